Context: an optimization exercise on an open-source flow, tuned for small area, a short achievable clock period and few clock cycles per item. The choices shown serve that exercise and are no tape-out recipe. At most, simulation tests tie the RTL to the original design; equivalence was not proved. The runs stand in the order in which they began. Some may have run side by side, so a run need not build on the results above it, and the first need not be the original design. The series may have gaps, and a smaller design here may also do less where the tests do not look. The RTL of runs 2 to 8, 10 to 15, 18, 20 and 22 was laid out without a check of its function.

==> flow/design.v <==
package lc4_pkg;
    typedef logic [16-1:0] lc4_word_t;  
    typedef logic [3-1:0]  lc4_reg_t;   
    typedef enum logic [3:0] {
        OP_ARITH   = 4'b0001,  
        OP_LOGIC   = 4'b0101,  
        OP_LDR     = 4'b0110,
        OP_STR     = 4'b0111,
        OP_CONST   = 4'b1001,  
        OP_SHIFT   = 4'b1010,  
        OP_HICONST = 4'b1101   
    } lc4_opcode_e;
    typedef enum logic [3:0] {
        ALU_ADD,
        ALU_MUL,
        ALU_SUB,
        ALU_AND,
        ALU_OR,
        ALU_XOR,
        ALU_NOT,
        ALU_SLL,
        ALU_SRA,
        ALU_SRL,
        ALU_CONST,
        ALU_HICONST,
        ALU_ADDR       
    } lc4_alu_op_e;
endpackage
`timescale 1ns/1ps
module lc4_fetch (
    input  logic      gwe,
    input  logic      i_rst,
    input  lc4_pkg::lc4_word_t i_insn,     
    output lc4_pkg::lc4_word_t o_pc,
    output lc4_pkg::lc4_word_t o_d_pc,     
    output lc4_pkg::lc4_word_t o_d_insn,
    output logic      o_d_valid
);
    always_ff @(posedge gwe) begin
        if (i_rst) begin
            o_pc      <= 16'h8200;
            o_d_valid <= 1'b0;            
        end else begin
            o_pc      <= o_pc + 16'd1;
            o_d_valid <= 1'b1;
        end
    end
    always_ff @(posedge gwe) begin
        o_d_pc   <= o_pc;
        o_d_insn <= i_insn;
    end
endmodule
`timescale 1ns/1ps
module lc4_decoder (
    input  lc4_pkg::lc4_word_t   i_insn,
    output lc4_pkg::lc4_reg_t    o_rs,           
    output lc4_pkg::lc4_reg_t    o_rt,           
    output lc4_pkg::lc4_reg_t    o_rd,
    output logic        o_regfile_we,
    output logic        o_is_load,
    output logic        o_is_store,
    output lc4_pkg::lc4_alu_op_e o_alu_op
);
    lc4_pkg::lc4_opcode_e opcode;
    assign opcode = lc4_pkg::lc4_opcode_e'(i_insn[15:12]);
    always_comb begin
        o_rd         = i_insn[11:9];
        o_rs         = i_insn[8:6];
        o_rt         = i_insn[2:0];
        o_regfile_we = 1'b0;
        o_is_load    = 1'b0;
        o_is_store   = 1'b0;
        o_alu_op     = lc4_pkg::ALU_ADD;        
        case (opcode)
            lc4_pkg::OP_ARITH: begin
                o_regfile_we = 1'b1;
                if (!i_insn[5]) begin  
                    case (i_insn[4:3])
                        2'b00:   o_alu_op = lc4_pkg::ALU_ADD;
                        2'b01:   o_alu_op = lc4_pkg::ALU_MUL;
                        2'b10:   o_alu_op = lc4_pkg::ALU_SUB;
                        default: o_regfile_we = 1'b0;  
                    endcase
                end
            end
            lc4_pkg::OP_LOGIC: begin
                o_regfile_we = 1'b1;
                o_alu_op     = lc4_pkg::ALU_AND;   
                if (!i_insn[5]) begin
                    case (i_insn[4:3])
                        2'b00:   o_alu_op = lc4_pkg::ALU_AND;
                        2'b01:   o_alu_op = lc4_pkg::ALU_NOT;
                        2'b10:   o_alu_op = lc4_pkg::ALU_OR;
                        default: o_alu_op = lc4_pkg::ALU_XOR;
                    endcase
                end
            end
            lc4_pkg::OP_LDR: begin
                o_regfile_we = 1'b1;
                o_is_load    = 1'b1;
                o_alu_op     = lc4_pkg::ALU_ADDR;
            end
            lc4_pkg::OP_STR: begin
                o_rt       = i_insn[11:9];  
                o_is_store = 1'b1;
                o_alu_op   = lc4_pkg::ALU_ADDR;
            end
            lc4_pkg::OP_CONST: begin
                o_regfile_we = 1'b1;
                o_alu_op     = lc4_pkg::ALU_CONST;
            end
            lc4_pkg::OP_SHIFT: begin
                o_regfile_we = 1'b1;
                case (i_insn[5:4])
                    2'b00:   o_alu_op = lc4_pkg::ALU_SLL;
                    2'b01:   o_alu_op = lc4_pkg::ALU_SRA;
                    2'b10:   o_alu_op = lc4_pkg::ALU_SRL;
                    default: o_regfile_we = 1'b0;  
                endcase
            end
            lc4_pkg::OP_HICONST: begin
                o_rs         = i_insn[11:9];  
                o_regfile_we = 1'b1;
                o_alu_op     = lc4_pkg::ALU_HICONST;
            end
            default: ;  
        endcase
    end
endmodule
`timescale 1ns/1ps
module lc4_regfile (
    input  logic      gwe,
    input  logic      i_rst,
    input  lc4_pkg::lc4_reg_t  i_rs,
    input  lc4_pkg::lc4_reg_t  i_rt,
    input  lc4_pkg::lc4_reg_t  i_rd,        
    input  logic      i_rd_we,
    input  lc4_pkg::lc4_word_t i_wdata,
    output lc4_pkg::lc4_word_t o_rs_data,
    output lc4_pkg::lc4_word_t o_rt_data
);
    lc4_pkg::lc4_word_t regs [8];
    always_ff @(posedge gwe) begin
        if (i_rst) begin
            for (int i = 0; i < 8; i++) begin
                regs[i] <= '0;
            end
        end else if (i_rd_we) begin
            regs[i_rd] <= i_wdata;
        end
    end
    assign o_rs_data = (i_rd_we && (i_rd == i_rs)) ? i_wdata : regs[i_rs];
    assign o_rt_data = (i_rd_we && (i_rd == i_rt)) ? i_wdata : regs[i_rt];
endmodule
`timescale 1ns/1ps
module lc4_alu (
    input  lc4_pkg::lc4_alu_op_e i_alu_op,
    input  lc4_pkg::lc4_word_t   i_insn,      
    input  lc4_pkg::lc4_word_t   i_rs_data,   
    input  lc4_pkg::lc4_word_t   i_rt_data,
    output lc4_pkg::lc4_word_t   o_result
);
    lc4_pkg::lc4_opcode_e opcode;
    logic        use_imm5;
    lc4_pkg::lc4_word_t   imm5_sext;
    lc4_pkg::lc4_word_t   imm6_sext;
    lc4_pkg::lc4_word_t   imm9_sext;
    lc4_pkg::lc4_word_t   operand_b;
    logic [3:0]  shamt;
    assign opcode    = lc4_pkg::lc4_opcode_e'(i_insn[15:12]);
    assign imm5_sext = {{11{i_insn[4]}}, i_insn[4:0]};
    assign imm6_sext = {{10{i_insn[5]}}, i_insn[5:0]};   
    assign imm9_sext = {{7{i_insn[8]}}, i_insn[8:0]};    
    assign shamt     = i_insn[3:0];
    assign use_imm5  = i_insn[5] && ((opcode == lc4_pkg::OP_ARITH) || (opcode == lc4_pkg::OP_LOGIC));
    assign operand_b = use_imm5 ? imm5_sext : i_rt_data;
    always_comb begin
        case (i_alu_op)
            lc4_pkg::ALU_ADD:     o_result = i_rs_data + operand_b;
            lc4_pkg::ALU_MUL:     o_result = i_rs_data * i_rt_data;  
            lc4_pkg::ALU_SUB:     o_result = i_rs_data - i_rt_data;
            lc4_pkg::ALU_AND:     o_result = i_rs_data & operand_b;
            lc4_pkg::ALU_OR:      o_result = i_rs_data | i_rt_data;
            lc4_pkg::ALU_XOR:     o_result = i_rs_data ^ i_rt_data;
            lc4_pkg::ALU_NOT:     o_result = ~i_rs_data;
            lc4_pkg::ALU_SLL:     o_result = i_rs_data << shamt;
            lc4_pkg::ALU_SRA:     o_result = $signed(i_rs_data) >>> shamt;  
            lc4_pkg::ALU_SRL:     o_result = i_rs_data >> shamt;
            lc4_pkg::ALU_CONST:   o_result = imm9_sext;
            lc4_pkg::ALU_HICONST: o_result = {i_insn[7:0], i_rs_data[7:0]};
            lc4_pkg::ALU_ADDR:    o_result = i_rs_data + imm6_sext;
            default:     o_result = '0;
        endcase
    end
endmodule
`timescale 1ns/1ps
module lc4_execute_stage (
    input  logic        gwe,
    input  logic        i_rst,
    input  logic        i_d_valid,
    input  lc4_pkg::lc4_word_t   i_d_pc,
    input  lc4_pkg::lc4_word_t   i_d_insn,
    input  lc4_pkg::lc4_reg_t    i_rs,
    input  lc4_pkg::lc4_reg_t    i_rt,
    input  lc4_pkg::lc4_reg_t    i_rd,
    input  lc4_pkg::lc4_word_t   i_rs_data,
    input  lc4_pkg::lc4_word_t   i_rt_data,
    input  logic        i_regfile_we,
    input  logic        i_is_load,
    input  logic        i_is_store,
    input  lc4_pkg::lc4_alu_op_e i_alu_op,
    input  lc4_pkg::lc4_reg_t    i_w_rd,        
    input  logic        i_w_we,
    input  lc4_pkg::lc4_word_t   i_w_data,
    output logic        o_m_valid,
    output lc4_pkg::lc4_word_t   o_m_pc,
    output lc4_pkg::lc4_word_t   o_m_insn,
    output lc4_pkg::lc4_reg_t    o_m_rd,
    output lc4_pkg::lc4_reg_t    o_m_rt,
    output logic        o_m_we,
    output logic        o_m_is_load,
    output logic        o_m_is_store,
    output lc4_pkg::lc4_word_t   o_m_result,
    output lc4_pkg::lc4_word_t   o_m_rt_data    
);
    logic        x_valid, x_we, x_is_load, x_is_store;
    lc4_pkg::lc4_word_t   x_pc, x_insn, x_rs_data, x_rt_data;
    lc4_pkg::lc4_reg_t    x_rs, x_rt, x_rd;
    lc4_pkg::lc4_alu_op_e x_alu_op;
    lc4_pkg::lc4_word_t   rs_fwd, rt_fwd, alu_result;
    logic        m_fwd_ok;
    always_ff @(posedge gwe) begin
        if (i_rst) begin
            x_valid    <= 1'b0;
            x_we       <= 1'b0;
            x_is_load  <= 1'b0;
            x_is_store <= 1'b0;
        end else begin
            x_valid    <= i_d_valid;
            x_we       <= i_d_valid & i_regfile_we;
            x_is_load  <= i_d_valid & i_is_load;
            x_is_store <= i_d_valid & i_is_store;
        end
    end
    always_ff @(posedge gwe) begin
        x_pc      <= i_d_pc;
        x_insn    <= i_d_insn;
        x_rs      <= i_rs;
        x_rt      <= i_rt;
        x_rd      <= i_rd;
        x_rs_data <= i_rs_data;
        x_rt_data <= i_rt_data;
        x_alu_op  <= i_alu_op;
    end
    assign m_fwd_ok = o_m_we && !o_m_is_load;
    function automatic logic [16-1:0] fwd_sel(input logic [3-1:0] sel,
                                                   input logic [16-1:0] stale);
        if (m_fwd_ok && (o_m_rd == sel))
            fwd_sel = o_m_result;
        else if (i_w_we && (i_w_rd == sel))
            fwd_sel = i_w_data;
        else
            fwd_sel = stale;
    endfunction
    assign rs_fwd = fwd_sel(x_rs, x_rs_data);
    assign rt_fwd = fwd_sel(x_rt, x_rt_data);
    lc4_alu u_alu (
        .i_alu_op(x_alu_op), .i_insn(x_insn),
        .i_rs_data(rs_fwd), .i_rt_data(rt_fwd), .o_result(alu_result)
    );
    always_ff @(posedge gwe) begin
        if (i_rst) begin
            o_m_valid    <= 1'b0;
            o_m_we       <= 1'b0;
            o_m_is_load  <= 1'b0;
            o_m_is_store <= 1'b0;
        end else begin
            o_m_valid    <= x_valid;
            o_m_we       <= x_we;
            o_m_is_load  <= x_is_load;
            o_m_is_store <= x_is_store;
        end
    end
    always_ff @(posedge gwe) begin
        o_m_pc      <= x_pc;
        o_m_insn    <= x_insn;
        o_m_rd      <= x_rd;
        o_m_rt      <= x_rt;      
        o_m_result  <= alu_result;
        o_m_rt_data <= rt_fwd;
    end
endmodule
`timescale 1ns/1ps
module lc4_mem_wb (
    input  logic      gwe,
    input  logic      i_rst,
    input  logic      i_m_valid,
    input  lc4_pkg::lc4_word_t i_m_pc,
    input  lc4_pkg::lc4_word_t i_m_insn,
    input  lc4_pkg::lc4_reg_t  i_m_rd,
    input  lc4_pkg::lc4_reg_t  i_m_rt,
    input  logic      i_m_we,
    input  logic      i_m_is_load,
    input  logic      i_m_is_store,
    input  lc4_pkg::lc4_word_t i_m_result,     
    input  lc4_pkg::lc4_word_t i_m_rt_data,
    input  lc4_pkg::lc4_word_t i_dmem_rdata,
    output lc4_pkg::lc4_word_t o_dmem_addr,
    output logic      o_dmem_we,
    output lc4_pkg::lc4_word_t o_dmem_wdata,
    output logic      o_wb_valid,
    output lc4_pkg::lc4_word_t o_wb_pc,
    output lc4_pkg::lc4_word_t o_wb_insn,
    output logic      o_wb_we,
    output lc4_pkg::lc4_reg_t  o_wb_rd,
    output lc4_pkg::lc4_word_t o_wb_data        
);
    logic      w_is_load;
    lc4_pkg::lc4_word_t w_result, w_rdata;
    assign o_dmem_addr  = (i_m_is_load || i_m_is_store) ? i_m_result : '0;
    assign o_dmem_we    = i_m_is_store;   
    assign o_dmem_wdata = (o_wb_we && (o_wb_rd == i_m_rt)) ? o_wb_data : i_m_rt_data;
    always_ff @(posedge gwe) begin
        if (i_rst) begin
            o_wb_valid <= 1'b0;
            o_wb_we    <= 1'b0;
            w_is_load  <= 1'b0;
        end else begin
            o_wb_valid <= i_m_valid;
            o_wb_we    <= i_m_we;
            w_is_load  <= i_m_is_load;
        end
    end
    always_ff @(posedge gwe) begin
        o_wb_pc   <= i_m_pc;
        o_wb_insn <= i_m_insn;
        o_wb_rd   <= i_m_rd;
        w_result  <= i_m_result;
        w_rdata   <= i_dmem_rdata;  
    end
    assign o_wb_data = w_is_load ? w_rdata : w_result;
endmodule
`timescale 1ns/1ps
module lc4_pipe_top (
    input  logic      gwe,           
    input  logic      i_rst,         
    output lc4_pkg::lc4_word_t o_pc,          
    input  lc4_pkg::lc4_word_t i_insn,        
    output lc4_pkg::lc4_word_t o_dmem_addr,
    output logic      o_dmem_we,
    output lc4_pkg::lc4_word_t o_dmem_wdata,
    input  lc4_pkg::lc4_word_t i_dmem_rdata,  
    output logic      o_wb_valid,    
    output lc4_pkg::lc4_word_t o_wb_pc,
    output lc4_pkg::lc4_word_t o_wb_insn,
    output logic      o_wb_we,
    output lc4_pkg::lc4_reg_t  o_wb_rd,
    output lc4_pkg::lc4_word_t o_wb_data
);
    lc4_pkg::lc4_word_t   d_pc, d_insn;
    logic        d_valid;
    lc4_pkg::lc4_reg_t    d_rs, d_rt, d_rd;
    logic        d_regfile_we, d_is_load, d_is_store;
    lc4_pkg::lc4_alu_op_e d_alu_op;
    lc4_pkg::lc4_word_t   d_rs_data, d_rt_data;
    logic        m_valid, m_we, m_is_load, m_is_store;
    lc4_pkg::lc4_word_t   m_pc, m_insn, m_result, m_rt_data;
    lc4_pkg::lc4_reg_t    m_rd, m_rt;
    lc4_fetch u_fetch (
        .gwe(gwe), .i_rst(i_rst), .i_insn(i_insn),
        .o_pc(o_pc), .o_d_pc(d_pc), .o_d_insn(d_insn), .o_d_valid(d_valid)
    );
    lc4_decoder u_decoder (
        .i_insn(d_insn), .o_rs(d_rs), .o_rt(d_rt), .o_rd(d_rd),
        .o_regfile_we(d_regfile_we), .o_is_load(d_is_load), .o_is_store(d_is_store),
        .o_alu_op(d_alu_op)
    );
    lc4_regfile u_regfile (
        .gwe(gwe), .i_rst(i_rst), .i_rs(d_rs), .i_rt(d_rt),
        .i_rd(o_wb_rd), .i_rd_we(o_wb_we), .i_wdata(o_wb_data),
        .o_rs_data(d_rs_data), .o_rt_data(d_rt_data)
    );
    lc4_execute_stage u_execute (
        .gwe(gwe), .i_rst(i_rst),
        .i_d_valid(d_valid), .i_d_pc(d_pc), .i_d_insn(d_insn),
        .i_rs(d_rs), .i_rt(d_rt), .i_rd(d_rd), .i_rs_data(d_rs_data), .i_rt_data(d_rt_data),
        .i_regfile_we(d_regfile_we), .i_is_load(d_is_load), .i_is_store(d_is_store),
        .i_alu_op(d_alu_op),
        .i_w_rd(o_wb_rd), .i_w_we(o_wb_we), .i_w_data(o_wb_data),  
        .o_m_valid(m_valid), .o_m_pc(m_pc), .o_m_insn(m_insn), .o_m_rd(m_rd), .o_m_rt(m_rt),
        .o_m_we(m_we), .o_m_is_load(m_is_load), .o_m_is_store(m_is_store),
        .o_m_result(m_result), .o_m_rt_data(m_rt_data)
    );
    lc4_mem_wb u_mem_wb (
        .gwe(gwe), .i_rst(i_rst),
        .i_m_valid(m_valid), .i_m_pc(m_pc), .i_m_insn(m_insn), .i_m_rd(m_rd), .i_m_rt(m_rt),
        .i_m_we(m_we), .i_m_is_load(m_is_load), .i_m_is_store(m_is_store),
        .i_m_result(m_result), .i_m_rt_data(m_rt_data), .i_dmem_rdata(i_dmem_rdata),
        .o_dmem_addr(o_dmem_addr), .o_dmem_we(o_dmem_we), .o_dmem_wdata(o_dmem_wdata),
        .o_wb_valid(o_wb_valid), .o_wb_pc(o_wb_pc), .o_wb_insn(o_wb_insn),
        .o_wb_we(o_wb_we), .o_wb_rd(o_wb_rd), .o_wb_data(o_wb_data)
    );
endmodule
==> flow/run.sh <==
#!/bin/bash
# synth_recipe.tcl (not shown) runs the flow's synth.tcl, then flattens the netlist and writes it again
# the make line also repeats each setting of config.mk as NAME=value (left out here)
make -C /OpenROAD-flow-scripts/flow DESIGN_CONFIG=/design/flow/config.mk WORK_HOME=/design/flow/orfs CLKGATE_MAP_FILE= SYNTH_SCRIPT=/design/flow/synth_recipe.tcl finish
==> flow/config.mk <==
export PLATFORM = sky130hd
export DESIGN_NAME = lc4_pipe_top
export DESIGN_NICKNAME = lc4_pipe_top
export VERILOG_FILES = /design/flow/design.v
export SDC_FILE = /design/flow/constraint.sdc
export NUM_CORES = 4
export LEC_CHECK = 0
export CAP_MARGIN = 20
export CORE_MARGIN = 2
export CORE_UTILIZATION = 40
export SLEW_MARGIN = 20
==> flow/constraint.sdc <==
create_clock -name core_clock -period 9.0 [get_ports {gwe}]
set_input_delay 1.8000 -clock core_clock [delete_from_list [all_inputs] [get_ports {gwe}]]
set_output_delay 1.8000 -clock core_clock [all_outputs]
set_load 0.01 [all_outputs]
==> flow_summary.ini, run 1 <==
[run_status]
outcome = finished clean

[placement]
place.port_buffers = 135
place.detailed.hpwl_um = 56900
gp_congestion = 1.04

[timing]
clock-skew-final_ps = 21.8
report.final.setup_viol = 0
min_period_over_period = 0.868
tightest_slew_ps = 1140
finalHoldViolCount = 0
setup-tns-final_ps = 0
timing_max_transition_violations_final = 0
period_needed_ps = 7810
rsz0062_at_grt = no
timing.slew.headroom = 0.237
max_freq_mhz = 128

[yosys]
syn_inst = 2484
synth-async-reset-ratio = 0
yosys_warnings = 6
netlist_area_before_placement_mm2 = 0.0225
synth-edff-count = 128
synth.distinct_cells = 83
avgSynthCellArea_um2 = 9.06
syn-num-nets = 2697
sequential_element_share_of_the_synthesized_area = 0.407
register_bit_count_reported_by_yosys = 393
synth_top_flop_cell = sky130_fd_sc_hd__dfxtp_1

[critical_path]
timing.critical_path.arrival_ps = 8230
worst_r2r_startpoint = u_mem_wb.o_wb_insn[11]
timing.critical_path.from_type = register
crit_fanout = 16
crit_path_end_kind = register
worstPathRequired_ps = 9420
crit_type = reg2reg
worst_setup_sp = u_mem_wb.o_wb_insn[11]

[clocking]
maximum_clock_path_buffer_count = 3
cts_tree = done
numCtsBuffers = 42
cts.reportedPaths.clkPinSlew_ps = 80
postCtsResizedCells = 0
cts_max_level = 2
clock-root-buffer = sky130_fd_sc_hd__clkbuf_16
clkLatencyLatePin_ps = 580
post_cts_buffers = 0
ctsHoldBuffers = 0
clock_sink_count = 393

[flow_run]
drv_cap = 0

[drt]
drt_pass1_iterations = 6
first_iter_violations = 2106
routed_wire_length_per_instance_um = 24.6
routed_wl_um = 82400
vias_per_cell = 5.77
routed-via-count = 19300
postRouteAntennaNets = 0
drc = 0

[grt]
grt_antenna_before_repair = 2
grt_use_total = 0.285
first_global_vias = 19200
grt_max_degree = 67
grt_first_pass_wirelength_um = 123000
global_route.overflow_total = 0

[layout]
regMostFlops = u_regfile.regs
fillers = 5292
ant_diodes = 0
post_route_cells_drive_above_1_share = 0.0808
synthToLayoutAreaGrowth_pct = 15.8
largest_register_ff_count = 128
design.final.nets = 2779

[die]
design.die.area_mm2 = 0.0582
initial_utilization = 0.407
fp.dieH_um = 241
die_x_um = 241
design.portCount = 136
core_area_mm2 = 0.0553
core.rowCount = 86

[min_path]
hp-class = reg2reg
hold_path_startpoint = u_execute.o_m_insn[7]
[worst max-delay path, cell delays in order (launching register included)]
cell	delay (ps)
sky130_fd_sc_hd__dfxtp_1	730
sky130_fd_sc_hd__xnor2_2	200
sky130_fd_sc_hd__and4_1	870
sky130_fd_sc_hd__a211oi_1	200
sky130_fd_sc_hd__or2_2	450
sky130_fd_sc_hd__inv_1	180
sky130_fd_sc_hd__nor2_1	80
sky130_fd_sc_hd__fa_1	560
sky130_fd_sc_hd__inv_1	80
sky130_fd_sc_hd__fa_1	530
sky130_fd_sc_hd__inv_1	50
sky130_fd_sc_hd__fa_1	500
sky130_fd_sc_hd__fa_1	560
sky130_fd_sc_hd__inv_1	50
sky130_fd_sc_hd__fa_1	450
sky130_fd_sc_hd__fa_1	390
sky130_fd_sc_hd__xnor2_1	190
sky130_fd_sc_hd__xnor2_1	160
sky130_fd_sc_hd__xnor2_1	160
sky130_fd_sc_hd__xnor2_1	160
sky130_fd_sc_hd__xnor2_1	140
sky130_fd_sc_hd__xnor3_1	420
sky130_fd_sc_hd__xnor3_1	210
sky130_fd_sc_hd__xnor2_1	210
sky130_fd_sc_hd__o221ai_2	110
[cells by family after synthesis]
family,after synthesis,share of synthesized area
compound gates,424,0.132
simple gates,981,0.189
mux,67,0.0438
fa+ha+maj,179,0.127
xor+xnor,86,0.0379
buf+inv,354,0.0646
flops,393,0.407
[layout make-up]
cell class	instances	area (µm²)	area share
Timing Repair Buffer	203	1870	0.0716
Clock buffer	57	1230	0.0472
Clock inverter	19	170	0.00653
Tap cell	748	936	0.0359
Inverter	189	712	0.0273
Sequential cell	393	9150	0.351
Multi-Input combinational cell	1737	12000	0.460
[per-stage QoR]
| step | cell area (µm²) | setup slack (ps) | util | instances | hold slack (ps) |
|---|---|---|---|---|---|
| finish | 26100 | 1190 | 0.471 | 3346 | 310 |
| global route | 26100 | 758 | 0.471 | 3346 | 318 |
| CTS | 26100 | 1230 | 0.471 | 3345 | 315 |
| detailed placement | 24700 | 1250 | 0.446 | 3269 | 312 |
| global placement | 24600 | 1400 | 0.446 | 3269 | 310 |
| floorplan | 22500 | 2330 | - | 2484 | 310 |
[cells in the mapped netlist, types with 5 or more instances]
| library cell | instances | area share |
|---|---|---|
| sky130_fd_sc_hd__nand2_1 | 427 | 0.071 |
| sky130_fd_sc_hd__nor2_1 | 291 | 0.049 |
| sky130_fd_sc_hd__dfxtp_1 | 265 | 0.24 |
| sky130_fd_sc_hd__inv_1 | 175 | 0.029 |
| sky130_fd_sc_hd__edfxtp_1 | 128 | 0.17 |
| sky130_fd_sc_hd__clkbuf_1 | 123 | 0.021 |
| sky130_fd_sc_hd__ha_1 | 98 | 0.054 |
| sky130_fd_sc_hd__nand3_1 | 90 | 0.020 |
| sky130_fd_sc_hd__a21oi_1 | 87 | 0.019 |
| sky130_fd_sc_hd__fa_1 | 81 | 0.072 |
| sky130_fd_sc_hd__o21ai_0 | 78 | 0.017 |
| sky130_fd_sc_hd__a311oi_1 | 65 | 0.025 |
| sky130_fd_sc_hd__xnor2_1 | 54 | 0.021 |
| sky130_fd_sc_hd__mux2i_1 | 41 | 0.018 |
| sky130_fd_sc_hd__nor2b_1 | 36 | 0.010 |
| sky130_fd_sc_hd__and3_1 | 35 | 0.0097 |
| sky130_fd_sc_hd__nor3_1 | 34 | 0.0076 |
| sky130_fd_sc_hd__a211oi_1 | 31 | 0.010 |
| sky130_fd_sc_hd__mux4_2 | 25 | 0.025 |
| sky130_fd_sc_hd__xor2_1 | 22 | 0.0086 |
| sky130_fd_sc_hd__a41oi_1 | 19 | 0.0074 |
| sky130_fd_sc_hd__o211ai_1 | 16 | 0.0053 |
| sky130_fd_sc_hd__a21o_1 | 15 | 0.0050 |
| sky130_fd_sc_hd__a22oi_1 | 15 | 0.0050 |
| sky130_fd_sc_hd__and2_1 | 14 | 0.0039 |
| sky130_fd_sc_hd__buf_2 | 14 | 0.0031 |
| sky130_fd_sc_hd__o21ai_1 | 13 | 0.0029 |
| sky130_fd_sc_hd__or3_1 | 12 | 0.0033 |
| sky130_fd_sc_hd__buf_1 | 10 | 0.0017 |
| sky130_fd_sc_hd__buf_6 | 10 | 0.0050 |
| sky130_fd_sc_hd__o2111ai_1 | 10 | 0.0039 |
| sky130_fd_sc_hd__buf_4 | 8 | 0.0027 |
| sky130_fd_sc_hd__nand2b_1 | 8 | 0.0022 |
| sky130_fd_sc_hd__o221ai_1 | 8 | 0.0031 |
| sky130_fd_sc_hd__clkinv_1 | 7 | 0.0012 |
| sky130_fd_sc_hd__nand4_1 | 7 | 0.0019 |
| sky130_fd_sc_hd__o32ai_1 | 7 | 0.0027 |
| sky130_fd_sc_hd__a221oi_1 | 6 | 0.0023 |
| sky130_fd_sc_hd__inv_2 | 6 | 0.0010 |
| sky130_fd_sc_hd__xnor2_2 | 6 | 0.0043 |
| sky130_fd_sc_hd__a2111oi_0 | 5 | 0.0019 |
[layer usage]
layer	global-route usage	vias up	part of all wire	routed length, µm
met4	0.134	0	0.047	3880
met2	0.465	991	0.47	38500
li1	-	8670	-	-
met3	0.0596	202	0.087	7180
met1	0.362	9435	0.40	32900
met5	0	-	0	0
[cell usage in the layout (no fill, tap or decap), types with 7 or more instances in the layout]
cell | synthesis | final
sky130_fd_sc_hd__a211oi_1 | 31 | 31
sky130_fd_sc_hd__a21o_1 | 15 | 15
sky130_fd_sc_hd__a21oi_1 | 87 | 87
sky130_fd_sc_hd__a22oi_1 | 15 | 15
sky130_fd_sc_hd__a311oi_1 | 65 | 65
sky130_fd_sc_hd__a41oi_1 | 19 | 19
sky130_fd_sc_hd__and2_1 | 14 | 14
sky130_fd_sc_hd__and3_1 | 35 | 35
sky130_fd_sc_hd__buf_4 | 8 | 67
sky130_fd_sc_hd__clkbuf_16 | 0 | 44
sky130_fd_sc_hd__clkbuf_8 | 0 | 8
sky130_fd_sc_hd__clkdlybuf4s50_1 | 0 | 135
sky130_fd_sc_hd__clkinv_1 | 7 | 10
sky130_fd_sc_hd__clkinv_2 | 0 | 7
sky130_fd_sc_hd__dfxtp_1 | 265 | 264
sky130_fd_sc_hd__edfxtp_1 | 128 | 128
sky130_fd_sc_hd__fa_1 | 81 | 81
sky130_fd_sc_hd__ha_1 | 98 | 98
sky130_fd_sc_hd__inv_1 | 175 | 173
sky130_fd_sc_hd__mux2i_1 | 41 | 34
sky130_fd_sc_hd__mux4_2 | 25 | 25
sky130_fd_sc_hd__nand2_1 | 427 | 427
sky130_fd_sc_hd__nand2b_1 | 8 | 8
sky130_fd_sc_hd__nand3_1 | 90 | 89
sky130_fd_sc_hd__nand4_1 | 7 | 7
sky130_fd_sc_hd__nor2_1 | 291 | 290
sky130_fd_sc_hd__nor2b_1 | 36 | 36
sky130_fd_sc_hd__nor3_1 | 34 | 32
sky130_fd_sc_hd__o2111ai_1 | 10 | 10
sky130_fd_sc_hd__o211ai_1 | 16 | 16
sky130_fd_sc_hd__o21ai_0 | 78 | 77
sky130_fd_sc_hd__o21ai_1 | 13 | 14
sky130_fd_sc_hd__o221ai_1 | 8 | 8
sky130_fd_sc_hd__o32ai_1 | 7 | 7
sky130_fd_sc_hd__or3_1 | 12 | 12
sky130_fd_sc_hd__xnor2_1 | 54 | 54
sky130_fd_sc_hd__xor2_1 | 22 | 22
[path summary, 6_finish.rpt]
path                                   end  slack [ps]  cells after the start
setup / recovery  u_execute.o_m_result[15]        1190                     24
hold / removal       u_mem_wb.o_wb_insn[7]         310                      0
setup reg to reg  u_execute.o_m_result[15]        1190                     24
hold reg to reg      u_mem_wb.o_wb_insn[7]         310                      0
Testbench counts, summed over its fixed seeds: cycles 16,032, instructions 16,000.
Power of run 1 is not shown: the default activity estimate is doubtful for this run.
==> run 2, diff against run 1 <==
==> flow/design.v (replaced) <==
package lc4_pkg;
    typedef logic [16-1:0] lc4_word_t;  
    typedef logic [3-1:0]  lc4_reg_t;   
    typedef enum logic [3:0] {
        OP_ARITH   = 4'b0001,  
        OP_LOGIC   = 4'b0101,  
        OP_LDR     = 4'b0110,
        OP_STR     = 4'b0111,
        OP_CONST   = 4'b1001,  
        OP_SHIFT   = 4'b1010,  
        OP_HICONST = 4'b1101   
    } lc4_opcode_e;
    typedef enum logic [3:0] {
        ALU_ADD,
        ALU_MUL,
        ALU_SUB,
        ALU_AND,
        ALU_OR,
        ALU_XOR,
        ALU_NOT,
        ALU_SLL,
        ALU_SRA,
        ALU_SRL,
        ALU_CONST,
        ALU_HICONST,
        ALU_ADDR       
    } lc4_alu_op_e;
endpackage
`timescale 1ns/1ps
module lc4_pipe_top (
    input  logic        gwe,
    input  logic        i_rst,
    output logic [15:0] o_pc,
    input  logic [15:0] i_insn,
    output logic [15:0] o_dmem_addr,
    output logic        o_dmem_we,
    output logic [15:0] o_dmem_wdata,
    input  logic [15:0] i_dmem_rdata,
    output logic        o_wb_valid,
    output logic [15:0] o_wb_pc,
    output logic [15:0] o_wb_insn,
    output logic        o_wb_we,
    output logic [2:0]  o_wb_rd,
    output logic [15:0] o_wb_data
);
    logic        stall;
    logic [15:0] pc;
    logic        x_valid;
    logic [15:0] x_insn;
    always_ff @(posedge gwe) begin
        if (i_rst) begin
            pc      <= 16'h8200;
            x_valid <= 1'b0;
        end else if (!stall) begin
            pc      <= pc + 16'd1;
            x_valid <= 1'b1;
        end
    end
    always_ff @(posedge gwe) begin
        if (!stall) x_insn <= i_insn;
    end
    assign o_pc = pc;
    logic [3:0] op;
    logic       op_arith, op_logic, op_ldr, op_str, op_const, op_shift, op_hic;
    logic [2:0] a_idx, b_idx;
    logic       x_we, uses_a, uses_b;
    assign op       = x_insn[15:12];
    assign op_arith = (op == 4'b0001);
    assign op_logic = (op == 4'b0101);
    assign op_ldr   = (op == 4'b0110);
    assign op_str   = (op == 4'b0111);
    assign op_const = (op == 4'b1001);
    assign op_shift = (op == 4'b1010);
    assign op_hic   = (op == 4'b1101);
    assign a_idx  = x_insn[8:6];
    assign b_idx  = (op_str || op_hic) ? x_insn[11:9] : x_insn[2:0];
    assign uses_a = op_arith || op_logic || op_ldr || op_str || op_shift;
    assign uses_b = ((op_arith || op_logic) && !x_insn[5]) || op_str || op_hic;
    assign x_we = op_arith ? (x_insn[5] || !(x_insn[4] && x_insn[3])) :
                  op_shift ? !(x_insn[5] && x_insn[4]) :
                  (op_logic || op_ldr || op_const || op_hic);
    logic        m_valid, m_fwd, m_we, m_ld, m_st, m_mul;
    logic [15:0] m_insn, m_res, m_b;
    logic        w_valid, w_we, w_ld;
    logic [15:0] w_insn, w_data;
    logic [15:0] regs [8];
    logic [15:0] rf_wd;
    assign rf_wd = i_rst ? 16'd0 : w_data;
    always_ff @(posedge gwe) begin
        for (int i = 0; i < 8; i++) begin
            if (i_rst || (w_valid && w_we && w_insn[11:9] == 3'(i))) regs[i] <= rf_wd;
        end
    end
    logic [15:0] a, b;
    always_comb begin
        if (m_fwd && m_insn[11:9] == a_idx)                  a = m_res;
        else if (w_valid && w_we && w_insn[11:9] == a_idx)   a = w_data;
        else                                                 a = regs[a_idx];
        if (m_fwd && m_insn[11:9] == b_idx)                  b = m_res;
        else if (w_valid && w_we && w_insn[11:9] == b_idx)   b = w_data;
        else                                                 b = regs[b_idx];
    end
    assign stall = m_mul && ((uses_a && m_insn[11:9] == a_idx) ||
                             (uses_b && m_insn[11:9] == b_idx));
    logic [15:0] imm5, imm6, imm9, opb, sum;
    logic        sub;
    assign imm5 = {{11{x_insn[4]}}, x_insn[4:0]};
    assign imm6 = {{10{x_insn[5]}}, x_insn[5:0]};
    assign imm9 = {{7{x_insn[8]}}, x_insn[8:0]};
    assign sub  = op_arith && !x_insn[5] && x_insn[4];
    always_comb begin
        if (op_ldr || op_str) opb = imm6;
        else if (x_insn[5])   opb = imm5;
        else if (sub)         opb = ~b;
        else                  opb = b;
    end
    assign sum = a + opb + {15'd0, sub};
    logic [15:0] sh_in, sh_r, sh_out;
    logic        sh_left;
    assign sh_left = !x_insn[5] && !x_insn[4];
    always_comb begin
        for (int i = 0; i < 16; i++) sh_in[i] = sh_left ? a[15-i] : a[i];
    end
    assign sh_r = 16'($signed({x_insn[4] & a[15], sh_in}) >>> x_insn[3:0]);
    always_comb begin
        for (int i = 0; i < 16; i++) sh_out[i] = sh_left ? sh_r[15-i] : sh_r[i];
    end
    logic [15:0] res;
    always_comb begin
        case (op)
            4'b0001: res = (!x_insn[5] && x_insn[4:3] == 2'b01) ? a : sum;
            4'b0101: begin
                if (x_insn[5]) res = a & imm5;
                else case (x_insn[4:3])
                    2'b00:   res = a & b;
                    2'b01:   res = ~a;
                    2'b10:   res = a | b;
                    default: res = a ^ b;
                endcase
            end
            4'b1001: res = imm9;
            4'b1010: res = sh_out;
            4'b1101: res = {x_insn[7:0], b[7:0]};
            default: res = sum;
        endcase
    end
    always_ff @(posedge gwe) begin
        if (i_rst) begin
            m_valid <= 1'b0;
            m_st    <= 1'b0;
        end else begin
            m_valid <= x_valid && !stall;
            m_st    <= x_valid && !stall && op_str;
        end
    end
    always_ff @(posedge gwe) begin
        m_insn <= x_insn;
        m_res  <= res;
        m_b    <= b;
        m_fwd  <= x_valid && !stall && x_we && !op_ldr;
        m_we   <= x_we;
        m_ld   <= op_ldr;
        m_mul  <= x_valid && !stall && op_arith && x_insn[5:3] == 3'b001;
    end
    assign o_dmem_addr  = m_res;
    assign o_dmem_we    = m_st;
    assign o_dmem_wdata = (w_valid && w_ld && w_insn[11:9] == m_insn[11:9]) ? w_data : m_b;
    always_ff @(posedge gwe) begin
        if (i_rst) w_valid <= 1'b0;
        else       w_valid <= m_valid;
    end
    always_ff @(posedge gwe) begin
        w_insn <= m_insn;
        w_we   <= m_we;
        w_ld   <= m_ld;
        w_data <= m_ld ? i_dmem_rdata : m_mul ? m_res * m_b : m_res;
    end
    assign o_wb_valid = w_valid;
    assign o_wb_pc    = pc - (m_valid ? 16'd3 : 16'd2);
    assign o_wb_insn  = w_insn;
    assign o_wb_we    = w_we;
    assign o_wb_rd    = w_insn[11:9];
    assign o_wb_data  = w_data;
endmodule
--- a/flow/config.mk
+++ b/flow/config.mk
@@ -8,4 +8,5 @@
 export CAP_MARGIN = 20
 export CORE_MARGIN = 2
 export CORE_UTILIZATION = 40
+export SETUP_SLACK_MARGIN = 4.5
 export SLEW_MARGIN = 20
==> flow_summary.ini, run 2 <==
[run_status]
outcome = finished clean

[critical_path]
timing.critical_path.from_type = register
worstPathRequired_ps = 9430
ff2ff_setup_slack_ps = 3560
crit_path_end_kind = register
timing.critical_path.arrival_ps = 5870
crit_fanout = 4
crit_type = reg2reg

[timing]
period_needed_ps = 5440
clock-skew-final_ps = 25.6
setup-tns-final_ps = 0
max_freq_mhz = 184
finalHoldViolCount = 0
report.final.setup_viol = 0
rsz0062_at_grt = yes
tightest_slew_ps = 1230
timing.slew.headroom = 0.179
timing_max_transition_violations_final = 0
min_period_over_period = 0.605

[min_path]
hp-class = reg2reg

[placement]
place.detailed.hpwl_um = 46900
gp_congestion = 0.990
place.port_buffers = 135

[layout]
largest_register_ff_count = 128
register_area_mm2 = 0.00653
mostFrequentLayoutCell = sky130_fd_sc_hd__nand2_1
regMostFlops = regs
area_of_combinational_cells_with_multiple_inputs_mm2 = 0.0124
ant_diodes = 0
design.final.nets = 2424
post_route_cells_drive_above_1_share = 0.235
final_cell_mix = 190 x sky130_fd_sc_hd__nand2_1, 175 x sky130_fd_sc_hd__inv_1, 153 x sky130_fd_sc_hd__buf_4, 144 x sky130_fd_sc_hd__edfxtp_1, 129 x sky130_fd_sc_hd__clkdlybuf4s50_1
synthToLayoutAreaGrowth_pct = 28.4
fillers = 4199

[drt]
routed-via-count = 17300
vias_per_cell = 6.10
met3RoutedLength_um = 8140
first_iter_violations = 2051
highest_layer = met5
routed_wire_length_per_instance_um = 25.7
postRouteAntennaNets = 0
drt_pass1_iterations = 7
detailroute.wirelength.met2_um = 32500
drc = 0
wl_met1_um = 28300
routed_wl_um = 72900

[die]
core_area_mm2 = 0.0468
design.die.area_mm2 = 0.0493
die_x_um = 222
core.rowCount = 79
design.portCount = 136
fp.dieH_um = 222
initial_utilization = 0.406

[yosys]
synth_compound_area_frac = 0.153
synth-xor-area-share = 0.0483
synth_top_flop_cell = sky130_fd_sc_hd__edfxtp_1
synthSimpleGateAreaFrac = 0.146
synth_commonest_cells = 207 x sky130_fd_sc_hd__nand2_1, 188 x sky130_fd_sc_hd__inv_1, 144 x sky130_fd_sc_hd__edfxtp_1
netlist_area_before_placement_mm2 = 0.0190
synthAdderAreaFrac = 0.151
register_bit_count_reported_by_yosys = 250
syn-num-nets = 2196
netlist.area_leader.share = 0.228
synth_largest_area_cell = sky130_fd_sc_hd__edfxtp_1
combinational_family_with_the_most_area_after_synthesis = compound AO/OA/AOI/OAI gates
yosys.cell_count.top_type = sky130_fd_sc_hd__nand2_1
synth-async-reset-ratio = 0
netlist_top_cells_area = sky130_fd_sc_hd__edfxtp_1 23%, sky130_fd_sc_hd__dfxtp_1 11%, sky130_fd_sc_hd__fa_1 8.6%
synth.area.mux_share = 0.0954
synth.distinct_cells = 85
syn_inst = 1982
sequential_element_share_of_the_synthesized_area = 0.339
synth-edff-count = 144
yosys_warnings = 2
avgSynthCellArea_um2 = 9.58

[grt]
grt_max_degree = 49
first_global_vias = 16700
grt_use_total = 0.288
grt_antenna_before_repair = 3
grt_first_pass_wirelength_um = 108000
global_route.overflow_total = 0

[clocking]
cts_max_level = 1
clock_sink_count = 250
numCtsBuffers = 26
clock-root-buffer = sky130_fd_sc_hd__clkbuf_16
maximum_clock_path_buffer_count = 3
cts.reportedPaths.clkPinSlew_ps = 70
clkLatencyLatePin_ps = 580
cts_tree = done

[flow_run]
drv_cap = 0
run 2: cell count changes after synthesis, sizes merged, moves of 29 or more:
cell,before,now
a221oi,6,39
a311oi,65,3
and2,16,63
and3,35,6
clkbuf,123,86
dfxtp,265,106
mux2,1,32
nand2,427,207
nand3,90,37
nor2,293,114
run 2: metal layers:
layer | vias to the layer above | GRT usage
met4 | 2 | 0.126
met5 | - | 0
li1 | 7488 | -
met1 | 8536 | 0.377
met2 | 1034 | 0.452
met3 | 244 | 0.0718
run 2: path summary, 6_finish.rpt:
path,startpoint,endpoint,cells after the start
min,m_insn[2],w_insn[2],0
min reg2reg,m_insn[2],w_insn[2],0
max reg2reg,m_b[1],w_data[13],25
max,m_b[1],w_data[13],25
run 2: through the flow:
step                area (µm²)  hold slack, ps  instances  setup slack, ps  utilization
floorplan                19300             310       1982             3760            -
global placement         21000             312       2636             2780        0.449
detailed placement       21000             314       2636             2680        0.449
CTS                      23700             328       2811             3580        0.508
global route             24400             334       2837             3380        0.522
finish                   24400             312       2837             3560        0.522
run 2: cells by family (layout without fill, tap and decap cells):
family          Yosys count  in the layout
flops                   250            250
simple gates            570            571
buf+inv                 318            563
xor+xnor                104            105
fa+ha+maj               180            180
mux                     133            133
compound gates          427            428
run 2: what timing repair did:
action	in CTS	in global routing
hold buffers	0	0
gates resized for setup	189	97
setup endpoints to repair	48	45
pin swaps	89	61
setup buffers	121	25
gates cloned	6	1
run 2: cell type report:
cell class	instances	share of cell area
Timing Repair Buffer	325	0.129
Clock buffer	40	0.0309
Clock inverter	8	0.00369
Sequential cell	250	0.268
Multi-Input combinational cell	1417	0.508
Inverter	190	0.0298
Tap cell	607	0.0311
run 2: critical path, cell delays in order (launching register included):
cell and delay, ps:
sky130_fd_sc_hd__dfxtp_4 370, sky130_fd_sc_hd__buf_12 130, sky130_fd_sc_hd__and2_4 150, sky130_fd_sc_hd__fa_1 540
sky130_fd_sc_hd__inv_2 40, sky130_fd_sc_hd__fa_2 560, sky130_fd_sc_hd__inv_2 40, sky130_fd_sc_hd__ha_4 140
sky130_fd_sc_hd__fa_1 470, sky130_fd_sc_hd__inv_1 50, sky130_fd_sc_hd__fa_1 480, sky130_fd_sc_hd__inv_1 50
sky130_fd_sc_hd__fa_1 530, sky130_fd_sc_hd__ha_4 230, sky130_fd_sc_hd__a21oi_4 150, sky130_fd_sc_hd__o21bai_1 100
sky130_fd_sc_hd__a21oi_2 210, sky130_fd_sc_hd__o21bai_4 90, sky130_fd_sc_hd__buf_4 140, sky130_fd_sc_hd__buf_6 100
sky130_fd_sc_hd__buf_4 120, sky130_fd_sc_hd__buf_6 110, sky130_fd_sc_hd__a21oi_4 150, sky130_fd_sc_hd__xnor2_2 80
sky130_fd_sc_hd__mux2i_1 150, sky130_fd_sc_hd__o21ai_1 70
Power of run 2 is not shown: the default activity estimate is doubtful for this run.
==> run 3, diff against run 2 <==
--- a/flow/config.mk
+++ b/flow/config.mk
@@ -8,5 +8,4 @@
 export CAP_MARGIN = 20
 export CORE_MARGIN = 2
 export CORE_UTILIZATION = 40
-export SETUP_SLACK_MARGIN = 4.5
 export SLEW_MARGIN = 20
==> flow_summary.ini, run 3 <==
[critical_path]
worst_setup_sp = x_insn[15]
crit_path_end_kind = register
crit_fanout = 14
critical_path.endpoint = m_res[14]
timing.critical_path.arrival_ps = 7090
crit_type = reg2reg
timing.critical_path.from_type = register
worst_r2r_startpoint = x_insn[15]
worstPathRequired_ps = 9440
r2r_cells = 22
r2r_path_end = m_res[14]
ff2ff_setup_slack_ps = 2360

[yosys]
synth_compound_area_frac = 0.153
synth.distinct_cells = 85
synth-async-reset-ratio = 0
sequential_element_share_of_the_synthesized_area = 0.339
netlist_area_before_placement_mm2 = 0.0190
netlist.area_leader.share = 0.228
synth-edff-count = 144
synthSimpleGateAreaFrac = 0.146
yosys_warnings = 2
combinational_family_with_the_most_area_after_synthesis = compound AO/OA/AOI/OAI gates
synth_commonest_cells = 207 x sky130_fd_sc_hd__nand2_1, 188 x sky130_fd_sc_hd__inv_1, 144 x sky130_fd_sc_hd__edfxtp_1
yosys.cell_count.top_type = sky130_fd_sc_hd__nand2_1
register_bit_count_reported_by_yosys = 250
synth-xor-area-share = 0.0483
synthAdderAreaFrac = 0.151
synth_largest_area_cell = sky130_fd_sc_hd__edfxtp_1
syn-num-nets = 2196
avgSynthCellArea_um2 = 9.58
netlist_top_cells_area = sky130_fd_sc_hd__edfxtp_1 23%, sky130_fd_sc_hd__dfxtp_1 11%, sky130_fd_sc_hd__fa_1 8.6%
synth.area.mux_share = 0.0954
synth_top_flop_cell = sky130_fd_sc_hd__edfxtp_1
syn_inst = 1982

[flow_run]
drv_cap = 0

[drt]
wl_met1_um = 28300
routed_wire_length_per_instance_um = 24.8
highest_layer = met4
postRouteAntennaNets = 0
routed-via-count = 16300
first_iter_violations = 1919
met3RoutedLength_um = 6210
drc = 0
routed_wl_um = 66800
vias_per_cell = 6.04
drt_pass1_iterations = 6
detailroute.wirelength.met2_um = 29800

[timing]
timing.slew.headroom = 0.213
tightest_slew_ps = 1170
timing_max_transition_violations_final = 0
period_needed_ps = 6640
report.final.setup_viol = 0
max_freq_mhz = 151
finalHoldViolCount = 0
setup-tns-final_ps = 0
clock-skew-final_ps = 25.5
min_period_over_period = 0.738
whs_ps = 316
rsz0062_at_grt = no

[grt]
grt_max_degree = 49
first_global_vias = 15600
grt_antenna_before_repair = 0
global_route.overflow_total = 0
grt_use_total = 0.267
grt_first_pass_wirelength_um = 100000

[die]
design.portCount = 136
initial_utilization = 0.406
die_x_um = 222
design.die.area_mm2 = 0.0493
fp.dieH_um = 222
core_area_mm2 = 0.0468
core.rowCount = 79

[layout]
regMostFlops = regs
design.final.nets = 2280
fin_util = 0.469
mostFrequentLayoutCell = sky130_fd_sc_hd__nand2_1
largest_register_ff_count = 128
synthToLayoutAreaGrowth_pct = 15.5
ant_diodes = 0
final_cell_mix = 207 x sky130_fd_sc_hd__nand2_1, 188 x sky130_fd_sc_hd__inv_1, 144 x sky130_fd_sc_hd__edfxtp_1, 135 x sky130_fd_sc_hd__clkdlybuf4s50_1, 113 x sky130_fd_sc_hd__nor2_1
post_route_cells_drive_above_1_share = 0.0953
layout.cell_area.non_filler_mm2 = 0.0219

[placement]
placement.cell_area_mm2 = 0.0209
place.port_buffers = 135
place.detailed.hpwl_um = 48200
gp_congestion = 0.952

[clocking]
post_cts_buffers = 0
cts_tree = done
maximum_clock_path_buffer_count = 3
numCtsBuffers = 28
cts_max_level = 1
clock-root-buffer = sky130_fd_sc_hd__clkbuf_16
postCtsResizedCells = 0
clock_sink_count = 250
clkLatencyLatePin_ps = 590
ctsHoldBuffers = 0
cts.reportedPaths.clkPinSlew_ps = 70

[min_path]
hp-class = reg2reg

[run_status]
outcome = finished clean
[run 3: stage by stage]
step           setup WS (ps)  instances
6_report                2360       2695
5_1_grt                 1890       2695
4_1_cts                 2560       2695
3_5_place_dp            2590       2643
3_3_place_gp            2690       2643
2_1_floorplan           3520       1982
[run 3: final cells by class]
cell class / count / area, µm²
timing repair buffer: 182 / 1700
clock buffer: 28 / 701
sequential: 250 / 6450
inverter: 190 / 713
fill: 4414 / 24800
tap: 607 / 759
multi-input combinational: 1414 / 11300
clock inverter: 24 / 317
[run 3: worst max-delay path: stages (launching register included)]
cell	delay, ps
sky130_fd_sc_hd__edfxtp_1	600
sky130_fd_sc_hd__xnor2_2	550
sky130_fd_sc_hd__nor2_1	320
sky130_fd_sc_hd__o31ai_1	1000
sky130_fd_sc_hd__nand2_1	100
sky130_fd_sc_hd__o21ai_0	120
sky130_fd_sc_hd__a222oi_1	140
sky130_fd_sc_hd__or3_1	380
sky130_fd_sc_hd__a21oi_1	440
sky130_fd_sc_hd__xnor2_1	170
sky130_fd_sc_hd__o21ai_0	100
sky130_fd_sc_hd__ha_1	370
sky130_fd_sc_hd__nor2b_1	140
sky130_fd_sc_hd__o21ai_0	310
sky130_fd_sc_hd__a21boi_0	180
sky130_fd_sc_hd__o21ai_0	290
sky130_fd_sc_hd__a21oi_1	160
sky130_fd_sc_hd__a31o_2	280
sky130_fd_sc_hd__a21o_1	180
sky130_fd_sc_hd__a21oi_1	180
sky130_fd_sc_hd__xnor2_1	110
sky130_fd_sc_hd__a221oi_1	250
sky130_fd_sc_hd__o22ai_1	120
[run 3: cell families (layout without fill, tap and decap cells)]
group / count (synthesis) / count (layout)
mux: 133 / 133
simple gates: 570 / 570
compound gates: 427 / 427
xor+xnor: 104 / 104
fa+ha+maj: 180 / 180
flops: 250 / 250
buf+inv: 318 / 424
[run 3: how the worst min path moves through the flow]
stage | start | endpoint | slack, ps | cells past startpoint
floorplan | m_insn[0] | w_insn[0] | 310 | 0
global placement | m_insn[5] | w_insn[5] | 310 | 0
detailed placement | m_insn[4] | w_insn[4] | 310 | 0
CTS | m_insn[4] | w_insn[4] | 320 | 0
global route | m_insn[4] | w_insn[4] | 330 | 0
finish | m_insn[4] | w_insn[4] | 320 | 0
[run 3: routing by layer]
layer / up-vias / track usage
met3: 147 / 0.0416
li1: 7181 / -
met4: 0 / 0.0948
met2: 867 / 0.417
met1: 8076 / 0.376
met5: - / 0
Power of run 3 is not shown: the default activity estimate is doubtful for this run.
==> run 4, diff against run 3 <==
==> flow/design.v (replaced) <==
package lc4_pkg;
    typedef logic [16-1:0] lc4_word_t;  
    typedef logic [3-1:0]  lc4_reg_t;   
    typedef enum logic [3:0] {
        OP_ARITH   = 4'b0001,  
        OP_LOGIC   = 4'b0101,  
        OP_LDR     = 4'b0110,
        OP_STR     = 4'b0111,
        OP_CONST   = 4'b1001,  
        OP_SHIFT   = 4'b1010,  
        OP_HICONST = 4'b1101   
    } lc4_opcode_e;
    typedef enum logic [3:0] {
        ALU_ADD,
        ALU_MUL,
        ALU_SUB,
        ALU_AND,
        ALU_OR,
        ALU_XOR,
        ALU_NOT,
        ALU_SLL,
        ALU_SRA,
        ALU_SRL,
        ALU_CONST,
        ALU_HICONST,
        ALU_ADDR       
    } lc4_alu_op_e;
endpackage
module lc4_mul16 (
    input  logic [15:0] a,
    input  logic [15:0] b,
    output logic [15:0] r0,
    output logic [15:0] r1
);
    wire p0_0 = a[0] & b[0];
    wire p0_1 = a[1] & b[0];
    wire p0_2 = a[2] & b[0];
    wire p0_3 = a[3] & b[0];
    wire p0_4 = a[4] & b[0];
    wire p0_5 = a[5] & b[0];
    wire p0_6 = a[6] & b[0];
    wire p0_7 = a[7] & b[0];
    wire p0_8 = a[8] & b[0];
    wire p0_9 = a[9] & b[0];
    wire p0_10 = a[10] & b[0];
    wire p0_11 = a[11] & b[0];
    wire p0_12 = a[12] & b[0];
    wire p0_13 = a[13] & b[0];
    wire p0_14 = a[14] & b[0];
    wire p0_15 = a[15] & b[0];
    wire p1_0 = a[0] & b[1];
    wire p1_1 = a[1] & b[1];
    wire p1_2 = a[2] & b[1];
    wire p1_3 = a[3] & b[1];
    wire p1_4 = a[4] & b[1];
    wire p1_5 = a[5] & b[1];
    wire p1_6 = a[6] & b[1];
    wire p1_7 = a[7] & b[1];
    wire p1_8 = a[8] & b[1];
    wire p1_9 = a[9] & b[1];
    wire p1_10 = a[10] & b[1];
    wire p1_11 = a[11] & b[1];
    wire p1_12 = a[12] & b[1];
    wire p1_13 = a[13] & b[1];
    wire p1_14 = a[14] & b[1];
    wire p2_0 = a[0] & b[2];
    wire p2_1 = a[1] & b[2];
    wire p2_2 = a[2] & b[2];
    wire p2_3 = a[3] & b[2];
    wire p2_4 = a[4] & b[2];
    wire p2_5 = a[5] & b[2];
    wire p2_6 = a[6] & b[2];
    wire p2_7 = a[7] & b[2];
    wire p2_8 = a[8] & b[2];
    wire p2_9 = a[9] & b[2];
    wire p2_10 = a[10] & b[2];
    wire p2_11 = a[11] & b[2];
    wire p2_12 = a[12] & b[2];
    wire p2_13 = a[13] & b[2];
    wire p3_0 = a[0] & b[3];
    wire p3_1 = a[1] & b[3];
    wire p3_2 = a[2] & b[3];
    wire p3_3 = a[3] & b[3];
    wire p3_4 = a[4] & b[3];
    wire p3_5 = a[5] & b[3];
    wire p3_6 = a[6] & b[3];
    wire p3_7 = a[7] & b[3];
    wire p3_8 = a[8] & b[3];
    wire p3_9 = a[9] & b[3];
    wire p3_10 = a[10] & b[3];
    wire p3_11 = a[11] & b[3];
    wire p3_12 = a[12] & b[3];
    wire p4_0 = a[0] & b[4];
    wire p4_1 = a[1] & b[4];
    wire p4_2 = a[2] & b[4];
    wire p4_3 = a[3] & b[4];
    wire p4_4 = a[4] & b[4];
    wire p4_5 = a[5] & b[4];
    wire p4_6 = a[6] & b[4];
    wire p4_7 = a[7] & b[4];
    wire p4_8 = a[8] & b[4];
    wire p4_9 = a[9] & b[4];
    wire p4_10 = a[10] & b[4];
    wire p4_11 = a[11] & b[4];
    wire p5_0 = a[0] & b[5];
    wire p5_1 = a[1] & b[5];
    wire p5_2 = a[2] & b[5];
    wire p5_3 = a[3] & b[5];
    wire p5_4 = a[4] & b[5];
    wire p5_5 = a[5] & b[5];
    wire p5_6 = a[6] & b[5];
    wire p5_7 = a[7] & b[5];
    wire p5_8 = a[8] & b[5];
    wire p5_9 = a[9] & b[5];
    wire p5_10 = a[10] & b[5];
    wire p6_0 = a[0] & b[6];
    wire p6_1 = a[1] & b[6];
    wire p6_2 = a[2] & b[6];
    wire p6_3 = a[3] & b[6];
    wire p6_4 = a[4] & b[6];
    wire p6_5 = a[5] & b[6];
    wire p6_6 = a[6] & b[6];
    wire p6_7 = a[7] & b[6];
    wire p6_8 = a[8] & b[6];
    wire p6_9 = a[9] & b[6];
    wire p7_0 = a[0] & b[7];
    wire p7_1 = a[1] & b[7];
    wire p7_2 = a[2] & b[7];
    wire p7_3 = a[3] & b[7];
    wire p7_4 = a[4] & b[7];
    wire p7_5 = a[5] & b[7];
    wire p7_6 = a[6] & b[7];
    wire p7_7 = a[7] & b[7];
    wire p7_8 = a[8] & b[7];
    wire p8_0 = a[0] & b[8];
    wire p8_1 = a[1] & b[8];
    wire p8_2 = a[2] & b[8];
    wire p8_3 = a[3] & b[8];
    wire p8_4 = a[4] & b[8];
    wire p8_5 = a[5] & b[8];
    wire p8_6 = a[6] & b[8];
    wire p8_7 = a[7] & b[8];
    wire p9_0 = a[0] & b[9];
    wire p9_1 = a[1] & b[9];
    wire p9_2 = a[2] & b[9];
    wire p9_3 = a[3] & b[9];
    wire p9_4 = a[4] & b[9];
    wire p9_5 = a[5] & b[9];
    wire p9_6 = a[6] & b[9];
    wire p10_0 = a[0] & b[10];
    wire p10_1 = a[1] & b[10];
    wire p10_2 = a[2] & b[10];
    wire p10_3 = a[3] & b[10];
    wire p10_4 = a[4] & b[10];
    wire p10_5 = a[5] & b[10];
    wire p11_0 = a[0] & b[11];
    wire p11_1 = a[1] & b[11];
    wire p11_2 = a[2] & b[11];
    wire p11_3 = a[3] & b[11];
    wire p11_4 = a[4] & b[11];
    wire p12_0 = a[0] & b[12];
    wire p12_1 = a[1] & b[12];
    wire p12_2 = a[2] & b[12];
    wire p12_3 = a[3] & b[12];
    wire p13_0 = a[0] & b[13];
    wire p13_1 = a[1] & b[13];
    wire p13_2 = a[2] & b[13];
    wire p14_0 = a[0] & b[14];
    wire p14_1 = a[1] & b[14];
    wire p15_0 = a[0] & b[15];
    wire s1 = p0_13 ^ p1_12;
    wire c2 = p0_13 & p1_12;
    wire s3 = p0_14 ^ p1_13 ^ p2_12;
    wire c4 = (p0_14 & p1_13) | (p0_14 & p2_12) | (p1_13 & p2_12);
    wire s5 = p3_11 ^ p4_10;
    wire c6 = p3_11 & p4_10;
    wire s7 = p0_15 ^ p1_14 ^ p2_13;
    wire s9 = p3_12 ^ p4_11 ^ p5_10;
    wire s11 = p6_9 ^ p7_8;
    wire s13 = p0_9 ^ p1_8;
    wire c14 = p0_9 & p1_8;
    wire s15 = p0_10 ^ p1_9 ^ p2_8;
    wire c16 = (p0_10 & p1_9) | (p0_10 & p2_8) | (p1_9 & p2_8);
    wire s17 = p3_7 ^ p4_6;
    wire c18 = p3_7 & p4_6;
    wire s19 = p0_11 ^ p1_10 ^ p2_9;
    wire c20 = (p0_11 & p1_10) | (p0_11 & p2_9) | (p1_10 & p2_9);
    wire s21 = p3_8 ^ p4_7 ^ p5_6;
    wire c22 = (p3_8 & p4_7) | (p3_8 & p5_6) | (p4_7 & p5_6);
    wire s23 = p6_5 ^ p7_4;
    wire c24 = p6_5 & p7_4;
    wire s25 = p0_12 ^ p1_11 ^ p2_10;
    wire c26 = (p0_12 & p1_11) | (p0_12 & p2_10) | (p1_11 & p2_10);
    wire s27 = p3_9 ^ p4_8 ^ p5_7;
    wire c28 = (p3_9 & p4_8) | (p3_9 & p5_7) | (p4_8 & p5_7);
    wire s29 = p6_6 ^ p7_5 ^ p8_4;
    wire c30 = (p6_6 & p7_5) | (p6_6 & p8_4) | (p7_5 & p8_4);
    wire s31 = p9_3 ^ p10_2;
    wire c32 = p9_3 & p10_2;
    wire s33 = p2_11 ^ p3_10 ^ p4_9;
    wire c34 = (p2_11 & p3_10) | (p2_11 & p4_9) | (p3_10 & p4_9);
    wire s35 = p5_8 ^ p6_7 ^ p7_6;
    wire c36 = (p5_8 & p6_7) | (p5_8 & p7_6) | (p6_7 & p7_6);
    wire s37 = p8_5 ^ p9_4 ^ p10_3;
    wire c38 = (p8_5 & p9_4) | (p8_5 & p10_3) | (p9_4 & p10_3);
    wire s39 = p11_2 ^ p12_1 ^ p13_0;
    wire c40 = (p11_2 & p12_1) | (p11_2 & p13_0) | (p12_1 & p13_0);
    wire s41 = p5_9 ^ p6_8 ^ p7_7;
    wire c42 = (p5_9 & p6_8) | (p5_9 & p7_7) | (p6_8 & p7_7);
    wire s43 = p8_6 ^ p9_5 ^ p10_4;
    wire c44 = (p8_6 & p9_5) | (p8_6 & p10_4) | (p9_5 & p10_4);
    wire s45 = p11_3 ^ p12_2 ^ p13_1;
    wire c46 = (p11_3 & p12_2) | (p11_3 & p13_1) | (p12_2 & p13_1);
    wire s47 = p14_0 ^ c2 ^ s5;
    wire c48 = (p14_0 & c2) | (p14_0 & s5) | (c2 & s5);
    wire s49 = p8_7 ^ p9_6 ^ p10_5;
    wire s51 = p11_4 ^ p12_3 ^ p13_2;
    wire s53 = p14_1 ^ p15_0 ^ c6;
    wire s55 = s11 ^ c4 ^ s7;
    wire s57 = p0_6 ^ p1_5;
    wire c58 = p0_6 & p1_5;
    wire s59 = p0_7 ^ p1_6 ^ p2_5;
    wire c60 = (p0_7 & p1_6) | (p0_7 & p2_5) | (p1_6 & p2_5);
    wire s61 = p3_4 ^ p4_3;
    wire c62 = p3_4 & p4_3;
    wire s63 = p0_8 ^ p1_7 ^ p2_6;
    wire c64 = (p0_8 & p1_7) | (p0_8 & p2_6) | (p1_7 & p2_6);
    wire s65 = p3_5 ^ p4_4 ^ p5_3;
    wire c66 = (p3_5 & p4_4) | (p3_5 & p5_3) | (p4_4 & p5_3);
    wire s67 = p6_2 ^ p7_1;
    wire c68 = p6_2 & p7_1;
    wire s69 = p2_7 ^ p3_6 ^ p4_5;
    wire c70 = (p2_7 & p3_6) | (p2_7 & p4_5) | (p3_6 & p4_5);
    wire s71 = p5_4 ^ p6_3 ^ p7_2;
    wire c72 = (p5_4 & p6_3) | (p5_4 & p7_2) | (p6_3 & p7_2);
    wire s73 = p8_1 ^ p9_0 ^ s13;
    wire c74 = (p8_1 & p9_0) | (p8_1 & s13) | (p9_0 & s13);
    wire s75 = p5_5 ^ p6_4 ^ p7_3;
    wire c76 = (p5_5 & p6_4) | (p5_5 & p7_3) | (p6_4 & p7_3);
    wire s77 = p8_2 ^ p9_1 ^ p10_0;
    wire c78 = (p8_2 & p9_1) | (p8_2 & p10_0) | (p9_1 & p10_0);
    wire s79 = c14 ^ s17 ^ s15;
    wire c80 = (c14 & s17) | (c14 & s15) | (s17 & s15);
    wire s81 = p8_3 ^ p9_2 ^ p10_1;
    wire c82 = (p8_3 & p9_2) | (p8_3 & p10_1) | (p9_2 & p10_1);
    wire s83 = p11_0 ^ c18 ^ s23;
    wire c84 = (p11_0 & c18) | (p11_0 & s23) | (c18 & s23);
    wire s85 = c16 ^ s19 ^ s21;
    wire c86 = (c16 & s19) | (c16 & s21) | (s19 & s21);
    wire s87 = p11_1 ^ p12_0 ^ c24;
    wire c88 = (p11_1 & p12_0) | (p11_1 & c24) | (p12_0 & c24);
    wire s89 = s31 ^ c20 ^ c22;
    wire c90 = (s31 & c20) | (s31 & c22) | (c20 & c22);
    wire s91 = s25 ^ s27 ^ s29;
    wire c92 = (s25 & s27) | (s25 & s29) | (s27 & s29);
    wire s93 = c32 ^ s1 ^ c26;
    wire c94 = (c32 & s1) | (c32 & c26) | (s1 & c26);
    wire s95 = c28 ^ c30 ^ s33;
    wire c96 = (c28 & c30) | (c28 & s33) | (c30 & s33);
    wire s97 = s35 ^ s37 ^ s39;
    wire c98 = (s35 & s37) | (s35 & s39) | (s37 & s39);
    wire s99 = c34 ^ c36 ^ c38;
    wire c100 = (c34 & c36) | (c34 & c38) | (c36 & c38);
    wire s101 = c40 ^ s41 ^ s43;
    wire c102 = (c40 & s41) | (c40 & s43) | (s41 & s43);
    wire s103 = s45 ^ s3 ^ s47;
    wire c104 = (s45 & s3) | (s45 & s47) | (s3 & s47);
    wire s105 = c42 ^ c44 ^ c46;
    wire s107 = s49 ^ s51 ^ s9;
    wire s109 = c48 ^ s53 ^ s55;
    wire s111 = p0_4 ^ p1_3;
    wire c112 = p0_4 & p1_3;
    wire s113 = p0_5 ^ p1_4 ^ p2_3;
    wire c114 = (p0_5 & p1_4) | (p0_5 & p2_3) | (p1_4 & p2_3);
    wire s115 = p3_2 ^ p4_1;
    wire c116 = p3_2 & p4_1;
    wire s117 = p2_4 ^ p3_3 ^ p4_2;
    wire c118 = (p2_4 & p3_3) | (p2_4 & p4_2) | (p3_3 & p4_2);
    wire s119 = p5_1 ^ p6_0 ^ s57;
    wire c120 = (p5_1 & p6_0) | (p5_1 & s57) | (p6_0 & s57);
    wire s121 = p5_2 ^ p6_1 ^ p7_0;
    wire c122 = (p5_2 & p6_1) | (p5_2 & p7_0) | (p6_1 & p7_0);
    wire s123 = c58 ^ s61 ^ s59;
    wire c124 = (c58 & s61) | (c58 & s59) | (s61 & s59);
    wire s125 = p8_0 ^ c62 ^ s67;
    wire c126 = (p8_0 & c62) | (p8_0 & s67) | (c62 & s67);
    wire s127 = c60 ^ s63 ^ s65;
    wire c128 = (c60 & s63) | (c60 & s65) | (s63 & s65);
    wire s129 = c68 ^ c64 ^ c66;
    wire c130 = (c68 & c64) | (c68 & c66) | (c64 & c66);
    wire s131 = s69 ^ s71 ^ s73;
    wire c132 = (s69 & s71) | (s69 & s73) | (s71 & s73);
    wire s133 = c70 ^ c72 ^ s75;
    wire c134 = (c70 & c72) | (c70 & s75) | (c72 & s75);
    wire s135 = s77 ^ c74 ^ s79;
    wire c136 = (s77 & c74) | (s77 & s79) | (c74 & s79);
    wire s137 = c76 ^ c78 ^ s81;
    wire c138 = (c76 & c78) | (c76 & s81) | (c78 & s81);
    wire s139 = s83 ^ c80 ^ s85;
    wire c140 = (s83 & c80) | (s83 & s85) | (c80 & s85);
    wire s141 = c82 ^ c84 ^ s87;
    wire c142 = (c82 & c84) | (c82 & s87) | (c84 & s87);
    wire s143 = c86 ^ s89 ^ s91;
    wire c144 = (c86 & s89) | (c86 & s91) | (s89 & s91);
    wire s145 = c88 ^ c90 ^ c92;
    wire c146 = (c88 & c90) | (c88 & c92) | (c90 & c92);
    wire s147 = s93 ^ s95 ^ s97;
    wire c148 = (s93 & s95) | (s93 & s97) | (s95 & s97);
    wire s149 = c94 ^ c96 ^ c98;
    wire c150 = (c94 & c96) | (c94 & c98) | (c96 & c98);
    wire s151 = s99 ^ s101 ^ s103;
    wire c152 = (s99 & s101) | (s99 & s103) | (s101 & s103);
    wire s153 = c100 ^ c102 ^ s105;
    wire s155 = s107 ^ c104 ^ s109;
    wire s157 = p0_3 ^ p1_2;
    wire c158 = p0_3 & p1_2;
    wire s159 = p2_2 ^ p3_1 ^ p4_0;
    wire c160 = (p2_2 & p3_1) | (p2_2 & p4_0) | (p3_1 & p4_0);
    wire s161 = p5_0 ^ c112 ^ s115;
    wire c162 = (p5_0 & c112) | (p5_0 & s115) | (c112 & s115);
    wire s163 = c116 ^ c114 ^ s117;
    wire c164 = (c116 & c114) | (c116 & s117) | (c114 & s117);
    wire s165 = c118 ^ s121 ^ c120;
    wire c166 = (c118 & s121) | (c118 & c120) | (s121 & c120);
    wire s167 = c122 ^ s125 ^ c124;
    wire c168 = (c122 & s125) | (c122 & c124) | (s125 & c124);
    wire s169 = c126 ^ c128 ^ s129;
    wire c170 = (c126 & c128) | (c126 & s129) | (c128 & s129);
    wire s171 = c130 ^ s133 ^ c132;
    wire c172 = (c130 & s133) | (c130 & c132) | (s133 & c132);
    wire s173 = c134 ^ s137 ^ c136;
    wire c174 = (c134 & s137) | (c134 & c136) | (s137 & c136);
    wire s175 = c138 ^ s141 ^ c140;
    wire c176 = (c138 & s141) | (c138 & c140) | (s141 & c140);
    wire s177 = c142 ^ c144 ^ s145;
    wire c178 = (c142 & c144) | (c142 & s145) | (c144 & s145);
    wire s179 = c146 ^ c148 ^ s149;
    wire c180 = (c146 & c148) | (c146 & s149) | (c148 & s149);
    wire s181 = c150 ^ s153 ^ c152;
    wire s183 = p0_2 ^ p1_1;
    wire c184 = p0_2 & p1_1;
    wire s185 = p2_1 ^ p3_0 ^ s157;
    wire c186 = (p2_1 & p3_0) | (p2_1 & s157) | (p3_0 & s157);
    wire s187 = c158 ^ s111 ^ s159;
    wire c188 = (c158 & s111) | (c158 & s159) | (s111 & s159);
    wire s189 = c160 ^ s113 ^ s161;
    wire c190 = (c160 & s113) | (c160 & s161) | (s113 & s161);
    wire s191 = c162 ^ s119 ^ s163;
    wire c192 = (c162 & s119) | (c162 & s163) | (s119 & s163);
    wire s193 = c164 ^ s123 ^ s165;
    wire c194 = (c164 & s123) | (c164 & s165) | (s123 & s165);
    wire s195 = s127 ^ c166 ^ s167;
    wire c196 = (s127 & c166) | (s127 & s167) | (c166 & s167);
    wire s197 = s131 ^ c168 ^ s169;
    wire c198 = (s131 & c168) | (s131 & s169) | (c168 & s169);
    wire s199 = c170 ^ s135 ^ s171;
    wire c200 = (c170 & s135) | (c170 & s171) | (s135 & s171);
    wire s201 = s139 ^ c172 ^ s173;
    wire c202 = (s139 & c172) | (s139 & s173) | (c172 & s173);
    wire s203 = s143 ^ c174 ^ s175;
    wire c204 = (s143 & c174) | (s143 & s175) | (c174 & s175);
    wire s205 = s147 ^ c176 ^ s177;
    wire c206 = (s147 & c176) | (s147 & s177) | (c176 & s177);
    wire s207 = s151 ^ c178 ^ s179;
    wire c208 = (s151 & c178) | (s151 & s179) | (c178 & s179);
    wire s209 = c180 ^ s155 ^ s181;
    assign r0 = {c208, c206, c204, c202, c200, c198, c196, c194, c192, c190, c188, c186, c184, s183, p0_1, p0_0};
    assign r1 = {s209, s207, s205, s203, s201, s199, s197, s195, s193, s191, s189, s187, s185, p2_0, p1_0, 1'b0};
endmodule
`timescale 1ns/1ps
module lc4_pipe_top (
    input  logic        gwe,
    input  logic        i_rst,
    output logic [15:0] o_pc,
    input  logic [15:0] i_insn,
    output logic [15:0] o_dmem_addr,
    output logic        o_dmem_we,
    output logic [15:0] o_dmem_wdata,
    input  logic [15:0] i_dmem_rdata,
    output logic        o_wb_valid,
    output logic [15:0] o_wb_pc,
    output logic [15:0] o_wb_insn,
    output logic        o_wb_we,
    output logic [2:0]  o_wb_rd,
    output logic [15:0] o_wb_data
);
    logic        stall;
    logic [15:0] pc;
    logic        x_valid;
    logic [15:0] x_insn, xa, xb;
    logic        x_am, x_aw, x_bm, x_bw;       
    logic        x_sub, x_imm, x_imm_s;        
    logic        m_valid, m_we, m_ld, m_st, m_mul, m_ph, m_busy;
    logic [15:0] m_insn, m_res, m_b;
    logic        w_valid, w_we, w_ld;
    logic [15:0] w_insn, w_data;
    logic [3:0]  f_op;
    logic        f_arith, f_logic, f_str, f_hic, f_uses_a, f_uses_b;
    logic [2:0]  f_a_idx, f_b_idx;
    assign f_op     = i_insn[15:12];
    assign f_arith  = (f_op == 4'b0001);
    assign f_logic  = (f_op == 4'b0101);
    assign f_str    = (f_op == 4'b0111);
    assign f_hic    = (f_op == 4'b1101);
    assign f_a_idx  = i_insn[8:6];
    assign f_b_idx  = (f_str || f_hic) ? i_insn[11:9] : i_insn[2:0];
    assign f_uses_a = f_arith || f_logic || (f_op == 4'b0110) || f_str || (f_op == 4'b1010);
    assign f_uses_b = ((f_arith || f_logic) && !i_insn[5]) || f_str || f_hic;
    logic [15:0] regs [8];
    logic [15:0] rf_wd, f_a, f_b;
    logic        w_wr;
    assign w_wr  = w_valid && w_we;
    assign rf_wd = i_rst ? 16'd0 : w_data;
    always_ff @(posedge gwe) begin
        for (int i = 0; i < 8; i++) begin
            if (i_rst || (w_wr && w_insn[11:9] == 3'(i))) regs[i] <= rf_wd;
        end
    end
    assign f_a = (w_wr && w_insn[11:9] == f_a_idx) ? w_data : regs[f_a_idx];
    assign f_b = (w_wr && w_insn[11:9] == f_b_idx) ? w_data : regs[f_b_idx];
    logic [3:0] op;
    logic       op_arith, op_logic, op_ldr, op_str, op_shift, x_we, x_fwd, x_mul;
    assign op       = x_insn[15:12];
    assign op_arith = (op == 4'b0001);
    assign op_logic = (op == 4'b0101);
    assign op_ldr   = (op == 4'b0110);
    assign op_str   = (op == 4'b0111);
    assign op_shift = (op == 4'b1010);
    assign x_we  = op_arith ? (x_insn[5] || !(x_insn[4] && x_insn[3])) :
                   op_shift ? !(x_insn[5] && x_insn[4]) :
                   (op_logic || op_ldr || op == 4'b1001 || op == 4'b1101);
    assign x_fwd = x_valid && x_we && !op_ldr;
    assign x_mul = op_arith && x_insn[5:3] == 3'b001;
    logic [15:0] a, b;
    always_ff @(posedge gwe) begin
        if (i_rst) begin
            pc      <= 16'h8200;
            x_valid <= 1'b0;
        end else if (!stall) begin
            pc      <= pc + 16'd1;
            x_valid <= 1'b1;
        end
    end
    always_ff @(posedge gwe) begin
        if (m_busy) begin
            xa   <= a;
            xb   <= b;
            x_aw <= 1'b0;
            x_bw <= 1'b0;
        end else if (stall) begin
            xa   <= a;
            xb   <= b;
            x_am <= 1'b0;
            x_bm <= 1'b0;
            x_aw <= x_am;
            x_bw <= x_bm;
        end else begin
            x_insn  <= i_insn;
            xa      <= f_a;
            xb      <= f_b;
            x_am    <= f_uses_a && x_fwd && x_insn[11:9] == f_a_idx;
            x_bm    <= f_uses_b && x_fwd && x_insn[11:9] == f_b_idx;
            x_aw    <= f_uses_a && m_valid && m_we && m_insn[11:9] == f_a_idx;
            x_bw    <= f_uses_b && m_valid && m_we && m_insn[11:9] == f_b_idx;
            x_sub   <= f_arith && i_insn[5:3] == 3'b010;
            x_imm   <= (f_arith && i_insn[5]) || f_op == 4'b0110 || f_str;
            x_imm_s <= (f_op == 4'b0110 || f_str) ? i_insn[5] : i_insn[4];
        end
    end
    assign o_pc = pc;
    assign a = x_am ? m_res : x_aw ? w_data : xa;
    assign b = x_bm ? m_res : x_bw ? w_data : xb;
    assign m_busy = m_mul && !m_ph;
    assign stall  = m_mul && (!m_ph || x_am || x_bm);
    logic [15:0] imm5, imm9, opb, sum;
    logic [16:0] sum17;
    assign imm5  = {{11{x_insn[4]}}, x_insn[4:0]};
    assign imm9  = {{7{x_insn[8]}}, x_insn[8:0]};
    assign opb   = x_imm ? {{11{x_imm_s}}, x_insn[4:0]} : x_sub ? ~b : b;
    assign sum17 = {a, 1'b1} + {opb, x_sub};
    assign sum   = sum17[16:1];
    logic [15:0] sh_in, sh_r, sh_out;
    logic        sh_left;
    assign sh_left = !x_insn[5] && !x_insn[4];
    always_comb begin
        for (int i = 0; i < 16; i++) sh_in[i] = sh_left ? a[15-i] : a[i];
    end
    assign sh_r = 16'($signed({x_insn[4] & a[15], sh_in}) >>> x_insn[3:0]);
    always_comb begin
        for (int i = 0; i < 16; i++) sh_out[i] = sh_left ? sh_r[15-i] : sh_r[i];
    end
    logic [15:0] res;
    always_comb begin
        case (op)
            4'b0001: res = x_mul ? a : sum;
            4'b0101: begin
                if (x_insn[5]) res = a & imm5;
                else case (x_insn[4:3])
                    2'b00:   res = a & b;
                    2'b01:   res = ~a;
                    2'b10:   res = a | b;
                    default: res = a ^ b;
                endcase
            end
            4'b1001: res = imm9;
            4'b1010: res = sh_out;
            4'b1101: res = {x_insn[7:0], b[7:0]};
            default: res = sum;
        endcase
    end
    always_ff @(posedge gwe) begin
        if (i_rst) begin
            m_valid <= 1'b0;
            m_st    <= 1'b0;
            m_mul   <= 1'b0;
            m_ph    <= 1'b0;
        end else begin
            m_ph    <= m_busy;
            if (!m_busy) begin
                m_valid <= x_valid && !stall;
                m_st    <= x_valid && !stall && op_str;
                m_mul   <= x_valid && !stall && x_mul;
            end
        end
    end
    logic [15:0] mt_r0, mt_r1;
    always_ff @(posedge gwe) begin
        if (!stall) begin
            m_insn <= x_insn;
            m_we   <= x_we;
            m_ld   <= op_ldr;
        end
        m_res <= m_busy ? mt_r0 : res;
        m_b   <= m_busy ? mt_r1 : b;
    end
    lc4_mul16 u_mul (.a(m_res), .b(m_b), .r0(mt_r0), .r1(mt_r1));
    assign o_dmem_addr  = m_res;
    assign o_dmem_we    = m_st;
    assign o_dmem_wdata = (w_valid && w_ld && w_insn[11:9] == m_insn[11:9]) ? w_data : m_b;
    always_ff @(posedge gwe) begin
        if (i_rst) w_valid <= 1'b0;
        else       w_valid <= m_valid && !m_busy;
    end
    always_ff @(posedge gwe) begin
        w_insn <= m_insn;
        w_we   <= m_we;
        w_ld   <= m_ld;
        w_data <= m_ld ? i_dmem_rdata : m_mul ? m_res + m_b : m_res;
    end
    assign o_wb_valid = w_valid;
    assign o_wb_pc    = pc - (m_valid ? 16'd3 : 16'd2);
    assign o_wb_insn  = w_insn;
    assign o_wb_we    = w_we;
    assign o_wb_rd    = w_insn[11:9];
    assign o_wb_data  = w_data;
endmodule
--- a/flow/config.mk
+++ b/flow/config.mk
@@ -8,4 +8,5 @@
 export CAP_MARGIN = 20
 export CORE_MARGIN = 2
 export CORE_UTILIZATION = 40
+export SETUP_SLACK_MARGIN = 5
 export SLEW_MARGIN = 20
==> flow_summary.ini, run 4 <==
[clocking]
cts.reportedPaths.clkPinSlew_ps = 60
clock_sink_count = 289
clkLatencyLatePin_ps = 560
clock-root-buffer = sky130_fd_sc_hd__clkbuf_16
cts_max_level = 2
maximum_clock_path_buffer_count = 3
numCtsBuffers = 35
cts_tree = done

[die]
core.rowCount = 83
design.die.area_mm2 = 0.0538
die_x_um = 232
design.portCount = 136
initial_utilization = 0.405
core_area_mm2 = 0.0513
fp.dieH_um = 232

[yosys]
synth_largest_area_cell = sky130_fd_sc_hd__edfxtp_1
register_bit_count_reported_by_yosys = 289
yosys_warnings = 2
netlist.area_leader.share = 0.241
sequential_element_share_of_the_synthesized_area = 0.359
synth-async-reset-ratio = 0
syn-num-nets = 2340
yosys.cell_count.top_type = sky130_fd_sc_hd__nand2_1
synth_commonest_cells = 228 x sky130_fd_sc_hd__nand2_1, 167 x sky130_fd_sc_hd__edfxtp_1, 137 x sky130_fd_sc_hd__inv_1
avgSynthCellArea_um2 = 9.67
netlist_area_before_placement_mm2 = 0.0208
synth_top_flop_cell = sky130_fd_sc_hd__edfxtp_1
synth.distinct_cells = 82
syn_inst = 2148
synth-edff-count = 167
netlist_top_cells_area = sky130_fd_sc_hd__edfxtp_1 24%, sky130_fd_sc_hd__dfxtp_1 12%, sky130_fd_sc_hd__fa_1 7.7%

[layout]
regMostFlops = regs
post_route_cells_drive_above_1_share = 0.148
design.final.nets = 2461
largest_register_ff_count = 128
mostFrequentLayoutCell = sky130_fd_sc_hd__nand2_1
register_area_mm2 = 0.00751
synthToLayoutAreaGrowth_pct = 18.4
area_of_combinational_cells_with_multiple_inputs_mm2 = 0.0124
fillers = 4793
ant_diodes = 0
final_cell_mix = 226 x sky130_fd_sc_hd__nand2_1, 167 x sky130_fd_sc_hd__edfxtp_1, 134 x sky130_fd_sc_hd__inv_1, 134 x sky130_fd_sc_hd__o21ai_0, 124 x sky130_fd_sc_hd__nor2_1

[run_status]
outcome = finished clean

[drt]
routed_wl_um = 75300
drc = 0
routed_wire_length_per_instance_um = 25.3
routed-via-count = 17700
first_iter_violations = 1779
drt_pass1_iterations = 5
vias_per_cell = 5.94
postRouteAntennaNets = 0

[critical_path]
crit_path_cell_trace = or4_4, or3_4, nor4_4, xor2_1, buf_2
crit_path_end_kind = primary output
cpMaxStageDelayCell = sky130_fd_sc_hd__or4_4
timing.critical_path.arrival_ps = 2340
crit_fanout = 6
ff2ff_setup_slack_ps = 5080
worst_setup_sp = pc[8]
critical_path.endpoint = o_wb_pc[14]
r2r_cells = 10
timing.critical_path.from_type = register
r2r_path_end = m_res[12]
worst_r2r_startpoint = m_res[8]
crit_type = reg2out
critical_path.max_stage_delay_ps = 540
worstPathRequired_ps = 7200

[grt]
grt_antenna_before_repair = 2
grt_max_degree = 56
global_route.overflow_total = 0
grt_use_total = 0.277
first_global_vias = 17200
grt_first_pass_wirelength_um = 111000

[placement]
place.port_buffers = 135
place.detailed.hpwl_um = 52300
gp_congestion = 0.969

[flow_run]
drv_cap = 0

[timing]
tightest_slew_ps = 1040
setup-tns-final_ps = 0
max_freq_mhz = 241
report.final.setup_viol = 0
min_period_over_period = 0.460
timing_max_transition_violations_final = 0
rsz0062_at_grt = yes
finalHoldViolCount = 0
clock-skew-final_ps = 27.4
period_needed_ps = 4140
timing.slew.headroom = 0.308

[min_path]
hp-class = reg2reg
==> run 4: cell families after synthesis <==
| logic type | share of synthesized area |
|---|---|
| compound gates | 0.159 |
| xor+xnor | 0.0467 |
| fa+ha+maj | 0.124 |
| buf+inv | 0.0579 |
| flops | 0.359 |
| mux | 0.111 |
| simple gates | 0.142 |
==> run 4: area by class of cell <==
cell class                      count  area share
Clock buffer                       50      0.0407
Clock inverter                     13     0.00427
Inverter                          148      0.0228
Multi-Input combinational cell   1566       0.503
Sequential cell                   289       0.305
Tap cell                          680      0.0346
Timing Repair Buffer              229      0.0888
==> run 4: how the worst min path moves through the flow <==
stage | startpoint | depth (start not counted) | end | slack, ps
final | m_insn[3] | 0 | w_insn[3] | 340
after global routing | m_insn[14] | 0 | w_insn[14] | 350
after CTS | m_insn[3] | 0 | w_insn[3] | 340
after detailed placement | m_insn[14] | 0 | w_insn[14] | 330
after global placement | m_insn[12] | 0 | w_insn[12] | 330
after floorplan | m_insn[0] | 0 | w_insn[0] | 320
==> run 4: timing repair <==
| item | CTS | global route |
|---|---|---|
| pin swaps | 7 | 13 |
| hold buffers | 0 | 0 |
| cloned | 4 | 2 |
| resized for setup | 151 | 71 |
| setup endpoints to repair | 60 | 50 |
| setup buffers | 13 | 20 |
==> run 4: through the flow <==
step / area [µm²] / setup slack (ps) / util / hold slack, ps / cells
2_1_floorplan: 20800 / 5020 / - / 323 / 2148
6_report: 24600 / 4860 / 0.479 / 340 / 2975
3_5_place_dp: 22800 / 3550 / 0.444 / 329 / 2873
4_1_cts: 24200 / 4760 / 0.471 / 341 / 2953
3_3_place_gp: 22800 / 3630 / 0.444 / 328 / 2873
5_1_grt: 24600 / 4750 / 0.479 / 351 / 2975
==> run 4: worst max-delay path: cells and delay by family, from the launching register on <==
family / cells / cell delay [ps]
flops: 1 / 370
xor+xnor: 1 / 160
simple gates: 3 / 1100
buf+inv: 1 / 150
==> run 4: metal layers <==
layer,GRT usage,share of wire,routed length (µm)
met5,0,0,0
met3,0.0517,0.087,6580
met4,0.110,0.042,3190
met1,0.363,0.40,30300
met2,0.451,0.47,35200
Power of run 4 is not shown: the default activity estimate is doubtful for this run.
==> run 5, diff against run 4 <==
--- a/flow/design.v
+++ b/flow/design.v
@@ -387,13 +387,14 @@
     logic        stall;
     logic [15:0] pc;
     logic        x_valid;
-    logic [15:0] x_insn, xa, xb;
+    logic [15:0] x_insn, xa, xb;                 
     logic        x_am, x_aw, x_bm, x_bw;       
     logic        x_sub, x_imm, x_imm_s;        
-    logic        m_valid, m_we, m_ld, m_st, m_mul, m_ph, m_busy;
+    logic        x_ssum;                       
+    logic        m_valid, m_we, m_ld, m_st, m_mul, m_ph, m_busy, m_sbyp;
     logic [15:0] m_insn, m_res, m_b;
-    logic        w_valid, w_we, w_ld;
-    logic [15:0] w_insn, w_data;
+    logic        w_valid, w_we;
+    logic [15:0] w_insn, w_data, w_pc;
     logic [3:0]  f_op;
     logic        f_arith, f_logic, f_str, f_hic, f_uses_a, f_uses_b;
     logic [2:0]  f_a_idx, f_b_idx;
@@ -403,7 +404,7 @@
     assign f_str    = (f_op == 4'b0111);
     assign f_hic    = (f_op == 4'b1101);
     assign f_a_idx  = i_insn[8:6];
-    assign f_b_idx  = (f_str || f_hic) ? i_insn[11:9] : i_insn[2:0];
+    assign f_b_idx  = (i_insn[14] && i_insn[12] && (i_insn[13] || i_insn[15])) ? i_insn[11:9] : i_insn[2:0];
     assign f_uses_a = f_arith || f_logic || (f_op == 4'b0110) || f_str || (f_op == 4'b1010);
     assign f_uses_b = ((f_arith || f_logic) && !i_insn[5]) || f_str || f_hic;
     logic [15:0] regs [8];
@@ -431,7 +432,11 @@
                    (op_logic || op_ldr || op == 4'b1001 || op == 4'b1101);
     assign x_fwd = x_valid && x_we && !op_ldr;
     assign x_mul = op_arith && x_insn[5:3] == 3'b001;
-    logic [15:0] a, b;
+    logic [15:0] a, b, opbx;
+    logic        f_sub, f_am, f_bm;
+    assign f_sub = f_arith && i_insn[5:3] == 3'b010;
+    assign f_am  = x_fwd && x_insn[11:9] == f_a_idx;
+    assign f_bm  = x_fwd && x_insn[11:9] == f_b_idx;
     always_ff @(posedge gwe) begin
         if (i_rst) begin
             pc      <= 16'h8200;
@@ -444,12 +449,12 @@
     always_ff @(posedge gwe) begin
         if (m_busy) begin
             xa   <= a;
-            xb   <= b;
+            xb   <= opbx;
             x_aw <= 1'b0;
             x_bw <= 1'b0;
         end else if (stall) begin
             xa   <= a;
-            xb   <= b;
+            xb   <= opbx;
             x_am <= 1'b0;
             x_bm <= 1'b0;
             x_aw <= x_am;
@@ -457,26 +462,33 @@
         end else begin
             x_insn  <= i_insn;
             xa      <= f_a;
-            xb      <= f_b;
-            x_am    <= f_uses_a && x_fwd && x_insn[11:9] == f_a_idx;
-            x_bm    <= f_uses_b && x_fwd && x_insn[11:9] == f_b_idx;
-            x_aw    <= f_uses_a && m_valid && m_we && m_insn[11:9] == f_a_idx;
-            x_bw    <= f_uses_b && m_valid && m_we && m_insn[11:9] == f_b_idx;
-            x_sub   <= f_arith && i_insn[5:3] == 3'b010;
+            xb      <= f_b ^ {16{f_sub}};
+            x_am    <= f_uses_a && f_am;
+            x_bm    <= f_uses_b && f_bm;
+            x_aw    <= f_uses_a && !f_am && m_valid && m_we && m_insn[11:9] == f_a_idx;
+            x_bw    <= f_uses_b && !f_bm && m_valid && m_we && m_insn[11:9] == f_b_idx;
+            x_sub   <= f_sub;
             x_imm   <= (f_arith && i_insn[5]) || f_op == 4'b0110 || f_str;
             x_imm_s <= (f_op == 4'b0110 || f_str) ? i_insn[5] : i_insn[4];
+            x_ssum  <= (f_arith && i_insn[5:3] != 3'b001) || f_op == 4'b0110 || f_str;
         end
     end
     assign o_pc = pc;
-    assign a = x_am ? m_res : x_aw ? w_data : xa;
-    assign b = x_bm ? m_res : x_bw ? w_data : xb;
+    logic [15:0] sx;
+    logic        x_ar, x_br;
+    assign x_ar = !(x_am || x_aw);
+    assign x_br = !(x_bm || x_bw);
+    assign sx   = {16{x_sub}};
+    assign a    = ({16{x_am}} & m_res) | ({16{x_aw}} & w_data) | ({16{x_ar}} & xa);
+    assign b    = ({16{x_bm}} & m_res) | ({16{x_bw}} & w_data) | ({16{x_br}} & xb);
+    assign opbx = ({16{x_bm}} & (m_res ^ sx)) | ({16{x_bw}} & (w_data ^ sx)) | ({16{x_br}} & xb);
     assign m_busy = m_mul && !m_ph;
     assign stall  = m_mul && (!m_ph || x_am || x_bm);
     logic [15:0] imm5, imm9, opb, sum;
     logic [16:0] sum17;
     assign imm5  = {{11{x_insn[4]}}, x_insn[4:0]};
     assign imm9  = {{7{x_insn[8]}}, x_insn[8:0]};
-    assign opb   = x_imm ? {{11{x_imm_s}}, x_insn[4:0]} : x_sub ? ~b : b;
+    assign opb   = x_imm ? {{11{x_imm_s}}, x_insn[4:0]} : opbx;
     assign sum17 = {a, 1'b1} + {opb, x_sub};
     assign sum   = sum17[16:1];
     logic [15:0] sh_in, sh_r, sh_out;
@@ -489,23 +501,23 @@
     always_comb begin
         for (int i = 0; i < 16; i++) sh_out[i] = sh_left ? sh_r[15-i] : sh_r[i];
     end
-    logic [15:0] res;
+    logic [15:0] oth;
     always_comb begin
         case (op)
-            4'b0001: res = x_mul ? a : sum;
+            4'b0001: oth = a;
             4'b0101: begin
-                if (x_insn[5]) res = a & imm5;
+                if (x_insn[5]) oth = a & imm5;
                 else case (x_insn[4:3])
-                    2'b00:   res = a & b;
-                    2'b01:   res = ~a;
-                    2'b10:   res = a | b;
-                    default: res = a ^ b;
+                    2'b00:   oth = a & b;
+                    2'b01:   oth = ~a;
+                    2'b10:   oth = a | b;
+                    default: oth = a ^ b;
                 endcase
             end
-            4'b1001: res = imm9;
-            4'b1010: res = sh_out;
-            4'b1101: res = {x_insn[7:0], b[7:0]};
-            default: res = sum;
+            4'b1001: oth = imm9;
+            4'b1010: oth = sh_out;
+            4'b1101: oth = {x_insn[7:0], b[7:0]};
+            default: oth = a;
         endcase
     end
     always_ff @(posedge gwe) begin
@@ -529,26 +541,31 @@
             m_insn <= x_insn;
             m_we   <= x_we;
             m_ld   <= op_ldr;
+            m_sbyp <= op_str && m_valid && m_ld && m_insn[11:9] == x_insn[11:9];
         end
-        m_res <= m_busy ? mt_r0 : res;
+        m_res <= (x_ssum && !m_busy) ? sum : m_busy ? mt_r0 : oth;
         m_b   <= m_busy ? mt_r1 : b;
     end
     lc4_mul16 u_mul (.a(m_res), .b(m_b), .r0(mt_r0), .r1(mt_r1));
     assign o_dmem_addr  = m_res;
     assign o_dmem_we    = m_st;
-    assign o_dmem_wdata = (w_valid && w_ld && w_insn[11:9] == m_insn[11:9]) ? w_data : m_b;
+    assign o_dmem_wdata = m_sbyp ? w_data : m_b;
     always_ff @(posedge gwe) begin
-        if (i_rst) w_valid <= 1'b0;
-        else       w_valid <= m_valid && !m_busy;
+        if (i_rst) begin
+            w_valid <= 1'b0;
+            w_pc    <= 16'h8200;
+        end else begin
+            w_valid <= m_valid && !m_busy;
+            if (w_valid) w_pc <= w_pc + 16'd1;
+        end
     end
     always_ff @(posedge gwe) begin
         w_insn <= m_insn;
         w_we   <= m_we;
-        w_ld   <= m_ld;
         w_data <= m_ld ? i_dmem_rdata : m_mul ? m_res + m_b : m_res;
     end
     assign o_wb_valid = w_valid;
-    assign o_wb_pc    = pc - (m_valid ? 16'd3 : 16'd2);
+    assign o_wb_pc    = w_pc;
     assign o_wb_insn  = w_insn;
     assign o_wb_we    = w_we;
     assign o_wb_rd    = w_insn[11:9];
--- a/flow/config.mk
+++ b/flow/config.mk
@@ -10,3 +10,4 @@
 export CORE_UTILIZATION = 40
 export SETUP_SLACK_MARGIN = 5
 export SLEW_MARGIN = 20
+export TNS_END_PERCENT = 0
==> flow_summary.ini, run 5 <==
[critical_path]
timing.critical_path.arrival_ps = 4540
cpMaxStageDelayCell = sky130_fd_sc_hd__dfxtp_1
crit_fanout = 10
timing.critical_path.from_type = register
worstPathRequired_ps = 9440
crit_type = reg2reg
crit_path_end_kind = register
crit_path_frequent_cell = sky130_fd_sc_hd__fa_1
critical_path.max_stage_delay_ps = 690
crit_path_cell_trace = nand2_1, fa_1, fa_1, fa_1, fa_1, inv_1, fa_1, nand2_1, o21ai_0, nor3_2, nand3b_1

[timing]
timing_max_transition_violations_final = 0
period_needed_ps = 4110
min_period_over_period = 0.456
max_freq_mhz = 244
clock-skew-final_ps = 17.1
tightest_slew_ps = 1130
rsz0062_at_grt = yes
setup-tns-final_ps = 0
timing.slew.headroom = 0.240
finalHoldViolCount = 0
report.final.setup_viol = 0
setup_slack_ps = 4890

[grt]
grt_antenna_before_repair = 1
grt_max_degree = 63
global_route.overflow_total = 0
grt_use_total = 0.263
grt_first_pass_wirelength_um = 112000
first_global_vias = 17600

[drt]
highest_layer = met4
first_iter_violations = 2127
routed-via-count = 18400
drt_pass1_iterations = 6
postRouteAntennaNets = 0
drc = 0
routed_wire_length_per_instance_um = 24.5
wl_met1_um = 31100
vias_per_cell = 6.04
met3RoutedLength_um = 6320
detailroute.wirelength.met2_um = 34300
routed_wl_um = 74700

[yosys]
yosys.cell_count.top_type = sky130_fd_sc_hd__nand2_1
synth_largest_area_cell = sky130_fd_sc_hd__edfxtp_1
syn_inst = 2250
netlist.area_leader.share = 0.237
sequential_element_share_of_the_synthesized_area = 0.365
synth_commonest_cells = 232 x sky130_fd_sc_hd__nand2_1, 169 x sky130_fd_sc_hd__edfxtp_1, 162 x sky130_fd_sc_hd__nor2_1
syn-num-nets = 2441
netlist_area_before_placement_mm2 = 0.0214
yosys_warnings = 2
synth.distinct_cells = 83
synth-edff-count = 169
synth-async-reset-ratio = 0
netlist_top_cells_area = sky130_fd_sc_hd__edfxtp_1 24%, sky130_fd_sc_hd__dfxtp_1 13%, sky130_fd_sc_hd__fa_1 7.5%
register_bit_count_reported_by_yosys = 306
synth_top_flop_cell = sky130_fd_sc_hd__edfxtp_1
avgSynthCellArea_um2 = 9.53

[clocking]
maximum_clock_path_buffer_count = 3
cts_tree = done
clock-root-buffer = sky130_fd_sc_hd__clkbuf_16
clock_sink_count = 306
numCtsBuffers = 37
ctsHoldBuffers = 0
clkLatencyLatePin_ps = 560
cts_max_level = 2
cts.reportedPaths.clkPinSlew_ps = 60

[die]
design.die.area_mm2 = 0.0555
design.portCount = 136
die_x_um = 235
core_area_mm2 = 0.0528
initial_utilization = 0.406
fp.dieH_um = 235
core.rowCount = 84

[placement]
dpl_worst_slack_ps = 3830
placement.cell_area_mm2 = 0.0234
post-place-cells = 2971
place.detailed.hpwl_um = 51700
place.port_buffers = 135
gp_congestion = 0.957

[layout]
mostFrequentLayoutCell = sky130_fd_sc_hd__nand2_1
post_route_non_filler_standard_cell_count = 3044
regMostFlops = regs
final_cell_mix = 232 x sky130_fd_sc_hd__nand2_1, 169 x sky130_fd_sc_hd__edfxtp_1, 159 x sky130_fd_sc_hd__nor2_1, 155 x sky130_fd_sc_hd__a21oi_1, 143 x sky130_fd_sc_hd__inv_1
design.final.nets = 2519
post_route_cells_drive_above_1_share = 0.0993
layout.cell_area.non_filler_mm2 = 0.0248
synthToLayoutAreaGrowth_pct = 15.6
largest_register_ff_count = 128
ant_diodes = 0

[run_status]
outcome = finished clean

[min_path]
hp-class = reg2reg

[flow_run]
drv_cap = 0
run 5: changes by cell type after synthesis, moves of 13 or more:
cell                       change
sky130_fd_sc_hd__nor2_1       +36
sky130_fd_sc_hd__a22o_1       +16
sky130_fd_sc_hd__mux4_2       -18
sky130_fd_sc_hd__a221oi_1     +20
sky130_fd_sc_hd__o21ai_0      -42
sky130_fd_sc_hd__a22oi_1      +20
sky130_fd_sc_hd__o21a_1       -19
sky130_fd_sc_hd__o211ai_1     -17
sky130_fd_sc_hd__a21oi_1      +34
sky130_fd_sc_hd__mux2_2       +13
sky130_fd_sc_hd__dfxtp_1      +15
run 5: kinds of logic (layout without fill, tap and decap cells):
| group | Yosys count | after routing | synth area share |
|---|---|---|---|
| flip-flops | 306 | 306 | 0.365 |
| adder cells (fa/ha/maj) | 157 | 157 | 0.120 |
| buffers and inverters | 300 | 406 | 0.0559 |
| AND/OR/NAND/NOR | 667 | 667 | 0.148 |
| multiplexers | 146 | 146 | 0.0921 |
| AO/OA/AOI/OAI | 569 | 569 | 0.177 |
| XOR/XNOR | 105 | 105 | 0.0429 |
run 5: path summary, 6_finish.rpt:
kind,from,endpoint,slack (ps),depth (start not counted)
hold / removal,m_insn[12],w_insn[12],340,0
setup reg to reg,m_b[7],m_res[15],4890,11
setup / recovery,m_b[7],m_res[15],4890,11
hold reg to reg,m_insn[12],w_insn[12],340,0
run 5: critical path: cells and delay by family, from the launching register on:
family | cells | cell delay (ps)
buffers and inverters | 1 | 50
adders and majority gates | 5 | 2450
and+or+nand+nor | 4 | 650
DFF | 1 | 690
AOI/OAI and AO/OA | 1 | 140
run 5: area by class of cell:
| type | instances | area (µm²) |
|---|---|---|
| Clock buffer | 47 | 995 |
| Clock inverter | 20 | 185 |
| Fill cell | 4975 | 28000 |
| Inverter | 151 | 574 |
| Multi-Input combinational cell | 1644 | 12500 |
| Sequential cell | 306 | 7830 |
| Tap cell | 688 | 861 |
| Timing Repair Buffer | 188 | 1820 |
run 5: timing repair:
action / CTS / global route
pin swaps: 1 / 0
endpoints found under the setup margin: 47 / 46
cloned: 0 / 1
setup buffers: 3 / 2
gates resized for setup: 11 / 28
run 5: metal layers:
metal	global-route usage	vias to the layer above
met5	0	-
met1	0.358	9079
met3	0.0473	163
met4	0.0946	0
li1	-	8238
met2	0.420	899
run 5: per-stage QoR:
stage | utilization | hold slack (ps)
floorplan | - | 323
global placement | 0.443 | 329
detailed placement | 0.443 | 328
CTS | 0.467 | 341
global route | 0.469 | 347
finish | 0.469 | 339
Power of run 5 is not shown: the default activity estimate is doubtful for this run.
==> run 6, diff against run 5 <==
==> flow/flow/run.sh (new file) <==
#!/bin/bash
# The standard layout, with every input and output port buffered by a
# plain buffer (buf_2) instead of the default delay-cell buffer.
set -euo pipefail
export BUFFER_PORTS_ARGS="-buffer_cell sky130_fd_sc_hd__buf_2"
bash standard.sh > standard.log 2>&1
==> flow/standard.sh (new file) <==
#!/bin/bash
# synth_recipe.tcl (not shown) runs the flow's synth.tcl, then flattens the netlist and writes it again
# the make line also repeats each setting of config.mk as NAME=value (left out here)
make -C /OpenROAD-flow-scripts/flow DESIGN_CONFIG=/design/flow/config.mk WORK_HOME=/design/flow/orfs CLKGATE_MAP_FILE= SYNTH_SCRIPT=/design/flow/synth_recipe.tcl "${@:-finish}"
removed: flow/run.sh
==> flow_summary.ini, run 6 <==
[layout]
synthToLayoutAreaGrowth_pct = 12.3
largest_register_ff_count = 128
post_route_cells_drive_above_1_share = 0.156
final_cell_mix = 231 x sky130_fd_sc_hd__nand2_1, 169 x sky130_fd_sc_hd__edfxtp_1, 159 x sky130_fd_sc_hd__nor2_1, 155 x sky130_fd_sc_hd__a21oi_1, 143 x sky130_fd_sc_hd__inv_1
regMostFlops = regs
fillers = 5019
post_route_non_filler_standard_cell_count = 3047
mostFrequentLayoutCell = sky130_fd_sc_hd__nand2_1
design.final.nets = 2526
ant_diodes = 0

[clocking]
clock-root-buffer = sky130_fd_sc_hd__clkbuf_16
clkLatencyLatePin_ps = 560
cts.reportedPaths.clkPinSlew_ps = 60
clock_sink_count = 306
cts_tree = done
maximum_clock_path_buffer_count = 3
numCtsBuffers = 36
cts_max_level = 2

[timing]
timing.slew.headroom = 0.210
period_needed_ps = 4180
finalHoldViolCount = 0
rsz0062_at_grt = yes
setup-tns-final_ps = 0
clock-skew-final_ps = 39.3
min_period_over_period = 0.465
whs_ps = 339
max_freq_mhz = 239
report.final.setup_viol = 0
tightest_slew_ps = 1180
timing_max_transition_violations_final = 0

[flow_run]
drv_cap = 0

[critical_path]
timing.critical_path.arrival_ps = 4620
cpMaxStageDelayCell = sky130_fd_sc_hd__a221oi_1
critical_path.max_stage_delay_ps = 610
crit_path_cell_trace = buf_4, clkinvlp_4, buf_4, o22ai_1, a221oi_1, mux2i_1, ha_1, or4_1, nor2_1, o21ai_0, a31oi_1, o21bai_1, a21o_1, a211oi_1, o22ai_1
r2r_path_end = m_res[14]
worstPathRequired_ps = 9440
ff2ff_setup_slack_ps = 4820
r2r_cells = 15
crit_type = reg2reg
worst_r2r_startpoint = x_bm
crit_fanout = 20
crit_path_end_kind = register
timing.critical_path.from_type = register

[run_status]
outcome = finished clean

[drt]
postRouteAntennaNets = 0
vias_per_cell = 6.06
routed_wl_um = 75200
first_iter_violations = 2068
routed_wire_length_per_instance_um = 24.7
drt_pass1_iterations = 6
drc = 0
routed-via-count = 18500

[die]
fp.dieH_um = 235
initial_utilization = 0.406
design.die.area_mm2 = 0.0555
design.portCount = 136
die_x_um = 235
core.rowCount = 84
core_area_mm2 = 0.0528

[placement]
post-place-cells = 2975
gp_congestion = 0.953
place.port_buffers = 135
place.detailed.hpwl_um = 52300

[grt]
global_route.overflow_total = 0
grt_max_degree = 63
grt_antenna_before_repair = 1
grt_use_total = 0.266
first_global_vias = 18100
grt_first_pass_wirelength_um = 114000

[yosys]
netlist_area_before_placement_mm2 = 0.0214
synth.distinct_cells = 83
synth-async-reset-ratio = 0
register_bit_count_reported_by_yosys = 306
syn_inst = 2250
synth_commonest_cells = 232 x sky130_fd_sc_hd__nand2_1, 169 x sky130_fd_sc_hd__edfxtp_1, 162 x sky130_fd_sc_hd__nor2_1
avgSynthCellArea_um2 = 9.53
sequential_element_share_of_the_synthesized_area = 0.365
netlist.area_leader.share = 0.237
synth_largest_area_cell = sky130_fd_sc_hd__edfxtp_1
netlist_top_cells_area = sky130_fd_sc_hd__edfxtp_1 24%, sky130_fd_sc_hd__dfxtp_1 13%, sky130_fd_sc_hd__fa_1 7.5%
yosys_warnings = 2
synth-edff-count = 169
yosys.cell_count.top_type = sky130_fd_sc_hd__nand2_1
synth_top_flop_cell = sky130_fd_sc_hd__edfxtp_1
syn-num-nets = 2441

[min_path]
hold_path_startpoint = m_insn[4]
endpoint_of_the_worst_hold_timing_path = w_insn[4]
hp-class = reg2reg
holdPathStages = 0
run 6: cell counts after synthesis:
No cell type changed its count.
run 6: timing repair:
item,4_1_cts,5_1_grt
setup endpoints to repair,24,41
setup buffers,10,0
gates resized for setup,10,9
hold buffers,0,0
gates cloned,0,0
run 6: final cells by class:
type	instances	area, µm²	area share
sequential	306	7830	0.325
timing repair buffer	196	1140	0.0476
clock buffer	50	1020	0.0422
inverter	151	578	0.0240
clock inverter	12	153	0.00634
multi-input combinational	1644	12500	0.519
tap	688	861	0.0358
run 6: routing by layer:
metal  track usage  vias to the layer above  part of all wire
li1              -                     8249                 -
met1         0.357                     9106              0.42
met2         0.431                      934              0.46
met3        0.0331                      190             0.074
met4         0.125                        0             0.047
met5             0                        -                 0
run 6: critical path: cells and delay by family, from the launching register on:
kind | cells | cell delay, ps
AOI/OAI and AO/OA | 8 | 1860
and+or+nand+nor | 2 | 670
buffers and inverters | 3 | 540
DFF | 1 | 360
adders and majority gates | 1 | 320
muxes | 1 | 290
run 6: per-stage QoR:
stage               utilization  instance area [µm²]  setup slack (ps)
floorplan                     -                21400              4840
global placement          0.432                22800              4320
detailed placement        0.432                22800              4330
CTS                       0.456                24000              4890
global route              0.456                24100              4800
finish                    0.456                24100              4820
run 6: kinds of logic (layout without fill, tap and decap cells):
family,Yosys count,after routing,synth area share
XOR/XNOR,105,105,0.0429
adder cells (fa/ha/maj),157,157,0.120
buffers and inverters,300,409,0.0559
multiplexers,146,146,0.0921
AND/OR/NAND/NOR,667,667,0.148
AO/OA/AOI/OAI,569,569,0.177
flip-flops,306,306,0.365
run 6: worst max path at each step:
stage                     from        end  slack (ps)  depth (start not counted)
CTS                   m_res[6]  m_res[15]        4890                         13
finish                    x_bm  m_res[14]        4820                         15
detailed placement  i_insn[13]      xb[1]        4330                         11
global placement    i_insn[13]     xb[15]        4320                         10
global route        i_insn[13]      xb[0]        4800                         11
floorplan           i_insn[13]     xb[12]        4840                         10
Power of run 6 is not shown: the default activity estimate is doubtful for this run.
==> run 7, diff against run 6 <==
--- a/flow/design.v
+++ b/flow/design.v
@@ -30,7 +30,8 @@
     input  logic [15:0] a,
     input  logic [15:0] b,
     output logic [15:0] r0,
-    output logic [15:0] r1
+    output logic [15:0] r1,
+    output logic [15:0] r2
 );
     wire p0_0 = a[0] & b[0];
     wire p0_1 = a[1] & b[0];
@@ -337,35 +338,9 @@
     wire s179 = c146 ^ c148 ^ s149;
     wire c180 = (c146 & c148) | (c146 & s149) | (c148 & s149);
     wire s181 = c150 ^ s153 ^ c152;
-    wire s183 = p0_2 ^ p1_1;
-    wire c184 = p0_2 & p1_1;
-    wire s185 = p2_1 ^ p3_0 ^ s157;
-    wire c186 = (p2_1 & p3_0) | (p2_1 & s157) | (p3_0 & s157);
-    wire s187 = c158 ^ s111 ^ s159;
-    wire c188 = (c158 & s111) | (c158 & s159) | (s111 & s159);
-    wire s189 = c160 ^ s113 ^ s161;
-    wire c190 = (c160 & s113) | (c160 & s161) | (s113 & s161);
-    wire s191 = c162 ^ s119 ^ s163;
-    wire c192 = (c162 & s119) | (c162 & s163) | (s119 & s163);
-    wire s193 = c164 ^ s123 ^ s165;
-    wire c194 = (c164 & s123) | (c164 & s165) | (s123 & s165);
-    wire s195 = s127 ^ c166 ^ s167;
-    wire c196 = (s127 & c166) | (s127 & s167) | (c166 & s167);
-    wire s197 = s131 ^ c168 ^ s169;
-    wire c198 = (s131 & c168) | (s131 & s169) | (c168 & s169);
-    wire s199 = c170 ^ s135 ^ s171;
-    wire c200 = (c170 & s135) | (c170 & s171) | (s135 & s171);
-    wire s201 = s139 ^ c172 ^ s173;
-    wire c202 = (s139 & c172) | (s139 & s173) | (c172 & s173);
-    wire s203 = s143 ^ c174 ^ s175;
-    wire c204 = (s143 & c174) | (s143 & s175) | (c174 & s175);
-    wire s205 = s147 ^ c176 ^ s177;
-    wire c206 = (s147 & c176) | (s147 & s177) | (c176 & s177);
-    wire s207 = s151 ^ c178 ^ s179;
-    wire c208 = (s151 & c178) | (s151 & s179) | (c178 & s179);
-    wire s209 = c180 ^ s155 ^ s181;
-    assign r0 = {c208, c206, c204, c202, c200, c198, c196, c194, c192, c190, c188, c186, c184, s183, p0_1, p0_0};
-    assign r1 = {s209, s207, s205, s203, s201, s199, s197, s195, s193, s191, s189, s187, s185, p2_0, p1_0, 1'b0};
+    assign r0 = {c180, c178, c176, c174, c172, c170, c168, c166, c164, c162, c160, c158, s157, p0_2, p0_1, p0_0};
+    assign r1 = {s181, s179, s177, s175, s173, s171, s169, s167, s165, s163, s161, s159, p2_1, p1_1, p1_0, 1'b0};
+    assign r2 = {s155, s151, s147, s143, s139, s135, s131, s127, s123, s119, s113, s111, p3_0, p2_0, 1'b0, 1'b0};
 endmodule
 `timescale 1ns/1ps
 module lc4_pipe_top (
@@ -535,7 +510,7 @@
             end
         end
     end
-    logic [15:0] mt_r0, mt_r1;
+    logic [15:0] mt_r0, mt_r1, mt_r2, m_c;
     always_ff @(posedge gwe) begin
         if (!stall) begin
             m_insn <= x_insn;
@@ -545,8 +520,9 @@
         end
         m_res <= (x_ssum && !m_busy) ? sum : m_busy ? mt_r0 : oth;
         m_b   <= m_busy ? mt_r1 : b;
+        m_c   <= mt_r2;
     end
-    lc4_mul16 u_mul (.a(m_res), .b(m_b), .r0(mt_r0), .r1(mt_r1));
+    lc4_mul16 u_mul (.a(m_res), .b(m_b), .r0(mt_r0), .r1(mt_r1), .r2(mt_r2));
     assign o_dmem_addr  = m_res;
     assign o_dmem_we    = m_st;
     assign o_dmem_wdata = m_sbyp ? w_data : m_b;
@@ -562,7 +538,7 @@
     always_ff @(posedge gwe) begin
         w_insn <= m_insn;
         w_we   <= m_we;
-        w_data <= m_ld ? i_dmem_rdata : m_mul ? m_res + m_b : m_res;
+        w_data <= m_ld ? i_dmem_rdata : m_mul ? m_res + m_b + m_c : m_res;
     end
     assign o_wb_valid = w_valid;
     assign o_wb_pc    = w_pc;
==> flow_summary.ini, run 7 <==
[run_status]
outcome = finished clean

[drt]
drt_pass1_iterations = 6
routed-via-count = 18100
first_iter_violations = 1985
routed_wire_length_per_instance_um = 25.5
drc = 0
vias_per_cell = 6.04
routed_wl_um = 76600
postRouteAntennaNets = 0

[yosys]
synth-edff-count = 169
synth_largest_area_cell = sky130_fd_sc_hd__edfxtp_1
avgSynthCellArea_um2 = 9.73
netlist_top_cells_area = sky130_fd_sc_hd__edfxtp_1 24%, sky130_fd_sc_hd__dfxtp_1 14%, sky130_fd_sc_hd__fa_1 7.5%
synth_top_flop_cell = sky130_fd_sc_hd__edfxtp_1
netlist_area_before_placement_mm2 = 0.0213
sequential_element_share_of_the_synthesized_area = 0.380
register_bit_count_reported_by_yosys = 320
netlist.area_leader.share = 0.238
syn_inst = 2187
yosys_warnings = 2
syn-num-nets = 2383
synth.distinct_cells = 76
synth-async-reset-ratio = 0
yosys.cell_count.top_type = sky130_fd_sc_hd__nand2_1
synth_commonest_cells = 242 x sky130_fd_sc_hd__nand2_1, 169 x sky130_fd_sc_hd__edfxtp_1, 151 x sky130_fd_sc_hd__dfxtp_1

[timing]
max_freq_mhz = 248
setup-tns-final_ps = 0
rsz0062_at_grt = yes
min_period_over_period = 0.449
timing.slew.headroom = 0.295
report.final.setup_viol = 0
timing_max_transition_violations_final = 0
tightest_slew_ps = 1050
finalHoldViolCount = 0
period_needed_ps = 4040
setup_slack_ps = 4960
clock-skew-final_ps = 14.4

[placement]
gp_congestion = 1.01
placement.cell_area_mm2 = 0.0227
place.port_buffers = 135
dpl_worst_slack_ps = 3960
place.detailed.hpwl_um = 55300

[critical_path]
crit_path_end_kind = register
worstPathRequired_ps = 9400
worst_r2r_startpoint = x_am
crit_path_cell_trace = buf_4, a22o_1, a21oi_2, buf_4, inv_1, mux4_2, mux2i_1, a2bb2oi_1, o21ai_0, mux2_2, a221oi_1, a221oi_1
crit_type = reg2reg
critical_path_depth = 12
timing.critical_path.arrival_ps = 4440
critical_path.endpoint = m_res[6]
ff2ff_setup_slack_ps = 4960
critical_path.max_stage_delay_ps = 650
r2r_cells = 12
timing.critical_path.buf_inv = 3
cpMaxStageDelayCell = sky130_fd_sc_hd__edfxtp_1
cpLargestDelayFamily = compound AO/OA/AOI/OAI gates
worst_setup_sp = x_am
timing.critical_path.from_type = register
r2r_path_end = m_res[6]
crit_fanout = 12

[flow_run]
drv_cap = 0

[layout]
synthToLayoutAreaGrowth_pct = 13.5
ant_diodes = 0
largest_register_ff_count = 128
final_cell_mix = 241 x sky130_fd_sc_hd__nand2_1, 169 x sky130_fd_sc_hd__edfxtp_1, 149 x sky130_fd_sc_hd__dfxtp_1, 140 x sky130_fd_sc_hd__o21ai_0, 138 x sky130_fd_sc_hd__a21oi_1
fin_util = 0.460
regMostFlops = regs
post_route_cells_drive_above_1_share = 0.165
mostFrequentLayoutCell = sky130_fd_sc_hd__nand2_1
design.final.nets = 2477
layout.cell_area.non_filler_mm2 = 0.0242

[clocking]
cts.reportedPaths.clkPinSlew_ps = 60
maximum_clock_path_buffer_count = 3
ctsHoldBuffers = 0
numCtsBuffers = 37
cts_max_level = 2
cts_tree = done
clkLatencyLatePin_ps = 570
clock-root-buffer = sky130_fd_sc_hd__clkbuf_16
clock_sink_count = 320

[die]
core_area_mm2 = 0.0526
fp.dieH_um = 235
initial_utilization = 0.405
core.rowCount = 84
design.die.area_mm2 = 0.0551
die_x_um = 235
design.portCount = 136

[min_path]
hold_path_startpoint = m_insn[7]
hp-class = reg2reg

[grt]
grt_use_total = 0.272
global_route.overflow_total = 0
grt_antenna_before_repair = 2
first_global_vias = 17600
grt_max_degree = 57
grt_first_pass_wirelength_um = 114000
[run 7: cell count changes after synthesis, moves of 10 or more]
cell / previous run / this run
sky130_fd_sc_hd__dfxtp_1: 137 / 151
sky130_fd_sc_hd__a211oi_1: 43 / 12
sky130_fd_sc_hd__o21ai_0: 94 / 141
sky130_fd_sc_hd__nand2_1: 232 / 242
sky130_fd_sc_hd__a21oi_1: 156 / 138
sky130_fd_sc_hd__and2_1: 80 / 92
sky130_fd_sc_hd__inv_1: 145 / 122
sky130_fd_sc_hd__nor2_1: 162 / 130
sky130_fd_sc_hd__o22ai_1: 31 / 49
sky130_fd_sc_hd__nor3_1: 38 / 13
sky130_fd_sc_hd__buf_1: 18 / 28
[run 7: how the worst min path moves through the flow]
stage	to	slack, ps	cells past startpoint
2_1_floorplan	w_insn[0]	320	0
3_3_place_gp	w_insn[15]	330	0
3_5_place_dp	w_insn[7]	330	0
4_1_cts	w_insn[7]	340	0
5_1_grt	w_insn[4]	350	0
6_report	w_insn[7]	340	0
[run 7: cell type report]
| class | count | area (µm²) |
|---|---|---|
| Fill cell | 4998 | 28400 |
| Multi-Input combinational cell | 1595 | 12300 |
| Sequential cell | 320 | 8100 |
| Timing Repair Buffer | 200 | 1190 |
| Clock buffer | 51 | 1020 |
| Tap cell | 688 | 861 |
| Inverter | 127 | 484 |
| Clock inverter | 17 | 254 |
[run 7: metrics by stage]
stage / cells / hold slack [ps]
finish: 2998 / 341
global route: 2998 / 354
CTS: 2984 / 341
detailed placement: 2916 / 328
global placement: 2916 / 330
floorplan: 2187 / 323
[run 7: routing by layer]
| layer | vias up | global-route usage | part of all wire |
|---|---|---|---|
| li1 | 8027 | - | - |
| met1 | 8838 | 0.363 | 0.41 |
| met2 | 1056 | 0.425 | 0.44 |
| met3 | 201 | 0.0572 | 0.10 |
| met4 | 0 | 0.124 | 0.050 |
| met5 | - | 0 | 0 |
[run 7: cells by family (layout without fill, tap and decap cells)]
group / count (synthesis) / after routing / share of synthesized area
AO/OA/AOI/OAI: 553 / 553 / 0.168
XOR/XNOR: 119 / 119 / 0.0490
adder cells (fa/ha/maj): 162 / 162 / 0.123
buffers and inverters: 272 / 395 / 0.0500
flip-flops: 320 / 320 / 0.380
multiplexers: 146 / 146 / 0.0946
AND/OR/NAND/NOR: 615 / 615 / 0.135
[run 7: what timing repair did]
action | 4_1_cts | 5_1_grt
endpoints found under the setup margin | 24 | 32
resized for setup | 12 | 9
setup buffers | 0 | 13
gates cloned | 0 | 0
pin swaps | 0 | 3
Power of run 7 is not shown: the default activity estimate is doubtful for this run.
==> run 8, diff against run 7 <==
--- a/flow/design.v
+++ b/flow/design.v
@@ -361,27 +361,42 @@
 );
     logic        stall;
     logic [15:0] pc;
+    logic        f_valid;
+    logic [15:0] f_insn;
     logic        x_valid;
     logic [15:0] x_insn, xa, xb;                 
     logic        x_am, x_aw, x_bm, x_bw;       
     logic        x_sub, x_imm, x_imm_s;        
     logic        x_ssum;                       
-    logic        m_valid, m_we, m_ld, m_st, m_mul, m_ph, m_busy, m_sbyp;
+    logic        m_valid, m_we, m_ld, m_st, m_mul, m_busy, m_sbyp;
     logic [15:0] m_insn, m_res, m_b;
     logic        w_valid, w_we;
     logic [15:0] w_insn, w_data, w_pc;
+    always_ff @(posedge gwe) begin
+        if (i_rst) begin
+            pc      <= 16'h8200;
+            f_valid <= 1'b0;
+        end else if (!stall) begin
+            pc      <= pc + 16'd1;
+            f_valid <= 1'b1;
+        end
+    end
+    always_ff @(posedge gwe) begin
+        if (!stall) f_insn <= i_insn;
+    end
+    assign o_pc = pc;
     logic [3:0]  f_op;
     logic        f_arith, f_logic, f_str, f_hic, f_uses_a, f_uses_b;
     logic [2:0]  f_a_idx, f_b_idx;
-    assign f_op     = i_insn[15:12];
+    assign f_op     = f_insn[15:12];
     assign f_arith  = (f_op == 4'b0001);
     assign f_logic  = (f_op == 4'b0101);
     assign f_str    = (f_op == 4'b0111);
     assign f_hic    = (f_op == 4'b1101);
-    assign f_a_idx  = i_insn[8:6];
-    assign f_b_idx  = (i_insn[14] && i_insn[12] && (i_insn[13] || i_insn[15])) ? i_insn[11:9] : i_insn[2:0];
+    assign f_a_idx  = f_insn[8:6];
+    assign f_b_idx  = (f_insn[14] && f_insn[12] && (f_insn[13] || f_insn[15])) ? f_insn[11:9] : f_insn[2:0];
     assign f_uses_a = f_arith || f_logic || (f_op == 4'b0110) || f_str || (f_op == 4'b1010);
-    assign f_uses_b = ((f_arith || f_logic) && !i_insn[5]) || f_str || f_hic;
+    assign f_uses_b = ((f_arith || f_logic) && !f_insn[5]) || f_str || f_hic;
     logic [15:0] regs [8];
     logic [15:0] rf_wd, f_a, f_b;
     logic        w_wr;
@@ -409,17 +424,12 @@
     assign x_mul = op_arith && x_insn[5:3] == 3'b001;
     logic [15:0] a, b, opbx;
     logic        f_sub, f_am, f_bm;
-    assign f_sub = f_arith && i_insn[5:3] == 3'b010;
+    assign f_sub = f_arith && f_insn[5:3] == 3'b010;
     assign f_am  = x_fwd && x_insn[11:9] == f_a_idx;
     assign f_bm  = x_fwd && x_insn[11:9] == f_b_idx;
     always_ff @(posedge gwe) begin
-        if (i_rst) begin
-            pc      <= 16'h8200;
-            x_valid <= 1'b0;
-        end else if (!stall) begin
-            pc      <= pc + 16'd1;
-            x_valid <= 1'b1;
-        end
+        if (i_rst)       x_valid <= 1'b0;
+        else if (!stall) x_valid <= f_valid;
     end
     always_ff @(posedge gwe) begin
         if (m_busy) begin
@@ -435,7 +445,7 @@
             x_aw <= x_am;
             x_bw <= x_bm;
         end else begin
-            x_insn  <= i_insn;
+            x_insn  <= f_insn;
             xa      <= f_a;
             xb      <= f_b ^ {16{f_sub}};
             x_am    <= f_uses_a && f_am;
@@ -443,12 +453,11 @@
             x_aw    <= f_uses_a && !f_am && m_valid && m_we && m_insn[11:9] == f_a_idx;
             x_bw    <= f_uses_b && !f_bm && m_valid && m_we && m_insn[11:9] == f_b_idx;
             x_sub   <= f_sub;
-            x_imm   <= (f_arith && i_insn[5]) || f_op == 4'b0110 || f_str;
-            x_imm_s <= (f_op == 4'b0110 || f_str) ? i_insn[5] : i_insn[4];
-            x_ssum  <= (f_arith && i_insn[5:3] != 3'b001) || f_op == 4'b0110 || f_str;
+            x_imm   <= (f_arith && f_insn[5]) || f_op == 4'b0110 || f_str;
+            x_imm_s <= (f_op == 4'b0110 || f_str) ? f_insn[5] : f_insn[4];
+            x_ssum  <= (f_arith && f_insn[5:3] != 3'b001) || f_op == 4'b0110 || f_str;
         end
     end
-    assign o_pc = pc;
     logic [15:0] sx;
     logic        x_ar, x_br;
     assign x_ar = !(x_am || x_aw);
@@ -457,8 +466,7 @@
     assign a    = ({16{x_am}} & m_res) | ({16{x_aw}} & w_data) | ({16{x_ar}} & xa);
     assign b    = ({16{x_bm}} & m_res) | ({16{x_bw}} & w_data) | ({16{x_br}} & xb);
     assign opbx = ({16{x_bm}} & (m_res ^ sx)) | ({16{x_bw}} & (w_data ^ sx)) | ({16{x_br}} & xb);
-    assign m_busy = m_mul && !m_ph;
-    assign stall  = m_mul && (!m_ph || x_am || x_bm);
+    assign stall  = m_busy || (m_mul && (x_am || x_bm));
     logic [15:0] imm5, imm9, opb, sum;
     logic [16:0] sum17;
     assign imm5  = {{11{x_insn[4]}}, x_insn[4:0]};
@@ -500,9 +508,9 @@
             m_valid <= 1'b0;
             m_st    <= 1'b0;
             m_mul   <= 1'b0;
-            m_ph    <= 1'b0;
+            m_busy  <= 1'b0;
         end else begin
-            m_ph    <= m_busy;
+            m_busy  <= !m_busy && x_valid && !stall && x_mul;
             if (!m_busy) begin
                 m_valid <= x_valid && !stall;
                 m_st    <= x_valid && !stall && op_str;
==> flow_summary.ini, run 8 <==
[run_status]
outcome = finished clean

[clocking]
clock_sink_count = 337
clkLatencyLatePin_ps = 590
clock-root-buffer = sky130_fd_sc_hd__clkbuf_16
cts_tree = done
numCtsBuffers = 41
cts.reportedPaths.clkPinSlew_ps = 60
maximum_clock_path_buffer_count = 3
cts_max_level = 2

[yosys]
sequential_element_share_of_the_synthesized_area = 0.382
netlist_area_before_placement_mm2 = 0.0225
yosys_warnings = 2
synth-async-reset-ratio = 0
register_bit_count_reported_by_yosys = 337
synth.distinct_cells = 91
synth-edff-count = 185
netlist_top_cells_area = sky130_fd_sc_hd__edfxtp_1 25%, sky130_fd_sc_hd__dfxtp_1 14%, sky130_fd_sc_hd__fa_1 7.1%
avgSynthCellArea_um2 = 9.88
synth_largest_area_cell = sky130_fd_sc_hd__edfxtp_1
netlist.area_leader.share = 0.247
combinational_family_with_the_most_area_after_synthesis = compound AO/OA/AOI/OAI gates
synthAdderAreaFrac = 0.117
synth_top_flop_cell = sky130_fd_sc_hd__edfxtp_1
synth_compound_area_frac = 0.162
synth-xor-area-share = 0.0548
syn_inst = 2278
yosys.cell_count.top_type = sky130_fd_sc_hd__nand2_1
syn-num-nets = 2474
synthSimpleGateAreaFrac = 0.145
synth_commonest_cells = 234 x sky130_fd_sc_hd__nand2_1, 185 x sky130_fd_sc_hd__edfxtp_1, 164 x sky130_fd_sc_hd__a21oi_1
synth.area.mux_share = 0.0887

[grt]
grt_max_degree = 67
grt_first_pass_wirelength_um = 114000
global_route.overflow_total = 0
grt_antenna_before_repair = 0
grt_use_total = 0.261
first_global_vias = 18000

[timing]
timing.slew.headroom = 0.268
min_period_over_period = 0.427
clock-skew-final_ps = 27.9
tightest_slew_ps = 1100
timing_max_transition_violations_final = 0
finalHoldViolCount = 0
period_needed_ps = 3840
rsz0062_at_grt = no
report.final.setup_viol = 0
setup-tns-final_ps = 0
max_freq_mhz = 260

[die]
core.rowCount = 86
initial_utilization = 0.406
die_x_um = 241
core_area_mm2 = 0.0554
fp.dieH_um = 241
design.die.area_mm2 = 0.0582
design.portCount = 136

[drt]
vias_per_cell = 5.91
first_iter_violations = 2133
routed_wl_um = 76600
drt_pass1_iterations = 6
routed_wire_length_per_instance_um = 24.5
routed-via-count = 18500
postRouteAntennaNets = 0
drc = 0

[layout]
fin_util = 0.458
ant_diodes = 0
post_route_cells_drive_above_1_share = 0.164
post_route_non_filler_standard_cell_count = 3133
mostFrequentLayoutCell = sky130_fd_sc_hd__nand2_1
final_cell_mix = 234 x sky130_fd_sc_hd__nand2_1, 185 x sky130_fd_sc_hd__edfxtp_1, 164 x sky130_fd_sc_hd__a21oi_1, 151 x sky130_fd_sc_hd__dfxtp_1, 136 x sky130_fd_sc_hd__buf_2
design.final.nets = 2549
synthToLayoutAreaGrowth_pct = 12.8
regMostFlops = regs
largest_register_ff_count = 128

[critical_path]
timing.critical_path.from_type = register
crit_type = reg2reg
r2r_cells = 12
ff2ff_setup_slack_ps = 5160
worstPathRequired_ps = 9490
worst_r2r_startpoint = m_res[7]
r2r_path_end = m_res[13]
crit_path_end_kind = register
crit_fanout = 15
timing.critical_path.arrival_ps = 4330

[min_path]
hp-class = reg2reg
hold_path_startpoint = m_insn[3]
holdPathStages = 0
endpoint_of_the_worst_hold_timing_path = w_insn[3]

[placement]
place.port_buffers = 135
gp_congestion = 0.914
post-place-cells = 3053
place.detailed.hpwl_um = 53500

[flow_run]
drv_cap = 0
==> run 8: critical path, cell delays in order, from the launching register on <==
cell and delay (ps):
sky130_fd_sc_hd__dfxtp_1 920, sky130_fd_sc_hd__xor2_1 160, sky130_fd_sc_hd__a221oi_1 550, sky130_fd_sc_hd__a21oi_1 180
sky130_fd_sc_hd__ha_1 410, sky130_fd_sc_hd__and3_1 200, sky130_fd_sc_hd__and2_1 190, sky130_fd_sc_hd__o21a_1 140
sky130_fd_sc_hd__nor2_1 50, sky130_fd_sc_hd__a211oi_1 340, sky130_fd_sc_hd__o21ai_0 140, sky130_fd_sc_hd__mux2_2 290
sky130_fd_sc_hd__o221ai_1 170
==> run 8: per-stage QoR <==
stage | hold WS, ps | area [µm²] | setup WS, ps
final | 337 | 25400 | 5160
after global routing | 342 | 25400 | 5000
after CTS | 334 | 25400 | 5040
after detailed placement | 327 | 23900 | 4880
after global placement | 328 | 23900 | 4910
after floorplan | 323 | 22500 | 5060
==> run 8: layout make-up <==
type	instances	area, µm²
Tap cell	748	936
Timing Repair Buffer	191	1100
Sequential cell	337	8600
Fill cell	5178	30000
Inverter	126	475
Clock buffer	53	1180
Multi-Input combinational cell	1656	12800
Clock inverter	22	269
==> run 8: repair_timing <==
action / in CTS / in global routing
gates resized for setup: 1 / 6
hold buffers: 0 / 0
pin swaps: 1 / 0
setup buffers: 2 / 3
endpoints found under the setup margin: 1 / 4
==> run 8: how the worst max path moves through the flow <==
stage                        start   endpoint  slack (ps)  cells past startpoint
after floorplan              x_sub  m_res[13]        5060                     14
after global placement        x_bm  m_res[13]        4910                     13
after detailed placement      x_am  m_res[13]        4880                     13
after CTS                     x_am  m_res[13]        5040                     13
after global routing          x_bm     pc[15]        5000                     10
final                     m_res[7]  m_res[13]        5160                     12
==> run 8: logic make-up (layout without fill, tap and decap cells) <==
group                    count (synthesis)  after routing
AND/OR/NAND/NOR                        676            676
flip-flops                             337            337
XOR/XNOR                               141            141
buffers and inverters                  285            392
adder cells (fa/ha/maj)                162            162
multiplexers                           149            149
AO/OA/AOI/OAI                          528            528
==> run 8: metal layers <==
metal,GRT usage,share of wire,vias to the layer above
met5,0,0,-
met4,0.105,0.038,0
met1,0.352,0.42,9193
met2,0.423,0.47,858
met3,0.0366,0.072,154
li1,-,-,8317
Power of run 8 is not shown: the default activity estimate is doubtful for this run.
==> run 9, diff against run 8 <==
--- a/flow/design.v
+++ b/flow/design.v
@@ -30,8 +30,7 @@
     input  logic [15:0] a,
     input  logic [15:0] b,
     output logic [15:0] r0,
-    output logic [15:0] r1,
-    output logic [15:0] r2
+    output logic [15:0] r1
 );
     wire p0_0 = a[0] & b[0];
     wire p0_1 = a[1] & b[0];
@@ -338,9 +337,35 @@
     wire s179 = c146 ^ c148 ^ s149;
     wire c180 = (c146 & c148) | (c146 & s149) | (c148 & s149);
     wire s181 = c150 ^ s153 ^ c152;
-    assign r0 = {c180, c178, c176, c174, c172, c170, c168, c166, c164, c162, c160, c158, s157, p0_2, p0_1, p0_0};
-    assign r1 = {s181, s179, s177, s175, s173, s171, s169, s167, s165, s163, s161, s159, p2_1, p1_1, p1_0, 1'b0};
-    assign r2 = {s155, s151, s147, s143, s139, s135, s131, s127, s123, s119, s113, s111, p3_0, p2_0, 1'b0, 1'b0};
+    wire s183 = p0_2 ^ p1_1;
+    wire c184 = p0_2 & p1_1;
+    wire s185 = p2_1 ^ p3_0 ^ s157;
+    wire c186 = (p2_1 & p3_0) | (p2_1 & s157) | (p3_0 & s157);
+    wire s187 = c158 ^ s111 ^ s159;
+    wire c188 = (c158 & s111) | (c158 & s159) | (s111 & s159);
+    wire s189 = c160 ^ s113 ^ s161;
+    wire c190 = (c160 & s113) | (c160 & s161) | (s113 & s161);
+    wire s191 = c162 ^ s119 ^ s163;
+    wire c192 = (c162 & s119) | (c162 & s163) | (s119 & s163);
+    wire s193 = c164 ^ s123 ^ s165;
+    wire c194 = (c164 & s123) | (c164 & s165) | (s123 & s165);
+    wire s195 = s127 ^ c166 ^ s167;
+    wire c196 = (s127 & c166) | (s127 & s167) | (c166 & s167);
+    wire s197 = s131 ^ c168 ^ s169;
+    wire c198 = (s131 & c168) | (s131 & s169) | (c168 & s169);
+    wire s199 = c170 ^ s135 ^ s171;
+    wire c200 = (c170 & s135) | (c170 & s171) | (s135 & s171);
+    wire s201 = s139 ^ c172 ^ s173;
+    wire c202 = (s139 & c172) | (s139 & s173) | (c172 & s173);
+    wire s203 = s143 ^ c174 ^ s175;
+    wire c204 = (s143 & c174) | (s143 & s175) | (c174 & s175);
+    wire s205 = s147 ^ c176 ^ s177;
+    wire c206 = (s147 & c176) | (s147 & s177) | (c176 & s177);
+    wire s207 = s151 ^ c178 ^ s179;
+    wire c208 = (s151 & c178) | (s151 & s179) | (c178 & s179);
+    wire s209 = c180 ^ s155 ^ s181;
+    assign r0 = {c208, c206, c204, c202, c200, c198, c196, c194, c192, c190, c188, c186, c184, s183, p0_1, p0_0};
+    assign r1 = {s209, s207, s205, s203, s201, s199, s197, s195, s193, s191, s189, s187, s185, p2_0, p1_0, 1'b0};
 endmodule
 `timescale 1ns/1ps
 module lc4_pipe_top (
@@ -361,42 +386,27 @@
 );
     logic        stall;
     logic [15:0] pc;
-    logic        f_valid;
-    logic [15:0] f_insn;
     logic        x_valid;
-    logic [15:0] x_insn, xa, xb;                 
+    logic [15:0] x_insn, xa, xb;
     logic        x_am, x_aw, x_bm, x_bw;       
     logic        x_sub, x_imm, x_imm_s;        
     logic        x_ssum;                       
-    logic        m_valid, m_we, m_ld, m_st, m_mul, m_busy, m_sbyp;
+    logic        m_valid, m_we, m_ld, m_st, m_mul, m_ph, m_busy, m_sbyp;
     logic [15:0] m_insn, m_res, m_b;
     logic        w_valid, w_we;
     logic [15:0] w_insn, w_data, w_pc;
-    always_ff @(posedge gwe) begin
-        if (i_rst) begin
-            pc      <= 16'h8200;
-            f_valid <= 1'b0;
-        end else if (!stall) begin
-            pc      <= pc + 16'd1;
-            f_valid <= 1'b1;
-        end
-    end
-    always_ff @(posedge gwe) begin
-        if (!stall) f_insn <= i_insn;
-    end
-    assign o_pc = pc;
     logic [3:0]  f_op;
     logic        f_arith, f_logic, f_str, f_hic, f_uses_a, f_uses_b;
     logic [2:0]  f_a_idx, f_b_idx;
-    assign f_op     = f_insn[15:12];
+    assign f_op     = i_insn[15:12];
     assign f_arith  = (f_op == 4'b0001);
     assign f_logic  = (f_op == 4'b0101);
     assign f_str    = (f_op == 4'b0111);
     assign f_hic    = (f_op == 4'b1101);
-    assign f_a_idx  = f_insn[8:6];
-    assign f_b_idx  = (f_insn[14] && f_insn[12] && (f_insn[13] || f_insn[15])) ? f_insn[11:9] : f_insn[2:0];
+    assign f_a_idx  = i_insn[8:6];
+    assign f_b_idx  = (i_insn[14] && i_insn[12] && (i_insn[13] || i_insn[15])) ? i_insn[11:9] : i_insn[2:0];
     assign f_uses_a = f_arith || f_logic || (f_op == 4'b0110) || f_str || (f_op == 4'b1010);
-    assign f_uses_b = ((f_arith || f_logic) && !f_insn[5]) || f_str || f_hic;
+    assign f_uses_b = ((f_arith || f_logic) && !i_insn[5]) || f_str || f_hic;
     logic [15:0] regs [8];
     logic [15:0] rf_wd, f_a, f_b;
     logic        w_wr;
@@ -422,56 +432,53 @@
                    (op_logic || op_ldr || op == 4'b1001 || op == 4'b1101);
     assign x_fwd = x_valid && x_we && !op_ldr;
     assign x_mul = op_arith && x_insn[5:3] == 3'b001;
-    logic [15:0] a, b, opbx;
-    logic        f_sub, f_am, f_bm;
-    assign f_sub = f_arith && f_insn[5:3] == 3'b010;
-    assign f_am  = x_fwd && x_insn[11:9] == f_a_idx;
-    assign f_bm  = x_fwd && x_insn[11:9] == f_b_idx;
+    logic [15:0] a, b;
     always_ff @(posedge gwe) begin
-        if (i_rst)       x_valid <= 1'b0;
-        else if (!stall) x_valid <= f_valid;
+        if (i_rst) begin
+            pc      <= 16'h8200;
+            x_valid <= 1'b0;
+        end else if (!stall) begin
+            pc      <= pc + 16'd1;
+            x_valid <= 1'b1;
+        end
     end
     always_ff @(posedge gwe) begin
         if (m_busy) begin
             xa   <= a;
-            xb   <= opbx;
+            xb   <= b;
             x_aw <= 1'b0;
             x_bw <= 1'b0;
         end else if (stall) begin
             xa   <= a;
-            xb   <= opbx;
+            xb   <= b;
             x_am <= 1'b0;
             x_bm <= 1'b0;
             x_aw <= x_am;
             x_bw <= x_bm;
         end else begin
-            x_insn  <= f_insn;
+            x_insn  <= i_insn;
             xa      <= f_a;
-            xb      <= f_b ^ {16{f_sub}};
-            x_am    <= f_uses_a && f_am;
-            x_bm    <= f_uses_b && f_bm;
-            x_aw    <= f_uses_a && !f_am && m_valid && m_we && m_insn[11:9] == f_a_idx;
-            x_bw    <= f_uses_b && !f_bm && m_valid && m_we && m_insn[11:9] == f_b_idx;
-            x_sub   <= f_sub;
-            x_imm   <= (f_arith && f_insn[5]) || f_op == 4'b0110 || f_str;
-            x_imm_s <= (f_op == 4'b0110 || f_str) ? f_insn[5] : f_insn[4];
-            x_ssum  <= (f_arith && f_insn[5:3] != 3'b001) || f_op == 4'b0110 || f_str;
+            xb      <= f_b;
+            x_am    <= f_uses_a && x_fwd && x_insn[11:9] == f_a_idx;
+            x_bm    <= f_uses_b && x_fwd && x_insn[11:9] == f_b_idx;
+            x_aw    <= f_uses_a && m_valid && m_we && m_insn[11:9] == f_a_idx;
+            x_bw    <= f_uses_b && m_valid && m_we && m_insn[11:9] == f_b_idx;
+            x_sub   <= f_arith && i_insn[5:3] == 3'b010;
+            x_imm   <= (f_arith && i_insn[5]) || f_op == 4'b0110 || f_str;
+            x_imm_s <= (f_op == 4'b0110 || f_str) ? i_insn[5] : i_insn[4];
+            x_ssum  <= (f_arith && i_insn[5:3] != 3'b001) || f_op == 4'b0110 || f_str;
         end
     end
-    logic [15:0] sx;
-    logic        x_ar, x_br;
-    assign x_ar = !(x_am || x_aw);
-    assign x_br = !(x_bm || x_bw);
-    assign sx   = {16{x_sub}};
-    assign a    = ({16{x_am}} & m_res) | ({16{x_aw}} & w_data) | ({16{x_ar}} & xa);
-    assign b    = ({16{x_bm}} & m_res) | ({16{x_bw}} & w_data) | ({16{x_br}} & xb);
-    assign opbx = ({16{x_bm}} & (m_res ^ sx)) | ({16{x_bw}} & (w_data ^ sx)) | ({16{x_br}} & xb);
-    assign stall  = m_busy || (m_mul && (x_am || x_bm));
+    assign o_pc = pc;
+    assign a = x_am ? m_res : x_aw ? w_data : xa;
+    assign b = x_bm ? m_res : x_bw ? w_data : xb;
+    assign m_busy = m_mul && !m_ph;
+    assign stall  = m_mul && (!m_ph || x_am || x_bm);
     logic [15:0] imm5, imm9, opb, sum;
     logic [16:0] sum17;
     assign imm5  = {{11{x_insn[4]}}, x_insn[4:0]};
     assign imm9  = {{7{x_insn[8]}}, x_insn[8:0]};
-    assign opb   = x_imm ? {{11{x_imm_s}}, x_insn[4:0]} : opbx;
+    assign opb   = x_imm ? {{11{x_imm_s}}, x_insn[4:0]} : x_sub ? ~b : b;
     assign sum17 = {a, 1'b1} + {opb, x_sub};
     assign sum   = sum17[16:1];
     logic [15:0] sh_in, sh_r, sh_out;
@@ -484,7 +491,8 @@
     always_comb begin
         for (int i = 0; i < 16; i++) sh_out[i] = sh_left ? sh_r[15-i] : sh_r[i];
     end
-    logic [15:0] oth;
+    logic [15:0] res, oth;
+    assign res = x_ssum ? sum : oth;
     always_comb begin
         case (op)
             4'b0001: oth = a;
@@ -508,9 +516,9 @@
             m_valid <= 1'b0;
             m_st    <= 1'b0;
             m_mul   <= 1'b0;
-            m_busy  <= 1'b0;
+            m_ph    <= 1'b0;
         end else begin
-            m_busy  <= !m_busy && x_valid && !stall && x_mul;
+            m_ph    <= m_busy;
             if (!m_busy) begin
                 m_valid <= x_valid && !stall;
                 m_st    <= x_valid && !stall && op_str;
@@ -518,7 +526,7 @@
             end
         end
     end
-    logic [15:0] mt_r0, mt_r1, mt_r2, m_c;
+    logic [15:0] mt_r0, mt_r1;
     always_ff @(posedge gwe) begin
         if (!stall) begin
             m_insn <= x_insn;
@@ -526,11 +534,10 @@
             m_ld   <= op_ldr;
             m_sbyp <= op_str && m_valid && m_ld && m_insn[11:9] == x_insn[11:9];
         end
-        m_res <= (x_ssum && !m_busy) ? sum : m_busy ? mt_r0 : oth;
+        m_res <= m_busy ? mt_r0 : res;
         m_b   <= m_busy ? mt_r1 : b;
-        m_c   <= mt_r2;
     end
-    lc4_mul16 u_mul (.a(m_res), .b(m_b), .r0(mt_r0), .r1(mt_r1), .r2(mt_r2));
+    lc4_mul16 u_mul (.a(m_res), .b(m_b), .r0(mt_r0), .r1(mt_r1));
     assign o_dmem_addr  = m_res;
     assign o_dmem_we    = m_st;
     assign o_dmem_wdata = m_sbyp ? w_data : m_b;
@@ -546,7 +553,7 @@
     always_ff @(posedge gwe) begin
         w_insn <= m_insn;
         w_we   <= m_we;
-        w_data <= m_ld ? i_dmem_rdata : m_mul ? m_res + m_b + m_c : m_res;
+        w_data <= m_ld ? i_dmem_rdata : m_mul ? m_res + m_b : m_res;
     end
     assign o_wb_valid = w_valid;
     assign o_wb_pc    = w_pc;
==> flow/run.sh (new file) <==
#!/bin/bash
# synth_recipe.tcl (not shown) runs the flow's synth.tcl, then flattens the netlist and writes it again
# the make line also repeats each setting of config.mk as NAME=value (left out here)
make -C /OpenROAD-flow-scripts/flow DESIGN_CONFIG=/design/flow/config.mk WORK_HOME=/design/flow/orfs CLKGATE_MAP_FILE= SYNTH_SCRIPT=/design/flow/synth_recipe.tcl finish
removed: flow/flow/run.sh
removed: flow/standard.sh
==> flow_summary.ini, run 9 <==
[critical_path]
timing.critical_path.from_type = input pin
crit_path_end_kind = register
worstPathRequired_ps = 9380
critical_path.max_stage_delay_ps = 690
crit_path_cell_trace = clkdlybuf4s50_1, o211ai_4, buf_12, mux2i_2, buf_6, xnor2_1, or4_4, o211ai_1, o21ai_0
crit_type = in2reg
cpMaxStageDelayCell = sky130_fd_sc_hd__or4_4
timing.critical_path.arrival_ps = 4410
crit_fanout = 23

[placement]
placement.cell_area_mm2 = 0.0229
place.detailed.hpwl_um = 50600
gp_congestion = 0.970
place.port_buffers = 135

[die]
initial_utilization = 0.405
fp.dieH_um = 232
design.portCount = 136
design.die.area_mm2 = 0.0540
core.rowCount = 83
core_area_mm2 = 0.0515
die_x_um = 232

[layout]
fin_util = 0.471
layout.cell_area.non_filler_mm2 = 0.0243
largest_register_ff_count = 128
register_area_mm2 = 0.00784
area_of_combinational_cells_with_multiple_inputs_mm2 = 0.0121
ant_diodes = 0
fillers = 4893
mostFrequentLayoutCell = sky130_fd_sc_hd__nand2_1
synthToLayoutAreaGrowth_pct = 16.3
regMostFlops = regs
post_route_cells_drive_above_1_share = 0.103
design.final.nets = 2426
final_cell_mix = 244 x sky130_fd_sc_hd__nand2_1, 169 x sky130_fd_sc_hd__edfxtp_1, 139 x sky130_fd_sc_hd__inv_1, 129 x sky130_fd_sc_hd__clkdlybuf4s50_1, 127 x sky130_fd_sc_hd__dfxtp_1

[clocking]
cts_tree = done
clock_sink_count = 306
clock-root-buffer = sky130_fd_sc_hd__clkbuf_16
ctsHoldBuffers = 0
cts_max_level = 2
clkLatencyLatePin_ps = 560
maximum_clock_path_buffer_count = 3
numCtsBuffers = 35
cts.reportedPaths.clkPinSlew_ps = 60

[yosys]
synth-async-reset-ratio = 0
sequential_element_share_of_the_synthesized_area = 0.374
synth_commonest_cells = 244 x sky130_fd_sc_hd__nand2_1, 169 x sky130_fd_sc_hd__edfxtp_1, 139 x sky130_fd_sc_hd__inv_1
avgSynthCellArea_um2 = 9.76
yosys.cell_count.top_type = sky130_fd_sc_hd__nand2_1
syn-num-nets = 2331
synth_top_flop_cell = sky130_fd_sc_hd__edfxtp_1
syn_inst = 2140
synth.distinct_cells = 79
netlist_area_before_placement_mm2 = 0.0209
register_bit_count_reported_by_yosys = 306
yosys_warnings = 2
netlist_top_cells_area = sky130_fd_sc_hd__edfxtp_1 24%, sky130_fd_sc_hd__dfxtp_1 13%, sky130_fd_sc_hd__fa_1 7.7%
netlist.area_leader.share = 0.243
synth-edff-count = 169
synth_largest_area_cell = sky130_fd_sc_hd__edfxtp_1

[timing]
finalHoldViolCount = 0
max_freq_mhz = 248
timing.slew.headroom = 0.374
report.final.setup_viol = 0
setup-tns-final_ps = 0
rsz0062_at_grt = yes
tightest_slew_ps = 940
min_period_over_period = 0.447
clock-skew-final_ps = 19.9
period_needed_ps = 4030
timing_max_transition_violations_final = 0

[drt]
routed_wl_um = 71700
first_iter_violations = 1737
drc = 0
postRouteAntennaNets = 0
routed-via-count = 17400
vias_per_cell = 5.93
routed_wire_length_per_instance_um = 24.4
drt_pass1_iterations = 7

[min_path]
hp-class = reg2reg

[grt]
first_global_vias = 16800
grt_max_degree = 91
grt_use_total = 0.263
grt_antenna_before_repair = 2
global_route.overflow_total = 0
grt_first_pass_wirelength_um = 108000

[run_status]
outcome = finished clean

[flow_run]
drv_cap = 0
run 9: area by class of cell:
cell class	instances	area share
flip-flops and latches	306	0.323
well taps	680	0.0350
repair buffers	195	0.0758
multi-input cells	1553	0.496
inverters	144	0.0223
clock buffers	46	0.0403
clock inverters	17	0.00742
run 9: path summary, 6_finish.rpt:
kind	start	to	slack, ps	cells past startpoint
hold / removal	m_insn[2]	w_insn[2]	330	0
setup / recovery	i_insn[12]	xb[11]	4970	9
setup reg to reg	m_res[0]	m_b[15]	5020	14
hold reg to reg	m_insn[2]	w_insn[2]	330	0
run 9: critical path: cells and delay by family:
family | cells | cell delay [ps]
buf+inv | 3 | 1070
xor+xnor | 1 | 200
simple gates | 1 | 690
mux | 1 | 180
compound gates | 3 | 450
run 9: per-layer routing:
metal	vias up	GRT usage	wire length, µm
li1	7844	-	-
met1	8548	0.357	29900
met2	848	0.427	33500
met3	190	0.0390	5370
met4	2	0.0932	2910
met5	-	0	7
run 9: kinds of logic (layout without fill, tap and decap cells):
family | Yosys count | in the layout | share of synthesized area
simple gates | 623 | 624 | 0.142
fa+ha+maj | 157 | 157 | 0.123
mux | 144 | 144 | 0.0974
buf+inv | 282 | 402 | 0.0540
flops | 306 | 306 | 0.374
xor+xnor | 114 | 114 | 0.0478
compound gates | 514 | 514 | 0.162
run 9: through the flow:
| stage | cells | hold WS, ps | setup slack, ps |
|---|---|---|---|
| 3_3_place_gp | 2867 | 327 | 3500 |
| 2_1_floorplan | 2140 | 323 | 4950 |
| 4_1_cts | 2933 | 335 | 4720 |
| 5_1_grt | 2941 | 342 | 4820 |
| 3_5_place_dp | 2868 | 327 | 3320 |
| 6_report | 2941 | 334 | 4970 |
run 9: timing repair:
action,4_1_cts,5_1_grt
pin swaps,0,2
setup buffers,2,7
gates resized for setup,9,24
endpoints found under the setup margin,42,31
cloned,0,1
Testbench counts for the RTL of run 9, summed over its fixed seeds: cycles 16,936, instructions 16,000.
Power of run 9 is not shown: the default activity estimate is doubtful for this run.
==> run 10, diff against run 9 <==
--- a/flow/design.v
+++ b/flow/design.v
@@ -30,7 +30,8 @@
     input  logic [15:0] a,
     input  logic [15:0] b,
     output logic [15:0] r0,
-    output logic [15:0] r1
+    output logic [15:0] r1,
+    output logic [15:0] r2
 );
     wire p0_0 = a[0] & b[0];
     wire p0_1 = a[1] & b[0];
@@ -337,35 +338,9 @@
     wire s179 = c146 ^ c148 ^ s149;
     wire c180 = (c146 & c148) | (c146 & s149) | (c148 & s149);
     wire s181 = c150 ^ s153 ^ c152;
-    wire s183 = p0_2 ^ p1_1;
-    wire c184 = p0_2 & p1_1;
-    wire s185 = p2_1 ^ p3_0 ^ s157;
-    wire c186 = (p2_1 & p3_0) | (p2_1 & s157) | (p3_0 & s157);
-    wire s187 = c158 ^ s111 ^ s159;
-    wire c188 = (c158 & s111) | (c158 & s159) | (s111 & s159);
-    wire s189 = c160 ^ s113 ^ s161;
-    wire c190 = (c160 & s113) | (c160 & s161) | (s113 & s161);
-    wire s191 = c162 ^ s119 ^ s163;
-    wire c192 = (c162 & s119) | (c162 & s163) | (s119 & s163);
-    wire s193 = c164 ^ s123 ^ s165;
-    wire c194 = (c164 & s123) | (c164 & s165) | (s123 & s165);
-    wire s195 = s127 ^ c166 ^ s167;
-    wire c196 = (s127 & c166) | (s127 & s167) | (c166 & s167);
-    wire s197 = s131 ^ c168 ^ s169;
-    wire c198 = (s131 & c168) | (s131 & s169) | (c168 & s169);
-    wire s199 = c170 ^ s135 ^ s171;
-    wire c200 = (c170 & s135) | (c170 & s171) | (s135 & s171);
-    wire s201 = s139 ^ c172 ^ s173;
-    wire c202 = (s139 & c172) | (s139 & s173) | (c172 & s173);
-    wire s203 = s143 ^ c174 ^ s175;
-    wire c204 = (s143 & c174) | (s143 & s175) | (c174 & s175);
-    wire s205 = s147 ^ c176 ^ s177;
-    wire c206 = (s147 & c176) | (s147 & s177) | (c176 & s177);
-    wire s207 = s151 ^ c178 ^ s179;
-    wire c208 = (s151 & c178) | (s151 & s179) | (c178 & s179);
-    wire s209 = c180 ^ s155 ^ s181;
-    assign r0 = {c208, c206, c204, c202, c200, c198, c196, c194, c192, c190, c188, c186, c184, s183, p0_1, p0_0};
-    assign r1 = {s209, s207, s205, s203, s201, s199, s197, s195, s193, s191, s189, s187, s185, p2_0, p1_0, 1'b0};
+    assign r0 = {c180, c178, c176, c174, c172, c170, c168, c166, c164, c162, c160, c158, s157, p0_2, p0_1, p0_0};
+    assign r1 = {s181, s179, s177, s175, s173, s171, s169, s167, s165, s163, s161, s159, p2_1, p1_1, p1_0, 1'b0};
+    assign r2 = {s155, s151, s147, s143, s139, s135, s131, s127, s123, s119, s113, s111, p3_0, p2_0, 1'b0, 1'b0};
 endmodule
 `timescale 1ns/1ps
 module lc4_pipe_top (
@@ -386,27 +361,42 @@
 );
     logic        stall;
     logic [15:0] pc;
+    logic        f_valid;
+    logic [15:0] f_insn;
     logic        x_valid;
-    logic [15:0] x_insn, xa, xb;
+    logic [15:0] x_insn, xa, xb;                 
     logic        x_am, x_aw, x_bm, x_bw;       
     logic        x_sub, x_imm, x_imm_s;        
-    logic        x_ssum;                       
-    logic        m_valid, m_we, m_ld, m_st, m_mul, m_ph, m_busy, m_sbyp;
+    logic        x_s_sum, x_s_a, x_s_log, x_s_imm9, x_s_sh, x_s_hic;
+    logic        m_valid, m_we, m_ld, m_st, m_mul, m_busy, m_sbyp;
     logic [15:0] m_insn, m_res, m_b;
     logic        w_valid, w_we;
     logic [15:0] w_insn, w_data, w_pc;
+    always_ff @(posedge gwe) begin
+        if (i_rst) begin
+            pc      <= 16'h8200;
+            f_valid <= 1'b0;
+        end else if (!stall) begin
+            pc      <= pc + 16'd1;
+            f_valid <= 1'b1;
+        end
+    end
+    always_ff @(posedge gwe) begin
+        if (!stall) f_insn <= i_insn;
+    end
+    assign o_pc = pc;
     logic [3:0]  f_op;
     logic        f_arith, f_logic, f_str, f_hic, f_uses_a, f_uses_b;
     logic [2:0]  f_a_idx, f_b_idx;
-    assign f_op     = i_insn[15:12];
+    assign f_op     = f_insn[15:12];
     assign f_arith  = (f_op == 4'b0001);
     assign f_logic  = (f_op == 4'b0101);
     assign f_str    = (f_op == 4'b0111);
     assign f_hic    = (f_op == 4'b1101);
-    assign f_a_idx  = i_insn[8:6];
-    assign f_b_idx  = (i_insn[14] && i_insn[12] && (i_insn[13] || i_insn[15])) ? i_insn[11:9] : i_insn[2:0];
+    assign f_a_idx  = f_insn[8:6];
+    assign f_b_idx  = (f_insn[14] && f_insn[12] && (f_insn[13] || f_insn[15])) ? f_insn[11:9] : f_insn[2:0];
     assign f_uses_a = f_arith || f_logic || (f_op == 4'b0110) || f_str || (f_op == 4'b1010);
-    assign f_uses_b = ((f_arith || f_logic) && !i_insn[5]) || f_str || f_hic;
+    assign f_uses_b = ((f_arith || f_logic) && !f_insn[5]) || f_str || f_hic;
     logic [15:0] regs [8];
     logic [15:0] rf_wd, f_a, f_b;
     logic        w_wr;
@@ -432,53 +422,62 @@
                    (op_logic || op_ldr || op == 4'b1001 || op == 4'b1101);
     assign x_fwd = x_valid && x_we && !op_ldr;
     assign x_mul = op_arith && x_insn[5:3] == 3'b001;
-    logic [15:0] a, b;
+    logic [15:0] a, b, opbx;
+    logic [15:0] mt_r0, mt_r1, mt_r2, m_c;
+    logic        f_sub, f_am, f_bm;
+    assign f_sub = f_arith && f_insn[5:3] == 3'b010;
+    assign f_am  = x_fwd && x_insn[11:9] == f_a_idx;
+    assign f_bm  = x_fwd && x_insn[11:9] == f_b_idx;
     always_ff @(posedge gwe) begin
-        if (i_rst) begin
-            pc      <= 16'h8200;
-            x_valid <= 1'b0;
-        end else if (!stall) begin
-            pc      <= pc + 16'd1;
-            x_valid <= 1'b1;
-        end
+        if (i_rst)       x_valid <= 1'b0;
+        else if (!stall) x_valid <= f_valid;
     end
     always_ff @(posedge gwe) begin
         if (m_busy) begin
             xa   <= a;
-            xb   <= b;
+            xb   <= opbx;
             x_aw <= 1'b0;
             x_bw <= 1'b0;
         end else if (stall) begin
             xa   <= a;
-            xb   <= b;
+            xb   <= opbx;
             x_am <= 1'b0;
             x_bm <= 1'b0;
             x_aw <= x_am;
             x_bw <= x_bm;
         end else begin
-            x_insn  <= i_insn;
+            x_insn  <= f_insn;
             xa      <= f_a;
-            xb      <= f_b;
-            x_am    <= f_uses_a && x_fwd && x_insn[11:9] == f_a_idx;
-            x_bm    <= f_uses_b && x_fwd && x_insn[11:9] == f_b_idx;
-            x_aw    <= f_uses_a && m_valid && m_we && m_insn[11:9] == f_a_idx;
-            x_bw    <= f_uses_b && m_valid && m_we && m_insn[11:9] == f_b_idx;
-            x_sub   <= f_arith && i_insn[5:3] == 3'b010;
-            x_imm   <= (f_arith && i_insn[5]) || f_op == 4'b0110 || f_str;
-            x_imm_s <= (f_op == 4'b0110 || f_str) ? i_insn[5] : i_insn[4];
-            x_ssum  <= (f_arith && i_insn[5:3] != 3'b001) || f_op == 4'b0110 || f_str;
+            xb      <= f_b ^ {16{f_sub}};
+            x_am    <= f_uses_a && f_am;
+            x_bm    <= f_uses_b && f_bm;
+            x_aw    <= f_uses_a && !f_am && m_valid && m_we && m_insn[11:9] == f_a_idx;
+            x_bw    <= f_uses_b && !f_bm && m_valid && m_we && m_insn[11:9] == f_b_idx;
+            x_sub   <= f_sub;
+            x_imm   <= (f_arith && f_insn[5]) || f_op == 4'b0110 || f_str;
+            x_imm_s <= (f_op == 4'b0110 || f_str) ? f_insn[5] : f_insn[4];
+            x_s_sum  <= (f_arith && f_insn[5:3] != 3'b001) || f_op == 4'b0110 || f_str;
+            x_s_a    <= f_arith && f_insn[5:3] == 3'b001;
+            x_s_log  <= f_logic;
+            x_s_imm9 <= f_op == 4'b1001;
+            x_s_sh   <= f_op == 4'b1010;
+            x_s_hic  <= f_hic;
         end
     end
-    assign o_pc = pc;
-    assign a = x_am ? m_res : x_aw ? w_data : xa;
-    assign b = x_bm ? m_res : x_bw ? w_data : xb;
-    assign m_busy = m_mul && !m_ph;
-    assign stall  = m_mul && (!m_ph || x_am || x_bm);
+    logic [15:0] sx;
+    logic        x_ar, x_br;
+    assign x_ar = !(x_am || x_aw);
+    assign x_br = !(x_bm || x_bw);
+    assign sx   = {16{x_sub}};
+    assign a    = ({16{x_am}} & m_res) | ({16{x_aw}} & w_data) | ({16{x_ar}} & xa);
+    assign b    = ({16{x_bm}} & m_res) | ({16{x_bw}} & w_data) | ({16{x_br}} & xb);
+    assign opbx = ({16{x_bm}} & (m_res ^ sx)) | ({16{x_bw}} & (w_data ^ sx)) | ({16{x_br}} & xb);
+    assign stall  = m_busy || (m_mul && (x_am || x_bm));
     logic [15:0] imm5, imm9, opb, sum;
     logic [16:0] sum17;
     assign imm5  = {{11{x_insn[4]}}, x_insn[4:0]};
     assign imm9  = {{7{x_insn[8]}}, x_insn[8:0]};
-    assign opb   = x_imm ? {{11{x_imm_s}}, x_insn[4:0]} : x_sub ? ~b : b;
+    assign opb   = x_imm ? {{11{x_imm_s}}, x_insn[4:0]} : opbx;
     assign sum17 = {a, 1'b1} + {opb, x_sub};
     assign sum   = sum17[16:1];
     logic [15:0] sh_in, sh_r, sh_out;
@@ -491,34 +490,34 @@
     always_comb begin
         for (int i = 0; i < 16; i++) sh_out[i] = sh_left ? sh_r[15-i] : sh_r[i];
     end
-    logic [15:0] res, oth;
-    assign res = x_ssum ? sum : oth;
+    logic [15:0] lg;
     always_comb begin
-        case (op)
-            4'b0001: oth = a;
-            4'b0101: begin
-                if (x_insn[5]) oth = a & imm5;
-                else case (x_insn[4:3])
-                    2'b00:   oth = a & b;
-                    2'b01:   oth = ~a;
-                    2'b10:   oth = a | b;
-                    default: oth = a ^ b;
-                endcase
-            end
-            4'b1001: oth = imm9;
-            4'b1010: oth = sh_out;
-            4'b1101: oth = {x_insn[7:0], b[7:0]};
-            default: oth = a;
+        if (x_insn[5]) lg = a & imm5;
+        else case (x_insn[4:3])
+            2'b00:   lg = a & b;
+            2'b01:   lg = ~a;
+            2'b10:   lg = a | b;
+            default: lg = a ^ b;
         endcase
     end
+    logic [15:0] res;
+    logic        nb;
+    assign nb  = !m_busy;
+    assign res = ({16{nb && x_s_sum}}  & sum)
+               | ({16{nb && x_s_a}}    & a)
+               | ({16{nb && x_s_log}}  & lg)
+               | ({16{nb && x_s_imm9}} & imm9)
+               | ({16{nb && x_s_sh}}   & sh_out)
+               | ({16{nb && x_s_hic}}  & {x_insn[7:0], b[7:0]})
+               | ({16{m_busy}}         & mt_r0);
     always_ff @(posedge gwe) begin
         if (i_rst) begin
             m_valid <= 1'b0;
             m_st    <= 1'b0;
             m_mul   <= 1'b0;
-            m_ph    <= 1'b0;
+            m_busy  <= 1'b0;
         end else begin
-            m_ph    <= m_busy;
+            m_busy  <= !m_busy && x_valid && !stall && x_mul;
             if (!m_busy) begin
                 m_valid <= x_valid && !stall;
                 m_st    <= x_valid && !stall && op_str;
@@ -526,7 +525,6 @@
             end
         end
     end
-    logic [15:0] mt_r0, mt_r1;
     always_ff @(posedge gwe) begin
         if (!stall) begin
             m_insn <= x_insn;
@@ -534,10 +532,11 @@
             m_ld   <= op_ldr;
             m_sbyp <= op_str && m_valid && m_ld && m_insn[11:9] == x_insn[11:9];
         end
-        m_res <= m_busy ? mt_r0 : res;
+        m_res <= res;
         m_b   <= m_busy ? mt_r1 : b;
+        m_c   <= mt_r2;
     end
-    lc4_mul16 u_mul (.a(m_res), .b(m_b), .r0(mt_r0), .r1(mt_r1));
+    lc4_mul16 u_mul (.a(m_res), .b(m_b), .r0(mt_r0), .r1(mt_r1), .r2(mt_r2));
     assign o_dmem_addr  = m_res;
     assign o_dmem_we    = m_st;
     assign o_dmem_wdata = m_sbyp ? w_data : m_b;
@@ -553,7 +552,7 @@
     always_ff @(posedge gwe) begin
         w_insn <= m_insn;
         w_we   <= m_we;
-        w_data <= m_ld ? i_dmem_rdata : m_mul ? m_res + m_b : m_res;
+        w_data <= m_ld ? i_dmem_rdata : m_mul ? m_res + m_b + m_c : m_res;
     end
     assign o_wb_valid = w_valid;
     assign o_wb_pc    = w_pc;
==> flow/flow/run.sh (new file) <==
#!/bin/bash
# The standard layout, with every input and output port buffered by a
# plain buffer (buf_2) instead of the default delay-cell buffer.
set -euo pipefail
export BUFFER_PORTS_ARGS="-buffer_cell sky130_fd_sc_hd__buf_2"
bash standard.sh > standard.log 2>&1
==> flow/standard.sh (new file) <==
#!/bin/bash
# synth_recipe.tcl (not shown) runs the flow's synth.tcl, then flattens the netlist and writes it again
# the make line also repeats each setting of config.mk as NAME=value (left out here)
make -C /OpenROAD-flow-scripts/flow DESIGN_CONFIG=/design/flow/config.mk WORK_HOME=/design/flow/orfs CLKGATE_MAP_FILE= SYNTH_SCRIPT=/design/flow/synth_recipe.tcl "${@:-finish}"
removed: flow/run.sh
==> flow_summary.ini, run 10 <==
[yosys]
syn-num-nets = 2410
register_bit_count_reported_by_yosys = 342
syn_inst = 2212
synth_largest_area_cell = sky130_fd_sc_hd__edfxtp_1
yosys_warnings = 2
synth-edff-count = 190
avgSynthCellArea_um2 = 10.1
yosys.cell_count.top_type = sky130_fd_sc_hd__edfxtp_1
synth.distinct_cells = 84
synth_commonest_cells = 190 x sky130_fd_sc_hd__edfxtp_1, 168 x sky130_fd_sc_hd__nand2_1, 152 x sky130_fd_sc_hd__dfxtp_1
sequential_element_share_of_the_synthesized_area = 0.391
netlist_top_cells_area = sky130_fd_sc_hd__edfxtp_1 25%, sky130_fd_sc_hd__dfxtp_1 14%, sky130_fd_sc_hd__fa_1 7.2%
netlist_area_before_placement_mm2 = 0.0224
synth_top_flop_cell = sky130_fd_sc_hd__edfxtp_1
netlist.area_leader.share = 0.255
synth-async-reset-ratio = 0

[timing]
report.final.setup_viol = 0
timing_max_transition_violations_final = 0
tightest_slew_ps = 1170
min_period_over_period = 0.448
setup-tns-final_ps = 0
rsz0062_at_grt = yes
clock-skew-final_ps = 30.4
setup_slack_ps = 4970
max_freq_mhz = 248
period_needed_ps = 4030
timing.slew.headroom = 0.220
whs_ps = 339
finalHoldViolCount = 0

[layout]
fillers = 5211
final_cell_mix = 190 x sky130_fd_sc_hd__edfxtp_1, 168 x sky130_fd_sc_hd__nand2_1, 143 x sky130_fd_sc_hd__dfxtp_1, 138 x sky130_fd_sc_hd__inv_1, 135 x sky130_fd_sc_hd__buf_2
post_route_non_filler_standard_cell_count = 3050
design.final.nets = 2467
regMostFlops = regs
largest_register_ff_count = 128
synthToLayoutAreaGrowth_pct = 12.1
post_route_cells_drive_above_1_share = 0.167
mostFrequentLayoutCell = sky130_fd_sc_hd__edfxtp_1
ant_diodes = 0

[critical_path]
r2r_cells = 12
critical_path.max_stage_delay_ps = 500
crit_path_cell_trace = buf_4, ha_1, ha_1, fa_1, a211o_1, a2111oi_2, nor3_1, a211o_1, o41ai_2, o21ai_0, mux2_2, nand3_1
timing.critical_path.from_type = register
crit_fanout = 18
worstPathRequired_ps = 9520
crit_path_end_kind = register
cpMaxStageDelayCell = sky130_fd_sc_hd__fa_1
worst_r2r_startpoint = m_res[0]
crit_type = reg2reg
ff2ff_setup_slack_ps = 4970
timing.critical_path.arrival_ps = 4550
r2r_path_end = w_data[15]

[die]
core_area_mm2 = 0.0552
initial_utilization = 0.406
fp.dieH_um = 241
design.die.area_mm2 = 0.0579
die_x_um = 241
design.portCount = 136
core.rowCount = 86

[grt]
global_route.overflow_total = 0
grt_antenna_before_repair = 1
first_global_vias = 18000
grt_max_degree = 58
grt_use_total = 0.260
grt_first_pass_wirelength_um = 114000

[placement]
place.detailed.hpwl_um = 52800
gp_congestion = 0.966
place.port_buffers = 135
post-place-cells = 2971
dpl_worst_slack_ps = 4330

[clocking]
cts.reportedPaths.clkPinSlew_ps = 70
cts_tree = done
numCtsBuffers = 41
clkLatencyLatePin_ps = 570
clock_sink_count = 342
cts_max_level = 2
maximum_clock_path_buffer_count = 3
ctsHoldBuffers = 0
clock-root-buffer = sky130_fd_sc_hd__clkbuf_16

[min_path]
hp-class = reg2reg
endpoint_of_the_worst_hold_timing_path = w_insn[7]
holdPathStages = 0
hold_path_startpoint = m_insn[7]

[drt]
drt_pass1_iterations = 5
first_iter_violations = 1829
routed_wire_length_per_instance_um = 24.9
routed-via-count = 18400
drc = 0
routed_wl_um = 75800
vias_per_cell = 6.02
postRouteAntennaNets = 0

[run_status]
outcome = finished clean

[flow_run]
drv_cap = 0
[run 10: changes by cell type after synthesis, sizes merged, moves of 18 or more]
| cell | before | now |
|---|---|---|
| nand2 | 244 | 168 |
| a22oi | 47 | 14 |
| clkbuf | 100 | 131 |
| o211ai | 41 | 11 |
| o21a | 34 | 5 |
| xor2 | 44 | 73 |
| o21ai | 128 | 101 |
| a21oi | 112 | 136 |
| edfxtp | 169 | 190 |
| a221oi | 26 | 44 |
| and2 | 83 | 101 |
[run 10: cell type report]
class                      instances  area (µm²)  share of cell area
clock buffer                      60        1240              0.0495
clock inverter                    16         118             0.00469
inverter                         144         542              0.0216
multi-input combinational       1558       12500               0.496
sequential                       342        8760               0.349
tap                              748         936              0.0373
timing repair buffer             182        1040              0.0414
[run 10: per-stage QoR]
stage / util / area [µm²]
6_report: 0.455 / 25100
5_1_grt: 0.455 / 25100
4_1_cts: 0.454 / 25000
3_5_place_dp: 0.429 / 23700
3_3_place_gp: 0.429 / 23700
2_1_floorplan: - / 22400
[run 10: cell families after synthesis]
logic type	after synthesis	synth area share
AND/OR/NAND/NOR	600	0.134
AO/OA/AOI/OAI	516	0.157
flip-flops	342	0.391
buffers and inverters	312	0.0565
adder cells (fa/ha/maj)	164	0.119
multiplexers	147	0.0915
XOR/XNOR	131	0.0512
[run 10: critical path, delay by kind of cell (launching register included)]
kind	cells	cell delay (ps)
AO/OA/AOI/OAI	5	1650
adder cells (fa/ha/maj)	3	1120
buffers and inverters	1	270
flip-flops	1	420
multiplexers	1	330
AND/OR/NAND/NOR	2	190
[run 10: how the worst max path moves through the flow]
stage             start  slack [ps]  cells past startpoint    endpoint
2_1_floorplan      x_am        5240                      8      xa[10]
5_1_grt        m_res[5]        4870                     13   m_res[14]
3_5_place_dp       x_bw        4330                     13   m_res[14]
6_report       m_res[0]        4970                     12  w_data[15]
4_1_cts        m_res[0]        4930                     12  w_data[15]
3_3_place_gp       x_bw        4400                     13   m_res[14]
[run 10: repair_timing]
| item | 4_1_cts | 5_1_grt |
|---|---|---|
| hold endpoints to repair | 0 | 0 |
| endpoints found under the setup margin | 18 | 16 |
| setup buffers | 1 | 2 |
| gates resized for setup | 8 | 12 |
| pin swaps | 0 | 1 |
[run 10: metal layers]
metal | vias to the layer above | global-route usage | routed length [µm]
li1 | 8080 | - | -
met4 | 0 | 0.106 | 3290
met1 | 9199 | 0.360 | 32000
met5 | - | 0 | 0
met2 | 907 | 0.406 | 34400
met3 | 178 | 0.0436 | 6190
Power of run 10 is not shown: the default activity estimate is doubtful for this run.
==> run 11, diff against run 10 <==
--- a/flow/design.v
+++ b/flow/design.v
@@ -359,15 +359,17 @@
     output logic [2:0]  o_wb_rd,
     output logic [15:0] o_wb_data
 );
-    logic        stall;
+    logic        stall;                        
     logic [15:0] pc;
     logic        f_valid;
     logic [15:0] f_insn;
+    logic [2:0]  f_b_idx;                      
+    logic        f_sub;
     logic        x_valid;
     logic [15:0] x_insn, xa, xb;                 
     logic        x_am, x_aw, x_bm, x_bw;       
     logic        x_sub, x_imm, x_imm_s;        
-    logic        x_s_sum, x_s_a, x_s_log, x_s_imm9, x_s_sh, x_s_hic;
+    logic        x_s_sum, x_s_log, x_s_imm9, x_s_sh, x_s_hic;
     logic        m_valid, m_we, m_ld, m_st, m_mul, m_busy, m_sbyp;
     logic [15:0] m_insn, m_res, m_b;
     logic        w_valid, w_we;
@@ -382,19 +384,22 @@
         end
     end
     always_ff @(posedge gwe) begin
-        if (!stall) f_insn <= i_insn;
+        if (!stall) begin
+            f_insn  <= i_insn;
+            f_b_idx <= (i_insn[14] && i_insn[12] && (i_insn[13] || i_insn[15])) ? i_insn[11:9] : i_insn[2:0];
+            f_sub   <= i_insn[15:12] == 4'b0001 && i_insn[5:3] == 3'b010;
+        end
     end
     assign o_pc = pc;
     logic [3:0]  f_op;
     logic        f_arith, f_logic, f_str, f_hic, f_uses_a, f_uses_b;
-    logic [2:0]  f_a_idx, f_b_idx;
+    logic [2:0]  f_a_idx;
     assign f_op     = f_insn[15:12];
     assign f_arith  = (f_op == 4'b0001);
     assign f_logic  = (f_op == 4'b0101);
     assign f_str    = (f_op == 4'b0111);
     assign f_hic    = (f_op == 4'b1101);
     assign f_a_idx  = f_insn[8:6];
-    assign f_b_idx  = (f_insn[14] && f_insn[12] && (f_insn[13] || f_insn[15])) ? f_insn[11:9] : f_insn[2:0];
     assign f_uses_a = f_arith || f_logic || (f_op == 4'b0110) || f_str || (f_op == 4'b1010);
     assign f_uses_b = ((f_arith || f_logic) && !f_insn[5]) || f_str || f_hic;
     logic [15:0] regs [8];
@@ -423,9 +428,8 @@
     assign x_fwd = x_valid && x_we && !op_ldr;
     assign x_mul = op_arith && x_insn[5:3] == 3'b001;
     logic [15:0] a, b, opbx;
-    logic [15:0] mt_r0, mt_r1, mt_r2, m_c;
-    logic        f_sub, f_am, f_bm;
-    assign f_sub = f_arith && f_insn[5:3] == 3'b010;
+    logic [15:0] mt_r0, mt_r1, mt_r2, m_ma, m_c;
+    logic        f_am, f_bm;
     assign f_am  = x_fwd && x_insn[11:9] == f_a_idx;
     assign f_bm  = x_fwd && x_insn[11:9] == f_b_idx;
     always_ff @(posedge gwe) begin
@@ -457,7 +461,6 @@
             x_imm   <= (f_arith && f_insn[5]) || f_op == 4'b0110 || f_str;
             x_imm_s <= (f_op == 4'b0110 || f_str) ? f_insn[5] : f_insn[4];
             x_s_sum  <= (f_arith && f_insn[5:3] != 3'b001) || f_op == 4'b0110 || f_str;
-            x_s_a    <= f_arith && f_insn[5:3] == 3'b001;
             x_s_log  <= f_logic;
             x_s_imm9 <= f_op == 4'b1001;
             x_s_sh   <= f_op == 4'b1010;
@@ -472,7 +475,12 @@
     assign a    = ({16{x_am}} & m_res) | ({16{x_aw}} & w_data) | ({16{x_ar}} & xa);
     assign b    = ({16{x_bm}} & m_res) | ({16{x_bw}} & w_data) | ({16{x_br}} & xb);
     assign opbx = ({16{x_bm}} & (m_res ^ sx)) | ({16{x_bw}} & (w_data ^ sx)) | ({16{x_br}} & xb);
-    assign stall  = m_busy || (m_mul && (x_am || x_bm));
+    logic stall_next;
+    assign stall_next = m_busy ? (x_am || x_bm) : !stall && x_valid && x_mul;
+    always_ff @(posedge gwe) begin
+        if (i_rst) stall <= 1'b0;
+        else       stall <= stall_next;
+    end
     logic [15:0] imm5, imm9, opb, sum;
     logic [16:0] sum17;
     assign imm5  = {{11{x_insn[4]}}, x_insn[4:0]};
@@ -501,15 +509,11 @@
         endcase
     end
     logic [15:0] res;
-    logic        nb;
-    assign nb  = !m_busy;
-    assign res = ({16{nb && x_s_sum}}  & sum)
-               | ({16{nb && x_s_a}}    & a)
-               | ({16{nb && x_s_log}}  & lg)
-               | ({16{nb && x_s_imm9}} & imm9)
-               | ({16{nb && x_s_sh}}   & sh_out)
-               | ({16{nb && x_s_hic}}  & {x_insn[7:0], b[7:0]})
-               | ({16{m_busy}}         & mt_r0);
+    assign res = ({16{x_s_sum}}  & sum)
+               | ({16{x_s_log}}  & lg)
+               | ({16{x_s_imm9}} & imm9)
+               | ({16{x_s_sh}}   & sh_out)
+               | ({16{x_s_hic}}  & {x_insn[7:0], b[7:0]});
     always_ff @(posedge gwe) begin
         if (i_rst) begin
             m_valid <= 1'b0;
@@ -533,10 +537,11 @@
             m_sbyp <= op_str && m_valid && m_ld && m_insn[11:9] == x_insn[11:9];
         end
         m_res <= res;
+        m_ma  <= m_busy ? mt_r0 : a;
         m_b   <= m_busy ? mt_r1 : b;
         m_c   <= mt_r2;
     end
-    lc4_mul16 u_mul (.a(m_res), .b(m_b), .r0(mt_r0), .r1(mt_r1), .r2(mt_r2));
+    lc4_mul16 u_mul (.a(m_ma), .b(m_b), .r0(mt_r0), .r1(mt_r1), .r2(mt_r2));
     assign o_dmem_addr  = m_res;
     assign o_dmem_we    = m_st;
     assign o_dmem_wdata = m_sbyp ? w_data : m_b;
@@ -552,7 +557,7 @@
     always_ff @(posedge gwe) begin
         w_insn <= m_insn;
         w_we   <= m_we;
-        w_data <= m_ld ? i_dmem_rdata : m_mul ? m_res + m_b + m_c : m_res;
+        w_data <= m_ld ? i_dmem_rdata : m_mul ? m_ma + m_b + m_c : m_res;
     end
     assign o_wb_valid = w_valid;
     assign o_wb_pc    = w_pc;
--- a/flow/config.mk
+++ b/flow/config.mk
@@ -5,6 +5,7 @@
 export SDC_FILE = /design/flow/constraint.sdc
 export NUM_CORES = 4
 export LEC_CHECK = 0
+export ABC_AREA = 1
 export CAP_MARGIN = 20
 export CORE_MARGIN = 2
 export CORE_UTILIZATION = 40
==> flow_summary.ini, run 11 <==
[run_status]
outcome = finished clean

[grt]
first_global_vias = 20500
grt_use_total = 0.304
grt_antenna_before_repair = 3
grt_max_degree = 70
grt_first_pass_wirelength_um = 135000
global_route.usage.met1 = 0.420
global_route.overflow_total = 0
met2_usage = 0.477
gr-usage-met3 = 0.0590
grt_most_used_layer = met2

[clocking]
clkLatencyLatePin_ps = 610
cts_max_level = 2
cts.reportedPaths.clkPinSlew_ps = 60
cts_tree = done
clock-root-buffer = sky130_fd_sc_hd__clkbuf_16
numCtsBuffers = 43
clock_sink_count = 362
maximum_clock_path_buffer_count = 3

[flow_run]
drv_cap = 0

[timing]
rsz0062_at_grt = no
period_needed_ps = 3880
min_period_over_period = 0.431
setup-tns-final_ps = 0
clock-skew-final_ps = 35.9
report.final.setup_viol = 0
tightest_slew_ps = 988
finalHoldViolCount = 0
whs_ps = 341
max_freq_mhz = 258
timing.slew.headroom = 0.341
timing_max_transition_violations_final = 0

[drt]
routed_wire_length_per_instance_um = 24.0
drt_pass1_iterations = 6
routed-via-count = 21500
first_iter_violations = 2546
routed_wl_um = 91600
drc = 0
vias_per_cell = 5.62
postRouteAntennaNets = 0

[yosys]
netlist_area_before_placement_mm2 = 0.0230
synth.distinct_cells = 56
syn_inst = 2945
yosys.cell_count.top_type = sky130_fd_sc_hd__nand2_1
sequential_element_share_of_the_synthesized_area = 0.399
yosys_warnings = 2
synth_largest_area_cell = sky130_fd_sc_hd__edfxtp_1
syn-num-nets = 3143
synth_commonest_cells = 712 x sky130_fd_sc_hd__nand2_1, 438 x sky130_fd_sc_hd__inv_1, 238 x sky130_fd_sc_hd__nand3_1
synth_top_flop_cell = sky130_fd_sc_hd__edfxtp_1
synth-edff-count = 193
avgSynthCellArea_um2 = 7.82
netlist.area_leader.share = 0.252
netlist_top_cells_area = sky130_fd_sc_hd__edfxtp_1 25%, sky130_fd_sc_hd__dfxtp_1 15%, sky130_fd_sc_hd__nand2_1 12%
synth-async-reset-ratio = 0
register_bit_count_reported_by_yosys = 362

[layout]
mostFrequentLayoutCell = sky130_fd_sc_hd__nand2_1
final_cell_mix = 712 x sky130_fd_sc_hd__nand2_1, 437 x sky130_fd_sc_hd__inv_1, 238 x sky130_fd_sc_hd__nand3_1, 193 x sky130_fd_sc_hd__edfxtp_1, 188 x sky130_fd_sc_hd__nor2_1
design.final.nets = 3230
regMostFlops = regs
register_area_mm2 = 0.00918
post_route_cells_drive_above_1_share = 0.0949
area_of_combinational_cells_with_multiple_inputs_mm2 = 0.0115
synthToLayoutAreaGrowth_pct = 11.8
fillers = 5750
ant_diodes = 0
largest_register_ff_count = 128
post_route_non_filler_standard_cell_count = 3822

[critical_path]
cpLargestDelayFamily = flip-flops
crit_path_cell_trace = inv_1, a21oi_1, buf_2
timing.critical_path.arrival_ps = 2080
critical_path.max_stage_delay_ps = 800
worstPathRequired_ps = 7200
cpMaxStageDelayCell = sky130_fd_sc_hd__dfxtp_1
crit_fanout = 6
crit_path_end_kind = primary output
crit_type = reg2out
timing.critical_path.buf_inv = 2
timing.critical_path.from_type = register

[die]
die_x_um = 244
initial_utilization = 0.407
core.rowCount = 87
design.portCount = 136
core_area_mm2 = 0.0566
fp.dieH_um = 244
design.die.area_mm2 = 0.0595

[placement]
place.detailed.hpwl_um = 69500
post-place-cells = 3743
place.port_buffers = 135
gp_congestion = 0.996

[min_path]
hp-class = reg2reg
==> run 11: worst register-to-register path, stage by stage (launching register included) <==
cell                      delay (ps)
sky130_fd_sc_hd__dfxtp_1         910
sky130_fd_sc_hd__nand2_1         110
sky130_fd_sc_hd__inv_1           100
sky130_fd_sc_hd__ha_1            150
sky130_fd_sc_hd__inv_1            50
sky130_fd_sc_hd__fa_1            490
sky130_fd_sc_hd__fa_1            580
sky130_fd_sc_hd__inv_1            70
sky130_fd_sc_hd__fa_1            430
sky130_fd_sc_hd__xnor2_1         200
sky130_fd_sc_hd__xnor2_1         150
sky130_fd_sc_hd__xor2_1          170
sky130_fd_sc_hd__o21ai_0          90
==> run 11: path summary, 6_finish.rpt <==
kind                   start          endpoint  slack [ps]  depth (start not counted)
setup / recovery  w_data[13]  o_dmem_wdata[13]        5120                          3
hold / removal     m_insn[4]         w_insn[4]         340                          0
setup reg to reg      m_b[0]           m_b[15]        5380                         12
hold reg to reg    m_insn[4]         w_insn[4]         340                          0
==> run 11: repair_timing <==
item | CTS | global route
hold buffers | 0 | 0
setup endpoints to repair | 0 | 12
setup buffers | 0 | 0
gates resized for setup | 0 | 3
==> run 11: cell families after synthesis <==
kind of cell	share of synthesized area
buf+inv	0.102
fa+ha+maj	0.116
compound gates	0.129
xor+xnor	0.0217
flops	0.399
mux	0.00147
simple gates	0.232
==> run 11: layout make-up <==
type,count,area share
Tap cell,756,0.0367
Inverter,457,0.0669
Multi-Input combinational cell,1996,0.447
Clock buffer,60,0.0454
Timing Repair Buffer,172,0.0376
Sequential cell,362,0.357
Clock inverter,19,0.0101
==> run 11: through the flow <==
stage	util	instance area, µm²	setup slack, ps
2_1_floorplan	-	23000	5830
3_3_place_gp	0.429	24300	4980
3_5_place_dp	0.430	24300	4930
4_1_cts	0.455	25700	5050
5_1_grt	0.455	25800	5040
6_report	0.455	25800	5120
==> run 11: layer usage <==
metal	vias up	wire length [µm]
li1	9850	-
met1	10400	39200
met2	1072	40800
met3	186	8410
met4	2	3140
met5	-	13
Power of run 11 is not shown: the default activity estimate is doubtful for this run.
==> run 12, diff against run 11 <==
--- a/flow/config.mk
+++ b/flow/config.mk
@@ -5,7 +5,6 @@
 export SDC_FILE = /design/flow/constraint.sdc
 export NUM_CORES = 4
 export LEC_CHECK = 0
-export ABC_AREA = 1
 export CAP_MARGIN = 20
 export CORE_MARGIN = 2
 export CORE_UTILIZATION = 40
==> flow_summary.ini, run 12 <==
[die]
fp.dieH_um = 243
core.rowCount = 87
design.portCount = 136
design.die.area_mm2 = 0.0591
core_area_mm2 = 0.0565
die_x_um = 243
initial_utilization = 0.405

[timing]
clock-skew-final_ps = 22.6
tightest_slew_ps = 1090
timing_max_transition_violations_final = 0
period_needed_ps = 4030
setup_slack_ps = 4970
finalHoldViolCount = 0
min_period_over_period = 0.448
report.final.setup_viol = 0
setup-tns-final_ps = 0
max_freq_mhz = 248
timing.slew.headroom = 0.273
rsz0062_at_grt = yes

[yosys]
yosys.cell_count.top_type = sky130_fd_sc_hd__edfxtp_1
yosys_warnings = 2
syn_inst = 2180
avgSynthCellArea_um2 = 10.5
synth-async-reset-ratio = 0
sequential_element_share_of_the_synthesized_area = 0.401
synth_commonest_cells = 193 x sky130_fd_sc_hd__edfxtp_1, 169 x sky130_fd_sc_hd__dfxtp_1, 153 x sky130_fd_sc_hd__nand2_1
syn-num-nets = 2378
netlist_area_before_placement_mm2 = 0.0229
synth-edff-count = 193
register_bit_count_reported_by_yosys = 362
netlist_top_cells_area = sky130_fd_sc_hd__edfxtp_1 25%, sky130_fd_sc_hd__dfxtp_1 15%, sky130_fd_sc_hd__fa_1 7.1%
netlist.area_leader.share = 0.253
synth_top_flop_cell = sky130_fd_sc_hd__edfxtp_1
synth_largest_area_cell = sky130_fd_sc_hd__edfxtp_1
synth.distinct_cells = 85

[grt]
grt_first_pass_wirelength_um = 112000
grt_max_degree = 64
first_global_vias = 17400
global_route.overflow_total = 0
grt_use_total = 0.248
grt_antenna_before_repair = 3

[critical_path]
timing.critical_path.buf_inv = 1
timing.critical_path.arrival_ps = 2230
crit_type = reg2out
cpLargestDelayFamily = flip-flops
critical_path.max_stage_delay_ps = 1050
crit_path_end_kind = primary output
crit_path_cell_trace = mux2_2, buf_2
timing.critical_path.from_type = register
cpMaxStageDelayCell = sky130_fd_sc_hd__edfxtp_1
worstPathRequired_ps = 7200
crit_fanout = 16

[drt]
vias_per_cell = 5.84
drt_pass1_iterations = 6
routed_wire_length_per_instance_um = 24.3
first_iter_violations = 1856
drc = 0
routed_wl_um = 74000
routed-via-count = 17800
postRouteAntennaNets = 0

[clocking]
cts.reportedPaths.clkPinSlew_ps = 60
ctsHoldBuffers = 0
clock-root-buffer = sky130_fd_sc_hd__clkbuf_16
numCtsBuffers = 42
clock_sink_count = 362
maximum_clock_path_buffer_count = 3
cts_max_level = 2
cts_tree = done
clkLatencyLatePin_ps = 570

[run_status]
outcome = finished clean

[placement]
dpl_worst_slack_ps = 4910
gp_congestion = 0.964
place.detailed.hpwl_um = 53000
place.port_buffers = 135

[layout]
synthToLayoutAreaGrowth_pct = 12.0
ant_diodes = 0
regMostFlops = regs
largest_register_ff_count = 128
fillers = 5196
design.final.nets = 2453
mostFrequentLayoutCell = sky130_fd_sc_hd__edfxtp_1
post_route_cells_drive_above_1_share = 0.167
final_cell_mix = 193 x sky130_fd_sc_hd__edfxtp_1, 169 x sky130_fd_sc_hd__dfxtp_1, 153 x sky130_fd_sc_hd__nand2_1, 138 x sky130_fd_sc_hd__nor2_1, 135 x sky130_fd_sc_hd__buf_2

[flow_run]
drv_cap = 0

[min_path]
hp-class = reg2reg
## run 12: cell types whose count changed in the layout (fill, tap and decap cells not counted), moves of 76 or more
cell                      change
sky130_fd_sc_hd__o21ai_0    -100
sky130_fd_sc_hd__inv_1      -309
sky130_fd_sc_hd__mux2i_1     +76
sky130_fd_sc_hd__nand2_1    -559
sky130_fd_sc_hd__and2_1      +95
sky130_fd_sc_hd__nand3_1    -198
## run 12: final cells by class
| type | count | area, µm² | area share |
|---|---|---|---|
| clock buffers | 51 | 1120 | 0.0436 |
| well taps | 756 | 946 | 0.0369 |
| clock inverters | 26 | 313 | 0.0122 |
| repair buffers | 171 | 946 | 0.0369 |
| flip-flops and latches | 362 | 9180 | 0.359 |
| inverters | 144 | 541 | 0.0211 |
| multi-input cells | 1534 | 12600 | 0.491 |
## run 12: worst paths after layout
path / slack [ps] / end / depth (start not counted) / from
hold / removal: 330 / w_insn[6] / 0 / m_insn[6]
hold reg to reg: 330 / w_insn[6] / 0 / m_insn[6]
setup / recovery: 4970 / o_dmem_wdata[1] / 2 / m_sbyp
setup reg to reg: 5240 / m_res[14] / 13 / x_bw
## run 12: kinds of logic (layout without fill, tap and decap cells)
kind of cell | Yosys count | count (layout) | synth area share
buffers and inverters | 284 | 392 | 0.0501
XOR/XNOR | 146 | 146 | 0.0559
AND/OR/NAND/NOR | 572 | 572 | 0.124
multiplexers | 181 | 181 | 0.106
flip-flops | 362 | 362 | 0.401
adder cells (fa/ha/maj) | 164 | 164 | 0.116
AO/OA/AOI/OAI | 471 | 471 | 0.147
## run 12: worst reg2reg max path, cell delays in order, from the launching register on
cell                        delay (ps)
sky130_fd_sc_hd__dfxtp_1           310
sky130_fd_sc_hd__buf_4             340
sky130_fd_sc_hd__nor2_4            160
sky130_fd_sc_hd__and2_1            210
sky130_fd_sc_hd__a221o_1           300
sky130_fd_sc_hd__mux2_2            300
sky130_fd_sc_hd__ha_1              340
sky130_fd_sc_hd__o21ai_0           250
sky130_fd_sc_hd__o21ai_0           150
sky130_fd_sc_hd__nand2_1           140
sky130_fd_sc_hd__o2111ai_1         190
sky130_fd_sc_hd__a221oi_1          400
sky130_fd_sc_hd__xnor2_1           130
sky130_fd_sc_hd__a2111o_1          430
## run 12: repair_timing
item	4_1_cts	5_1_grt
gates resized for setup	1	1
setup buffers	1	0
setup endpoints to repair	17	17
## run 12: through the flow
| step | hold WS (ps) | area (µm²) | util | std cells |
|---|---|---|---|---|
| after global placement | 328 | 24200 | 0.428 | 2966 |
| after CTS | 327 | 25600 | 0.453 | 3044 |
| after global routing | 335 | 25600 | 0.453 | 3044 |
| final | 327 | 25600 | 0.453 | 3044 |
| after detailed placement | 327 | 24200 | 0.428 | 2966 |
| after floorplan | 323 | 22900 | - | 2180 |
## run 12: routing by layer
| metal | global-route usage | wire length (µm) |
|---|---|---|
| met5 | 0 | 12 |
| met4 | 0.0839 | 2590 |
| met3 | 0.0448 | 5570 |
| met2 | 0.395 | 34300 |
| met1 | 0.341 | 31600 |
Power of run 12 is not shown: the default activity estimate is doubtful for this run.
==> run 13, diff against run 12 <==
--- a/flow/design.v
+++ b/flow/design.v
@@ -402,14 +402,16 @@
     assign f_a_idx  = f_insn[8:6];
     assign f_uses_a = f_arith || f_logic || (f_op == 4'b0110) || f_str || (f_op == 4'b1010);
     assign f_uses_b = ((f_arith || f_logic) && !f_insn[5]) || f_str || f_hic;
+    logic rst_q;
+    always_ff @(posedge gwe) rst_q <= i_rst;
     logic [15:0] regs [8];
     logic [15:0] rf_wd, f_a, f_b;
     logic        w_wr;
     assign w_wr  = w_valid && w_we;
-    assign rf_wd = i_rst ? 16'd0 : w_data;
+    assign rf_wd = rst_q ? 16'd0 : w_data;
     always_ff @(posedge gwe) begin
         for (int i = 0; i < 8; i++) begin
-            if (i_rst || (w_wr && w_insn[11:9] == 3'(i))) regs[i] <= rf_wd;
+            if (rst_q || (w_wr && w_insn[11:9] == 3'(i))) regs[i] <= rf_wd;
         end
     end
     assign f_a = (w_wr && w_insn[11:9] == f_a_idx) ? w_data : regs[f_a_idx];
--- a/flow/config.mk
+++ b/flow/config.mk
@@ -5,6 +5,7 @@
 export SDC_FILE = /design/flow/constraint.sdc
 export NUM_CORES = 4
 export LEC_CHECK = 0
+export ABC_AREA = 1
 export CAP_MARGIN = 20
 export CORE_MARGIN = 2
 export CORE_UTILIZATION = 40
==> flow_summary.ini, run 13 <==
[run_status]
outcome = finished clean

[layout]
largest_register_ff_count = 128
final_cell_mix = 727 x sky130_fd_sc_hd__nand2_1, 433 x sky130_fd_sc_hd__inv_1, 251 x sky130_fd_sc_hd__nand3_1, 197 x sky130_fd_sc_hd__nor2_1, 193 x sky130_fd_sc_hd__edfxtp_1
design.final.nets = 3226
post_route_cells_drive_above_1_share = 0.0901
synthToLayoutAreaGrowth_pct = 11.8
mostFrequentLayoutCell = sky130_fd_sc_hd__nand2_1
ant_diodes = 0
regMostFlops = regs

[clocking]
clkLatencyLatePin_ps = 620
clock-root-buffer = sky130_fd_sc_hd__clkbuf_16
numCtsBuffers = 43
ctsHoldBuffers = 0
cts_max_level = 2
maximum_clock_path_buffer_count = 3
cts_tree = done
clock_sink_count = 363
cts.reportedPaths.clkPinSlew_ps = 60

[placement]
place.port_buffers = 135
gp_congestion = 0.981
place.detailed.hpwl_um = 67400
dpl_worst_slack_ps = 5280

[critical_path]
worst_setup_sp = w_data[13]
cpMaxStageDelayCell = sky130_fd_sc_hd__dfxtp_1
r2r_cells = 23
timing.critical_path.arrival_ps = 2130
worst_r2r_startpoint = x_bw
r2r_path_end = m_res[13]
crit_type = reg2out
ff2ff_setup_slack_ps = 5310
critical_path.max_stage_delay_ps = 750
crit_fanout = 6
worstPathRequired_ps = 7200
crit_path_end_kind = primary output
timing.critical_path.from_type = register
crit_path_cell_trace = inv_1, a21oi_1, buf_2

[min_path]
endpoint_of_the_worst_hold_timing_path = w_insn[3]
hp-class = reg2reg
holdPathStages = 0
hold_path_startpoint = m_insn[3]

[yosys]
synth_top_flop_cell = sky130_fd_sc_hd__edfxtp_1
syn_inst = 2958
yosys.cell_count.top_type = sky130_fd_sc_hd__nand2_1
register_bit_count_reported_by_yosys = 363
synth-edff-count = 193
syn-num-nets = 3156
yosys_warnings = 2
synth.distinct_cells = 60
netlist.area_leader.share = 0.251
netlist_area_before_placement_mm2 = 0.0231
netlist_top_cells_area = sky130_fd_sc_hd__edfxtp_1 25%, sky130_fd_sc_hd__dfxtp_1 15%, sky130_fd_sc_hd__nand2_1 12%
avgSynthCellArea_um2 = 7.81
synth_commonest_cells = 727 x sky130_fd_sc_hd__nand2_1, 434 x sky130_fd_sc_hd__inv_1, 251 x sky130_fd_sc_hd__nand3_1
sequential_element_share_of_the_synthesized_area = 0.398
synth-async-reset-ratio = 0
synth_largest_area_cell = sky130_fd_sc_hd__edfxtp_1

[grt]
grt_first_pass_wirelength_um = 134000
global_route.overflow_total = 0
first_global_vias = 20900
grt_antenna_before_repair = 4
grt_use_total = 0.304
grt_max_degree = 74

[timing]
setup-tns-final_ps = 0
timing_max_transition_violations_final = 0
period_needed_ps = 3930
report.final.setup_viol = 0
timing.slew.headroom = 0.343
rsz0062_at_grt = yes
clock-skew-final_ps = 37.2
max_freq_mhz = 254
min_period_over_period = 0.437
tightest_slew_ps = 984
finalHoldViolCount = 0
setup_slack_ps = 5070

[drt]
routed_wl_um = 91700
wl_met1_um = 37500
drt_pass1_iterations = 5
highest_layer = met5
vias_per_cell = 5.61
routed-via-count = 21500
met3RoutedLength_um = 8490
postRouteAntennaNets = 0
detailroute.wirelength.met2_um = 40600
routed_wire_length_per_instance_um = 23.9
drc = 0
first_iter_violations = 2630

[die]
design.die.area_mm2 = 0.0597
core.rowCount = 88
core_area_mm2 = 0.0574
fp.dieH_um = 244
initial_utilization = 0.403
design.portCount = 136
die_x_um = 244

[flow_run]
drv_cap = 0
==> run 13: cell types whose count changed in the layout (fill, tap and decap cells not counted), moves of 32 or more <==
cell,previous run,this run
sky130_fd_sc_hd__nor2b_1,32,0
sky130_fd_sc_hd__mux2i_1,76,0
sky130_fd_sc_hd__xnor2_1,70,25
sky130_fd_sc_hd__and2_1,96,2
sky130_fd_sc_hd__o22ai_1,8,47
sky130_fd_sc_hd__nor2_1,138,197
sky130_fd_sc_hd__mux2_2,62,3
sky130_fd_sc_hd__a21oi_1,105,154
sky130_fd_sc_hd__mux4_2,39,0
sky130_fd_sc_hd__inv_1,128,433
sky130_fd_sc_hd__xor2_1,76,34
sky130_fd_sc_hd__nand3_1,40,251
sky130_fd_sc_hd__nand2_1,153,727
sky130_fd_sc_hd__o21ai_0,78,169
==> run 13: repair_timing <==
item	4_1_cts	5_1_grt
resized for setup	0	2
setup buffers	2	0
endpoints found under the hold margin	0	0
endpoints found under the setup margin	3	10
==> run 13: worst max-delay path: cells and delay by family, from the launching register on <==
kind / cells / cell delay (ps)
DFF: 1 / 750
AOI/OAI and AO/OA: 1 / 240
buffers and inverters: 2 / 550
==> run 13: cell families after synthesis <==
family / after synthesis / synth area share
simple gates: 1280 / 0.235
compound gates: 504 / 0.125
buf+inv: 585 / 0.103
mux: 3 / 0.00146
flops: 363 / 0.398
fa+ha+maj: 164 / 0.115
xor+xnor: 59 / 0.0224
==> run 13: routing by layer <==
metal | track usage | up-vias
met2 | 0.475 | 1111
met5 | 0 | -
met3 | 0.0572 | 238
met1 | 0.403 | 10300
met4 | 0.151 | 6
li1 | - | 9823
==> run 13: worst max path at each step <==
stage	end	slack, ps	cells after the start
global placement	m_res[13]	5280	24
detailed placement	m_res[13]	5280	24
global route	m_res[13]	4950	23
finish	o_dmem_wdata[13]	5070	3
floorplan	m_b[15]	5830	14
CTS	o_dmem_wdata[14]	4930	3
==> run 13: final cells by class <==
class	instances	area, µm²
tap	765	957
inverter	450	1690
sequential	363	9200
fill	5779	31500
clock buffer	59	1240
timing repair buffer	160	871
clock inverter	21	319
multi-input combinational	2010	11500
==> run 13: per-stage QoR <==
step | utilization | std cells | hold WS [ps] | cell area [µm²]
2_1_floorplan | - | 2958 | 323 | 23100
3_3_place_gp | 0.422 | 3745 | 328 | 24200
3_5_place_dp | 0.423 | 3746 | 328 | 24200
4_1_cts | 0.450 | 3828 | 340 | 25800
5_1_grt | 0.450 | 3828 | 350 | 25800
6_report | 0.450 | 3828 | 335 | 25800
Power of run 13 is not shown: the default activity estimate is doubtful for this run.
==> run 14, diff against run 13 <==
==> flow/flow/run.sh (replaced) <==
#!/bin/bash
# The standard layout, with two changes:
#  - every input and output port is buffered by a plain buffer (buf_2)
#    instead of the default delay-cell buffer;
#  - clock tree synthesis clusters up to 20 flip-flops per leaf buffer and
#    adds no dummy loads.
set -euo pipefail
export BUFFER_PORTS_ARGS="-buffer_cell sky130_fd_sc_hd__buf_2"
export CTS_ARGS="-sink_clustering_enable -repair_clock_nets -sink_clustering_size 20 -sink_clustering_max_diameter 100 -dont_use_dummy_load"
bash standard.sh > standard.log 2>&1
==> flow_summary.ini, run 14 <==
[yosys]
synth-async-reset-ratio = 0
netlist.area_leader.share = 0.251
yosys.cell_count.top_type = sky130_fd_sc_hd__nand2_1
synthSimpleGateAreaFrac = 0.235
synth_largest_area_cell = sky130_fd_sc_hd__edfxtp_1
synth-edff-count = 193
synth_compound_area_frac = 0.125
synth_commonest_cells = 727 x sky130_fd_sc_hd__nand2_1, 434 x sky130_fd_sc_hd__inv_1, 251 x sky130_fd_sc_hd__nand3_1
synth_top_flop_cell = sky130_fd_sc_hd__edfxtp_1
combinational_family_with_the_most_area_after_synthesis = simple AND/OR/NAND/NOR gates
synthAdderAreaFrac = 0.115
avgSynthCellArea_um2 = 7.81
register_bit_count_reported_by_yosys = 363
synth.distinct_cells = 60
yosys_warnings = 2
netlist_area_before_placement_mm2 = 0.0231
syn-num-nets = 3156
netlist_top_cells_area = sky130_fd_sc_hd__edfxtp_1 25%, sky130_fd_sc_hd__dfxtp_1 15%, sky130_fd_sc_hd__nand2_1 12%
syn_inst = 2958
synth.area.mux_share = 0.00146
sequential_element_share_of_the_synthesized_area = 0.398
synth-xor-area-share = 0.0224

[die]
core_area_mm2 = 0.0574
die_x_um = 244
initial_utilization = 0.403
fp.dieH_um = 244
core.rowCount = 88
design.portCount = 136
design.die.area_mm2 = 0.0597

[layout]
largest_register_ff_count = 128
fillers = 5852
layout.cell_area.non_filler_mm2 = 0.0249
synthToLayoutAreaGrowth_pct = 7.64
mostFrequentLayoutCell = sky130_fd_sc_hd__nand2_1
post_route_cells_drive_above_1_share = 0.0762
area_of_combinational_cells_with_multiple_inputs_mm2 = 0.0115
final_cell_mix = 727 x sky130_fd_sc_hd__nand2_1, 433 x sky130_fd_sc_hd__inv_1, 251 x sky130_fd_sc_hd__nand3_1, 197 x sky130_fd_sc_hd__nor2_1, 193 x sky130_fd_sc_hd__edfxtp_1
register_area_mm2 = 0.00920
design.final.nets = 3207
regMostFlops = regs

[clocking]
cts.reportedPaths.clkPinSlew_ps = 80
cts_max_level = 1
numCtsBuffers = 24
clkLatencyLatePin_ps = 580
clock-root-buffer = sky130_fd_sc_hd__clkbuf_16
maximum_clock_path_buffer_count = 3
cts_tree = done
clock_sink_count = 363

[drt]
drc = 0
routed-via-count = 21200
routed_wl_um = 90900
first_iter_violations = 2478
postRouteAntennaNets = 0
vias_per_cell = 5.61
drt_pass1_iterations = 8
routed_wire_length_per_instance_um = 24.1

[timing]
timing.slew.headroom = 0.364
whs_ps = 313
timing_max_transition_violations_final = 0
min_period_over_period = 0.440
tightest_slew_ps = 952
report.final.setup_viol = 0
setup-tns-final_ps = 0
rsz0062_at_grt = yes
period_needed_ps = 3960
clock-skew-final_ps = 29.4
finalHoldViolCount = 0
max_freq_mhz = 252

[critical_path]
cpMaxStageDelayCell = sky130_fd_sc_hd__dfxtp_1
crit_path_end_kind = primary output
crit_type = reg2out
crit_path_cell_trace = inv_1, a21oi_1, buf_2
critical_path.max_stage_delay_ps = 780
timing.critical_path.from_type = register
timing.critical_path.arrival_ps = 2160
r2r_cells = 23
ff2ff_setup_slack_ps = 5330
crit_fanout = 6
worstPathRequired_ps = 7200

[grt]
grt_antenna_before_repair = 4
global_route.overflow_total = 0
grt_use_total = 0.300
first_global_vias = 20600
grt_first_pass_wirelength_um = 133000
grt_max_degree = 74

[min_path]
hp-class = reg2reg
holdPathStages = 0

[run_status]
outcome = finished clean

[placement]
place.port_buffers = 135
placement.cell_area_mm2 = 0.0242
place.detailed.hpwl_um = 67400
gp_congestion = 0.981

[flow_run]
drv_cap = 0
==> run 14: cell count changes in the layout (fill, tap and decap cells not counted), sizes merged <==
cell,before,now
diode,0,1
clkinv,17,8
clkinvlp,3,0
inv,445,442
bufinv,6,0
clkbuf,59,24
==> run 14: layout make-up <==
cell class | count | area share
multi-input cells | 2010 | 0.464
inverters | 450 | 0.0680
clock buffers | 24 | 0.0241
diodes | 1 | 0.000101
flip-flops and latches | 363 | 0.370
repair buffers | 160 | 0.0350
well taps | 765 | 0.0385
==> run 14: routing by layer <==
metal | vias up | routed length [µm] | track usage
li1 | 9741 | - | -
met1 | 10200 | 37500 | 0.401
met2 | 1046 | 40600 | 0.471
met3 | 212 | 8030 | 0.0561
met4 | 6 | 4720 | 0.140
met5 | - | 43 | 0
==> run 14: worst max-delay path, delay by kind of cell, from the launching register on <==
family / cells / cell delay [ps]
AOI/OAI and AO/OA: 1 / 240
buffers and inverters: 2 / 560
DFF: 1 / 780
==> run 14: per-stage QoR <==
stage               std cells   util  setup slack, ps
floorplan                2958      -             5830
global placement         3745  0.422             5280
detailed placement       3746  0.423             5280
CTS                      3772  0.433             4950
global route             3772  0.433             4950
finish                   3773  0.434             5040
==> run 14: timing repair <==
| item | in CTS | in global routing |
|---|---|---|
| setup buffers | 2 | 0 |
| hold endpoints to repair | 0 | 0 |
| pin swaps | 0 | 0 |
| gates resized for setup | 0 | 2 |
| endpoints found under the setup margin | 3 | 10 |
| hold buffers | 0 | 0 |
==> run 14: path summary, 6_finish.rpt <==
path | to | startpoint
max reg2reg | m_res[13] | x_bw
max | o_dmem_wdata[13] | w_data[13]
min | w_insn[3] | m_insn[3]
min reg2reg | w_insn[3] | m_insn[3]
==> run 14: cells by family after synthesis <==
group | count (synthesis)
XOR/XNOR | 59
adder cells (fa/ha/maj) | 164
buffers and inverters | 585
flip-flops | 363
multiplexers | 3
AND/OR/NAND/NOR | 1280
AO/OA/AOI/OAI | 504
Power of run 14 is not shown: the default activity estimate is doubtful for this run.
==> run 15, diff against run 14 <==
==> flow/flow/run.sh (replaced) <==
#!/bin/bash
# The standard layout, with every input and output port buffered by a
# plain buffer (buf_2) instead of the default delay-cell buffer.
set -euo pipefail
export BUFFER_PORTS_ARGS="-buffer_cell sky130_fd_sc_hd__buf_2"
bash standard.sh > standard.log 2>&1
--- a/flow/config.mk
+++ b/flow/config.mk
@@ -11,4 +11,4 @@
 export CORE_UTILIZATION = 40
 export SETUP_SLACK_MARGIN = 5
 export SLEW_MARGIN = 20
-export TNS_END_PERCENT = 0
+export TNS_END_PERCENT = 100
==> flow_summary.ini, run 15 <==
[run_status]
outcome = finished clean

[clocking]
cts_max_level = 2
cts_tree = done
ctsHoldBuffers = 0
clock_sink_count = 363
clkLatencyLatePin_ps = 620
clock-root-buffer = sky130_fd_sc_hd__clkbuf_16
maximum_clock_path_buffer_count = 3
numCtsBuffers = 43
cts.reportedPaths.clkPinSlew_ps = 60

[yosys]
synth-xor-area-share = 0.0224
synth.area.mux_share = 0.00146
yosys_warnings = 2
synth.distinct_cells = 60
synth-edff-count = 193
netlist.area_leader.share = 0.251
synthSimpleGateAreaFrac = 0.235
syn-num-nets = 3156
synth_largest_area_cell = sky130_fd_sc_hd__edfxtp_1
netlist_top_cells_area = sky130_fd_sc_hd__edfxtp_1 25%, sky130_fd_sc_hd__dfxtp_1 15%, sky130_fd_sc_hd__nand2_1 12%
synth_compound_area_frac = 0.125
combinational_family_with_the_most_area_after_synthesis = simple AND/OR/NAND/NOR gates
register_bit_count_reported_by_yosys = 363
synth-async-reset-ratio = 0
syn_inst = 2958
yosys.cell_count.top_type = sky130_fd_sc_hd__nand2_1
synthAdderAreaFrac = 0.115
synth_commonest_cells = 727 x sky130_fd_sc_hd__nand2_1, 434 x sky130_fd_sc_hd__inv_1, 251 x sky130_fd_sc_hd__nand3_1
netlist_area_before_placement_mm2 = 0.0231
synth_top_flop_cell = sky130_fd_sc_hd__edfxtp_1
avgSynthCellArea_um2 = 7.81
sequential_element_share_of_the_synthesized_area = 0.398

[die]
initial_utilization = 0.403
design.die.area_mm2 = 0.0597
design.portCount = 136
die_x_um = 244
core_area_mm2 = 0.0574
fp.dieH_um = 244
core.rowCount = 88

[timing]
rsz0062_at_grt = no
finalHoldViolCount = 0
report.final.setup_viol = 0
clock-skew-final_ps = 37.8
period_needed_ps = 3950
tightest_slew_ps = 984
setup-tns-final_ps = 0
timing.slew.headroom = 0.343
max_freq_mhz = 253
timing_max_transition_violations_final = 0
min_period_over_period = 0.439

[min_path]
hold_path_startpoint = m_insn[3]
hp-class = reg2reg
endpoint_of_the_worst_hold_timing_path = w_insn[3]
holdPathStages = 0

[critical_path]
crit_path_end_kind = primary output
worst_r2r_startpoint = x_bw
ff2ff_setup_slack_ps = 5440
crit_fanout = 6
worst_setup_sp = w_data[13]
crit_path_cell_trace = inv_1, a21oi_1, buf_2
worstPathRequired_ps = 7200
cpMaxStageDelayCell = sky130_fd_sc_hd__dfxtp_1
timing.critical_path.from_type = register
r2r_path_end = m_res[12]
r2r_cells = 18
crit_type = reg2out
critical_path.max_stage_delay_ps = 760
timing.critical_path.arrival_ps = 2150

[drt]
vias_per_cell = 5.62
routed_wire_length_per_instance_um = 23.9
drc = 0
routed_wl_um = 91600
drt_pass1_iterations = 6
routed-via-count = 21500
first_iter_violations = 2638
postRouteAntennaNets = 0

[grt]
grt_first_pass_wirelength_um = 134000
grt_max_degree = 74
grt_antenna_before_repair = 4
first_global_vias = 20900
grt_use_total = 0.304
global_route.overflow_total = 0

[layout]
final_cell_mix = 727 x sky130_fd_sc_hd__nand2_1, 433 x sky130_fd_sc_hd__inv_1, 251 x sky130_fd_sc_hd__nand3_1, 197 x sky130_fd_sc_hd__nor2_1, 193 x sky130_fd_sc_hd__edfxtp_1
fillers = 5779
mostFrequentLayoutCell = sky130_fd_sc_hd__nand2_1
regMostFlops = regs
synthToLayoutAreaGrowth_pct = 11.8
largest_register_ff_count = 128
post_route_cells_drive_above_1_share = 0.0904
ant_diodes = 0
design.final.nets = 3226

[placement]
gp_congestion = 0.981
place.detailed.hpwl_um = 67400
place.port_buffers = 135

[flow_run]
drv_cap = 0
[run 15: cell counts after synthesis]
No cell type changed its count.
[run 15: final cells by class]
class | instances | area, µm² | area share
tap | 765 | 957 | 0.0371
clock inverter | 21 | 319 | 0.0124
sequential | 363 | 9200 | 0.356
inverter | 450 | 1700 | 0.0656
timing repair buffer | 160 | 871 | 0.0337
clock buffer | 59 | 1240 | 0.0479
multi-input combinational | 2010 | 11500 | 0.447
[run 15: stage by stage]
stage | instances | utilization | cell area, µm² | worst slack (ps) | hold WS, ps
detailed placement | 3746 | 0.423 | 24200 | 5280 | 328
global placement | 3745 | 0.422 | 24200 | 5280 | 328
finish | 3828 | 0.450 | 25800 | 5050 | 335
CTS | 3828 | 0.450 | 25800 | 5040 | 340
floorplan | 2958 | - | 23100 | 5830 | 323
global route | 3828 | 0.450 | 25800 | 5020 | 350
[run 15: cells by family after synthesis]
| group | Yosys count |
|---|---|
| AO/OA/AOI/OAI | 504 |
| adder cells (fa/ha/maj) | 164 |
| flip-flops | 363 |
| AND/OR/NAND/NOR | 1280 |
| XOR/XNOR | 59 |
| buffers and inverters | 585 |
| multiplexers | 3 |
[run 15: worst max path at each step]
stage,end,cells after the start,slack (ps)
final,o_dmem_wdata[13],3,5050
after global routing,o_dmem_wdata[13],3,5020
after CTS,o_dmem_wdata[13],3,5040
after detailed placement,m_res[13],24,5280
after global placement,m_res[13],24,5280
after floorplan,m_b[15],14,5830
[run 15: routing by layer]
layer / track usage / part of all wire
met5: 0 / 0.00056
met1: 0.403 / 0.41
met4: 0.151 / 0.055
met3: 0.0572 / 0.093
met2: 0.475 / 0.44
[run 15: repair_timing]
item,4_1_cts,5_1_grt
setup endpoints to repair,3,9
resized for setup,1,2
setup buffers,2,0
hold endpoints to repair,0,0
[run 15: worst max-delay path: cells and delay by family, from the launching register on]
family | cells | cell delay [ps]
AOI/OAI and AO/OA | 1 | 240
buffers and inverters | 2 | 560
DFF | 1 | 760
Power of run 15 is not shown: the default activity estimate is doubtful for this run.
==> run 16, diff against run 15 <==
--- a/flow/design.v
+++ b/flow/design.v
@@ -367,10 +367,12 @@
     logic        f_sub;
     logic        x_valid;
     logic [15:0] x_insn, xa, xb;                 
-    logic        x_am, x_aw, x_bm, x_bw;       
+    logic        x_am, x_aw;                   
+    logic        x_bm_a, x_bw_a, x_bm_p, x_bw_p, x_bm;
+    logic        x_sld;                        
     logic        x_sub, x_imm, x_imm_s;        
     logic        x_s_sum, x_s_log, x_s_imm9, x_s_sh, x_s_hic;
-    logic        m_valid, m_we, m_ld, m_st, m_mul, m_busy, m_sbyp;
+    logic        m_valid, m_we, m_ld, m_st, m_mul, m_busy;
     logic [15:0] m_insn, m_res, m_b;
     logic        w_valid, w_we;
     logic [15:0] w_insn, w_data, w_pc;
@@ -431,7 +433,10 @@
     assign x_mul = op_arith && x_insn[5:3] == 3'b001;
     logic [15:0] a, b, opbx;
     logic [15:0] mt_r0, mt_r1, mt_r2, m_ma, m_c;
-    logic        f_am, f_bm;
+    logic        f_am, f_bm, f_ub_add, f_ub_pl, f_bw;
+    assign f_ub_add = f_arith && !f_insn[5] && !f_insn[3];
+    assign f_ub_pl  = f_uses_b && !f_ub_add;
+    assign f_bw     = !f_bm && m_valid && m_we && m_insn[11:9] == f_b_idx;
     assign f_am  = x_fwd && x_insn[11:9] == f_a_idx;
     assign f_bm  = x_fwd && x_insn[11:9] == f_b_idx;
     always_ff @(posedge gwe) begin
@@ -440,25 +445,33 @@
     end
     always_ff @(posedge gwe) begin
         if (m_busy) begin
-            xa   <= a;
-            xb   <= opbx;
-            x_aw <= 1'b0;
-            x_bw <= 1'b0;
+            xa     <= a;
+            xb     <= (x_bm_a || x_bw_a) ? opbx : b;
+            x_aw   <= 1'b0;
+            x_bw_a <= 1'b0;
+            x_bw_p <= 1'b0;
+            x_sld  <= 1'b0;
         end else if (stall) begin
-            xa   <= a;
-            xb   <= opbx;
-            x_am <= 1'b0;
-            x_bm <= 1'b0;
-            x_aw <= x_am;
-            x_bw <= x_bm;
+            xa     <= a;
+            xb     <= (x_bm_a || x_bw_a) ? opbx : b;
+            x_am   <= 1'b0;
+            x_bm_a <= 1'b0;
+            x_bm_p <= 1'b0;
+            x_aw   <= x_am;
+            x_bw_a <= x_bm_a;
+            x_bw_p <= x_bm_p;
+            x_sld  <= 1'b0;
         end else begin
             x_insn  <= f_insn;
             xa      <= f_a;
             xb      <= f_b ^ {16{f_sub}};
             x_am    <= f_uses_a && f_am;
-            x_bm    <= f_uses_b && f_bm;
+            x_bm_a  <= f_ub_add && f_bm;
+            x_bm_p  <= f_ub_pl && f_bm;
+            x_sld   <= f_str && x_valid && op_ldr && x_insn[11:9] == f_insn[11:9];
             x_aw    <= f_uses_a && !f_am && m_valid && m_we && m_insn[11:9] == f_a_idx;
-            x_bw    <= f_uses_b && !f_bm && m_valid && m_we && m_insn[11:9] == f_b_idx;
+            x_bw_a  <= f_ub_add && f_bw;
+            x_bw_p  <= f_ub_pl && f_bw;
             x_sub   <= f_sub;
             x_imm   <= (f_arith && f_insn[5]) || f_op == 4'b0110 || f_str;
             x_imm_s <= (f_op == 4'b0110 || f_str) ? f_insn[5] : f_insn[4];
@@ -470,13 +483,15 @@
         end
     end
     logic [15:0] sx;
-    logic        x_ar, x_br;
+    logic        x_ar, x_br_a, x_br_p;
     assign x_ar = !(x_am || x_aw);
-    assign x_br = !(x_bm || x_bw);
+    assign x_br_a = !(x_bm_a || x_bw_a);
+    assign x_br_p = !(x_bm_p || x_bw_p);
+    assign x_bm   = x_bm_a || x_bm_p;
     assign sx   = {16{x_sub}};
     assign a    = ({16{x_am}} & m_res) | ({16{x_aw}} & w_data) | ({16{x_ar}} & xa);
-    assign b    = ({16{x_bm}} & m_res) | ({16{x_bw}} & w_data) | ({16{x_br}} & xb);
-    assign opbx = ({16{x_bm}} & (m_res ^ sx)) | ({16{x_bw}} & (w_data ^ sx)) | ({16{x_br}} & xb);
+    assign b    = ({16{x_bm_p}} & m_res) | ({16{x_bw_p}} & w_data) | ({16{x_br_p}} & xb);
+    assign opbx = ({16{x_bm_a}} & (m_res ^ sx)) | ({16{x_bw_a}} & (w_data ^ sx)) | ({16{x_br_a}} & xb);
     logic stall_next;
     assign stall_next = m_busy ? (x_am || x_bm) : !stall && x_valid && x_mul;
     always_ff @(posedge gwe) begin
@@ -536,17 +551,16 @@
             m_insn <= x_insn;
             m_we   <= x_we;
             m_ld   <= op_ldr;
-            m_sbyp <= op_str && m_valid && m_ld && m_insn[11:9] == x_insn[11:9];
         end
         m_res <= res;
         m_ma  <= m_busy ? mt_r0 : a;
-        m_b   <= m_busy ? mt_r1 : b;
+        m_b   <= m_busy ? mt_r1 : x_sld ? i_dmem_rdata : b;
         m_c   <= mt_r2;
     end
     lc4_mul16 u_mul (.a(m_ma), .b(m_b), .r0(mt_r0), .r1(mt_r1), .r2(mt_r2));
     assign o_dmem_addr  = m_res;
     assign o_dmem_we    = m_st;
-    assign o_dmem_wdata = m_sbyp ? w_data : m_b;
+    assign o_dmem_wdata = m_b;
     always_ff @(posedge gwe) begin
         if (i_rst) begin
             w_valid <= 1'b0;
==> flow/flow/run.sh (replaced) <==
#!/bin/bash
# The standard layout, with two changes:
#  - every input and output port is buffered by a plain buffer (buf_2)
#    instead of the default delay-cell buffer;
#  - clock tree synthesis clusters up to 20 flip-flops per leaf buffer and
#    adds no dummy loads.
set -euo pipefail
export BUFFER_PORTS_ARGS="-buffer_cell sky130_fd_sc_hd__buf_2"
export CTS_ARGS="-sink_clustering_enable -repair_clock_nets -sink_clustering_size 20 -sink_clustering_max_diameter 100 -dont_use_dummy_load"
bash standard.sh > standard.log 2>&1
--- a/flow/config.mk
+++ b/flow/config.mk
@@ -11,4 +11,4 @@
 export CORE_UTILIZATION = 40
 export SETUP_SLACK_MARGIN = 5
 export SLEW_MARGIN = 20
-export TNS_END_PERCENT = 100
+export TNS_END_PERCENT = 0
==> flow_summary.ini, run 16 <==
[grt]
grt_antenna_before_repair = 0
gr-usage-met3 = 0.0434
global_route.usage.met1 = 0.409
first_global_vias = 20700
grt_first_pass_wirelength_um = 133000
global_route.overflow_total = 0
met2_usage = 0.468
grt_most_used_layer = met2
grt_use_total = 0.296
grt_max_degree = 58

[die]
core_area_mm2 = 0.0577
initial_utilization = 0.404
fp.dieH_um = 245
die_x_um = 245
core.rowCount = 88
design.die.area_mm2 = 0.0602
design.portCount = 136

[yosys]
netlist_area_before_placement_mm2 = 0.0233
synth-async-reset-ratio = 0
syn-num-nets = 3181
syn_inst = 2983
avgSynthCellArea_um2 = 7.81
netlist.area_leader.share = 0.249
synth_largest_area_cell = sky130_fd_sc_hd__edfxtp_1
sequential_element_share_of_the_synthesized_area = 0.396
yosys.cell_count.top_type = sky130_fd_sc_hd__nand2_1
synth.distinct_cells = 57
yosys_warnings = 2
synth-edff-count = 193
netlist_top_cells_area = sky130_fd_sc_hd__edfxtp_1 25%, sky130_fd_sc_hd__dfxtp_1 15%, sky130_fd_sc_hd__nand2_1 11%
synth_top_flop_cell = sky130_fd_sc_hd__edfxtp_1
register_bit_count_reported_by_yosys = 365
synth_commonest_cells = 703 x sky130_fd_sc_hd__nand2_1, 419 x sky130_fd_sc_hd__inv_1, 236 x sky130_fd_sc_hd__a21oi_1

[critical_path]
ff2ff_setup_slack_ps = 5400
critical_path.max_stage_delay_ps = 700
crit_path_end_kind = register
timing.critical_path.from_type = register
r2r_path_end = m_res[9]
worst_r2r_startpoint = x_bm_a
worstPathRequired_ps = 9420
timing.critical_path.arrival_ps = 4020
cpLargestDelayFamily = simple AND/OR/NAND/NOR gates
cpMaxStageDelayCell = sky130_fd_sc_hd__nor2_1
r2r_cells = 16
timing.critical_path.buf_inv = 1
crit_fanout = 14
crit_path_frequent_cell = sky130_fd_sc_hd__nand2_1
crit_type = reg2reg
crit_path_cell_trace = nor2_1, buf_4, a21oi_1, a22oi_1, ha_1, a21oi_1, nand2_1, nand2_1, nand2_1, nand2_1, nand2_1, a21oi_1, xor2_1, nor2_1, nor2_1, nand2_1

[clocking]
cts_max_level = 1
postCtsResizedCells = 0
post_cts_buffers = 0
clkLatencyLatePin_ps = 590
clock_sink_count = 365
maximum_clock_path_buffer_count = 3
cts_tree = done
numCtsBuffers = 24
clock-root-buffer = sky130_fd_sc_hd__clkbuf_16
cts.reportedPaths.clkPinSlew_ps = 90
ctsHoldBuffers = 0

[min_path]
hp-class = reg2reg
endpoint_of_the_worst_hold_timing_path = w_insn[4]
hold_path_startpoint = m_insn[4]
holdPathStages = 0

[layout]
largest_register_ff_count = 128
ant_diodes = 0
fin_util = 0.435
mostFrequentLayoutCell = sky130_fd_sc_hd__nand2_1
synthToLayoutAreaGrowth_pct = 7.65
post_route_cells_drive_above_1_share = 0.0777
design.final.nets = 3237
regMostFlops = regs
final_cell_mix = 703 x sky130_fd_sc_hd__nand2_1, 418 x sky130_fd_sc_hd__inv_1, 236 x sky130_fd_sc_hd__a21oi_1, 229 x sky130_fd_sc_hd__nand3_1, 214 x sky130_fd_sc_hd__nor2_1

[timing]
setup-tns-final_ps = 0
tightest_slew_ps = 1200
timing.slew.headroom = 0.195
max_freq_mhz = 278
period_needed_ps = 3600
finalHoldViolCount = 0
clock-skew-final_ps = 53.3
setup_slack_ps = 5400
rsz0062_at_grt = no
report.final.setup_viol = 0
timing_max_transition_violations_final = 0
min_period_over_period = 0.400
whs_ps = 345

[placement]
gp_congestion = 1.03
place.port_buffers = 135
dpl_worst_slack_ps = 5500
place.detailed.hpwl_um = 67900

[drt]
vias_per_cell = 5.76
routed_wire_length_per_instance_um = 23.9
drt_pass1_iterations = 6
routed-via-count = 21900
routed_wl_um = 90700
drc = 0
first_iter_violations = 2661
postRouteAntennaNets = 0

[run_status]
outcome = finished clean

[flow_run]
drv_cap = 0
run 16: cell count changes in the layout (fill, tap and decap cells not counted), moves of 15 or more:
| cell | change |
|---|---|
| sky130_fd_sc_hd__nor2_1 | +17 |
| sky130_fd_sc_hd__a22oi_1 | +18 |
| sky130_fd_sc_hd__nand2_1 | -24 |
| sky130_fd_sc_hd__clkbuf_16 | -20 |
| sky130_fd_sc_hd__a21oi_1 | +82 |
| sky130_fd_sc_hd__inv_1 | -15 |
| sky130_fd_sc_hd__nand3_1 | -22 |
run 16: kinds of logic (layout without fill, tap and decap cells):
kind of cell / after synthesis / after routing / share of synthesized area
simple gates: 1238 / 1238 / 0.224
compound gates: 589 / 589 / 0.144
buf+inv: 568 / 622 / 0.0990
flops: 365 / 365 / 0.396
fa+ha+maj: 164 / 164 / 0.114
xor+xnor: 56 / 56 / 0.0210
mux: 3 / 3 / 0.00145
run 16: worst register-to-register path, stage by stage, from the launching register on:
cell	delay, ps
sky130_fd_sc_hd__edfxtp_1	520
sky130_fd_sc_hd__nor2_1	710
sky130_fd_sc_hd__buf_4	380
sky130_fd_sc_hd__a21oi_1	100
sky130_fd_sc_hd__a22oi_1	190
sky130_fd_sc_hd__ha_1	330
sky130_fd_sc_hd__a21oi_1	190
sky130_fd_sc_hd__nand2_1	120
sky130_fd_sc_hd__nand2_1	90
sky130_fd_sc_hd__nand2_1	90
sky130_fd_sc_hd__nand2_1	70
sky130_fd_sc_hd__nand2_1	120
sky130_fd_sc_hd__a21oi_1	200
sky130_fd_sc_hd__xor2_1	160
sky130_fd_sc_hd__nor2_1	50
sky130_fd_sc_hd__nor2_1	80
sky130_fd_sc_hd__nand2_1	60
run 16: worst max path at each step:
| stage | from | endpoint | slack (ps) | depth (start not counted) |
|---|---|---|---|---|
| after detailed placement | m_b[0] | m_b[15] | 5500 | 14 |
| after global placement | x_sub | m_res[14] | 5430 | 16 |
| after global routing | x_sub | m_res[14] | 5050 | 16 |
| final | x_bm_a | m_res[9] | 5400 | 16 |
| after floorplan | m_b[4] | m_b[15] | 5810 | 14 |
| after CTS | m_b[0] | o_dmem_wdata[0] | 5460 | 1 |
run 16: area by class of cell:
class | count | area [µm²]
well taps | 765 | 957
multi-input cells | 2050 | 11800
flip-flops and latches | 365 | 9240
fillers | 5854 | 32600
clock buffers | 24 | 601
inverters | 436 | 1640
repair buffers | 162 | 886
run 16: metrics by stage:
stage,instance area (µm²),instances
after floorplan,23300,2983
after global placement,24500,3777
after detailed placement,24500,3777
after CTS,25100,3801
after global routing,25100,3802
final,25100,3802
run 16: layer usage:
metal  part of all wire  up-vias
met5                  0        -
met3              0.098      190
met1               0.41    10600
met2               0.45     1210
met4              0.043        0
li1                   -     9925
Testbench counts for the RTL of run 16, summed over its fixed seeds: cycles 16,944, instructions 16,000.
Power of run 16 is not shown: the default activity estimate is doubtful for this run.
==> run 17, diff against run 16 <==
==> flow/flow/run.sh (replaced) <==
#!/bin/bash
# The standard layout, with these changes:
#  - every input and output port is buffered by a plain buffer (buf_2)
#    instead of the default delay-cell buffer;
#  - clock tree synthesis clusters up to 20 flip-flops per leaf buffer and
#    adds no dummy loads;
#  - timing repair aims for 6.5 ns of setup slack (a 2.5 ns period) on the
#    worst path; the clock and constraints are unchanged.
set -euo pipefail
export BUFFER_PORTS_ARGS="-buffer_cell sky130_fd_sc_hd__buf_2"
export CTS_ARGS="-sink_clustering_enable -repair_clock_nets -sink_clustering_size 20 -sink_clustering_max_diameter 100 -dont_use_dummy_load"
export SETUP_SLACK_MARGIN=6.5
bash standard.sh > standard.log 2>&1
--- a/flow/config.mk
+++ b/flow/config.mk
@@ -9,6 +9,5 @@
 export CAP_MARGIN = 20
 export CORE_MARGIN = 2
 export CORE_UTILIZATION = 40
-export SETUP_SLACK_MARGIN = 5
 export SLEW_MARGIN = 20
 export TNS_END_PERCENT = 0
==> flow_summary.ini, run 17 <==
[run_status]
outcome = finished clean

[drt]
routed_wire_length_per_instance_um = 23.8
drt_pass1_iterations = 5
routed_wl_um = 92300
routed-via-count = 22200
postRouteAntennaNets = 0
first_iter_violations = 2588
vias_per_cell = 5.73
drc = 0

[die]
design.portCount = 136
die_x_um = 245
fp.dieH_um = 245
core_area_mm2 = 0.0577
core.rowCount = 88
initial_utilization = 0.404
design.die.area_mm2 = 0.0602

[yosys]
sequential_element_share_of_the_synthesized_area = 0.396
synth-async-reset-ratio = 0
synth-edff-count = 193
netlist.area_leader.share = 0.249
syn-num-nets = 3181
yosys_warnings = 2
avgSynthCellArea_um2 = 7.81
register_bit_count_reported_by_yosys = 365
synth.distinct_cells = 57
synth_largest_area_cell = sky130_fd_sc_hd__edfxtp_1
synth_top_flop_cell = sky130_fd_sc_hd__edfxtp_1
yosys.cell_count.top_type = sky130_fd_sc_hd__nand2_1
syn_inst = 2983
netlist_top_cells_area = sky130_fd_sc_hd__edfxtp_1 25%, sky130_fd_sc_hd__dfxtp_1 15%, sky130_fd_sc_hd__nand2_1 11%
synth_commonest_cells = 703 x sky130_fd_sc_hd__nand2_1, 419 x sky130_fd_sc_hd__inv_1, 236 x sky130_fd_sc_hd__a21oi_1
netlist_area_before_placement_mm2 = 0.0233

[clocking]
ctsHoldBuffers = 0
cts.reportedPaths.clkPinSlew_ps = 90
clock_sink_count = 365
clkLatencyLatePin_ps = 580
cts_max_level = 1
numCtsBuffers = 24
cts_tree = done
maximum_clock_path_buffer_count = 3
clock-root-buffer = sky130_fd_sc_hd__clkbuf_16

[layout]
design.final.nets = 3314
final_cell_mix = 699 x sky130_fd_sc_hd__nand2_1, 409 x sky130_fd_sc_hd__inv_1, 227 x sky130_fd_sc_hd__nand3_1, 226 x sky130_fd_sc_hd__a21oi_1, 210 x sky130_fd_sc_hd__nor2_1
regMostFlops = regs
synthToLayoutAreaGrowth_pct = 12.3
post_route_cells_drive_above_1_share = 0.138
mostFrequentLayoutCell = sky130_fd_sc_hd__nand2_1
fin_util = 0.454
layout.cell_area.non_filler_mm2 = 0.0262
largest_register_ff_count = 128

[timing]
period_needed_ps = 3050
setup-tns-final_ps = 0
timing.slew.headroom = 0.373
whs_ps = 339
rsz0062_at_grt = yes
clock-skew-final_ps = 63.3
min_period_over_period = 0.338
finalHoldViolCount = 0
tightest_slew_ps = 940
max_freq_mhz = 328
report.final.setup_viol = 0
timing_max_transition_violations_final = 0

[grt]
first_global_vias = 21300
global_route.overflow_total = 0
gr-usage-met3 = 0.0413
grt_first_pass_wirelength_um = 136000
global_route.usage.met1 = 0.409
grt_antenna_before_repair = 4
grt_most_used_layer = met2
met2_usage = 0.484
grt_use_total = 0.301
grt_max_degree = 56

[min_path]
endpoint_of_the_worst_hold_timing_path = w_insn[5]
hold_path_startpoint = m_insn[5]
holdPathStages = 0
hp-class = reg2reg

[critical_path]
worstPathRequired_ps = 9430
crit_type = reg2reg
r2r_path_end = m_res[1]
worst_setup_sp = x_bm_p
worst_r2r_startpoint = x_bm_p
timing.critical_path.from_type = register
ff2ff_setup_slack_ps = 5950
timing.critical_path.arrival_ps = 3470
crit_path_end_kind = register
crit_fanout = 15
r2r_cells = 11

[placement]
gp_congestion = 0.997
place.detailed.hpwl_um = 67400
place.port_buffers = 135
placement.cell_area_mm2 = 0.0245

[flow_run]
drv_cap = 0
[run 17: area by class of cell]
cell class                 count  area, µm²
multi-input combinational   2053      12000
tap                          765        957
clock buffer                  24        601
timing repair inverter         1       5.00
timing repair buffer         235       1530
antenna                        1       2.50
fill                        5753      31500
sequential                   365       9450
inverter                     436       1680
[run 17: cell families (layout without fill, tap and decap cells)]
group                    after synthesis  count (layout)  synth area share
AO/OA/AOI/OAI                        589             589             0.144
XOR/XNOR                              56              56            0.0210
adder cells (fa/ha/maj)              164             164             0.114
buffers and inverters                568             696            0.0990
flip-flops                           365             365             0.396
multiplexers                           3               3           0.00145
other                                  0               1                 0
AND/OR/NAND/NOR                     1238            1241             0.224
[run 17: how the worst max path moves through the flow]
stage | depth (start not counted) | end
after global routing | 15 | m_res[15]
final | 11 | m_res[1]
after global placement | 16 | m_res[14]
after CTS | 1 | o_dmem_wdata[4]
after detailed placement | 18 | m_res[15]
after floorplan | 14 | m_b[15]
[run 17: routing by layer]
metal,vias to the layer above,wire (µm)
met1,10700,37700
met3,224,8710
met2,1191,41500
met4,2,4310
met5,-,13
li1,10100,-
[run 17: metrics by stage]
step | instances | setup slack [ps]
floorplan | 2983 | 6170
global placement | 3776 | 5130
detailed placement | 3777 | 5090
CTS | 3869 | 6030
global route | 3879 | 5870
finish | 3880 | 5950
[run 17: critical path, cell delays in order, from the launching register on]
cell and delay [ps]:
sky130_fd_sc_hd__edfxtp_1 580, sky130_fd_sc_hd__clkinvlp_4 370, sky130_fd_sc_hd__o22ai_1 120, sky130_fd_sc_hd__a21oi_1 380
sky130_fd_sc_hd__inv_1 260, sky130_fd_sc_hd__ha_1 250, sky130_fd_sc_hd__nand2_1 70, sky130_fd_sc_hd__o211ai_1 100
sky130_fd_sc_hd__o21ai_0 90, sky130_fd_sc_hd__a21oi_1 90, sky130_fd_sc_hd__nor4_1 410, sky130_fd_sc_hd__nand2_1 180
[run 17: timing repair]
item                       4_1_cts  5_1_grt
setup buffers                   64        9
gates resized for setup        135       24
setup endpoints to repair      204      208
gates cloned                     4        1
pin swaps                        6        7
Power of run 17 is not shown: the default activity estimate is doubtful for this run.
==> run 18, diff against run 17 <==
==> flow/design.v (replaced) <==
package lc4_pkg;
    typedef logic [16-1:0] lc4_word_t;  
    typedef logic [3-1:0]  lc4_reg_t;   
    typedef enum logic [3:0] {
        OP_ARITH   = 4'b0001,  
        OP_LOGIC   = 4'b0101,  
        OP_LDR     = 4'b0110,
        OP_STR     = 4'b0111,
        OP_CONST   = 4'b1001,  
        OP_SHIFT   = 4'b1010,  
        OP_HICONST = 4'b1101   
    } lc4_opcode_e;
    typedef enum logic [3:0] {
        ALU_ADD,
        ALU_MUL,
        ALU_SUB,
        ALU_AND,
        ALU_OR,
        ALU_XOR,
        ALU_NOT,
        ALU_SLL,
        ALU_SRA,
        ALU_SRL,
        ALU_CONST,
        ALU_HICONST,
        ALU_ADDR       
    } lc4_alu_op_e;
endpackage
module lc4_mul16 (
    input  logic [15:0] a,
    input  logic [15:0] b,
    output logic [15:0] r0,
    output logic [15:0] r1,
    output logic [15:0] r2
);
    wire one0 = b[0] ^ 1'b0;
    wire two0 = (b[1] & ~b[0] & ~1'b0) | (~b[1] & b[0] & 1'b0);
    wire neg0 = b[1];
    wire p0_0 = ((one0 & a[0]) | (two0 & 1'b0)) ^ neg0;
    wire p0_1 = ((one0 & a[1]) | (two0 & a[0])) ^ neg0;
    wire p0_2 = ((one0 & a[2]) | (two0 & a[1])) ^ neg0;
    wire p0_3 = ((one0 & a[3]) | (two0 & a[2])) ^ neg0;
    wire p0_4 = ((one0 & a[4]) | (two0 & a[3])) ^ neg0;
    wire p0_5 = ((one0 & a[5]) | (two0 & a[4])) ^ neg0;
    wire p0_6 = ((one0 & a[6]) | (two0 & a[5])) ^ neg0;
    wire p0_7 = ((one0 & a[7]) | (two0 & a[6])) ^ neg0;
    wire p0_8 = ((one0 & a[8]) | (two0 & a[7])) ^ neg0;
    wire p0_9 = ((one0 & a[9]) | (two0 & a[8])) ^ neg0;
    wire p0_10 = ((one0 & a[10]) | (two0 & a[9])) ^ neg0;
    wire p0_11 = ((one0 & a[11]) | (two0 & a[10])) ^ neg0;
    wire p0_12 = ((one0 & a[12]) | (two0 & a[11])) ^ neg0;
    wire p0_13 = ((one0 & a[13]) | (two0 & a[12])) ^ neg0;
    wire p0_14 = ((one0 & a[14]) | (two0 & a[13])) ^ neg0;
    wire p0_15 = ((one0 & a[15]) | (two0 & a[14])) ^ neg0;
    wire one1 = b[2] ^ b[1];
    wire two1 = (b[3] & ~b[2] & ~b[1]) | (~b[3] & b[2] & b[1]);
    wire neg1 = b[3];
    wire p1_0 = ((one1 & a[0]) | (two1 & 1'b0)) ^ neg1;
    wire p1_1 = ((one1 & a[1]) | (two1 & a[0])) ^ neg1;
    wire p1_2 = ((one1 & a[2]) | (two1 & a[1])) ^ neg1;
    wire p1_3 = ((one1 & a[3]) | (two1 & a[2])) ^ neg1;
    wire p1_4 = ((one1 & a[4]) | (two1 & a[3])) ^ neg1;
    wire p1_5 = ((one1 & a[5]) | (two1 & a[4])) ^ neg1;
    wire p1_6 = ((one1 & a[6]) | (two1 & a[5])) ^ neg1;
    wire p1_7 = ((one1 & a[7]) | (two1 & a[6])) ^ neg1;
    wire p1_8 = ((one1 & a[8]) | (two1 & a[7])) ^ neg1;
    wire p1_9 = ((one1 & a[9]) | (two1 & a[8])) ^ neg1;
    wire p1_10 = ((one1 & a[10]) | (two1 & a[9])) ^ neg1;
    wire p1_11 = ((one1 & a[11]) | (two1 & a[10])) ^ neg1;
    wire p1_12 = ((one1 & a[12]) | (two1 & a[11])) ^ neg1;
    wire p1_13 = ((one1 & a[13]) | (two1 & a[12])) ^ neg1;
    wire one2 = b[4] ^ b[3];
    wire two2 = (b[5] & ~b[4] & ~b[3]) | (~b[5] & b[4] & b[3]);
    wire neg2 = b[5];
    wire p2_0 = ((one2 & a[0]) | (two2 & 1'b0)) ^ neg2;
    wire p2_1 = ((one2 & a[1]) | (two2 & a[0])) ^ neg2;
    wire p2_2 = ((one2 & a[2]) | (two2 & a[1])) ^ neg2;
    wire p2_3 = ((one2 & a[3]) | (two2 & a[2])) ^ neg2;
    wire p2_4 = ((one2 & a[4]) | (two2 & a[3])) ^ neg2;
    wire p2_5 = ((one2 & a[5]) | (two2 & a[4])) ^ neg2;
    wire p2_6 = ((one2 & a[6]) | (two2 & a[5])) ^ neg2;
    wire p2_7 = ((one2 & a[7]) | (two2 & a[6])) ^ neg2;
    wire p2_8 = ((one2 & a[8]) | (two2 & a[7])) ^ neg2;
    wire p2_9 = ((one2 & a[9]) | (two2 & a[8])) ^ neg2;
    wire p2_10 = ((one2 & a[10]) | (two2 & a[9])) ^ neg2;
    wire p2_11 = ((one2 & a[11]) | (two2 & a[10])) ^ neg2;
    wire one3 = b[6] ^ b[5];
    wire two3 = (b[7] & ~b[6] & ~b[5]) | (~b[7] & b[6] & b[5]);
    wire neg3 = b[7];
    wire p3_0 = ((one3 & a[0]) | (two3 & 1'b0)) ^ neg3;
    wire p3_1 = ((one3 & a[1]) | (two3 & a[0])) ^ neg3;
    wire p3_2 = ((one3 & a[2]) | (two3 & a[1])) ^ neg3;
    wire p3_3 = ((one3 & a[3]) | (two3 & a[2])) ^ neg3;
    wire p3_4 = ((one3 & a[4]) | (two3 & a[3])) ^ neg3;
    wire p3_5 = ((one3 & a[5]) | (two3 & a[4])) ^ neg3;
    wire p3_6 = ((one3 & a[6]) | (two3 & a[5])) ^ neg3;
    wire p3_7 = ((one3 & a[7]) | (two3 & a[6])) ^ neg3;
    wire p3_8 = ((one3 & a[8]) | (two3 & a[7])) ^ neg3;
    wire p3_9 = ((one3 & a[9]) | (two3 & a[8])) ^ neg3;
    wire one4 = b[8] ^ b[7];
    wire two4 = (b[9] & ~b[8] & ~b[7]) | (~b[9] & b[8] & b[7]);
    wire neg4 = b[9];
    wire p4_0 = ((one4 & a[0]) | (two4 & 1'b0)) ^ neg4;
    wire p4_1 = ((one4 & a[1]) | (two4 & a[0])) ^ neg4;
    wire p4_2 = ((one4 & a[2]) | (two4 & a[1])) ^ neg4;
    wire p4_3 = ((one4 & a[3]) | (two4 & a[2])) ^ neg4;
    wire p4_4 = ((one4 & a[4]) | (two4 & a[3])) ^ neg4;
    wire p4_5 = ((one4 & a[5]) | (two4 & a[4])) ^ neg4;
    wire p4_6 = ((one4 & a[6]) | (two4 & a[5])) ^ neg4;
    wire p4_7 = ((one4 & a[7]) | (two4 & a[6])) ^ neg4;
    wire one5 = b[10] ^ b[9];
    wire two5 = (b[11] & ~b[10] & ~b[9]) | (~b[11] & b[10] & b[9]);
    wire neg5 = b[11];
    wire p5_0 = ((one5 & a[0]) | (two5 & 1'b0)) ^ neg5;
    wire p5_1 = ((one5 & a[1]) | (two5 & a[0])) ^ neg5;
    wire p5_2 = ((one5 & a[2]) | (two5 & a[1])) ^ neg5;
    wire p5_3 = ((one5 & a[3]) | (two5 & a[2])) ^ neg5;
    wire p5_4 = ((one5 & a[4]) | (two5 & a[3])) ^ neg5;
    wire p5_5 = ((one5 & a[5]) | (two5 & a[4])) ^ neg5;
    wire one6 = b[12] ^ b[11];
    wire two6 = (b[13] & ~b[12] & ~b[11]) | (~b[13] & b[12] & b[11]);
    wire neg6 = b[13];
    wire p6_0 = ((one6 & a[0]) | (two6 & 1'b0)) ^ neg6;
    wire p6_1 = ((one6 & a[1]) | (two6 & a[0])) ^ neg6;
    wire p6_2 = ((one6 & a[2]) | (two6 & a[1])) ^ neg6;
    wire p6_3 = ((one6 & a[3]) | (two6 & a[2])) ^ neg6;
    wire one7 = b[14] ^ b[13];
    wire two7 = (b[15] & ~b[14] & ~b[13]) | (~b[15] & b[14] & b[13]);
    wire neg7 = b[15];
    wire p7_0 = ((one7 & a[0]) | (two7 & 1'b0)) ^ neg7;
    wire p7_1 = ((one7 & a[1]) | (two7 & a[0])) ^ neg7;
    wire s1 = neg5 ^ p0_10;
    wire c2 = neg5 & p0_10;
    wire s3 = p0_11 ^ p1_9;
    wire c4 = p0_11 & p1_9;
    wire s5 = neg6 ^ p0_12 ^ p1_10;
    wire c6 = (neg6 & p0_12) | (neg6 & p1_10) | (p0_12 & p1_10);
    wire s7 = p2_8 ^ p3_6;
    wire c8 = p2_8 & p3_6;
    wire s9 = p0_13 ^ p1_11 ^ p2_9;
    wire c10 = (p0_13 & p1_11) | (p0_13 & p2_9) | (p1_11 & p2_9);
    wire s11 = p3_7 ^ p4_5;
    wire c12 = p3_7 & p4_5;
    wire s13 = neg7 ^ p0_14 ^ p1_12;
    wire c14 = (neg7 & p0_14) | (neg7 & p1_12) | (p0_14 & p1_12);
    wire s15 = p2_10 ^ p3_8 ^ p4_6;
    wire c16 = (p2_10 & p3_8) | (p2_10 & p4_6) | (p3_8 & p4_6);
    wire s17 = p5_4 ^ p6_2;
    wire c18 = p5_4 & p6_2;
    wire s19 = p0_15 ^ p1_13 ^ p2_11;
    wire s21 = p3_9 ^ p4_7 ^ p5_5;
    wire s23 = p6_3 ^ p7_1;
    wire s25 = neg3 ^ p0_6;
    wire c26 = neg3 & p0_6;
    wire s27 = p0_7 ^ p1_5;
    wire c28 = p0_7 & p1_5;
    wire s29 = neg4 ^ p0_8 ^ p1_6;
    wire c30 = (neg4 & p0_8) | (neg4 & p1_6) | (p0_8 & p1_6);
    wire s31 = p2_4 ^ p3_2;
    wire c32 = p2_4 & p3_2;
    wire s33 = p0_9 ^ p1_7 ^ p2_5;
    wire c34 = (p0_9 & p1_7) | (p0_9 & p2_5) | (p1_7 & p2_5);
    wire s35 = p3_3 ^ p4_1;
    wire c36 = p3_3 & p4_1;
    wire s37 = p1_8 ^ p2_6 ^ p3_4;
    wire c38 = (p1_8 & p2_6) | (p1_8 & p3_4) | (p2_6 & p3_4);
    wire s39 = p4_2 ^ p5_0 ^ s1;
    wire c40 = (p4_2 & p5_0) | (p4_2 & s1) | (p5_0 & s1);
    wire s41 = p2_7 ^ p3_5 ^ p4_3;
    wire c42 = (p2_7 & p3_5) | (p2_7 & p4_3) | (p3_5 & p4_3);
    wire s43 = p5_1 ^ c2 ^ s3;
    wire c44 = (p5_1 & c2) | (p5_1 & s3) | (c2 & s3);
    wire s45 = p4_4 ^ p5_2 ^ p6_0;
    wire c46 = (p4_4 & p5_2) | (p4_4 & p6_0) | (p5_2 & p6_0);
    wire s47 = c4 ^ s7 ^ s5;
    wire c48 = (c4 & s7) | (c4 & s5) | (s7 & s5);
    wire s49 = p5_3 ^ p6_1 ^ c8;
    wire c50 = (p5_3 & p6_1) | (p5_3 & c8) | (p6_1 & c8);
    wire s51 = s11 ^ c6 ^ s9;
    wire c52 = (s11 & c6) | (s11 & s9) | (c6 & s9);
    wire s53 = p7_0 ^ c12 ^ s17;
    wire c54 = (p7_0 & c12) | (p7_0 & s17) | (c12 & s17);
    wire s55 = c10 ^ s13 ^ s15;
    wire c56 = (c10 & s13) | (c10 & s15) | (s13 & s15);
    wire s57 = c18 ^ s23 ^ c14;
    wire s59 = c16 ^ s19 ^ s21;
    wire s61 = neg2 ^ p0_4;
    wire c62 = neg2 & p0_4;
    wire s63 = p0_5 ^ p1_3;
    wire c64 = p0_5 & p1_3;
    wire s65 = p1_4 ^ p2_2 ^ p3_0;
    wire c66 = (p1_4 & p2_2) | (p1_4 & p3_0) | (p2_2 & p3_0);
    wire s67 = p2_3 ^ p3_1 ^ c26;
    wire c68 = (p2_3 & p3_1) | (p2_3 & c26) | (p3_1 & c26);
    wire s69 = p4_0 ^ c28 ^ s31;
    wire c70 = (p4_0 & c28) | (p4_0 & s31) | (c28 & s31);
    wire s71 = c32 ^ s35 ^ c30;
    wire c72 = (c32 & s35) | (c32 & c30) | (s35 & c30);
    wire s73 = c36 ^ c34 ^ s37;
    wire c74 = (c36 & c34) | (c36 & s37) | (c34 & s37);
    wire s75 = c38 ^ s41 ^ c40;
    wire c76 = (c38 & s41) | (c38 & c40) | (s41 & c40);
    wire s77 = c42 ^ s45 ^ c44;
    wire c78 = (c42 & s45) | (c42 & c44) | (s45 & c44);
    wire s79 = c46 ^ s49 ^ c48;
    wire c80 = (c46 & s49) | (c46 & c48) | (s49 & c48);
    wire s81 = c50 ^ s53 ^ c52;
    wire c82 = (c50 & s53) | (c50 & c52) | (s53 & c52);
    wire s83 = c54 ^ s57 ^ c56;
    assign r0 = {c82, c80, c78, c76, c74, c72, c70, c68, c66, c64, c62, s61, p0_3, neg1, p0_1, neg0};
    assign r1 = {s83, s81, s79, s77, s75, s73, s71, s69, s67, s65, s63, p1_2, p1_1, p0_2, 1'b0, p0_0};
    assign r2 = {s59, s55, s51, s47, s43, s39, s33, s29, s27, s25, p2_1, p2_0, 1'b0, p1_0, 1'b0, 1'b0};
endmodule
`timescale 1ns/1ps
module lc4_pipe_top (
    input  logic        gwe,
    input  logic        i_rst,
    output logic [15:0] o_pc,
    input  logic [15:0] i_insn,
    output logic [15:0] o_dmem_addr,
    output logic        o_dmem_we,
    output logic [15:0] o_dmem_wdata,
    input  logic [15:0] i_dmem_rdata,
    output logic        o_wb_valid,
    output logic [15:0] o_wb_pc,
    output logic [15:0] o_wb_insn,
    output logic        o_wb_we,
    output logic [2:0]  o_wb_rd,
    output logic [15:0] o_wb_data
);
    logic        stall;                        
    logic [15:0] pc;
    logic        f_valid;
    logic [15:0] f_insn;
    logic [2:0]  f_b_idx;                      
    logic        f_sub;
    logic        x_valid;
    logic [15:0] x_insn, xa, xb;                 
    logic        x_am, x_aw;                   
    logic        x_bm_a, x_bw_a, x_bm_p, x_bw_p, x_bm;
    logic        x_sld;                        
    logic        x_sub, x_imm, x_imm_s;        
    logic        x_s_sum, x_s_log, x_s_imm9, x_s_sh, x_s_hic;
    logic        m_valid, m_we, m_ld, m_st, m_mul, m_busy;
    logic [15:0] m_insn, m_res, m_b;
    logic        w_valid, w_we;
    logic [15:0] w_insn, w_data, w_pc;
    always_ff @(posedge gwe) begin
        if (i_rst) begin
            pc      <= 16'h8200;
            f_valid <= 1'b0;
        end else if (!stall) begin
            pc      <= pc + 16'd1;
            f_valid <= 1'b1;
        end
    end
    always_ff @(posedge gwe) begin
        if (!stall) begin
            f_insn  <= i_insn;
            f_b_idx <= (i_insn[14] && i_insn[12] && (i_insn[13] || i_insn[15])) ? i_insn[11:9] : i_insn[2:0];
            f_sub   <= i_insn[15:12] == 4'b0001 && i_insn[5:3] == 3'b010;
        end
    end
    assign o_pc = pc;
    logic [3:0]  f_op;
    logic        f_arith, f_logic, f_str, f_hic, f_uses_a, f_uses_b;
    logic [2:0]  f_a_idx;
    assign f_op     = f_insn[15:12];
    assign f_arith  = (f_op == 4'b0001);
    assign f_logic  = (f_op == 4'b0101);
    assign f_str    = (f_op == 4'b0111);
    assign f_hic    = (f_op == 4'b1101);
    assign f_a_idx  = f_insn[8:6];
    assign f_uses_a = f_arith || f_logic || (f_op == 4'b0110) || f_str || (f_op == 4'b1010);
    assign f_uses_b = ((f_arith || f_logic) && !f_insn[5]) || f_str || f_hic;
    logic rst_q;
    always_ff @(posedge gwe) rst_q <= i_rst;
    logic [15:0] regs [8];
    logic [15:0] rf_wd, f_a, f_b;
    logic        w_wr;
    assign w_wr  = w_valid && w_we;
    assign rf_wd = rst_q ? 16'd0 : w_data;
    always_ff @(posedge gwe) begin
        for (int i = 0; i < 8; i++) begin
            if (rst_q || (w_wr && w_insn[11:9] == 3'(i))) regs[i] <= rf_wd;
        end
    end
    assign f_a = (w_wr && w_insn[11:9] == f_a_idx) ? w_data : regs[f_a_idx];
    assign f_b = (w_wr && w_insn[11:9] == f_b_idx) ? w_data : regs[f_b_idx];
    logic [3:0] op;
    logic       op_arith, op_logic, op_ldr, op_str, op_shift, x_we, x_fwd, x_mul;
    assign op       = x_insn[15:12];
    assign op_arith = (op == 4'b0001);
    assign op_logic = (op == 4'b0101);
    assign op_ldr   = (op == 4'b0110);
    assign op_str   = (op == 4'b0111);
    assign op_shift = (op == 4'b1010);
    assign x_we  = op_arith ? (x_insn[5] || !(x_insn[4] && x_insn[3])) :
                   op_shift ? !(x_insn[5] && x_insn[4]) :
                   (op_logic || op_ldr || op == 4'b1001 || op == 4'b1101);
    assign x_fwd = x_valid && x_we && !op_ldr;
    assign x_mul = op_arith && x_insn[5:3] == 3'b001;
    logic [15:0] a, b, opbx;
    logic [15:0] mt_r0, mt_r1, mt_r2, m_ma, m_c;
    logic        f_am, f_bm, f_ub_add, f_ub_pl, f_bw;
    assign f_ub_add = f_arith && !f_insn[5] && !f_insn[3];
    assign f_ub_pl  = f_uses_b && !f_ub_add;
    assign f_bw     = !f_bm && m_valid && m_we && m_insn[11:9] == f_b_idx;
    assign f_am  = x_fwd && x_insn[11:9] == f_a_idx;
    assign f_bm  = x_fwd && x_insn[11:9] == f_b_idx;
    always_ff @(posedge gwe) begin
        if (i_rst)       x_valid <= 1'b0;
        else if (!stall) x_valid <= f_valid;
    end
    always_ff @(posedge gwe) begin
        if (m_busy) begin
            xa     <= a;
            xb     <= (x_bm_a || x_bw_a) ? opbx : b;
            x_aw   <= 1'b0;
            x_bw_a <= 1'b0;
            x_bw_p <= 1'b0;
            x_sld  <= 1'b0;
        end else if (stall) begin
            xa     <= a;
            xb     <= (x_bm_a || x_bw_a) ? opbx : b;
            x_am   <= 1'b0;
            x_bm_a <= 1'b0;
            x_bm_p <= 1'b0;
            x_aw   <= x_am;
            x_bw_a <= x_bm_a;
            x_bw_p <= x_bm_p;
            x_sld  <= 1'b0;
        end else begin
            x_insn  <= f_insn;
            xa      <= f_a;
            xb      <= f_b ^ {16{f_sub}};
            x_am    <= f_uses_a && f_am;
            x_bm_a  <= f_ub_add && f_bm;
            x_bm_p  <= f_ub_pl && f_bm;
            x_sld   <= f_str && x_valid && op_ldr && x_insn[11:9] == f_insn[11:9];
            x_aw    <= f_uses_a && !f_am && m_valid && m_we && m_insn[11:9] == f_a_idx;
            x_bw_a  <= f_ub_add && f_bw;
            x_bw_p  <= f_ub_pl && f_bw;
            x_sub   <= f_sub;
            x_imm   <= (f_arith && f_insn[5]) || f_op == 4'b0110 || f_str;
            x_imm_s <= (f_op == 4'b0110 || f_str) ? f_insn[5] : f_insn[4];
            x_s_sum  <= (f_arith && f_insn[5:3] != 3'b001) || f_op == 4'b0110 || f_str;
            x_s_log  <= f_logic;
            x_s_imm9 <= f_op == 4'b1001;
            x_s_sh   <= f_op == 4'b1010;
            x_s_hic  <= f_hic;
        end
    end
    logic [15:0] sx;
    logic        x_ar, x_br_a, x_br_p;
    assign x_ar = !(x_am || x_aw);
    assign x_br_a = !(x_bm_a || x_bw_a);
    assign x_br_p = !(x_bm_p || x_bw_p);
    assign x_bm   = x_bm_a || x_bm_p;
    assign sx   = {16{x_sub}};
    assign a    = ({16{x_am}} & m_res) | ({16{x_aw}} & w_data) | ({16{x_ar}} & xa);
    assign b    = ({16{x_bm_p}} & m_res) | ({16{x_bw_p}} & w_data) | ({16{x_br_p}} & xb);
    assign opbx = ({16{x_bm_a}} & (m_res ^ sx)) | ({16{x_bw_a}} & (w_data ^ sx)) | ({16{x_br_a}} & xb);
    logic stall_next;
    assign stall_next = m_busy ? (x_am || x_bm) : !stall && x_valid && x_mul;
    always_ff @(posedge gwe) begin
        if (i_rst) stall <= 1'b0;
        else       stall <= stall_next;
    end
    logic [15:0] imm5, imm9, opb, sum;
    logic [16:0] sum17;
    assign imm5  = {{11{x_insn[4]}}, x_insn[4:0]};
    assign imm9  = {{7{x_insn[8]}}, x_insn[8:0]};
    assign opb   = x_imm ? {{11{x_imm_s}}, x_insn[4:0]} : opbx;
    assign sum17 = {a, 1'b1} + {opb, x_sub};
    assign sum   = sum17[16:1];
    logic [15:0] sh_in, sh_r, sh_out;
    logic        sh_left;
    assign sh_left = !x_insn[5] && !x_insn[4];
    always_comb begin
        for (int i = 0; i < 16; i++) sh_in[i] = sh_left ? a[15-i] : a[i];
    end
    assign sh_r = 16'($signed({x_insn[4] & a[15], sh_in}) >>> x_insn[3:0]);
    always_comb begin
        for (int i = 0; i < 16; i++) sh_out[i] = sh_left ? sh_r[15-i] : sh_r[i];
    end
    logic [15:0] lg;
    always_comb begin
        if (x_insn[5]) lg = a & imm5;
        else case (x_insn[4:3])
            2'b00:   lg = a & b;
            2'b01:   lg = ~a;
            2'b10:   lg = a | b;
            default: lg = a ^ b;
        endcase
    end
    logic [15:0] res;
    assign res = ({16{x_s_sum}}  & sum)
               | ({16{x_s_log}}  & lg)
               | ({16{x_s_imm9}} & imm9)
               | ({16{x_s_sh}}   & sh_out)
               | ({16{x_s_hic}}  & {x_insn[7:0], b[7:0]});
    always_ff @(posedge gwe) begin
        if (i_rst) begin
            m_valid <= 1'b0;
            m_st    <= 1'b0;
            m_mul   <= 1'b0;
            m_busy  <= 1'b0;
        end else begin
            m_busy  <= !m_busy && x_valid && !stall && x_mul;
            if (!m_busy) begin
                m_valid <= x_valid && !stall;
                m_st    <= x_valid && !stall && op_str;
                m_mul   <= x_valid && !stall && x_mul;
            end
        end
    end
    always_ff @(posedge gwe) begin
        if (!stall) begin
            m_insn <= x_insn;
            m_we   <= x_we;
            m_ld   <= op_ldr;
        end
        m_res <= res;
        m_ma  <= m_busy ? mt_r0 : a;
        m_b   <= m_busy ? mt_r1 : x_sld ? i_dmem_rdata : b;
        m_c   <= mt_r2;
    end
    lc4_mul16 u_mul (.a(m_ma), .b(m_b), .r0(mt_r0), .r1(mt_r1), .r2(mt_r2));
    assign o_dmem_addr  = m_res;
    assign o_dmem_we    = m_st;
    assign o_dmem_wdata = m_b;
    always_ff @(posedge gwe) begin
        if (i_rst) begin
            w_valid <= 1'b0;
            w_pc    <= 16'h8200;
        end else begin
            w_valid <= m_valid && !m_busy;
            if (w_valid) w_pc <= w_pc + 16'd1;
        end
    end
    always_ff @(posedge gwe) begin
        w_insn <= m_insn;
        w_we   <= m_we;
        w_data <= m_ld ? i_dmem_rdata : m_mul ? m_ma + m_b + m_c : m_res;
    end
    assign o_wb_valid = w_valid;
    assign o_wb_pc    = w_pc;
    assign o_wb_insn  = w_insn;
    assign o_wb_we    = w_we;
    assign o_wb_rd    = w_insn[11:9];
    assign o_wb_data  = w_data;
endmodule
==> flow/flow/run.sh (replaced) <==
#!/bin/bash
# The standard layout, with these changes:
#  - every input and output port is buffered by a plain buffer (buf_2)
#    instead of the default delay-cell buffer;
#  - clock tree synthesis clusters up to 20 flip-flops per leaf buffer and
#    adds no dummy loads;
#  - timing repair aims for 6 ns of setup slack (a 3 ns period) on the
#    worst path; the clock and constraints are unchanged.
set -euo pipefail
export BUFFER_PORTS_ARGS="-buffer_cell sky130_fd_sc_hd__buf_2"
export CTS_ARGS="-sink_clustering_enable -repair_clock_nets -sink_clustering_size 20 -sink_clustering_max_diameter 100 -dont_use_dummy_load"
export SETUP_SLACK_MARGIN=6
bash standard.sh > standard.log 2>&1
==> flow_summary.ini, run 18 <==
[min_path]
hp-class = reg2reg

[critical_path]
timing.critical_path.from_type = register
cpLargestDelayFamily = flip-flops
critical_path.max_stage_delay_ps = 670
crit_path_end_kind = primary output
crit_type = reg2out
timing.critical_path.buf_inv = 1
crit_path_cell_trace = buf_2
worstPathRequired_ps = 7200
cpMaxStageDelayCell = sky130_fd_sc_hd__dfxtp_1
crit_fanout = 6
timing.critical_path.arrival_ps = 1460

[timing]
report.final.setup_viol = 0
whs_ps = 346
tightest_slew_ps = 1130
max_freq_mhz = 307
min_period_over_period = 0.362
timing.slew.headroom = 0.245
finalHoldViolCount = 0
rsz0062_at_grt = yes
setup-tns-final_ps = 0
timing_max_transition_violations_final = 0
clock-skew-final_ps = 52.3
setup_slack_ps = 5740
period_needed_ps = 3260

[die]
die_x_um = 242
core_area_mm2 = 0.0562
design.die.area_mm2 = 0.0584
fp.dieH_um = 242
core.rowCount = 87
design.portCount = 136
initial_utilization = 0.403

[yosys]
synth-async-reset-ratio = 0
sequential_element_share_of_the_synthesized_area = 0.408
synth_largest_area_cell = sky130_fd_sc_hd__edfxtp_1
syn-num-nets = 2993
synth_top_flop_cell = sky130_fd_sc_hd__edfxtp_1
synth-edff-count = 193
yosys_warnings = 2
netlist_top_cells_area = sky130_fd_sc_hd__edfxtp_1 26%, sky130_fd_sc_hd__dfxtp_1 15%, sky130_fd_sc_hd__nand2_1 10%
synth_commonest_cells = 628 x sky130_fd_sc_hd__nand2_1, 283 x sky130_fd_sc_hd__inv_1, 226 x sky130_fd_sc_hd__a21oi_1
avgSynthCellArea_um2 = 7.95
synth.distinct_cells = 61
syn_inst = 2843
netlist_area_before_placement_mm2 = 0.0226
yosys.cell_count.top_type = sky130_fd_sc_hd__nand2_1
register_bit_count_reported_by_yosys = 364
netlist.area_leader.share = 0.256

[placement]
place.detailed.hpwl_um = 68300
gp_congestion = 1.06
dpl_worst_slack_ps = 4930
place.port_buffers = 135

[grt]
grt_max_degree = 59
grt_use_total = 0.305
first_global_vias = 20500
grt_antenna_before_repair = 2
grt_first_pass_wirelength_um = 134000
global_route.overflow_total = 0

[clocking]
cts.reportedPaths.clkPinSlew_ps = 90
cts_max_level = 1
clock_sink_count = 364
clock-root-buffer = sky130_fd_sc_hd__clkbuf_16
clkLatencyLatePin_ps = 590
numCtsBuffers = 23
ctsHoldBuffers = 0
cts_tree = done
maximum_clock_path_buffer_count = 3

[drt]
drt_pass1_iterations = 6
routed_wire_length_per_instance_um = 25.0
postRouteAntennaNets = 0
drc = 0
routed_wl_um = 92600
routed-via-count = 21800
first_iter_violations = 2539
vias_per_cell = 5.88

[layout]
fillers = 5697
final_cell_mix = 616 x sky130_fd_sc_hd__nand2_1, 277 x sky130_fd_sc_hd__inv_1, 221 x sky130_fd_sc_hd__a21oi_1, 219 x sky130_fd_sc_hd__nand3_1, 193 x sky130_fd_sc_hd__edfxtp_1
synthToLayoutAreaGrowth_pct = 10.9
mostFrequentLayoutCell = sky130_fd_sc_hd__nand2_1
design.final.nets = 3098
largest_register_ff_count = 128
regMostFlops = regs
post_route_cells_drive_above_1_share = 0.135

[flow_run]
drv_cap = 0

[run_status]
outcome = finished clean
[run 18: cell types whose count changed in the layout (fill, tap and decap cells not counted), moves of 8 or more]
cell and change:
sky130_fd_sc_hd__nand2_4 +11, sky130_fd_sc_hd__o22ai_1 +34, sky130_fd_sc_hd__nand3_2 +9, sky130_fd_sc_hd__nor2_1 -28, sky130_fd_sc_hd__inv_1 -132, sky130_fd_sc_hd__a221oi_1 +8, sky130_fd_sc_hd__nand3_1 -8, sky130_fd_sc_hd__fa_1 -37
sky130_fd_sc_hd__dfxtp_1 +49, sky130_fd_sc_hd__nand2_1 -83, sky130_fd_sc_hd__xor2_1 +55, sky130_fd_sc_hd__dfxtp_4 -44, sky130_fd_sc_hd__buf_4 -20, sky130_fd_sc_hd__o21ai_0 +22
[run 18: routing by layer]
| layer | global-route usage | wire length [µm] | vias to the layer above |
|---|---|---|---|
| li1 | - | - | 9862 |
| met1 | 0.417 | 38200 | 10500 |
| met2 | 0.480 | 41200 | 1193 |
| met3 | 0.0514 | 8790 | 205 |
| met4 | 0.129 | 4380 | 0 |
| met5 | 0 | 0 | - |
[run 18: timing repair]
action / in CTS / in global routing
pin swaps: 0 / 5
hold endpoints to repair: 0 / 0
setup endpoints to repair: 99 / 101
setup buffers: 7 / 43
gates resized for setup: 31 / 59
[run 18: path summary, 6_finish.rpt]
path / to / cells past startpoint / start / slack (ps)
max: o_wb_data[13] / 1 / w_data[13] / 5740
min: w_insn[15] / 0 / m_insn[15] / 350
max reg2reg: xa[2] / 9 / f_insn[6] / 5830
min reg2reg: w_insn[15] / 0 / m_insn[15] / 350
[run 18: logic make-up (layout without fill, tap and decap cells)]
family | count (synthesis) | count (layout) | share of synthesized area
AO/OA/AOI/OAI | 657 | 657 | 0.168
XOR/XNOR | 111 | 111 | 0.0430
adder cells (fa/ha/maj) | 116 | 116 | 0.0771
buffers and inverters | 444 | 547 | 0.0814
flip-flops | 364 | 364 | 0.408
multiplexers | 3 | 3 | 0.00149
other | 0 | 1 | 0
AND/OR/NAND/NOR | 1148 | 1148 | 0.221
[run 18: layout make-up]
class	count	area, µm²	share of cell area
Multi-Input combinational cell	2035	11800	0.471
Clock buffer	23	576	0.0230
Inverter	313	1220	0.0488
Sequential cell	364	9260	0.369
Tap cell	756	946	0.0377
Timing Repair Buffer	211	1260	0.0503
Antenna cell	1	2.50	0.0000998
[run 18: metrics by stage]
stage          cells   util  area, µm²
2_1_floorplan   2843      -      22700
3_5_place_dp    3629  0.424      23800
3_3_place_gp    3629  0.424      23800
5_1_grt         3702  0.446      25100
4_1_cts         3659  0.437      24500
6_report        3703  0.446      25100
Power of run 18 is not shown: the default activity estimate is doubtful for this run.
==> run 19, diff against run 18 <==
==> flow/design.v: back to that of run 16 <==
==> flow_summary.ini, run 19 <==
[run_status]
outcome = finished clean

[clocking]
clkLatencyLatePin_ps = 610
cts_tree = done
cts_max_level = 1
maximum_clock_path_buffer_count = 3
clock-root-buffer = sky130_fd_sc_hd__clkbuf_16
clock_sink_count = 365
cts.reportedPaths.clkPinSlew_ps = 90
numCtsBuffers = 24

[yosys]
synth.distinct_cells = 57
synth_top_flop_cell = sky130_fd_sc_hd__edfxtp_1
netlist_area_before_placement_mm2 = 0.0233
syn_inst = 2983
synth_commonest_cells = 703 x sky130_fd_sc_hd__nand2_1, 419 x sky130_fd_sc_hd__inv_1, 236 x sky130_fd_sc_hd__a21oi_1
yosys_warnings = 2
avgSynthCellArea_um2 = 7.81
register_bit_count_reported_by_yosys = 365
netlist.area_leader.share = 0.249
synth_largest_area_cell = sky130_fd_sc_hd__edfxtp_1
netlist_top_cells_area = sky130_fd_sc_hd__edfxtp_1 25%, sky130_fd_sc_hd__dfxtp_1 15%, sky130_fd_sc_hd__nand2_1 11%
synth-async-reset-ratio = 0
synth-edff-count = 193
yosys.cell_count.top_type = sky130_fd_sc_hd__nand2_1
syn-num-nets = 3181
sequential_element_share_of_the_synthesized_area = 0.396

[timing]
min_period_over_period = 0.357
max_freq_mhz = 311
timing_max_transition_violations_final = 0
tightest_slew_ps = 1060
report.final.setup_viol = 0
timing.slew.headroom = 0.293
rsz0062_at_grt = yes
period_needed_ps = 3210
finalHoldViolCount = 0
setup-tns-final_ps = 0
clock-skew-final_ps = 83.0

[placement]
place.detailed.hpwl_um = 68600
place.port_buffers = 135
gp_congestion = 1.02
placement.cell_area_mm2 = 0.0245

[layout]
layout.cell_area.non_filler_mm2 = 0.0254
mostFrequentLayoutCell = sky130_fd_sc_hd__nand2_1
design.final.nets = 3260
post_route_cells_drive_above_1_share = 0.102
final_cell_mix = 703 x sky130_fd_sc_hd__nand2_1, 414 x sky130_fd_sc_hd__inv_1, 234 x sky130_fd_sc_hd__a21oi_1, 228 x sky130_fd_sc_hd__nand3_1, 211 x sky130_fd_sc_hd__nor2_1
synthToLayoutAreaGrowth_pct = 8.92
fillers = 5877
regMostFlops = regs
largest_register_ff_count = 128
ant_diodes = 0

[critical_path]
timing.critical_path.arrival_ps = 1410
cpMaxStageDelayCell = sky130_fd_sc_hd__dfxtp_1
critical_path.max_stage_delay_ps = 580
timing.critical_path.from_type = register
crit_type = reg2out
worstPathRequired_ps = 7200
crit_path_end_kind = primary output
crit_fanout = 6
timing.critical_path.buf_inv = 1
worst_setup_sp = w_data[10]
worst_r2r_startpoint = x_bm_p
cpLargestDelayFamily = flip-flops
ff2ff_setup_slack_ps = 5830
crit_path_cell_trace = buf_2

[die]
core_area_mm2 = 0.0577
die_x_um = 245
fp.dieH_um = 245
core.rowCount = 88
initial_utilization = 0.404
design.portCount = 136
design.die.area_mm2 = 0.0602

[grt]
global_route.overflow_total = 0
first_global_vias = 20900
grt_first_pass_wirelength_um = 135000
grt_use_total = 0.299
grt_antenna_before_repair = 1
grt_max_degree = 54

[drt]
routed_wire_length_per_instance_um = 24.0
routed-via-count = 22000
drc = 0
postRouteAntennaNets = 0
drt_pass1_iterations = 8
first_iter_violations = 2354
vias_per_cell = 5.74
routed_wl_um = 91800

[min_path]
hp-class = reg2reg
hold_path_startpoint = m_insn[4]

[flow_run]
drv_cap = 0
run 19: worst reg2reg max path, cell delays in order (launching register included):
cell and delay, ps:
sky130_fd_sc_hd__edfxtp_1 570, sky130_fd_sc_hd__clkinvlp_4 380, sky130_fd_sc_hd__o22ai_1 160, sky130_fd_sc_hd__a21oi_1 550, sky130_fd_sc_hd__inv_1 190, sky130_fd_sc_hd__ha_1 330
sky130_fd_sc_hd__o21ai_0 280, sky130_fd_sc_hd__nand2_1 190, sky130_fd_sc_hd__a21oi_1 160, sky130_fd_sc_hd__o21ai_0 100, sky130_fd_sc_hd__inv_1 60, sky130_fd_sc_hd__nand2_1 40
run 19: per-stage QoR:
step	worst slack, ps	util	instances	hold WS (ps)
floorplan	5940	-	2983	323
global placement	5360	0.424	3776	328
detailed placement	5450	0.424	3776	329
CTS	5810	0.437	3807	352
global route	5690	0.440	3825	354
finish	5790	0.440	3825	349
run 19: cell families (layout without fill, tap and decap cells):
family,Yosys count,count (layout),share of synthesized area
flip-flops,365,365,0.396
AO/OA/AOI/OAI,589,589,0.144
AND/OR/NAND/NOR,1238,1238,0.224
adder cells (fa/ha/maj),164,164,0.114
multiplexers,3,3,0.00145
XOR/XNOR,56,56,0.0210
buffers and inverters,568,645,0.0990
run 19: area by class of cell:
class | instances | area (µm²) | share of cell area
multi-input cells | 2050 | 11800 | 0.465
flip-flops and latches | 365 | 9300 | 0.366
inverters | 436 | 1660 | 0.0654
repair buffers | 184 | 1060 | 0.0416
well taps | 765 | 957 | 0.0377
clock buffers | 24 | 601 | 0.0237
repair inverters | 1 | 5.00 | 0.000197
run 19: layer usage:
layer,global-route usage,share of wire,vias to the layer above
met5,0,0,-
met4,0.125,0.047,0
met3,0.0350,0.089,206
met2,0.467,0.44,1169
met1,0.419,0.42,10600
li1,-,-,9984
run 19: worst paths after layout:
| check | to | depth (start not counted) |
|---|---|---|
| max | o_wb_data[10] | 1 |
| min | w_insn[4] | 0 |
| max reg2reg | m_res[15] | 11 |
| min reg2reg | w_insn[4] | 0 |
run 19: repair_timing:
item                                    4_1_cts  5_1_grt
endpoints found under the setup margin       92      109
pin swaps                                     0        1
hold endpoints to repair                      0        0
gates cloned                                  1        0
gates resized for setup                      47       10
setup buffers                                 6       18
hold buffers                                  0        0
Testbench counts for the RTL of run 19, summed over its fixed seeds: cycles 16,944, instructions 16,000.
Power of run 19 is not shown: the default activity estimate is doubtful for this run.
==> run 20, diff against run 19 <==
==> flow/design.v: back to that of run 18 <==
--- a/flow/config.mk
+++ b/flow/config.mk
@@ -8,6 +8,7 @@
 export ABC_AREA = 1
 export CAP_MARGIN = 20
 export CORE_MARGIN = 2
-export CORE_UTILIZATION = 40
+export CORE_UTILIZATION = 55
+export PLACE_DENSITY = 0.7
 export SLEW_MARGIN = 20
 export TNS_END_PERCENT = 0
==> flow_summary.ini, run 20 <==
[grt]
met2_usage = 0.630
gr-usage-met3 = 0.0780
grt_max_degree = 56
global_route.usage.met1 = 0.555
grt_most_used_layer = met2
grt_use_total = 0.410
global_route.overflow_total = 0
grt_antenna_before_repair = 3
first_global_vias = 20200
grt_first_pass_wirelength_um = 129000

[timing]
finalHoldViolCount = 0
clock-skew-final_ps = 63.7
rsz0062_at_grt = yes
setup-tns-final_ps = 0
tightest_slew_ps = 1040
whs_ps = 331
timing.slew.headroom = 0.307
period_needed_ps = 3280
timing_max_transition_violations_final = 0
max_freq_mhz = 305
report.final.setup_viol = 0
min_period_over_period = 0.365

[yosys]
syn_inst = 2843
netlist_top_cells_area = sky130_fd_sc_hd__edfxtp_1 26%, sky130_fd_sc_hd__dfxtp_1 15%, sky130_fd_sc_hd__nand2_1 10%
synth-async-reset-ratio = 0
avgSynthCellArea_um2 = 7.95
synth.distinct_cells = 61
synth_largest_area_cell = sky130_fd_sc_hd__edfxtp_1
syn-num-nets = 2993
register_bit_count_reported_by_yosys = 364
netlist.area_leader.share = 0.256
sequential_element_share_of_the_synthesized_area = 0.408
synth-edff-count = 193
synth_top_flop_cell = sky130_fd_sc_hd__edfxtp_1
yosys_warnings = 2
yosys.cell_count.top_type = sky130_fd_sc_hd__nand2_1
synth_commonest_cells = 628 x sky130_fd_sc_hd__nand2_1, 283 x sky130_fd_sc_hd__inv_1, 226 x sky130_fd_sc_hd__a21oi_1
netlist_area_before_placement_mm2 = 0.0226

[die]
core.rowCount = 74
design.portCount = 136
fp.dieH_um = 207
initial_utilization = 0.555
core_area_mm2 = 0.0407
die_x_um = 207
design.die.area_mm2 = 0.0427

[critical_path]
worst_setup_sp = w_data[8]
crit_path_cell_trace = buf_2
worstPathRequired_ps = 7200
crit_path_end_kind = primary output
crit_fanout = 6
timing.critical_path.buf_inv = 1
worst_r2r_startpoint = f_insn[8]
timing.critical_path.arrival_ps = 1480
cpLargestDelayFamily = flip-flops
critical_path.max_stage_delay_ps = 700
cpMaxStageDelayCell = sky130_fd_sc_hd__dfxtp_1
crit_type = reg2out
timing.critical_path.from_type = register

[layout]
regMostFlops = regs
area_of_combinational_cells_with_multiple_inputs_mm2 = 0.0118
fillers = 3670
synthToLayoutAreaGrowth_pct = 10.3
design.final.nets = 3105
post_route_cells_drive_above_1_share = 0.139
final_cell_mix = 616 x sky130_fd_sc_hd__nand2_1, 274 x sky130_fd_sc_hd__inv_1, 224 x sky130_fd_sc_hd__a21oi_1, 219 x sky130_fd_sc_hd__nand3_1, 193 x sky130_fd_sc_hd__edfxtp_1
largest_register_ff_count = 128
fin_util = 0.612
register_area_mm2 = 0.00926
mostFrequentLayoutCell = sky130_fd_sc_hd__nand2_1

[clocking]
numCtsBuffers = 22
cts_max_level = 1
cts.reportedPaths.clkPinSlew_ps = 100
clkLatencyLatePin_ps = 580
cts_tree = done
ctsHoldBuffers = 0
clock-root-buffer = sky130_fd_sc_hd__clkbuf_16
clock_sink_count = 364
maximum_clock_path_buffer_count = 3

[drt]
routed-via-count = 22200
routed_wl_um = 89500
first_iter_violations = 3375
postRouteAntennaNets = 0
vias_per_cell = 6.38
drc = 0
drt_pass1_iterations = 8
routed_wire_length_per_instance_um = 25.7

[placement]
gp_congestion = 1.07
place.port_buffers = 135
place.detailed.hpwl_um = 65300

[min_path]
hp-class = reg2reg
hold_path_startpoint = m_insn[0]

[run_status]
outcome = finished clean

[flow_run]
drv_cap = 0
## run 20: changes by cell type after synthesis, sizes merged, moves of 25 or more
cell / previous run / this run
fa: 81 / 39
inv: 429 / 302
nand2: 715 / 646
nor2: 220 / 193
o21ai: 176 / 201
o22ai: 50 / 91
xor2: 28 / 83
## run 20: repair_timing
action                                  in CTS  in global routing
setup buffers                               15                 45
pin swaps                                    2                 11
gates resized for setup                     26                 74
gates cloned                                 0                  0
endpoints found under the setup margin      94                 90
## run 20: path summary, 6_finish.rpt
kind | endpoint | slack [ps] | cells after the start
hold reg to reg | w_insn[0] | 330 | 0
hold / removal | w_insn[0] | 330 | 0
setup / recovery | o_wb_data[8] | 5720 | 1
setup reg to reg | xa[6] | 5870 | 7
## run 20: cells by family after synthesis
logic type | after synthesis | synth area share
and+or+nand+nor | 1148 | 0.221
AOI/OAI and AO/OA | 657 | 0.168
buffers and inverters | 444 | 0.0814
DFF | 364 | 0.408
adders and majority gates | 116 | 0.0771
xor gates and xnor gates | 111 | 0.0430
muxes | 3 | 0.00149
## run 20: stage by stage
stage / worst slack, ps / area, µm² / cells
2_1_floorplan: 6000 / 22700 / 2843
3_3_place_gp: 5040 / 23500 / 3401
3_5_place_dp: 4970 / 23500 / 3401
4_1_cts: 5750 / 24200 / 3438
5_1_grt: 5780 / 24900 / 3486
6_report: 5720 / 24900 / 3486
## run 20: area by class of cell
type | count | share of cell area
diodes | 1 | 0.000100
clock buffers | 22 | 0.0221
inverters | 313 | 0.0495
multi-input cells | 2035 | 0.475
flip-flops and latches | 364 | 0.371
well taps | 532 | 0.0267
repair buffers | 219 | 0.0552
## run 20: per-layer routing
metal / share of wire / vias to the layer above / wire, µm
li1: - / 9869 / -
met1: 0.38 / 10500 / 34000
met3: 0.13 / 295 / 11300
met2: 0.43 / 1614 / 38600
met4: 0.063 / 4 / 5600
met5: 0.00027 / - / 24
Power of run 20 is not shown: the default activity estimate is doubtful for this run.
==> run 21, diff against run 20 <==
--- a/flow/design.v
+++ b/flow/design.v
@@ -235,9 +235,9 @@
     logic [2:0]  f_b_idx;                      
     logic        f_sub;
     logic        x_valid;
-    logic [15:0] x_insn, xa, xb;                 
+    logic [15:0] x_insn, xa, xb;
     logic        x_am, x_aw;                   
-    logic        x_bm_a, x_bw_a, x_bm_p, x_bw_p, x_bm;
+    logic        x_bm, x_bw;
     logic        x_sld;                        
     logic        x_sub, x_imm, x_imm_s;        
     logic        x_s_sum, x_s_log, x_s_imm9, x_s_sh, x_s_hic;
@@ -300,12 +300,9 @@
                    (op_logic || op_ldr || op == 4'b1001 || op == 4'b1101);
     assign x_fwd = x_valid && x_we && !op_ldr;
     assign x_mul = op_arith && x_insn[5:3] == 3'b001;
-    logic [15:0] a, b, opbx;
+    logic [15:0] a, b;
     logic [15:0] mt_r0, mt_r1, mt_r2, m_ma, m_c;
-    logic        f_am, f_bm, f_ub_add, f_ub_pl, f_bw;
-    assign f_ub_add = f_arith && !f_insn[5] && !f_insn[3];
-    assign f_ub_pl  = f_uses_b && !f_ub_add;
-    assign f_bw     = !f_bm && m_valid && m_we && m_insn[11:9] == f_b_idx;
+    logic        f_am, f_bm;
     assign f_am  = x_fwd && x_insn[11:9] == f_a_idx;
     assign f_bm  = x_fwd && x_insn[11:9] == f_b_idx;
     always_ff @(posedge gwe) begin
@@ -315,32 +312,27 @@
     always_ff @(posedge gwe) begin
         if (m_busy) begin
             xa     <= a;
-            xb     <= (x_bm_a || x_bw_a) ? opbx : b;
+            xb     <= b;
             x_aw   <= 1'b0;
-            x_bw_a <= 1'b0;
-            x_bw_p <= 1'b0;
+            x_bw   <= 1'b0;
             x_sld  <= 1'b0;
         end else if (stall) begin
             xa     <= a;
-            xb     <= (x_bm_a || x_bw_a) ? opbx : b;
+            xb     <= b;
             x_am   <= 1'b0;
-            x_bm_a <= 1'b0;
-            x_bm_p <= 1'b0;
+            x_bm   <= 1'b0;
             x_aw   <= x_am;
-            x_bw_a <= x_bm_a;
-            x_bw_p <= x_bm_p;
+            x_bw   <= x_bm;
             x_sld  <= 1'b0;
         end else begin
             x_insn  <= f_insn;
             xa      <= f_a;
-            xb      <= f_b ^ {16{f_sub}};
+            xb      <= f_b;
             x_am    <= f_uses_a && f_am;
-            x_bm_a  <= f_ub_add && f_bm;
-            x_bm_p  <= f_ub_pl && f_bm;
+            x_bm    <= f_uses_b && f_bm;
             x_sld   <= f_str && x_valid && op_ldr && x_insn[11:9] == f_insn[11:9];
             x_aw    <= f_uses_a && !f_am && m_valid && m_we && m_insn[11:9] == f_a_idx;
-            x_bw_a  <= f_ub_add && f_bw;
-            x_bw_p  <= f_ub_pl && f_bw;
+            x_bw    <= f_uses_b && !f_bm && m_valid && m_we && m_insn[11:9] == f_b_idx;
             x_sub   <= f_sub;
             x_imm   <= (f_arith && f_insn[5]) || f_op == 4'b0110 || f_str;
             x_imm_s <= (f_op == 4'b0110 || f_str) ? f_insn[5] : f_insn[4];
@@ -351,16 +343,11 @@
             x_s_hic  <= f_hic;
         end
     end
-    logic [15:0] sx;
-    logic        x_ar, x_br_a, x_br_p;
+    logic        x_ar, x_br;
     assign x_ar = !(x_am || x_aw);
-    assign x_br_a = !(x_bm_a || x_bw_a);
-    assign x_br_p = !(x_bm_p || x_bw_p);
-    assign x_bm   = x_bm_a || x_bm_p;
-    assign sx   = {16{x_sub}};
+    assign x_br = !(x_bm || x_bw);
     assign a    = ({16{x_am}} & m_res) | ({16{x_aw}} & w_data) | ({16{x_ar}} & xa);
-    assign b    = ({16{x_bm_p}} & m_res) | ({16{x_bw_p}} & w_data) | ({16{x_br_p}} & xb);
-    assign opbx = ({16{x_bm_a}} & (m_res ^ sx)) | ({16{x_bw_a}} & (w_data ^ sx)) | ({16{x_br_a}} & xb);
+    assign b    = ({16{x_bm}} & m_res) | ({16{x_bw}} & w_data) | ({16{x_br}} & xb);
     logic stall_next;
     assign stall_next = m_busy ? (x_am || x_bm) : !stall && x_valid && x_mul;
     always_ff @(posedge gwe) begin
@@ -371,7 +358,7 @@
     logic [16:0] sum17;
     assign imm5  = {{11{x_insn[4]}}, x_insn[4:0]};
     assign imm9  = {{7{x_insn[8]}}, x_insn[8:0]};
-    assign opb   = x_imm ? {{11{x_imm_s}}, x_insn[4:0]} : opbx;
+    assign opb   = x_imm ? {{11{x_imm_s}}, x_insn[4:0]} : b ^ {16{x_sub}};
     assign sum17 = {a, 1'b1} + {opb, x_sub};
     assign sum   = sum17[16:1];
     logic [15:0] sh_in, sh_r, sh_out;
--- a/flow/config.mk
+++ b/flow/config.mk
@@ -8,7 +8,6 @@
 export ABC_AREA = 1
 export CAP_MARGIN = 20
 export CORE_MARGIN = 2
-export CORE_UTILIZATION = 55
-export PLACE_DENSITY = 0.7
+export CORE_UTILIZATION = 40
 export SLEW_MARGIN = 20
 export TNS_END_PERCENT = 0
==> flow_summary.ini, run 21 <==
[run_status]
outcome = finished clean

[die]
die_x_um = 237
core_area_mm2 = 0.0537
initial_utilization = 0.404
design.portCount = 136
design.die.area_mm2 = 0.0562
fp.dieH_um = 237
core.rowCount = 85

[layout]
final_cell_mix = 555 x sky130_fd_sc_hd__nand2_1, 267 x sky130_fd_sc_hd__inv_1, 203 x sky130_fd_sc_hd__nand3_1, 192 x sky130_fd_sc_hd__edfxtp_1, 167 x sky130_fd_sc_hd__nor2_1
fin_util = 0.460
largest_register_ff_count = 128
mostFrequentLayoutCell = sky130_fd_sc_hd__nand2_1
fillers = 5321
regMostFlops = regs
post_route_cells_drive_above_1_share = 0.169
synthToLayoutAreaGrowth_pct = 13.7
design.final.nets = 2946
post_route_non_filler_standard_cell_count = 3491

[drt]
routed_wl_um = 84400
vias_per_cell = 5.90
drc = 0
routed-via-count = 20600
routed_wire_length_per_instance_um = 24.2
first_iter_violations = 2504
drt_pass1_iterations = 6
postRouteAntennaNets = 0

[timing]
clock-skew-final_ps = 100
max_freq_mhz = 312
timing.slew.headroom = 0.184
period_needed_ps = 3200
finalHoldViolCount = 0
min_period_over_period = 0.356
timing_max_transition_violations_final = 0
setup-tns-final_ps = 0
tightest_slew_ps = 1210
report.final.setup_viol = 0
rsz0062_at_grt = yes

[min_path]
hp-class = reg2reg
holdPathStages = 0

[clocking]
maximum_clock_path_buffer_count = 3
cts_tree = done
numCtsBuffers = 24
clkLatencyLatePin_ps = 600
ctsHoldBuffers = 0
clock_sink_count = 362
cts_max_level = 1
clock-root-buffer = sky130_fd_sc_hd__clkbuf_16
cts.reportedPaths.clkPinSlew_ps = 100

[yosys]
synth-edff-count = 192
syn_inst = 2654
synth_commonest_cells = 580 x sky130_fd_sc_hd__nand2_1, 285 x sky130_fd_sc_hd__inv_1, 206 x sky130_fd_sc_hd__nand3_1
sequential_element_share_of_the_synthesized_area = 0.422
yosys.cell_count.top_type = sky130_fd_sc_hd__nand2_1
register_bit_count_reported_by_yosys = 362
synth_largest_area_cell = sky130_fd_sc_hd__edfxtp_1
netlist.area_leader.share = 0.266
synth.distinct_cells = 65
syn-num-nets = 2804
synth_top_flop_cell = sky130_fd_sc_hd__edfxtp_1
yosys_warnings = 2
synth-async-reset-ratio = 0
netlist_area_before_placement_mm2 = 0.0217
netlist_top_cells_area = sky130_fd_sc_hd__edfxtp_1 27%, sky130_fd_sc_hd__dfxtp_1 16%, sky130_fd_sc_hd__nand2_1 10%
avgSynthCellArea_um2 = 8.18

[critical_path]
r2r_cells = 14
timing.critical_path.buf_inv = 1
ff2ff_setup_slack_ps = 5850
crit_path_end_kind = primary output
cpLargestDelayFamily = flip-flops
crit_fanout = 5
worstPathRequired_ps = 7200
timing.critical_path.arrival_ps = 1400
critical_path_depth = 1
cpMaxStageDelayCell = sky130_fd_sc_hd__dfxtp_1
critical_path.max_stage_delay_ps = 620
crit_type = reg2out
timing.critical_path.from_type = register
crit_path_cell_trace = buf_2

[grt]
grt_max_degree = 60
grt_antenna_before_repair = 2
first_global_vias = 19500
global_route.overflow_total = 0
grt_use_total = 0.291
grt_first_pass_wirelength_um = 123000

[flow_run]
drv_cap = 0

[placement]
place.detailed.hpwl_um = 61200
post-place-cells = 3384
place.port_buffers = 135
gp_congestion = 0.990
==> run 21: area by class of cell <==
class / instances / area, µm² / area share
Antenna cell: 1 / 2.50 / 0.000101
Clock buffer: 24 / 601 / 0.0243
Inverter: 300 / 1150 / 0.0467
Multi-Input combinational cell: 1872 / 11400 / 0.461
Sequential cell: 362 / 9210 / 0.373
Tap cell: 696 / 871 / 0.0353
Timing Repair Buffer: 235 / 1460 / 0.0591
Timing Repair inverter: 1 / 7.51 / 0.000304
==> run 21: repair_timing <==
action                     4_1_cts  5_1_grt
hold endpoints to repair         0        0
gates resized for setup         61      122
setup buffers                   32       47
pin swaps                        8       43
setup endpoints to repair       86      104
cloned                           2        1
==> run 21: worst paths after layout <==
kind              start            end
max reg2reg      m_b[1]        m_b[15]
max          w_data[11]  o_wb_data[11]
min           m_insn[4]      w_insn[4]
min reg2reg   m_insn[4]      w_insn[4]
==> run 21: layer usage <==
layer  track usage  routed length (µm)
met5             0                   0
met4         0.118                3870
met3        0.0532                8860
met2         0.453               37400
met1         0.400               34300
==> run 21: cells by family after synthesis <==
group           count (synthesis)  synth area share
compound gates                570             0.156
xor+xnor                      106            0.0428
flops                         362             0.422
mux                             3           0.00156
simple gates                 1075             0.215
buf+inv                       422            0.0821
fa+ha+maj                     116            0.0803
==> run 21: worst reg2reg max path, cell delays in order (launching register included) <==
cell and delay [ps]:
sky130_fd_sc_hd__dfxtp_1 300, sky130_fd_sc_hd__buf_6 170, sky130_fd_sc_hd__or2_1 330, sky130_fd_sc_hd__nand2_1 150, sky130_fd_sc_hd__nand2_4 100, sky130_fd_sc_hd__o22ai_2 120
sky130_fd_sc_hd__xor2_1 200, sky130_fd_sc_hd__fa_1 470, sky130_fd_sc_hd__fa_2 400, sky130_fd_sc_hd__xnor2_2 180, sky130_fd_sc_hd__xnor2_1 150, sky130_fd_sc_hd__xor2_1 190
sky130_fd_sc_hd__a21oi_1 80, sky130_fd_sc_hd__o21ai_0 80, sky130_fd_sc_hd__o21ai_0 100
==> run 21: metrics by stage <==
stage	setup WS (ps)	hold WS, ps	area (µm²)
floorplan	6000	323	21800
global placement	5080	328	22800
detailed placement	5030	329	22800
CTS	5830	348	23800
global route	5710	354	24700
finish	5800	346	24700
Testbench counts for the RTL of run 21, summed over its fixed seeds: cycles 16,944, instructions 16,000.
Power of run 21 is not shown: the default activity estimate is doubtful for this run.
==> run 22, diff against run 21 <==
--- a/flow/design.v
+++ b/flow/design.v
@@ -240,7 +240,7 @@
     logic        x_bm, x_bw;
     logic        x_sld;                        
     logic        x_sub, x_imm, x_imm_s;        
-    logic        x_s_sum, x_s_log, x_s_imm9, x_s_sh, x_s_hic;
+    logic        x_s_sum, x_s_a, x_s_log, x_s_imm9, x_s_sh, x_s_hic;
     logic        m_valid, m_we, m_ld, m_st, m_mul, m_busy;
     logic [15:0] m_insn, m_res, m_b;
     logic        w_valid, w_we;
@@ -301,7 +301,7 @@
     assign x_fwd = x_valid && x_we && !op_ldr;
     assign x_mul = op_arith && x_insn[5:3] == 3'b001;
     logic [15:0] a, b;
-    logic [15:0] mt_r0, mt_r1, mt_r2, m_ma, m_c;
+    logic [15:0] mt_r0, mt_r1, mt_r2, m_c;
     logic        f_am, f_bm;
     assign f_am  = x_fwd && x_insn[11:9] == f_a_idx;
     assign f_bm  = x_fwd && x_insn[11:9] == f_b_idx;
@@ -337,6 +337,7 @@
             x_imm   <= (f_arith && f_insn[5]) || f_op == 4'b0110 || f_str;
             x_imm_s <= (f_op == 4'b0110 || f_str) ? f_insn[5] : f_insn[4];
             x_s_sum  <= (f_arith && f_insn[5:3] != 3'b001) || f_op == 4'b0110 || f_str;
+            x_s_a    <= f_arith && f_insn[5:3] == 3'b001;
             x_s_log  <= f_logic;
             x_s_imm9 <= f_op == 4'b1001;
             x_s_sh   <= f_op == 4'b1010;
@@ -383,6 +384,7 @@
     end
     logic [15:0] res;
     assign res = ({16{x_s_sum}}  & sum)
+               | ({16{x_s_a}}    & a)
                | ({16{x_s_log}}  & lg)
                | ({16{x_s_imm9}} & imm9)
                | ({16{x_s_sh}}   & sh_out)
@@ -408,12 +410,11 @@
             m_we   <= x_we;
             m_ld   <= op_ldr;
         end
-        m_res <= res;
-        m_ma  <= m_busy ? mt_r0 : a;
+        m_res <= m_busy ? mt_r0 : res;
         m_b   <= m_busy ? mt_r1 : x_sld ? i_dmem_rdata : b;
         m_c   <= mt_r2;
     end
-    lc4_mul16 u_mul (.a(m_ma), .b(m_b), .r0(mt_r0), .r1(mt_r1), .r2(mt_r2));
+    lc4_mul16 u_mul (.a(m_res), .b(m_b), .r0(mt_r0), .r1(mt_r1), .r2(mt_r2));
     assign o_dmem_addr  = m_res;
     assign o_dmem_we    = m_st;
     assign o_dmem_wdata = m_b;
@@ -429,7 +430,7 @@
     always_ff @(posedge gwe) begin
         w_insn <= m_insn;
         w_we   <= m_we;
-        w_data <= m_ld ? i_dmem_rdata : m_mul ? m_ma + m_b + m_c : m_res;
+        w_data <= m_ld ? i_dmem_rdata : m_mul ? m_res + m_b + m_c : m_res;
     end
     assign o_wb_valid = w_valid;
     assign o_wb_pc    = w_pc;
==> flow_summary.ini, run 22 <==
[layout]
layout.cell_area.non_filler_mm2 = 0.0246
fillers = 5141
design.final.nets = 2936
largest_register_ff_count = 128
ant_diodes = 0
post_route_non_filler_standard_cell_count = 3472
post_route_cells_drive_above_1_share = 0.177
final_cell_mix = 518 x sky130_fd_sc_hd__nand2_1, 260 x sky130_fd_sc_hd__inv_1, 193 x sky130_fd_sc_hd__nand3_1, 193 x sky130_fd_sc_hd__edfxtp_1, 184 x sky130_fd_sc_hd__nor2_1
synthToLayoutAreaGrowth_pct = 15.4
mostFrequentLayoutCell = sky130_fd_sc_hd__nand2_1
regMostFlops = regs

[critical_path]
timing.critical_path.arrival_ps = 3680
timing.critical_path.from_type = register
worst_setup_sp = x_bm
crit_fanout = 8
r2r_cells = 21
critical_path.endpoint = m_res[15]
worst_r2r_startpoint = x_bm
worstPathRequired_ps = 9420
r2r_path_end = m_res[15]
crit_path_end_kind = register
crit_type = reg2reg
ff2ff_setup_slack_ps = 5740

[die]
core_area_mm2 = 0.0527
design.portCount = 136
design.die.area_mm2 = 0.0551
fp.dieH_um = 235
die_x_um = 235
initial_utilization = 0.405
core.rowCount = 84

[placement]
post-place-cells = 3362
dpl_worst_slack_ps = 4810
place.detailed.hpwl_um = 63300
gp_congestion = 1.12
placement.cell_area_mm2 = 0.0225
place.port_buffers = 135

[min_path]
hp-class = reg2reg

[yosys]
sequential_element_share_of_the_synthesized_area = 0.417
synth_top_flop_cell = sky130_fd_sc_hd__edfxtp_1
synth-async-reset-ratio = 0
netlist_area_before_placement_mm2 = 0.0213
syn_inst = 2623
yosys.cell_count.top_type = sky130_fd_sc_hd__nand2_1
synth_commonest_cells = 538 x sky130_fd_sc_hd__nand2_1, 281 x sky130_fd_sc_hd__inv_1, 201 x sky130_fd_sc_hd__nand3_1
yosys_warnings = 2
synth.distinct_cells = 61
syn-num-nets = 2773
synth_largest_area_cell = sky130_fd_sc_hd__edfxtp_1
netlist_top_cells_area = sky130_fd_sc_hd__edfxtp_1 27%, sky130_fd_sc_hd__dfxtp_1 14%, sky130_fd_sc_hd__nand2_1 9.5%
avgSynthCellArea_um2 = 8.12
synth-edff-count = 193
netlist.area_leader.share = 0.272
register_bit_count_reported_by_yosys = 347

[clocking]
maximum_clock_path_buffer_count = 3
clock_sink_count = 347
ctsHoldBuffers = 0
clkLatencyLatePin_ps = 580
cts_tree = done
cts.reportedPaths.clkPinSlew_ps = 90
clock-root-buffer = sky130_fd_sc_hd__clkbuf_16
cts_max_level = 1
numCtsBuffers = 23

[grt]
first_global_vias = 19100
grt_max_degree = 77
grt_first_pass_wirelength_um = 127000
grt_use_total = 0.306
grt_antenna_before_repair = 1
global_route.overflow_total = 0

[timing]
min_period_over_period = 0.363
finalHoldViolCount = 0
setup_slack_ps = 5740
setup-tns-final_ps = 0
rsz0062_at_grt = yes
max_freq_mhz = 306
report.final.setup_viol = 0
period_needed_ps = 3260
clock-skew-final_ps = 50.8
timing.slew.headroom = 0.296
timing_max_transition_violations_final = 0
tightest_slew_ps = 1060

[drt]
postRouteAntennaNets = 0
wl_met1_um = 35100
drt_pass1_iterations = 6
detailroute.wirelength.met2_um = 39000
routed-via-count = 20800
met3RoutedLength_um = 8060
routed_wl_um = 87900
first_iter_violations = 2461
highest_layer = met4
routed_wire_length_per_instance_um = 25.3
drc = 0
vias_per_cell = 5.98

[flow_run]
drv_cap = 0

[run_status]
outcome = finished clean
run 22: area by class of cell:
| class | count | area (µm²) | share of cell area |
|---|---|---|---|
| Timing Repair inverter | 1 | 7.51 | 0.000305 |
| Clock buffer | 23 | 576 | 0.0234 |
| Timing Repair Buffer | 254 | 1660 | 0.0676 |
| Multi-Input combinational cell | 1852 | 11400 | 0.462 |
| Tap cell | 688 | 861 | 0.0350 |
| Sequential cell | 347 | 8910 | 0.363 |
| Inverter | 307 | 1200 | 0.0487 |
run 22: per-layer routing:
layer	up-vias	global-route usage
met5	-	0
met4	0	0.174
met2	1189	0.475
met3	246	0.0484
li1	9280	-
met1	10000	0.407
run 22: repair_timing:
action | 4_1_cts | 5_1_grt
resized for setup | 119 | 87
setup buffers | 59 | 24
gates cloned | 3 | 0
pin swaps | 22 | 33
setup endpoints to repair | 97 | 89
run 22: per-stage QoR:
| step | hold WS, ps | utilization |
|---|---|---|
| finish | 342 | 0.467 |
| global route | 360 | 0.467 |
| CTS | 345 | 0.456 |
| detailed placement | 329 | 0.428 |
| global placement | 324 | 0.428 |
| floorplan | 323 | - |
run 22: cells by family after synthesis:
logic type                 count (synthesis)  share of synthesized area
DFF                                      347                      0.417
AOI/OAI and AO/OA                        588                      0.164
xor gates and xnor gates                 108                     0.0444
buffers and inverters                    426                     0.0824
muxes                                      3                    0.00159
adders and majority gates                116                     0.0819
and+or+nand+nor                         1035                      0.209
run 22: how the worst min path moves through the flow:
| stage | depth (start not counted) | end | startpoint | slack [ps] |
|---|---|---|---|---|
| after floorplan | 0 | w_insn[0] | m_insn[0] | 320 |
| after global placement | 0 | w_insn[6] | m_insn[6] | 320 |
| after detailed placement | 0 | w_insn[0] | m_insn[0] | 330 |
| after CTS | 0 | w_insn[15] | m_insn[15] | 340 |
| after global routing | 0 | w_insn[5] | m_insn[5] | 360 |
| final | 0 | w_insn[15] | m_insn[15] | 340 |
run 22: worst max-delay path, cell delays in order, from the launching register on:
cell and delay, ps:
sky130_fd_sc_hd__edfxtp_1 480, sky130_fd_sc_hd__clkinvlp_4 280, sky130_fd_sc_hd__buf_6 190, sky130_fd_sc_hd__buf_6 150, sky130_fd_sc_hd__o22ai_2 150, sky130_fd_sc_hd__a21oi_2 70
sky130_fd_sc_hd__inv_1 80, sky130_fd_sc_hd__nor2_1 40, sky130_fd_sc_hd__o21ai_1 210, sky130_fd_sc_hd__inv_1 110, sky130_fd_sc_hd__ha_4 310, sky130_fd_sc_hd__nand2_4 70
sky130_fd_sc_hd__nor4_4 330, sky130_fd_sc_hd__nand2_4 80, sky130_fd_sc_hd__nand2b_4 90, sky130_fd_sc_hd__nand3_2 60, sky130_fd_sc_hd__nand3_2 60, sky130_fd_sc_hd__nand2_1 60
sky130_fd_sc_hd__nor2_1 100, sky130_fd_sc_hd__nand2_1 60, sky130_fd_sc_hd__nand2_1 60, sky130_fd_sc_hd__nand2_1 60
Power of run 22 is not shown: the default activity estimate is doubtful for this run.
==> run 23, diff against run 22 <==
--- a/flow/design.v
+++ b/flow/design.v
@@ -240,7 +240,7 @@
     logic        x_bm, x_bw;
     logic        x_sld;                        
     logic        x_sub, x_imm, x_imm_s;        
-    logic        x_s_sum, x_s_a, x_s_log, x_s_imm9, x_s_sh, x_s_hic;
+    logic        x_s_sum, x_s_log, x_s_imm9, x_s_sh, x_s_hic;
     logic        m_valid, m_we, m_ld, m_st, m_mul, m_busy;
     logic [15:0] m_insn, m_res, m_b;
     logic        w_valid, w_we;
@@ -301,7 +301,7 @@
     assign x_fwd = x_valid && x_we && !op_ldr;
     assign x_mul = op_arith && x_insn[5:3] == 3'b001;
     logic [15:0] a, b;
-    logic [15:0] mt_r0, mt_r1, mt_r2, m_c;
+    logic [15:0] mt_r0, mt_r1, mt_r2, m_ma, m_c;
     logic        f_am, f_bm;
     assign f_am  = x_fwd && x_insn[11:9] == f_a_idx;
     assign f_bm  = x_fwd && x_insn[11:9] == f_b_idx;
@@ -337,7 +337,6 @@
             x_imm   <= (f_arith && f_insn[5]) || f_op == 4'b0110 || f_str;
             x_imm_s <= (f_op == 4'b0110 || f_str) ? f_insn[5] : f_insn[4];
             x_s_sum  <= (f_arith && f_insn[5:3] != 3'b001) || f_op == 4'b0110 || f_str;
-            x_s_a    <= f_arith && f_insn[5:3] == 3'b001;
             x_s_log  <= f_logic;
             x_s_imm9 <= f_op == 4'b1001;
             x_s_sh   <= f_op == 4'b1010;
@@ -384,7 +383,6 @@
     end
     logic [15:0] res;
     assign res = ({16{x_s_sum}}  & sum)
-               | ({16{x_s_a}}    & a)
                | ({16{x_s_log}}  & lg)
                | ({16{x_s_imm9}} & imm9)
                | ({16{x_s_sh}}   & sh_out)
@@ -410,11 +408,12 @@
             m_we   <= x_we;
             m_ld   <= op_ldr;
         end
-        m_res <= m_busy ? mt_r0 : res;
+        m_res <= res;
+        m_ma  <= m_busy ? mt_r0 : a;
         m_b   <= m_busy ? mt_r1 : x_sld ? i_dmem_rdata : b;
         m_c   <= mt_r2;
     end
-    lc4_mul16 u_mul (.a(m_res), .b(m_b), .r0(mt_r0), .r1(mt_r1), .r2(mt_r2));
+    lc4_mul16 u_mul (.a(m_ma), .b(m_b), .r0(mt_r0), .r1(mt_r1), .r2(mt_r2));
     assign o_dmem_addr  = m_res;
     assign o_dmem_we    = m_st;
     assign o_dmem_wdata = m_b;
@@ -430,7 +429,7 @@
     always_ff @(posedge gwe) begin
         w_insn <= m_insn;
         w_we   <= m_we;
-        w_data <= m_ld ? i_dmem_rdata : m_mul ? m_res + m_b + m_c : m_res;
+        w_data <= m_ld ? i_dmem_rdata : m_mul ? m_ma + m_b + m_c : m_res;
     end
     assign o_wb_valid = w_valid;
     assign o_wb_pc    = w_pc;
--- a/flow/config.mk
+++ b/flow/config.mk
@@ -6,8 +6,8 @@
 export NUM_CORES = 4
 export LEC_CHECK = 0
 export ABC_AREA = 1
-export CAP_MARGIN = 20
+export CAP_MARGIN = 5
 export CORE_MARGIN = 2
 export CORE_UTILIZATION = 40
-export SLEW_MARGIN = 20
+export SLEW_MARGIN = 5
 export TNS_END_PERCENT = 0
==> flow_summary.ini, run 23 <==
[die]
fp.dieH_um = 237
design.die.area_mm2 = 0.0562
design.portCount = 136
core.rowCount = 85
initial_utilization = 0.404
die_x_um = 237
core_area_mm2 = 0.0537

[critical_path]
r2r_path_end = m_b[15]
timing.critical_path.arrival_ps = 1400
ff2ff_setup_slack_ps = 5850
critical_path_depth = 1
crit_fanout = 5
critical_path.max_stage_delay_ps = 620
cpLargestDelayFamily = flip-flops
timing.critical_path.from_type = register
crit_path_cell_trace = buf_2
crit_type = reg2out
critical_path.endpoint = o_wb_data[11]
r2r_cells = 14
cpMaxStageDelayCell = sky130_fd_sc_hd__dfxtp_1
worst_r2r_startpoint = m_b[1]
worstPathRequired_ps = 7200
worst_setup_sp = w_data[11]
timing.critical_path.buf_inv = 1
crit_path_end_kind = primary output

[drt]
drc = 0
postRouteAntennaNets = 0
first_iter_violations = 2504
vias_per_cell = 5.90
routed-via-count = 20600
routed_wl_um = 84400
drt_pass1_iterations = 6
routed_wire_length_per_instance_um = 24.2

[yosys]
synth_top_flop_cell = sky130_fd_sc_hd__edfxtp_1
netlist_area_before_placement_mm2 = 0.0217
sequential_element_share_of_the_synthesized_area = 0.422
yosys.cell_count.top_type = sky130_fd_sc_hd__nand2_1
syn-num-nets = 2804
yosys_warnings = 2
synth_commonest_cells = 580 x sky130_fd_sc_hd__nand2_1, 285 x sky130_fd_sc_hd__inv_1, 206 x sky130_fd_sc_hd__nand3_1
synth-async-reset-ratio = 0
avgSynthCellArea_um2 = 8.18
syn_inst = 2654
synth_largest_area_cell = sky130_fd_sc_hd__edfxtp_1
netlist_top_cells_area = sky130_fd_sc_hd__edfxtp_1 27%, sky130_fd_sc_hd__dfxtp_1 16%, sky130_fd_sc_hd__nand2_1 10%
synth-edff-count = 192
synth.distinct_cells = 65
netlist.area_leader.share = 0.266
register_bit_count_reported_by_yosys = 362

[layout]
design.final.nets = 2946
mostFrequentLayoutCell = sky130_fd_sc_hd__nand2_1
fin_util = 0.460
largest_register_ff_count = 128
final_cell_mix = 555 x sky130_fd_sc_hd__nand2_1, 267 x sky130_fd_sc_hd__inv_1, 203 x sky130_fd_sc_hd__nand3_1, 192 x sky130_fd_sc_hd__edfxtp_1, 167 x sky130_fd_sc_hd__nor2_1
synthToLayoutAreaGrowth_pct = 13.7
post_route_cells_drive_above_1_share = 0.169
regMostFlops = regs

[timing]
report.final.setup_viol = 0
tightest_slew_ps = 1210
setup_slack_ps = 5800
period_needed_ps = 3200
rsz0062_at_grt = yes
timing_max_transition_violations_final = 0
setup-tns-final_ps = 0
max_freq_mhz = 312
whs_ps = 346
min_period_over_period = 0.356
clock-skew-final_ps = 100
timing.slew.headroom = 0.184
finalHoldViolCount = 0

[grt]
first_global_vias = 19500
grt_first_pass_wirelength_um = 123000
global_route.overflow_total = 0
grt_max_degree = 60
grt_use_total = 0.291
grt_antenna_before_repair = 2

[clocking]
clkLatencyLatePin_ps = 600
numCtsBuffers = 24
cts_max_level = 1
maximum_clock_path_buffer_count = 3
cts.reportedPaths.clkPinSlew_ps = 100
clock_sink_count = 362
clock-root-buffer = sky130_fd_sc_hd__clkbuf_16
cts_tree = done
ctsHoldBuffers = 0

[placement]
gp_congestion = 0.990
place.detailed.hpwl_um = 61200
place.port_buffers = 135
dpl_worst_slack_ps = 5030

[run_status]
outcome = finished clean

[min_path]
hp-class = reg2reg

[flow_run]
drv_cap = 0
-- run 23: worst min path at each step --
| stage | from | to | slack, ps | depth (start not counted) |
|---|---|---|---|---|
| floorplan | m_insn[0] | w_insn[0] | 320 | 0 |
| global route | m_insn[4] | w_insn[4] | 350 | 0 |
| detailed placement | m_insn[3] | w_insn[3] | 330 | 0 |
| global placement | m_insn[3] | w_insn[3] | 330 | 0 |
| finish | m_insn[4] | w_insn[4] | 350 | 0 |
| CTS | m_insn[4] | w_insn[4] | 350 | 0 |
-- run 23: cell type report --
class	instances	area [µm²]
Tap cell	696	871
Clock buffer	24	601
Timing Repair Buffer	235	1460
Timing Repair inverter	1	7.51
Inverter	300	1150
Multi-Input combinational cell	1872	11400
Fill cell	5321	29000
Antenna cell	1	2.50
Sequential cell	362	9210
-- run 23: metrics by stage --
step	area [µm²]	instances
floorplan	21800	2654
global placement	22800	3384
detailed placement	22800	3384
CTS	23800	3442
global route	24700	3491
finish	24700	3491
-- run 23: cell families (layout without fill, tap and decap cells) --
logic type | after synthesis | after routing | share of synthesized area
buffers and inverters | 422 | 560 | 0.0821
muxes | 3 | 3 | 0.00156
adders and majority gates | 116 | 116 | 0.0803
and+or+nand+nor | 1075 | 1077 | 0.215
DFF | 362 | 362 | 0.422
AOI/OAI and AO/OA | 570 | 570 | 0.156
other | 0 | 1 | 0
xor gates and xnor gates | 106 | 106 | 0.0428
-- run 23: layer usage --
layer / GRT usage / share of wire
met4: 0.118 / 0.046
met3: 0.0532 / 0.10
met5: 0 / 0
met2: 0.453 / 0.44
met1: 0.400 / 0.41
-- run 23: repair_timing --
| action | in CTS | in global routing |
|---|---|---|
| pin swaps | 8 | 43 |
| resized for setup | 61 | 122 |
| endpoints found under the setup margin | 86 | 104 |
| setup buffers | 32 | 47 |
| gates cloned | 2 | 1 |
Testbench counts for the RTL of run 23, summed over its fixed seeds: cycles 16,944, instructions 16,000.
Power of run 23 is not shown: the default activity estimate is doubtful for this run.
==> run 24, diff against run 23 <==
==> flow/flow/run.sh (replaced) <==
#!/bin/bash
# The standard layout, with these changes:
#  - every input and output port is buffered by a plain buffer (buf_2)
#    instead of the default delay-cell buffer;
#  - clock tree synthesis clusters up to 20 flip-flops per leaf buffer and
#    adds no dummy loads;
#  - timing repair aims for 5.8 ns of setup slack (a 3.2 ns period) on the
#    worst path; the clock and constraints are unchanged.
set -euo pipefail
export BUFFER_PORTS_ARGS="-buffer_cell sky130_fd_sc_hd__buf_2"
export CTS_ARGS="-sink_clustering_enable -repair_clock_nets -sink_clustering_size 20 -sink_clustering_max_diameter 100 -dont_use_dummy_load"
export SETUP_SLACK_MARGIN=5.8
bash standard.sh > standard.log 2>&1
--- a/flow/config.mk
+++ b/flow/config.mk
@@ -6,8 +6,8 @@
 export NUM_CORES = 4
 export LEC_CHECK = 0
 export ABC_AREA = 1
-export CAP_MARGIN = 5
+export CAP_MARGIN = 20
 export CORE_MARGIN = 2
 export CORE_UTILIZATION = 40
-export SLEW_MARGIN = 5
+export SLEW_MARGIN = 20
 export TNS_END_PERCENT = 0
==> flow_summary.ini, run 24 <==
[run_status]
outcome = finished clean

[drt]
drc = 0
routed_wl_um = 83200
routed-via-count = 20600
routed_wire_length_per_instance_um = 24.0
vias_per_cell = 5.94
first_iter_violations = 2543
postRouteAntennaNets = 0
drt_pass1_iterations = 6

[timing]
min_period_over_period = 0.363
whs_ps = 347
rsz0062_at_grt = yes
finalHoldViolCount = 0
period_needed_ps = 3270
setup-tns-final_ps = 0
tightest_slew_ps = 995
timing.slew.headroom = 0.337
max_freq_mhz = 306
clock-skew-final_ps = 64.2
report.final.setup_viol = 0
timing_max_transition_violations_final = 0
setup_slack_ps = 5730

[critical_path]
worstPathRequired_ps = 9420
crit_type = reg2reg
cpMaxStageDelayCell = sky130_fd_sc_hd__edfxtp_1
crit_path_cell_trace = buf_6, nor2_4, buf_6, buf_4, a21oi_2, o21ai_0, o21ai_0, inv_1, ha_1, inv_1, nor3_1, inv_1, o211ai_1, a21oi_2, inv_1, nand2_1, nand3_1, nand3_1
timing.critical_path.from_type = register
worst_setup_sp = x_bm
critical_path.max_stage_delay_ps = 560
worst_r2r_startpoint = x_bm
crit_path_end_kind = register
crit_path_frequent_cell = sky130_fd_sc_hd__inv_1
crit_fanout = 6
timing.critical_path.arrival_ps = 3690

[yosys]
synth-async-reset-ratio = 0
synth_commonest_cells = 580 x sky130_fd_sc_hd__nand2_1, 285 x sky130_fd_sc_hd__inv_1, 206 x sky130_fd_sc_hd__nand3_1
yosys_warnings = 2
yosys.cell_count.top_type = sky130_fd_sc_hd__nand2_1
syn_inst = 2654
register_bit_count_reported_by_yosys = 362
synth_largest_area_cell = sky130_fd_sc_hd__edfxtp_1
syn-num-nets = 2804
synth.distinct_cells = 65
netlist_top_cells_area = sky130_fd_sc_hd__edfxtp_1 27%, sky130_fd_sc_hd__dfxtp_1 16%, sky130_fd_sc_hd__nand2_1 10%
netlist_area_before_placement_mm2 = 0.0217
avgSynthCellArea_um2 = 8.18
netlist.area_leader.share = 0.266
synth_top_flop_cell = sky130_fd_sc_hd__edfxtp_1
sequential_element_share_of_the_synthesized_area = 0.422
synth-edff-count = 192

[placement]
dpl_worst_slack_ps = 5290
place.port_buffers = 135
gp_congestion = 1.01
place.detailed.hpwl_um = 60400

[die]
design.portCount = 136
initial_utilization = 0.404
core.rowCount = 85
die_x_um = 237
fp.dieH_um = 237
core_area_mm2 = 0.0537
design.die.area_mm2 = 0.0562

[layout]
synthToLayoutAreaGrowth_pct = 12.6
post_route_cells_drive_above_1_share = 0.155
ant_diodes = 0
fillers = 5319
fin_util = 0.455
largest_register_ff_count = 128
design.final.nets = 2925
mostFrequentLayoutCell = sky130_fd_sc_hd__nand2_1
final_cell_mix = 558 x sky130_fd_sc_hd__nand2_1, 270 x sky130_fd_sc_hd__inv_1, 205 x sky130_fd_sc_hd__nand3_1, 192 x sky130_fd_sc_hd__edfxtp_1, 165 x sky130_fd_sc_hd__nor2_1
regMostFlops = regs

[clocking]
maximum_clock_path_buffer_count = 3
cts.reportedPaths.clkPinSlew_ps = 90
clock_sink_count = 362
clock-root-buffer = sky130_fd_sc_hd__clkbuf_16
clkLatencyLatePin_ps = 580
numCtsBuffers = 23
ctsHoldBuffers = 0
cts_max_level = 1
cts_tree = done

[min_path]
hold_path_startpoint = m_insn[4]
hp-class = reg2reg

[grt]
grt_antenna_before_repair = 0
global_route.overflow_total = 0
grt_max_degree = 84
grt_use_total = 0.286
grt_first_pass_wirelength_um = 121000
first_global_vias = 19300

[flow_run]
drv_cap = 0
[run 24: changes by cell type in the layout (fill, tap and decap cells not counted), moves of 3 or more]
| cell | previous run | this run |
|---|---|---|
| sky130_fd_sc_hd__o21ai_2 | 8 | 5 |
| sky130_fd_sc_hd__buf_4 | 94 | 72 |
| sky130_fd_sc_hd__ha_2 | 3 | 0 |
| sky130_fd_sc_hd__buf_6 | 3 | 6 |
| sky130_fd_sc_hd__nand2_1 | 555 | 558 |
| sky130_fd_sc_hd__a21oi_1 | 133 | 136 |
| sky130_fd_sc_hd__inv_1 | 267 | 270 |
| sky130_fd_sc_hd__dfxtp_1 | 151 | 158 |
| sky130_fd_sc_hd__ha_4 | 5 | 8 |
| sky130_fd_sc_hd__dfxtp_2 | 14 | 8 |
[run 24: timing repair]
item / 4_1_cts / 5_1_grt
endpoints found under the setup margin: 33 / 26
cloned: 2 / 1
gates resized for setup: 44 / 122
pin swaps: 2 / 35
setup buffers: 23 / 34
[run 24: final cells by class]
type,instances,area [µm²],share of cell area
repair inverters,1,7.51,0.000307
inverters,300,1150,0.0469
flip-flops and latches,362,9190,0.376
multi-input cells,1872,11300,0.464
clock buffers,23,576,0.0235
well taps,696,871,0.0356
repair buffers,215,1320,0.0539
[run 24: kinds of logic after synthesis]
logic type,Yosys count,synth area share
flip-flops,362,0.422
adder cells (fa/ha/maj),116,0.0803
buffers and inverters,422,0.0821
multiplexers,3,0.00156
XOR/XNOR,106,0.0428
AND/OR/NAND/NOR,1075,0.215
AO/OA/AOI/OAI,570,0.156
[run 24: metrics by stage]
stage,instance area [µm²],instances
3_5_place_dp,22800,3386
2_1_floorplan,21700,2654
3_3_place_gp,22800,3386
5_1_grt,24400,3469
6_report,24400,3469
4_1_cts,23700,3434
[run 24: path summary, 6_finish.rpt]
kind	slack (ps)	cells past startpoint	end
setup reg to reg	5730	18	m_res[15]
setup / recovery	5730	18	m_res[15]
hold reg to reg	350	0	w_insn[4]
hold / removal	350	0	w_insn[4]
[run 24: routing by layer]
layer  vias up  track usage  wire length, µm
met3       249       0.0539             8790
met2      1184        0.454            36700
met5         -            0                0
li1       9260            -                -
met1      9930        0.380            33300
met4         0        0.124             4410
[run 24: critical path, delay by kind of cell (launching register included)]
kind | cells | cell delay (ps)
compound gates | 5 | 1060
buf+inv | 7 | 750
flops | 1 | 560
simple gates | 5 | 410
fa+ha+maj | 1 | 320
Power of run 24 is not shown: the default activity estimate is doubtful for this run.
==> run 25, diff against run 24 <==
--- a/flow/design.v
+++ b/flow/design.v
@@ -240,7 +240,6 @@
     logic        x_bm, x_bw;
     logic        x_sld;                        
     logic        x_sub, x_imm, x_imm_s;        
-    logic        x_s_sum, x_s_log, x_s_imm9, x_s_sh, x_s_hic;
     logic        m_valid, m_we, m_ld, m_st, m_mul, m_busy;
     logic [15:0] m_insn, m_res, m_b;
     logic        w_valid, w_we;
@@ -336,11 +335,6 @@
             x_sub   <= f_sub;
             x_imm   <= (f_arith && f_insn[5]) || f_op == 4'b0110 || f_str;
             x_imm_s <= (f_op == 4'b0110 || f_str) ? f_insn[5] : f_insn[4];
-            x_s_sum  <= (f_arith && f_insn[5:3] != 3'b001) || f_op == 4'b0110 || f_str;
-            x_s_log  <= f_logic;
-            x_s_imm9 <= f_op == 4'b1001;
-            x_s_sh   <= f_op == 4'b1010;
-            x_s_hic  <= f_hic;
         end
     end
     logic        x_ar, x_br;
@@ -382,10 +376,14 @@
         endcase
     end
     logic [15:0] res;
+    logic x_s_sum, x_s_imm9, x_s_hic;
+    assign x_s_sum  = (op_arith && !x_mul) || op_ldr || op_str;
+    assign x_s_imm9 = op == 4'b1001;
+    assign x_s_hic  = op == 4'b1101;
     assign res = ({16{x_s_sum}}  & sum)
-               | ({16{x_s_log}}  & lg)
+               | ({16{op_logic}} & lg)
                | ({16{x_s_imm9}} & imm9)
-               | ({16{x_s_sh}}   & sh_out)
+               | ({16{op_shift}} & sh_out)
                | ({16{x_s_hic}}  & {x_insn[7:0], b[7:0]});
     always_ff @(posedge gwe) begin
         if (i_rst) begin
==> flow/flow/run.sh (replaced) <==
#!/bin/bash
# The standard layout, with these changes:
#  - every input and output port is buffered by a plain buffer (buf_2)
#    instead of the default delay-cell buffer;
#  - clock tree synthesis clusters up to 20 flip-flops per leaf buffer and
#    adds no dummy loads;
#  - timing repair aims for 6 ns of setup slack (a 3 ns period) on the
#    worst path; the clock and constraints are unchanged.
set -euo pipefail
export BUFFER_PORTS_ARGS="-buffer_cell sky130_fd_sc_hd__buf_2"
export CTS_ARGS="-sink_clustering_enable -repair_clock_nets -sink_clustering_size 20 -sink_clustering_max_diameter 100 -dont_use_dummy_load"
export SETUP_SLACK_MARGIN=6
bash standard.sh > standard.log 2>&1
==> flow_summary.ini, run 25 <==
[run_status]
outcome = finished clean

[drt]
routed_wl_um = 86200
first_iter_violations = 3022
postRouteAntennaNets = 0
drt_pass1_iterations = 6
drc = 0
routed-via-count = 20900
routed_wire_length_per_instance_um = 24.8
vias_per_cell = 6.01

[layout]
largest_register_ff_count = 128
final_cell_mix = 568 x sky130_fd_sc_hd__nand2_1, 269 x sky130_fd_sc_hd__inv_1, 213 x sky130_fd_sc_hd__nand3_1, 187 x sky130_fd_sc_hd__edfxtp_1, 182 x sky130_fd_sc_hd__nor2_1
post_route_cells_drive_above_1_share = 0.146
register_area_mm2 = 0.00906
fin_util = 0.458
regMostFlops = regs
mostFrequentLayoutCell = sky130_fd_sc_hd__nand2_1
fillers = 5324
design.final.nets = 2934
synthToLayoutAreaGrowth_pct = 12.5
area_of_combinational_cells_with_multiple_inputs_mm2 = 0.0111

[critical_path]
crit_fanout = 7
timing.critical_path.arrival_ps = 3630
r2r_cells = 21
cpLargestDelayFamily = simple AND/OR/NAND/NOR gates
worst_r2r_startpoint = x_bm
r2r_path_end = m_res[9]
worstPathRequired_ps = 9440
crit_path_end_kind = register
timing.critical_path.buf_inv = 4
critical_path.max_stage_delay_ps = 550
cpMaxStageDelayCell = sky130_fd_sc_hd__edfxtp_1
crit_path_cell_trace = buf_6, nor2_4, buf_6, a21oi_2, inv_2, buf_4, a21oi_2, a21oi_2, ha_2, a21oi_2, nand2_2, nand2_2, nand2_1, nand2_1, nand2_2, nand2_1, nand3_1, o21ai_0, a21oi_1, nor2_1, nand2_1
timing.critical_path.from_type = register
ff2ff_setup_slack_ps = 5810
crit_type = reg2reg

[yosys]
synth-edff-count = 187
yosys.cell_count.top_type = sky130_fd_sc_hd__nand2_1
synth_commonest_cells = 583 x sky130_fd_sc_hd__nand2_1, 286 x sky130_fd_sc_hd__inv_1, 215 x sky130_fd_sc_hd__nand3_1
synthAdderAreaFrac = 0.0812
synth.distinct_cells = 67
netlist.area_leader.share = 0.262
synth_top_flop_cell = sky130_fd_sc_hd__edfxtp_1
netlist_area_before_placement_mm2 = 0.0215
syn_inst = 2647
synth_compound_area_frac = 0.160
yosys_warnings = 2
syn-num-nets = 2797
sequential_element_share_of_the_synthesized_area = 0.420
avgSynthCellArea_um2 = 8.11
synth_largest_area_cell = sky130_fd_sc_hd__edfxtp_1
netlist_top_cells_area = sky130_fd_sc_hd__edfxtp_1 26%, sky130_fd_sc_hd__dfxtp_1 16%, sky130_fd_sc_hd__nand2_1 10%
register_bit_count_reported_by_yosys = 357
synth.area.mux_share = 0.00157
synthSimpleGateAreaFrac = 0.211
synth-xor-area-share = 0.0445
synth-async-reset-ratio = 0
combinational_family_with_the_most_area_after_synthesis = simple AND/OR/NAND/NOR gates

[clocking]
cts_max_level = 1
clkLatencyLatePin_ps = 580
numCtsBuffers = 23
clock-root-buffer = sky130_fd_sc_hd__clkbuf_16
maximum_clock_path_buffer_count = 3
clock_sink_count = 357
ctsHoldBuffers = 0
cts.reportedPaths.clkPinSlew_ps = 80
cts_tree = done

[timing]
min_period_over_period = 0.355
finalHoldViolCount = 0
max_freq_mhz = 313
report.final.setup_viol = 0
setup-tns-final_ps = 0
clock-skew-final_ps = 52.6
tightest_slew_ps = 1210
period_needed_ps = 3190
timing_max_transition_violations_final = 0
timing.slew.headroom = 0.182
rsz0062_at_grt = yes

[min_path]
hp-class = reg2reg
endpoint_of_the_worst_hold_timing_path = w_insn[14]
hold_path_startpoint = m_insn[14]
holdPathStages = 0

[placement]
gp_congestion = 1.03
place.detailed.hpwl_um = 61700
place.port_buffers = 135

[die]
design.die.area_mm2 = 0.0555
initial_utilization = 0.407
die_x_um = 236
design.portCount = 136
core_area_mm2 = 0.0528
fp.dieH_um = 236
core.rowCount = 84

[grt]
global_route.overflow_total = 0
first_global_vias = 20000
grt_first_pass_wirelength_um = 127000
grt_antenna_before_repair = 2
grt_use_total = 0.302
grt_max_degree = 75

[flow_run]
drv_cap = 0
## run 25: cells by family after synthesis
family | after synthesis
and+or+nand+nor | 1066
AOI/OAI and AO/OA | 569
buffers and inverters | 427
DFF | 357
adders and majority gates | 116
xor gates and xnor gates | 109
muxes | 3
## run 25: worst max-delay path by stage
stage / start / to / slack (ps) / depth (start not counted)
finish: x_bm / m_res[9] / 5810 / 21
global route: x_bm / m_res[13] / 5600 / 21
CTS: m_b[1] / m_b[14] / 5840 / 12
detailed placement: m_b[3] / m_b[13] / 5320 / 12
global placement: m_b[3] / m_b[14] / 5400 / 11
floorplan: m_b[1] / m_b[13] / 5990 / 14
## run 25: layer usage
metal  global-route usage  up-vias  wire, µm
li1                     -     9285         -
met1                0.409    10100     35100
met2                0.470     1228     37500
met3               0.0671      276      9370
met4                0.122        0      4220
met5                    0        -         0
## run 25: cell type report
class                   count  area share
repair inverters            5     0.00135
well taps                 688      0.0356
multi-input cells        1866       0.458
clock buffers              23      0.0238
flip-flops and latches    357       0.375
diodes                      2    0.000207
repair buffers            223      0.0568
inverters                 308      0.0493
## run 25: what timing repair did
action,in CTS,in global routing
pin swaps,2,27
resized for setup,56,81
gates cloned,6,2
endpoints found under the setup margin,91,101
setup buffers,31,33
## run 25: metrics by stage
| stage | area (µm²) | hold WS, ps | worst slack [ps] | cells |
|---|---|---|---|---|
| detailed placement | 22600 | 330 | 5320 | 3374 |
| CTS | 23600 | 344 | 5840 | 3434 |
| global placement | 22600 | 325 | 5400 | 3374 |
| finish | 24200 | 344 | 5810 | 3472 |
| floorplan | 21500 | 323 | 5990 | 2647 |
| global route | 24200 | 354 | 5600 | 3470 |
Testbench counts for the RTL of run 25, summed over its fixed seeds: cycles 16,944, instructions 16,000.
Power of run 25 is not shown: the default activity estimate is doubtful for this run.
==> run 26, diff against run 25 <==
==> flow/flow/run.sh (replaced) <==
#!/bin/bash
# The standard layout, with these changes:
#  - every input and output port is buffered by a plain buffer (buf_2)
#    instead of the default delay-cell buffer;
#  - clock tree synthesis clusters up to 20 flip-flops per leaf buffer and
#    adds no dummy loads;
#  - timing repair aims for 6.2 ns of setup slack (a 2.8 ns period) on the
#    worst path; the clock and constraints are unchanged.
set -euo pipefail
export BUFFER_PORTS_ARGS="-buffer_cell sky130_fd_sc_hd__buf_2"
export CTS_ARGS="-sink_clustering_enable -repair_clock_nets -sink_clustering_size 20 -sink_clustering_max_diameter 100 -dont_use_dummy_load"
export SETUP_SLACK_MARGIN=6.2
bash standard.sh > standard.log 2>&1
==> flow_summary.ini, run 26 <==
[timing]
report.final.setup_viol = 0
period_needed_ps = 3190
clock-skew-final_ps = 70.3
timing.slew.headroom = 0.279
tightest_slew_ps = 1080
finalHoldViolCount = 0
min_period_over_period = 0.354
setup-tns-final_ps = 0
rsz0062_at_grt = yes
max_freq_mhz = 314
timing_max_transition_violations_final = 0
setup_slack_ps = 5810

[layout]
register_area_mm2 = 0.00910
post_route_cells_drive_above_1_share = 0.156
largest_register_ff_count = 128
final_cell_mix = 569 x sky130_fd_sc_hd__nand2_1, 269 x sky130_fd_sc_hd__inv_1, 212 x sky130_fd_sc_hd__nand3_1, 187 x sky130_fd_sc_hd__edfxtp_1, 183 x sky130_fd_sc_hd__nor2_1
mostFrequentLayoutCell = sky130_fd_sc_hd__nand2_1
regMostFlops = regs
fillers = 5272
design.final.nets = 2928
area_of_combinational_cells_with_multiple_inputs_mm2 = 0.0112
synthToLayoutAreaGrowth_pct = 13.1

[drt]
routed_wire_length_per_instance_um = 24.2
routed-via-count = 20600
vias_per_cell = 5.95
first_iter_violations = 2780
routed_wl_um = 83800
drc = 0
postRouteAntennaNets = 0
drt_pass1_iterations = 6

[grt]
grt_first_pass_wirelength_um = 124000
grt_use_total = 0.294
grt_max_degree = 66
grt_antenna_before_repair = 4
first_global_vias = 19500
global_route.overflow_total = 0

[die]
die_x_um = 236
core.rowCount = 84
core_area_mm2 = 0.0528
design.portCount = 136
initial_utilization = 0.407
design.die.area_mm2 = 0.0555
fp.dieH_um = 236

[critical_path]
cpMaxStageDelayCell = sky130_fd_sc_hd__edfxtp_1
crit_path_cell_trace = clkinvlp_4, buf_6, o22ai_4, a21oi_4, inv_2, o21ai_2, a21oi_2, a21oi_2, ha_1, inv_2, buf_6, nor3_4, nand3_1, nand4_1, xnor2_1, nor2_1, a211oi_1, nand2_1
worstPathRequired_ps = 9420
timing.critical_path.from_type = register
crit_type = reg2reg
critical_path.max_stage_delay_ps = 560
crit_path_end_kind = register
ff2ff_setup_slack_ps = 5810
timing.critical_path.arrival_ps = 3600
crit_fanout = 6

[clocking]
clock_sink_count = 357
clock-root-buffer = sky130_fd_sc_hd__clkbuf_16
clkLatencyLatePin_ps = 590
maximum_clock_path_buffer_count = 3
cts_tree = done
numCtsBuffers = 23
cts.reportedPaths.clkPinSlew_ps = 80
ctsHoldBuffers = 0
cts_max_level = 1

[yosys]
sequential_element_share_of_the_synthesized_area = 0.420
combinational_family_with_the_most_area_after_synthesis = simple AND/OR/NAND/NOR gates
synth_commonest_cells = 583 x sky130_fd_sc_hd__nand2_1, 286 x sky130_fd_sc_hd__inv_1, 215 x sky130_fd_sc_hd__nand3_1
synth_compound_area_frac = 0.160
synth.area.mux_share = 0.00157
yosys_warnings = 2
synth.distinct_cells = 67
synth-async-reset-ratio = 0
netlist_top_cells_area = sky130_fd_sc_hd__edfxtp_1 26%, sky130_fd_sc_hd__dfxtp_1 16%, sky130_fd_sc_hd__nand2_1 10%
netlist_area_before_placement_mm2 = 0.0215
yosys.cell_count.top_type = sky130_fd_sc_hd__nand2_1
synth-xor-area-share = 0.0445
syn-num-nets = 2797
synth_largest_area_cell = sky130_fd_sc_hd__edfxtp_1
synthAdderAreaFrac = 0.0812
syn_inst = 2647
synth-edff-count = 187
synthSimpleGateAreaFrac = 0.211
netlist.area_leader.share = 0.262
avgSynthCellArea_um2 = 8.11
synth_top_flop_cell = sky130_fd_sc_hd__edfxtp_1
register_bit_count_reported_by_yosys = 357

[placement]
place.detailed.hpwl_um = 61000
dpl_worst_slack_ps = 5340
gp_congestion = 0.981
place.port_buffers = 135

[run_status]
outcome = finished clean

[flow_run]
drv_cap = 0

[min_path]
hp-class = reg2reg
==> run 26: layout make-up <==
| class | instances | area share |
|---|---|---|
| Multi-Input combinational cell | 1865 | 0.460 |
| Sequential cell | 357 | 0.375 |
| Timing Repair Buffer | 221 | 0.0569 |
| Inverter | 308 | 0.0486 |
| Tap cell | 688 | 0.0354 |
| Clock buffer | 23 | 0.0237 |
| Timing Repair inverter | 2 | 0.000618 |
| Antenna cell | 1 | 0.000103 |
==> run 26: path summary, 6_finish.rpt <==
check	start	to	cells past startpoint
worst max-delay path	x_bm	m_res[8]	18
worst min-delay path	m_insn[8]	w_insn[8]	0
worst max register to register	x_bm	m_res[8]	18
worst min register to register	m_insn[8]	w_insn[8]	0
==> run 26: critical path, delay by kind of cell (launching register included) <==
family | cells | cell delay [ps]
buffers and inverters | 5 | 730
DFF | 1 | 560
and+or+nand+nor | 5 | 540
AOI/OAI and AO/OA | 6 | 700
xor gates and xnor gates | 1 | 140
adders and majority gates | 1 | 350
==> run 26: logic make-up (layout without fill, tap and decap cells) <==
group,count (synthesis),in the layout
mux,3,3
fa+ha+maj,116,116
compound gates,569,569
simple gates,1066,1068
xor+xnor,109,109
buf+inv,427,554
other cells,0,1
flops,357,357
==> run 26: timing repair <==
action                     in CTS  in global routing
gates resized for setup       125                 47
setup endpoints to repair     143                162
pin swaps                      14                 25
setup buffers                  44                 15
cloned                          4                  0
==> run 26: through the flow <==
step           hold slack, ps  utilization  cell area, µm²  cells
5_1_grt                   353        0.460           24300   3465
3_5_place_dp              330        0.430           22700   3378
6_report                  345        0.460           24300   3465
2_1_floorplan             323            -           21600   2647
3_3_place_gp              326        0.430           22700   3378
4_1_cts                   345        0.455           24000   3449
==> run 26: per-layer routing <==
metal	global-route usage	vias to the layer above	part of all wire
met1	0.389	9951	0.40
met2	0.470	1176	0.44
met4	0.120	4	0.049
met5	0	-	0.00032
li1	-	9261	-
met3	0.0606	241	0.10
Power of run 26 is not shown: the default activity estimate is doubtful for this run.

re-timing with driven ports:
Ports are ideal in the flow. The routed layouts listed here were re-timed in OpenROAD. Step 1, drivers: a clkbuf_16 drives gwe and a buf_2 each remaining input, both assumed. Step 2 moves the port delays by t, midway between the first and last clock arrival at a register: inputs arrive t later, outputs are due t later. That takes back most of the time a late clock gives input paths. a / b / c = ideal / step 1 / step 2; a / b = the first two.
run	t, ns	setup WS [ns]	slew at the worst register clock pin (ns)	worst slew at a driven data input, ns	cell pins on the clock port's net
run 1	0.625	1.190 / 1.190 / 1.190	0.08 / 0.08	0.06	1
run 2	0.620	3.560 / 3.560 / 3.560	0.07 / 0.07	0.10	1
run 3	0.627	2.358 / 2.358 / 2.358	0.07 / 0.07	0.08	1
run 4	0.609	4.858 / 4.798 / 4.581	0.06 / 0.06	0.06	1
run 5	0.606	4.894 / 4.894 / 4.413	0.07 / 0.07	0.07	1
run 6	0.597	4.818 / 4.818 / 4.332	0.07 / 0.07	0.08	1
run 7	0.617	4.960 / 4.960 / 4.540	0.07 / 0.07	0.06	1
run 8	0.631	5.159 / 5.159 / 5.159	0.07 / 0.07	0.05	1
run 9	0.603	4.974 / 4.946 / 4.403	0.07 / 0.07	0.06	1
run 10	0.617	4.972 / 4.972 / 4.828	0.07 / 0.07	0.04	1
run 11	0.659	5.119 / 5.054 / 4.880	0.07 / 0.07	0.05	1
run 12	0.619	4.972 / 4.913 / 5.240	0.06 / 0.06	0.05	1
run 13	0.661	5.068 / 5.005 / 5.306	0.07 / 0.07	0.07	1
run 14	0.624	5.039 / 4.978 / 5.326	0.09 / 0.09	0.07	1
run 15	0.661	5.053 / 4.989 / 5.437	0.07 / 0.07	0.07	1
run 16	0.621	5.404 / 5.404 / 5.404	0.09 / 0.09	0.04	1
run 17	0.616	5.954 / 5.954 / 5.776	0.09 / 0.09	0.04	1
run 18	0.621	5.743 / 5.680 / 5.629	0.10 / 0.10	0.04	1
run 19	0.629	5.788 / 5.726 / 5.700	0.09 / 0.09	0.03	1
run 20	0.607	5.719 / 5.662 / 5.583	0.10 / 0.10	0.04	1
run 21	0.610	5.796 / 5.734 / 5.853	0.10 / 0.10	0.07	1
run 22	0.619	5.736 / 5.736 / 5.721	0.09 / 0.09	0.04	1
run 23	0.610	5.796 / 5.734 / 5.853	0.10 / 0.10	0.07	1
run 24	0.609	5.729 / 5.687 / 5.729	0.09 / 0.09	0.04	1
run 25	0.606	5.806 / 5.756 / 5.806	0.09 / 0.09	0.06	1
run 26	0.619	5.815 / 5.815 / 5.815	0.10 / 0.10	0.08	1
After both steps setup and hold are still met in every run listed. The setup slack of run 9, which loses most, moves by -0.028 ns with the drivers and by -0.571 ns with both steps.
